Source: an optimization exercise on an open RTL-to-GDS flow (aim: small area, a short achievable clock period and few clock cycles per item). Production flows keep margins and buffers that such runs may drop.
At most, simulation tests tie the RTL to the original design; equivalence was not proved.
The runs stand in the order in which they began. Some may have run side by side, so a run need not build on the results above it, and the first need not be the original design.
Some runs may be left out. An edit can pass the tests and still lose a function that they never use.
Only the layout flow was run in runs 7 to 11, 18, 19, 22, 28, 32 to 35 and 39; the RTL was not checked for function there.
Power is estimated from default activity; no workload was simulated.

$ cat flow/design.v
package lrb_pkg;
    localparam int unsigned TIME_W = 32;
    localparam int unsigned MS_W = 31;
    localparam int unsigned CFG_IDX_W = 2;
    localparam logic [2:0] MODE_TICK = 3'd0;
    localparam logic [2:0] MODE_LINK_UP = 3'd1;
    localparam logic [2:0] MODE_LINK_DOWN = 3'd2;
    localparam logic [2:0] MODE_RECONNECT = 3'd3;
    localparam logic [2:0] MODE_START_FAILED = 3'd4;
    localparam logic [CFG_IDX_W-1:0] CFG_INITIAL_RETRY = 2'd0;
    localparam logic [CFG_IDX_W-1:0] CFG_MAX_RETRY = 2'd1;
    localparam logic [CFG_IDX_W-1:0] CFG_ATTEMPT_TIMEOUT = 2'd2;
    localparam logic [CFG_IDX_W-1:0] CFG_SETTLE = 2'd3;
    typedef struct packed {
        logic [2:0]        mode;
        logic [TIME_W-1:0] now_ms;
        logic              link_up;
        logic              have_credentials;
        logic              scan_busy;
    } lrb_item_t;
    typedef struct packed {
        logic              cmd_connect;
        logic              cmd_disconnect;
        logic              notify_up;
        logic              notify_down;
        logic              attempt_active;
        logic [TIME_W-1:0] event_epoch;
        logic [MS_W-1:0]   current_backoff_ms;
    } lrb_result_t;
    typedef struct packed {
        logic [MS_W-1:0] initial_retry_ms;
        logic [MS_W-1:0] max_retry_ms;
        logic [MS_W-1:0] attempt_timeout_ms;
        logic [MS_W-1:0] settle_ms;
    } lrb_cfg_t;
    typedef struct packed {
        logic              restart_requested;
        logic              attempting;
        logic              restart_pending;
        logic              was_up;
        logic              next_try_valid;
        logic [MS_W-1:0]   backoff_ms;
        logic [TIME_W-1:0] restart_time;
        logic [TIME_W-1:0] next_try_time;
        logic [TIME_W-1:0] attempt_start_time;
        logic [TIME_W-1:0] epoch_count;
    } lrb_state_t;
endpackage
module lrb_cfg_regs (
    input  logic                          clk,
    input  logic                          rst_n,
    input  logic                          wr_en,
    input  logic [lrb_pkg::CFG_IDX_W-1:0] wr_index,
    input  logic [lrb_pkg::MS_W-1:0]      wr_data,
    output lrb_pkg::lrb_cfg_t             cfg
);
    lrb_pkg::lrb_cfg_t cfg_reg;
    always_ff @(posedge clk or negedge rst_n)
    begin
        if (!rst_n)
        begin
            cfg_reg.initial_retry_ms <= lrb_pkg::MS_W'(1000);
            cfg_reg.max_retry_ms <= lrb_pkg::MS_W'(60000);
            cfg_reg.attempt_timeout_ms <= lrb_pkg::MS_W'(15000);
            cfg_reg.settle_ms <= lrb_pkg::MS_W'(500);
        end
        else if (wr_en)
        begin
            case (wr_index)
                lrb_pkg::CFG_INITIAL_RETRY: cfg_reg.initial_retry_ms <= wr_data;
                lrb_pkg::CFG_MAX_RETRY: cfg_reg.max_retry_ms <= wr_data;
                lrb_pkg::CFG_ATTEMPT_TIMEOUT: cfg_reg.attempt_timeout_ms <= wr_data;
                lrb_pkg::CFG_SETTLE: cfg_reg.settle_ms <= wr_data;
                default: cfg_reg <= cfg_reg;
            endcase
        end
    end
    assign cfg = cfg_reg;
endmodule
module lrb_step (
    input  lrb_pkg::lrb_item_t   item,
    input  lrb_pkg::lrb_state_t  state,
    input  lrb_pkg::lrb_cfg_t    cfg,
    output lrb_pkg::lrb_state_t  state_next,
    output lrb_pkg::lrb_result_t result
);
    function automatic logic reached(logic [lrb_pkg::TIME_W-1:0] now, logic [lrb_pkg::TIME_W-1:0] deadline);
        logic [lrb_pkg::TIME_W-1:0] diff;
        diff = now - deadline;
        reached = !diff[lrb_pkg::TIME_W-1];
    endfunction
    function automatic lrb_pkg::lrb_state_t schedule(lrb_pkg::lrb_state_t s, logic [lrb_pkg::TIME_W-1:0] t,
                                            logic [lrb_pkg::MS_W-1:0] cap);
        lrb_pkg::lrb_state_t        r;
        logic [lrb_pkg::TIME_W-1:0] dbl;
        r = s;
        dbl = {s.backoff_ms, 1'b0};
        if (!s.restart_pending && !(s.next_try_valid && !reached(t, s.next_try_time)))
        begin
            r.next_try_time = t + {1'b0, s.backoff_ms};
            r.next_try_valid = 1'b1;
            r.backoff_ms = (dbl < {1'b0, cap}) ? dbl[lrb_pkg::MS_W-1:0] : cap;
        end
        schedule = r;
    endfunction
    lrb_pkg::lrb_state_t        st;
    logic              conn;
    logic              disc;
    logic              nup;
    logic              ndown;
    logic              active;
    logic [lrb_pkg::TIME_W-1:0] age;
    assign age = item.now_ms - state.attempt_start_time;
    always_comb
    begin
        st = state;
        conn = 1'b0;
        disc = 1'b0;
        nup = 1'b0;
        ndown = 1'b0;
        active = state.attempting || item.link_up;
        case (item.mode)
            lrb_pkg::MODE_TICK:
            begin
                if (st.restart_requested)
                begin
                    st.restart_requested = 1'b0;
                    st.attempting = 1'b0;
                    st.restart_pending = 1'b1;
                    st.backoff_ms = cfg.initial_retry_ms;
                    st.next_try_valid = 1'b0;
                    if (active)
                    begin
                        disc = 1'b1;
                        st.restart_time = item.now_ms + {1'b0, cfg.settle_ms};
                    end
                    else
                    begin
                        st.restart_time = item.now_ms;
                    end
                end
                if (!item.have_credentials)
                begin
                    st.attempting = 1'b0;
                    st.restart_pending = 1'b0;
                    st.next_try_valid = 1'b0;
                end
                else if (item.link_up)
                begin
                    st = st;
                end
                else if (st.restart_pending)
                begin
                    if (!item.scan_busy && reached(item.now_ms, st.restart_time))
                    begin
                        st.restart_pending = 1'b0;
                        st.attempting = 1'b1;
                        st.attempt_start_time = item.now_ms;
                        st.next_try_valid = 1'b0;
                        conn = 1'b1;
                    end
                end
                else if (st.attempting && (age >= {1'b0, cfg.attempt_timeout_ms}))
                begin
                    disc = 1'b1;
                    st.attempting = 1'b0;
                    st = schedule(st, item.now_ms, cfg.max_retry_ms);
                end
                else if (!st.attempting &&
                         (!st.next_try_valid || reached(item.now_ms, st.next_try_time)))
                begin
                    st.attempting = 1'b1;
                    st.attempt_start_time = item.now_ms;
                    st.next_try_valid = 1'b0;
                    conn = 1'b1;
                end
            end
            lrb_pkg::MODE_LINK_UP:
            begin
                st.epoch_count = state.epoch_count + lrb_pkg::TIME_W'(1);
                st.attempting = 1'b0;
                st.restart_pending = 1'b0;
                st.next_try_valid = 1'b0;
                st.backoff_ms = cfg.initial_retry_ms;
                nup = !state.was_up;
                st.was_up = 1'b1;
            end
            lrb_pkg::MODE_LINK_DOWN:
            begin
                st.epoch_count = state.epoch_count + lrb_pkg::TIME_W'(1);
                st.attempting = 1'b0;
                ndown = state.was_up;
                st.was_up = 1'b0;
                if (item.have_credentials)
                begin
                    st = schedule(st, item.now_ms, cfg.max_retry_ms);
                end
            end
            lrb_pkg::MODE_RECONNECT:
            begin
                st.restart_requested = 1'b1;
            end
            lrb_pkg::MODE_START_FAILED:
            begin
                if (state.attempting)
                begin
                    st.attempting = 1'b0;
                    st = schedule(st, state.attempt_start_time, cfg.max_retry_ms);
                end
            end
            default:
            begin
                st = state;
            end
        endcase
    end
    assign state_next = st;
    assign result.cmd_connect = conn;
    assign result.cmd_disconnect = disc;
    assign result.notify_up = nup;
    assign result.notify_down = ndown;
    assign result.attempt_active = st.attempting;
    assign result.event_epoch = st.epoch_count;
    assign result.current_backoff_ms = st.backoff_ms;
endmodule
module link_reconnect_backoff_controller (
    input  logic                          clk,
    input  logic                          rst_n,
    input  logic                          cfg_wr_en,
    input  logic [lrb_pkg::CFG_IDX_W-1:0] cfg_index,
    input  logic [lrb_pkg::MS_W-1:0]      cfg_wr_data,
    input  logic                          items_valid,
    output logic                          items_ready,
    input  logic [2:0]                    items_mode,
    input  logic [lrb_pkg::TIME_W-1:0]    items_now_ms,
    input  logic                          items_link_up,
    input  logic                          items_have_credentials,
    input  logic                          items_scan_busy,
    output logic                          results_valid,
    input  logic                          results_ready,
    output logic                          results_cmd_connect,
    output logic                          results_cmd_disconnect,
    output logic                          results_notify_up,
    output logic                          results_notify_down,
    output logic                          results_attempt_active,
    output logic [lrb_pkg::TIME_W-1:0]    results_event_epoch,
    output logic [lrb_pkg::MS_W-1:0]      results_current_backoff_ms
);
    lrb_pkg::lrb_cfg_t    cfg;
    lrb_pkg::lrb_state_t  state_reg;
    lrb_pkg::lrb_state_t  state_next;
    lrb_pkg::lrb_item_t   s1_item_reg;
    logic        s1_valid_reg;
    lrb_pkg::lrb_result_t result_next;
    lrb_pkg::lrb_result_t result_reg;
    logic        out_valid_reg;
    logic        advance;
    lrb_cfg_regs u_cfg (
        .clk      (clk),
        .rst_n    (rst_n),
        .wr_en    (cfg_wr_en),
        .wr_index (cfg_index),
        .wr_data  (cfg_wr_data),
        .cfg      (cfg)
    );
    lrb_step u_step (
        .item       (s1_item_reg),
        .state      (state_reg),
        .cfg        (cfg),
        .state_next (state_next),
        .result     (result_next)
    );
    assign advance = s1_valid_reg && (!out_valid_reg || results_ready);
    assign items_ready = !s1_valid_reg || advance;
    always_ff @(posedge clk)
    begin
        if (items_valid && items_ready)
        begin
            s1_item_reg.mode <= items_mode;
            s1_item_reg.now_ms <= items_now_ms;
            s1_item_reg.link_up <= items_link_up;
            s1_item_reg.have_credentials <= items_have_credentials;
            s1_item_reg.scan_busy <= items_scan_busy;
        end
        if (advance)
        begin
            result_reg <= result_next;
        end
    end
    always_ff @(posedge clk or negedge rst_n)
    begin
        if (!rst_n)
        begin
            s1_valid_reg <= 1'b0;
            out_valid_reg <= 1'b0;
            state_reg <= '0;
            state_reg.restart_requested <= 1'b1;
        end
        else
        begin
            if (items_ready)
            begin
                s1_valid_reg <= items_valid;
            end
            if (advance)
            begin
                out_valid_reg <= 1'b1;
                state_reg <= state_next;
            end
            else if (results_ready)
            begin
                out_valid_reg <= 1'b0;
            end
        end
    end
    assign results_valid = out_valid_reg;
    assign results_cmd_connect = result_reg.cmd_connect;
    assign results_cmd_disconnect = result_reg.cmd_disconnect;
    assign results_notify_up = result_reg.notify_up;
    assign results_notify_down = result_reg.notify_down;
    assign results_attempt_active = result_reg.attempt_active;
    assign results_event_epoch = result_reg.event_epoch;
    assign results_current_backoff_ms = result_reg.current_backoff_ms;
endmodule
$ cat flow/run.sh
#!/bin/bash
# synth_recipe.tcl (not shown) runs the flow's synth.tcl, then flattens the netlist and writes it again
# the make line also repeats each setting of config.mk as NAME=value (left out here)
make -C /OpenROAD-flow-scripts/flow DESIGN_CONFIG=/design/flow/config.mk WORK_HOME=/design/flow/orfs CLKGATE_MAP_FILE= SYNTH_SCRIPT=/design/flow/synth_recipe.tcl finish
$ cat flow/config.mk
export PLATFORM = sky130hd
export DESIGN_NAME = link_reconnect_backoff_controller
export DESIGN_NICKNAME = link_reconnect_backoff_controller
export VERILOG_FILES = /design/flow/design.v
export SDC_FILE = /design/flow/constraint.sdc
export NUM_CORES = 4
export LEC_CHECK = 0
export CAP_MARGIN = 20
export CORE_MARGIN = 2
export CORE_UTILIZATION = 40
export SLEW_MARGIN = 20
$ cat flow/constraint.sdc
create_clock -name core_clock -period 7.5 [get_ports {clk}]
set_input_delay 1.5000 -clock core_clock [delete_from_list [all_inputs] [get_ports {clk}]]
set_output_delay 1.5000 -clock core_clock [all_outputs]
set_load 0.01 [all_outputs]
==> out/metrics.yaml, run 1 <==
tightest_slew_ns: 1.17
end_kind: "register"
largest_reg_flops: 164
tritoncts: "done"
post-synth-top-area-cell: "dfrtp_1"
drt-wirelength-per-cell_um: 22.4
hold_path_class: "reg2reg"
peakVddDrop_mv: 0.156
rrSetupSlack_ns: 1.07
worst_slack_ns: 1.07
synth_edf_count: 106
cts_repair_resize_count: 0
fmax_mhz: 155
syn_area_per_cell_um2: 9.49
final_nets: 3791
syn-num-nets: 3679
cts.sinks: 396
syn_area_um2: 30900
post-route-period-util: 0.858
synthTopCellsByArea: "dfrtp_1, ha_1, edfxtp_1, mux2_2, a21oi_1"
min_from: "state_reg[119]"
antenna_found_initial: 0
critPathArrivalTime_ns: 6.95
cp.required_ns: 8.02
synthCells: 3261
post_cts_buffers: 0
rsz0062_at_grt: "false"
ys.flop_type: "dfrtp_1"
critPathLaunchType: "register"
synthDistinctLibCells: 82
io_buffers: 145
p_per_area_nw_per_um2: 298
status: "complete, no violations"
grt_pass1_vias: 25000
drive_gt1_frac: 0.125
overflow: 0
rows: 101
ys_seq_area_frac: 0.338
vias: 25900
antenna_cells: 0
fill_cells: 7343
hold_end: "state_reg[119]"
seq_area_um2: 10500
power_mw: 10.5
io_pins: 146
die-area_um2: 79600
first_pass_iters: 5
drcViolationCount: 0
synth_top_area_frac: 0.213
syn2layout_area_growth_pct: 13.8
worstReg2RegEnd: "state_reg[75]"
die_w_um: 282
clk_latency_ns: 0.61
path_max_fanout: 20
path_class: "reg2reg"
max_slew_margin: 0.207
r2r_cells: 24
via_per_inst: 5.84
rr_startpoint: "s1_item_reg[3]"
fp.dieH_um: 282
root_buffer: "clkbuf_16"
post-place-ws_ns: 1.15
routed_wirelength_um: 99700
layout_common_cells: "ha_1, dfrtp_1, a21oi_1, nand2_1, mux2_2"
postCtsHoldBufs: 0
slew_violations: 0
htree_levels: 2
initial_core_util: 0.406
maxCapViolCount: 0
multi_input_area_um2: 19400
grt_util_all_layers: 0.249
dp_hpwl_um: 73700
fin_crit_ns: 6.43
yosys_warnings: 3
dpl.cell_count: 4353
fp.coreArea_um2: 76200
grt_pass1_wl_um: 152000
power_leakage_nw: 15.3
finalSetupViolCount: 0
grt_max_degree: 93
ys_ff_latch: 396
ys_async_sr_fraction: 0.732
skew_ns: 0.0210
final_util: 0.462
finalHoldViolations: 0
hold_path_depth: 2
mostFrequentLayoutCell: "ha_1"
stdcell_count: 4443
ant_nets: 0
setup_tns_ns: 0
cts_buffer_depth: 3
clkTransAtPathRegs_ns: 0.06
drt_iter0_markers: 1849
cts_buffers: 48
gp_congestion: 0.975
==> cell type report <==
class	count	area share
clock buffers	62	0.0370
clock inverters	28	0.00892
inverters	165	0.0177
multi-input cells	2574	0.551
flip-flops and latches	396	0.297
well taps	1030	0.0366
repair buffers	188	0.0512
==> metrics by stage <==
step | instance area, um^2 | hold WS [ns]
global route | 35200 | 0.502
global placement | 33600 | 0.458
floorplan | 30900 | 0.445
detailed placement | 33600 | 0.466
CTS | 35200 | 0.479
finish | 35200 | 0.476
==> power by group <==
part	switching, mW	internal [mW]
clock network	1.02	1.41
logic	2.81	2.14
registers	0.478	2.64
==> cell families after synthesis <==
family	synth area share
multiplexers	0.0915
flip-flops	0.338
XOR/XNOR	0.0546
buffers and inverters	0.0364
AO/OA/AOI/OAI	0.227
AND/OR/NAND/NOR	0.112
adder cells (fa/ha/maj)	0.140
==> layer usage <==
metal / up-vias / GRT usage / part of all wire
met5: - / 0 / 0
li1: 12500 / - / -
met4: 0 / 0.104 / 0.044
met2: 782 / 0.397 / 0.45
met3: 169 / 0.0300 / 0.049
met1: 12500 / 0.341 / 0.46
==> worst max-delay path by stage <==
stage / startpoint / endpoint / slack [ns] / cells after the start
after floorplan: s1_item_reg[3] / state_reg[71] / 1.80 / 25
after global placement: s1_item_reg[3] / state_reg[75] / 1.19 / 24
after detailed placement: s1_item_reg[3] / state_reg[75] / 1.15 / 24
after CTS: s1_item_reg[3] / state_reg[75] / 1.14 / 24
after global routing: s1_item_reg[3] / state_reg[75] / 0.55 / 24
final: s1_item_reg[3] / state_reg[75] / 1.07 / 24
==> cells in the mapped netlist (31+ instances only) <==
cell,n
a211oi_1,66
a21o_1,117
a21oi_1,249
a31oi_1,52
clkbuf_1,103
dfrtp_1,263
edfxtp_1,106
ha_1,337
inv_1,164
mux2_2,222
nand2_1,223
nand3_1,87
nand4_1,39
nor2_1,200
nor3_1,41
o211a_1,65
o211ai_1,81
o21a_1,31
o21ai_0,214
xnor2_1,112
xor2_1,81
==> critical path, stage by stage (launching register included) <==
cell and delay [ns]:
edfxtp_1 0.49, inv_1 0.11, ha_1 0.16, inv_1 0.05, fa_1 0.42, a211oi_1 0.32
o21ai_0 0.17, a31oi_1 0.30, o21ai_0 0.27, nand2_1 0.18, a31oi_1 0.22, a221oi_1 0.40
a21oi_1 0.16, a41oi_1 0.27, xnor2_1 0.09, ha_1 0.29, nand3_1 0.09, nor3_1 0.29
and2_1 0.17, a22o_1 0.21, o41ai_2 0.09, buf_4 0.18, or3_1 0.71, or3_1 0.51
a31oi_2 0.16
Testbench counts, summed over its fixed seeds: cycles 12,016, items 12,000.
==> run 2: changes to the inputs <==
--- a/flow/design.v
+++ b/flow/design.v
@@ -83,35 +83,48 @@
     input  lrb_pkg::lrb_cfg_t    cfg,
+    input  logic                 settle_zero,
     output lrb_pkg::lrb_state_t  state_next,
-    output lrb_pkg::lrb_result_t result
+    output logic                 conn,
+    output logic                 disc,
+    output logic                 nup,
+    output logic                 ndown
 );
-    function automatic logic reached(logic [lrb_pkg::TIME_W-1:0] now, logic [lrb_pkg::TIME_W-1:0] deadline);
-        logic [lrb_pkg::TIME_W-1:0] diff;
-        diff = now - deadline;
-        reached = !diff[lrb_pkg::TIME_W-1];
-    endfunction
-    function automatic lrb_pkg::lrb_state_t schedule(lrb_pkg::lrb_state_t s, logic [lrb_pkg::TIME_W-1:0] t,
-                                            logic [lrb_pkg::MS_W-1:0] cap);
-        lrb_pkg::lrb_state_t        r;
-        logic [lrb_pkg::TIME_W-1:0] dbl;
-        r = s;
-        dbl = {s.backoff_ms, 1'b0};
-        if (!s.restart_pending && !(s.next_try_valid && !reached(t, s.next_try_time)))
-        begin
-            r.next_try_time = t + {1'b0, s.backoff_ms};
-            r.next_try_valid = 1'b1;
-            r.backoff_ms = (dbl < {1'b0, cap}) ? dbl[lrb_pkg::MS_W-1:0] : cap;
-        end
-        schedule = r;
-    endfunction
-    lrb_pkg::lrb_state_t        st;
-    logic              conn;
-    logic              disc;
-    logic              nup;
-    logic              ndown;
-    logic              active;
-    logic [lrb_pkg::TIME_W-1:0] age;
-    assign age = item.now_ms - state.attempt_start_time;
+    logic        m_tick, m_up, m_down, m_recon, m_fail;
+    logic [31:0] now;
+    logic [31:0] t_sel;
+    logic [31:0] d_ntt;
+    logic [31:0] d_rt;
+    logic [31:0] age;
+    logic        reached_ntt;
+    logic        reached_rt;
+    logic        timed_out;
+    logic [31:0] sum_bo;
+    logic [31:0] dbl;
+    logic [30:0] bo_sched;
+    logic        sched_ok;
+    logic [31:0] rt_settle;
+    logic        active;
+    logic        rr;
+    assign now     = item.now_ms;
+    assign m_tick  = (item.mode == lrb_pkg::MODE_TICK);
+    assign m_up    = (item.mode == lrb_pkg::MODE_LINK_UP);
+    assign m_down  = (item.mode == lrb_pkg::MODE_LINK_DOWN);
+    assign m_recon = (item.mode == lrb_pkg::MODE_RECONNECT);
+    assign m_fail  = (item.mode == lrb_pkg::MODE_START_FAILED);
+    assign t_sel       = m_fail ? state.attempt_start_time : now;
+    assign d_ntt       = t_sel - state.next_try_time;
+    assign reached_ntt = !d_ntt[31];
+    assign sum_bo      = t_sel + {1'b0, state.backoff_ms};
+    assign dbl         = {state.backoff_ms, 1'b0};
+    assign bo_sched    = (dbl < {1'b0, cfg.max_retry_ms}) ? dbl[30:0] : cfg.max_retry_ms;
+    assign sched_ok    = !state.restart_pending && !(state.next_try_valid && !reached_ntt);
+    assign d_rt       = now - state.restart_time;
+    assign reached_rt = !d_rt[31];
+    assign age        = now - state.attempt_start_time;
+    assign timed_out  = (age >= {1'b0, cfg.attempt_timeout_ms});
+    assign rt_settle  = now + {1'b0, cfg.settle_ms};
+    assign rr     = state.restart_requested;
+    assign active = state.attempting || item.link_up;
     always_comb
     begin
-        st = state;
+        state_next = state;
         conn = 1'b0;
@@ -120,56 +133,31 @@
         ndown = 1'b0;
-        active = state.attempting || item.link_up;
-        case (item.mode)
-            lrb_pkg::MODE_TICK:
+        if (m_tick)
+        begin
+            state_next.restart_requested = 1'b0;
+            if (rr)
             begin
-                if (st.restart_requested)
-                begin
-                    st.restart_requested = 1'b0;
-                    st.attempting = 1'b0;
-                    st.restart_pending = 1'b1;
-                    st.backoff_ms = cfg.initial_retry_ms;
-                    st.next_try_valid = 1'b0;
-                    if (active)
-                    begin
-                        disc = 1'b1;
-                        st.restart_time = item.now_ms + {1'b0, cfg.settle_ms};
-                    end
-                    else
-                    begin
-                        st.restart_time = item.now_ms;
-                    end
-                end
-                if (!item.have_credentials)
-                begin
-                    st.attempting = 1'b0;
-                    st.restart_pending = 1'b0;
-                    st.next_try_valid = 1'b0;
-                end
-                else if (item.link_up)
-                begin
-                    st = st;
-                end
-                else if (st.restart_pending)
-                begin
-                    if (!item.scan_busy && reached(item.now_ms, st.restart_time))
-                    begin
-                        st.restart_pending = 1'b0;
-                        st.attempting = 1'b1;
-                        st.attempt_start_time = item.now_ms;
-                        st.next_try_valid = 1'b0;
-                        conn = 1'b1;
-                    end
-                end
-                else if (st.attempting && (age >= {1'b0, cfg.attempt_timeout_ms}))
-                begin
-                    disc = 1'b1;
-                    st.attempting = 1'b0;
-                    st = schedule(st, item.now_ms, cfg.max_retry_ms);
-                end
-                else if (!st.attempting &&
-                         (!st.next_try_valid || reached(item.now_ms, st.next_try_time)))
+                state_next.attempting = 1'b0;
+                state_next.restart_pending = 1'b1;
+                state_next.backoff_ms = cfg.initial_retry_ms;
+                state_next.next_try_valid = 1'b0;
+                disc = active;
+                state_next.restart_time = active ? rt_settle : now;
+            end
+            if (!item.have_credentials)
+            begin
+                state_next.attempting = 1'b0;
+                state_next.restart_pending = 1'b0;
+                state_next.next_try_valid = 1'b0;
+            end
+            else if (item.link_up)
+            begin
+            end
+            else if (rr || state.restart_pending)
+            begin
+                if (!item.scan_busy && (rr ? (!state.attempting || settle_zero) : reached_rt))
                 begin
-                    st.attempting = 1'b1;
-                    st.attempt_start_time = item.now_ms;
-                    st.next_try_valid = 1'b0;
+                    state_next.restart_pending = 1'b0;
+                    state_next.attempting = 1'b1;
+                    state_next.attempt_start_time = now;
+                    state_next.next_try_valid = 1'b0;
                     conn = 1'b1;
@@ -177,49 +165,65 @@
             end
-            lrb_pkg::MODE_LINK_UP:
+            else if (state.attempting)
             begin
-                st.epoch_count = state.epoch_count + lrb_pkg::TIME_W'(1);
-                st.attempting = 1'b0;
-                st.restart_pending = 1'b0;
-                st.next_try_valid = 1'b0;
-                st.backoff_ms = cfg.initial_retry_ms;
-                nup = !state.was_up;
-                st.was_up = 1'b1;
-            end
-            lrb_pkg::MODE_LINK_DOWN:
-            begin
-                st.epoch_count = state.epoch_count + lrb_pkg::TIME_W'(1);
-                st.attempting = 1'b0;
-                ndown = state.was_up;
-                st.was_up = 1'b0;
-                if (item.have_credentials)
+                if (timed_out)
                 begin
-                    st = schedule(st, item.now_ms, cfg.max_retry_ms);
+                    disc = 1'b1;
+                    state_next.attempting = 1'b0;
+                    if (sched_ok)
+                    begin
+                        state_next.next_try_time = sum_bo;
+                        state_next.next_try_valid = 1'b1;
+                        state_next.backoff_ms = bo_sched;
+                    end
                 end
             end
-            lrb_pkg::MODE_RECONNECT:
+            else if (!state.next_try_valid || reached_ntt)
             begin
-                st.restart_requested = 1'b1;
+                state_next.attempting = 1'b1;
+                state_next.attempt_start_time = now;
+                state_next.next_try_valid = 1'b0;
+                conn = 1'b1;
             end
-            lrb_pkg::MODE_START_FAILED:
+        end
+        else if (m_up)
+        begin
+            state_next.epoch_count = state.epoch_count + 32'd1;
+            state_next.attempting = 1'b0;
+            state_next.restart_pending = 1'b0;
+            state_next.next_try_valid = 1'b0;
+            state_next.backoff_ms = cfg.initial_retry_ms;
+            nup = !state.was_up;
+            state_next.was_up = 1'b1;
+        end
+        else if (m_down)
+        begin
+            state_next.epoch_count = state.epoch_count + 32'd1;
+            state_next.attempting = 1'b0;
+            ndown = state.was_up;
+            state_next.was_up = 1'b0;
+            if (item.have_credentials && sched_ok)
+            begin
+                state_next.next_try_time = sum_bo;
+                state_next.next_try_valid = 1'b1;
+                state_next.backoff_ms = bo_sched;
+            end
+        end
+        else if (m_recon)
+        begin
+            state_next.restart_requested = 1'b1;
+        end
+        else if (m_fail)
+        begin
+            if (state.attempting)
             begin
-                if (state.attempting)
+                state_next.attempting = 1'b0;
+                if (sched_ok)
                 begin
-                    st.attempting = 1'b0;
-                    st = schedule(st, state.attempt_start_time, cfg.max_retry_ms);
+                    state_next.next_try_time = sum_bo;
+                    state_next.next_try_valid = 1'b1;
+                    state_next.backoff_ms = bo_sched;
                 end
             end
-            default:
-            begin
-                st = state;
-            end
-        endcase
+        end
     end
-    assign state_next = st;
-    assign result.cmd_connect = conn;
-    assign result.cmd_disconnect = disc;
-    assign result.notify_up = nup;
-    assign result.notify_down = ndown;
-    assign result.attempt_active = st.attempting;
-    assign result.event_epoch = st.epoch_count;
-    assign result.current_backoff_ms = st.backoff_ms;
 endmodule
@@ -253,6 +257,7 @@
     logic        s1_valid_reg;
-    lrb_pkg::lrb_result_t result_next;
-    lrb_pkg::lrb_result_t result_reg;
     logic        out_valid_reg;
     logic        advance;
+    logic        conn, disc, nup, ndown;
+    logic [3:0]  cmd_reg;
+    logic        settle_zero;
     lrb_cfg_regs u_cfg (
@@ -265,8 +270,13 @@
     );
+    assign settle_zero = (cfg.settle_ms == '0);
     lrb_step u_step (
-        .item       (s1_item_reg),
-        .state      (state_reg),
-        .cfg        (cfg),
-        .state_next (state_next),
-        .result     (result_next)
+        .item        (s1_item_reg),
+        .state       (state_reg),
+        .cfg         (cfg),
+        .settle_zero (settle_zero),
+        .state_next  (state_next),
+        .conn        (conn),
+        .disc        (disc),
+        .nup         (nup),
+        .ndown       (ndown)
     );
@@ -286,3 +296,3 @@
         begin
-            result_reg <= result_next;
+            cmd_reg <= {conn, disc, nup, ndown};
         end
@@ -316,9 +326,9 @@
     assign results_valid = out_valid_reg;
-    assign results_cmd_connect = result_reg.cmd_connect;
-    assign results_cmd_disconnect = result_reg.cmd_disconnect;
-    assign results_notify_up = result_reg.notify_up;
-    assign results_notify_down = result_reg.notify_down;
-    assign results_attempt_active = result_reg.attempt_active;
-    assign results_event_epoch = result_reg.event_epoch;
-    assign results_current_backoff_ms = result_reg.current_backoff_ms;
+    assign results_cmd_connect = cmd_reg[3];
+    assign results_cmd_disconnect = cmd_reg[2];
+    assign results_notify_up = cmd_reg[1];
+    assign results_notify_down = cmd_reg[0];
+    assign results_attempt_active = state_reg.attempting;
+    assign results_event_epoch = state_reg.epoch_count;
+    assign results_current_backoff_ms = state_reg.backoff_ms;
 endmodule
==> run 2 against run 1 <==
Via count down 34%. Synthesized area shrank 27%. Sequential share of layout area is 3.6 points higher. Clock skew is 0.012 ns higher. Power fell by 20%. Non-clock buffer count fell by 22. First-iteration DRC count down 34%. Largest cell class unchanged. Highest routed layer is now met5.
==> out/metrics.yaml, run 2 <==
tightest_slew_ns: 1.06  # -0.117 ns
slew_violations: 0  # unchanged
drcViolationCount: 0  # unchanged
overflow: 0  # unchanged
max_slew_margin: 0.294  # +0.0877
mostFrequentLayoutCell: "dfrtp_1"
die-area_um2: 58200  # -27%
syn_area_per_cell_um2: 9.91  # +4.4%
fin_crit_ns: 6.47  # +0.0342 ns
pwr-share-clk: 0.238  # +0.006
root_buffer: "clkbuf_16"
largest_reg_flops: 164  # unchanged
post-synth-top-area-cell: "dfrtp_1"
p_per_area_nw_per_um2: 328  # +10%
first_pass_iters: 5  # unchanged
ys_async_sr_fraction: 0.873  # +0.141
io_pins: 146  # unchanged
ys_seq_area_frac: 0.380  # +0.0414
drive_gt1_frac: 0.121  # -0.00417
ys_ff_latch: 332  # -16%
setup_tns_ns: 0  # unchanged
stdcell_count: 3123  # -30%
post-place-ws_ns: 1.12  # -0.0255 ns
cp.required_ns: 7.97  # -0.05 ns
synth_most_common_cell: "dfrtp_1"
yosys_warnings: 3  # unchanged
hold_path_class: "reg2reg"
maxCapViolCount: 0  # unchanged
grt_pass1_vias: 17300  # -31%
syn_area_um2: 22500  # -27%
synth_edf_count: 42  # -60%
final_util: 0.463  # +0.000884
skew_ns: 0.0327  # +0.0117 ns
vias: 17100  # -34%
finalSetupViolCount: 0  # unchanged
fill_cells: 5185  # -29%
finalHoldViolations: 0  # unchanged
clk_latency_ns: 0.59  # -0.02 ns
htree_levels: 2  # unchanged
drt_iter0_markers: 1216  # -34%
grt_util_all_layers: 0.211  # -0.0382
antenna_found_initial: 2  # +2
synthCells: 2272  # -30%
dpl.cell_count: 3050  # -30%
critPathLaunchType: "register"
syn2layout_area_growth_pct: 14.0
dp_hpwl_um: 45500  # -38%
status: "complete, no violations"
worst_slack_ns: 1.03  # -0.0342 ns
die_w_um: 241  # -14%
cts_buffer_depth: 3  # unchanged
routed_wirelength_um: 61000  # -39%
tritoncts: "done"
grt_max_degree: 122  # +31%
synth_top_area_frac: 0.292  # +0.0797
synthDistinctLibCells: 77  # -6.1%
syn-num-nets: 2566  # -30%
gp_congestion: 0.921  # -5.6%
path_class: "reg2reg"
rows: 86  # -15%
post-route-period-util: 0.862  # +0.00456
power.switching_mw: 3.22  # -25%
p_sw_frac: 0.383  # -0.0279
postCtsHoldBufs: 0  # unchanged
via_per_inst: 5.48  # -6.2%
synthTopCellsByArea: "dfrtp_1, ha_1, mux2_2, edfxtp_1, mux2i_1"
cts.sinks: 332  # -16%
power_leakage_nw: 11.5  # -25%
fmax_mhz: 155  # -0.53%
path_max_fanout: 30  # +50%
initial_core_util: 0.406  # about the same
layout_common_cells: "dfrtp_1, inv_1, ha_1, nand2_1, mux2_2"
final_nets: 2638  # -30%
grt_pass1_wl_um: 94800  # -38%
critPathArrivalTime_ns: 6.94  # about the same
fp.coreArea_um2: 55400  # -27%
peakVddDrop_mv: 0.164  # +4.9%
ys.flop_type: "dfrtp_1"
rsz0062_at_grt: "false"
cts_repair_resize_count: 0  # unchanged
io_buffers: 145  # unchanged
p_seq_frac: 0.319  # +0.022
fp.dieH_um: 241  # -14%
end_kind: "register"
cts_buffers: 40  # -17%
power_mw: 8.42  # -20%
drt-wirelength-per-cell_um: 19.5  # -13%
clkTransAtPathRegs_ns: 0.06  # about the same
ant_nets: 0  # unchanged
synthTopCellsByCount: "dfrtp_1, inv_1, ha_1"
p_int_mw: 5.19  # -16%
post_cts_buffers: 0  # unchanged
comb_power_share: 0.444  # -0.028
-- run 2: cell types whose count changed after synthesis, moves of 71 or more --
cell	delta
nor2_1	-100
a21oi_1	-115
ha_1	-122
o21ai_0	-122
mux2_2	-71
mux2i_1	+78
-- run 2: layer usage --
metal  global-route usage  wire, um
met3               0.0286      2960
met2                0.330     26800
met1                0.296     29100
met4               0.0802      2070
met5                    0        13
-- run 2: final cells by class --
cell class	count	area (um^2)	share of cell area
multi-input cells	1588	12400	0.483
flip-flops and latches	332	8550	0.333
repair buffers	166	1630	0.0634
clock buffers	56	1200	0.0466
well taps	748	936	0.0365
inverters	216	811	0.0316
clock inverters	15	153	0.00595
diodes	2	5.00	0.000195
-- run 2: kinds of logic (layout without fill, tap and decap cells) --
family | after synthesis | count (layout) | share of synthesized area
mux | 272 | 272 | 0.132
buf+inv | 352 | 453 | 0.0714
compound gates | 504 | 504 | 0.147
other cells | 0 | 2 | 0
fa+ha+maj | 218 | 218 | 0.122
simple gates | 483 | 483 | 0.105
flops | 332 | 332 | 0.380
xor+xnor | 111 | 111 | 0.0432
-- run 2: path summary, 6_finish.rpt --
check                          startpoint        endpoint  slack [ns]  cells past startpoint
min reg2reg                 state_reg[31]   state_reg[31]        0.48                      1
max reg2reg                s1_item_reg[3]  state_reg[129]        1.03                     26
min in group asynchronous           rst_n  state_reg[123]        0.99                      1
max                        s1_item_reg[3]  state_reg[129]        1.03                     26
min                         state_reg[31]   state_reg[31]        0.48                      1
max in group asynchronous           rst_n  state_reg[127]        5.10                      2
-- run 2: through the flow --
step / hold WS [ns] / area [um^2]
global placement: 0.458 / 24300
finish: 0.478 / 25700
global route: 0.505 / 25700
floorplan: 0.443 / 22500
detailed placement: 0.464 / 24300
CTS: 0.478 / 25700
-- run 2: power groups by stage --
stage | logic, mW | clock network (mW) | registers [mW]
floorplan | 2.89 | 0 | 2.54
global placement | 3.59 | 0 | 2.69
detailed placement | 3.70 | 0 | 2.71
CTS | 3.73 | 2.06 | 2.68
global route | 4.19 | 2.12 | 2.74
finish | 3.73 | 2.00 | 2.68
-- run 2: critical path: stages, from the launching register on --
cell	delay (ns)
edfxtp_1	0.44
inv_1	0.13
ha_1	0.18
inv_1	0.06
fa_1	0.40
a21o_1	0.18
a21oi_1	0.27
o21ai_0	0.15
a31oi_1	0.39
o211ai_1	0.22
a31o_2	0.25
a31oi_1	0.47
o31ai_1	0.14
a21oi_1	0.19
xnor2_1	0.15
ha_1	0.26
nand2_1	0.07
o21ai_0	0.12
nor2_1	0.13
o21ai_0	0.10
o31ai_1	0.35
or4b_1	0.51
nand4_1	0.23
o21a_1	0.14
buf_4	0.39
o211ai_1	0.16
a32o_1	0.27
Testbench counts for the RTL of run 2, summed over its fixed seeds: cycles 12,016, items 12,000.
==> run 3: changes to the inputs <==
==> flow/design.v (replaced) <==
package lrb_pkg;
    localparam int unsigned TIME_W = 32;
    localparam int unsigned MS_W = 31;
    localparam int unsigned CFG_IDX_W = 2;
    localparam logic [2:0] MODE_TICK = 3'd0;
    localparam logic [2:0] MODE_LINK_UP = 3'd1;
    localparam logic [2:0] MODE_LINK_DOWN = 3'd2;
    localparam logic [2:0] MODE_RECONNECT = 3'd3;
    localparam logic [2:0] MODE_START_FAILED = 3'd4;
    localparam logic [CFG_IDX_W-1:0] CFG_INITIAL_RETRY = 2'd0;
    localparam logic [CFG_IDX_W-1:0] CFG_MAX_RETRY = 2'd1;
    localparam logic [CFG_IDX_W-1:0] CFG_ATTEMPT_TIMEOUT = 2'd2;
    localparam logic [CFG_IDX_W-1:0] CFG_SETTLE = 2'd3;
    typedef struct packed {
        logic [2:0]        mode;
        logic [TIME_W-1:0] now_ms;
        logic              link_up;
        logic              have_credentials;
        logic              scan_busy;
    } lrb_item_t;
    typedef struct packed {
        logic [MS_W-1:0] initial_retry_ms;
        logic [MS_W-1:0] max_retry_ms;
        logic [MS_W-1:0] attempt_timeout_ms;
        logic [MS_W-1:0] settle_ms;
    } lrb_cfg_t;
endpackage
module lrb_cfg_regs (
    input  logic                          clk,
    input  logic                          rst_n,
    input  logic                          wr_en,
    input  logic [lrb_pkg::CFG_IDX_W-1:0] wr_index,
    input  logic [lrb_pkg::MS_W-1:0]      wr_data,
    output lrb_pkg::lrb_cfg_t             cfg
);
    lrb_pkg::lrb_cfg_t cfg_reg;
    always_ff @(posedge clk or negedge rst_n)
    begin
        if (!rst_n)
        begin
            cfg_reg.initial_retry_ms <= lrb_pkg::MS_W'(1000);
            cfg_reg.max_retry_ms <= lrb_pkg::MS_W'(60000);
            cfg_reg.attempt_timeout_ms <= lrb_pkg::MS_W'(15000);
            cfg_reg.settle_ms <= lrb_pkg::MS_W'(500);
        end
        else if (wr_en)
        begin
            case (wr_index)
                lrb_pkg::CFG_INITIAL_RETRY: cfg_reg.initial_retry_ms <= wr_data;
                lrb_pkg::CFG_MAX_RETRY: cfg_reg.max_retry_ms <= wr_data;
                lrb_pkg::CFG_ATTEMPT_TIMEOUT: cfg_reg.attempt_timeout_ms <= wr_data;
                lrb_pkg::CFG_SETTLE: cfg_reg.settle_ms <= wr_data;
                default: cfg_reg <= cfg_reg;
            endcase
        end
    end
    assign cfg = cfg_reg;
endmodule
module lrb_step (
    input  logic [2:0]  mode,
    input  logic [31:0] now,
    input  logic        link_up,
    input  logic        have_credentials,
    input  logic        scan_busy,
    input  logic        rr,
    input  logic        att,
    input  logic        rp,
    input  logic        wu,
    input  logic        ntv,
    input  logic [30:0] bo,
    input  logic [31:0] tm,
    input  logic [31:0] ep,
    input  lrb_pkg::lrb_cfg_t cfg,
    input  logic        settle_zero,
    output logic        rr_n,
    output logic        att_n,
    output logic        rp_n,
    output logic        wu_n,
    output logic        ntv_n,
    output logic [30:0] bo_n,
    output logic [31:0] tm_n,
    output logic [31:0] ep_n,
    output logic        conn,
    output logic        disc,
    output logic        nup,
    output logic        ndown
);
    logic        m_tick, m_up, m_down, m_recon, m_fail;
    logic [31:0] add_a;
    logic [30:0] add_b;
    logic [31:0] sum;
    logic [31:0] diff;
    logic        reached;
    logic        timed_out;
    logic [31:0] dbl;
    logic [30:0] bo_sched;
    logic        active;
    assign m_tick  = (mode == lrb_pkg::MODE_TICK);
    assign m_up    = (mode == lrb_pkg::MODE_LINK_UP);
    assign m_down  = (mode == lrb_pkg::MODE_LINK_DOWN);
    assign m_recon = (mode == lrb_pkg::MODE_RECONNECT);
    assign m_fail  = (mode == lrb_pkg::MODE_START_FAILED);
    assign active = att || link_up;
    assign add_a = m_fail ? tm : now;
    assign add_b = (m_tick && rr) ? (active ? cfg.settle_ms : 31'd0) : bo;
    assign sum   = add_a + {1'b0, add_b};
    assign diff      = now - tm;
    assign reached   = !diff[31];
    assign timed_out = (diff >= {1'b0, cfg.attempt_timeout_ms});
    assign dbl      = {bo, 1'b0};
    assign bo_sched = (dbl < {1'b0, cfg.max_retry_ms}) ? dbl[30:0] : cfg.max_retry_ms;
    always_comb
    begin
        rr_n = rr;
        att_n = att;
        rp_n = rp;
        wu_n = wu;
        ntv_n = ntv;
        bo_n = bo;
        tm_n = tm;
        ep_n = ep;
        conn = 1'b0;
        disc = 1'b0;
        nup = 1'b0;
        ndown = 1'b0;
        if (m_tick)
        begin
            rr_n = 1'b0;
            if (rr)
            begin
                att_n = 1'b0;
                rp_n = 1'b1;
                bo_n = cfg.initial_retry_ms;
                ntv_n = 1'b0;
                disc = active;
                tm_n = sum;
            end
            if (!have_credentials)
            begin
                att_n = 1'b0;
                rp_n = 1'b0;
                ntv_n = 1'b0;
            end
            else if (link_up)
            begin
            end
            else if (rr || rp)
            begin
                if (!scan_busy && (rr ? (!att || settle_zero) : reached))
                begin
                    rp_n = 1'b0;
                    att_n = 1'b1;
                    tm_n = now;
                    ntv_n = 1'b0;
                    conn = 1'b1;
                end
            end
            else if (att)
            begin
                if (timed_out)
                begin
                    disc = 1'b1;
                    att_n = 1'b0;
                    tm_n = sum;
                    ntv_n = 1'b1;
                    bo_n = bo_sched;
                end
            end
            else if (!ntv || reached)
            begin
                att_n = 1'b1;
                tm_n = now;
                ntv_n = 1'b0;
                conn = 1'b1;
            end
        end
        else if (m_up)
        begin
            ep_n = ep + 32'd1;
            att_n = 1'b0;
            rp_n = 1'b0;
            ntv_n = 1'b0;
            bo_n = cfg.initial_retry_ms;
            nup = !wu;
            wu_n = 1'b1;
        end
        else if (m_down)
        begin
            ep_n = ep + 32'd1;
            att_n = 1'b0;
            ndown = wu;
            wu_n = 1'b0;
            if (have_credentials && !rp && !(ntv && !reached))
            begin
                tm_n = sum;
                ntv_n = 1'b1;
                bo_n = bo_sched;
            end
        end
        else if (m_recon)
        begin
            rr_n = 1'b1;
        end
        else if (m_fail)
        begin
            if (att)
            begin
                att_n = 1'b0;
                tm_n = sum;
                ntv_n = 1'b1;
                bo_n = bo_sched;
            end
        end
    end
endmodule
module link_reconnect_backoff_controller (
    input  logic                          clk,
    input  logic                          rst_n,
    input  logic                          cfg_wr_en,
    input  logic [lrb_pkg::CFG_IDX_W-1:0] cfg_index,
    input  logic [lrb_pkg::MS_W-1:0]      cfg_wr_data,
    input  logic                          items_valid,
    output logic                          items_ready,
    input  logic [2:0]                    items_mode,
    input  logic [lrb_pkg::TIME_W-1:0]    items_now_ms,
    input  logic                          items_link_up,
    input  logic                          items_have_credentials,
    input  logic                          items_scan_busy,
    output logic                          results_valid,
    input  logic                          results_ready,
    output logic                          results_cmd_connect,
    output logic                          results_cmd_disconnect,
    output logic                          results_notify_up,
    output logic                          results_notify_down,
    output logic                          results_attempt_active,
    output logic [lrb_pkg::TIME_W-1:0]    results_event_epoch,
    output logic [lrb_pkg::MS_W-1:0]      results_current_backoff_ms
);
    lrb_pkg::lrb_cfg_t  cfg;
    lrb_pkg::lrb_item_t s1_item_reg;
    logic        s1_valid_reg;
    logic        out_valid_reg;
    logic        advance;
    logic        settle_zero;
    logic        rr_reg, att_reg, rp_reg, wu_reg, ntv_reg;
    logic [30:0] bo_reg;
    logic [31:0] tm_reg;
    logic [31:0] ep_reg;
    logic        rr_n, att_n, rp_n, wu_n, ntv_n;
    logic [30:0] bo_n;
    logic [31:0] tm_n;
    logic [31:0] ep_n;
    logic        conn, disc, nup, ndown;
    logic [3:0]  cmd_reg;
    lrb_cfg_regs u_cfg (
        .clk      (clk),
        .rst_n    (rst_n),
        .wr_en    (cfg_wr_en),
        .wr_index (cfg_index),
        .wr_data  (cfg_wr_data),
        .cfg      (cfg)
    );
    assign settle_zero = (cfg.settle_ms == '0);
    lrb_step u_step (
        .mode             (s1_item_reg.mode),
        .now              (s1_item_reg.now_ms),
        .link_up          (s1_item_reg.link_up),
        .have_credentials (s1_item_reg.have_credentials),
        .scan_busy        (s1_item_reg.scan_busy),
        .rr               (rr_reg),
        .att              (att_reg),
        .rp               (rp_reg),
        .wu               (wu_reg),
        .ntv              (ntv_reg),
        .bo               (bo_reg),
        .tm               (tm_reg),
        .ep               (ep_reg),
        .cfg              (cfg),
        .settle_zero      (settle_zero),
        .rr_n             (rr_n),
        .att_n            (att_n),
        .rp_n             (rp_n),
        .wu_n             (wu_n),
        .ntv_n            (ntv_n),
        .bo_n             (bo_n),
        .tm_n             (tm_n),
        .ep_n             (ep_n),
        .conn             (conn),
        .disc             (disc),
        .nup              (nup),
        .ndown            (ndown)
    );
    assign advance = s1_valid_reg && (!out_valid_reg || results_ready);
    assign items_ready = !s1_valid_reg || advance;
    always_ff @(posedge clk)
    begin
        if (items_valid && items_ready)
        begin
            s1_item_reg.mode <= items_mode;
            s1_item_reg.now_ms <= items_now_ms;
            s1_item_reg.link_up <= items_link_up;
            s1_item_reg.have_credentials <= items_have_credentials;
            s1_item_reg.scan_busy <= items_scan_busy;
        end
        if (advance)
        begin
            cmd_reg <= {conn, disc, nup, ndown};
            tm_reg <= tm_n;
        end
    end
    always_ff @(posedge clk or negedge rst_n)
    begin
        if (!rst_n)
        begin
            s1_valid_reg <= 1'b0;
            out_valid_reg <= 1'b0;
            rr_reg <= 1'b1;
            att_reg <= 1'b0;
            rp_reg <= 1'b0;
            wu_reg <= 1'b0;
            ntv_reg <= 1'b0;
            bo_reg <= '0;
            ep_reg <= '0;
        end
        else
        begin
            if (items_ready)
            begin
                s1_valid_reg <= items_valid;
            end
            if (advance)
            begin
                out_valid_reg <= 1'b1;
                rr_reg <= rr_n;
                att_reg <= att_n;
                rp_reg <= rp_n;
                wu_reg <= wu_n;
                ntv_reg <= ntv_n;
                bo_reg <= bo_n;
                ep_reg <= ep_n;
            end
            else if (results_ready)
            begin
                out_valid_reg <= 1'b0;
            end
        end
    end
    assign results_valid = out_valid_reg;
    assign results_cmd_connect = cmd_reg[3];
    assign results_cmd_disconnect = cmd_reg[2];
    assign results_notify_up = cmd_reg[1];
    assign results_notify_down = cmd_reg[0];
    assign results_attempt_active = att_reg;
    assign results_event_epoch = ep_reg;
    assign results_current_backoff_ms = bo_reg;
endmodule
==> run 3 against run 2 <==
Setup slack got worse by 0.32 ns. Non-clock buffer count rose by 2. Synthesized cell count fell by 23%. Via count fell by 15%. Cell area fell by 19%. Cell count fell by 20%. Flip-flop and latch count fell by 64. Register-to-register slack got worse by 0.32 ns. First-iteration DRC count fell by 2.4%. Combinational power fell by 23%. Critical endpoint is now bo_reg[3].
==> out/metrics.yaml, run 3 <==
r2r_cells: 24  # -7.7%
top_usage_layer: "met2"
syn2layout_area_growth_pct: 18.1
synth_most_common_cell: "dfrtp_1"
yosys_warnings: 3  # unchanged
routed_wirelength_um: 54600  # -10%
antenna_found_initial: 0  # -2
final_nets: 2083  # -21%
synthDistinctLibCells: 87  # +13%
initial_core_util: 0.403  # -0.00341
postLayoutCellArea_um2: 20900  # -19%
worstPathCellList: "ha_1, inv_1, fa_1, a21o_1, a21oi_1, o211a_1, nor4_1, o21ai_0, a21oi_1, a211o_1, a21oi_1, o31ai_1, xor2_1, ha_1, or3_1, a221oi_2, o211ai_1, o21ai_1, o211ai_2, and2_4, a31oi_2, buf_4, o21ai_0, a22o_1"
dp_hpwl_um: 40100  # -12%
rrSetupSlack_ns: 0.71  # -0.32 ns
via_per_inst: 5.80  # +5.9%
rr_startpoint: "tm_reg[0]"
post-synth-top-area-cell: "dfrtp_1"
worstReg2RegEnd: "bo_reg[3]"
clk_latency_ns: 0.57  # -0.02 ns
maxCapViolCount: 0  # unchanged
postCtsHoldBufs: 0  # unchanged
grt_util_met1: 0.334  # +0.0383
fin_crit_ns: 6.79  # +0.321 ns
critPathArrivalTime_ns: 7.23  # +0.29 ns
cts.sinks: 268  # -19%
fmax_mhz: 147  # -4.7%
post-route-period-util: 0.905  # +0.0428
synthCells: 1743  # -23%
drt_iter0_markers: 1187  # -2.4%
placed_cell_area_um2: 19800  # -18%
slew_violations: 0  # unchanged
synth_top_area_frac: 0.236  # -0.0562
fp.coreArea_um2: 43900  # -21%
ys_async_sr_fraction: 0.724  # -0.150
met2_usage: 0.368  # +0.0383
skew_ns: 0.0292  # -0.00344 ns
critPathLaunchType: "register"
tritoncts: "done"
first_pass_iters: 6  # +1
io_buffers: 145  # unchanged
htree_levels: 2  # unchanged
rows: 77  # -10%
layout_common_cells: "dfrtp_1, mux2_2, clkdlybuf4s50_1, nand2_1, ha_1"
power_leakage_nw: 9.02  # -22%
slowest_delay_ns: 0.77  # +0.26 ns
setup_tns_ns: 0  # unchanged
cp.required_ns: 7.94  # -0.03 ns
post-place-ws_ns: 0.767  # -0.358 ns
max_slew_margin: 0.213  # -0.0814
clkTransAtPathRegs_ns: 0.06  # about the same
p_per_area_nw_per_um2: 314  # -4.2%
worst_slack_ns: 0.713  # -0.321 ns
crit_start: "tm_reg[0]"
syn_area_per_cell_um2: 10.2  # +2.5%
syn-num-nets: 1945  # -24%
grtUsageMet3: 0.0328  # +0.00417
fp.dieH_um: 214  # -11%
drt-wirelength-per-cell_um: 21.9  # +12%
grt_max_degree: 72  # -41%
grt_pass1_wl_um: 84500  # -11%
ys_seq_area_frac: 0.402  # +0.0219
cts_repair_resize_count: 0  # unchanged
post_cts_buffers: 0  # unchanged
path_class: "reg2reg"
drcViolationCount: 0  # unchanged
ant_nets: 0  # unchanged
cpMaxStageDelayCell: "a31oi_2"
end_kind: "register"
ys.flop_type: "dfrtp_1"
synthTopCellsByArea: "dfrtp_1, edfxtp_1, mux2_2, ha_1, dfstp_2"
status: "complete, no violations"
hold_path_class: "reg2reg"
grt_pass1_vias: 14500  # -16%
synthTopCellsByCount: "dfrtp_1, mux2_2, nand2_1"
finalSetupViolCount: 0  # unchanged
die-area_um2: 45900  # -21%
gp_congestion: 0.950  # +3.2%
root_buffer: "clkbuf_16"
largest_reg_flops: 124  # -24%
synth_edf_count: 74  # +76%
cts_buffers: 34  # -15%
grt_util_all_layers: 0.235  # +0.0246
rsz0062_at_grt: "false"
drive_gt1_frac: 0.151  # +0.0303
endpoint: "bo_reg[3]"
finalHoldViolations: 0  # unchanged
path_max_fanout: 17  # -43%
mostFrequentLayoutCell: "dfrtp_1"
tightest_slew_ns: 1.16  # +0.107 ns
ys_ff_latch: 268  # -19%
peakVddDrop_mv: 0.167  # +2.1%
die_w_um: 214  # -11%
io_pins: 146  # unchanged
overflow: 0  # unchanged
cpMostUsedCell: "a21oi_1"
vias: 14500  # -15%
syn_area_um2: 17700  # -21%
cts_buffer_depth: 3  # unchanged
[run 3: critical path: cells and delay by family (launching register included)]
kind	cells	cell delay, ns
AO/OA/AOI/OAI	15	3.86
XOR/XNOR	1	0.12
adder cells (fa/ha/maj)	3	0.63
buffers and inverters	2	0.39
flip-flops	1	0.44
AND/OR/NAND/NOR	3	1.21
[run 3: kinds of logic after synthesis]
| logic type | synth area share |
|---|---|
| compound gates | 0.185 |
| xor+xnor | 0.0450 |
| fa+ha+maj | 0.0905 |
| buf+inv | 0.0387 |
| flops | 0.402 |
| mux | 0.129 |
| simple gates | 0.109 |
[run 3: metal layers]
layer	wire length, um	vias up
li1	-	6767
met1	25100	7114
met2	24500	499
met3	3540	98
met4	1450	0
met5	0	-
[run 3: through the flow]
step / power (mW) / util / hold WS [ns] / cells
floorplan: 4.03 / - / 0.472 / 1743
global placement: 4.89 / 0.451 / 0.456 / 2437
detailed placement: 4.95 / 0.451 / 0.467 / 2437
CTS: 6.57 / 0.476 / 0.477 / 2496
global route: 6.99 / 0.476 / 0.503 / 2496
finish: 6.57 / 0.476 / 0.473 / 2497
[run 3: worst min-delay path by stage]
stage | startpoint | to | slack (ns) | cells past startpoint
after floorplan | s1_valid_reg | out_valid_reg | 0.47 | 2
after global placement | ep_reg[31] | ep_reg[31] | 0.46 | 1
after detailed placement | ep_reg[31] | ep_reg[31] | 0.47 | 1
after CTS | ep_reg[31] | ep_reg[31] | 0.48 | 1
after global routing | ep_reg[31] | ep_reg[31] | 0.50 | 1
final | ep_reg[31] | ep_reg[31] | 0.47 | 1
[run 3: layout make-up]
class / instances / area [um^2]
repair buffers: 168 / 1630
flip-flops and latches: 268 / 7110
clock inverters: 9 / 119
well taps: 592 / 741
fillers: 4177 / 23000
multi-input cells: 1297 / 9930
diodes: 1 / 2.50
inverters: 112 / 420
clock buffers: 50 / 941
[run 3: where the power goes]
group / internal (mW) / switching (mW) / leakage, nW
combinational: 1.31 / 1.56 / 5.47
clock: 0.916 / 0.669 / 0.508
sequential: 1.82 / 0.290 / 3.04
Testbench counts for the RTL of run 3, summed over its fixed seeds: cycles 12,016, items 12,000.
==> run 4: changes to the inputs <==
--- a/flow/design.v
+++ b/flow/design.v
@@ -239,4 +239,2 @@
     lrb_pkg::lrb_cfg_t  cfg;
-    lrb_pkg::lrb_item_t s1_item_reg;
-    logic        s1_valid_reg;
     logic        out_valid_reg;
@@ -264,7 +262,7 @@
     lrb_step u_step (
-        .mode             (s1_item_reg.mode),
-        .now              (s1_item_reg.now_ms),
-        .link_up          (s1_item_reg.link_up),
-        .have_credentials (s1_item_reg.have_credentials),
-        .scan_busy        (s1_item_reg.scan_busy),
+        .mode             (items_mode),
+        .now              (items_now_ms),
+        .link_up          (items_link_up),
+        .have_credentials (items_have_credentials),
+        .scan_busy        (items_scan_busy),
         .rr               (rr_reg),
@@ -292,14 +290,6 @@
     );
-    assign advance = s1_valid_reg && (!out_valid_reg || results_ready);
-    assign items_ready = !s1_valid_reg || advance;
+    assign items_ready = !out_valid_reg || results_ready;
+    assign advance = items_valid && items_ready;
     always_ff @(posedge clk)
     begin
-        if (items_valid && items_ready)
-        begin
-            s1_item_reg.mode <= items_mode;
-            s1_item_reg.now_ms <= items_now_ms;
-            s1_item_reg.link_up <= items_link_up;
-            s1_item_reg.have_credentials <= items_have_credentials;
-            s1_item_reg.scan_busy <= items_scan_busy;
-        end
         if (advance)
@@ -314,3 +304,2 @@
         begin
-            s1_valid_reg <= 1'b0;
             out_valid_reg <= 1'b0;
@@ -326,6 +315,2 @@
         begin
-            if (items_ready)
-            begin
-                s1_valid_reg <= items_valid;
-            end
             if (advance)
==> run 4 against run 3 <==
Hold slack improved by 0.014 ns. Utilization is 0.73 points higher. Combinational power down 5%. Clock-buffer cell count is 13 lower. First-iteration DRC count is 1.7% lower. Synthesized area decreased by 8.6%. Clock skew decreased by 0.0065 ns. Non-clock buffer count up 14. Fmax is 2.3% lower. Largest power group unchanged.
==> out/metrics.yaml, run 4 <==
p_per_area_nw_per_um2: 307  # -2.3%
finalHoldViolations: 0  # unchanged
p_sw_frac: 0.391  # +0.00725
critPathArrivalTime_ns: 7.39  # +0.16 ns
ys_async_sr_fraction: 0.843  # +0.119
finalSetupViolCount: 0  # unchanged
fp.coreArea_um2: 39800  # -9.4%
syn2layout_area_growth_pct: 18.9
dp_hpwl_um: 37700  # -6.1%
final_nets: 2018  # -3.1%
slew_violations: 0  # unchanged
routed_wirelength_um: 51300  # -6.0%
fin_crit_ns: 6.95  # +0.162 ns
ant_nets: 0  # unchanged
dpl.cell_count: 2312  # -5.1%
maxCapViolCount: 0  # unchanged
peakVddDrop_mv: 0.176  # +5.1%
grt_max_degree: 118  # +64%
post-synth-top-area-cell: "dfrtp_1"
path_delay_family: "compound AO/OA/AOI/OAI gates"
mostFrequentLayoutCell: "dfrtp_1"
stdcell_count: 2361  # -5.4%
path_max_fanout: 31  # +14
comb_power_share: 0.461  # +0.024
end_kind: "register"
ys_seq_area_frac: 0.368  # -0.0342
grt_util_all_layers: 0.247  # +0.0118
max_slew_margin: 0.242  # +0.0287
slowest_delay_ns: 0.42  # -0.35 ns
critPathLaunchType: "input port"
drt-wirelength-per-cell_um: 21.7  # -0.54%
synth_most_common_cell: "dfrtp_1"
syn-num-nets: 1882  # -3.2%
post_cts_buffers: 0  # unchanged
power.switching_mw: 2.31  # -8.4%
status: "complete, no violations"
path_class: "in2reg"
cpMaxStageDelayCell: "clkdlybuf4s50_1"
via_per_inst: 5.84  # +0.75%
synthCells: 1680  # -3.6%
cts_repair_resize_count: 0  # unchanged
synth_edf_count: 36  # -51%
hold_path_class: "reg2reg"
io_pins: 146  # unchanged
tritoncts: "done"
power_leakage_nw: 8.50  # -5.7%
drt_iter0_markers: 1167  # -1.7%
gp_congestion: 0.934  # -1.7%
post-route-period-util: 0.927  # +0.0217
ys_ff_latch: 229  # -15%
p_int_mw: 3.60  # -11%
root_buffer: "clkbuf_16"
power_mw: 5.90  # -10%
die_w_um: 205  # -4.3%
grt_pass1_wl_um: 80300  # -5.0%
postCtsHoldBufs: 0  # unchanged
ys.flop_type: "dfrtp_1"
drive_gt1_frac: 0.150  # -0.00148
clkTransAtPathRegs_ns: 0.06  # about the same
tightest_slew_ns: 1.14  # -0.0276 ns
skew_ns: 0.0228  # -0.00647 ns
drcViolationCount: 0  # unchanged
rows: 73  # -5.2%
overflow: 0  # unchanged
cts_buffers: 27  # -21%
cpMostUsedCell: "a21oi_1"
largest_reg_flops: 124  # unchanged
clk_latency_ns: 0.58  # about the same
htree_levels: 1  # -1
fp.dieH_um: 205  # -4.3%
synthTopCellsByCount: "dfrtp_1, mux2_2, ha_1, nand2_1, inv_1"
die-area_um2: 42000  # -8.5%
fill_cells: 3748  # -10%
crit_buf_inv: 7  # +5
pwr-share-clk: 0.227  # -0.014
cts.sinks: 229  # -15%
p_seq_frac: 0.312  # -0.010
first_pass_iters: 5  # -1
fmax_mhz: 144  # -2.3%
cp.required_ns: 7.94  # about the same
grt_pass1_vias: 13800  # -4.7%
io_buffers: 145  # unchanged
synth_top_area_frac: 0.257  # +0.0207
syn_area_per_cell_um2: 9.63  # -5.2%
layout_common_cells: "dfrtp_1, clkdlybuf4s50_1, mux2_2, ha_1, nand2_1"
vias: 13800  # -4.7%
antenna_cells: 0  # -1
rsz0062_at_grt: "false"
cts_buffer_depth: 3  # unchanged
syn_area_um2: 16200  # -8.6%
synthTopCellsByArea: "dfrtp_1, ha_1, mux2_2, edfxtp_1, dfstp_2"
initial_core_util: 0.406  # +0.00323
antenna_found_initial: 0  # unchanged
synthDistinctLibCells: 91  # +4.6%
yosys_warnings: 3  # unchanged
## run 4: cell count changes in the layout (fill, tap and decap cells not counted), sizes merged, moves of 14 or more
cell / delta
a22o: -32
mux2: -30
edfxtp: -38
nor2: +17
a221o: +29
a21oi: +19
buf: +14
a21o: -16
## run 4: logic make-up after synthesis
group	synth area share
multiplexers	0.117
adder cells (fa/ha/maj)	0.0984
AND/OR/NAND/NOR	0.123
AO/OA/AOI/OAI	0.201
flip-flops	0.368
XOR/XNOR	0.0471
buffers and inverters	0.0455
## run 4: per-stage QoR
step	setup TNS [ns]	area [um^2]	setup WS (ns)	utilization	hold WS, ns
2_1_floorplan	0	16200	1.32	-	0.476
3_3_place_gp	0	18300	0.213	0.460	0.456
3_5_place_dp	-0.460	18300	-0.0319	0.460	0.474
4_1_cts	0	19200	0.592	0.483	0.490
5_1_grt	0	19200	0.0120	0.483	0.508
6_report	0	19200	0.551	0.483	0.487
## run 4: path summary, 6_finish.rpt
kind	depth (start not counted)	slack, ns	start	endpoint
worst max-delay path	29	0.55	items_now_ms[0]	bo_reg[1]
min in group asynchronous	1	1.08	rst_n	bo_reg[8]
worst min register to register	1	0.49	ep_reg[31]	ep_reg[31]
max in group asynchronous	2	4.86	rst_n	bo_reg[16]
worst min-delay path	1	0.49	ep_reg[31]	ep_reg[31]
worst max register to register	25	1.43	tm_reg[4]	bo_reg[1]
## run 4: layer usage
layer  GRT usage  vias to the layer above  part of all wire
li1            -                     6479                 -
met1       0.348                     6726              0.46
met2       0.378                      498              0.44
met3      0.0527                       89             0.073
met4      0.0761                        0             0.030
met5           0                        -                 0
## run 4: final cells by class
type	count	area, um^2	area share
clock buffer	37	785	0.0408
clock inverter	12	109	0.00566
inverter	113	424	0.0221
multi-input combinational	1263	9530	0.496
sequential	229	5940	0.309
tap	525	657	0.0342
timing repair buffer	182	1780	0.0927
## run 4: power by group through the flow
| stage | Clock (mW) | Sequential (mW) | Combinational (mW) |
|---|---|---|---|
| floorplan | 0 | 1.79 | 1.84 |
| global placement | 0 | 1.85 | 2.63 |
| detailed placement | 0 | 1.86 | 2.69 |
| CTS | 1.36 | 1.84 | 2.70 |
| global route | 1.41 | 1.88 | 3.01 |
| finish | 1.34 | 1.84 | 2.72 |
Testbench counts for the RTL of run 4, summed over its fixed seeds: cycles 12,008, items 12,000.
==> run 5: changes to the inputs <==
--- a/flow/config.mk
+++ b/flow/config.mk
@@ -10,2 +10,3 @@
 export CORE_UTILIZATION = 40
+export SETUP_SLACK_MARGIN = 3.5
 export SLEW_MARGIN = 20
==> run 5 against run 4 <==
Clock skew fell by 0.0022 ns. Via count rose by 4.4%. Hold slack improved by 0.0055 ns. Clock-buffer cell count rose by 4. Synthesized cell count did not move. Register-to-register slack improved by 0.64 ns. Die area did not move. Utilization rose by 4.8 points. Clock power rose by 3%. Cell count rose by 3.2%. Largest power group unchanged.
==> out/metrics.yaml, run 5 <==
root_buffer: "clkbuf_16"
slew_violations: 0  # unchanged
via_per_inst: 5.91  # +1.1%
final_nets: 2092  # +3.7%
grt_pass1_vias: 14300  # +3.5%
ys_async_sr_fraction: 0.843  # unchanged
ys_seq_area_frac: 0.368  # unchanged
critPathArrivalTime_ns: 6.31  # -1.08 ns
cpMostUsedCell: "a21oi_2"
post-synth-top-area-cell: "dfrtp_1"
antenna_cells: 0  # unchanged
postCtsHoldBufs: 0  # unchanged
yosys_warnings: 3  # unchanged
drt_iter0_markers: 1126  # -3.5%
grt_util_all_layers: 0.254  # +0.00735
setup_tns_ns: 0  # unchanged
initial_core_util: 0.406  # unchanged
gp_congestion: 0.913  # -2.2%
rows: 73  # unchanged
status: "complete, no violations"
overflow: 0  # unchanged
synthCells: 1680  # unchanged
peakVddDrop_mv: 0.188  # +6.8%
synth_most_common_cell: "dfrtp_1"
cts.sinks: 229  # unchanged
fin_crit_ns: 5.84  # -1.11 ns
ant_nets: 0  # unchanged
path_class: "in2reg"
end_kind: "register"
finalHoldViolations: 0  # unchanged
syn_area_um2: 16200  # unchanged
power_leakage_nw: 9.24  # +8.7%
dpl.cell_count: 2308  # -0.17%
syn-num-nets: 1882  # unchanged
vias: 14400  # +4.4%
drive_gt1_frac: 0.270  # +0.120
post-route-period-util: 0.779  # -0.148
stdcell_count: 2437  # +3.2%
io_buffers: 145  # unchanged
skew_ns: 0.0206  # -0.00216 ns
synth_top_area_frac: 0.257  # unchanged
io_pins: 146  # unchanged
ys_ff_latch: 229  # unchanged
fmax_mhz: 171  # +19%
cts_buffer_depth: 3  # unchanged
slowest_delay_ns: 0.33  # -0.09 ns
drt-wirelength-per-cell_um: 22.2  # +2.3%
tritoncts: "done"
fp.coreArea_um2: 39800  # unchanged
finalSetupViolCount: 0  # unchanged
grt_pass1_wl_um: 82600  # +2.9%
mostFrequentLayoutCell: "dfrtp_1"
maxCapViolCount: 0  # unchanged
timing.hold.ws_ns: 0.492  # +0.00554 ns
fp.dieH_um: 205  # unchanged
layout_common_cells: "dfrtp_1, mux2_2, nand2_1, inv_1, clkdlybuf4s50_1"
hold_path_class: "reg2reg"
synthTopCellsByArea: "dfrtp_1, ha_1, mux2_2, edfxtp_1, dfstp_2"
post-place-ws_ns: 0.160  # +0.192 ns
synthDistinctLibCells: 91  # unchanged
path_max_fanout: 8  # -74%
worst_slack_ns: 1.66  # +1.11 ns
rsz0062_at_grt: "true"
dp_hpwl_um: 37500  # -0.36%
clk_latency_ns: 0.58  # about the same
cpMaxStageDelayCell: "ha_1"
drcViolationCount: 0  # unchanged
synthTopCellsByCount: "dfrtp_1, mux2_2, ha_1, nand2_1, inv_1"
cp.required_ns: 7.97  # +0.03 ns
final_util: 0.531  # +0.0481
tightest_slew_ns: 1.07  # -0.0717 ns
clkTransAtPathRegs_ns: 0.06  # about the same
grt_max_degree: 96  # -19%
p_per_area_nw_per_um2: 294  # -4.3%
die-area_um2: 42000  # unchanged
synth_edf_count: 36  # unchanged
max_slew_margin: 0.290  # +0.0478
syn_area_per_cell_um2: 9.63  # unchanged
syn2layout_area_growth_pct: 30.8
cts_buffers: 28  # +3.7%
largest_reg_flops: 124  # unchanged
antenna_found_initial: 1  # +1
ys.flop_type: "dfrtp_1"
critPathLaunchType: "input port"
first_pass_iters: 5  # unchanged
die_w_um: 205  # unchanged
htree_levels: 1  # unchanged
routed_wirelength_um: 54200  # +5.6%
-- run 5: cell counts after synthesis --
No cell type changed its count.
-- run 5: repair_timing --
action / 4_1_cts / 5_1_grt
gates resized for setup: 221 / 112
setup endpoints to repair: 113 / 104
cloned: 8 / 1
pin swaps: 65 / 51
setup buffers: 44 / 23
-- run 5: stage by stage --
step,power (mW),instance area [um^2]
2_1_floorplan,3.65,16300
3_3_place_gp,4.46,18400
3_5_place_dp,4.53,18400
4_1_cts,6.08,20600
5_1_grt,6.59,21100
6_report,6.22,21100
-- run 5: cell families after synthesis --
kind of cell	Yosys count	share of synthesized area
adders and majority gates	126	0.0984
buffers and inverters	188	0.0455
xor gates and xnor gates	87	0.0471
DFF	229	0.368
and+or+nand+nor	417	0.123
muxes	173	0.117
AOI/OAI and AO/OA	460	0.201
-- run 5: final timing paths --
check | start | end | depth (start not counted) | slack, ns
min in group asynchronous | rst_n | u_cfg.cfg_reg[97] | 1 | 1.00
max in group asynchronous | rst_n | u_cfg.cfg_reg[58] | 2 | 5.23
setup reg to reg | tm_reg[4] | bo_reg[12] | 24 | 2.07
hold / removal | ep_reg[31] | ep_reg[31] | 1 | 0.49
hold reg to reg | ep_reg[31] | ep_reg[31] | 1 | 0.49
setup / recovery | items_now_ms[11] | bo_reg[12] | 25 | 1.66
-- run 5: area by class of cell --
type | count | area, um^2
sequential | 229 | 5940
fill | 3565 | 18700
clock buffer | 41 | 832
inverter | 113 | 434
timing repair buffer | 253 | 2510
clock inverter | 11 | 106
multi-input combinational | 1265 | 10700
tap | 525 | 657
-- run 5: where the power goes --
| part | switching [mW] | total, mW | internal [mW] |
|---|---|---|---|
| sequential | 0.283 | 1.85 | 1.57 |
| clock | 0.571 | 1.38 | 0.806 |
| combinational | 1.57 | 2.99 | 1.41 |
| total | 2.43 | 6.22 | 3.79 |
-- run 5: critical path: cells and delay by family --
| kind | cells | cell delay [ns] |
|---|---|---|
| AOI/OAI and AO/OA | 14 | 2.68 |
| and+or+nand+nor | 4 | 0.73 |
| buffers and inverters | 4 | 0.66 |
| adders and majority gates | 2 | 0.63 |
| xor gates and xnor gates | 1 | 0.11 |
-- run 5: routing by layer --
layer  wire (um)  vias up  part of all wire  track usage
met4        1540        2             0.028       0.0730
met2       24800      510              0.46        0.412
met5          11        -           0.00020            0
li1            -     6643                 -            -
met1       23900     7135              0.44        0.347
met3        3930      103             0.073       0.0463
==> run 6: changes to the inputs <==
--- a/flow/config.mk
+++ b/flow/config.mk
@@ -10,3 +10,3 @@
 export CORE_UTILIZATION = 40
-export SETUP_SLACK_MARGIN = 3.5
+export SETUP_SLACK_MARGIN = 2
 export SLEW_MARGIN = 20
==> run 6 against run 5 <==
Still clean. Clock power fell by 5%. First-iteration DRC count rose by 4.2%. Sequential share of layout area rose by 0.52 points. Clock-buffer cell count fell by 3. Flip-flop and latch count did not move. Via count barely moved.
==> out/metrics.yaml, run 6 <==
status: "complete, no violations"
post-synth-top-area-cell: "dfrtp_1"
synth_most_common_cell: "dfrtp_1"
mostFrequentLayoutCell: "dfrtp_1"
antenna_found_initial: 1  # unchanged
syn_area_um2: 16200  # unchanged
synth_top_area_frac: 0.257  # unchanged
vias: 14400  # +0.035%
p_int_mw: 3.71  # -2.0%
synthTopCellsByArea: "dfrtp_1, ha_1, mux2_2, edfxtp_1, dfstp_2"
ys_ff_latch: 229  # unchanged
synthCells: 1680  # unchanged
ys_seq_area_frac: 0.368  # unchanged
synthTopCellsByCount: "dfrtp_1, mux2_2, ha_1, nand2_1, inv_1"
drive_gt1_frac: 0.243  # -0.0271
ant_nets: 0  # unchanged
p_per_area_nw_per_um2: 297  # +1.2%
p_sw_frac: 0.399  # +0.00840
first_pass_iters: 5  # unchanged
syn_area_per_cell_um2: 9.63  # unchanged
setup_tns_ns: 0  # unchanged
slew_violations: 0  # unchanged
tritoncts: "done"
cts_buffers: 27  # -3.6%
cts_buffer_depth: 3  # unchanged
drt_iter0_markers: 1173  # +4.2%
fp.coreArea_um2: 39800  # unchanged
hold_path_class: "reg2reg"
io_buffers: 145  # unchanged
timing.hold.ws_ns: 0.472  # -0.0205 ns
syn-num-nets: 1882  # unchanged
root_buffer: "clkbuf_16"
clk_latency_ns: 0.58  # about the same
initial_core_util: 0.406  # unchanged
grt_max_degree: 72  # -25%
rsz0062_at_grt: "true"
final_util: 0.521  # -0.00958
comb_power_share: 0.489  # +0.008
maxCapViolCount: 0  # unchanged
skew_ns: 0.0179  # -0.00267 ns
critPathLaunchType: "input port"
path_class: "in2reg"
power_mw: 6.17  # -0.66%
critPathArrivalTime_ns: 6.26  # -0.05 ns
dp_hpwl_um: 39200  # +4.4%
end_kind: "register"
finalSetupViolCount: 0  # unchanged
post-route-period-util: 0.794  # +0.0156
max_slew_margin: 0.311  # +0.0217
overflow: 0  # unchanged
largest_reg_flops: 124  # unchanged
cts.sinks: 229  # unchanged
placed_cell_area_um2: 18500  # +0.38%
cpMaxStageDelayCell: "o311a_4"
grt_pass1_vias: 14000  # -2.3%
crit_buf_inv: 10  # +6
final_nets: 2083  # -0.43%
ys_async_sr_fraction: 0.843  # unchanged
io_pins: 146  # unchanged
via_per_inst: 5.94  # +0.57%
grt_util_all_layers: 0.255  # +0.000600
fill_cells: 3663  # +2.7%
die-area_um2: 42000  # unchanged
fmax_mhz: 168  # -2.0%
path_max_fanout: 4  # -4
layout_common_cells: "dfrtp_1, mux2_2, clkdlybuf4s50_1, nand2_1, inv_1"
seq_area_um2: 5940  # unchanged
htree_levels: 1  # unchanged
power.switching_mw: 2.46  # +1.5%
power_leakage_nw: 9.07  # -1.8%
pwr-share-clk: 0.211  # -0.011
yosys_warnings: 3  # unchanged
p_seq_frac: 0.299  # about the same
fin_crit_ns: 5.96  # +0.117 ns
syn2layout_area_growth_pct: 28.4
path_delay_family: "compound AO/OA/AOI/OAI gates"
drcViolationCount: 0  # unchanged
cp.required_ns: 7.81  # -0.16 ns
cpMostUsedCell: "buf_4"
routed_wirelength_um: 54600  # +0.69%
drt-wirelength-per-cell_um: 22.5  # +1.2%
clkTransAtPathRegs_ns: 0.06  # about the same
synthDistinctLibCells: 91  # unchanged
gp_congestion: 0.962  # +5.3%
tightest_slew_ns: 1.03  # -0.0325 ns
postLayoutCellArea_um2: 20800  # -1.8%
ys.flop_type: "dfrtp_1"
antenna_cells: 0  # unchanged
rows: 73  # unchanged
postCtsHoldBufs: 0  # unchanged
peakVddDrop_mv: 0.209  # +11%
slowest_delay_ns: 0.41  # +0.08 ns
multi_input_area_um2: 10500  # -1.9%
fp.dieH_um: 205  # unchanged
grt_pass1_wl_um: 82100  # -0.59%
die_w_um: 205  # unchanged
synth_edf_count: 36  # unchanged
finalHoldViolations: 0  # unchanged
[run 6: cell families (layout without fill, tap and decap cells)]
kind of cell | Yosys count | after routing | synth area share
AOI/OAI and AO/OA | 460 | 460 | 0.201
xor gates and xnor gates | 87 | 87 | 0.0471
adders and majority gates | 126 | 126 | 0.0984
buffers and inverters | 188 | 405 | 0.0455
DFF | 229 | 229 | 0.368
muxes | 173 | 175 | 0.117
and+or+nand+nor | 417 | 417 | 0.123
[run 6: power by group through the flow]
| stage | Sequential [mW] | Clock [mW] | Combinational [mW] |
|---|---|---|---|
| finish | 1.85 | 1.31 | 3.02 |
| detailed placement | 1.86 | 0 | 2.73 |
| floorplan | 1.79 | 0 | 1.86 |
| CTS | 1.85 | 1.33 | 2.84 |
| global route | 1.88 | 1.38 | 3.28 |
| global placement | 1.86 | 0 | 2.66 |
[run 6: worst paths after layout]
| path | cells past startpoint | start | endpoint | slack [ns] |
|---|---|---|---|---|
| max | 29 | items_now_ms[0] | tm_reg[30] | 1.54 |
| min | 1 | ep_reg[31] | ep_reg[31] | 0.47 |
| max reg2reg | 25 | tm_reg[4] | tm_reg[30] | 1.98 |
| min reg2reg | 1 | ep_reg[31] | ep_reg[31] | 0.47 |
| max in group asynchronous | 2 | rst_n | ep_reg[31] | 5.25 |
| min in group asynchronous | 1 | rst_n | u_cfg.cfg_reg[69] | 0.90 |
[run 6: layer usage]
| layer | vias to the layer above | global-route usage | share of wire |
|---|---|---|---|
| li1 | 6614 | - | - |
| met5 | - | 0 | 0.00018 |
| met2 | 536 | 0.402 | 0.45 |
| met4 | 2 | 0.0737 | 0.032 |
| met1 | 7142 | 0.358 | 0.45 |
| met3 | 104 | 0.0445 | 0.072 |
[run 6: metrics by stage]
step / worst slack, ns / instances
after CTS: 1.59 / 2405
after global placement: 0.111 / 2315
after global routing: 1.37 / 2424
after floorplan: 1.60 / 1680
after detailed placement: -0.0105 / 2315
final: 1.54 / 2424
[run 6: area by class of cell]
class	instances	area share
multi-input combinational	1265	0.504
sequential	229	0.286
inverter	113	0.0209
clock inverter	9	0.00440
tap	525	0.0316
clock buffer	38	0.0370
timing repair buffer	245	0.116
[run 6: what timing repair did]
item,CTS,global route
gates resized for setup,130,96
cloned,3,0
pin swaps,49,70
endpoints found under the setup margin,66,66
setup buffers,40,19
==> run 7: changes to the inputs <==
--- a/flow/design.v
+++ b/flow/design.v
@@ -94,2 +94,7 @@
     logic        timed_out;
+    logic        no_wrap;
+    logic [31:0] tmo_n;
+    logic [31:0] csa_s;
+    logic [31:0] csa_c;
+    logic [33:0] age_sum;
     logic [31:0] dbl;
@@ -106,5 +111,9 @@
     assign sum   = add_a + {1'b0, add_b};
-    assign diff      = now - tm;
-    assign reached   = !diff[31];
-    assign timed_out = (diff >= {1'b0, cfg.attempt_timeout_ms});
+    assign {no_wrap, diff} = {1'b0, now} + {1'b0, ~tm} + 33'd1;
+    assign reached = !diff[31];
+    assign tmo_n     = ~{1'b0, cfg.attempt_timeout_ms};
+    assign csa_s     = now ^ ~tm ^ tmo_n;
+    assign csa_c     = (now & ~tm) | (now & tmo_n) | (~tm & tmo_n);
+    assign age_sum   = {2'b00, csa_s} + {1'b0, csa_c, 1'b0} + 34'd2;
+    assign timed_out = age_sum[33] || (age_sum[32] && !no_wrap);
     assign dbl      = {bo, 1'b0};
@@ -239,2 +248,4 @@
     lrb_pkg::lrb_cfg_t  cfg;
+    lrb_pkg::lrb_item_t s1_item_reg;
+    logic        s1_valid_reg;
     logic        out_valid_reg;
@@ -262,7 +273,7 @@
     lrb_step u_step (
-        .mode             (items_mode),
-        .now              (items_now_ms),
-        .link_up          (items_link_up),
-        .have_credentials (items_have_credentials),
-        .scan_busy        (items_scan_busy),
+        .mode             (s1_item_reg.mode),
+        .now              (s1_item_reg.now_ms),
+        .link_up          (s1_item_reg.link_up),
+        .have_credentials (s1_item_reg.have_credentials),
+        .scan_busy        (s1_item_reg.scan_busy),
         .rr               (rr_reg),
@@ -290,6 +301,14 @@
     );
-    assign items_ready = !out_valid_reg || results_ready;
-    assign advance = items_valid && items_ready;
+    assign advance = s1_valid_reg && (!out_valid_reg || results_ready);
+    assign items_ready = !s1_valid_reg || advance;
     always_ff @(posedge clk)
     begin
+        if (items_valid && items_ready)
+        begin
+            s1_item_reg.mode <= items_mode;
+            s1_item_reg.now_ms <= items_now_ms;
+            s1_item_reg.link_up <= items_link_up;
+            s1_item_reg.have_credentials <= items_have_credentials;
+            s1_item_reg.scan_busy <= items_scan_busy;
+        end
         if (advance)
@@ -304,2 +323,3 @@
         begin
+            s1_valid_reg <= 1'b0;
             out_valid_reg <= 1'b0;
@@ -315,2 +335,6 @@
         begin
+            if (items_ready)
+            begin
+                s1_valid_reg <= items_valid;
+            end
             if (advance)
--- a/flow/config.mk
+++ b/flow/config.mk
@@ -10,3 +10,3 @@
 export CORE_UTILIZATION = 40
-export SETUP_SLACK_MARGIN = 2
+export SETUP_SLACK_MARGIN = 3
 export SLEW_MARGIN = 20
==> run 7 against run 6 <==
Clock skew is essentially flat. Power grew 30%. Combinational power grew 33%. Clock-buffer cell count grew 11. Via count grew 10%. Fmax grew 34%. Largest power group unchanged. Still clean. Setup slack gained 1.5 ns. Cell count grew 11%. Flip-flop and latch count grew 39.
==> out/metrics.yaml, run 7 <==
die-area_um2: 49300  # +17%
synth_edf_count: 74  # +110%
setup_tns_ns: 0  # unchanged
rr_startpoint: "s1_item_reg[14]"
root_buffer: "clkbuf_16"
critPathLaunchType: "register"
end_kind: "register"
path_max_fanout: 6  # +2
syn2layout_area_growth_pct: 23.2
fill_cells: 4259  # +16%
status: "complete, no violations"
slew_violations: 0  # unchanged
post-synth-top-area-cell: "dfrtp_1"
cts.sinks: 268  # +17%
grt_util_all_layers: 0.244  # -0.0106
synthCells: 1882  # +12%
syn_area_per_cell_um2: 10.1  # +4.9%
synthDistinctLibCells: 92  # +1.1%
gp_congestion: 0.891  # -7.4%
largest_reg_flops: 124  # unchanged
skew_ns: 0.0182  # +0.000246 ns
clk_latency_ns: 0.55  # -0.03 ns
synth_most_common_cell: "inv_1"
critPathArrivalTime_ns: 4.73  # -1.53 ns
clkTransAtPathRegs_ns: 0.06  # about the same
finalHoldViolations: 0  # unchanged
synth_top_area_frac: 0.220  # -0.0369
ant_nets: 0  # unchanged
cts_buffers: 35  # +30%
drcViolationCount: 0  # unchanged
worstReg2RegEnd: "tm_reg[9]"
vias: 15900  # +10%
io_buffers: 145  # unchanged
rrSetupSlack_ns: 3.04  # +1.06 ns
maxCapViolCount: 0  # unchanged
grt_pass1_vias: 15700  # +12%
grt_pass1_wl_um: 93600  # +14%
overflow: 0  # unchanged
finalSetupViolCount: 0  # unchanged
first_pass_iters: 5  # unchanged
ys_ff_latch: 268  # +17%
postLayoutCellArea_um2: 23400  # +13%
antenna_cells: 0  # unchanged
tightest_slew_ns: 1.10  # +0.0659 ns
htree_levels: 2  # +1
synthTopCellsByCount: "inv_1, mux2_2, dfrtp_1"
rows: 79  # +8.2%
syn-num-nets: 2143  # +14%
peakVddDrop_mv: 0.141  # -33%
postCtsHoldBufs: 0  # unchanged
max_slew_margin: 0.267  # -0.0439
yosys_warnings: 3  # unchanged
grt_max_degree: 84  # +17%
drive_gt1_frac: 0.220  # -0.0226
hold_path_depth: 1  # unchanged
ys_async_sr_fraction: 0.724  # -0.119
rsz0062_at_grt: "true"
worst_slack_ns: 3.04  # +1.49 ns
io_pins: 146  # unchanged
die_w_um: 222  # +8.2%
fp.dieH_um: 222  # +8.2%
p_per_area_nw_per_um2: 342  # +15%
fmax_mhz: 224  # +34%
synthTopCellsByArea: "dfrtp_1, edfxtp_1, ha_1, mux2_2, dfstp_2"
ys_seq_area_frac: 0.374  # +0.00669
initial_core_util: 0.406  # about the same
mostFrequentLayoutCell: "inv_1"
power_leakage_nw: 10.0  # +10%
placed_cell_area_um2: 21000  # +14%
antenna_found_initial: 4  # +3
cts_buffer_depth: 3  # unchanged
tritoncts: "done"
fp.coreArea_um2: 46800  # +17%
drt-wirelength-per-cell_um: 23.2  # +2.9%
syn_area_um2: 19000  # +17%
fin_crit_ns: 4.46  # -1.49 ns
path_class: "reg2reg"
layout_common_cells: "inv_1, dfrtp_1, mux2_2, clkdlybuf4s50_1, ha_1"
hold_end: "ep_reg[31]"
post-place-ws_ns: 1.99  # +2.00 ns
drt_iter0_markers: 1217  # +3.8%
post-route-period-util: 0.595  # -0.199
r2r_cells: 16  # -36%
via_per_inst: 5.90  # -0.72%
ys.flop_type: "dfrtp_1"
min_from: "ep_reg[31]"
hold_path_class: "reg2reg"
final_nets: 2323  # +12%
routed_wirelength_um: 62400  # +14%
cp.required_ns: 7.76  # -0.05 ns
dp_hpwl_um: 43600  # +11%
## run 7: changes by cell type after synthesis, sizes merged, moves of 13 or more
cell,change
a21oi,+20
nor3,-13
inv,+60
nor2,+15
fa,+29
ha,+30
o22ai,+31
a21o,+13
nand2b,-15
mux2i,-14
a221o,-30
edfxtp,+38
xnor2,-20
mux2,+40
## run 7: stage by stage
stage / power, mW / std cells / util / hold slack [ns]
finish: 8.00 / 2696 / 0.501 / 0.471
detailed placement: 5.74 / 2574 / 0.450 / 0.456
CTS: 7.76 / 2664 / 0.487 / 0.476
floorplan: 4.61 / 1882 / - / 0.472
global placement: 5.62 / 2574 / 0.450 / 0.465
global route: 8.49 / 2696 / 0.501 / 0.491
## run 7: metal layers
metal	vias to the layer above	track usage	part of all wire
met5	-	0	0.00061
met3	146	0.0534	0.083
met1	7867	0.334	0.44
met2	635	0.383	0.45
li1	7245	-	-
met4	6	0.0820	0.035
## run 7: layout make-up
type | instances | area [um^2] | area share
Clock buffer | 49 | 1010 | 0.0432
Clock inverter | 15 | 208 | 0.00887
Inverter | 175 | 657 | 0.0281
Multi-Input combinational cell | 1357 | 11400 | 0.486
Sequential cell | 268 | 7110 | 0.304
Tap cell | 607 | 759 | 0.0325
Timing Repair Buffer | 225 | 2280 | 0.0974
## run 7: power breakdown
group          internal, mW  switching (mW)  total [mW]  leakage [nW]
Combinational          1.90            2.11        4.01          6.44
Clock                  1.09           0.703        1.79         0.597
Sequential             1.84           0.356        2.20          2.98
Total                  4.83            3.17        8.00          10.0
## run 7: cells by family (layout without fill, tap and decap cells)
logic type               Yosys count  after routing  synth area share
adder cells (fa/ha/maj)          187            187             0.135
AO/OA/AOI/OAI                    501            501             0.188
multiplexers                     199            199             0.116
flip-flops                       268            268             0.374
XOR/XNOR                          60             60            0.0277
AND/OR/NAND/NOR                  410            410             0.105
buffers and inverters            257            464            0.0545
## run 7: worst max path at each step
stage                    start    endpoint  slack (ns)  cells after the start
2_1_floorplan           rr_reg  tm_reg[17]        3.04                     18
3_3_place_gp   s1_item_reg[36]  tm_reg[26]        2.13                     20
3_5_place_dp   s1_item_reg[36]  tm_reg[22]        1.99                     20
4_1_cts        s1_item_reg[14]  tm_reg[16]        3.03                     16
5_1_grt        s1_item_reg[15]  bo_reg[19]        2.97                     15
6_report       s1_item_reg[14]   tm_reg[9]        3.04                     16
## run 7: timing repair
item / CTS / global route
setup buffers: 24 / 28
pin swaps: 16 / 28
gates resized for setup: 55 / 57
gates cloned: 2 / 4
setup endpoints to repair: 62 / 59
## run 7: critical path, stage by stage (launching register included)
cell,delay [ns]
edfxtp_1,0.48
inv_2,0.09
fa_1,0.52
inv_1,0.04
ha_1,0.31
ha_4,0.26
a21oi_2,0.12
nand2_1,0.10
a2111oi_4,0.54
o311a_4,0.33
o31ai_2,0.09
maj3_4,0.43
nor2_8,0.14
buf_12,0.14
mux2_2,0.34
a22oi_1,0.14
o21ai_0,0.10
==> run 8: changes to the inputs <==
--- a/flow/design.v
+++ b/flow/design.v
@@ -248,4 +248,2 @@
     lrb_pkg::lrb_cfg_t  cfg;
-    lrb_pkg::lrb_item_t s1_item_reg;
-    logic        s1_valid_reg;
     logic        out_valid_reg;
@@ -273,7 +271,7 @@
     lrb_step u_step (
-        .mode             (s1_item_reg.mode),
-        .now              (s1_item_reg.now_ms),
-        .link_up          (s1_item_reg.link_up),
-        .have_credentials (s1_item_reg.have_credentials),
-        .scan_busy        (s1_item_reg.scan_busy),
+        .mode             (items_mode),
+        .now              (items_now_ms),
+        .link_up          (items_link_up),
+        .have_credentials (items_have_credentials),
+        .scan_busy        (items_scan_busy),
         .rr               (rr_reg),
@@ -301,14 +299,6 @@
     );
-    assign advance = s1_valid_reg && (!out_valid_reg || results_ready);
-    assign items_ready = !s1_valid_reg || advance;
+    assign items_ready = !out_valid_reg || results_ready;
+    assign advance = items_valid && items_ready;
     always_ff @(posedge clk)
     begin
-        if (items_valid && items_ready)
-        begin
-            s1_item_reg.mode <= items_mode;
-            s1_item_reg.now_ms <= items_now_ms;
-            s1_item_reg.link_up <= items_link_up;
-            s1_item_reg.have_credentials <= items_have_credentials;
-            s1_item_reg.scan_busy <= items_scan_busy;
-        end
         if (advance)
@@ -323,3 +313,2 @@
         begin
-            s1_valid_reg <= 1'b0;
             out_valid_reg <= 1'b0;
@@ -335,6 +324,2 @@
         begin
-            if (items_ready)
-            begin
-                s1_valid_reg <= items_valid;
-            end
             if (advance)
==> run 8 against run 7 <==
Cell area fell by 3.8%. Via count down 8.3%. Setup slack lost 0.29 ns. Utilization increased by 3.6 points. Critical path depth grew 3. Clock power decreased by 22%. Sequential power fell by 15%.
==> out/metrics.yaml, run 8 <==
cts_buffer_depth: 3  # unchanged
ys_seq_area_frac: 0.350  # -0.0245
power_leakage_nw: 9.79  # -2.2%
largest_reg_flops: 124  # unchanged
overflow: 0  # unchanged
end_kind: "register"
critPathLaunchType: "input port"
tightest_slew_ns: 1.10  # +0.00107 ns
finalSetupViolCount: 0  # unchanged
maxCapViolCount: 0  # unchanged
critPathArrivalTime_ns: 5.19  # +0.46 ns
path_class: "in2reg"
max_slew_margin: 0.264  # -0.00342
synthTopCellsByArea: "dfrtp_1, ha_1, mux2_2, edfxtp_1, dfstp_2"
ant_nets: 0  # unchanged
fp.coreArea_um2: 41900  # -10%
die_w_um: 210  # -5.3%
grt_max_degree: 96  # +14%
postCtsHoldBufs: 0  # unchanged
clk_latency_ns: 0.57  # +0.02 ns
synthCells: 1736  # -7.8%
rsz0062_at_grt: "true"
p_sw_frac: 0.389  # -0.00685
stdcell_count: 2495  # -7.5%
fin_crit_ns: 4.75  # +0.287 ns
syn_area_um2: 17000  # -11%
dpl.cell_count: 2365  # -8.1%
rows: 75  # -5.1%
post-route-period-util: 0.633  # +0.0382
pwr-share-clk: 0.204  # -0.020
dp_hpwl_um: 38700  # -11%
mostFrequentLayoutCell: "dfrtp_1"
drive_gt1_frac: 0.305  # +0.0847
routed_wirelength_um: 55400  # -11%
fp.dieH_um: 210  # -5.3%
p_per_area_nw_per_um2: 303  # -11%
fill_cells: 3624  # -15%
hold_path_class: "reg2reg"
synth_edf_count: 36  # -51%
final_nets: 2196  # -5.5%
synthDistinctLibCells: 86  # -6.5%
setup_tns_ns: 0  # unchanged
ys.flop_type: "dfrtp_1"
p_int_mw: 4.17  # -14%
slew_violations: 0  # unchanged
cp.required_ns: 7.94  # +0.18 ns
multi_input_area_um2: 11700  # +2.8%
peakVddDrop_mv: 0.196  # +39%
seq_area_um2: 5940  # -16%
tritoncts: "done"
die-area_um2: 44200  # -10%
drcViolationCount: 0  # unchanged
grt_util_all_layers: 0.248  # +0.00349
power.switching_mw: 2.65  # -16%
drt-wirelength-per-cell_um: 22.2  # -4.2%
root_buffer: "clkbuf_16"
ys_async_sr_fraction: 0.843  # +0.119
via_per_inst: 5.84  # -0.93%
p_seq_frac: 0.274  # about the same
first_pass_iters: 6  # +1
skew_ns: 0.0237  # +0.00555 ns
htree_levels: 1  # -1
syn2layout_area_growth_pct: 32.4
antenna_found_initial: 3  # -1
gp_congestion: 0.889  # -0.15%
synth_top_area_frac: 0.244  # +0.0244
io_buffers: 145  # unchanged
cts_buffers: 28  # -20%
status: "complete, no violations"
initial_core_util: 0.405  # -0.00116
synth_most_common_cell: "nand2_1"
synthTopCellsByCount: "nand2_1, dfrtp_1, inv_1"
post-synth-top-area-cell: "dfrtp_1"
comb_power_share: 0.522  # +0.021
syn-num-nets: 1997  # -6.8%
layout_common_cells: "dfrtp_1, nand2_1, inv_1, mux2_2, clkdlybuf4s50_1"
grt_pass1_vias: 14500  # -7.4%
drt_iter0_markers: 1006  # -17%
vias: 14600  # -8.3%
fmax_mhz: 211  # -6.0%
yosys_warnings: 3  # unchanged
io_pins: 146  # unchanged
ys_ff_latch: 229  # -15%
syn_area_per_cell_um2: 9.79  # -3.0%
grt_pass1_wl_um: 84700  # -9.5%
cts.sinks: 229  # -15%
finalHoldViolations: 0  # unchanged
path_max_fanout: 8  # +2
final_util: 0.537  # +0.0360
clkTransAtPathRegs_ns: 0.06  # about the same
[run 8: changes by cell type in the layout (fill, tap and decap cells not counted), sizes merged, moves of 35 or more]
cell and delta:
a21oi -59, edfxtp -38, o22ai -43, clkdlybuf4s50 -35, nor2 -49, buf +48
nand2 +55
[run 8: worst max-delay path, stage by stage]
cell and delay, ns:
buf_12 0.09, inv_8 0.03, fa_1 0.52, inv_1 0.04, ha_1 0.27, ha_1 0.28, o21a_1 0.14, o2111ai_2 0.14
o311a_4 0.44, o31ai_4 0.29, a32o_2 0.23, a21oi_4 0.09, buf_12 0.14, buf_12 0.12, buf_6 0.11, o21ai_4 0.16
nand2_4 0.17, buf_12 0.19, a22o_1 0.23
[run 8: timing repair]
item / in CTS / in global routing
endpoints found under the setup margin: 98 / 96
pin swaps: 90 / 85
gates cloned: 8 / 1
setup buffers: 54 / 16
resized for setup: 309 / 122
[run 8: layout make-up]
cell class,instances,share of cell area
clock buffer,43,0.0386
sequential,229,0.264
timing repair buffer,243,0.115
inverter,164,0.0290
clock inverter,7,0.00317
antenna,1,0.000111
tap,539,0.0300
multi-input combinational,1269,0.520
[run 8: kinds of logic (layout without fill, tap and decap cells)]
logic type,after synthesis,count (layout),share of synthesized area
muxes,176,176,0.114
and+or+nand+nor,399,400,0.112
other,0,1,0
adders and majority gates,185,185,0.150
xor gates and xnor gates,61,61,0.0314
buffers and inverters,239,457,0.0567
AOI/OAI and AO/OA,447,447,0.186
DFF,229,229,0.350
[run 8: per-layer routing]
metal | global-route usage | vias to the layer above | share of wire
li1 | - | 6735 | -
met1 | 0.335 | 7248 | 0.44
met2 | 0.403 | 479 | 0.46
met3 | 0.0453 | 113 | 0.065
met4 | 0.0780 | 2 | 0.032
met5 | 0 | - | 0.00029
[run 8: final timing paths]
path	startpoint	end	slack [ns]	cells after the start
max	items_now_ms[7]	bo_reg[28]	2.75	19
min	ep_reg[31]	ep_reg[31]	0.48	1
max reg2reg	rr_reg	tm_reg[22]	3.01	16
min reg2reg	ep_reg[31]	ep_reg[31]	0.48	1
max in group asynchronous	rst_n	ep_reg[21]	5.19	2
min in group asynchronous	rst_n	out_valid_reg	0.98	1
[run 8: power by group through the flow]
stage / Combinational, mW / Sequential (mW) / Clock (mW)
6_report: 3.56 / 1.87 / 1.39
5_1_grt: 3.85 / 1.90 / 1.47
4_1_cts: 3.25 / 1.86 / 1.42
3_5_place_dp: 2.81 / 1.88 / 0
3_3_place_gp: 2.75 / 1.87 / 0
2_1_floorplan: 2.01 / 1.78 / 0
[run 8: per-stage QoR]
stage / setup slack [ns] / instance area (um^2) / power [mW] / hold WS, ns
2_1_floorplan: 2.49 / 17600 / 3.79 / 0.479
3_3_place_gp: 0.961 / 19400 / 4.62 / 0.469
3_5_place_dp: 0.891 / 19400 / 4.69 / 0.465
6_report: 2.75 / 22500 / 6.82 / 0.476
5_1_grt: 2.59 / 22500 / 7.22 / 0.491
4_1_cts: 2.84 / 21800 / 6.54 / 0.481
==> run 9: changes to the inputs <==
--- a/flow/design.v
+++ b/flow/design.v
@@ -248,2 +248,4 @@
     lrb_pkg::lrb_cfg_t  cfg;
+    lrb_pkg::lrb_item_t s1_item_reg;
+    logic        s1_valid_reg;
     logic        out_valid_reg;
@@ -271,7 +273,7 @@
     lrb_step u_step (
-        .mode             (items_mode),
-        .now              (items_now_ms),
-        .link_up          (items_link_up),
-        .have_credentials (items_have_credentials),
-        .scan_busy        (items_scan_busy),
+        .mode             (s1_item_reg.mode),
+        .now              (s1_item_reg.now_ms),
+        .link_up          (s1_item_reg.link_up),
+        .have_credentials (s1_item_reg.have_credentials),
+        .scan_busy        (s1_item_reg.scan_busy),
         .rr               (rr_reg),
@@ -299,6 +301,14 @@
     );
-    assign items_ready = !out_valid_reg || results_ready;
-    assign advance = items_valid && items_ready;
+    assign advance = s1_valid_reg && (!out_valid_reg || results_ready);
+    assign items_ready = !s1_valid_reg || advance;
     always_ff @(posedge clk)
     begin
+        if (items_valid && items_ready)
+        begin
+            s1_item_reg.mode <= items_mode;
+            s1_item_reg.now_ms <= items_now_ms;
+            s1_item_reg.link_up <= items_link_up;
+            s1_item_reg.have_credentials <= items_have_credentials;
+            s1_item_reg.scan_busy <= items_scan_busy;
+        end
         if (advance)
@@ -313,2 +323,3 @@
         begin
+            s1_valid_reg <= 1'b0;
             out_valid_reg <= 1'b0;
@@ -324,2 +335,6 @@
         begin
+            if (items_ready)
+            begin
+                s1_valid_reg <= items_valid;
+            end
             if (advance)
--- a/flow/config.mk
+++ b/flow/config.mk
@@ -10,3 +10,3 @@
 export CORE_UTILIZATION = 40
-export SETUP_SLACK_MARGIN = 3
+export SETUP_SLACK_MARGIN = 5
 export SLEW_MARGIN = 20
==> run 9 against run 8 <==
Largest cell class unchanged. Synthesized cell count grew 8.4%. Fmax up 7.7%. Non-clock buffer count up 171. Wire length is 27% higher. Global-route usage rose by 2.5 points.
==> out/metrics.yaml, run 9 <==
htree_levels: 2  # +1
mostFrequentLayoutCell: "buf_4"
min_from: "ep_reg[21]"
worstPathCellList: "inv_2, fa_1, inv_2, ha_4, ha_4, a21oi_2, nand2_2, a2111oi_4, o311a_4, o31ai_4, maj3_4, buf_2, a2111oi_2, o31ai_1, a221oi_1, o21ai_1"
synthTopCellsByArea: "dfrtp_1, edfxtp_1, ha_1, mux2_2, dfstp_2"
placed_cell_area_um2: 21500  # +11%
root_buffer: "clkbuf_16"
postCtsHoldBufs: 0  # unchanged
clk_latency_ns: 0.55  # -0.02 ns
fp.coreArea_um2: 46800  # +11%
ys_ff_latch: 268  # +17%
post-synth-top-area-cell: "dfrtp_1"
grt_pass1_vias: 16800  # +16%
largest_reg_flops: 124  # unchanged
critPathLaunchType: "register"
die-area_um2: 49300  # +12%
pwr-share-clk: 0.186  # -0.018
status: "complete, no violations"
comb_power_share: 0.567  # +0.045
die_w_um: 222  # +5.6%
cts_buffer_depth: 3  # unchanged
io_buffers: 145  # unchanged
clkTransAtPathRegs_ns: 0.06  # about the same
power.switching_mw: 3.53  # +33%
dpl.cell_count: 2570  # +8.7%
syn_area_um2: 19000  # +12%
vias: 17200  # +18%
path_max_fanout: 4  # -4
first_pass_iters: 7  # +1
path_class: "reg2reg"
layout_common_cells: "buf_4, mux2_2, inv_1, dfrtp_1, ha_1"
via_per_inst: 5.94  # +1.6%
hold_end: "ep_reg[21]"
synth_most_common_cell: "inv_1"
hold_path_depth: 1  # unchanged
drt-wirelength-per-cell_um: 24.4  # +10%
postLayoutCellArea_um2: 26400  # +17%
p_sw_frac: 0.404  # +0.0147
grt_util_all_layers: 0.273  # +0.0252
drcViolationCount: 0  # unchanged
final_nets: 2519  # +15%
cpMaxStageDelayCell: "fa_1"
synth_edf_count: 74  # +110%
overflow: 0  # unchanged
synthCells: 1882  # +8.4%
rrSetupSlack_ns: 3.09  # +0.08 ns
worstReg2RegEnd: "tm_reg[22]"
stdcell_count: 2892  # +16%
synth_top_area_frac: 0.220  # -0.0244
maxCapViolCount: 0  # unchanged
rsz0062_at_grt: "true"
ys.flop_type: "dfrtp_1"
syn-num-nets: 2143  # +7.3%
cts_buffers: 34  # +21%
final_util: 0.565  # +0.0287
p_int_mw: 5.20  # +25%
end_kind: "register"
fp.dieH_um: 222  # +5.6%
synthTopCellsByCount: "inv_1, mux2_2, dfrtp_1"
ant_nets: 0  # unchanged
yosys_warnings: 3  # unchanged
hold_path_class: "reg2reg"
tritoncts: "done"
fmax_mhz: 227  # +7.7%
setup_tns_ns: 0  # unchanged
drt_iter0_markers: 1738  # +73%
finalHoldViolations: 0  # unchanged
initial_core_util: 0.406  # +0.00116
skew_ns: 0.0142  # -0.00953 ns
finalSetupViolCount: 0  # unchanged
ys_seq_area_frac: 0.374  # +0.0245
post-route-period-util: 0.588  # -0.0450
gp_congestion: 0.906  # +1.8%
timing.hold.ws_ns: 0.499  # +0.0224 ns
dp_hpwl_um: 43900  # +13%
routed_wirelength_um: 70600  # +27%
cts.sinks: 268  # +17%
syn2layout_area_growth_pct: 39.1
grt_max_degree: 168  # +75%
peakVddDrop_mv: 0.160  # -19%
max_slew_margin: 0.335  # +0.0711
slowest_delay_ns: 0.53  # about the same
rows: 79  # +5.3%
drive_gt1_frac: 0.417  # +0.112
power_leakage_nw: 11.3  # +16%
antenna_found_initial: 1  # -2
r2r_cells: 16  # unchanged
slew_violations: 0  # unchanged
p_seq_frac: 0.247  # -0.027
fin_crit_ns: 4.41  # -0.338 ns
critPathArrivalTime_ns: 4.70  # -0.49 ns
cp.required_ns: 7.79  # -0.15 ns
ys_async_sr_fraction: 0.724  # -0.119
io_pins: 146  # unchanged
syn_area_per_cell_um2: 10.1  # +3.1%
grt_pass1_wl_um: 103000  # +22%
rr_startpoint: "s1_item_reg[14]"
p_per_area_nw_per_um2: 330  # +9.0%
tightest_slew_ns: 0.994  # -0.106 ns
synthDistinctLibCells: 92  # +7.0%
[run 9: changes by cell type after synthesis, sizes merged, moves of 33 or more]
cell	before	now
edfxtp	36	74
nor2	75	125
mux2	136	169
nand2	168	113
a21oi	69	128
a22oi	39	6
o22ai	4	47
[run 9: power by group through the flow]
stage	clock network, mW	registers [mW]	logic, mW
after global routing	1.71	2.18	5.32
after CTS	1.66	2.15	4.27
after global placement	0	2.24	3.51
after detailed placement	0	2.24	3.61
after floorplan	0	2.11	2.63
final	1.63	2.15	4.95
[run 9: metal layers]
layer	wire, um	global-route usage	vias up
li1	-	-	7669
met1	29600	0.372	8467
met2	31900	0.430	821
met3	6460	0.0615	207
met4	2630	0.0872	2
met5	11	0	-
[run 9: logic make-up after synthesis]
family,synth area share
AO/OA/AOI/OAI,0.188
AND/OR/NAND/NOR,0.105
flip-flops,0.374
buffers and inverters,0.0545
multiplexers,0.116
adder cells (fa/ha/maj),0.135
XOR/XNOR,0.0277
[run 9: final cells by class]
| cell class | instances | area [um^2] |
|---|---|---|
| clock buffer | 50 | 1010 |
| fill | 4028 | 20300 |
| inverter | 175 | 661 |
| timing repair buffer | 414 | 4000 |
| multi-input combinational | 1365 | 12700 |
| sequential | 268 | 7160 |
| antenna | 1 | 2.50 |
| clock inverter | 12 | 87.6 |
| tap | 607 | 759 |
[run 9: what timing repair did]
item,4_1_cts,5_1_grt
gates resized for setup,511,210
pin swaps,59,83
setup buffers,147,93
cloned,15,4
endpoints found under the setup margin,330,267
[run 9: worst max path at each step]
stage,start,end,cells past startpoint
global route,s1_item_reg[14],tm_reg[26],16
global placement,s1_item_reg[37],tm_reg[29],17
finish,s1_item_reg[14],tm_reg[22],16
detailed placement,s1_item_reg[37],tm_reg[28],17
floorplan,s1_item_reg[35],tm_reg[22],16
CTS,s1_item_reg[18],tm_reg[9],17
[run 9: per-stage QoR]
step | total power, mW | setup slack [ns]
after global placement | 5.74 | 2.23
after global routing | 9.21 | 3.03
after detailed placement | 5.84 | 1.99
after CTS | 8.07 | 3.09
final | 8.73 | 3.09
after floorplan | 4.74 | 3.49
[run 9: critical path, delay by kind of cell (launching register included)]
| family | cells | cell delay (ns) |
|---|---|---|
| adder cells (fa/ha/maj) | 4 | 1.37 |
| AO/OA/AOI/OAI | 8 | 1.83 |
| buffers and inverters | 3 | 0.32 |
| flip-flops | 1 | 0.51 |
| AND/OR/NAND/NOR | 1 | 0.09 |
==> run 10: changes to the inputs <==
--- a/flow/design.v
+++ b/flow/design.v
@@ -248,4 +248,2 @@
     lrb_pkg::lrb_cfg_t  cfg;
-    lrb_pkg::lrb_item_t s1_item_reg;
-    logic        s1_valid_reg;
     logic        out_valid_reg;
@@ -273,7 +271,7 @@
     lrb_step u_step (
-        .mode             (s1_item_reg.mode),
-        .now              (s1_item_reg.now_ms),
-        .link_up          (s1_item_reg.link_up),
-        .have_credentials (s1_item_reg.have_credentials),
-        .scan_busy        (s1_item_reg.scan_busy),
+        .mode             (items_mode),
+        .now              (items_now_ms),
+        .link_up          (items_link_up),
+        .have_credentials (items_have_credentials),
+        .scan_busy        (items_scan_busy),
         .rr               (rr_reg),
@@ -301,14 +299,6 @@
     );
-    assign advance = s1_valid_reg && (!out_valid_reg || results_ready);
-    assign items_ready = !s1_valid_reg || advance;
+    assign items_ready = !out_valid_reg || results_ready;
+    assign advance = items_valid && items_ready;
     always_ff @(posedge clk)
     begin
-        if (items_valid && items_ready)
-        begin
-            s1_item_reg.mode <= items_mode;
-            s1_item_reg.now_ms <= items_now_ms;
-            s1_item_reg.link_up <= items_link_up;
-            s1_item_reg.have_credentials <= items_have_credentials;
-            s1_item_reg.scan_busy <= items_scan_busy;
-        end
         if (advance)
@@ -323,3 +313,2 @@
         begin
-            s1_valid_reg <= 1'b0;
             out_valid_reg <= 1'b0;
@@ -335,6 +324,2 @@
         begin
-            if (items_ready)
-            begin
-                s1_valid_reg <= items_valid;
-            end
             if (advance)
==> run 10 against run 9 <==
Setup slack got worse by 0.43 ns. Critical endpoint is now bo_reg[14]. Largest power group unchanged. Power decreased by 19%. Highest routed layer is now met4. Clock power decreased by 17%. First-iteration DRC count decreased by 25%. Critical path type is now in2reg. Wire length decreased by 15%. Clock skew decreased by 0.00069 ns. Largest cell class unchanged. Via count decreased by 10%.
==> out/metrics.yaml, run 10 <==
status: "complete, no violations"
drive_gt1_frac: 0.425  # +0.00794
slew_violations: 0  # unchanged
finalSetupViolCount: 0  # unchanged
grt_pass1_vias: 15500  # -7.7%
antenna_found_initial: 1  # unchanged
power_mw: 7.03  # -19%
min_from: "u_cfg.cfg_reg[64]"
rsz0062_at_grt: "true"
path_max_fanout: 8  # +4
crit_start: "items_now_ms[20]"
synthTopCellsByCount: "nand2_1, dfrtp_1, inv_1"
synthDistinctLibCells: 86  # -6.5%
peakVddDrop_mv: 0.210  # +31%
fp.coreArea_um2: 41900  # -10%
comb_power_share: 0.555  # -0.012
grt_pass1_wl_um: 90600  # -12%
syn_area_um2: 17000  # -11%
fmax_mhz: 207  # -8.9%
power.switching_mw: 2.73  # -23%
multi_input_area_um2: 12200  # -4.6%
synth_most_common_cell: "nand2_1"
p_per_area_nw_per_um2: 291  # -12%
clk_latency_ns: 0.56  # about the same
overflow: 0  # unchanged
postCtsHoldBufs: 0  # unchanged
rr_startpoint: "rr_reg"
fp.dieH_um: 210  # -5.3%
ys_ff_latch: 229  # -15%
syn2layout_area_growth_pct: 42.3
tightest_slew_ns: 0.985  # -0.00898 ns
syn-num-nets: 1997  # -6.8%
yosys_warnings: 3  # unchanged
clkTransAtPathRegs_ns: 0.06  # about the same
synthCells: 1736  # -7.8%
fin_crit_ns: 4.84  # +0.430 ns
max_slew_margin: 0.338  # +0.00297
syn_area_per_cell_um2: 9.79  # -3.0%
vias: 15400  # -10%
grt_util_all_layers: 0.264  # -0.00900
routed_wirelength_um: 59900  # -15%
ys.flop_type: "dfrtp_1"
synthTopCellsByArea: "dfrtp_1, ha_1, mux2_2, edfxtp_1, dfstp_2"
rows: 75  # -5.1%
antenna_cells: 0  # -1
tritoncts: "done"
p_sw_frac: 0.388  # -0.0159
pwr-share-clk: 0.192  # +0.006
critPathArrivalTime_ns: 5.32  # +0.62 ns
setup_tns_ns: 0  # unchanged
io_pins: 146  # unchanged
die_w_um: 210  # -5.3%
htree_levels: 1  # -1
p_seq_frac: 0.253  # +0.006
ys_async_sr_fraction: 0.843  # +0.119
cts_buffer_depth: 3  # unchanged
grt_max_degree: 70  # -58%
largest_reg_flops: 124  # unchanged
drt-wirelength-per-cell_um: 22.9  # -6.0%
layout_common_cells: "nand2_1, inv_1, mux2_2, dfrtp_1, buf_4"
synth_edf_count: 36  # -51%
p_int_mw: 4.30  # -17%
cp.required_ns: 7.98  # +0.19 ns
hold_path_class: "reg2reg"
seq_area_um2: 5990  # -16%
fill_cells: 3468  # -14%
power_leakage_nw: 10.8  # -4.9%
ys_seq_area_frac: 0.350  # -0.0245
gp_congestion: 0.908  # +0.31%
critPathLaunchType: "input port"
initial_core_util: 0.405  # -0.00116
die-area_um2: 44200  # -10%
cts_buffers: 27  # -21%
first_pass_iters: 5  # -2
drt_iter0_markers: 1300  # -25%
synth_top_area_frac: 0.244  # +0.0244
end_kind: "register"
maxCapViolCount: 0  # unchanged
drcViolationCount: 0  # unchanged
post-route-period-util: 0.645  # +0.0573
ant_nets: 0  # unchanged
io_buffers: 145  # unchanged
skew_ns: 0.0135  # -0.000690 ns
finalHoldViolations: 0  # unchanged
cts.sinks: 229  # -15%
final_nets: 2312  # -8.2%
path_class: "in2reg"
mostFrequentLayoutCell: "nand2_1"
dp_hpwl_um: 38600  # -12%
post-synth-top-area-cell: "dfrtp_1"
via_per_inst: 5.89  # -0.76%
root_buffer: "clkbuf_16"
## run 10: changes by cell type after synthesis, moves of 12 or more
cell | before | now
o22ai_2 | 31 | 0
edfxtp_1 | 74 | 36
o22ai_1 | 16 | 4
a22o_1 | 36 | 59
mux2_2 | 168 | 136
a21oi_1 | 128 | 67
nor2_1 | 123 | 73
nand2_1 | 112 | 167
a22oi_1 | 5 | 38
o211ai_1 | 6 | 18
## run 10: kinds of logic after synthesis
logic type	after synthesis	synth area share
buf+inv	239	0.0567
simple gates	399	0.112
mux	176	0.114
flops	229	0.350
fa+ha+maj	185	0.150
compound gates	447	0.186
xor+xnor	61	0.0314
## run 10: metal layers
metal | vias up | part of all wire | wire (um) | GRT usage
met5 | - | 0 | 0 | 0
met4 | 0 | 0.036 | 2150 | 0.0866
met3 | 152 | 0.073 | 4350 | 0.0454
met2 | 585 | 0.46 | 27800 | 0.428
met1 | 7667 | 0.43 | 25600 | 0.358
li1 | 6977 | - | - | -
## run 10: stage by stage
stage	cells	area (um^2)	setup slack, ns	util	hold WS, ns
6_report	2611	24200	2.66	0.577	0.506
2_1_floorplan	1736	17700	2.49	-	0.479
3_3_place_gp	2365	19600	0.824	0.466	0.458
3_5_place_dp	2365	19600	0.818	0.466	0.470
4_1_cts	2574	23300	2.80	0.556	0.490
5_1_grt	2611	24200	2.56	0.577	0.526
## run 10: path summary, 6_finish.rpt
kind	to	slack, ns	cells after the start
max	bo_reg[14]	2.66	19
min	u_cfg.cfg_reg[64]	0.51	1
max reg2reg	tm_reg[14]	2.92	17
min reg2reg	u_cfg.cfg_reg[64]	0.51	1
max in group asynchronous	bo_reg[8]	5.28	2
min in group asynchronous	out_valid_reg	0.91	1
## run 10: what timing repair did
item                                   4_1_cts  5_1_grt
resized for setup                          795      130
pin swaps                                  175       79
setup endpoints to repair                  294      360
setup buffers                              144       33
endpoints found under the hold margin        0        0
cloned                                      15        4
## run 10: power groups by stage
stage          Combinational (mW)  Clock (mW)  Sequential, mW
2_1_floorplan                2.02           0            1.78
3_3_place_gp                 2.75           0            1.86
3_5_place_dp                 2.81           0            1.86
4_1_cts                      3.64        1.37            1.78
5_1_grt                      4.21        1.42            1.81
6_report                     3.90        1.35            1.78
## run 10: area by class of cell
type,count,share of cell area
Sequential cell,229,0.248
Clock inverter,8,0.00212
Timing Repair Buffer,360,0.157
Inverter,164,0.0272
Multi-Input combinational cell,1269,0.503
Tap cell,539,0.0279
Clock buffer,42,0.0354
## run 10: worst max-delay path, cell delays in order
cell and delay [ns]:
buf_12 0.09, inv_6 0.03, fa_1 0.49, inv_1 0.05, ha_1 0.28, ha_1 0.30
nand4_1 0.18, nor4_4 0.37, nand4_1 0.18, o31ai_4 0.35, a32o_2 0.25, buf_6 0.12
a21oi_4 0.08, buf_12 0.15, o21a_4 0.22, buf_12 0.15, buf_16 0.15, a22oi_2 0.18
a22o_1 0.16
==> run 11: changes to the inputs <==
--- a/flow/design.v
+++ b/flow/design.v
@@ -87,2 +87,17 @@
 );
+    function automatic logic carry_out(input logic [31:0] g, input logic [31:0] p, input logic cin);
+        logic [31:0] gg;
+        logic [31:0] pp;
+        gg = g;
+        pp = p;
+        for (int d = 1; d < 32; d = d * 2)
+        begin
+            for (int i = 31; i >= d; i--)
+            begin
+                gg[i] = gg[i] | (pp[i] & gg[i - d]);
+                pp[i] = pp[i] & pp[i - d];
+            end
+        end
+        carry_out = gg[31] | (pp[31] & cin);
+    endfunction
     logic        m_tick, m_up, m_down, m_recon, m_fail;
@@ -91,6 +106,6 @@
     logic [31:0] sum;
-    logic [31:0] diff;
-    logic        reached;
-    logic        timed_out;
+    logic [31:0] ntm;
+    logic        c31;
     logic        no_wrap;
+    logic        reached;
     logic [31:0] tmo_n;
@@ -98,3 +113,5 @@
     logic [31:0] csa_c;
-    logic [33:0] age_sum;
+    logic        csa_k;
+    logic        timed_out;
+    logic        late;
     logic [31:0] dbl;
@@ -102,2 +119,5 @@
     logic        active;
+    logic        t_ok, t_rr_go, t_rp, t_att, t_idle, d_s, f_s;
+    logic        conn0, conn1, sched0, sched1, sched;
+    logic        clr, tm_sum;
     assign m_tick  = (mode == lrb_pkg::MODE_TICK);
@@ -111,114 +131,44 @@
     assign sum   = add_a + {1'b0, add_b};
-    assign {no_wrap, diff} = {1'b0, now} + {1'b0, ~tm} + 33'd1;
-    assign reached = !diff[31];
+    assign ntm     = ~tm;
+    assign c31     = carry_out({1'b0, now[30:0] & ntm[30:0]}, {1'b1, now[30:0] | ntm[30:0]}, 1'b1);
+    assign no_wrap = carry_out(now & ntm, now | ntm, 1'b1);
+    assign reached = !(now[31] ^ ntm[31] ^ c31);
     assign tmo_n     = ~{1'b0, cfg.attempt_timeout_ms};
-    assign csa_s     = now ^ ~tm ^ tmo_n;
-    assign csa_c     = (now & ~tm) | (now & tmo_n) | (~tm & tmo_n);
-    assign age_sum   = {2'b00, csa_s} + {1'b0, csa_c, 1'b0} + 34'd2;
-    assign timed_out = age_sum[33] || (age_sum[32] && !no_wrap);
+    assign csa_s     = now ^ ntm ^ tmo_n;
+    assign csa_c     = (now & ntm) | (now & tmo_n) | (ntm & tmo_n);
+    assign csa_k     = carry_out({csa_s[31:2] & csa_c[30:1], 2'b00},
+                                 {csa_s[31:2] | csa_c[30:1], 2'b11},
+                                 csa_s[1] | csa_c[0]);
+    assign timed_out = (csa_c[31] && csa_k) || ((csa_c[31] ^ csa_k) && !no_wrap);
     assign dbl      = {bo, 1'b0};
     assign bo_sched = (dbl < {1'b0, cfg.max_retry_ms}) ? dbl[30:0] : cfg.max_retry_ms;
-    always_comb
-    begin
-        rr_n = rr;
-        att_n = att;
-        rp_n = rp;
-        wu_n = wu;
-        ntv_n = ntv;
-        bo_n = bo;
-        tm_n = tm;
-        ep_n = ep;
-        conn = 1'b0;
-        disc = 1'b0;
-        nup = 1'b0;
-        ndown = 1'b0;
-        if (m_tick)
-        begin
-            rr_n = 1'b0;
-            if (rr)
-            begin
-                att_n = 1'b0;
-                rp_n = 1'b1;
-                bo_n = cfg.initial_retry_ms;
-                ntv_n = 1'b0;
-                disc = active;
-                tm_n = sum;
-            end
-            if (!have_credentials)
-            begin
-                att_n = 1'b0;
-                rp_n = 1'b0;
-                ntv_n = 1'b0;
-            end
-            else if (link_up)
-            begin
-            end
-            else if (rr || rp)
-            begin
-                if (!scan_busy && (rr ? (!att || settle_zero) : reached))
-                begin
-                    rp_n = 1'b0;
-                    att_n = 1'b1;
-                    tm_n = now;
-                    ntv_n = 1'b0;
-                    conn = 1'b1;
-                end
-            end
-            else if (att)
-            begin
-                if (timed_out)
-                begin
-                    disc = 1'b1;
-                    att_n = 1'b0;
-                    tm_n = sum;
-                    ntv_n = 1'b1;
-                    bo_n = bo_sched;
-                end
-            end
-            else if (!ntv || reached)
-            begin
-                att_n = 1'b1;
-                tm_n = now;
-                ntv_n = 1'b0;
-                conn = 1'b1;
-            end
-        end
-        else if (m_up)
-        begin
-            ep_n = ep + 32'd1;
-            att_n = 1'b0;
-            rp_n = 1'b0;
-            ntv_n = 1'b0;
-            bo_n = cfg.initial_retry_ms;
-            nup = !wu;
-            wu_n = 1'b1;
-        end
-        else if (m_down)
-        begin
-            ep_n = ep + 32'd1;
-            att_n = 1'b0;
-            ndown = wu;
-            wu_n = 1'b0;
-            if (have_credentials && !rp && !(ntv && !reached))
-            begin
-                tm_n = sum;
-                ntv_n = 1'b1;
-                bo_n = bo_sched;
-            end
-        end
-        else if (m_recon)
-        begin
-            rr_n = 1'b1;
-        end
-        else if (m_fail)
-        begin
-            if (att)
-            begin
-                att_n = 1'b0;
-                tm_n = sum;
-                ntv_n = 1'b1;
-                bo_n = bo_sched;
-            end
-        end
-    end
+    assign t_ok    = m_tick && have_credentials && !link_up;
+    assign t_rr_go = t_ok && rr && !scan_busy && (!att || settle_zero);
+    assign t_rp    = t_ok && !rr && rp;
+    assign t_att   = t_ok && !rr && !rp && att;
+    assign t_idle  = t_ok && !rr && !rp && !att;
+    assign d_s     = m_down && have_credentials && !rp;
+    assign f_s     = m_fail && att;
+    assign late    = t_att ? timed_out : reached;
+    assign conn0  = t_rr_go || (t_idle && !ntv);
+    assign conn1  = t_rr_go || (t_rp && !scan_busy) || t_idle;
+    assign sched0 = f_s || (d_s && !ntv);
+    assign sched1 = f_s || d_s || t_att;
+    assign conn   = late ? conn1 : conn0;
+    assign sched  = late ? sched1 : sched0;
+    assign clr    = m_up || (m_tick && (rr || !have_credentials));
+    assign tm_sum = m_tick && rr;
+    assign rr_n  = m_recon || (rr && !m_tick);
+    assign wu_n  = m_up || (wu && !m_down);
+    assign ep_n  = (m_up || m_down) ? ep + 32'd1 : ep;
+    assign att_n = conn || (att && !(m_up || m_down || m_fail || (m_tick && (rr || !have_credentials)) ||
+                                     (t_att && timed_out)));
+    assign rp_n  = (m_tick && rr && have_credentials && !t_rr_go) ||
+                   (rp && !(m_up || (m_tick && !have_credentials) || conn));
+    assign ntv_n = sched || (ntv && !clr && !conn);
+    assign tm_n  = conn ? now : ((sched || tm_sum) ? sum : tm);
+    assign bo_n  = (m_up || (m_tick && rr)) ? cfg.initial_retry_ms : (sched ? bo_sched : bo);
+    assign disc  = (m_tick && rr && active) || (t_att && timed_out);
+    assign nup   = m_up && !wu;
+    assign ndown = m_down && wu;
 endmodule
--- a/flow/config.mk
+++ b/flow/config.mk
@@ -10,3 +10,3 @@
 export CORE_UTILIZATION = 40
-export SETUP_SLACK_MARGIN = 5
+export SETUP_SLACK_MARGIN = 3
 export SLEW_MARGIN = 20
==> run 11 against run 10 <==
Highest routed layer is now met5. Flip-flop and latch count did not move. Register-to-register slack got worse by 0.52 ns. Largest cell class unchanged. Synthesized cell count fell by 14%. Critical endpoint is now tm_reg[27]. Critical path depth rose by 1.
==> out/metrics.yaml, run 11 <==
tightest_slew_ns: 0.826  # -0.159 ns
status: "complete, no violations"
fin_crit_ns: 5.72  # +0.875 ns
largest_reg_flops: 124  # unchanged
dpl.cell_count: 2115  # -11%
ant_nets: 0  # unchanged
via_per_inst: 5.52  # -6.4%
yosys_warnings: 3  # unchanged
finalSetupViolCount: 0  # unchanged
slew_violations: 0  # unchanged
skew_ns: 0.0233  # +0.00977 ns
post-route-period-util: 0.762  # +0.117
power_mw: 5.99  # -15%
io_buffers: 145  # unchanged
placed_cell_area_um2: 17400  # -11%
path_class: "in2reg"
critPathLaunchType: "input port"
met2_usage: 0.382  # -0.0466
first_pass_iters: 5  # unchanged
synth_edf_count: 36  # unchanged
power_leakage_nw: 8.61  # -20%
mostFrequentLayoutCell: "dfrtp_1"
top_usage_layer: "met2"
end_kind: "register"
final_util: 0.525  # -0.0515
ys_seq_area_frac: 0.390  # +0.0403
dp_hpwl_um: 31700  # -18%
drive_gt1_frac: 0.254  # -0.171
worst_slack_ns: 1.78  # -0.875 ns
layout_common_cells: "dfrtp_1, nand2_1, inv_1, mux2_2, ha_1"
syn_area_um2: 15200  # -10%
root_buffer: "clkbuf_16"
io_pins: 146  # unchanged
grt_util_all_layers: 0.231  # -0.0328
rsz0062_at_grt: "true"
grt_max_degree: 99  # +41%
htree_levels: 1  # unchanged
tritoncts: "done"
synthCells: 1496  # -14%
drcViolationCount: 0  # unchanged
cts_buffer_depth: 3  # unchanged
antenna_found_initial: 2  # +1
initial_core_util: 0.406  # about the same
synthDistinctLibCells: 78  # -9.3%
overflow: 0  # unchanged
final_nets: 1947  # -16%
cp.required_ns: 7.78  # -0.20 ns
post-place-ws_ns: 0.551  # -0.268 ns
ys_ff_latch: 229  # unchanged
syn-num-nets: 1728  # -13%
ys.flop_type: "dfrtp_1"
synthTopCellsByCount: "dfrtp_1, inv_1, nand2_1"
grt_pass1_vias: 12300  # -21%
die_w_um: 199  # -5.2%
p_per_area_nw_per_um2: 304  # +4.5%
gp_congestion: 0.903  # -0.65%
syn2layout_area_growth_pct: 29.5
grtUsageMet3: 0.0383  # -0.00713
finalHoldViolations: 0  # unchanged
setup_tns_ns: 0  # unchanged
clkTransAtPathRegs_ns: 0.06  # about the same
cts.sinks: 229  # unchanged
grt_pass1_wl_um: 70200  # -22%
fmax_mhz: 175  # -15%
clk_latency_ns: 0.56  # about the same
die-area_um2: 39700  # -10%
timing.hold.ws_ns: 0.469  # -0.0364 ns
fp.coreArea_um2: 37600  # -10%
drt-wirelength-per-cell_um: 20.9  # -9.1%
maxCapViolCount: 0  # unchanged
post-synth-top-area-cell: "dfrtp_1"
max_slew_margin: 0.449  # +0.111
cts_buffers: 28  # +3.7%
synthTopCellsByArea: "dfrtp_1, ha_1, mux2_2, edfxtp_1, dfstp_2"
critPathArrivalTime_ns: 6.00  # +0.68 ns
synth_most_common_cell: "dfrtp_1"
path_max_fanout: 8  # unchanged
hold_path_class: "reg2reg"
drt_iter0_markers: 788  # -39%
postCtsHoldBufs: 0  # unchanged
routed_wirelength_um: 46900  # -22%
rows: 71  # -5.3%
syn_area_per_cell_um2: 10.2  # +4.1%
postLayoutCellArea_um2: 19700  # -18%
vias: 12400  # -19%
ys_async_sr_fraction: 0.843  # unchanged
peakVddDrop_mv: 0.217  # +3.3%
antenna_cells: 0  # unchanged
fp.dieH_um: 199  # -5.2%
synth_top_area_frac: 0.273  # +0.0282
grt_util_met1: 0.314  # -0.0438
stdcell_count: 2248  # -14%
run 11: changes by cell type in the layout (fill, tap and decap cells not counted), sizes merged, moves of 31 or more:
cell,delta
buf,-213
a22o,-55
a22oi,-31
nor2,-39
nand2,-35
clkdlybuf4s50,+84
run 11: worst max-delay path, stage by stage:
cell      delay, ns
buf_8          0.10
inv_6          0.05
fa_2           0.46
o31ai_4        0.31
a31oi_2        0.15
a31oi_1        0.22
nor2_1         0.10
o311ai_2       0.34
a311oi_4       0.18
maj3_2         0.36
maj3_2         0.31
a221o_1        0.35
o311ai_4       0.11
ha_4           0.25
nor2b_4        0.13
nor3_4         0.22
or3_4          0.17
o211ai_1       0.10
buf_4          0.19
o31a_4         0.37
run 11: final timing paths:
| path | end | cells after the start | slack, ns | startpoint |
|---|---|---|---|---|
| max | tm_reg[27] | 20 | 1.78 | items_now_ms[17] |
| max reg2reg | tm_reg[27] | 18 | 2.40 | u_cfg.cfg_reg[48] |
| max in group asynchronous | rp_reg | 2 | 5.19 | rst_n |
| min in group asynchronous | ep_reg[12] | 1 | 1.03 | rst_n |
| min reg2reg | ep_reg[31] | 1 | 0.47 | ep_reg[31] |
| min | ep_reg[31] | 1 | 0.47 | ep_reg[31] |
run 11: cell families after synthesis:
kind of cell / after synthesis / synth area share
DFF: 229 / 0.390
buffers and inverters: 204 / 0.0521
muxes: 162 / 0.117
and+or+nand+nor: 328 / 0.109
xor gates and xnor gates: 57 / 0.0328
adders and majority gates: 159 / 0.145
AOI/OAI and AO/OA: 357 / 0.153
run 11: area by class of cell:
class	count	area [um^2]
tap	511	639
multi-input combinational	1067	9230
fill	3348	17800
timing repair buffer	241	2440
inverter	148	573
sequential	229	5940
clock buffer	45	867
clock inverter	7	42.5
run 11: repair_timing:
action / in CTS / in global routing
gates cloned: 6 / 3
endpoints found under the setup margin: 98 / 89
pin swaps: 64 / 35
setup buffers: 53 / 18
resized for setup: 164 / 55
run 11: routing by layer:
layer | part of all wire | wire, um
met1 | 0.45 | 21000
met2 | 0.47 | 22000
met3 | 0.056 | 2610
met4 | 0.027 | 1250
met5 | 0.00068 | 32
run 11: where the power goes:
part           internal, mW  total, mW  switching (mW)
clock                 0.789       1.34           0.550
sequential             1.58       1.85           0.266
combinational          1.33       2.80            1.47
total                  3.70       5.99            2.29
==> run 12: changes to the inputs <==
--- a/flow/design.v
+++ b/flow/design.v
@@ -198,2 +198,4 @@
     lrb_pkg::lrb_cfg_t  cfg;
+    lrb_pkg::lrb_item_t s1_item_reg;
+    logic        s1_valid_reg;
     logic        out_valid_reg;
@@ -221,7 +223,7 @@
     lrb_step u_step (
-        .mode             (items_mode),
-        .now              (items_now_ms),
-        .link_up          (items_link_up),
-        .have_credentials (items_have_credentials),
-        .scan_busy        (items_scan_busy),
+        .mode             (s1_item_reg.mode),
+        .now              (s1_item_reg.now_ms),
+        .link_up          (s1_item_reg.link_up),
+        .have_credentials (s1_item_reg.have_credentials),
+        .scan_busy        (s1_item_reg.scan_busy),
         .rr               (rr_reg),
@@ -249,6 +251,14 @@
     );
-    assign items_ready = !out_valid_reg || results_ready;
-    assign advance = items_valid && items_ready;
+    assign advance = s1_valid_reg && (!out_valid_reg || results_ready);
+    assign items_ready = !s1_valid_reg || advance;
     always_ff @(posedge clk)
     begin
+        if (items_valid && items_ready)
+        begin
+            s1_item_reg.mode <= items_mode;
+            s1_item_reg.now_ms <= items_now_ms;
+            s1_item_reg.link_up <= items_link_up;
+            s1_item_reg.have_credentials <= items_have_credentials;
+            s1_item_reg.scan_busy <= items_scan_busy;
+        end
         if (advance)
@@ -263,2 +273,3 @@
         begin
+            s1_valid_reg <= 1'b0;
             out_valid_reg <= 1'b0;
@@ -274,2 +285,6 @@
         begin
+            if (items_ready)
+            begin
+                s1_valid_reg <= items_valid;
+            end
             if (advance)
==> run 12 against run 11 <==
Still clean on timing, DRC and antenna. Register-to-register slack improved by 0.47 ns. Wire length fell by 6.9%. Sequential power increased by 15%. Clock-buffer cell count decreased by 2. Clock power grew 15%. Flip-flop and latch count rose by 39. Combinational power fell by 14%. Synthesized cell count decreased by 1.9%. Cell count fell by 1.8%. First-iteration DRC count is 25% lower. Non-clock buffer count is 41 lower. Clock skew barely moved. Largest power group unchanged.
==> out/metrics.yaml, run 12 <==
slew_violations: 0  # unchanged
status: "complete, no violations"
syn-num-nets: 1699  # -1.7%
ys_seq_area_frac: 0.435  # +0.0445
synth_compound_area_frac: 0.129  # -0.0244
clkTransAtPathRegs_ns: 0.06  # about the same
critPathArrivalTime_ns: 5.09  # -0.91 ns
syn2layout_area_growth_pct: 23.0
cts_buffer_depth: 3  # unchanged
ys_async_sr_fraction: 0.724  # -0.119
layout_common_cells: "dfrtp_1, clkdlybuf4s50_1, nand2_1, mux2_2, ha_1"
gp_congestion: 0.879  # -2.6%
postCtsHoldBufs: 0  # unchanged
fin_crit_ns: 4.63  # -1.09 ns
rows: 74  # +4.2%
synth_most_common_cell: "dfrtp_1"
finalSetupViolCount: 0  # unchanged
hold_path_class: "reg2reg"
antenna_cells: 0  # unchanged
synthCells: 1467  # -1.9%
power_leakage_nw: 8.78  # +2.0%
synthTopCellsByCount: "dfrtp_1, nand2_1, mux2_2"
path_max_fanout: 13  # +5
cts.sinks: 268  # +17%
largest_reg_flops: 124  # unchanged
io_buffers: 145  # unchanged
syn_area_um2: 16400  # +7.4%
tightest_slew_ns: 0.880  # +0.0546 ns
post-route-period-util: 0.617  # -0.145
syn_area_per_cell_um2: 11.2  # +9.5%
overflow: 0  # unchanged
post-synth-top-area-cell: "dfrtp_1"
antenna_found_initial: 0  # -2
grt_util_all_layers: 0.206  # -0.0252
htree_levels: 1  # unchanged
grt_pass1_wl_um: 67900  # -3.3%
synth_top_area_frac: 0.255  # -0.0172
synth_xor_area_frac: 0.0305  # -0.00225
die-area_um2: 42500  # +7.2%
p_per_area_nw_per_um2: 302  # -0.64%
setup_tns_ns: 0  # unchanged
grt_max_degree: 153  # +55%
clk_latency_ns: 0.58  # +0.02 ns
vias: 11800  # -5.2%
ant_nets: 0  # unchanged
synthAdderAreaFrac: 0.140  # -0.00586
max_slew_margin: 0.407  # -0.0426
synthTopCellsByArea: "dfrtp_1, edfxtp_1, ha_1, mux2_2, dfstp_2"
end_kind: "register"
via_per_inst: 5.32  # -3.5%
yosys.area_share.simple: 0.0889  # -0.0199
fp.coreArea_um2: 40600  # +8.2%
initial_core_util: 0.403  # -0.00298
final_util: 0.495  # -0.0300
skew_ns: 0.0235  # +0.000209 ns
fp.dieH_um: 206  # +3.5%
dp_hpwl_um: 31000  # -2.2%
drt-wirelength-per-cell_um: 19.8  # -5.3%
synth_comb_area_leader: "adder cells"
fmax_mhz: 216  # +24%
drt_iter0_markers: 592  # -25%
yosys_warnings: 3  # unchanged
drive_gt1_frac: 0.203  # -0.0516
synth_edf_count: 74  # +110%
finalHoldViolations: 0  # unchanged
cp.required_ns: 7.97  # +0.19 ns
critPathLaunchType: "register"
io_pins: 146  # unchanged
synthDistinctLibCells: 78  # unchanged
muxShareOfSynthArea: 0.135  # +0.0172
peakVddDrop_mv: 0.184  # -15%
first_pass_iters: 5  # unchanged
tritoncts: "done"
die_w_um: 206  # +3.5%
ys_ff_latch: 268  # +17%
path_class: "reg2reg"
maxCapViolCount: 0  # unchanged
final_nets: 1883  # -3.3%
drcViolationCount: 0  # unchanged
rsz0062_at_grt: "true"
ys.flop_type: "dfrtp_1"
grt_pass1_vias: 12100  # -1.8%
root_buffer: "clkbuf_16"
routed_wirelength_um: 43600  # -6.9%
mostFrequentLayoutCell: "dfrtp_1"
cts_buffers: 31  # +11%
-- run 12: changes by cell type after synthesis, moves of 28 or more --
cell,before,now
a211oi_1,35,7
a22o_1,6,35
a311oi_1,29,1
and2_1,34,4
edfxtp_1,36,74
mux2_4,1,30
o21ai_1,33,2
-- run 12: per-stage QoR --
stage | hold WS, ns | area [um^2] | worst slack [ns] | total power, mW | std cells
after CTS | 0.476 | 19800 | 2.94 | 6.07 | 2188
after detailed placement | 0.461 | 18400 | 2.03 | 4.45 | 2109
after floorplan | 0.435 | 16400 | 3.00 | 3.66 | 1467
after global placement | 0.444 | 18400 | 2.14 | 4.40 | 2109
final | 0.472 | 20100 | 2.87 | 6.07 | 2208
after global routing | 0.487 | 20100 | 2.70 | 6.47 | 2208
-- run 12: worst max-delay path, stage by stage (launching register included) --
cell and delay, ns:
edfxtp_1 0.37, inv_2 0.06, fa_1 0.53, o31ai_2 0.23
nand2_1 0.10, maj3_2 0.31, maj3_2 0.30, maj3_2 0.30
maj3_2 0.32, a21boi_4 0.16, o41ai_4 0.09, o311ai_2 0.11
ha_2 0.34, a21oi_2 0.16, a211oi_2 0.06, a21oi_2 0.19
a31oi_4 0.14, buf_6 0.16, buf_6 0.11, buf_12 0.14
mux2_1 0.31
-- run 12: report_power, final --
part	switching, mW	total [mW]	leakage [nW]	internal (mW)
Combinational	1.18	2.40	5.22	1.22
Sequential	0.306	2.13	3.04	1.83
Clock	0.620	1.54	0.516	0.922
Total	2.10	6.07	8.78	3.97
-- run 12: repair_timing --
action / CTS / global route
setup endpoints to repair: 75 / 73
setup buffers: 18 / 16
cloned: 3 / 3
gates resized for setup: 29 / 26
pin swaps: 15 / 13
-- run 12: cell type report --
cell class,instances,area [um^2]
clock buffers,43,882
clock inverters,15,158
fillers,3665,20500
inverters,121,454
multi-input cells,1029,8750
flip-flops and latches,268,7110
well taps,532,666
repair buffers,200,2100
-- run 12: layer usage --
metal	part of all wire	up-vias	routed length, um	track usage
met4	0.035	0	1530	0.0671
met1	0.45	5831	19400	0.270
met5	0	-	0	0
met3	0.042	74	1810	0.0312
met2	0.48	231	20900	0.349
li1	-	5615	-	-
-- run 12: path summary, 6_finish.rpt --
path	from	cells after the start	slack, ns	end
min in group asynchronous	rst_n	1	0.87	bo_reg[5]
hold reg to reg	ep_reg[31]	1	0.47	ep_reg[31]
setup / recovery	s1_item_reg[19]	20	2.87	bo_reg[30]
setup reg to reg	s1_item_reg[19]	20	2.87	bo_reg[30]
hold / removal	ep_reg[31]	1	0.47	ep_reg[31]
max in group asynchronous	rst_n	2	5.41	u_cfg.cfg_reg[114]
-- run 12: kinds of logic after synthesis --
logic type | count (synthesis)
adders and majority gates | 166
and+or+nand+nor | 301
buffers and inverters | 170
xor gates and xnor gates | 57
AOI/OAI and AO/OA | 316
DFF | 268
muxes | 189
Testbench counts for the RTL of run 12, summed over its fixed seeds: cycles 12,016, items 12,000.
==> run 13: changes to the inputs <==
--- a/flow/config.mk
+++ b/flow/config.mk
@@ -10,3 +10,3 @@
 export CORE_UTILIZATION = 40
-export SETUP_SLACK_MARGIN = 3
+export SETUP_SLACK_MARGIN = 2
 export SLEW_MARGIN = 20
==> run 13 against run 12 <==
Still clean. Via count shrank 1.2%. Combinational power is 5% lower. Fmax decreased by 10%. Non-clock buffer count down 36. Setup slack worse by 0.52 ns. Global-route usage is 0.46 points lower. First-iteration DRC count fell by 3.2%. Critical endpoint is now tm_reg[30]. Highest routed layer unchanged.
==> out/metrics.yaml, run 13 <==
drcViolationCount: 0  # unchanged
rsz0062_at_grt: "false"
cts_buffers: 35  # +13%
timing.hold.ws_ns: 0.462  # -0.0100 ns
drive_gt1_frac: 0.174  # -0.0286
dp_hpwl_um: 30700  # -0.99%
p_per_area_nw_per_um2: 307  # +1.8%
slowest_delay_ns: 0.79  # +0.26 ns
ant_nets: 0  # unchanged
stdcell_count: 2180  # -1.3%
cpMaxStageDelayCell: "a2111oi_0"
largest_reg_flops: 124  # unchanged
ys.flop_type: "dfrtp_1"
finalHoldViolations: 0  # unchanged
synth_top_area_frac: 0.255  # unchanged
finalSetupViolCount: 0  # unchanged
initial_core_util: 0.403  # unchanged
max_slew_margin: 0.356  # -0.0508
syn-num-nets: 1699  # unchanged
synthDistinctLibCells: 78  # unchanged
synthCells: 1467  # unchanged
yosys_warnings: 3  # unchanged
rows: 74  # unchanged
fmax_mhz: 194  # -10%
synthTopCellsByCount: "dfrtp_1, nand2_1, mux2_2"
grt_util_all_layers: 0.201  # -0.00463
synth_most_common_cell: "dfrtp_1"
syn_area_um2: 16400  # unchanged
dpl.cell_count: 2111  # +0.095%
gp_congestion: 0.853  # -3.0%
skew_ns: 0.0287  # +0.00522 ns
end_kind: "register"
vias: 11600  # -1.2%
grt_pass1_vias: 11700  # -3.0%
grt_pass1_wl_um: 65700  # -3.3%
cp.required_ns: 7.77  # -0.20 ns
via_per_inst: 5.32  # about the same
routed_wirelength_um: 42300  # -2.9%
critPathLaunchType: "register"
fin_crit_ns: 5.15  # +0.519 ns
antenna_found_initial: 0  # unchanged
htree_levels: 2  # +1
tritoncts: "done"
post-synth-top-area-cell: "dfrtp_1"
syn2layout_area_growth_pct: 19.7
clk_latency_ns: 0.55  # -0.03 ns
grt_max_degree: 159  # +3.9%
fp.dieH_um: 206  # unchanged
ys_async_sr_fraction: 0.724  # unchanged
drt-wirelength-per-cell_um: 19.4  # -1.7%
die_w_um: 206  # unchanged
fill_cells: 3723  # +1.6%
die-area_um2: 42500  # unchanged
io_pins: 146  # unchanged
ys_ff_latch: 268  # unchanged
root_buffer: "clkbuf_16"
critPathArrivalTime_ns: 5.41  # +0.32 ns
cts.sinks: 268  # unchanged
overflow: 0  # unchanged
path_delay_family: "compound AO/OA/AOI/OAI gates"
first_pass_iters: 4  # -1
tightest_slew_ns: 0.956  # +0.0754 ns
ys_seq_area_frac: 0.435  # unchanged
path_max_fanout: 32  # +19
maxCapViolCount: 0  # unchanged
synthTopCellsByArea: "dfrtp_1, edfxtp_1, ha_1, mux2_2, dfstp_2"
post-route-period-util: 0.686  # +0.0691
peakVddDrop_mv: 0.242  # +32%
postLayoutCellArea_um2: 19600  # -2.7%
fp.coreArea_um2: 40600  # unchanged
crit_buf_inv: 2  # -2
hold_path_class: "reg2reg"
synth_edf_count: 74  # unchanged
setup_tns_ns: 0  # unchanged
status: "complete, no violations"
final_nets: 1852  # -1.6%
cts_buffer_depth: 3  # unchanged
layout_common_cells: "dfrtp_1, clkdlybuf4s50_1, nand2_1, mux2_2, ha_1"
placed_cell_area_um2: 18400  # about the same
worstPathCellList: "nor2_1, nand3b_1, buf_4, nor2_2, buf_4, a22o_1, ha_1, fa_1, a211o_1, o211ai_1, a2111oi_0, a2111oi_0, nor2b_1, o311ai_0, a31oi_1, xor2_1, o21ai_0"
slew_violations: 0  # unchanged
path_class: "reg2reg"
power_leakage_nw: 8.55  # -2.7%
syn_area_per_cell_um2: 11.2  # unchanged
io_buffers: 145  # unchanged
clkTransAtPathRegs_ns: 0.06  # about the same
mostFrequentLayoutCell: "dfrtp_1"
drt_iter0_markers: 573  # -3.2%
[run 13: power by group]
part	internal (mW)	switching, mW
clock network	0.966	0.657
registers	1.83	0.299
logic	1.16	1.11
[run 13: worst paths after layout]
| path | end | startpoint | cells past startpoint | slack, ns |
|---|---|---|---|---|
| max | tm_reg[30] | s1_item_reg[35] | 17 | 2.35 |
| min | out_valid_reg | s1_valid_reg | 2 | 0.46 |
| max reg2reg | tm_reg[30] | s1_item_reg[35] | 17 | 2.35 |
| min reg2reg | out_valid_reg | s1_valid_reg | 2 | 0.46 |
| max in group asynchronous | bo_reg[2] | rst_n | 2 | 5.37 |
| min in group asynchronous | ep_reg[31] | rst_n | 1 | 0.86 |
[run 13: cell families (layout without fill, tap and decap cells)]
| kind of cell | after synthesis | in the layout | synth area share |
|---|---|---|---|
| multiplexers | 189 | 189 | 0.135 |
| buffers and inverters | 170 | 349 | 0.0428 |
| other | 0 | 1 | 0 |
| XOR/XNOR | 57 | 57 | 0.0305 |
| flip-flops | 268 | 268 | 0.435 |
| adder cells (fa/ha/maj) | 166 | 166 | 0.140 |
| AND/OR/NAND/NOR | 301 | 301 | 0.0889 |
| AO/OA/AOI/OAI | 316 | 317 | 0.129 |
[run 13: cell type report]
cell class / instances / area (um^2) / share of cell area
multi-input combinational: 1030 / 8600 / 0.439
clock buffer: 51 / 1040 / 0.0530
inverter: 121 / 454 / 0.0232
clock inverter: 13 / 80.1 / 0.00409
antenna: 1 / 2.50 / 0.000128
timing repair buffer: 164 / 1640 / 0.0835
sequential: 268 / 7110 / 0.363
tap: 532 / 666 / 0.0340
[run 13: routing by layer]
layer  routed length [um]  GRT usage
met5                    0          0
met4                 1190     0.0702
met3                 1660     0.0298
met2                20700      0.340
met1                18800      0.264
[run 13: worst register-to-register path: stages, from the launching register on]
cell and delay (ns):
edfxtp_1 0.54, nor2_1 0.15, nand3b_1 0.10, buf_4 0.40, nor2_2 0.11, buf_4 0.24, a22o_1 0.22, ha_1 0.24
fa_1 0.43, a211o_1 0.27, o211ai_1 0.19, a2111oi_0 0.28, a2111oi_0 0.79, nor2b_1 0.29, o311ai_0 0.17, a31oi_1 0.22
xor2_1 0.15, o21ai_0 0.08
[run 13: repair_timing]
item / CTS / global route
hold buffers: 0 / 0
pin swaps: 2 / 1
setup buffers: 1 / 2
hold endpoints to repair: 0 / 0
cloned: 1 / 0
resized for setup: 0 / 1
endpoints found under the setup margin: 31 / 22
[run 13: through the flow]
| stage | power [mW] | setup WS, ns | util |
|---|---|---|---|
| 2_1_floorplan | 3.65 | 2.30 | - |
| 3_3_place_gp | 4.37 | 1.90 | 0.453 |
| 3_5_place_dp | 4.42 | 1.84 | 0.453 |
| 4_1_cts | 6.08 | 2.01 | 0.481 |
| 5_1_grt | 6.40 | 2.01 | 0.482 |
| 6_report | 6.02 | 2.35 | 0.482 |
==> run 14: changes to the inputs <==
--- a/flow/config.mk
+++ b/flow/config.mk
@@ -10,3 +10,3 @@
 export CORE_UTILIZATION = 40
-export SETUP_SLACK_MARGIN = 2
+export SETUP_SLACK_MARGIN = 4
 export SLEW_MARGIN = 20
==> run 14 against run 13 <==
First-iteration DRC count up 37%. Clock-buffer cell count down 1. Utilization up 4.5 points. Flip-flop and latch count unchanged. Critical path depth up 2. Synthesized area unchanged. Fmax up 14%. Critical endpoint is now bo_reg[10]. Largest cell class unchanged. Highest routed layer is now met5.
==> out/metrics.yaml, run 14 <==
status: "complete, no violations"
maxCapViolCount: 0  # unchanged
ant_nets: 0  # unchanged
finalHoldViolations: 0  # unchanged
tritoncts: "done"
die_w_um: 206  # unchanged
synthAdderAreaFrac: 0.140  # unchanged
routed_wirelength_um: 47600  # +12%
final_util: 0.527  # +0.0449
grt_max_degree: 86  # -46%
muxShareOfSynthArea: 0.135  # unchanged
synth_edf_count: 74  # unchanged
syn_area_um2: 16400  # unchanged
synth_most_common_cell: "dfrtp_1"
skew_ns: 0.0148  # -0.0139 ns
power_leakage_nw: 9.27  # +8.4%
antenna_cells: 0  # -1
post-route-period-util: 0.600  # -0.0861
vias: 12300  # +6.2%
synthTopCellsByCount: "dfrtp_1, nand2_1, mux2_2"
synth_comb_area_leader: "adder cells"
cp.required_ns: 7.93  # +0.16 ns
grt_pass1_vias: 12600  # +7.8%
critPathLaunchType: "register"
first_pass_iters: 5  # +1
root_buffer: "clkbuf_16"
rows: 74  # unchanged
cts.sinks: 268  # unchanged
via_per_inst: 5.44  # +2.2%
yosys_warnings: 3  # unchanged
ys_seq_area_frac: 0.435  # unchanged
clk_latency_ns: 0.55  # about the same
worst_slack_ns: 3.00  # +0.646 ns
io_pins: 146  # unchanged
drt-wirelength-per-cell_um: 21.0  # +8.1%
htree_levels: 2  # unchanged
cts_buffer_depth: 3  # unchanged
clkTransAtPathRegs_ns: 0.06  # about the same
post-place-ws_ns: 2.44  # +0.596 ns
final_nets: 1941  # +4.8%
synthCells: 1467  # unchanged
dp_hpwl_um: 31100  # +1.1%
drive_gt1_frac: 0.276  # +0.102
syn-num-nets: 1699  # unchanged
setup_tns_ns: 0  # unchanged
grt_pass1_wl_um: 72300  # +10%
initial_core_util: 0.403  # unchanged
path_class: "reg2reg"
p_per_area_nw_per_um2: 307  # -0.24%
post-synth-top-area-cell: "dfrtp_1"
end_kind: "register"
fin_crit_ns: 4.50  # -0.646 ns
io_buffers: 145  # unchanged
ys.flop_type: "dfrtp_1"
rsz0062_at_grt: "true"
max_slew_margin: 0.374  # +0.0178
syn2layout_area_growth_pct: 30.9
hold_path_class: "reg2reg"
drcViolationCount: 0  # unchanged
critPathArrivalTime_ns: 4.93  # -0.48 ns
synthTopCellsByArea: "dfrtp_1, edfxtp_1, ha_1, mux2_2, dfstp_2"
fp.dieH_um: 206  # unchanged
fp.coreArea_um2: 40600  # unchanged
grt_util_all_layers: 0.224  # +0.0227
fmax_mhz: 222  # +14%
drt_iter0_markers: 785  # +37%
seq_area_um2: 7110  # unchanged
timing.hold.ws_ns: 0.477  # +0.0142 ns
largest_reg_flops: 124  # unchanged
yosys.area_share.simple: 0.0889  # unchanged
peakVddDrop_mv: 0.185  # -24%
synth_xor_area_frac: 0.0305  # unchanged
fill_cells: 3546  # -4.8%
slew_violations: 0  # unchanged
syn_area_per_cell_um2: 11.2  # unchanged
multi_input_area_um2: 9430  # +9.6%
mostFrequentLayoutCell: "dfrtp_1"
tightest_slew_ns: 0.929  # -0.0265 ns
ys_ff_latch: 268  # unchanged
layout_common_cells: "dfrtp_1, clkdlybuf4s50_1, nand2_1, mux2_2, inv_1"
gp_congestion: 0.909  # +6.5%
synth_top_area_frac: 0.255  # unchanged
ys_async_sr_fraction: 0.724  # unchanged
synth_compound_area_frac: 0.129  # unchanged
finalSetupViolCount: 0  # unchanged
antenna_found_initial: 1  # +1
path_max_fanout: 6  # -81%
overflow: 0  # unchanged
cts_buffers: 34  # -2.9%
die-area_um2: 42500  # unchanged
synthDistinctLibCells: 78  # unchanged
-- run 14: cell types whose count changed in the layout (fill, tap and decap cells not counted), sizes merged --
cell	delta
clkbuf	+1
inv	-1
clkdlybuf4s50	-2
bufinv	+1
diode	-1
clkinvlp	+1
clkinv	-4
nor3b	+1
buf	+87
a21oi	-1
bufbuf	+3
-- run 14: per-stage QoR --
step                power, mW  cells  cell area (um^2)
floorplan                3.71   1467             16600
global placement         4.44   2109             18500
detailed placement       4.48   2109             18500
CTS                      6.32   2236             20700
global route             6.96   2265             21400
finish                   6.57   2265             21400
-- run 14: where the power goes --
part	leakage, nW	internal, mW	total (mW)	switching [mW]
logic	5.72	1.51	2.87	1.36
clock network	0.503	0.914	1.56	0.644
registers	3.04	1.83	2.14	0.313
total	9.27	4.25	6.57	2.31
-- run 14: metal layers --
metal  routed length, um  track usage
met1               21900        0.309
met2               21800        0.352
met3                2570       0.0416
met4                1300       0.0804
met5                  11            0
-- run 14: area by class of cell --
type / count / share of cell area
clock inverter: 10 / 0.00368
clock buffer: 50 / 0.0445
sequential: 268 / 0.332
inverter: 121 / 0.0212
timing repair buffer: 254 / 0.127
tap: 532 / 0.0311
multi-input combinational: 1030 / 0.440
-- run 14: final timing paths --
kind | startpoint | endpoint | slack, ns | cells past startpoint
min | s1_valid_reg | out_valid_reg | 0.48 | 2
min in group asynchronous | rst_n | u_cfg.cfg_reg[117] | 0.98 | 1
min reg2reg | s1_valid_reg | out_valid_reg | 0.48 | 2
max reg2reg | s1_item_reg[19] | bo_reg[10] | 3.00 | 19
max in group asynchronous | rst_n | u_cfg.cfg_reg[37] | 5.10 | 2
max | s1_item_reg[19] | bo_reg[10] | 3.00 | 19
-- run 14: repair_timing --
item / 4_1_cts / 5_1_grt
setup endpoints to repair: 119 / 103
setup buffers: 60 / 27
hold buffers: 0 / 0
resized for setup: 112 / 94
pin swaps: 44 / 59
gates cloned: 7 / 2
-- run 14: worst max-delay path: stages (launching register included) --
cell and delay [ns]:
edfxtp_1 0.36, inv_2 0.06, fa_1 0.52, o31ai_1 0.25, nand2_1 0.10, maj3_2 0.30
maj3_2 0.30, maj3_2 0.29, maj3_2 0.30, a21boi_2 0.19, o41ai_4 0.09, o311ai_2 0.10
ha_2 0.24, nor2_2 0.04, a211oi_2 0.26, a21oi_2 0.08, a31oi_4 0.25, buf_6 0.18
clkbuf_16 0.17, mux2_4 0.29
-- run 14: kinds of logic after synthesis --
group / count (synthesis)
fa+ha+maj: 166
buf+inv: 170
flops: 268
xor+xnor: 57
compound gates: 316
simple gates: 301
mux: 189
==> run 15: changes to the inputs <==
==> flow/flow/run.sh (new file) <==
#!/bin/bash
# The standard layout, with the smallest plain buffer as the port buffer (every port is
# still buffered; the standard flow picks a delay cell, and the footprint-matched resizing
# then keeps that footprint).
set -euo pipefail
export BUFFER_PORTS_ARGS="-buffer_cell sky130_fd_sc_hd__buf_1"
bash standard.sh > standard.log 2>&1
==> flow/standard.sh (new file) <==
#!/bin/bash
# synth_recipe.tcl (not shown) runs the flow's synth.tcl, then flattens the netlist and writes it again
# the make line also repeats each setting of config.mk as NAME=value (left out here)
make -C /OpenROAD-flow-scripts/flow DESIGN_CONFIG=/design/flow/config.mk WORK_HOME=/design/flow/orfs CLKGATE_MAP_FILE= SYNTH_SCRIPT=/design/flow/synth_recipe.tcl "${@:-finish}"
--- a/flow/config.mk
+++ b/flow/config.mk
@@ -10,3 +10,3 @@
 export CORE_UTILIZATION = 40
-export SETUP_SLACK_MARGIN = 4
+export SETUP_SLACK_MARGIN = 3
 export SLEW_MARGIN = 20
removed: flow/run.sh
==> run 15 against run 14 <==
Largest power group unchanged. Synthesized area is the same. Register-to-register slack lost 0.08 ns. Sequential power barely moved. Fmax decreased by 1.7%. Clock-buffer cell count up 1. Still clean.
==> out/metrics.yaml, run 15 <==
p_per_area_nw_per_um2: 314  # +2.3%
drive_gt1_frac: 0.200  # -0.0759
dp_hpwl_um: 31000  # -0.19%
synthCells: 1467  # unchanged
gp_congestion: 0.847  # -6.8%
overflow: 0  # unchanged
vias: 11800  # -4.4%
met2_usage: 0.347  # -0.00563
pwr-share-clk: 0.269  # +0.032
tritoncts: "done"
die_w_um: 206  # unchanged
final_nets: 1873  # -3.5%
rsz0062_at_grt: "true"
htree_levels: 2  # unchanged
crit_buf_inv: 3  # unchanged
drt_iter0_markers: 704  # -10%
synthDistinctLibCells: 78  # unchanged
critPathLaunchType: "register"
post-synth-top-area-cell: "dfrtp_1"
syn2layout_area_growth_pct: 17.0
grt_util_met1: 0.268  # -0.0411
ys.flop_type: "dfrtp_1"
synth_edf_count: 74  # unchanged
p_sw_frac: 0.354  # +0.00208
setup_tns_ns: 0  # unchanged
io_pins: 146  # unchanged
path_class: "reg2reg"
finalSetupViolCount: 0  # unchanged
synthTopCellsByCount: "dfrtp_1, nand2_1, mux2_2"
grt_max_degree: 130  # +51%
cts_buffer_depth: 3  # unchanged
cpMaxStageDelayCell: "fa_1"
path_max_fanout: 7  # +1
worstPathCellList: "inv_2, fa_1, o31ai_4, nand2_1, maj3_2, maj3_2, maj3_2, maj3_2, a21boi_4, o41ai_4, o311ai_2, ha_2, a21oi_2, a211oi_2, a21oi_2, a31oi_4, buf_12, buf_16, mux2_4"
cp.required_ns: 7.92  # about the same
finalHoldViolations: 0  # unchanged
largest_reg_flops: 124  # unchanged
maxCapViolCount: 0  # unchanged
cts.sinks: 268  # unchanged
syn_area_um2: 16400  # unchanged
placed_cell_area_um2: 17500  # -5.4%
io_buffers: 145  # unchanged
first_pass_iters: 5  # unchanged
status: "complete, no violations"
end_kind: "register"
ys_ff_latch: 268  # unchanged
fmax_mhz: 218  # -1.7%
ant_nets: 0  # unchanged
peakVddDrop_mv: 0.225  # +22%
syn-num-nets: 1699  # unchanged
comb_power_share: 0.377  # -0.060
path_delay_family: "adder cells"
grtUsageMet3: 0.0360  # -0.00568
rows: 74  # unchanged
ys_seq_area_frac: 0.435  # unchanged
slowest_delay_ns: 0.56  # +0.04 ns
fp.dieH_um: 206  # unchanged
synthTopCellsByArea: "dfrtp_1, edfxtp_1, ha_1, mux2_2, dfstp_2"
post-place-ws_ns: 2.09  # -0.343 ns
initial_core_util: 0.403  # unchanged
grt_util_all_layers: 0.206  # -0.0183
critPathArrivalTime_ns: 5.00  # +0.07 ns
cpMostUsedCell: "maj3_2"
grt_pass1_vias: 11800  # -6.7%
root_buffer: "clkbuf_16"
grt_pass1_wl_um: 66700  # -7.7%
skew_ns: 0.0299  # +0.0151 ns
mostFrequentLayoutCell: "dfrtp_1"
worst_slack_ns: 2.92  # -0.0798 ns
top_usage_layer: "met2"
ys_async_sr_fraction: 0.724  # unchanged
die-area_um2: 42500  # unchanged
power_mw: 6.00  # -8.6%
clk_latency_ns: 0.54  # about the same
postLayoutCellArea_um2: 19100  # -11%
drt-wirelength-per-cell_um: 19.7  # -6.3%
synth_top_area_frac: 0.255  # unchanged
power.switching_mw: 2.13  # -8.1%
fin_crit_ns: 4.58  # +0.0798 ns
post-route-period-util: 0.611  # +0.0106
synth_most_common_cell: "dfrtp_1"
cts_buffers: 35  # +2.9%
syn_area_per_cell_um2: 11.2  # unchanged
clkTransAtPathRegs_ns: 0.06  # about the same
antenna_found_initial: 0  # -1
yosys_warnings: 3  # unchanged
fp.coreArea_um2: 40600  # unchanged
hold_path_class: "reg2reg"
routed_wirelength_um: 43300  # -9.0%
tightest_slew_ns: 1.06  # +0.128 ns
max_slew_margin: 0.295  # -0.0785
power_leakage_nw: 8.35  # -9.9%
p_seq_frac: 0.354  # +0.028
p_int_mw: 3.88  # -8.9%
antenna_cells: 0  # unchanged
via_per_inst: 5.36  # -1.5%
timing.hold.ws_ns: 0.471  # -0.00581 ns
drcViolationCount: 0  # unchanged
slew_violations: 0  # unchanged
layout_common_cells: "dfrtp_1, buf_1, nand2_1, mux2_2, ha_1"
[run 15: power groups by stage]
stage | Sequential [mW] | Clock (mW) | Combinational [mW]
after floorplan | 2.08 | 0 | 1.58
after CTS | 2.13 | 1.66 | 2.22
final | 2.12 | 1.61 | 2.26
after global placement | 2.15 | 0 | 2.11
after detailed placement | 2.16 | 0 | 2.15
after global routing | 2.17 | 1.72 | 2.51
[run 15: cell type report]
type | instances | area, um^2
well taps | 532 | 666
inverters | 121 | 454
fillers | 3745 | 21500
clock buffers | 51 | 1010
repair buffers | 186 | 1040
clock inverters | 11 | 92.6
multi-input cells | 1029 | 8770
flip-flops and latches | 268 | 7110
[run 15: worst paths after layout]
check                           cells after the start  slack (ns)       startpoint                 end
worst max-delay path                               19        2.92  s1_item_reg[20]          bo_reg[25]
worst min-delay path                                2        0.47     s1_valid_reg       out_valid_reg
worst max register to register                     19        2.92  s1_item_reg[20]          bo_reg[25]
worst min register to register                      2        0.47     s1_valid_reg       out_valid_reg
max in group asynchronous                           2        5.44            rst_n  u_cfg.cfg_reg[120]
min in group asynchronous                           1        0.95            rst_n   u_cfg.cfg_reg[97]
[run 15: logic make-up (layout without fill, tap and decap cells)]
group,after synthesis,in the layout,share of synthesized area
AOI/OAI and AO/OA,316,316,0.129
buffers and inverters,170,369,0.0428
and+or+nand+nor,301,301,0.0889
DFF,268,268,0.435
adders and majority gates,166,166,0.140
xor gates and xnor gates,57,57,0.0305
muxes,189,189,0.135
[run 15: layer usage]
metal	up-vias	wire (um)	part of all wire
li1	5596	-	-
met1	5888	18900	0.44
met2	245	21200	0.49
met3	57	2080	0.048
met4	0	1090	0.025
met5	-	0	0
[run 15: worst min-delay path: cells and delay by family (launching register included)]
family,cells,cell delay (ns)
and+or+nand+nor,1,0.05
buffers and inverters,1,0.05
DFF,1,0.34
[run 15: metrics by stage]
stage | std cells | utilization
after floorplan | 1467 | -
after global placement | 2110 | 0.431
after detailed placement | 2110 | 0.431
after CTS | 2193 | 0.466
after global routing | 2198 | 0.471
final | 2198 | 0.471
[run 15: timing repair]
item / in CTS / in global routing
endpoints found under the hold margin: 0 / 0
gates resized for setup: 30 / 18
setup endpoints to repair: 76 / 69
gates cloned: 3 / 1
pin swaps: 18 / 6
hold buffers: 0 / 0
setup buffers: 18 / 2
==> run 16: changes to the inputs <==
--- a/flow/config.mk
+++ b/flow/config.mk
@@ -10,2 +10,4 @@
 export CORE_UTILIZATION = 40
+export CTS_BUF_LIST = sky130_fd_sc_hd__clkbuf_8
+export CTS_CLUSTER_SIZE = 30
 export SETUP_SLACK_MARGIN = 3
==> run 16 against run 15 <==
Via count grew 0.43%. Largest cell class unchanged. Wire length grew 0.30%. First-iteration DRC count shrank 13%. Register-to-register slack is essentially flat. Flip-flop and latch count is the same. Sequential power is essentially flat.
==> out/metrics.yaml, run 16 <==
status: "complete, no violations"
power_leakage_nw: 8.49  # +1.7%
hold_end: "out_valid_reg"
routed_wirelength_um: 43400  # +0.30%
syn-num-nets: 1699  # unchanged
path_class: "reg2reg"
yosys_warnings: 3  # unchanged
overflow: 0  # unchanged
drive_gt1_frac: 0.216  # +0.0162
grt_util_all_layers: 0.205  # -0.00111
mostFrequentLayoutCell: "dfrtp_1"
slew_violations: 0  # unchanged
tritoncts: "done"
gp_congestion: 0.847  # unchanged
end_kind: "register"
synthDistinctLibCells: 78  # unchanged
seq_area_um2: 7110  # unchanged
antenna_found_initial: 0  # unchanged
hold_path_depth: 2  # unchanged
vias: 11800  # +0.43%
final_nets: 1898  # +1.3%
synth_comb_area_leader: "adder cells"
muxShareOfSynthArea: 0.135  # unchanged
postCtsHoldBufs: 0  # unchanged
fmax_mhz: 218  # -0.19%
cp.required_ns: 7.99  # +0.07 ns
r2r_cells: 20  # +1
hold_path_class: "reg2reg"
io_pins: 146  # unchanged
drt-wirelength-per-cell_um: 19.4  # -1.6%
min_from: "s1_valid_reg"
synth_edf_count: 74  # unchanged
power_mw: 5.94  # -0.98%
ys_seq_area_frac: 0.435  # unchanged
fp.dieH_um: 206  # unchanged
fill_cells: 3778  # +0.88%
first_pass_iters: 5  # unchanged
die_w_um: 206  # unchanged
post-route-period-util: 0.612  # +0.00115
post-synth-top-area-cell: "dfrtp_1"
ys_async_sr_fraction: 0.724  # unchanged
synth_most_common_cell: "dfrtp_1"
drt_iter0_markers: 614  # -13%
ys_ff_latch: 268  # unchanged
grt_pass1_wl_um: 66700  # -0.12%
final_util: 0.473  # +0.00222
grt_max_degree: 130  # unchanged
fp.coreArea_um2: 40600  # unchanged
largest_reg_flops: 124  # unchanged
syn2layout_area_growth_pct: 17.5
cts.sinks: 268  # unchanged
peakVddDrop_mv: 0.155  # -31%
antenna_cells: 0  # unchanged
layout_common_cells: "dfrtp_1, buf_1, inv_1, nand2_1, mux2_2"
placed_cell_area_um2: 17500  # unchanged
synth_compound_area_frac: 0.129  # unchanged
setup_tns_ns: 0  # unchanged
maxCapViolCount: 0  # unchanged
synth_xor_area_frac: 0.0305  # unchanged
ant_nets: 0  # unchanged
max_slew_margin: 0.301  # +0.00595
yosys.area_share.simple: 0.0889  # unchanged
rsz0062_at_grt: "true"
post-place-ws_ns: 2.09  # unchanged
clk_latency_ns: 0.63  # +0.09 ns
htree_levels: 2  # unchanged
rr_startpoint: "s1_item_reg[20]"
initial_core_util: 0.403  # unchanged
p_per_area_nw_per_um2: 309  # -1.4%
rrSetupSlack_ns: 2.91  # about the same
synth_top_area_frac: 0.255  # unchanged
cts_buffers: 50  # +43%
worstReg2RegEnd: "bo_reg[20]"
root_buffer: "clkbuf_8"
grt_pass1_vias: 12000  # +1.9%
postLayoutCellArea_um2: 19200  # +0.47%
critPathArrivalTime_ns: 5.08  # +0.08 ns
synthAdderAreaFrac: 0.140  # unchanged
dp_hpwl_um: 31000  # unchanged
drcViolationCount: 0  # unchanged
finalSetupViolCount: 0  # unchanged
finalHoldViolations: 0  # unchanged
synthTopCellsByArea: "dfrtp_1, edfxtp_1, ha_1, mux2_2, dfstp_2"
die-area_um2: 42500  # unchanged
path_max_fanout: 7  # unchanged
syn_area_um2: 16400  # unchanged
worst_slack_ns: 2.91  # -0.00865 ns
rows: 74  # unchanged
via_per_inst: 5.28  # -1.5%
cts_buffer_depth: 3  # unchanged
tightest_slew_ns: 1.05  # -0.00893 ns
multi_input_area_um2: 8760  # -0.16%
synthTopCellsByCount: "dfrtp_1, nand2_1, mux2_2"
io_buffers: 145  # unchanged
syn_area_per_cell_um2: 11.2  # unchanged
synthCells: 1467  # unchanged
fin_crit_ns: 4.59  # +0.00865 ns
critPathLaunchType: "register"
ys.flop_type: "dfrtp_1"
clkTransAtPathRegs_ns: 0.06  # about the same
skew_ns: 0.0338  # +0.00394 ns
[run 16: cell count changes in the layout (fill, tap and decap cells not counted), moves of 2 or more]
cell and delta:
buf_16 -3, buf_4 +5, buf_6 +3, bufinv_16 +2, clkbuf_1 -9, clkbuf_16 -32
clkbuf_8 +58, clkinv_2 +3, clkinvlp_4 -2, inv_1 +14
[run 16: layout make-up]
type	count	area share
clock buffers	65	0.0465
clock inverters	29	0.0109
inverters	121	0.0236
multi-input cells	1029	0.455
flip-flops and latches	268	0.370
well taps	532	0.0346
repair buffers	196	0.0592
[run 16: kinds of logic (layout without fill, tap and decap cells)]
family / count (synthesis) / after routing
muxes: 189 / 189
adders and majority gates: 166 / 166
DFF: 268 / 268
buffers and inverters: 170 / 411
AOI/OAI and AO/OA: 316 / 316
and+or+nand+nor: 301 / 301
xor gates and xnor gates: 57 / 57
[run 16: worst max-delay path: stages, from the launching register on]
cell and delay (ns):
edfxtp_1 0.37, inv_2 0.06, fa_1 0.51, buf_4 0.16
o21ai_0 0.09, nand2_1 0.10, maj3_2 0.32, maj3_2 0.31
maj3_2 0.30, maj3_2 0.33, a21boi_4 0.20, o41ai_4 0.12
o311ai_2 0.10, ha_2 0.32, a21oi_2 0.13, a211oi_2 0.06
a21oi_2 0.19, a31oi_4 0.16, buf_6 0.20, buf_12 0.14
mux2_4 0.29
[run 16: how the worst max path moves through the flow]
stage | from | end | slack [ns] | cells past startpoint
CTS | s1_item_reg[20] | bo_reg[20] | 2.95 | 19
global route | s1_item_reg[19] | bo_reg[20] | 2.71 | 19
global placement | s1_item_reg[19] | bo_reg[16] | 2.16 | 18
finish | s1_item_reg[20] | bo_reg[20] | 2.91 | 20
floorplan | s1_item_reg[5] | tm_reg[0] | 3.00 | 16
detailed placement | s1_item_reg[19] | bo_reg[12] | 2.09 | 18
[run 16: routing by layer]
layer | wire [um] | vias up | GRT usage | share of wire
li1 | - | 5653 | - | -
met1 | 18800 | 5872 | 0.259 | 0.43
met2 | 21100 | 238 | 0.346 | 0.49
met3 | 2170 | 74 | 0.0378 | 0.050
met4 | 1320 | 0 | 0.0811 | 0.030
met5 | 0 | - | 0 | 0
[run 16: what timing repair did]
action                     CTS  global route
gates cloned                 1             5
setup buffers               19             9
resized for setup           29            19
pin swaps                   14             1
setup endpoints to repair   77            70
[run 16: power by group]
part	internal (mW)	total (mW)	switching [mW]
registers	1.83	2.13	0.299
logic	1.09	2.27	1.18
clock network	0.884	1.54	0.660
total	3.80	5.94	2.14
[run 16: stage by stage]
stage	instances	hold slack [ns]
floorplan	1467	0.435
global placement	2110	0.442
detailed placement	2110	0.459
CTS	2224	0.474
global route	2240	0.515
finish	2240	0.472
==> run 17: changes to the inputs <==
--- a/flow/config.mk
+++ b/flow/config.mk
@@ -10,4 +10,4 @@
 export CORE_UTILIZATION = 40
-export CTS_BUF_LIST = sky130_fd_sc_hd__clkbuf_8
-export CTS_CLUSTER_SIZE = 30
+export CTS_BUF_LIST = sky130_fd_sc_hd__clkbuf_4
+export CTS_CLUSTER_SIZE = 20
 export SETUP_SLACK_MARGIN = 3
==> run 17 against run 16 <==
First-iteration DRC count increased by 9.8%. Flip-flop and latch count is the same. Via count increased by 2.6%. Clock-buffer cell count is 56 higher. Setup slack better by 0.052 ns. Clock skew rose by 0.017 ns. Cell area down 0.16%. Non-clock buffer count fell by 1.
==> out/metrics.yaml, run 17 <==
htree_levels: 3  # +1
routed_wirelength_um: 43900  # +1.0%
skew_ns: 0.0511  # +0.0172 ns
yosys_warnings: 3  # unchanged
synth_most_common_cell: "dfrtp_1"
synthCells: 1467  # unchanged
overflow: 0  # unchanged
synth_compound_area_frac: 0.129  # unchanged
crit_start: "s1_item_reg[19]"
path_max_fanout: 7  # unchanged
gp_congestion: 0.847  # unchanged
rrSetupSlack_ns: 2.96  # +0.05 ns
stdcell_count: 2292  # +2.3%
finalSetupViolCount: 0  # unchanged
final_util: 0.472  # -0.000739
muxShareOfSynthArea: 0.135  # unchanged
final_nets: 1926  # +1.5%
synthAdderAreaFrac: 0.140  # unchanged
rows: 74  # unchanged
tightest_slew_ns: 1.03  # -0.0184 ns
hold_path_class: "reg2reg"
path_class: "reg2reg"
tritoncts: "done"
syn_area_um2: 16400  # unchanged
fp.dieH_um: 206  # unchanged
grt_max_degree: 130  # unchanged
critPathLaunchType: "register"
die_w_um: 206  # unchanged
via_per_inst: 5.30  # +0.23%
rr_startpoint: "s1_item_reg[19]"
dpl.cell_count: 2110  # unchanged
io_pins: 146  # unchanged
grt_pass1_wl_um: 67300  # +0.92%
rsz0062_at_grt: "true"
peakVddDrop_mv: 0.167  # +8.1%
synth_comb_area_leader: "adder cells"
dp_hpwl_um: 31000  # unchanged
drt_iter0_markers: 674  # +9.8%
p_per_area_nw_per_um2: 304  # -1.5%
ys_async_sr_fraction: 0.724  # unchanged
max_slew_margin: 0.314  # +0.0123
status: "complete, no violations"
end_kind: "register"
drt-wirelength-per-cell_um: 19.1  # -1.3%
maxCapViolCount: 0  # unchanged
syn-num-nets: 1699  # unchanged
die-area_um2: 42500  # unchanged
first_pass_iters: 5  # unchanged
finalHoldViolations: 0  # unchanged
cp.required_ns: 8.15  # +0.16 ns
fp.coreArea_um2: 40600  # unchanged
ys_seq_area_frac: 0.435  # unchanged
post-place-ws_ns: 2.09  # unchanged
min_from: "s1_valid_reg"
syn_area_per_cell_um2: 11.2  # unchanged
drive_gt1_frac: 0.241  # +0.0246
fin_crit_ns: 4.54  # -0.0523 ns
postCtsHoldBufs: 0  # unchanged
synthDistinctLibCells: 78  # unchanged
synthTopCellsByCount: "dfrtp_1, nand2_1, mux2_2"
syn2layout_area_growth_pct: 17.3
worst_slack_ns: 2.96  # +0.0523 ns
fill_cells: 3797  # +0.50%
layout_common_cells: "dfrtp_1, buf_1, nand2_1, mux2_2, ha_1"
initial_core_util: 0.403  # unchanged
largest_reg_flops: 124  # unchanged
mostFrequentLayoutCell: "dfrtp_1"
grt_pass1_vias: 12200  # +2.1%
root_buffer: "clkbuf_4"
post-route-period-util: 0.605  # -0.00697
post-synth-top-area-cell: "dfrtp_1"
drcViolationCount: 0  # unchanged
power_leakage_nw: 8.49  # about the same
yosys.area_share.simple: 0.0889  # unchanged
grt_util_all_layers: 0.208  # +0.00294
r2r_cells: 19  # -5.0%
ys.flop_type: "dfrtp_1"
io_buffers: 145  # unchanged
ant_nets: 0  # unchanged
setup_tns_ns: 0  # unchanged
antenna_found_initial: 2  # +2
fmax_mhz: 220  # +1.2%
clkTransAtPathRegs_ns: 0.07  # about the same
cts_buffer_depth: 3  # unchanged
synthTopCellsByArea: "dfrtp_1, edfxtp_1, ha_1, mux2_2, dfstp_2"
synth_top_area_frac: 0.255  # unchanged
vias: 12100  # +2.6%
cts.sinks: 268  # unchanged
cts_buffers: 79  # +58%
clk_latency_ns: 0.80  # +0.17 ns
synth_xor_area_frac: 0.0305  # unchanged
synth_edf_count: 74  # unchanged
slew_violations: 0  # unchanged
critPathArrivalTime_ns: 5.18  # +0.10 ns
hold_path_depth: 2  # unchanged
ys_ff_latch: 268  # unchanged
==> run 17: per-layer routing <==
metal	vias to the layer above	GRT usage	share of wire
li1	5760	-	-
met1	6007	0.259	0.43
met2	285	0.348	0.49
met3	88	0.0501	0.053
met4	0	0.0778	0.029
met5	-	0	0
==> run 17: worst paths after layout <==
check	endpoint
worst max-delay path	bo_reg[20]
worst min-delay path	out_valid_reg
worst max register to register	bo_reg[20]
worst min register to register	out_valid_reg
max in group asynchronous	u_cfg.cfg_reg[118]
min in group asynchronous	u_cfg.cfg_reg[97]
==> run 17: metrics by stage <==
stage / total power [mW] / hold slack [ns] / instance area (um^2)
final: 5.84 / 0.472 / 19200
after CTS: 5.85 / 0.475 / 18900
after detailed placement: 4.31 / 0.459 / 17500
after floorplan: 3.66 / 0.435 / 16400
after global placement: 4.25 / 0.442 / 17500
after global routing: 6.26 / 0.515 / 19200
==> run 17: cell families after synthesis <==
logic type	count (synthesis)
buffers and inverters	170
xor gates and xnor gates	57
muxes	189
DFF	268
adders and majority gates	166
and+or+nand+nor	301
AOI/OAI and AO/OA	316
==> run 17: final cells by class <==
cell class / instances / area, um^2 / area share
inverter: 121 / 454 / 0.0237
sequential: 268 / 7110 / 0.370
tap: 532 / 666 / 0.0347
clock inverter: 24 / 128 / 0.00665
clock buffer: 121 / 908 / 0.0473
timing repair buffer: 195 / 1160 / 0.0605
antenna: 2 / 5.00 / 0.000261
multi-input combinational: 1029 / 8760 / 0.456
==> run 17: critical path, cell delays in order (launching register included) <==
cell and delay, ns:
edfxtp_1 0.37, inv_2 0.06, fa_1 0.53, o21ai_0 0.21
nand2_1 0.10, maj3_2 0.30, maj3_2 0.31, maj3_2 0.30
maj3_2 0.33, a21boi_4 0.19, o41ai_4 0.12, o311ai_2 0.10
ha_2 0.32, a21oi_2 0.13, a211oi_2 0.06, a21oi_2 0.19
a31oi_4 0.12, buf_12 0.20, buf_16 0.16, mux2_4 0.29
==> run 17: power by group <==
group	internal [mW]	switching, mW	total (mW)
registers	1.83	0.300	2.13
logic	1.09	1.19	2.28
clock network	0.771	0.668	1.44
==> run 17: what timing repair did <==
| action | in CTS | in global routing |
|---|---|---|
| endpoints found under the setup margin | 77 | 69 |
| pin swaps | 15 | 2 |
| resized for setup | 33 | 19 |
| gates cloned | 2 | 5 |
| setup buffers | 16 | 10 |
==> run 18: changes to the inputs <==
--- a/flow/design.v
+++ b/flow/design.v
@@ -14,3 +14,3 @@
     typedef struct packed {
-        logic [2:0]        mode;
+        logic [4:0]        mode_oh;
         logic [TIME_W-1:0] now_ms;
@@ -59,3 +59,3 @@
 module lrb_step (
-    input  logic [2:0]  mode,
+    input  logic [4:0]  mode_oh,
     input  logic [31:0] now,
@@ -122,7 +122,3 @@
     logic        clr, tm_sum;
-    assign m_tick  = (mode == lrb_pkg::MODE_TICK);
-    assign m_up    = (mode == lrb_pkg::MODE_LINK_UP);
-    assign m_down  = (mode == lrb_pkg::MODE_LINK_DOWN);
-    assign m_recon = (mode == lrb_pkg::MODE_RECONNECT);
-    assign m_fail  = (mode == lrb_pkg::MODE_START_FAILED);
+    assign {m_fail, m_recon, m_down, m_up, m_tick} = mode_oh;
     assign active = att || link_up;
@@ -223,3 +219,3 @@
     lrb_step u_step (
-        .mode             (s1_item_reg.mode),
+        .mode_oh          (s1_item_reg.mode_oh),
         .now              (s1_item_reg.now_ms),
@@ -257,3 +253,7 @@
         begin
-            s1_item_reg.mode <= items_mode;
+            s1_item_reg.mode_oh <= {items_mode == lrb_pkg::MODE_START_FAILED,
+                                    items_mode == lrb_pkg::MODE_RECONNECT,
+                                    items_mode == lrb_pkg::MODE_LINK_DOWN,
+                                    items_mode == lrb_pkg::MODE_LINK_UP,
+                                    items_mode == lrb_pkg::MODE_TICK};
             s1_item_reg.now_ms <= items_now_ms;
--- a/flow/config.mk
+++ b/flow/config.mk
@@ -10,4 +10,2 @@
 export CORE_UTILIZATION = 40
-export CTS_BUF_LIST = sky130_fd_sc_hd__clkbuf_4
-export CTS_CLUSTER_SIZE = 20
 export SETUP_SLACK_MARGIN = 3
==> run 18 against run 17 <==
Utilization is essentially flat. Power grew 17%. Still clean. Critical path depth rose by 2. Fmax fell by 2.0%. Highest routed layer is now met5. Clock skew is 0.028 ns lower. Die area is 0.59% higher. Global-route usage increased by 0.095 points. Clock power up about 20%. Wire length is essentially flat. Synthesized area grew 0.60%.
==> out/metrics.yaml, run 18 <==
status: "complete, no violations"
critPathLaunchType: "register"
root_buffer: "clkbuf_16"
antenna_found_initial: 2  # unchanged
peakVddDrop_mv: 0.222  # +33%
routed_wirelength_um: 43900  # about the same
max_slew_margin: 0.425  # +0.111
dpl.cell_count: 2113  # +0.14%
slew_violations: 0  # unchanged
muxShareOfSynthArea: 0.152  # +0.0177
overflow: 0  # unchanged
top_usage_layer: "met2"
io_buffers: 145  # unchanged
finalSetupViolCount: 0  # unchanged
placed_cell_area_um2: 17600  # +0.74%
end_kind: "register"
post-synth-top-area-cell: "dfrtp_1"
fmax_mhz: 216  # -2.0%
setup_tns_ns: 0  # unchanged
cp.required_ns: 7.90  # -0.25 ns
syn2layout_area_growth_pct: 16.9
grt_util_all_layers: 0.209  # +0.000945
initial_core_util: 0.404  # +0.00151
die-area_um2: 42800  # +0.59%
synthDistinctLibCells: 74  # -5.1%
ys.flop_type: "dfrtp_1"
layout_common_cells: "dfrtp_1, buf_1, ha_1, inv_1, mux2_2"
hold_path_class: "reg2reg"
grtUsageMet3: 0.0416  # -0.00854
clkTransAtPathRegs_ns: 0.05  # -0.02 ns
path_delay_family: "adder cells"
dp_hpwl_um: 30900  # -0.30%
power_mw: 6.85  # +17%
synth_edf_count: 76  # +2.7%
clk_latency_ns: 0.54  # -0.26 ns
skew_ns: 0.0228  # -0.0283 ns
postLayoutCellArea_um2: 19200  # +0.21%
synth_most_common_cell: "dfrtp_1"
power_leakage_nw: 8.22  # -3.2%
synthAdderAreaFrac: 0.136  # -0.00388
syn_area_per_cell_um2: 11.2  # +0.60%
syn_area_um2: 16500  # +0.60%
mostFrequentLayoutCell: "dfrtp_1"
ant_nets: 0  # unchanged
via_per_inst: 5.42  # +2.4%
stdcell_count: 2196  # -4.2%
worstPathCellList: "inv_2, fa_1, o31ai_2, a31oi_1, maj3_2, maj3_2, maj3_2, o21ai_2, a21oi_2, o2111ai_1, and3_1, ha_1, nor2b_4, nand4_1, o211ai_1, nor3_2, buf_4, a21oi_4, buf_6, buf_16, mux2_4"
post-route-period-util: 0.617  # +0.0123
finalHoldViolations: 0  # unchanged
synth_top_area_frac: 0.254  # -0.00153
maxCapViolCount: 0  # unchanged
syn-num-nets: 1699  # unchanged
critPathArrivalTime_ns: 5.03  # -0.15 ns
final_nets: 1872  # -2.8%
rsz0062_at_grt: "true"
cts.sinks: 270  # +0.75%
synthCells: 1467  # unchanged
ys_ff_latch: 270  # +0.75%
met2_usage: 0.322  # -0.0260
gp_congestion: 0.874  # +3.1%
cts_buffer_depth: 3  # unchanged
rows: 74  # unchanged
grt_pass1_vias: 11700  # -4.1%
fp.dieH_um: 207  # +0.30%
synth_xor_area_frac: 0.0303  # -0.000183
timing.hold.ws_ns: 0.471  # -0.000443 ns
tightest_slew_ns: 0.860  # -0.170 ns
drcViolationCount: 0  # unchanged
cts_buffers: 34  # -57%
io_pins: 146  # unchanged
path_max_fanout: 8  # +1
slowest_delay_ns: 0.53  # about the same
synthTopCellsByCount: "dfrtp_1, ha_1, inv_1"
vias: 11900  # -1.9%
synth_comb_area_leader: "multiplexers"
drt_iter0_markers: 795  # +18%
fin_crit_ns: 4.63  # +0.0922 ns
postCtsHoldBufs: 0  # unchanged
fp.coreArea_um2: 40700  # +0.23%
cpMaxStageDelayCell: "fa_1"
grt_util_met1: 0.298  # +0.0382
p_per_area_nw_per_um2: 356  # +17%
drive_gt1_frac: 0.167  # -0.0734
tritoncts: "done"
first_pass_iters: 7  # +2
cpMostUsedCell: "maj3_2"
synthTopCellsByArea: "dfrtp_1, edfxtp_1, ha_1, mux2_2, dfstp_2"
synth_compound_area_frac: 0.116  # -0.0133
ys_async_sr_fraction: 0.719  # -0.00536
largest_reg_flops: 124  # unchanged
path_class: "reg2reg"
yosys.area_share.simple: 0.0924  # +0.00349
grt_pass1_wl_um: 68000  # +1.1%
fill_cells: 3729  # -1.8%
die_w_um: 207  # +0.30%
htree_levels: 2  # -1
yosys_warnings: 3  # unchanged
crit_buf_inv: 4  # +1
grt_max_degree: 157  # +21%
drt-wirelength-per-cell_um: 20.0  # +4.4%
ys_seq_area_frac: 0.436  # +0.00104
[run 18: cell type report]
cell class	count	area, um^2	share of cell area
repair buffers	176	918	0.0477
flip-flops and latches	270	7170	0.373
clock inverters	9	174	0.00904
multi-input cells	1042	8870	0.461
inverters	116	435	0.0226
well taps	532	666	0.0346
clock buffers	50	1000	0.0522
diodes	1	2.50	0.000130
[run 18: cell families after synthesis]
| family | count (synthesis) |
|---|---|
| AOI/OAI and AO/OA | 289 |
| xor gates and xnor gates | 57 |
| adders and majority gates | 161 |
| buffers and inverters | 159 |
| DFF | 270 |
| muxes | 219 |
| and+or+nand+nor | 312 |
[run 18: final timing paths]
| path | startpoint | to | slack [ns] | cells past startpoint |
|---|---|---|---|---|
| max | s1_item_reg[20] | bo_reg[19] | 2.87 | 21 |
| min | s1_valid_reg | out_valid_reg | 0.47 | 2 |
| max reg2reg | s1_item_reg[20] | bo_reg[19] | 2.87 | 21 |
| min reg2reg | s1_valid_reg | out_valid_reg | 0.47 | 2 |
| max in group asynchronous | rst_n | u_cfg.cfg_reg[36] | 5.18 | 2 |
| min in group asynchronous | rst_n | att_reg | 1.04 | 1 |
[run 18: where the power goes]
group | internal, mW | switching, mW | leakage [nW]
Sequential | 1.91 | 0.394 | 3.03
Clock | 1.10 | 0.631 | 0.577
Combinational | 1.33 | 1.48 | 4.61
Total | 4.34 | 2.51 | 8.22
[run 18: worst min-delay path, delay by kind of cell (launching register included)]
kind          cells  cell delay, ns
buf+inv           1            0.05
flops             1            0.34
simple gates      1            0.05
[run 18: repair_timing]
item	in CTS	in global routing
endpoints found under the hold margin	0	0
resized for setup	32	16
setup buffers	10	6
setup endpoints to repair	71	67
pin swaps	24	13
cloned	7	0
[run 18: per-stage QoR]
| stage | util | worst slack [ns] |
|---|---|---|
| after global placement | 0.433 | 2.61 |
| after floorplan | - | 3.06 |
| after global routing | 0.472 | 2.67 |
| final | 0.472 | 2.87 |
| after detailed placement | 0.433 | 2.46 |
| after CTS | 0.469 | 2.90 |
[run 18: layer usage]
metal  share of wire  wire [um]
met3           0.065       2850
met4           0.019        830
met2            0.45      19700
met1            0.47      20400
met5         0.00030         13
==> run 19: changes to the inputs <==
==> flow/flow/run.sh (replaced) <==
#!/bin/bash
# The standard layout, with two changes:
# - the smallest plain buffer as the port buffer (every port is still buffered; the
#   standard flow picks a delay cell, and the footprint-matched resizing keeps it);
# - no separate half/full adder extraction before ABC maps the logic (the same
#   synthesis otherwise, so the same registers with the same names and cells).
set -euo pipefail
export BUFFER_PORTS_ARGS="-buffer_cell sky130_fd_sc_hd__buf_1"
export ADDER_MAP_FILE=
bash standard.sh > standard.log 2>&1
==> run 19 against run 18 <==
Via count rose by 7.3%. Non-clock buffer count decreased by 14. Hold slack improved by 0.0052 ns. Setup slack improved by 0.24 ns. Fmax up 5.6%. Global-route usage grew 1.1 points. Utilization decreased by 1.3 points. Power is 9.6% lower. Sequential share of layout area increased by 1.2 points. Critical path type unchanged. Critical endpoint is now tm_reg[31]. Largest cell class unchanged. Largest power group is now sequential cells. Highest routed layer is now met4.
==> out/metrics.yaml, run 19 <==
ys.flop_type: "dfrtp_1"
rrSetupSlack_ns: 3.12  # +0.24 ns
mostFrequentLayoutCell: "dfrtp_1"
critPathArrivalTime_ns: 4.66  # -0.37 ns
path_class: "reg2reg"
die-area_um2: 42600  # -0.44%
muxShareOfSynthArea: 0.126  # -0.0260
drcViolationCount: 0  # unchanged
cp.required_ns: 7.77  # -0.13 ns
via_per_inst: 5.63  # +3.8%
p_per_area_nw_per_um2: 332  # -6.8%
grt_util_met1: 0.303  # +0.00577
layout_common_cells: "dfrtp_1, buf_1, mux2_2, nand2_1, xnor2_1"
ys_seq_area_frac: 0.438  # +0.00196
syn_area_um2: 16400  # -0.45%
endpoint: "tm_reg[31]"
final_nets: 1790  # -4.4%
first_pass_iters: 5  # -2
largest_reg_flops: 124  # unchanged
routed_wirelength_um: 46300  # +5.5%
rsz0062_at_grt: "true"
yosys_warnings: 3  # unchanged
root_buffer: "clkbuf_16"
syn2layout_area_growth_pct: 13.9
path_delay_family: "compound AO/OA/AOI/OAI gates"
path_max_fanout: 32  # +24
clk_latency_ns: 0.55  # about the same
finalSetupViolCount: 0  # unchanged
grt_max_degree: 69  # -56%
grt_pass1_wl_um: 71700  # +5.4%
synth_most_common_cell: "dfrtp_1"
met2_usage: 0.341  # +0.0198
placed_cell_area_um2: 17400  # -1.4%
ant_nets: 0  # unchanged
worst_slack_ns: 3.12  # +0.244 ns
synth_compound_area_frac: 0.163  # +0.0473
synthTopCellsByArea: "dfrtp_1, edfxtp_1, mux2_2, xnor2_1, dfstp_2"
setup_tns_ns: 0  # unchanged
cpMostUsedCell: "o21a_1"
clkTransAtPathRegs_ns: 0.06  # about the same
postLayoutCellArea_um2: 18700  # -2.9%
antenna_found_initial: 1  # -1
critPathLaunchType: "register"
gp_congestion: 0.878  # +0.47%
drt_iter0_markers: 906  # +14%
syn_area_per_cell_um2: 10.4  # -7.5%
slowest_delay_ns: 0.81  # +0.28 ns
stdcell_count: 2272  # +3.5%
grtUsageMet3: 0.0460  # +0.00444
post-synth-top-area-cell: "dfrtp_1"
hold_path_class: "reg2reg"
dpl.cell_count: 2208  # +4.5%
path_depth: 13  # -38%
post-place-ws_ns: 2.65  # +0.191 ns
max_slew_margin: 0.334  # -0.0911
fmax_mhz: 228  # +5.6%
drt-wirelength-per-cell_um: 20.4  # +2.0%
synthCells: 1579  # +7.6%
r2r_cells: 13  # -38%
vias: 12800  # +7.3%
synth_edf_count: 76  # unchanged
syn-num-nets: 1655  # -2.6%
synthAdderAreaFrac: 0.0373  # -0.0984
status: "complete, no violations"
tightest_slew_ns: 0.999  # +0.140 ns
ys_ff_latch: 270  # unchanged
overflow: 0  # unchanged
cts_buffer_depth: 3  # unchanged
yosys.area_share.simple: 0.112  # +0.0194
dp_hpwl_um: 32900  # +6.4%
post-route-period-util: 0.585  # -0.0325
maxCapViolCount: 0  # unchanged
peakVddDrop_mv: 0.172  # -23%
grt_pass1_vias: 12600  # +6.8%
end_kind: "register"
antenna_cells: 0  # -1
top_usage_layer: "met2"
cpMaxStageDelayCell: "dfstp_4"
finalHoldViolations: 0  # unchanged
io_pins: 146  # unchanged
synth_xor_area_frac: 0.0866  # +0.0563
synthDistinctLibCells: 88  # +19%
rr_startpoint: "rr_reg"
worstReg2RegEnd: "tm_reg[31]"
die_w_um: 206  # -0.22%
htree_levels: 2  # unchanged
power_leakage_nw: 7.23  # -12%
fp.coreArea_um2: 40600  # -0.23%
synthTopCellsByCount: "dfrtp_1, mux2_2, nand2_1"
crit_start: "rr_reg"
fp.dieH_um: 206  # -0.22%
postCtsHoldBufs: 0  # unchanged
cts_buffers: 34  # unchanged
synth_top_area_frac: 0.255  # +0.00114
skew_ns: 0.0200  # -0.00276 ns
drive_gt1_frac: 0.161  # -0.00567
crit_buf_inv: 0  # -4
initial_core_util: 0.403  # -0.000896
io_buffers: 145  # unchanged
ys_async_sr_fraction: 0.719  # unchanged
fill_cells: 3762  # +0.88%
slew_violations: 0  # unchanged
rows: 74  # unchanged
worstPathCellList: "and2_2, a31oi_1, maj3_1, o21a_1, maj3_1, o32ai_1, o21a_1, o21a_1, a21boi_2, o21ai_2, a211oi_1, o31ai_1, o311ai_1"
fin_crit_ns: 4.38  # -0.244 ns
grt_util_all_layers: 0.219  # +0.0106
synth_comb_area_leader: "compound AO/OA/AOI/OAI gates"
cts.sinks: 270  # unchanged
tritoncts: "done"
[run 19: cells by family after synthesis]
logic type                 Yosys count
AOI/OAI and AO/OA                  385
and+or+nand+nor                    378
DFF                                270
muxes                              189
xor gates and xnor gates           162
buffers and inverters              135
adders and majority gates           60
[run 19: report_power, final]
part | total (mW) | internal (mW) | switching (mW)
combinational | 2.21 | 1.02 | 1.19
clock | 1.74 | 1.07 | 0.673
sequential | 2.25 | 1.86 | 0.383
[run 19: area by class of cell]
cell class	instances	area, um^2	share of cell area
multi-input combinational	1174	8660	0.464
clock inverter	8	90.1	0.00482
timing repair buffer	162	687	0.0368
sequential	270	7180	0.384
tap	532	666	0.0356
clock buffer	54	1120	0.0601
inverter	72	273	0.0146
[run 19: worst min-delay path by stage]
stage,slack [ns],to,cells after the start,start
after detailed placement,0.47,ep_reg[31],1,ep_reg[31]
after CTS,0.48,ep_reg[31],1,ep_reg[31]
after floorplan,0.45,rr_reg,1,s1_item_reg[38]
after global placement,0.46,ep_reg[31],1,ep_reg[31]
after global routing,0.50,ep_reg[31],1,ep_reg[31]
final,0.48,ep_reg[31],1,ep_reg[31]
[run 19: repair_timing]
item | 4_1_cts | 5_1_grt
hold endpoints to repair | 0 | 0
cloned | 0 | 0
setup buffers | 0 | 2
gates resized for setup | 4 | 12
setup endpoints to repair | 24 | 53
[run 19: stage by stage]
step | utilization | hold WS, ns | power, mW
after floorplan | - | 0.451 | 3.88
after detailed placement | 0.428 | 0.467 | 4.44
final | 0.459 | 0.477 | 6.19
after global placement | 0.428 | 0.461 | 4.39
after global routing | 0.459 | 0.497 | 6.57
after CTS | 0.458 | 0.478 | 6.21
[run 19: layer usage]
metal,share of wire,wire length (um)
met1,0.46,21300
met2,0.45,20700
met3,0.065,3020
met4,0.028,1300
met5,0,0
==> run 20: changes to the inputs <==
--- a/flow/design.v
+++ b/flow/design.v
@@ -14,3 +14,3 @@
     typedef struct packed {
-        logic [4:0]        mode_oh;
+        logic [2:0]        mode;
         logic [TIME_W-1:0] now_ms;
@@ -59,3 +59,3 @@
 module lrb_step (
-    input  logic [4:0]  mode_oh,
+    input  logic [2:0]  mode,
     input  logic [31:0] now,
@@ -122,3 +122,7 @@
     logic        clr, tm_sum;
-    assign {m_fail, m_recon, m_down, m_up, m_tick} = mode_oh;
+    assign m_tick  = (mode == lrb_pkg::MODE_TICK);
+    assign m_up    = (mode == lrb_pkg::MODE_LINK_UP);
+    assign m_down  = (mode == lrb_pkg::MODE_LINK_DOWN);
+    assign m_recon = (mode == lrb_pkg::MODE_RECONNECT);
+    assign m_fail  = (mode == lrb_pkg::MODE_START_FAILED);
     assign active = att || link_up;
@@ -219,3 +223,3 @@
     lrb_step u_step (
-        .mode_oh          (s1_item_reg.mode_oh),
+        .mode             (s1_item_reg.mode),
         .now              (s1_item_reg.now_ms),
@@ -253,7 +257,3 @@
         begin
-            s1_item_reg.mode_oh <= {items_mode == lrb_pkg::MODE_START_FAILED,
-                                    items_mode == lrb_pkg::MODE_RECONNECT,
-                                    items_mode == lrb_pkg::MODE_LINK_DOWN,
-                                    items_mode == lrb_pkg::MODE_LINK_UP,
-                                    items_mode == lrb_pkg::MODE_TICK};
+            s1_item_reg.mode <= items_mode;
             s1_item_reg.now_ms <= items_now_ms;
==> run 20 against run 19 <==
First-iteration DRC count decreased by 10%. Critical endpoint is now tm_reg[23]. Clock-buffer cell count decreased by 9. Clock skew decreased by 0.0088 ns.
==> out/metrics.yaml, run 20 <==
final_nets: 1817  # +1.5%
drcViolationCount: 0  # unchanged
syn-num-nets: 1604  # -3.1%
first_pass_iters: 5  # unchanged
routed_wirelength_um: 44400  # -4.1%
layout_common_cells: "dfrtp_1, mux2_2, buf_1, xnor2_1, a21oi_1"
ys_async_sr_fraction: 0.724  # +0.00536
synthAdderAreaFrac: 0.0486  # +0.0113
tightest_slew_ns: 1.05  # +0.0515 ns
ys_ff_latch: 268  # -0.74%
cts_buffers: 31  # -8.8%
muxShareOfSynthArea: 0.153  # +0.0271
antenna_found_initial: 0  # -1
tritoncts: "done"
grt_max_degree: 168  # +140%
synth_comb_area_leader: "multiplexers"
dp_hpwl_um: 30800  # -6.4%
synth_compound_area_frac: 0.131  # -0.0321
slew_violations: 0  # unchanged
post-route-period-util: 0.619  # +0.0349
fp.dieH_um: 204  # -1.2%
io_buffers: 145  # unchanged
path_class: "reg2reg"
ys_seq_area_frac: 0.445  # +0.00713
htree_levels: 1  # -1
yosys_warnings: 3  # unchanged
hold_path_class: "reg2reg"
maxCapViolCount: 0  # unchanged
io_pins: 146  # unchanged
syn2layout_area_growth_pct: 21.8
drive_gt1_frac: 0.249  # +0.0875
critPathLaunchType: "register"
cts_buffer_depth: 3  # unchanged
ant_nets: 0  # unchanged
fin_crit_ns: 4.65  # +0.262 ns
yosys.area_share.simple: 0.102  # -0.00950
post-synth-top-area-cell: "dfrtp_1"
syn_area_per_cell_um2: 10.5  # +0.83%
synth_xor_area_frac: 0.0862  # -0.000350
overflow: 0  # unchanged
finalHoldViolations: 0  # unchanged
synthTopCellsByArea: "dfrtp_1, edfxtp_1, mux2_2, xnor2_1, maj3_1"
mostFrequentLayoutCell: "dfrtp_1"
synthCells: 1528  # -3.2%
largest_reg_flops: 124  # unchanged
synth_edf_count: 74  # -2.6%
finalSetupViolCount: 0  # unchanged
end_kind: "register"
synth_most_common_cell: "dfrtp_1"
synthTopCellsByCount: "dfrtp_1, mux2_2, xnor2_1"
cts.sinks: 268  # -0.74%
vias: 12600  # -1.6%
via_per_inst: 5.50  # -2.3%
critPathArrivalTime_ns: 4.97  # +0.31 ns
die_w_um: 204  # -1.2%
max_slew_margin: 0.299  # -0.0343
setup_tns_ns: 0  # unchanged
drt_iter0_markers: 815  # -10%
die-area_um2: 41600  # -2.4%
path_max_fanout: 7  # -78%
clk_latency_ns: 0.57  # +0.02 ns
grt_pass1_wl_um: 68300  # -4.7%
fp.coreArea_um2: 39600  # -2.5%
fmax_mhz: 215  # -5.6%
ys.flop_type: "dfrtp_1"
status: "complete, no violations"
cp.required_ns: 7.82  # +0.05 ns
gp_congestion: 0.848  # -3.4%
initial_core_util: 0.403  # about the same
drt-wirelength-per-cell_um: 19.4  # -4.8%
rows: 73  # -1.4%
p_per_area_nw_per_um2: 326  # -1.9%
fill_cells: 3614  # -3.9%
peakVddDrop_mv: 0.191  # +11%
final_util: 0.491  # +0.0321
power_leakage_nw: 7.70  # +6.5%
root_buffer: "clkbuf_16"
clkTransAtPathRegs_ns: 0.06  # about the same
synth_top_area_frac: 0.261  # +0.00635
grt_pass1_vias: 12100  # -3.2%
antenna_cells: 0  # unchanged
grt_util_all_layers: 0.209  # -0.0103
rsz0062_at_grt: "true"
skew_ns: 0.0112  # -0.00884 ns
synthDistinctLibCells: 82  # -6.8%
syn_area_um2: 16000  # -2.4%
-- run 20: cell count changes in the layout (fill, tap and decap cells not counted), moves of 12 or more --
| cell | before | now |
|---|---|---|
| nand2_1 | 134 | 94 |
| mux2_2 | 135 | 156 |
| o21ai_0 | 77 | 60 |
| maj3_1 | 51 | 63 |
| a21oi_1 | 55 | 107 |
| buf_4 | 15 | 72 |
| nor2_1 | 85 | 97 |
| a22oi_1 | 26 | 4 |
| o21ai_1 | 29 | 9 |
| a21boi_0 | 18 | 2 |
| a2bb2oi_1 | 22 | 2 |
| xor2_1 | 44 | 31 |
-- run 20: cell families (layout without fill, tap and decap cells) --
logic type	Yosys count	after routing
DFF	268	268
AOI/OAI and AO/OA	328	328
adders and majority gates	77	77
xor gates and xnor gates	154	154
and+or+nand+nor	338	338
buffers and inverters	140	375
muxes	223	223
-- run 20: worst paths after layout --
kind	slack [ns]	startpoint	end	depth (start not counted)
max	2.85	s1_item_reg[36]	tm_reg[23]	17
min	0.49	ep_reg[17]	ep_reg[17]	1
max reg2reg	2.85	s1_item_reg[36]	tm_reg[23]	17
min reg2reg	0.49	ep_reg[17]	ep_reg[17]	1
max in group asynchronous	5.26	rst_n	u_cfg.cfg_reg[103]	2
min in group asynchronous	0.89	rst_n	bo_reg[7]	1
-- run 20: worst max-delay path: stages (launching register included) --
cell      delay (ns)
edfxtp_1        0.41
buf_6           0.14
or3b_4          0.43
buf_12          0.17
mux2i_4         0.21
xnor2_2         0.18
or4_4           0.54
a2111o_1        0.40
a21oi_2         0.17
o21ai_2         0.11
a31oi_4         0.23
o21ai_2         0.09
maj3_2          0.31
maj3_2          0.31
maj3_2          0.34
o21ai_2         0.13
xnor2_1         0.14
o21ai_2         0.06
-- run 20: power breakdown --
group | internal, mW | total [mW] | switching [mW]
sequential | 1.84 | 2.20 | 0.363
clock | 0.894 | 1.51 | 0.615
combinational | 1.29 | 2.63 | 1.34
-- run 20: final cells by class --
type	count	area (um^2)	share of cell area
clock buffers	45	973	0.0500
clock inverters	10	55.1	0.00283
repair buffers	239	1490	0.0763
multi-input cells	1120	8890	0.457
inverters	81	304	0.0156
well taps	525	657	0.0337
flip-flops and latches	268	7110	0.365
-- run 20: stage by stage --
stage	std cells	total power [mW]	setup slack (ns)	hold slack, ns	cell area [um^2]
floorplan	1528	3.87	3.00	0.457	16000
detailed placement	2153	4.53	2.20	0.485	17200
global route	2288	6.74	2.74	0.514	19500
CTS	2261	6.22	2.93	0.499	19000
finish	2288	6.34	2.85	0.492	19500
global placement	2152	4.45	2.20	0.478	17100
-- run 20: repair_timing --
action                                 4_1_cts  5_1_grt
setup endpoints to repair                  100       92
pin swaps                                   31       28
endpoints found under the hold margin        0        0
hold buffers                                 0        0
setup buffers                               50       24
cloned                                       3        3
gates resized for setup                     69       51
-- run 20: metal layers --
metal	vias to the layer above	global-route usage	share of wire
met5	-	0	0
met4	0	0.0461	0.017
met3	49	0.0328	0.057
met2	312	0.334	0.46
met1	6270	0.299	0.46
li1	5955	-	-
Testbench counts for the RTL of run 20, summed over its fixed seeds: cycles 12,016, items 12,000.
==> run 21: changes to the inputs <==
--- a/flow/design.v
+++ b/flow/design.v
@@ -14,3 +14,3 @@
     typedef struct packed {
-        logic [2:0]        mode;
+        logic [4:0]        mode_oh;
         logic [TIME_W-1:0] now_ms;
@@ -59,3 +59,3 @@
 module lrb_step (
-    input  logic [2:0]  mode,
+    input  logic [4:0]  mode_oh,
     input  logic [31:0] now,
@@ -122,7 +122,5 @@
     logic        clr, tm_sum;
-    assign m_tick  = (mode == lrb_pkg::MODE_TICK);
-    assign m_up    = (mode == lrb_pkg::MODE_LINK_UP);
-    assign m_down  = (mode == lrb_pkg::MODE_LINK_DOWN);
-    assign m_recon = (mode == lrb_pkg::MODE_RECONNECT);
-    assign m_fail  = (mode == lrb_pkg::MODE_START_FAILED);
+    logic [31:0] tm_if0, tm_if1;
+    logic [30:0] bo_if0, bo_if1;
+    assign {m_fail, m_recon, m_down, m_up, m_tick} = mode_oh;
     assign active = att || link_up;
@@ -168,4 +166,8 @@
     assign ntv_n = sched || (ntv && !clr && !conn);
-    assign tm_n  = conn ? now : ((sched || tm_sum) ? sum : tm);
-    assign bo_n  = (m_up || (m_tick && rr)) ? cfg.initial_retry_ms : (sched ? bo_sched : bo);
+    assign tm_if0 = conn0 ? now : ((sched0 || tm_sum) ? sum : tm);
+    assign tm_if1 = conn1 ? now : ((sched1 || tm_sum) ? sum : tm);
+    assign bo_if0 = (m_up || (m_tick && rr)) ? cfg.initial_retry_ms : (sched0 ? bo_sched : bo);
+    assign bo_if1 = (m_up || (m_tick && rr)) ? cfg.initial_retry_ms : (sched1 ? bo_sched : bo);
+    assign tm_n   = late ? tm_if1 : tm_if0;
+    assign bo_n   = late ? bo_if1 : bo_if0;
     assign disc  = (m_tick && rr && active) || (t_att && timed_out);
@@ -223,3 +225,3 @@
     lrb_step u_step (
-        .mode             (s1_item_reg.mode),
+        .mode_oh          (s1_item_reg.mode_oh),
         .now              (s1_item_reg.now_ms),
@@ -257,3 +259,7 @@
         begin
-            s1_item_reg.mode <= items_mode;
+            s1_item_reg.mode_oh <= {items_mode == lrb_pkg::MODE_START_FAILED,
+                                    items_mode == lrb_pkg::MODE_RECONNECT,
+                                    items_mode == lrb_pkg::MODE_LINK_DOWN,
+                                    items_mode == lrb_pkg::MODE_LINK_UP,
+                                    items_mode == lrb_pkg::MODE_TICK};
             s1_item_reg.now_ms <= items_now_ms;
==> run 21 against run 20 <==
Combinational power decreased by 7%. Power rose by 2.8%. Flip-flop and latch count grew 2. Fmax is 7.5% higher. First-iteration DRC count shrank 5.5%. Register-to-register slack better by 0.32 ns. Utilization is 2.6 points lower. Cell count down 5.4%.
==> out/metrics.yaml, run 21 <==
ys_async_sr_fraction: 0.719  # -0.00536
io_buffers: 145  # unchanged
synthDistinctLibCells: 82  # unchanged
skew_ns: 0.00959  # -0.00158 ns
worstReg2RegEnd: "tm_reg[31]"
cp.required_ns: 7.81  # about the same
hold_end: "ep_reg[31]"
rows: 72  # -1.4%
drt_iter0_markers: 770  # -5.5%
max_slew_margin: 0.340  # +0.0405
power_leakage_nw: 6.97  # -9.5%
final_nets: 1697  # -6.6%
finalHoldViolations: 0  # unchanged
die-area_um2: 41200  # -0.92%
hold_path_class: "reg2reg"
post-synth-top-area-cell: "dfrtp_1"
tritoncts: "done"
syn2layout_area_growth_pct: 14.2
slew_violations: 0  # unchanged
gp_congestion: 0.882  # +4.0%
cts.sinks: 270  # +0.75%
grt_util_all_layers: 0.206  # -0.00292
yosys_warnings: 3  # unchanged
setup_tns_ns: 0  # unchanged
drt-wirelength-per-cell_um: 19.7  # +1.5%
synth_most_common_cell: "dfrtp_1"
rr_startpoint: "rr_reg"
fp.dieH_um: 203  # -0.46%
routed_wirelength_um: 42600  # -4.0%
antenna_found_initial: 0  # unchanged
power_mw: 6.52  # +2.8%
postCtsHoldBufs: 0  # unchanged
peakVddDrop_mv: 0.179  # -6.7%
htree_levels: 1  # unchanged
r2r_cells: 13  # -4
root_buffer: "clkbuf_16"
synthTopCellsByArea: "dfrtp_1, edfxtp_1, mux2_2, xnor2_1, dfstp_2"
syn_area_um2: 15800  # -0.94%
layout_common_cells: "dfrtp_1, buf_1, mux2_2, xnor2_1, o21ai_0"
first_pass_iters: 7  # +2
finalSetupViolCount: 0  # unchanged
fin_crit_ns: 4.32  # -0.323 ns
vias: 12000  # -4.7%
critPathLaunchType: "register"
fp.coreArea_um2: 38800  # -2.1%
hold_path_depth: 1  # unchanged
ys.flop_type: "dfrtp_1"
maxCapViolCount: 0  # unchanged
clkTransAtPathRegs_ns: 0.06  # about the same
clk_latency_ns: 0.59  # +0.02 ns
via_per_inst: 5.54  # +0.75%
p_per_area_nw_per_um2: 360  # +11%
critPathArrivalTime_ns: 4.64  # -0.33 ns
ant_nets: 0  # unchanged
overflow: 0  # unchanged
synthCells: 1493  # -2.3%
syn_area_per_cell_um2: 10.6  # +1.4%
post-route-period-util: 0.576  # -0.0430
timing.hold.ws_ns: 0.478  # -0.0137 ns
drive_gt1_frac: 0.159  # -0.0904
grt_max_degree: 154  # -8.3%
synth_edf_count: 76  # +2.7%
die_w_um: 203  # -0.46%
path_max_fanout: 30  # +23
ys_ff_latch: 270  # +0.75%
mostFrequentLayoutCell: "dfrtp_1"
ys_seq_area_frac: 0.453  # +0.00801
rrSetupSlack_ns: 3.18  # +0.32 ns
min_from: "ep_reg[31]"
dp_hpwl_um: 30600  # -0.37%
drcViolationCount: 0  # unchanged
status: "complete, no violations"
synth_top_area_frac: 0.264  # +0.00248
grt_pass1_vias: 11600  # -4.6%
cts_buffer_depth: 3  # unchanged
cts_buffers: 31  # unchanged
path_class: "reg2reg"
syn-num-nets: 1569  # -2.2%
largest_reg_flops: 124  # unchanged
tightest_slew_ns: 0.990  # -0.0607 ns
end_kind: "register"
rsz0062_at_grt: "true"
fmax_mhz: 231  # +7.5%
grt_pass1_wl_um: 67000  # -2.0%
initial_core_util: 0.408  # +0.00458
synthTopCellsByCount: "dfrtp_1, mux2_2, xnor2_1"
io_pins: 146  # unchanged
run 21: timing repair:
item,CTS,global route
gates resized for setup,4,3
setup endpoints to repair,8,36
gates cloned,0,0
setup buffers,1,0
run 21: worst max path at each step:
stage	start	to	slack (ns)	depth (start not counted)
after floorplan	results_ready	ep_reg[31]	3.30	13
after global placement	s1_item_reg[35]	tm_reg[31]	2.82	13
after detailed placement	s1_item_reg[35]	tm_reg[31]	2.61	13
after CTS	s1_item_reg[9]	bo_reg[24]	3.05	13
after global routing	s1_item_reg[35]	tm_reg[31]	2.93	13
final	rr_reg	tm_reg[31]	3.18	13
run 21: where the power goes:
group          leakage, nW  internal (mW)  switching (mW)
logic                 3.34           1.14            1.30
registers             3.07           1.92           0.479
clock network        0.563           1.02           0.654
total                 6.97           4.08            2.43
run 21: worst max-delay path, stage by stage, from the launching register on:
cell and delay, ns:
dfstp_4 0.79, nand2_4 0.22, a22oi_1 0.45, xnor2_1 0.20
or4_4 0.56, nor4b_2 0.28, a311oi_2 0.13, a21oi_2 0.24
o21ai_2 0.09, a221oi_2 0.35, o21ai_1 0.15, a31oi_2 0.28
mux2i_1 0.20, o311ai_1 0.11
run 21: kinds of logic (layout without fill, tap and decap cells):
| family | after synthesis | count (layout) | synth area share |
|---|---|---|---|
| AO/OA/AOI/OAI | 371 | 371 | 0.156 |
| flip-flops | 270 | 270 | 0.453 |
| adder cells (fa/ha/maj) | 57 | 57 | 0.0361 |
| AND/OR/NAND/NOR | 336 | 336 | 0.105 |
| buffers and inverters | 122 | 275 | 0.0314 |
| other | 0 | 1 | 0 |
| XOR/XNOR | 158 | 158 | 0.0958 |
| multiplexers | 179 | 179 | 0.123 |
run 21: layout make-up:
class / count / area [um^2]
diodes: 1 / 2.50
inverters: 60 / 225
multi-input cells: 1101 / 8250
fillers: 3605 / 20700
repair buffers: 157 / 651
clock inverters: 18 / 235
clock buffers: 40 / 902
flip-flops and latches: 270 / 7170
well taps: 518 / 648
run 21: metrics by stage:
step                      worst slack, ns  instances  instance area (um^2)  utilization
after CTS                            3.05       2164                 18100        0.465
after detailed placement             2.61       2105                 16900        0.436
after global routing                 2.93       2164                 18100        0.466
after global placement               2.82       2105                 16900        0.436
after floorplan                      3.30       1493                 15800            -
final                                3.18       2165                 18100        0.466
run 21: routing by layer:
| metal | vias up | wire length, um | GRT usage |
|---|---|---|---|
| li1 | 5746 | - | - |
| met3 | 82 | 1810 | 0.0316 |
| met5 | - | 0 | 0 |
| met1 | 5890 | 20800 | 0.303 |
| met4 | 0 | 1420 | 0.0673 |
| met2 | 281 | 18600 | 0.310 |
Testbench counts for the RTL of run 21, summed over its fixed seeds: cycles 12,016, items 12,000.
==> run 22: changes to the inputs <==
--- a/flow/design.v
+++ b/flow/design.v
@@ -87,34 +87,10 @@
 );
-    function automatic logic carry_out(input logic [31:0] g, input logic [31:0] p, input logic cin);
-        logic [31:0] gg;
-        logic [31:0] pp;
-        gg = g;
-        pp = p;
-        for (int d = 1; d < 32; d = d * 2)
-        begin
-            for (int i = 31; i >= d; i--)
-            begin
-                gg[i] = gg[i] | (pp[i] & gg[i - d]);
-                pp[i] = pp[i] & pp[i - d];
-            end
-        end
-        carry_out = gg[31] | (pp[31] & cin);
-    endfunction
     logic        m_tick, m_up, m_down, m_recon, m_fail;
-    logic [31:0] add_a;
-    logic [30:0] add_b;
     logic [31:0] sum;
-    logic [31:0] ntm;
-    logic        c31;
-    logic        no_wrap;
     logic        reached;
-    logic [31:0] tmo_n;
-    logic [31:0] csa_s;
-    logic [31:0] csa_c;
-    logic        csa_k;
     logic        timed_out;
-    logic        late;
-    logic [31:0] dbl;
     logic [30:0] bo_sched;
+    logic [31:0] ep_inc;
     logic        active;
+    logic        late;
     logic        t_ok, t_rr_go, t_rp, t_att, t_idle, d_s, f_s;
@@ -126,18 +102,28 @@
     assign active = att || link_up;
-    assign add_a = m_fail ? tm : now;
-    assign add_b = (m_tick && rr) ? (active ? cfg.settle_ms : 31'd0) : bo;
-    assign sum   = add_a + {1'b0, add_b};
-    assign ntm     = ~tm;
-    assign c31     = carry_out({1'b0, now[30:0] & ntm[30:0]}, {1'b1, now[30:0] | ntm[30:0]}, 1'b1);
-    assign no_wrap = carry_out(now & ntm, now | ntm, 1'b1);
-    assign reached = !(now[31] ^ ntm[31] ^ c31);
-    assign tmo_n     = ~{1'b0, cfg.attempt_timeout_ms};
-    assign csa_s     = now ^ ntm ^ tmo_n;
-    assign csa_c     = (now & ntm) | (now & tmo_n) | (ntm & tmo_n);
-    assign csa_k     = carry_out({csa_s[31:2] & csa_c[30:1], 2'b00},
-                                 {csa_s[31:2] | csa_c[30:1], 2'b11},
-                                 csa_s[1] | csa_c[0]);
-    assign timed_out = (csa_c[31] && csa_k) || ((csa_c[31] ^ csa_k) && !no_wrap);
-    assign dbl      = {bo, 1'b0};
-    assign bo_sched = (dbl < {1'b0, cfg.max_retry_ms}) ? dbl[30:0] : cfg.max_retry_ms;
+    lrb_time_add u_add (
+        .now      (now),
+        .tm       (tm),
+        .bo       (bo),
+        .settle   (cfg.settle_ms),
+        .use_tm   (m_fail),
+        .use_set  (m_tick && rr),
+        .active   (active),
+        .sum      (sum)
+    );
+    lrb_age_cmp u_cmp (
+        .now       (now),
+        .tm        (tm),
+        .timeout   (cfg.attempt_timeout_ms),
+        .reached   (reached),
+        .timed_out (timed_out)
+    );
+    lrb_backoff_cap u_cap (
+        .bo       (bo),
+        .cap      (cfg.max_retry_ms),
+        .bo_sched (bo_sched)
+    );
+    lrb_inc u_inc (
+        .a (ep),
+        .y (ep_inc)
+    );
     assign t_ok    = m_tick && have_credentials && !link_up;
@@ -160,3 +146,3 @@
     assign wu_n  = m_up || (wu && !m_down);
-    assign ep_n  = (m_up || m_down) ? ep + 32'd1 : ep;
+    assign ep_n  = (m_up || m_down) ? ep_inc : ep;
     assign att_n = conn || (att && !(m_up || m_down || m_fail || (m_tick && (rr || !have_credentials)) ||
@@ -176,2 +162,74 @@
 endmodule
+module lrb_time_add (
+    input  logic [31:0] now,
+    input  logic [31:0] tm,
+    input  logic [30:0] bo,
+    input  logic [30:0] settle,
+    input  logic        use_tm,
+    input  logic        use_set,
+    input  logic        active,
+    output logic [31:0] sum
+);
+    logic [31:0] a;
+    logic [30:0] b;
+    assign a   = use_tm ? tm : now;
+    assign b   = use_set ? (active ? settle : 31'd0) : bo;
+    assign sum = a + {1'b0, b};
+endmodule
+module lrb_age_cmp (
+    input  logic [31:0] now,
+    input  logic [31:0] tm,
+    input  logic [30:0] timeout,
+    output logic        reached,
+    output logic        timed_out
+);
+    function automatic logic carry_out(input logic [31:0] g, input logic [31:0] p, input logic cin);
+        logic [31:0] gg;
+        logic [31:0] pp;
+        gg = g;
+        pp = p;
+        for (int d = 1; d < 32; d = d * 2)
+        begin
+            for (int i = 31; i >= d; i--)
+            begin
+                gg[i] = gg[i] | (pp[i] & gg[i - d]);
+                pp[i] = pp[i] & pp[i - d];
+            end
+        end
+        carry_out = gg[31] | (pp[31] & cin);
+    endfunction
+    logic [31:0] ntm;
+    logic        c31;
+    logic        no_wrap;
+    logic [31:0] tmo_n;
+    logic [31:0] csa_s;
+    logic [31:0] csa_c;
+    logic        csa_k;
+    assign ntm     = ~tm;
+    assign c31     = carry_out({1'b0, now[30:0] & ntm[30:0]}, {1'b1, now[30:0] | ntm[30:0]}, 1'b1);
+    assign no_wrap = carry_out(now & ntm, now | ntm, 1'b1);
+    assign reached = !(now[31] ^ ntm[31] ^ c31);
+    assign tmo_n     = ~{1'b0, timeout};
+    assign csa_s     = now ^ ntm ^ tmo_n;
+    assign csa_c     = (now & ntm) | (now & tmo_n) | (ntm & tmo_n);
+    assign csa_k     = carry_out({csa_s[31:2] & csa_c[30:1], 2'b00},
+                                 {csa_s[31:2] | csa_c[30:1], 2'b11},
+                                 csa_s[1] | csa_c[0]);
+    assign timed_out = (csa_c[31] && csa_k) || ((csa_c[31] ^ csa_k) && !no_wrap);
+endmodule
+module lrb_backoff_cap (
+    input  logic [30:0] bo,
+    input  logic [30:0] cap,
+    output logic [30:0] bo_sched
+);
+    logic [31:0] dbl;
+    assign dbl      = {bo, 1'b0};
+    assign bo_sched = (dbl < {1'b0, cap}) ? dbl[30:0] : cap;
+endmodule
+module lrb_inc (
+    input  logic [31:0] a,
+    output logic [31:0] y
+);
+    assign y = a + 32'd1;
+endmodule
 module link_reconnect_backoff_controller (
--- a/flow/config.mk
+++ b/flow/config.mk
@@ -12 +12,2 @@
 export SLEW_MARGIN = 20
+export SYNTH_HIERARCHICAL = 1
==> run 22 against run 21 <==
Setup slack worse by 0.27 ns. Sequential share of layout area fell by 6.9 points. Register-to-register slack worse by 0.27 ns. Largest power group unchanged.
==> out/metrics.yaml, run 22 <==
ys.flop_type: "dfrtp_1"
clk_latency_ns: 0.56  # -0.03 ns
status: "complete, no violations"
crit_buf_inv: 10  # +10
critPathLaunchType: "register"
peakVddDrop_mv: 0.231  # +30%
power_leakage_nw: 8.65  # +24%
finalSetupViolCount: 0  # unchanged
synth_xor_area_frac: 0.0770  # -0.0189
drcViolationCount: 0  # unchanged
min_from: "u_cfg.cfg_reg[97]"
rsz0062_at_grt: "true"
post-route-period-util: 0.612  # +0.0356
path_delay_family: "compound AO/OA/AOI/OAI gates"
fin_crit_ns: 4.59  # +0.267 ns
yosys.area_share.simple: 0.116  # +0.0118
drive_gt1_frac: 0.287  # +0.128
tightest_slew_ns: 1.03  # +0.0424 ns
synthCells: 1694  # +13%
cts_buffer_depth: 3  # unchanged
routed_wirelength_um: 55300  # +30%
p_per_area_nw_per_um2: 449  # +25%
finalHoldViolations: 0  # unchanged
ys_ff_latch: 270  # unchanged
slew_violations: 0  # unchanged
final_nets: 1976  # +16%
cts_buffers: 35  # +13%
path_class: "reg2reg"
grt_pass1_vias: 14200  # +23%
largest_reg_flops: 124  # unchanged
dp_hpwl_um: 37400  # +22%
synth_compound_area_frac: 0.131  # -0.0245
skew_ns: 0.0250  # +0.0154 ns
fp.coreArea_um2: 45600  # +17%
syn-num-nets: 1770  # +13%
grt_max_degree: 95  # -38%
syn_area_um2: 18600  # +17%
synth_comb_area_leader: "multiplexers"
rr_startpoint: "tm_reg[25]"
overflow: 0  # unchanged
power_mw: 9.82  # +51%
synthAdderAreaFrac: 0.0349  # -0.00116
post-synth-top-area-cell: "dfrtp_1"
path_max_fanout: 6  # -80%
ant_nets: 0  # unchanged
first_pass_iters: 7  # unchanged
maxCapViolCount: 0  # unchanged
max_slew_margin: 0.311  # -0.0290
setup_tns_ns: 0  # unchanged
initial_core_util: 0.408  # about the same
synthTopCellsByCount: "mux2_2, dfrtp_1, xnor2_1"
ys_seq_area_frac: 0.386  # -0.0668
worstPathCellList: "buf_4, nor2_1, o21ai_2, a22o_1, nor4_4, nand4_2, a2111o_1, a211o_1, o41a_1, nand4_1, nand3_2, a222oi_1, buf_4, buf_6, buf_6, buf_6, buf_6, buf_6, buf_8, buf_12, clkbuf_16, a221o_1"
root_buffer: "clkbuf_16"
cpMaxStageDelayCell: "a222oi_1"
rrSetupSlack_ns: 2.91  # -0.27 ns
yosys_warnings: 9  # +6
hold_end: "u_cfg.cfg_reg[97]"
tritoncts: "done"
antenna_cells: 0  # -1
synth_most_common_cell: "mux2_2"
muxShareOfSynthArea: 0.217  # +0.0934
mostFrequentLayoutCell: "mux2_2"
drt-wirelength-per-cell_um: 21.9  # +11%
postCtsHoldBufs: 0  # unchanged
timing.hold.ws_ns: 0.484  # +0.00575 ns
drt_iter0_markers: 1013  # +32%
gp_congestion: 0.885  # +0.40%
fmax_mhz: 218  # -5.8%
hold_path_depth: 1  # unchanged
cpMostUsedCell: "buf_6"
synth_top_area_frac: 0.225  # -0.0390
synthDistinctLibCells: 108  # +32%
htree_levels: 2  # +1
layout_common_cells: "mux2_2, dfrtp_1, buf_1, xnor2_1, nor2_1"
slowest_delay_ns: 0.45  # -0.34 ns
clkTransAtPathRegs_ns: 0.06  # about the same
fp.dieH_um: 220  # +8.2%
syn2layout_area_growth_pct: 17.6
hold_path_class: "reg2reg"
cp.required_ns: 7.91  # +0.10 ns
worstReg2RegEnd: "tm_reg[18]"
fill_cells: 4186  # +16%
synthTopCellsByArea: "dfrtp_1, mux2_2, edfxtp_1, xnor2_1, dfstp_2"
end_kind: "register"
die_w_um: 220  # +8.2%
io_buffers: 145  # unchanged
io_pins: 146  # unchanged
antenna_found_initial: 1  # +1
critPathArrivalTime_ns: 5.00  # +0.36 ns
via_per_inst: 5.76  # +3.8%
vias: 14500  # +21%
ys_async_sr_fraction: 0.719  # unchanged
grt_util_all_layers: 0.227  # +0.0212
rows: 78  # +8.3%
grt_pass1_wl_um: 83800  # +25%
die-area_um2: 48200  # +17%
cts.sinks: 270  # unchanged
r2r_cells: 22  # +9
synth_edf_count: 76  # unchanged
syn_area_per_cell_um2: 11.0  # +3.4%
-- run 22: cell types whose count changed in the layout (fill, tap and decap cells not counted), sizes merged, moves of 15 or more --
cell,previous run,this run
nand2,104,64
nor2b,21,63
a22oi,49,27
mux2i,48,64
clkbuf,41,57
buf,156,231
inv,62,77
nand3,18,38
o21ai,110,40
mux2,131,288
a221o,1,62
-- run 22: power by group --
group	total (mW)	internal (mW)	leakage [nW]	switching, mW
Sequential	2.62	2.00	3.06	0.619
Combinational	5.52	2.80	5.02	2.72
Clock	1.68	1.00	0.564	0.675
Total	9.82	5.81	8.65	4.02
-- run 22: cell families after synthesis --
group / Yosys count
XOR/XNOR: 160
multiplexers: 352
AND/OR/NAND/NOR: 391
buffers and inverters: 145
AO/OA/AOI/OAI: 312
flip-flops: 270
adder cells (fa/ha/maj): 64
-- run 22: layout make-up --
cell class	instances	area (um^2)	share of cell area
clock inverters	12	105	0.00481
flip-flops and latches	270	7170	0.328
multi-input cells	1280	11000	0.501
repair buffers	236	1540	0.0704
inverters	77	298	0.0136
clock buffers	52	1040	0.0477
well taps	600	751	0.0343
-- run 22: layer usage --
metal	share of wire	vias to the layer above	GRT usage
li1	-	6743	-
met1	0.44	7304	0.301
met2	0.47	408	0.366
met3	0.060	88	0.0529
met4	0.029	0	0.0748
met5	0	-	0
-- run 22: Yosys stat by module (local to each module, per instance) --
module / cell area [um^2] / cells / flops+latches
lrb_backoff_cap: 1200 / 139 / 0
lrb_time_add: 2400 / 311 / 0
lrb_inc: 608 / 83 / 0
lrb_step: 2450 / 310 / 0
link_reconnect_backoff_controller: 5040 / 244 / 146
lrb_cfg_regs: 4630 / 264 / 124
lrb_age_cmp: 2260 / 343 / 0
-- run 22: per-stage QoR --
stage,area (um^2),setup slack [ns],util,std cells
after global placement,19600,2.42,0.431,2388
final,21900,2.91,0.480,2527
after global routing,21900,2.80,0.480,2527
after detailed placement,19700,2.31,0.431,2388
after floorplan,18600,3.06,-,1694
after CTS,21400,2.86,0.470,2496
-- run 22: worst max path at each step --
stage	slack, ns	to	depth (start not counted)	start
after floorplan	3.06	tm_reg[30]	16	att_reg
after global placement	2.42	bo_reg[15]	15	s1_item_reg[31]
after detailed placement	2.31	tm_reg[2]	15	s1_item_reg[31]
after CTS	2.86	tm_reg[26]	21	s1_item_reg[29]
after global routing	2.80	tm_reg[26]	22	tm_reg[25]
final	2.91	tm_reg[18]	22	tm_reg[25]
-- run 22: timing repair --
action                                  in CTS  in global routing
setup buffers                               39                 28
cloned                                       5                  3
pin swaps                                   24                 30
gates resized for setup                     44                 29
endpoints found under the setup margin      64                 64
==> run 23: changes to the inputs <==
==> flow/design.v: back to that of run 21 <==
--- a/flow/config.mk
+++ b/flow/config.mk
@@ -10,4 +10,3 @@
 export CORE_UTILIZATION = 40
-export SETUP_SLACK_MARGIN = 3
+export SETUP_SLACK_MARGIN = 4
 export SLEW_MARGIN = 20
-export SYNTH_HIERARCHICAL = 1
==> run 23 against run 22 <==
Still clean. Sequential power down 8.0%. Synthesized cell count decreased by 12%. Clock power rose by 2%. Wire length shrank 12%. Clock-buffer cell count up 1. Critical endpoint is now tm_reg[31]. Largest cell class unchanged. Largest power group unchanged.
==> out/metrics.yaml, run 23 <==
status: "complete, no violations"
htree_levels: 2  # unchanged
synthCells: 1493  # -12%
post-synth-top-area-cell: "dfrtp_1"
peakVddDrop_mv: 0.146  # -37%
drcViolationCount: 0  # unchanged
yosys_warnings: 3  # -6
timing.hold.ws_ns: 0.475  # -0.00911 ns
final_nets: 1826  # -7.6%
synth_edf_count: 76  # unchanged
drive_gt1_frac: 0.307  # +0.0205
ys_seq_area_frac: 0.453  # +0.0668
initial_core_util: 0.408  # about the same
postLayoutCellArea_um2: 20300  # -7.1%
hold_path_class: "reg2reg"
synth_most_common_cell: "dfrtp_1"
p_per_area_nw_per_um2: 365  # -19%
root_buffer: "clkbuf_16"
grt_pass1_vias: 12300  # -13%
path_max_fanout: 9  # +3
ys_async_sr_fraction: 0.719  # unchanged
ant_nets: 0  # unchanged
syn-num-nets: 1569  # -11%
die_w_um: 203  # -7.5%
synthTopCellsByCount: "dfrtp_1, mux2_2, xnor2_1"
syn2layout_area_growth_pct: 28.2
ys.flop_type: "dfrtp_1"
fmax_mhz: 258  # +19%
via_per_inst: 5.69  # -1.1%
cp.required_ns: 7.77  # -0.14 ns
path_class: "reg2reg"
drt-wirelength-per-cell_um: 21.2  # -3.2%
layout_common_cells: "dfrtp_1, buf_1, mux2_2, buf_4, nand2_1"
finalSetupViolCount: 0  # unchanged
slew_violations: 0  # unchanged
finalHoldViolations: 0  # unchanged
grt_util_all_layers: 0.221  # -0.00601
ys_ff_latch: 270  # unchanged
power_mw: 7.40  # -25%
postCtsHoldBufs: 0  # unchanged
final_util: 0.523  # +0.0434
max_slew_margin: 0.324  # +0.0135
fp.coreArea_um2: 38800  # -15%
die-area_um2: 41200  # -15%
slowest_delay_ns: 0.59  # +0.14 ns
grt_max_degree: 175  # +84%
worst_slack_ns: 3.63  # +0.719 ns
tightest_slew_ns: 1.01  # -0.0191 ns
critPathLaunchType: "register"
synthTopCellsByArea: "dfrtp_1, edfxtp_1, mux2_2, xnor2_1, dfstp_2"
mostFrequentLayoutCell: "dfrtp_1"
cts_buffers: 34  # -2.9%
tritoncts: "done"
routed_wirelength_um: 48600  # -12%
dpl.cell_count: 2104  # -12%
io_pins: 146  # unchanged
io_buffers: 145  # unchanged
overflow: 0  # unchanged
dp_hpwl_um: 31200  # -16%
worstPathCellList: "buf_6, mux2_2, xor2_1, or4_4, nor4b_4, a311oi_4, a21oi_2, o21ai_2, a221oi_2, buf_4, o31ai_4, a31oi_4, mux2i_1, o311ai_1"
drt_iter0_markers: 948  # -6.4%
rsz0062_at_grt: "true"
fp.dieH_um: 203  # -7.5%
critPathArrivalTime_ns: 4.14  # -0.86 ns
cts.sinks: 270  # unchanged
end_kind: "register"
synthDistinctLibCells: 82  # -24%
gp_congestion: 0.881  # -0.42%
vias: 13100  # -10%
antenna_found_initial: 5  # +4
first_pass_iters: 6  # -1
stdcell_count: 2295  # -9.2%
fin_crit_ns: 3.87  # -0.719 ns
syn_area_per_cell_um2: 10.6  # -3.3%
synth_top_area_frac: 0.264  # +0.0390
setup_tns_ns: 0  # unchanged
maxCapViolCount: 0  # unchanged
cts_buffer_depth: 3  # unchanged
post-route-period-util: 0.516  # -0.0959
rows: 72  # -7.7%
clk_latency_ns: 0.54  # -0.02 ns
grt_pass1_wl_um: 71300  # -15%
placed_cell_area_um2: 17000  # -13%
syn_area_um2: 15800  # -15%
clkTransAtPathRegs_ns: 0.06  # about the same
skew_ns: 0.0201  # -0.00495 ns
post-place-ws_ns: 2.73  # +0.420 ns
largest_reg_flops: 124  # unchanged
cpMaxStageDelayCell: "or4_4"
power_leakage_nw: 7.92  # -8.4%
fill_cells: 3399  # -19%
[run 23: repair_timing]
item	4_1_cts	5_1_grt
setup buffers	69	46
cloned	3	10
pin swaps	46	64
resized for setup	112	146
setup endpoints to repair	101	100
endpoints found under the hold margin	0	0
[run 23: critical path, delay by kind of cell, from the launching register on]
family,cells,cell delay (ns)
DFF,1,0.45
AOI/OAI and AO/OA,7,1.09
and+or+nand+nor,2,0.87
xor gates and xnor gates,1,0.19
buffers and inverters,2,0.40
muxes,2,0.59
[run 23: cell type report]
| cell class | count | area (um^2) | share of cell area |
|---|---|---|---|
| diodes | 1 | 2.50 | 0.000123 |
| flip-flops and latches | 270 | 7180 | 0.353 |
| repair buffers | 276 | 1760 | 0.0867 |
| clock buffers | 53 | 1060 | 0.0524 |
| multi-input cells | 1108 | 9310 | 0.459 |
| clock inverters | 9 | 119 | 0.00585 |
| inverters | 60 | 228 | 0.0112 |
| well taps | 518 | 648 | 0.0319 |
[run 23: kinds of logic after synthesis]
logic type	after synthesis	share of synthesized area
flip-flops	270	0.453
XOR/XNOR	158	0.0958
AND/OR/NAND/NOR	336	0.105
AO/OA/AOI/OAI	371	0.156
buffers and inverters	122	0.0314
multiplexers	179	0.123
adder cells (fa/ha/maj)	57	0.0361
[run 23: final timing paths]
path / cells after the start / from / slack (ns) / to
min: 1 / s1_item_reg[38] / 0.47 / rr_reg
max reg2reg: 14 / s1_item_reg[39] / 3.63 / tm_reg[31]
min in group asynchronous: 1 / rst_n / 0.89 / bo_reg[3]
min reg2reg: 1 / s1_item_reg[38] / 0.47 / rr_reg
max in group asynchronous: 2 / rst_n / 5.32 / att_reg
max: 14 / s1_item_reg[39] / 3.63 / tm_reg[31]
[run 23: per-layer routing]
metal,part of all wire,up-vias,track usage
li1,-,6038,-
met1,0.44,6532,0.306
met2,0.48,399,0.358
met3,0.056,96,0.0368
met4,0.028,4,0.0615
met5,0.00049,-,0
[run 23: report_power, final]
part,switching (mW),internal [mW],leakage (nW)
Clock,0.666,1.05,0.579
Combinational,1.68,1.59,4.27
Sequential,0.491,1.92,3.07
Total,2.84,4.57,7.92
Testbench counts for the RTL of run 23, summed over its fixed seeds: cycles 12,016, items 12,000.
==> run 24: changes to the inputs <==
--- a/flow/config.mk
+++ b/flow/config.mk
@@ -10,3 +10,3 @@
 export CORE_UTILIZATION = 40
-export SETUP_SLACK_MARGIN = 4
+export SETUP_SLACK_MARGIN = 3.5
 export SLEW_MARGIN = 20
==> run 24 against run 23 <==
Global-route usage fell by 1.2 points. Flip-flop and latch count unchanged. Utilization down 4.2 points. Largest power group unchanged. Critical endpoint is now tm_reg[18]. Clock-buffer cell count shrank 5. Critical path depth is 1 lower. Clock skew grew 0.0070 ns. First-iteration DRC count is 18% lower. Cell area fell by 8.0%. Sequential share of layout area is 3.1 points higher. Cell count fell by 4.2%. Combinational power decreased by about 20%.
==> out/metrics.yaml, run 24 <==
ys_ff_latch: 270  # unchanged
worstPathCellList: "buf_6, a21oi_1, a211o_1, maj3_1, o31ai_2, a31o_4, a21oi_1, o21a_1, maj3_2, o211a_1, xor2_2, xnor2_1, o311ai_0"
cts_buffers: 31  # -8.8%
final_nets: 1731  # -5.2%
wl_met1_um: 21100  # -0.92%
synth_most_common_cell: "dfrtp_1"
antenna_cells: 0  # -1
fp.coreArea_um2: 38800  # unchanged
fin_crit_ns: 3.99  # +0.115 ns
grt_util_all_layers: 0.209  # -0.0119
drcViolationCount: 0  # unchanged
syn-num-nets: 1569  # unchanged
vias: 12400  # -5.0%
drive_gt1_frac: 0.196  # -0.112
io_buffers: 145  # unchanged
ys_async_sr_fraction: 0.719  # unchanged
cpMaxStageDelayCell: "dfstp_4"
rows: 72  # unchanged
end_kind: "register"
path_delay_family: "compound AO/OA/AOI/OAI gates"
r2r_cells: 13  # -1
min_from: "ep_reg[31]"
crit_buf_inv: 1  # -1
grt_pass1_wl_um: 68400  # -4.0%
worst_slack_ns: 3.51  # -0.115 ns
grt_max_degree: 153  # -13%
clk_latency_ns: 0.59  # +0.05 ns
finalSetupViolCount: 0  # unchanged
syn_area_um2: 15800  # unchanged
fp.dieH_um: 203  # unchanged
drt_iter0_markers: 774  # -18%
rrSetupSlack_ns: 3.51  # -0.12 ns
power.switching_mw: 2.49  # -12%
max_slew_margin: 0.444  # +0.120
finalHoldViolations: 0  # unchanged
mostFrequentLayoutCell: "dfrtp_1"
path_class: "reg2reg"
synthTopCellsByArea: "dfrtp_1, edfxtp_1, mux2_2, xnor2_1, dfstp_2"
yosys_warnings: 3  # unchanged
overflow: 0  # unchanged
dr_wl_met3_um: 2380  # -13%
antenna_found_initial: 2  # -3
syn_area_per_cell_um2: 10.6  # unchanged
cp.required_ns: 7.84  # +0.07 ns
die-area_um2: 41200  # unchanged
p_per_area_nw_per_um2: 355  # -2.5%
ys.flop_type: "dfrtp_1"
rsz0062_at_grt: "true"
fmax_mhz: 251  # -2.9%
hold_path_depth: 1  # unchanged
htree_levels: 1  # -1
slowest_delay_ns: 0.65  # +0.06 ns
cpMostUsedCell: "a21oi_1"
synthDistinctLibCells: 82  # unchanged
crit_start: "rr_reg"
post-route-period-util: 0.532  # +0.0154
rr_startpoint: "rr_reg"
tritoncts: "done"
synthCells: 1493  # unchanged
io_pins: 146  # unchanged
maxCapViolCount: 0  # unchanged
synthTopCellsByCount: "dfrtp_1, mux2_2, xnor2_1"
die_w_um: 203  # unchanged
synth_top_area_frac: 0.264  # unchanged
comb_power_share: 0.394  # -0.048
power_mw: 6.64  # -10%
cts.sinks: 270  # unchanged
via_per_inst: 5.65  # -0.83%
routed_wirelength_um: 44900  # -7.7%
status: "complete, no violations"
worstReg2RegEnd: "tm_reg[18]"
largest_reg_flops: 124  # unchanged
p_int_mw: 4.15  # -9.2%
drt-wirelength-per-cell_um: 20.4  # -3.6%
synth_edf_count: 76  # unchanged
root_buffer: "clkbuf_16"
path_max_fanout: 8  # -1
met2_wirelength_um: 20500  # -11%
post-synth-top-area-cell: "dfrtp_1"
hold_path_class: "reg2reg"
hold_end: "ep_reg[31]"
p_seq_frac: 0.361  # +0.035
slew_violations: 0  # unchanged
skew_ns: 0.0271  # +0.00704 ns
initial_core_util: 0.408  # unchanged
power_leakage_nw: 7.23  # -8.7%
ant_nets: 0  # unchanged
gp_congestion: 0.857  # -2.8%
p_sw_frac: 0.376  # -0.00753
dp_hpwl_um: 30900  # -0.95%
peakVddDrop_mv: 0.194  # +33%
ys_seq_area_frac: 0.453  # unchanged
grt_pass1_vias: 12000  # -2.6%
critPathArrivalTime_ns: 4.33  # +0.19 ns
critPathLaunchType: "register"
layout_common_cells: "dfrtp_1, buf_1, mux2_2, nand2_1, xnor2_1"
first_pass_iters: 5  # -1
pwr-share-clk: 0.245  # +0.013
syn2layout_area_growth_pct: 18.0
top_layer_used: "met4"
cts_buffer_depth: 3  # unchanged
setup_tns_ns: 0  # unchanged
post-place-ws_ns: 2.59  # -0.141 ns
clkTransAtPathRegs_ns: 0.07  # about the same
postCtsHoldBufs: 0  # unchanged
tightest_slew_ns: 0.834  # -0.180 ns
run 24: cell types whose count changed in the layout (fill, tap and decap cells not counted), moves of 8 or more:
cell / previous run / this run
o21ai_1: 28 / 8
o21ai_2: 20 / 4
buf_4: 106 / 32
o21ai_0: 59 / 98
xnor2_2: 16 / 6
a22oi_2: 32 / 6
xnor2_1: 91 / 102
a22oi_1: 17 / 43
buf_6: 12 / 4
run 24: power by group through the flow:
stage	clock network [mW]	logic (mW)	registers, mW
floorplan	0	1.92	2.25
global placement	0	2.38	2.40
detailed placement	0	2.43	2.41
CTS	1.66	2.47	2.38
global route	1.72	2.89	2.45
finish	1.63	2.62	2.40
run 24: area by class of cell:
class                   instances  area, um^2
well taps                     518         648
flip-flops and latches        270        7180
repair buffers                189         988
clock inverters                10         139
multi-input cells            1103        8550
clock buffers                  48         965
inverters                      60         225
fillers                      3527       20100
run 24: logic make-up after synthesis:
logic type,count (synthesis),share of synthesized area
muxes,179,0.123
adders and majority gates,57,0.0361
and+or+nand+nor,336,0.105
AOI/OAI and AO/OA,371,0.156
xor gates and xnor gates,158,0.0958
buffers and inverters,122,0.0314
DFF,270,0.453
run 24: worst max path at each step:
stage	endpoint	slack, ns	cells after the start
2_1_floorplan	ep_reg[31]	3.52	13
3_3_place_gp	tm_reg[31]	2.80	13
3_5_place_dp	tm_reg[31]	2.59	13
4_1_cts	tm_reg[31]	3.37	13
5_1_grt	tm_reg[18]	3.42	13
6_report	tm_reg[18]	3.51	13
run 24: stage by stage:
stage / util / cells / hold slack (ns) / cell area [um^2]
2_1_floorplan: - / 1493 / 0.451 / 15900
3_3_place_gp: 0.436 / 2104 / 0.459 / 16900
3_5_place_dp: 0.436 / 2104 / 0.473 / 16900
4_1_cts: 0.467 / 2169 / 0.465 / 18100
5_1_grt: 0.481 / 2198 / 0.506 / 18700
6_report: 0.481 / 2198 / 0.473 / 18700
run 24: repair_timing:
action,in CTS,in global routing
pin swaps,1,20
endpoints found under the setup margin,79,79
setup buffers,7,25
cloned,0,4
gates resized for setup,15,62
endpoints found under the hold margin,0,0
run 24: layer usage:
layer / vias to the layer above / GRT usage
met5: - / 0
met2: 336 / 0.330
met3: 57 / 0.0291
met4: 0 / 0.0485
li1: 5817 / -
met1: 6203 / 0.304
==> run 25: changes to the inputs <==
--- a/flow/config.mk
+++ b/flow/config.mk
@@ -9,3 +9,4 @@
 export CORE_MARGIN = 2
-export CORE_UTILIZATION = 40
+export CORE_UTILIZATION = 65
+export PLACE_DENSITY = 0.75
 export SETUP_SLACK_MARGIN = 3.5
==> run 25 against run 24 <==
Clock-buffer cell count down 14. Sequential power is essentially flat. Cell count is 8.8% lower. Still clean on timing, DRC and antenna. Highest routed layer unchanged. Flip-flop and latch count is the same. Clock power decreased by 5%.
==> out/metrics.yaml, run 25 <==
tritoncts: "done"
drt_iter0_markers: 1322  # +71%
critPathArrivalTime_ns: 4.28  # -0.05 ns
synthTopCellsByCount: "dfrtp_1, mux2_2, xnor2_1"
first_pass_iters: 6  # +1
syn2layout_area_growth_pct: 15.7
ys_ff_latch: 270  # unchanged
finalHoldViolations: 0  # unchanged
rr_startpoint: "rr_reg"
end_kind: "register"
routed_wirelength_um: 41300  # -7.8%
gp_congestion: 0.895  # +4.5%
die-area_um2: 25600  # -38%
rrSetupSlack_ns: 3.53  # +0.02 ns
seq_area_um2: 7180  # unchanged
post-place-ws_ns: 2.74  # +0.155 ns
multi_input_area_um2: 8480  # -0.81%
root_buffer: "clkbuf_16"
drt-wirelength-per-cell_um: 20.6  # +1.0%
cts_buffer_depth: 3  # unchanged
skew_ns: 0.0166  # -0.0105 ns
min_from: "ep_reg[31]"
p_sw_frac: 0.378  # +0.00242
fp.coreArea_um2: 24100  # -38%
grt_pass1_wl_um: 65000  # -5.1%
cp.required_ns: 7.81  # -0.03 ns
fin_crit_ns: 3.97  # -0.0150 ns
synth_edf_count: 76  # unchanged
path_class: "reg2reg"
yosys_warnings: 3  # unchanged
synthDistinctLibCells: 82  # unchanged
worstReg2RegEnd: "tm_reg[31]"
fmax_mhz: 252  # +0.38%
ant_nets: 0  # unchanged
antenna_found_initial: 0  # -2
cts.sinks: 270  # unchanged
hold_path_depth: 1  # unchanged
initial_core_util: 0.657  # +0.249
ys_seq_area_frac: 0.453  # unchanged
power_leakage_nw: 7.20  # -0.41%
dpl.cell_count: 1913  # -9.1%
max_slew_margin: 0.496  # +0.0523
grt_pass1_vias: 12100  # +1.4%
htree_levels: 1  # unchanged
overflow: 0  # unchanged
drcViolationCount: 0  # unchanged
power.switching_mw: 2.49  # about the same
hold_end: "ep_reg[31]"
pwr-share-clk: 0.235  # -0.010
status: "complete, no violations"
maxCapViolCount: 0  # unchanged
syn_area_per_cell_um2: 10.6  # unchanged
p_int_mw: 4.10  # -1.1%
ys_async_sr_fraction: 0.719  # unchanged
finalSetupViolCount: 0  # unchanged
via_per_inst: 6.26  # +11%
drive_gt1_frac: 0.195  # -0.000711
peakVddDrop_mv: 0.233  # +20%
synthCells: 1493  # unchanged
final_util: 0.760  # +0.279
io_pins: 146  # unchanged
ys.flop_type: "dfrtp_1"
syn_area_um2: 15800  # unchanged
synth_top_area_frac: 0.264  # unchanged
synthTopCellsByArea: "dfrtp_1, edfxtp_1, mux2_2, xnor2_1, dfstp_2"
antenna_cells: 0  # unchanged
hold_path_class: "reg2reg"
cts_buffers: 29  # -6.5%
mostFrequentLayoutCell: "dfrtp_1"
grt_util_all_layers: 0.317  # +0.108
critPathLaunchType: "register"
grt_max_degree: 68  # -56%
rows: 57  # -21%
setup_tns_ns: 0  # unchanged
clk_latency_ns: 0.58  # about the same
worst_slack_ns: 3.53  # +0.0150 ns
post-route-period-util: 0.530  # -0.00200
crit_start: "rr_reg"
largest_reg_flops: 124  # unchanged
die_w_um: 160  # -21%
fp.dieH_um: 160  # -21%
p_seq_frac: 0.365  # +0.004
comb_power_share: 0.400  # +0.006
rsz0062_at_grt: "true"
synth_most_common_cell: "dfrtp_1"
slew_violations: 0  # unchanged
layout_common_cells: "dfrtp_1, buf_1, mux2_2, xnor2_1, nand2_1"
timing.hold.ws_ns: 0.482  # +0.00843 ns
post-synth-top-area-cell: "dfrtp_1"
clkTransAtPathRegs_ns: 0.06  # about the same
p_per_area_nw_per_um2: 360  # +1.2%
r2r_cells: 15  # +2
syn-num-nets: 1569  # unchanged
dp_hpwl_um: 28300  # -8.5%
final_nets: 1734  # +0.17%
stdcell_count: 2005  # -8.8%
vias: 12500  # +1.1%
tightest_slew_ns: 0.755  # -0.0784 ns
path_max_fanout: 6  # -2
io_buffers: 145  # unchanged
fill_cells: 1680  # -52%
## run 25: changes by cell type in the layout (fill, tap and decap cells not counted), moves of 3 or more
cell	delta
o21ai_0	+4
clkbuf_1	-8
clkinv_1	+3
xnor2_2	-3
clkbuf_8	-4
a21boi_0	-4
inv_4	+3
o21ai_2	-3
clkbuf_16	-4
clkinv_2	+5
xnor2_1	+3
a21boi_1	+4
or3_4	-3
buf_4	+8
## run 25: worst max path at each step
stage | end | slack [ns] | depth (start not counted)
6_report | tm_reg[31] | 3.53 | 15
5_1_grt | tm_reg[31] | 3.36 | 16
4_1_cts | tm_reg[18] | 3.43 | 13
3_5_place_dp | tm_reg[31] | 2.74 | 13
3_3_place_gp | tm_reg[31] | 2.82 | 13
2_1_floorplan | ep_reg[31] | 3.52 | 13
## run 25: layer usage
metal | GRT usage | wire length, um | vias to the layer above
met5 | 0 | 0 | -
met4 | 0.0794 | 1030 | 0
met3 | 0.0532 | 3270 | 79
met2 | 0.483 | 18200 | 511
met1 | 0.477 | 18800 | 6149
li1 | - | - | 5806
## run 25: logic make-up (layout without fill, tap and decap cells)
logic type               Yosys count  after routing  synth area share
adder cells (fa/ha/maj)           57             57            0.0361
AND/OR/NAND/NOR                  336            337             0.105
buffers and inverters            122            308            0.0314
XOR/XNOR                         158            158            0.0958
multiplexers                     179            179             0.123
flip-flops                       270            270             0.453
AO/OA/AOI/OAI                    371            372             0.156
## run 25: cell type report
type                    count  area share
clock buffers              34      0.0453
clock inverters            20      0.0119
inverters                  60      0.0123
multi-input cells        1103       0.463
flip-flops and latches    270       0.392
well taps                 324      0.0221
repair buffers            194      0.0542
## run 25: power by group through the flow
stage | logic [mW] | clock network (mW) | registers [mW]
after floorplan | 1.92 | 0 | 2.25
after global placement | 2.33 | 0 | 2.40
after detailed placement | 2.39 | 0 | 2.41
after CTS | 2.51 | 1.57 | 2.39
after global routing | 2.89 | 1.62 | 2.45
final | 2.64 | 1.55 | 2.41
## run 25: metrics by stage
step | area (um^2) | power, mW
after floorplan | 15900 | 4.17
after global placement | 16700 | 4.73
after detailed placement | 16700 | 4.80
after CTS | 18100 | 6.47
after global routing | 18300 | 6.96
final | 18300 | 6.59
## run 25: timing repair
item,4_1_cts,5_1_grt
hold buffers,0,0
pin swaps,9,16
setup endpoints to repair,76,52
setup buffers,21,15
gates cloned,1,1
gates resized for setup,22,33
## run 25: critical path, cell delays in order, from the launching register on
cell and delay [ns]:
dfstp_4 0.68, buf_6 0.15, o211a_4 0.22, buf_4 0.13, a22oi_1 0.09, maj3_2 0.36
o31ai_2 0.26, a31o_2 0.20, a311oi_2 0.15, a21oi_2 0.25, o21ai_2 0.09, a221oi_2 0.39
o21ai_1 0.13, a31oi_2 0.28, mux2i_1 0.21, o311ai_1 0.10
==> run 26: changes to the inputs <==
--- a/flow/design.v
+++ b/flow/design.v
@@ -205,3 +205,3 @@
     logic        settle_zero;
-    logic        rr_reg, att_reg, rp_reg, wu_reg, ntv_reg;
+    logic        no_rr_reg, att_reg, rp_reg, wu_reg, ntv_reg;
     logic [30:0] bo_reg;
@@ -230,3 +230,3 @@
         .scan_busy        (s1_item_reg.scan_busy),
-        .rr               (rr_reg),
+        .rr               (!no_rr_reg),
         .att              (att_reg),
@@ -281,3 +281,3 @@
             out_valid_reg <= 1'b0;
-            rr_reg <= 1'b1;
+            no_rr_reg <= 1'b0;
             att_reg <= 1'b0;
@@ -298,3 +298,3 @@
                 out_valid_reg <= 1'b1;
-                rr_reg <= rr_n;
+                no_rr_reg <= !rr_n;
                 att_reg <= att_n;
--- a/flow/config.mk
+++ b/flow/config.mk
@@ -9,4 +9,5 @@
 export CORE_MARGIN = 2
-export CORE_UTILIZATION = 65
-export PLACE_DENSITY = 0.75
+export CORE_UTILIZATION = 40
+export CTS_BUF_LIST = sky130_fd_sc_hd__clkbuf_4
+export CTS_CLUSTER_SIZE = 20
 export SETUP_SLACK_MARGIN = 3.5
==> run 26 against run 25 <==
Utilization is 29 points lower. Clock-buffer cell count is 86 higher. Synthesized cell count is 3.8% higher. Combinational power is 15% higher. First-iteration DRC count is 40% lower. Flip-flop and latch count stayed put. Critical endpoint unchanged. Clock skew is 0.052 ns higher. Power is 5.0% higher. Hold slack worse by 0.0027 ns. Sequential share of layout area is 0.95 points lower. Sequential power hardly changed. Global-route usage is 10 points lower.
==> out/metrics.yaml, run 26 <==
gp_congestion: 0.890  # -0.57%
path_max_fanout: 8  # +2
hold_path_class: "reg2reg"
status: "complete, no violations"
grt_max_degree: 160  # +140%
critPathLaunchType: "register"
clkTransAtPathRegs_ns: 0.07  # about the same
fin_crit_ns: 3.94  # -0.0265 ns
io_pins: 146  # unchanged
largest_reg_flops: 124  # unchanged
grt_pass1_vias: 12500  # +3.0%
mostFrequentLayoutCell: "dfrtp_1"
hold_end: "ep_reg[31]"
peakVddDrop_mv: 0.129  # -45%
drt-wirelength-per-cell_um: 19.0  # -7.8%
critPathArrivalTime_ns: 4.51  # +0.23 ns
rr_startpoint: "s1_item_reg[35]"
rows: 73  # +28%
end_kind: "register"
ys_async_sr_fraction: 0.719  # unchanged
overflow: 0  # unchanged
cts_buffer_depth: 3  # unchanged
worst_slack_ns: 3.56  # +0.0265 ns
die_w_um: 204  # +27%
grt_util_all_layers: 0.214  # -0.103
finalSetupViolCount: 0  # unchanged
synth_most_common_cell: "dfrtp_1"
syn2layout_area_growth_pct: 17.4
via_per_inst: 5.42  # -13%
skew_ns: 0.0691  # +0.0524 ns
post-synth-top-area-cell: "dfrtp_1"
syn_area_per_cell_um2: 10.3  # -2.6%
p_per_area_nw_per_um2: 369  # +2.5%
power_leakage_nw: 7.33  # +1.8%
cp.required_ns: 8.07  # +0.26 ns
synth_edf_count: 76  # unchanged
synth_top_area_frac: 0.263  # -0.00108
met2_wirelength_um: 19900  # +9.2%
postLayoutCellArea_um2: 18800  # +2.5%
htree_levels: 3  # +2
slew_violations: 0  # unchanged
placed_cell_area_um2: 17100  # +2.6%
synthCells: 1549  # +3.8%
first_pass_iters: 9  # +3
syn-num-nets: 1625  # +3.6%
fmax_mhz: 253  # +0.67%
setup_tns_ns: 0  # unchanged
hold_path_depth: 1  # unchanged
worstReg2RegEnd: "tm_reg[31]"
ys.flop_type: "dfrtp_1"
fp.coreArea_um2: 39600  # +64%
yosys_warnings: 3  # unchanged
drt_iter0_markers: 795  # -40%
cts_buffers: 77  # +170%
r2r_cells: 15  # unchanged
final_util: 0.474  # -0.286
syn_area_um2: 16000  # +1.0%
io_buffers: 145  # unchanged
cts.sinks: 270  # unchanged
timing.hold.ws_ns: 0.479  # -0.00266 ns
rrSetupSlack_ns: 3.56  # +0.03 ns
fp.dieH_um: 204  # +27%
rsz0062_at_grt: "true"
final_nets: 1831  # +5.6%
initial_core_util: 0.404  # -0.253
dr_wl_met3_um: 2910  # -11%
antenna_found_initial: 1  # +1
wl_met1_um: 20800  # +10%
drcViolationCount: 0  # unchanged
max_slew_margin: 0.409  # -0.0877
layout_common_cells: "dfrtp_1, buf_1, nor2_1, mux2_2"
synthTopCellsByArea: "dfrtp_1, edfxtp_1, mux2_2, xnor2_1, dfstp_2"
post-place-ws_ns: 2.63  # -0.118 ns
synthDistinctLibCells: 77  # -6.1%
routed_wirelength_um: 44600  # +7.8%
clk_latency_ns: 0.74  # +0.16 ns
die-area_um2: 41600  # +62%
tritoncts: "done"
vias: 12700  # +1.1%
ant_nets: 0  # unchanged
synthTopCellsByCount: "dfrtp_1, nor2_1, mux2_2"
drive_gt1_frac: 0.231  # +0.0356
min_from: "ep_reg[31]"
dp_hpwl_um: 31600  # +12%
root_buffer: "clkbuf_4"
finalHoldViolations: 0  # unchanged
maxCapViolCount: 0  # unchanged
grt_pass1_wl_um: 69400  # +6.8%
ys_seq_area_frac: 0.448  # -0.00461
ys_ff_latch: 270  # unchanged
post-route-period-util: 0.526  # -0.00354
top_layer_used: "met4"
path_class: "reg2reg"
tightest_slew_ns: 0.887  # +0.132 ns
-- run 26: cell count changes after synthesis, sizes merged, moves of 10 or more --
| cell | delta |
|---|---|
| a22oi | -34 |
| mux2 | +10 |
| a31oi | -12 |
| mux2i | +15 |
| xnor2 | +17 |
| inv | +15 |
| nor2 | +66 |
| o21ai | -39 |
| a21oi | +23 |
| o21a | +13 |
| a311oi | +25 |
| a21boi | -12 |
-- run 26: routing by layer --
layer / vias up / GRT usage
met4: 0 / 0.0748
met1: 6184 / 0.300
met5: - / 0
li1: 6061 / -
met2: 375 / 0.325
met3: 69 / 0.0461
-- run 26: cells by family after synthesis --
group | synth area share
AOI/OAI and AO/OA | 0.142
adders and majority gates | 0.0352
and+or+nand+nor | 0.108
xor gates and xnor gates | 0.0931
DFF | 0.448
buffers and inverters | 0.0350
muxes | 0.139
-- run 26: worst max path at each step --
stage                          startpoint         end  slack, ns
after global routing            no_rr_reg  tm_reg[20]       3.39
after floorplan             results_ready  ep_reg[31]       3.49
final                     s1_item_reg[35]  tm_reg[31]       3.56
after CTS                       no_rr_reg  tm_reg[19]       3.47
after global placement    s1_item_reg[35]  tm_reg[19]       2.82
after detailed placement  s1_item_reg[35]  tm_reg[19]       2.63
-- run 26: cell type report --
type,instances,area [um^2]
clock buffers,120,901
inverters,74,278
multi-input cells,1139,8640
clock inverters,20,143
repair buffers,193,985
diodes,2,5.00
well taps,525,657
fillers,3776,20900
flip-flops and latches,270,7180
-- run 26: timing repair --
action	4_1_cts	5_1_grt
hold buffers	0	0
endpoints found under the setup margin	81	73
setup buffers	11	20
cloned	0	0
resized for setup	25	49
pin swaps	2	16
-- run 26: critical path, stage by stage (launching register included) --
cell and delay [ns]:
edfxtp_1 0.41, nor2b_4 0.17, buf_6 0.12, buf_12 0.13, and2_4 0.18, a22o_1 0.23, o22a_1 0.26, a211oi_4 0.32
a211oi_4 0.09, o31ai_4 0.37, a21oi_2 0.13, o41ai_4 0.43, a21oi_2 0.14, maj3_2 0.32, a311o_1 0.34, a31oi_1 0.14
-- run 26: report_power, final --
part           internal [mW]  total (mW)  switching [mW]
registers               1.96        2.43           0.475
logic                   1.40        3.04            1.64
clock network          0.797        1.46           0.658
-- run 26: per-stage QoR --
stage	total power [mW]	std cells
final	6.92	2343
after global routing	7.42	2343
after CTS	6.82	2321
after detailed placement	5.25	2170
after global placement	5.18	2170
after floorplan	4.51	1549
Testbench counts for the RTL of run 26, summed over its fixed seeds: cycles 12,016, items 12,000.
==> run 27: changes to the inputs <==
--- a/flow/config.mk
+++ b/flow/config.mk
@@ -10,5 +10,3 @@
 export CORE_UTILIZATION = 40
-export CTS_BUF_LIST = sky130_fd_sc_hd__clkbuf_4
-export CTS_CLUSTER_SIZE = 20
-export SETUP_SLACK_MARGIN = 3.5
+export SETUP_SLACK_MARGIN = 3.75
 export SLEW_MARGIN = 20
==> run 27 against run 26 <==
Flip-flop and latch count did not move. Non-clock buffer count rose by 24. Sequential share of layout area fell by 0.93 points. Cell area rose by 2.5%. Sequential power barely moved. Largest power group unchanged. Still clean. Register-to-register slack improved by 0.02 ns.
==> out/metrics.yaml, run 27 <==
slowest_delay_ns: 0.44  # about the same
via_per_inst: 5.51  # +1.7%
yosys_warnings: 3  # unchanged
synth_most_common_cell: "dfrtp_1"
routed_wirelength_um: 45200  # +1.5%
finalSetupViolCount: 0  # unchanged
grt_util_all_layers: 0.212  # -0.00192
ys.flop_type: "dfrtp_1"
peakVddDrop_mv: 0.209  # +62%
syn_area_um2: 16000  # unchanged
synthTopCellsByCount: "dfrtp_1, nor2_1, mux2_2"
post-synth-top-area-cell: "dfrtp_1"
power_leakage_nw: 7.48  # +2.1%
vias: 12600  # -0.87%
layout_common_cells: "dfrtp_1, buf_1, nor2_1, mux2_2, xnor2_1"
finalHoldViolations: 0  # unchanged
maxCapViolCount: 0  # unchanged
overflow: 0  # unchanged
syn2layout_area_growth_pct: 20.3
post-route-period-util: 0.523  # -0.00253
cp.required_ns: 7.80  # -0.27 ns
drive_gt1_frac: 0.222  # -0.00876
synth_edf_count: 76  # unchanged
gp_congestion: 0.868  # -2.5%
path_class: "reg2reg"
fill_cells: 3599  # -4.7%
ys_async_sr_fraction: 0.719  # unchanged
fmax_mhz: 255  # +0.48%
seq_area_um2: 7170  # about the same
mostFrequentLayoutCell: "dfrtp_1"
antenna_found_initial: 2  # +1
hold_path_class: "reg2reg"
slew_violations: 0  # unchanged
end_kind: "register"
critPathLaunchType: "register"
ant_nets: 0  # unchanged
synthTopCellsByArea: "dfrtp_1, edfxtp_1, mux2_2, xnor2_1, dfstp_2"
p_per_area_nw_per_um2: 374  # +1.4%
first_pass_iters: 8  # -1
tritoncts: "done"
grt_pass1_vias: 12200  # -2.3%
synthCells: 1549  # unchanged
cpMostUsedCell: "buf_4"
grt_max_degree: 76  # -53%
cts_buffer_depth: 3  # unchanged
ys_ff_latch: 270  # unchanged
cts.sinks: 270  # unchanged
tightest_slew_ns: 0.965  # +0.0783 ns
path_max_fanout: 5  # -3
root_buffer: "clkbuf_16"
drt-wirelength-per-cell_um: 19.8  # +4.1%
die_w_um: 204  # unchanged
rsz0062_at_grt: "true"
fp.dieH_um: 204  # unchanged
fin_crit_ns: 3.93  # -0.0190 ns
skew_ns: 0.0131  # -0.0560 ns
clkTransAtPathRegs_ns: 0.07  # about the same
clk_latency_ns: 0.58  # -0.16 ns
critPathArrivalTime_ns: 4.23  # -0.28 ns
final_util: 0.485  # +0.0117
syn-num-nets: 1625  # unchanged
multi_input_area_um2: 8800  # +1.9%
io_buffers: 145  # unchanged
dpl.cell_count: 2170  # unchanged
status: "complete, no violations"
synth_top_area_frac: 0.263  # unchanged
final_nets: 1809  # -1.2%
syn_area_per_cell_um2: 10.3  # unchanged
cts_buffers: 31  # -60%
grt_pass1_wl_um: 69200  # -0.19%
stdcell_count: 2283  # -2.6%
ys_seq_area_frac: 0.448  # unchanged
fp.coreArea_um2: 39600  # unchanged
largest_reg_flops: 124  # unchanged
drt_iter0_markers: 823  # +3.5%
drcViolationCount: 0  # unchanged
cpMaxStageDelayCell: "dfrtp_2"
htree_levels: 1  # -2
rows: 73  # unchanged
worstPathCellList: "nor2b_4, buf_12, mux2_4, a221oi_4, a21oi_1, a22o_2, a211oi_4, o31ai_2, buf_4, buf_6, a21oi_4, o41ai_4, buf_4, maj3_1, xor2_1, nor2_1, a211oi_1"
initial_core_util: 0.404  # unchanged
setup_tns_ns: 0  # unchanged
io_pins: 146  # unchanged
die-area_um2: 41600  # unchanged
max_slew_margin: 0.357  # -0.0522
dp_hpwl_um: 31700  # +0.43%
synthDistinctLibCells: 77  # unchanged
-- run 27: cell counts after synthesis --
No cell type changed its count.
-- run 27: logic make-up (layout without fill, tap and decap cells) --
kind of cell    count (synthesis)  after routing  share of synthesized area
compound gates                334            334                      0.142
xor+xnor                      170            170                     0.0931
fa+ha+maj                      56             56                     0.0352
buf+inv                       140            348                     0.0350
flops                         270            270                      0.448
mux                           204            204                      0.139
other cells                     0              1                          0
simple gates                  375            375                      0.108
-- run 27: worst paths after layout --
path / from / to / slack (ns) / depth (start not counted)
max reg2reg: no_rr_reg / tm_reg[30] / 3.57 / 17
min: ep_reg[31] / ep_reg[31] / 0.48 / 1
max: no_rr_reg / tm_reg[30] / 3.57 / 17
min reg2reg: ep_reg[31] / ep_reg[31] / 0.48 / 1
min in group asynchronous: rst_n / u_cfg.cfg_reg[37] / 1.01 / 1
max in group asynchronous: rst_n / u_cfg.cfg_reg[118] / 5.00 / 2
-- run 27: stage by stage --
stage / area [um^2] / power, mW / hold WS [ns] / setup WS [ns]
final: 19200 / 7.19 / 0.476 / 3.57
after floorplan: 16100 / 4.51 / 0.395 / 3.69
after CTS: 18700 / 6.98 / 0.471 / 3.59
after global placement: 17100 / 5.17 / 0.467 / 3.02
after global routing: 19200 / 7.66 / 0.482 / 3.44
after detailed placement: 17100 / 5.25 / 0.464 / 2.79
-- run 27: power by group --
| group | leakage, nW | switching (mW) | total [mW] | internal (mW) |
|---|---|---|---|---|
| clock network | 0.532 | 0.643 | 1.55 | 0.907 |
| logic | 3.93 | 1.69 | 3.21 | 1.52 |
| registers | 3.02 | 0.480 | 2.44 | 1.96 |
| total | 7.48 | 2.81 | 7.19 | 4.38 |
-- run 27: layout make-up --
class                           count  share of cell area
Inverter                           74              0.0144
Multi-Input combinational cell   1139               0.457
Timing Repair Buffer              217              0.0669
Clock inverter                     17             0.00813
Antenna cell                        1            0.000130
Clock buffer                       40              0.0462
Tap cell                          525              0.0341
Sequential cell                   270               0.373
-- run 27: worst max-delay path, delay by kind of cell, from the launching register on --
family | cells | cell delay, ns
and+or+nand+nor | 2 | 0.36
buffers and inverters | 4 | 0.62
adders and majority gates | 1 | 0.34
DFF | 1 | 0.44
xor gates and xnor gates | 1 | 0.16
muxes | 1 | 0.34
AOI/OAI and AO/OA | 8 | 1.38
-- run 27: routing by layer --
metal  wire length [um]  GRT usage  vias to the layer above
li1                   -          -                     5971
met1              20500      0.298                     6201
met2              20600      0.331                      334
met3               2800     0.0384                       71
met4               1300     0.0686                        2
met5                 13          0                        -
-- run 27: timing repair --
action / 4_1_cts / 5_1_grt
pin swaps: 16 / 44
cloned: 3 / 2
hold endpoints to repair: 0 / 0
hold buffers: 0 / 0
setup buffers: 24 / 26
gates resized for setup: 58 / 53
setup endpoints to repair: 88 / 88
==> run 28: changes to the inputs <==
--- a/flow/design.v
+++ b/flow/design.v
@@ -65,2 +65,3 @@
     input  logic        rr,
+    input  logic        tick_rr,
     input  logic        att,
@@ -127,3 +128,3 @@
     assign add_a = m_fail ? tm : now;
-    assign add_b = (m_tick && rr) ? (active ? cfg.settle_ms : 31'd0) : bo;
+    assign add_b = tick_rr ? (active ? cfg.settle_ms : 31'd0) : bo;
     assign sum   = add_a + {1'b0, add_b};
@@ -157,3 +158,3 @@
     assign clr    = m_up || (m_tick && (rr || !have_credentials));
-    assign tm_sum = m_tick && rr;
+    assign tm_sum = tick_rr;
     assign rr_n  = m_recon || (rr && !m_tick);
@@ -163,3 +164,3 @@
                                      (t_att && timed_out)));
-    assign rp_n  = (m_tick && rr && have_credentials && !t_rr_go) ||
+    assign rp_n  = (tick_rr && have_credentials && !t_rr_go) ||
                    (rp && !(m_up || (m_tick && !have_credentials) || conn));
@@ -168,7 +169,7 @@
     assign tm_if1 = conn1 ? now : ((sched1 || tm_sum) ? sum : tm);
-    assign bo_if0 = (m_up || (m_tick && rr)) ? cfg.initial_retry_ms : (sched0 ? bo_sched : bo);
-    assign bo_if1 = (m_up || (m_tick && rr)) ? cfg.initial_retry_ms : (sched1 ? bo_sched : bo);
+    assign bo_if0 = (m_up || tick_rr) ? cfg.initial_retry_ms : (sched0 ? bo_sched : bo);
+    assign bo_if1 = (m_up || tick_rr) ? cfg.initial_retry_ms : (sched1 ? bo_sched : bo);
     assign tm_n   = late ? tm_if1 : tm_if0;
     assign bo_n   = late ? bo_if1 : bo_if0;
-    assign disc  = (m_tick && rr && active) || (t_att && timed_out);
+    assign disc  = (tick_rr && active) || (t_att && timed_out);
     assign nup   = m_up && !wu;
@@ -204,2 +205,3 @@
     logic        advance;
+    logic        tick_rr_reg;
     logic        settle_zero;
@@ -231,2 +233,3 @@
         .rr               (!no_rr_reg),
+        .tick_rr          (tick_rr_reg),
         .att              (att_reg),
@@ -268,2 +271,3 @@
             s1_item_reg.scan_busy <= items_scan_busy;
+            tick_rr_reg <= (items_mode == lrb_pkg::MODE_TICK) && (advance ? rr_n : !no_rr_reg);
         end
--- a/flow/config.mk
+++ b/flow/config.mk
@@ -10,3 +10,3 @@
 export CORE_UTILIZATION = 40
-export SETUP_SLACK_MARGIN = 3.75
+export SETUP_SLACK_MARGIN = 3.5
 export SLEW_MARGIN = 20
==> run 28 against run 27 <==
Still clean. Clock skew is 0.023 ns higher. Critical path depth shrank 4. First-iteration DRC count is 36% higher. Cell count down 0.18%.
==> out/metrics.yaml, run 28 <==
synthCells: 1567  # +1.2%
worstPathCellList: "xor3_2, nor3_1, a2111oi_2, o311ai_2, a2111oi_4, o311ai_2, o2111ai_2, nor3_1, a21o_1, o2bb2ai_1, a22o_1, a41oi_4, buf_8"
ys.flop_type: "dfrtp_1"
gp_congestion: 0.890  # +2.6%
layout_common_cells: "dfrtp_1, buf_1, mux2_2, nand2_1, nor2_1"
overflow: 0  # unchanged
first_pass_iters: 5  # -3
slowest_delay_ns: 0.50  # +0.06 ns
antenna_found_initial: 0  # -2
rsz0062_at_grt: "true"
skew_ns: 0.0364  # +0.0233 ns
cts_buffers: 30  # -3.2%
fmax_mhz: 259  # +1.6%
grt_pass1_wl_um: 69900  # +1.0%
via_per_inst: 5.55  # +0.65%
ys_seq_area_frac: 0.441  # -0.00722
drive_gt1_frac: 0.177  # -0.0451
p_int_mw: 3.55  # -19%
max_slew_margin: 0.345  # -0.0117
critPathLaunchType: "register"
largest_reg_flops: 124  # unchanged
power.switching_mw: 2.00  # -29%
end_kind: "register"
slew_violations: 0  # unchanged
synthTopCellsByCount: "dfrtp_1, mux2_2, nand2_1"
htree_levels: 1  # unchanged
grt_util_all_layers: 0.213  # +0.00104
peakVddDrop_mv: 0.187  # -11%
clk_latency_ns: 0.59  # about the same
synthTopCellsByArea: "dfrtp_1, edfxtp_1, mux2_2, xnor2_1, dfstp_2"
cp.required_ns: 7.76  # -0.04 ns
rows: 74  # +1.4%
drt-wirelength-per-cell_um: 20.0  # +1.1%
synth_top_area_frac: 0.257  # -0.00531
io_pins: 146  # unchanged
syn_area_um2: 16300  # +2.1%
cpMaxStageDelayCell: "edfxtp_1"
tritoncts: "done"
fp.coreArea_um2: 40600  # +2.3%
dpl.cell_count: 2198  # +1.3%
setup_tns_ns: 0  # unchanged
ant_nets: 0  # unchanged
stdcell_count: 2279  # -0.18%
post-place-ws_ns: 2.25  # -0.539 ns
ys_async_sr_fraction: 0.716  # -0.00265
initial_core_util: 0.403  # -0.000946
finalSetupViolCount: 0  # unchanged
grt_pass1_vias: 12300  # +0.49%
tightest_slew_ns: 0.972  # +0.00726 ns
root_buffer: "clkbuf_16"
p_seq_frac: 0.394  # +0.055
pwr-share-clk: 0.264  # +0.049
cts_buffer_depth: 3  # unchanged
p_sw_frac: 0.361  # -0.0302
status: "complete, no violations"
synth_most_common_cell: "dfrtp_1"
dp_hpwl_um: 32900  # +3.9%
routed_wirelength_um: 45600  # +0.91%
vias: 12600  # +0.47%
synthDistinctLibCells: 86  # +12%
drt_iter0_markers: 1119  # +36%
p_per_area_nw_per_um2: 293  # -22%
ys_ff_latch: 271  # +0.37%
final_util: 0.468  # -0.0176
syn-num-nets: 1643  # +1.1%
die-area_um2: 42500  # +2.0%
cts.sinks: 271  # +0.37%
placed_cell_area_um2: 17400  # +1.7%
worst_slack_ns: 3.64  # +0.0627 ns
drcViolationCount: 0  # unchanged
synth_edf_count: 77  # +1.3%
path_class: "reg2reg"
hold_path_class: "reg2reg"
fp.dieH_um: 206  # +1.0%
final_nets: 1799  # -0.55%
io_buffers: 145  # unchanged
finalHoldViolations: 0  # unchanged
antenna_cells: 0  # -1
die_w_um: 206  # +1.0%
mostFrequentLayoutCell: "dfrtp_1"
clkTransAtPathRegs_ns: 0.06  # about the same
yosys_warnings: 3  # unchanged
maxCapViolCount: 0  # unchanged
post-synth-top-area-cell: "dfrtp_1"
critPathArrivalTime_ns: 4.12  # -0.11 ns
comb_power_share: 0.342  # -0.104
path_max_fanout: 17  # +12
syn_area_per_cell_um2: 10.4  # +0.89%
syn2layout_area_growth_pct: 16.2
post-route-period-util: 0.515  # -0.00835
power_leakage_nw: 7.44  # -0.53%
fill_cells: 3825  # +6.3%
grt_max_degree: 158  # +110%
postLayoutCellArea_um2: 19000  # -1.4%
fin_crit_ns: 3.86  # -0.0627 ns
[run 28: per-layer routing]
layer,global-route usage,wire (um),part of all wire
met1,0.306,21600,0.47
met2,0.338,21000,0.46
met3,0.0311,2220,0.049
met5,0,0,0
met4,0.0505,834,0.018
[run 28: cells by family after synthesis]
logic type               Yosys count  share of synthesized area
multiplexers                     177                      0.119
buffers and inverters            150                     0.0375
XOR/XNOR                         152                     0.0934
AND/OR/NAND/NOR                  405                      0.122
AO/OA/AOI/OAI                    356                      0.154
adder cells (fa/ha/maj)           56                     0.0343
flip-flops                       271                      0.441
[run 28: repair_timing]
action / in CTS / in global routing
endpoints found under the setup margin: 95 / 92
hold buffers: 0 / 0
endpoints found under the hold margin: 0 / 0
cloned: 3 / 0
setup buffers: 11 / 11
pin swaps: 7 / 8
resized for setup: 28 / 44
[run 28: per-stage QoR]
| step | total power [mW] | hold slack [ns] |
|---|---|---|
| finish | 5.56 | 0.481 |
| global route | 5.88 | 0.514 |
| CTS | 5.52 | 0.482 |
| detailed placement | 4.00 | 0.473 |
| global placement | 3.96 | 0.461 |
| floorplan | 3.47 | 0.410 |
[run 28: worst paths after layout]
| check | startpoint | end | slack [ns] | cells after the start |
|---|---|---|---|---|
| setup reg to reg | tm_reg[29] | tm_reg[9] | 3.64 | 13 |
| hold reg to reg | s1_item_reg[38] | no_rr_reg | 0.48 | 1 |
| min in group asynchronous | rst_n | bo_reg[5] | 0.95 | 1 |
| hold / removal | s1_item_reg[38] | no_rr_reg | 0.48 | 1 |
| setup / recovery | tm_reg[29] | tm_reg[9] | 3.64 | 13 |
| max in group asynchronous | rst_n | att_reg | 5.16 | 2 |
[run 28: layout make-up]
type | count | area [um^2] | share of cell area
clock buffer | 48 | 921 | 0.0485
clock inverter | 8 | 62.6 | 0.00330
inverter | 90 | 342 | 0.0180
multi-input combinational | 1147 | 8850 | 0.466
sequential | 271 | 7200 | 0.380
tap | 532 | 666 | 0.0351
timing repair buffer | 183 | 935 | 0.0493
[run 28: critical path: cells and delay by family, from the launching register on]
kind	cells	cell delay [ns]
compound gates	9	2.22
flops	1	0.50
xor+xnor	1	0.38
buf+inv	1	0.23
simple gates	2	0.18
[run 28: power by group through the flow]
stage	clock network [mW]	registers (mW)	logic, mW
detailed placement	0	2.20	1.79
global placement	0	2.19	1.76
finish	1.47	2.19	1.90
CTS	1.50	2.18	1.84
global route	1.56	2.23	2.10
floorplan	0	2.09	1.38
==> run 29: changes to the inputs <==
--- a/flow/design.v
+++ b/flow/design.v
@@ -65,3 +65,2 @@
     input  logic        rr,
-    input  logic        tick_rr,
     input  logic        att,
@@ -128,3 +127,3 @@
     assign add_a = m_fail ? tm : now;
-    assign add_b = tick_rr ? (active ? cfg.settle_ms : 31'd0) : bo;
+    assign add_b = (m_tick && rr) ? (active ? cfg.settle_ms : 31'd0) : bo;
     assign sum   = add_a + {1'b0, add_b};
@@ -158,3 +157,3 @@
     assign clr    = m_up || (m_tick && (rr || !have_credentials));
-    assign tm_sum = tick_rr;
+    assign tm_sum = m_tick && rr;
     assign rr_n  = m_recon || (rr && !m_tick);
@@ -164,3 +163,3 @@
                                      (t_att && timed_out)));
-    assign rp_n  = (tick_rr && have_credentials && !t_rr_go) ||
+    assign rp_n  = (m_tick && rr && have_credentials && !t_rr_go) ||
                    (rp && !(m_up || (m_tick && !have_credentials) || conn));
@@ -169,7 +168,7 @@
     assign tm_if1 = conn1 ? now : ((sched1 || tm_sum) ? sum : tm);
-    assign bo_if0 = (m_up || tick_rr) ? cfg.initial_retry_ms : (sched0 ? bo_sched : bo);
-    assign bo_if1 = (m_up || tick_rr) ? cfg.initial_retry_ms : (sched1 ? bo_sched : bo);
+    assign bo_if0 = (m_up || (m_tick && rr)) ? cfg.initial_retry_ms : (sched0 ? bo_sched : bo);
+    assign bo_if1 = (m_up || (m_tick && rr)) ? cfg.initial_retry_ms : (sched1 ? bo_sched : bo);
     assign tm_n   = late ? tm_if1 : tm_if0;
     assign bo_n   = late ? bo_if1 : bo_if0;
-    assign disc  = (tick_rr && active) || (t_att && timed_out);
+    assign disc  = (m_tick && rr && active) || (t_att && timed_out);
     assign nup   = m_up && !wu;
@@ -205,3 +204,2 @@
     logic        advance;
-    logic        tick_rr_reg;
     logic        settle_zero;
@@ -233,3 +231,2 @@
         .rr               (!no_rr_reg),
-        .tick_rr          (tick_rr_reg),
         .att              (att_reg),
@@ -271,3 +268,2 @@
             s1_item_reg.scan_busy <= items_scan_busy;
-            tick_rr_reg <= (items_mode == lrb_pkg::MODE_TICK) && (advance ? rr_n : !no_rr_reg);
         end
==> flow/flow/run.sh (replaced) <==
#!/bin/bash
# The standard layout, with three changes:
# - the smallest plain buffer as the port buffer (every port is still buffered; the
#   standard flow picks a delay cell, and the footprint-matched resizing keeps it);
# - no separate half/full adder extraction before ABC maps the logic (the same
#   synthesis otherwise, so the same registers with the same names and cells);
# - ORFS's power recovery after global routing, which downsizes gates off the
#   critical paths.
set -euo pipefail
export BUFFER_PORTS_ARGS="-buffer_cell sky130_fd_sc_hd__buf_1"
export ADDER_MAP_FILE=
export RECOVER_POWER=100
bash standard.sh > standard.log 2>&1
==> run 29 against run 28 <==
The layout now fails its checks (capacitance limit, slew limit). Register-to-register slack worse by 1.5 ns. Synthesized area is 2.0% lower. Largest cell class unchanged. Setup slack got worse by 1.5 ns. Clock power about the same. Sequential share of layout area is 1.2 points higher. Flip-flop and latch count is 1 lower. Largest power group is now combinational logic. Clock-buffer cell count down 4. Highest routed layer unchanged. Cell area fell by 3.4%. Die area fell by 2.0%. Sequential power grew 11%. Combinational power rose by 54%. Fmax is 28% lower.
==> out/metrics.yaml, run 29 <==
slowest_delay_ns: 0.72  # +0.22 ns
path_max_fanout: 13  # -4
maxCapViolCount: 8  # +8
synth_most_common_cell: "dfrtp_1"
io_buffers: 145  # unchanged
finalSetupViolCount: 0  # unchanged
overflow: 0  # unchanged
final_nets: 1775  # -1.3%
die_w_um: 204  # -1.0%
die-area_um2: 41600  # -2.0%
vias: 12400  # -1.8%
comb_power_share: 0.428  # +0.086
power_mw: 6.84  # +23%
power_leakage_nw: 7.06  # -5.1%
grt_max_degree: 160  # +1.3%
setup_tns_ns: 0  # unchanged
peakVddDrop_mv: 0.202  # +8.2%
ant_nets: 0  # unchanged
min_from: "s1_item_reg[38]"
max_slew_margin: -0.444  # -0.789
rr_startpoint: "s1_item_reg[35]"
violatedChecks: "capacitance limit, slew limit"
fill_cells: 3789  # -0.94%
synthTopCellsByCount: "dfrtp_1, nor2_1, mux2_2"
path_class: "reg2reg"
drt_iter0_markers: 897  # -20%
skew_ns: 0.00755  # -0.0288 ns
post-route-period-util: 0.714  # +0.199
synthDistinctLibCells: 77  # -10%
post-synth-top-area-cell: "dfrtp_1"
mostFrequentLayoutCell: "dfrtp_1"
ys_ff_latch: 270  # -0.37%
worstPathCellList: "nor2b_1, clkbuf_1, mux2i_1, nand3_1, o22a_1, a211oi_4, a211oi_1, o31ai_1, a21oi_2, o41ai_1, a21oi_2, maj3_2, a311o_1, a31oi_1"
drive_gt1_frac: 0.166  # -0.0109
critPathLaunchType: "register"
routed_wirelength_um: 44100  # -3.2%
cpMostUsedCell: "a21oi_2"
root_buffer: "clkbuf_16"
end_kind: "register"
rsz0062_at_grt: "true"
p_per_area_nw_per_um2: 373  # +27%
gp_congestion: 0.890  # about the same
yosys_warnings: 3  # unchanged
slew_violations: 254  # +254
dpl.cell_count: 2170  # -1.3%
stdcell_count: 2249  # -1.3%
via_per_inst: 5.52  # -0.52%
p_sw_frac: 0.393  # +0.0324
grt_pass1_vias: 12100  # -1.4%
largest_reg_flops: 124  # unchanged
rows: 73  # -1.4%
finalHoldViolations: 0  # unchanged
dp_hpwl_um: 31600  # -4.1%
tightest_slew_ns: 2.17  # +1.19 ns
hold_path_class: "reg2reg"
fmax_mhz: 187  # -28%
antenna_found_initial: 1  # +1
io_pins: 146  # unchanged
layout_common_cells: "dfrtp_1, nor2_1, buf_1, mux2_2, xnor2_1"
ys_async_sr_fraction: 0.719  # +0.00265
synthCells: 1549  # -1.1%
htree_levels: 1  # unchanged
timing.hold.ws_ns: 0.479  # -0.00216 ns
p_int_mw: 4.15  # +17%
cts_buffer_depth: 3  # unchanged
status: "complete, but fails checks"
ys_seq_area_frac: 0.448  # +0.00722
p_seq_frac: 0.356  # -0.038
syn2layout_area_growth_pct: 14.6
tritoncts: "done"
drcViolationCount: 0  # unchanged
grt_pass1_wl_um: 68700  # -1.7%
fp.coreArea_um2: 39600  # -2.3%
pwr-share-clk: 0.216  # -0.048
first_pass_iters: 5  # unchanged
fin_crit_ns: 5.36  # +1.49 ns
fp.dieH_um: 204  # -1.0%
drt-wirelength-per-cell_um: 19.6  # -1.9%
synth_top_area_frac: 0.263  # +0.00531
syn_area_per_cell_um2: 10.3  # -0.88%
cp.required_ns: 7.91  # +0.15 ns
grt_util_all_layers: 0.210  # -0.00274
ys.flop_type: "dfrtp_1"
critPathArrivalTime_ns: 5.77  # +1.65 ns
crit_start: "s1_item_reg[35]"
cts_buffers: 31  # +3.3%
cts.sinks: 270  # -0.37%
synth_edf_count: 76  # -1.3%
power.switching_mw: 2.69  # +34%
initial_core_util: 0.404  # +0.000946
cpMaxStageDelayCell: "o31ai_1"
clkTransAtPathRegs_ns: 0.06  # about the same
syn_area_um2: 16000  # -2.0%
syn-num-nets: 1625  # -1.1%
clk_latency_ns: 0.57  # -0.02 ns
synthTopCellsByArea: "dfrtp_1, edfxtp_1, mux2_2, xnor2_1, dfstp_2"
[run 29: path summary, 6_finish.rpt]
check,endpoint,slack (ns),cells after the start
hold reg to reg,no_rr_reg,0.48,1
max in group asynchronous,u_cfg.cfg_reg[56],4.24,2
min in group asynchronous,u_cfg.cfg_reg[41],1.53,1
setup / recovery,tm_reg[31],2.14,14
hold / removal,no_rr_reg,0.48,1
setup reg to reg,tm_reg[31],2.14,14
[run 29: what timing repair did]
item                                    CTS  global route
pin swaps                                 3             7
setup buffers                            11            10
endpoints found under the setup margin   82            85
hold buffers                              0             0
resized for setup                        27            32
[run 29: worst max-delay path: cells and delay by family (launching register included)]
kind,cells,cell delay (ns)
buf+inv,1,0.65
fa+ha+maj,1,0.35
mux,1,0.52
simple gates,2,0.54
compound gates,9,2.71
flops,1,0.42
[run 29: cell families (layout without fill, tap and decap cells)]
family                   Yosys count  in the layout  share of synthesized area
adder cells (fa/ha/maj)           56             56                     0.0352
XOR/XNOR                         170            170                     0.0931
flip-flops                       270            270                      0.448
buffers and inverters            140            314                     0.0350
AO/OA/AOI/OAI                    334            334                      0.142
other                              0              1                          0
multiplexers                     204            204                      0.139
AND/OR/NAND/NOR                  375            375                      0.108
[run 29: power groups by stage]
stage	Clock (mW)	Sequential, mW	Combinational, mW
2_1_floorplan	0	2.28	2.23
3_3_place_gp	0	2.43	2.75
3_5_place_dp	0	2.45	2.81
4_1_cts	1.50	2.42	2.90
5_1_grt	1.57	2.49	3.24
6_report	1.47	2.43	2.93
[run 29: area by class of cell]
cell class              instances  area (um^2)  share of cell area
multi-input cells            1139         8420               0.459
inverters                      74          278              0.0152
clock inverters                13         68.8             0.00375
flip-flops and latches        270         7170               0.391
well taps                     525          657              0.0358
repair buffers                183          812              0.0443
diodes                          1         2.50            0.000137
clock buffers                  44          917              0.0500
[run 29: metrics by stage]
stage / setup WS (ns) / cell area (um^2) / util
2_1_floorplan: 3.49 / 16000 / -
3_3_place_gp: 2.82 / 17100 / 0.432
3_5_place_dp: 2.63 / 17100 / 0.432
4_1_cts: 3.47 / 18300 / 0.462
5_1_grt: 1.96 / 18300 / 0.462
6_report: 2.14 / 18300 / 0.462
[run 29: routing by layer]
layer | GRT usage | vias to the layer above | part of all wire
met5 | 0 | - | 0
met4 | 0.0559 | 0 | 0.019
met3 | 0.0341 | 54 | 0.067
met2 | 0.326 | 366 | 0.45
met1 | 0.304 | 6082 | 0.46
li1 | - | 5905 | -
Testbench counts for the RTL of run 29, summed over its fixed seeds: cycles 12,016, items 12,000.
==> run 30: changes to the inputs <==
==> flow/flow/run.sh (replaced) <==
#!/bin/bash
# The standard layout, with two changes:
# - the smallest plain buffer as the port buffer (every port is still buffered; the
#   standard flow picks a delay cell, and the footprint-matched resizing keeps it);
# - no separate half/full adder extraction before ABC maps the logic (the same
#   synthesis otherwise, so the same registers with the same names and cells).
set -euo pipefail
export BUFFER_PORTS_ARGS="-buffer_cell sky130_fd_sc_hd__buf_1"
export ADDER_MAP_FILE=
bash standard.sh > standard.log 2>&1
--- a/flow/config.mk
+++ b/flow/config.mk
@@ -7,3 +7,3 @@
 export LEC_CHECK = 0
-export CAP_MARGIN = 20
+export CAP_MARGIN = 10
 export CORE_MARGIN = 2
@@ -11,2 +11,2 @@
 export SETUP_SLACK_MARGIN = 3.5
-export SLEW_MARGIN = 20
+export SLEW_MARGIN = 10
==> run 30 against run 29 <==
The run now finishes clean. Clock-buffer cell count is the same. Sequential power is essentially flat. Non-clock buffer count is the same. First-iteration DRC count shrank 3.5%. Utilization grew 0.58 points. Largest power group unchanged. Hold slack gained 0.0013 ns. Flip-flop and latch count is the same. Cell count is the same. Cell area grew 1.2%. Largest cell class unchanged.
==> out/metrics.yaml, run 30 <==
fmax_mhz: 253  # +36%
yosys_warnings: 3  # unchanged
slowest_delay_ns: 0.43  # -0.29 ns
syn2layout_area_growth_pct: 16.0
synthTopCellsByCount: "dfrtp_1, nor2_1, mux2_2"
drt_iter0_markers: 866  # -3.5%
synth_top_area_frac: 0.263  # unchanged
peakVddDrop_mv: 0.201  # -0.59%
p_sw_frac: 0.394  # +0.00106
post-synth-top-area-cell: "dfrtp_1"
synth_edf_count: 76  # unchanged
hold_path_class: "reg2reg"
critPathLaunchType: "register"
synthDistinctLibCells: 77  # unchanged
syn_area_um2: 16000  # unchanged
rsz0062_at_grt: "true"
fp.coreArea_um2: 39600  # unchanged
ys_async_sr_fraction: 0.719  # unchanged
synthCells: 1549  # unchanged
ys_seq_area_frac: 0.448  # unchanged
cp.required_ns: 7.91  # about the same
antenna_found_initial: 1  # unchanged
post-route-period-util: 0.527  # -0.187
first_pass_iters: 6  # +1
status: "complete, no violations"
grt_pass1_wl_um: 68700  # unchanged
grt_util_all_layers: 0.210  # unchanged
multi_input_area_um2: 8580  # +1.8%
power_leakage_nw: 7.15  # +1.2%
crit_buf_inv: 1  # unchanged
pwr-share-clk: 0.213  # -0.003
ys_ff_latch: 270  # unchanged
io_pins: 146  # unchanged
root_buffer: "clkbuf_16"
largest_reg_flops: 124  # unchanged
gp_congestion: 0.890  # unchanged
critPathArrivalTime_ns: 4.36  # -1.41 ns
setup_tns_ns: 0  # unchanged
die_w_um: 204  # unchanged
skew_ns: 0.00983  # +0.00228 ns
fp.dieH_um: 204  # unchanged
overflow: 0  # unchanged
dp_hpwl_um: 31600  # unchanged
drcViolationCount: 0  # unchanged
p_seq_frac: 0.353  # -0.003
dpl.cell_count: 2170  # unchanged
cts_buffer_depth: 3  # unchanged
tritoncts: "done"
synth_most_common_cell: "dfrtp_1"
grt_max_degree: 160  # unchanged
seq_area_um2: 7170  # about the same
slew_violations: 0  # -100%
rows: 73  # unchanged
timing.hold.ws_ns: 0.480  # +0.00125 ns
mostFrequentLayoutCell: "dfrtp_1"
end_kind: "register"
placed_cell_area_um2: 17100  # unchanged
syn_area_per_cell_um2: 10.3  # unchanged
power.switching_mw: 2.71  # +0.99%
cts.sinks: 270  # unchanged
finalHoldViolations: 0  # unchanged
tightest_slew_ns: 0.911  # -1.26 ns
via_per_inst: 5.51  # -0.12%
fill_cells: 3745  # -1.2%
ys.flop_type: "dfrtp_1"
routed_wirelength_um: 44000  # -0.41%
finalSetupViolCount: 0  # unchanged
maxCapViolCount: 0  # -8
vias: 12400  # -0.12%
io_buffers: 145  # unchanged
comb_power_share: 0.434  # +0.006
layout_common_cells: "dfrtp_1, buf_1, nor2_1, mux2_2, xnor2_1"
max_slew_margin: 0.393  # +0.837
path_class: "reg2reg"
synthTopCellsByArea: "dfrtp_1, edfxtp_1, mux2_2, xnor2_1, dfstp_2"
clk_latency_ns: 0.57  # about the same
grt_pass1_vias: 12100  # unchanged
final_nets: 1775  # unchanged
path_delay_family: "compound AO/OA/AOI/OAI gates"
syn-num-nets: 1625  # unchanged
path_max_fanout: 13  # unchanged
die-area_um2: 41600  # unchanged
drt-wirelength-per-cell_um: 19.6  # -0.41%
cts_buffers: 31  # unchanged
drive_gt1_frac: 0.187  # +0.0209
cpMaxStageDelayCell: "edfxtp_1"
p_int_mw: 4.17  # +0.55%
htree_levels: 1  # unchanged
stdcell_count: 2249  # unchanged
clkTransAtPathRegs_ns: 0.06  # about the same
ant_nets: 0  # unchanged
initial_core_util: 0.404  # unchanged
p_per_area_nw_per_um2: 371  # -0.52%
postLayoutCellArea_um2: 18600  # +1.2%
worstPathCellList: "nor2b_4, buf_12, mux2i_4, nand3_1, o22a_1, a211oi_4, a211oi_4, o31ai_4, a21oi_2, o41ai_4, a21oi_2, maj3_2, a311o_1, a31oi_1"
fin_crit_ns: 3.95  # -1.40 ns
-- run 30: cell count changes in the layout (fill, tap and decap cells not counted), moves of 3 or more --
cell	delta
and2_0	-3
buf_4	+10
clkbuf_1	-14
nor2_1	-3
nor2_2	+3
nor4_1	-3
-- run 30: path summary, 6_finish.rpt --
path,startpoint,to,slack (ns),depth (start not counted)
min in group asynchronous,rst_n,u_cfg.cfg_reg[41],0.94,1
max in group asynchronous,rst_n,u_cfg.cfg_reg[59],5.27,2
min,ep_reg[31],ep_reg[31],0.48,1
max reg2reg,s1_item_reg[35],tm_reg[31],3.55,14
min reg2reg,ep_reg[31],ep_reg[31],0.48,1
max,s1_item_reg[35],tm_reg[31],3.55,14
-- run 30: kinds of logic after synthesis --
family | count (synthesis) | synth area share
flip-flops | 270 | 0.448
adder cells (fa/ha/maj) | 56 | 0.0352
AND/OR/NAND/NOR | 375 | 0.108
XOR/XNOR | 170 | 0.0931
buffers and inverters | 140 | 0.0350
multiplexers | 204 | 0.139
AO/OA/AOI/OAI | 334 | 0.142
-- run 30: routing by layer --
metal / wire length [um] / vias up / GRT usage
met5: 0 / - / 0
met4: 972 / 0 / 0.0559
met3: 2590 / 62 / 0.0341
met2: 19600 / 346 / 0.326
met1: 20800 / 6092 / 0.304
li1: - / 5892 / -
-- run 30: area by class of cell --
type | count | area share
multi-input combinational | 1139 | 0.462
clock inverter | 13 | 0.00371
sequential | 270 | 0.387
tap | 525 | 0.0354
antenna | 1 | 0.000135
clock buffer | 44 | 0.0494
timing repair buffer | 183 | 0.0477
inverter | 74 | 0.0150
-- run 30: repair_timing --
| action | 4_1_cts | 5_1_grt |
|---|---|---|
| endpoints found under the hold margin | 0 | 0 |
| pin swaps | 3 | 7 |
| setup buffers | 11 | 10 |
| hold buffers | 0 | 0 |
| resized for setup | 27 | 32 |
| endpoints found under the setup margin | 82 | 85 |
-- run 30: power groups by stage --
stage | logic, mW | clock network, mW | registers, mW
global route | 3.30 | 1.57 | 2.49
detailed placement | 2.81 | 0 | 2.45
floorplan | 2.23 | 0 | 2.28
finish | 2.99 | 1.47 | 2.43
global placement | 2.75 | 0 | 2.43
CTS | 2.90 | 1.50 | 2.42
-- run 30: metrics by stage --
step                      setup WS [ns]  power (mW)  utilization
final                              3.55        6.88        0.468
after CTS                          3.47        6.82        0.462
after detailed placement           2.63        5.25        0.432
after global placement             2.82        5.18        0.432
after global routing               3.45        7.35        0.468
after floorplan                    3.49        4.51            -
==> run 31: changes to the inputs <==
--- a/flow/config.mk
+++ b/flow/config.mk
@@ -7,6 +7,7 @@
 export LEC_CHECK = 0
-export CAP_MARGIN = 10
+export CAP_MARGIN = 20
 export CORE_MARGIN = 2
 export CORE_UTILIZATION = 40
+export GPL_TIMING_DRIVEN = 0
 export SETUP_SLACK_MARGIN = 3.5
-export SLEW_MARGIN = 10
+export SLEW_MARGIN = 20
==> run 31 against run 30 <==
Sequential power is 2% lower. Synthesized cell count stayed put. Register-to-register slack worse by 0.11 ns. Largest cell class unchanged. Non-clock buffer count is 66 higher. Critical endpoint unchanged. Cell count is 2.9% higher. Clock-buffer cell count is 1 lower. Largest power group unchanged. Still clean. Clock power hardly changed. First-iteration DRC count is 6.4% lower. Wire length is 6.5% higher. Highest routed layer unchanged.
==> out/metrics.yaml, run 31 <==
worstReg2RegEnd: "tm_reg[31]"
antenna_found_initial: 1  # unchanged
crit_start: "att_reg"
drcViolationCount: 0  # unchanged
first_pass_iters: 5  # -1
syn2layout_area_growth_pct: 19.8
dpl.cell_count: 2228  # +2.7%
root_buffer: "clkbuf_16"
synth_top_area_frac: 0.263  # unchanged
largest_reg_flops: 124  # unchanged
die-area_um2: 41600  # unchanged
rr_startpoint: "att_reg"
rows: 73  # unchanged
endpoint: "tm_reg[31]"
rrSetupSlack_ns: 3.44  # -0.11 ns
power_mw: 7.06  # +2.6%
critPathArrivalTime_ns: 4.48  # +0.12 ns
via_per_inst: 5.48  # -0.59%
die_w_um: 204  # unchanged
rsz0062_at_grt: "true"
post-synth-top-area-cell: "dfrtp_1"
ant_nets: 0  # unchanged
fill_cells: 3707  # -1.0%
fmax_mhz: 246  # -2.6%
layout_common_cells: "dfrtp_1, buf_1, nor2_1, mux2_2, xnor2_1"
io_pins: 146  # unchanged
synthDistinctLibCells: 77  # unchanged
cts.sinks: 270  # unchanged
drt_iter0_markers: 811  # -6.4%
overflow: 0  # unchanged
final_util: 0.483  # +0.0153
ys_seq_area_frac: 0.448  # unchanged
mostFrequentLayoutCell: "dfrtp_1"
gp_congestion: 0.945  # +6.3%
vias: 12700  # +2.3%
end_kind: "register"
tritoncts: "done"
maxCapViolCount: 0  # unchanged
grt_max_degree: 32  # -80%
slew_violations: 0  # unchanged
critPathLaunchType: "register"
finalHoldViolations: 0  # unchanged
tightest_slew_ns: 0.820  # -0.0914 ns
fp.coreArea_um2: 39600  # unchanged
postLayoutCellArea_um2: 19200  # +3.3%
grt_pass1_vias: 12500  # +2.8%
grt_util_all_layers: 0.223  # +0.0132
yosys_warnings: 3  # unchanged
slowest_delay_ns: 0.47  # +0.04 ns
ys_async_sr_fraction: 0.719  # unchanged
htree_levels: 1  # unchanged
synthCells: 1549  # unchanged
synth_edf_count: 76  # unchanged
peakVddDrop_mv: 0.173  # -14%
stdcell_count: 2314  # +2.9%
syn-num-nets: 1625  # unchanged
r2r_cells: 16  # +2
skew_ns: 0.00802  # -0.00181 ns
ys.flop_type: "dfrtp_1"
path_max_fanout: 8  # -5
finalSetupViolCount: 0  # unchanged
grt_pass1_wl_um: 72000  # +4.7%
worstPathCellList: "buf_6, or2_4, and2_4, buf_6, a22o_4, o22a_1, a211oi_4, a211oi_4, o31ai_4, buf_4, a21oi_4, o41ai_4, a21oi_2, maj3_2, a311o_1, a31oi_1"
routed_wirelength_um: 46800  # +6.5%
synth_most_common_cell: "dfrtp_1"
synthTopCellsByArea: "dfrtp_1, edfxtp_1, mux2_2, xnor2_1, dfstp_2"
clkTransAtPathRegs_ns: 0.06  # about the same
ys_ff_latch: 270  # unchanged
path_class: "reg2reg"
dp_hpwl_um: 35500  # +12%
synthTopCellsByCount: "dfrtp_1, nor2_1, mux2_2"
io_buffers: 145  # unchanged
post-route-period-util: 0.541  # +0.0143
cpMaxStageDelayCell: "o41ai_4"
drive_gt1_frac: 0.204  # +0.0173
placed_cell_area_um2: 17400  # +1.8%
fp.dieH_um: 204  # unchanged
p_per_area_nw_per_um2: 369  # -0.66%
final_nets: 1841  # +3.7%
crit_buf_inv: 3  # +2
path_depth: 16  # +2
syn_area_per_cell_um2: 10.3  # unchanged
syn_area_um2: 16000  # unchanged
postCtsHoldBufs: 0  # unchanged
power_leakage_nw: 7.40  # +3.5%
status: "complete, no violations"
max_slew_margin: 0.452  # +0.0597
initial_core_util: 0.404  # unchanged
fin_crit_ns: 4.06  # +0.107 ns
path_delay_family: "compound AO/OA/AOI/OAI gates"
cp.required_ns: 7.92  # about the same
cts_buffer_depth: 3  # unchanged
drt-wirelength-per-cell_um: 20.2  # +3.5%
setup_tns_ns: 0  # unchanged
cts_buffers: 31  # unchanged
hold_path_class: "reg2reg"
clk_latency_ns: 0.57  # about the same
==> run 31: cell counts after synthesis <==
Identical to the previous run, type by type.
==> run 31: timing repair <==
action / in CTS / in global routing
setup buffers: 10 / 19
setup endpoints to repair: 96 / 81
endpoints found under the hold margin: 0 / 0
pin swaps: 9 / 20
resized for setup: 67 / 72
==> run 31: cell type report <==
cell class | count | area (um^2) | area share
Buffer | 66 | 395 | 0.0206
Inverter | 74 | 278 | 0.0145
Timing Repair Buffer | 183 | 967 | 0.0505
Clock inverter | 13 | 101 | 0.00529
Clock buffer | 43 | 881 | 0.0460
Tap cell | 525 | 657 | 0.0343
Multi-Input combinational cell | 1139 | 8710 | 0.455
Antenna cell | 1 | 2.50 | 0.000131
Sequential cell | 270 | 7170 | 0.374
==> run 31: logic make-up after synthesis <==
family,count (synthesis),synth area share
muxes,204,0.139
DFF,270,0.448
and+or+nand+nor,375,0.108
AOI/OAI and AO/OA,334,0.142
buffers and inverters,140,0.0350
adders and majority gates,56,0.0352
xor gates and xnor gates,170,0.0931
==> run 31: how the worst min path moves through the flow <==
stage	start	end	cells past startpoint
global route	s1_item_reg[38]	no_rr_reg	1
finish	s1_item_reg[38]	no_rr_reg	1
CTS	s1_item_reg[38]	no_rr_reg	1
global placement	s1_item_reg[38]	no_rr_reg	1
floorplan	s1_item_reg[38]	no_rr_reg	1
detailed placement	s1_item_reg[38]	no_rr_reg	1
==> run 31: worst reg2reg max path, stage by stage, from the launching register on <==
cell,delay (ns)
dfrtp_1,0.42
buf_6,0.16
or2_4,0.25
and2_4,0.16
buf_6,0.13
a22o_4,0.23
o22a_1,0.22
a211oi_4,0.27
a211oi_4,0.08
o31ai_4,0.35
buf_4,0.19
a21oi_4,0.06
o41ai_4,0.47
a21oi_2,0.14
maj3_2,0.33
a311o_1,0.32
a31oi_1,0.14
==> run 31: layer usage <==
layer  up-vias  track usage  share of wire
met4         0       0.0727          0.029
met5         -            0              0
li1       6041            -              -
met1      6234        0.303           0.46
met2       323        0.365           0.47
met3        77       0.0352          0.050
==> run 31: through the flow <==
| stage | setup WS, ns | hold WS, ns |
|---|---|---|
| after floorplan | 3.49 | 0.395 |
| after global placement | -4.55 | 0.399 |
| after detailed placement | 2.69 | 0.415 |
| after CTS | 3.40 | 0.426 |
| after global routing | 3.37 | 0.450 |
| final | 3.44 | 0.418 |
==> run 31: power breakdown <==
part / internal, mW / switching, mW
Sequential: 1.95 / 0.425
Combinational: 1.48 / 1.73
Clock: 0.849 / 0.624
==> run 32: changes to the inputs <==
--- a/flow/design.v
+++ b/flow/design.v
@@ -65,2 +65,3 @@
     input  logic        rr,
+    input  logic        tick_rr,
     input  logic        att,
@@ -121,3 +122,3 @@
     logic        conn0, conn1, sched0, sched1, sched;
-    logic        clr, tm_sum;
+    logic        clr, tm_sum, tm_now;
     logic [31:0] tm_if0, tm_if1;
@@ -127,3 +128,3 @@
     assign add_a = m_fail ? tm : now;
-    assign add_b = (m_tick && rr) ? (active ? cfg.settle_ms : 31'd0) : bo;
+    assign add_b = tick_rr ? cfg.settle_ms : bo;
     assign sum   = add_a + {1'b0, add_b};
@@ -157,3 +158,3 @@
     assign clr    = m_up || (m_tick && (rr || !have_credentials));
-    assign tm_sum = m_tick && rr;
+    assign tm_sum = tick_rr;
     assign rr_n  = m_recon || (rr && !m_tick);
@@ -163,12 +164,13 @@
                                      (t_att && timed_out)));
-    assign rp_n  = (m_tick && rr && have_credentials && !t_rr_go) ||
+    assign rp_n  = (tick_rr && have_credentials && !t_rr_go) ||
                    (rp && !(m_up || (m_tick && !have_credentials) || conn));
     assign ntv_n = sched || (ntv && !clr && !conn);
-    assign tm_if0 = conn0 ? now : ((sched0 || tm_sum) ? sum : tm);
-    assign tm_if1 = conn1 ? now : ((sched1 || tm_sum) ? sum : tm);
-    assign bo_if0 = (m_up || (m_tick && rr)) ? cfg.initial_retry_ms : (sched0 ? bo_sched : bo);
-    assign bo_if1 = (m_up || (m_tick && rr)) ? cfg.initial_retry_ms : (sched1 ? bo_sched : bo);
+    assign tm_now = tick_rr && !active;
+    assign tm_if0 = (conn0 || tm_now) ? now : ((sched0 || tm_sum) ? sum : tm);
+    assign tm_if1 = (conn1 || tm_now) ? now : ((sched1 || tm_sum) ? sum : tm);
+    assign bo_if0 = (m_up || tick_rr) ? cfg.initial_retry_ms : (sched0 ? bo_sched : bo);
+    assign bo_if1 = (m_up || tick_rr) ? cfg.initial_retry_ms : (sched1 ? bo_sched : bo);
     assign tm_n   = late ? tm_if1 : tm_if0;
     assign bo_n   = late ? bo_if1 : bo_if0;
-    assign disc  = (m_tick && rr && active) || (t_att && timed_out);
+    assign disc  = (tick_rr && active) || (t_att && timed_out);
     assign nup   = m_up && !wu;
@@ -204,2 +206,3 @@
     logic        advance;
+    logic        tick_rr_reg;
     logic        settle_zero;
@@ -231,2 +234,3 @@
         .rr               (!no_rr_reg),
+        .tick_rr          (tick_rr_reg),
         .att              (att_reg),
@@ -268,2 +272,3 @@
             s1_item_reg.scan_busy <= items_scan_busy;
+            tick_rr_reg <= (items_mode == lrb_pkg::MODE_TICK) && (advance ? rr_n : !no_rr_reg);
         end
--- a/flow/config.mk
+++ b/flow/config.mk
@@ -10,3 +10,2 @@
 export CORE_UTILIZATION = 40
-export GPL_TIMING_DRIVEN = 0
 export SETUP_SLACK_MARGIN = 3.5
==> run 32 against run 31 <==
Global-route usage is 0.93 points lower. Die area is 0.87% higher. Critical endpoint unchanged. Setup slack worse by 0.082 ns. Fmax is 2.0% lower. Clock power is 18% higher. Cell count is 3.8% lower. First-iteration DRC count is 5.4% lower. Largest power group is now sequential cells. Hold slack better by 0.020 ns. Still clean. Via count is 2.5% lower.
==> out/metrics.yaml, run 32 <==
post-synth-top-area-cell: "dfrtp_1"
cts.sinks: 271  # +0.37%
cts_buffer_depth: 3  # unchanged
post-route-period-util: 0.552  # +0.0110
clk_latency_ns: 0.56  # about the same
ys_seq_area_frac: 0.446  # -0.00210
rsz0062_at_grt: "true"
overflow: 0  # unchanged
p_sw_frac: 0.356  # -0.0374
power_leakage_nw: 7.29  # -1.5%
grt_pass1_vias: 12000  # -4.1%
fill_cells: 3696  # -0.30%
maxCapViolCount: 0  # unchanged
grt_max_degree: 75  # +130%
fmax_mhz: 241  # -2.0%
io_pins: 146  # unchanged
root_buffer: "clkbuf_16"
seq_area_um2: 7200  # +0.40%
mostFrequentLayoutCell: "dfrtp_1"
ys.flop_type: "dfrtp_1"
synth_top_area_frac: 0.260  # -0.00232
setup_tns_ns: 0  # unchanged
end_kind: "register"
die_w_um: 205  # +0.44%
routed_wirelength_um: 44800  # -4.4%
power.switching_mw: 2.13  # -23%
skew_ns: 0.0260  # +0.0180 ns
multi_input_area_um2: 8720  # about the same
dpl.cell_count: 2133  # -4.3%
comb_power_share: 0.342  # -0.113
synthTopCellsByArea: "dfrtp_1, edfxtp_1, mux2_2, xnor2_1, mux2i_1"
postCtsHoldBufs: 0  # unchanged
htree_levels: 2  # +1
vias: 12400  # -2.5%
synthCells: 1507  # -2.7%
ant_nets: 0  # unchanged
drive_gt1_frac: 0.189  # -0.0153
layout_common_cells: "dfrtp_1, buf_1, mux2_2, xnor2_1, nor2_1"
fp.coreArea_um2: 39800  # +0.46%
final_nets: 1750  # -4.9%
finalHoldViolations: 0  # unchanged
fin_crit_ns: 4.14  # +0.0823 ns
critPathArrivalTime_ns: 4.44  # -0.04 ns
syn_area_um2: 16100  # +0.89%
die-area_um2: 42000  # +0.87%
path_max_fanout: 5  # -3
synth_most_common_cell: "dfrtp_1"
via_per_inst: 5.55  # +1.4%
p_per_area_nw_per_um2: 315  # -15%
drt_iter0_markers: 767  # -5.4%
drt-wirelength-per-cell_um: 20.1  # -0.64%
ys_async_sr_fraction: 0.716  # -0.00265
peakVddDrop_mv: 0.144  # -17%
finalSetupViolCount: 0  # unchanged
synthDistinctLibCells: 81  # +5.2%
postLayoutCellArea_um2: 19000  # -0.89%
p_seq_frac: 0.369  # +0.032
stdcell_count: 2226  # -3.8%
first_pass_iters: 5  # unchanged
timing.hold.ws_ns: 0.439  # +0.0204 ns
grt_util_all_layers: 0.214  # -0.00927
rrSetupSlack_ns: 3.36  # -0.08 ns
status: "complete, no violations"
io_buffers: 145  # unchanged
gp_congestion: 0.884  # -6.5%
dp_hpwl_um: 31700  # -11%
tightest_slew_ns: 0.925  # +0.106 ns
critPathLaunchType: "register"
tritoncts: "done"
rows: 73  # unchanged
max_slew_margin: 0.383  # -0.0692
initial_core_util: 0.405  # +0.00173
syn2layout_area_growth_pct: 17.7
cts_buffers: 34  # +9.7%
grt_pass1_wl_um: 69000  # -4.2%
antenna_found_initial: 1  # unchanged
hold_path_class: "reg2reg"
drcViolationCount: 0  # unchanged
p_int_mw: 3.85  # -10%
pwr-share-clk: 0.289  # +0.080
final_util: 0.477  # -0.00649
synth_edf_count: 77  # +1.3%
syn_area_per_cell_um2: 10.7  # +3.7%
synthTopCellsByCount: "dfrtp_1, mux2_2, xnor2_1"
clkTransAtPathRegs_ns: 0.06  # about the same
syn-num-nets: 1583  # -2.6%
cp.required_ns: 7.79  # -0.13 ns
slew_violations: 0  # unchanged
fp.dieH_um: 205  # +0.44%
ys_ff_latch: 271  # +0.37%
largest_reg_flops: 124  # unchanged
placed_cell_area_um2: 17300  # -0.91%
yosys_warnings: 3  # unchanged
path_class: "reg2reg"
[run 32: cell count changes in the layout (fill, tap and decap cells not counted), moves of 11 or more]
cell,previous run,this run
o21a_1,20,7
nor2_1,142,102
o21ai_0,67,56
a311oi_1,28,2
a21oi_1,78,55
mux2i_1,45,75
a31oi_1,4,38
xor2_1,44,32
clkbuf_1,32,5
o22a_1,2,30
[run 32: cell families (layout without fill, tap and decap cells)]
| kind of cell | after synthesis | count (layout) | synth area share |
|---|---|---|---|
| AND/OR/NAND/NOR | 340 | 340 | 0.103 |
| other | 0 | 1 | 0 |
| XOR/XNOR | 162 | 162 | 0.0938 |
| adder cells (fa/ha/maj) | 48 | 48 | 0.0298 |
| multiplexers | 218 | 218 | 0.146 |
| flip-flops | 271 | 271 | 0.446 |
| AO/OA/AOI/OAI | 339 | 340 | 0.149 |
| buffers and inverters | 129 | 321 | 0.0326 |
[run 32: stage by stage]
| stage | total power [mW] | worst slack, ns |
|---|---|---|
| 3_3_place_gp | 4.09 | 2.73 |
| 3_5_place_dp | 4.14 | 2.67 |
| 6_report | 5.98 | 3.36 |
| 2_1_floorplan | 3.60 | 3.52 |
| 5_1_grt | 6.33 | 3.22 |
| 4_1_cts | 5.94 | 3.40 |
[run 32: timing repair]
| item | 4_1_cts | 5_1_grt |
|---|---|---|
| setup buffers | 15 | 14 |
| pin swaps | 7 | 20 |
| gates cloned | 1 | 0 |
| setup endpoints to repair | 96 | 83 |
| resized for setup | 22 | 36 |
[run 32: cell type report]
type                       instances  share of cell area
multi-input combinational       1108               0.459
sequential                       271               0.379
clock buffer                      48              0.0523
timing repair buffer             189              0.0513
tap                              525              0.0346
inverter                          70              0.0138
clock inverter                    14             0.00995
antenna                            1            0.000132
[run 32: final timing paths]
| check | from | end | cells after the start |
|---|---|---|---|
| min reg2reg | s1_item_reg[38] | no_rr_reg | 1 |
| min | s1_item_reg[38] | no_rr_reg | 1 |
| max | tick_rr_reg | tm_reg[31] | 13 |
| max in group asynchronous | rst_n | bo_reg[8] | 2 |
| min in group asynchronous | rst_n | ep_reg[7] | 1 |
| max reg2reg | tick_rr_reg | tm_reg[31] | 13 |
[run 32: power groups by stage]
stage	logic, mW	registers (mW)	clock network, mW
after detailed placement	1.92	2.22	0
after CTS	1.98	2.19	1.77
after floorplan	1.50	2.10	0
after global routing	2.26	2.25	1.82
final	2.05	2.21	1.73
after global placement	1.88	2.21	0
[run 32: layer usage]
metal,track usage,up-vias,wire [um],share of wire
li1,-,5889,-,-
met5,0,-,0,0
met2,0.324,313,19600,0.44
met4,0.0820,0,1680,0.037
met1,0.304,6079,21400,0.48
met3,0.0382,83,2160,0.048
[run 32: critical path, cell delays in order (launching register included)]
cell and delay (ns):
edfxtp_1 0.44, buf_6 0.17, mux2i_4 0.20, or2_4 0.27
a2111o_1 0.47, a2111oi_4 0.39, o31a_2 0.24, o2111ai_2 0.13
o41a_1 0.37, o21a_1 0.24, a2bb2oi_4 0.19, maj3_2 0.33
xnor2_1 0.13, a221o_1 0.30
==> run 33: changes to the inputs <==
--- a/flow/design.v
+++ b/flow/design.v
@@ -72,3 +72,2 @@
     input  logic [31:0] tm,
-    input  logic [31:0] ep,
     input  lrb_pkg::lrb_cfg_t cfg,
@@ -82,3 +81,2 @@
     output logic [31:0] tm_n,
-    output logic [31:0] ep_n,
     output logic        conn,
@@ -161,3 +159,2 @@
     assign wu_n  = m_up || (wu && !m_down);
-    assign ep_n  = (m_up || m_down) ? ep + 32'd1 : ep;
     assign att_n = conn || (att && !(m_up || m_down || m_fail || (m_tick && (rr || !have_credentials)) ||
@@ -211,3 +208,6 @@
     logic [31:0] tm_reg;
-    logic [31:0] ep_reg;
+    logic [31:0] ep_raw_reg;
+    logic        ep_ok_reg;
+    logic [31:0] ep_cur;
+    logic        ep_step;
     logic        rr_n, att_n, rp_n, wu_n, ntv_n;
@@ -215,3 +215,2 @@
     logic [31:0] tm_n;
-    logic [31:0] ep_n;
     logic        conn, disc, nup, ndown;
@@ -241,3 +240,2 @@
         .tm               (tm_reg),
-        .ep               (ep_reg),
         .cfg              (cfg),
@@ -251,3 +249,2 @@
         .tm_n             (tm_n),
-        .ep_n             (ep_n),
         .conn             (conn),
@@ -257,2 +254,4 @@
     );
+    assign ep_cur  = ep_ok_reg ? ep_raw_reg : '0;
+    assign ep_step = s1_item_reg.mode_oh[1] || s1_item_reg.mode_oh[2];
     assign advance = s1_valid_reg && (!out_valid_reg || results_ready);
@@ -278,2 +277,6 @@
             tm_reg <= tm_n;
+            if (ep_step)
+            begin
+                ep_raw_reg <= ep_cur + 32'd1;
+            end
         end
@@ -292,3 +295,3 @@
             bo_reg <= '0;
-            ep_reg <= '0;
+            ep_ok_reg <= 1'b0;
         end
@@ -309,3 +312,6 @@
                 bo_reg <= bo_n;
-                ep_reg <= ep_n;
+                if (ep_step)
+                begin
+                    ep_ok_reg <= 1'b1;
+                end
             end
@@ -323,3 +329,3 @@
     assign results_attempt_active = att_reg;
-    assign results_event_epoch = ep_reg;
+    assign results_event_epoch = ep_cur;
     assign results_current_backoff_ms = bo_reg;
==> run 33 against run 32 <==
Still clean on timing, DRC and antenna. Synthesized cell count up 1.9%. Clock skew down 0.0020 ns. Global-route usage down 1.6 points. Largest power group unchanged. Sequential power about the same. First-iteration DRC count up 3.0%. Clock-buffer cell count up 1. Flip-flop and latch count up 1. Hold slack worse by 0.0042 ns. Largest cell class unchanged. Sequential share of layout area up 0.64 points.
==> out/metrics.yaml, run 33 <==
status: "complete, no violations"
cts_buffers: 34  # unchanged
first_pass_iters: 5  # unchanged
die-area_um2: 42400  # +1.0%
grt_util_all_layers: 0.198  # -0.0161
path_class: "reg2reg"
synthCells: 1536  # +1.9%
final_nets: 1773  # +1.3%
post-place-ws_ns: 2.80  # +0.129 ns
fin_crit_ns: 3.96  # -0.179 ns
pwr-share-clk: 0.287  # -0.002
power_leakage_nw: 7.19  # -1.3%
synthTopCellsByCount: "dfrtp_1, mux2_2, nand2_1"
hold_path_class: "reg2reg"
post-synth-top-area-cell: "dfrtp_1"
root_buffer: "clkbuf_16"
grt_pass1_vias: 11700  # -2.1%
cts.sinks: 272  # +0.37%
power.switching_mw: 2.08  # -2.2%
syn-num-nets: 1612  # +1.8%
ys_seq_area_frac: 0.453  # +0.00684
power_mw: 5.91  # -1.2%
rows: 73  # unchanged
max_slew_margin: 0.426  # +0.0430
critPathArrivalTime_ns: 4.24  # -0.20 ns
peakVddDrop_mv: 0.205  # +42%
via_per_inst: 5.54  # -0.34%
overflow: 0  # unchanged
clk_latency_ns: 0.55  # about the same
setup_tns_ns: 0  # unchanged
mostFrequentLayoutCell: "buf_1"
syn2layout_area_growth_pct: 17.5
synthTopCellsByArea: "dfrtp_1, edfxtp_1, mux2_2, xnor2_1, mux2i_1"
syn_area_um2: 16300  # +1.0%
synthDistinctLibCells: 80  # -1.2%
io_pins: 146  # unchanged
grt_max_degree: 68  # -9.3%
finalSetupViolCount: 0  # unchanged
end_kind: "register"
slew_violations: 0  # unchanged
post-route-period-util: 0.528  # -0.0239
comb_power_share: 0.337  # -0.005
gp_congestion: 0.885  # +0.19%
clkTransAtPathRegs_ns: 0.06  # about the same
htree_levels: 2  # unchanged
maxCapViolCount: 0  # unchanged
synth_edf_count: 109  # +42%
vias: 12400  # +0.60%
p_sw_frac: 0.352  # -0.00360
dp_hpwl_um: 30700  # -3.4%
routed_wirelength_um: 43100  # -3.7%
ant_nets: 0  # unchanged
path_max_fanout: 6  # +1
largest_reg_flops: 124  # unchanged
layout_common_cells: "buf_1, dfrtp_1, mux2_2, nand2_1, xnor2_1"
finalHoldViolations: 0  # unchanged
rsz0062_at_grt: "true"
tritoncts: "done"
ys_ff_latch: 272  # +0.37%
cp.required_ns: 7.78  # about the same
skew_ns: 0.0240  # -0.00204 ns
p_per_area_nw_per_um2: 308  # -2.1%
p_seq_frac: 0.377  # +0.008
tightest_slew_ns: 0.861  # -0.0646 ns
drcViolationCount: 0  # unchanged
drive_gt1_frac: 0.179  # -0.00996
worst_slack_ns: 3.54  # +0.179 ns
initial_core_util: 0.408  # +0.00228
drt-wirelength-per-cell_um: 19.2  # -4.6%
synth_most_common_cell: "dfrtp_1"
drt_iter0_markers: 790  # +3.0%
fmax_mhz: 252  # +4.5%
syn_area_per_cell_um2: 10.6  # -0.88%
critPathLaunchType: "register"
grt_pass1_wl_um: 65300  # -5.3%
ys.flop_type: "dfrtp_1"
antenna_found_initial: 0  # -1
p_int_mw: 3.83  # -0.68%
ys_async_sr_fraction: 0.599  # -0.117
io_buffers: 145  # unchanged
fp.coreArea_um2: 40000  # +0.46%
fp.dieH_um: 206  # +0.50%
antenna_cells: 0  # -1
cts_buffer_depth: 3  # unchanged
synth_top_area_frac: 0.210  # -0.0502
yosys_warnings: 3  # unchanged
die_w_um: 206  # +0.50%
## run 33: cell count changes in the layout (fill, tap and decap cells not counted), moves of 29 or more
cell / previous run / this run
o21ai_0: 56 / 93
and2_1: 6 / 47
edfxtp_1: 77 / 109
o22a_1: 30 / 1
a31oi_1: 38 / 8
dfrtp_1: 167 / 137
nor2_1: 102 / 72
## run 33: final timing paths
path	from	endpoint	depth (start not counted)	slack, ns
setup reg to reg	s1_item_reg[39]	tm_reg[31]	15	3.54
hold reg to reg	s1_item_reg[38]	no_rr_reg	1	0.43
min in group asynchronous	rst_n	bo_reg[6]	1	1.06
hold / removal	s1_item_reg[38]	no_rr_reg	1	0.43
max in group asynchronous	rst_n	u_cfg.cfg_reg[26]	2	5.10
setup / recovery	s1_item_reg[39]	tm_reg[31]	15	3.54
## run 33: cell type report
class	instances	area [um^2]
Multi-Input combinational cell	1135	8730
Inverter	72	270
Tap cell	525	657
Clock buffer	49	988
Sequential cell	272	7380
Timing Repair Buffer	182	950
Fill cell	3750	20800
Clock inverter	12	179
## run 33: layer usage
layer | wire length, um | up-vias | global-route usage
met2 | 19400 | 325 | 0.301
met5 | 0 | - | 0
li1 | - | 5961 | -
met1 | 20300 | 6085 | 0.286
met4 | 1320 | 0 | 0.0786
met3 | 2050 | 67 | 0.0262
## run 33: cells by family after synthesis
kind of cell	Yosys count	synth area share
buf+inv	131	0.0325
compound gates	333	0.137
mux	217	0.143
simple gates	373	0.113
flops	272	0.453
xor+xnor	161	0.0911
fa+ha+maj	49	0.0302
## run 33: critical path, stage by stage, from the launching register on
cell and delay (ns):
edfxtp_1 0.40, buf_4 0.16, buf_12 0.14, mux2i_4 0.20
nor2_2 0.08, maj3_2 0.33, a2111o_1 0.39, a221o_1 0.41
a222oi_1 0.23, buf_4 0.19, o31ai_4 0.07, o2111a_2 0.32
o31ai_4 0.28, a2111oi_1 0.12, a311oi_1 0.27, o31ai_1 0.10
## run 33: stage by stage
step	utilization	hold slack (ns)	instances	cell area, um^2
global placement	0.435	0.438	2163	17400
CTS	0.468	0.442	2229	18700
floorplan	-	0.410	1536	16300
global route	0.479	0.455	2247	19200
finish	0.479	0.435	2247	19200
detailed placement	0.435	0.435	2163	17400
## run 33: repair_timing
action	in CTS	in global routing
hold buffers	0	0
gates cloned	0	4
setup endpoints to repair	89	88
endpoints found under the hold margin	0	0
setup buffers	5	14
pin swaps	2	10
gates resized for setup	17	54
## run 33: power by group through the flow
| stage | combinational, mW | sequential (mW) | clock, mW |
|---|---|---|---|
| floorplan | 1.43 | 2.12 | 0 |
| global route | 2.19 | 2.27 | 1.81 |
| global placement | 1.79 | 2.23 | 0 |
| finish | 1.99 | 2.23 | 1.69 |
| CTS | 1.87 | 2.21 | 1.74 |
| detailed placement | 1.83 | 2.24 | 0 |
==> run 34: changes to the inputs <==
--- a/flow/design.v
+++ b/flow/design.v
@@ -72,2 +72,3 @@
     input  logic [31:0] tm,
+    input  logic [31:0] ep,
     input  lrb_pkg::lrb_cfg_t cfg,
@@ -81,2 +82,3 @@
     output logic [31:0] tm_n,
+    output logic [31:0] ep_n,
     output logic        conn,
@@ -159,2 +161,3 @@
     assign wu_n  = m_up || (wu && !m_down);
+    assign ep_n  = (m_up || m_down) ? ep + 32'd1 : ep;
     assign att_n = conn || (att && !(m_up || m_down || m_fail || (m_tick && (rr || !have_credentials)) ||
@@ -208,6 +211,3 @@
     logic [31:0] tm_reg;
-    logic [31:0] ep_raw_reg;
-    logic        ep_ok_reg;
-    logic [31:0] ep_cur;
-    logic        ep_step;
+    logic [31:0] ep_reg;
     logic        rr_n, att_n, rp_n, wu_n, ntv_n;
@@ -215,2 +215,3 @@
     logic [31:0] tm_n;
+    logic [31:0] ep_n;
     logic        conn, disc, nup, ndown;
@@ -240,2 +241,3 @@
         .tm               (tm_reg),
+        .ep               (ep_reg),
         .cfg              (cfg),
@@ -249,2 +251,3 @@
         .tm_n             (tm_n),
+        .ep_n             (ep_n),
         .conn             (conn),
@@ -254,4 +257,2 @@
     );
-    assign ep_cur  = ep_ok_reg ? ep_raw_reg : '0;
-    assign ep_step = s1_item_reg.mode_oh[1] || s1_item_reg.mode_oh[2];
     assign advance = s1_valid_reg && (!out_valid_reg || results_ready);
@@ -277,6 +278,2 @@
             tm_reg <= tm_n;
-            if (ep_step)
-            begin
-                ep_raw_reg <= ep_cur + 32'd1;
-            end
         end
@@ -295,3 +292,3 @@
             bo_reg <= '0;
-            ep_ok_reg <= 1'b0;
+            ep_reg <= '0;
         end
@@ -312,6 +309,3 @@
                 bo_reg <= bo_n;
-                if (ep_step)
-                begin
-                    ep_ok_reg <= 1'b1;
-                end
+                ep_reg <= ep_n;
             end
@@ -329,3 +323,3 @@
     assign results_attempt_active = att_reg;
-    assign results_event_epoch = ep_cur;
+    assign results_event_epoch = ep_reg;
     assign results_current_backoff_ms = bo_reg;
--- a/flow/config.mk
+++ b/flow/config.mk
@@ -12 +12,2 @@
 export SLEW_MARGIN = 20
+export TNS_END_PERCENT = 20
==> run 34 against run 33 <==
Still clean on timing, DRC and antenna. Die area decreased by 0.99%. Cell count decreased by 1.2%. Cell area decreased by 1.3%. Via count decreased by 0.90%. Highest routed layer unchanged. Largest power group unchanged.
==> out/metrics.yaml, run 34 <==
comb_power_share: 0.340  # +0.003
critPathArrivalTime_ns: 4.44  # +0.20 ns
antenna_found_initial: 1  # +1
power.switching_mw: 2.12  # +1.8%
r2r_cells: 13  # -2
status: "complete, no violations"
rsz0062_at_grt: "true"
cp.required_ns: 7.79  # about the same
syn_area_um2: 16100  # -1.0%
routed_wirelength_um: 44700  # +3.7%
cts.sinks: 271  # -0.37%
mostFrequentLayoutCell: "dfrtp_1"
p_seq_frac: 0.370  # -0.007
synth_xor_area_frac: 0.0938  # +0.00271
synth_compound_area_frac: 0.149  # +0.0115
setup_tns_ns: 0  # unchanged
syn2layout_area_growth_pct: 17.1
path_class: "reg2reg"
fmax_mhz: 241  # -4.3%
p_per_area_nw_per_um2: 315  # +2.2%
io_buffers: 145  # unchanged
initial_core_util: 0.405  # -0.00228
synthDistinctLibCells: 81  # +1.3%
synth_edf_count: 77  # -29%
hold_path_class: "reg2reg"
htree_levels: 2  # unchanged
clkTransAtPathRegs_ns: 0.06  # about the same
worstReg2RegEnd: "tm_reg[31]"
p_sw_frac: 0.355  # +0.00329
root_buffer: "clkbuf_16"
io_pins: 146  # unchanged
stdcell_count: 2219  # -1.2%
seq_area_um2: 7200  # -2.5%
timing.hold.ws_ns: 0.438  # +0.00325 ns
cts_buffers: 34  # unchanged
drt_iter0_markers: 792  # +0.25%
fp.coreArea_um2: 39800  # -0.46%
max_slew_margin: 0.384  # -0.0421
synth_comb_area_leader: "compound AO/OA/AOI/OAI gates"
syn_area_per_cell_um2: 10.7  # +0.89%
finalSetupViolCount: 0  # unchanged
endpoint: "tm_reg[31]"
finalHoldViolations: 0  # unchanged
ys.flop_type: "dfrtp_1"
drive_gt1_frac: 0.183  # +0.00365
rows: 73  # unchanged
fin_crit_ns: 4.14  # +0.180 ns
final_nets: 1743  # -1.7%
overflow: 0  # unchanged
peakVddDrop_mv: 0.144  # -30%
dpl.cell_count: 2133  # -1.4%
multi_input_area_um2: 8690  # -0.49%
skew_ns: 0.0252  # +0.00122 ns
p_int_mw: 3.84  # +0.38%
rr_startpoint: "tick_rr_reg"
ant_nets: 0  # unchanged
muxShareOfSynthArea: 0.146  # +0.00294
critPathLaunchType: "register"
largest_reg_flops: 124  # unchanged
crit_start: "tick_rr_reg"
synth_top_area_frac: 0.260  # +0.0502
yosys_warnings: 3  # unchanged
ys_async_sr_fraction: 0.716  # +0.117
syn-num-nets: 1583  # -1.8%
clk_latency_ns: 0.56  # about the same
die_w_um: 205  # -0.50%
final_util: 0.475  # -0.00402
synthTopCellsByArea: "dfrtp_1, edfxtp_1, mux2_2, xnor2_1, mux2i_1"
synthAdderAreaFrac: 0.0298  # -0.000312
via_per_inst: 5.55  # +0.35%
end_kind: "register"
ys_seq_area_frac: 0.446  # -0.00684
grt_max_degree: 75  # +10%
grt_pass1_vias: 11900  # +2.0%
synthCells: 1507  # -1.9%
fp.dieH_um: 205  # -0.50%
ys_ff_latch: 271  # -0.37%
synth_most_common_cell: "dfrtp_1"
tightest_slew_ns: 0.924  # +0.0631 ns
grt_pass1_wl_um: 68900  # +5.5%
post-synth-top-area-cell: "dfrtp_1"
yosys.area_share.simple: 0.103  # -0.0101
vias: 12300  # -0.90%
grt_util_all_layers: 0.214  # +0.0159
maxCapViolCount: 0  # unchanged
die-area_um2: 42000  # -0.99%
slew_violations: 0  # unchanged
pwr-share-clk: 0.290  # +0.003
rrSetupSlack_ns: 3.36  # -0.18 ns
gp_congestion: 0.884  # -0.19%
drcViolationCount: 0  # unchanged
fill_cells: 3699  # -1.4%
path_max_fanout: 5  # -1
cts_buffer_depth: 3  # unchanged
layout_common_cells: "dfrtp_1, buf_1, mux2_2, xnor2_1, nor2_1"
dp_hpwl_um: 31700  # +3.5%
post-route-period-util: 0.552  # +0.0240
drt-wirelength-per-cell_um: 20.1  # +5.0%
tritoncts: "done"
first_pass_iters: 7  # +2
synthTopCellsByCount: "dfrtp_1, mux2_2, xnor2_1"
power_leakage_nw: 7.23  # +0.58%
==> run 34: changes by cell type in the layout (fill, tap and decap cells not counted), sizes merged, moves of 23 or more <==
cell,before,now
and2,49,7
o21ai,97,60
edfxtp,109,77
a31oi,9,40
dfrtp,137,168
nor2,75,104
o22a,1,30
nand2,116,90
a22oi,32,9
==> run 34: timing repair <==
item | 4_1_cts | 5_1_grt
cloned | 1 | 0
setup buffers | 12 | 10
hold buffers | 0 | 0
pin swaps | 6 | 16
hold endpoints to repair | 0 | 0
gates resized for setup | 22 | 25
endpoints found under the setup margin | 96 | 83
==> run 34: critical path, cell delays in order (launching register included) <==
cell       delay, ns
edfxtp_1        0.44
buf_6           0.17
mux2i_4         0.20
or2_4           0.27
a2111o_1        0.47
a2111oi_4       0.39
o31a_2          0.24
o2111ai_2       0.14
o41a_1          0.37
o21a_1          0.24
a2bb2oi_4       0.19
maj3_2          0.33
xnor2_1         0.13
a221o_1         0.29
==> run 34: power groups by stage <==
stage               combinational, mW  sequential, mW  clock (mW)
finish                           2.03            2.20        1.73
global route                     2.24            2.25        1.82
floorplan                        1.50            2.10           0
CTS                              1.97            2.19        1.77
detailed placement               1.92            2.22           0
global placement                 1.88            2.21           0
==> run 34: layer usage <==
| metal | wire [um] | global-route usage | up-vias | part of all wire |
|---|---|---|---|---|
| li1 | - | - | 5872 | - |
| met1 | 21100 | 0.304 | 6052 | 0.47 |
| met2 | 19400 | 0.323 | 319 | 0.43 |
| met3 | 2360 | 0.0382 | 83 | 0.053 |
| met4 | 1750 | 0.0820 | 0 | 0.039 |
| met5 | 0 | 0 | - | 0 |
==> run 34: kinds of logic after synthesis <==
logic type | Yosys count
and+or+nand+nor | 340
DFF | 271
xor gates and xnor gates | 162
muxes | 218
AOI/OAI and AO/OA | 339
buffers and inverters | 129
adders and majority gates | 48
==> run 34: layout make-up <==
class                           instances  area share
Antenna cell                            1    0.000132
Clock buffer                           48      0.0525
Clock inverter                         14     0.00999
Inverter                               70      0.0139
Multi-Input combinational cell       1108       0.459
Sequential cell                       271       0.381
Tap cell                              525      0.0347
Timing Repair Buffer                  182      0.0486
==> run 34: how the worst min path moves through the flow <==
stage                      endpoint       startpoint  slack, ns  cells after the start
after detailed placement  no_rr_reg  s1_item_reg[38]       0.43                      1
after global placement    no_rr_reg  s1_item_reg[38]       0.42                      1
final                     no_rr_reg  s1_item_reg[38]       0.44                      1
after CTS                 no_rr_reg  s1_item_reg[38]       0.44                      1
after floorplan           no_rr_reg  s1_item_reg[38]       0.41                      1
after global routing      no_rr_reg  s1_item_reg[38]       0.47                      1
==> run 34: metrics by stage <==
stage	setup slack, ns	cell area [um^2]	total power, mW
final	3.36	18900	5.96
after global placement	2.73	17300	4.09
after global routing	3.22	18900	6.31
after detailed placement	2.67	17300	4.14
after floorplan	3.52	16200	3.60
after CTS	3.40	18700	5.94
==> run 35: changes to the inputs <==
--- a/flow/design.v
+++ b/flow/design.v
@@ -122,3 +122,3 @@
     logic        conn0, conn1, sched0, sched1, sched;
-    logic        clr, tm_sum, tm_now;
+    logic        clr, tm_sum;
     logic [31:0] tm_if0, tm_if1;
@@ -128,3 +128,3 @@
     assign add_a = m_fail ? tm : now;
-    assign add_b = tick_rr ? cfg.settle_ms : bo;
+    assign add_b = tick_rr ? (active ? cfg.settle_ms : 31'd0) : bo;
     assign sum   = add_a + {1'b0, add_b};
@@ -167,5 +167,4 @@
     assign ntv_n = sched || (ntv && !clr && !conn);
-    assign tm_now = tick_rr && !active;
-    assign tm_if0 = (conn0 || tm_now) ? now : ((sched0 || tm_sum) ? sum : tm);
-    assign tm_if1 = (conn1 || tm_now) ? now : ((sched1 || tm_sum) ? sum : tm);
+    assign tm_if0 = conn0 ? now : ((sched0 || tm_sum) ? sum : tm);
+    assign tm_if1 = conn1 ? now : ((sched1 || tm_sum) ? sum : tm);
     assign bo_if0 = (m_up || tick_rr) ? cfg.initial_retry_ms : (sched0 ? bo_sched : bo);
==> run 35 against run 34 <==
Die area rose by 1.1%. Power decreased by 4.5%. Sequential share of layout area is 0.24 points lower. Synthesized cell count up 4.0%. Hold slack improved by 0.023 ns. Largest power group unchanged. Still clean on timing, DRC and antenna. Clock skew shrank 0.0083 ns. Clock-buffer cell count fell by 5. Cell count rose by 2.7%. Global-route usage decreased by 0.076 points.
==> out/metrics.yaml, run 35 <==
htree_levels: 1  # -1
synthTopCellsByArea: "dfrtp_1, edfxtp_1, mux2_2, xnor2_1, dfstp_2"
fin_crit_ns: 4.02  # -0.120 ns
power_mw: 5.69  # -4.5%
root_buffer: "clkbuf_16"
ys_async_sr_fraction: 0.716  # unchanged
gp_congestion: 0.877  # -0.74%
path_max_fanout: 18  # +13
syn-num-nets: 1643  # +3.8%
rr_startpoint: "att_reg"
final_nets: 1798  # +3.2%
drt-wirelength-per-cell_um: 20.3  # +0.83%
postLayoutCellArea_um2: 19000  # +0.62%
clk_latency_ns: 0.59  # +0.03 ns
fmax_mhz: 249  # +3.0%
status: "complete, no violations"
final_util: 0.469  # -0.00566
io_pins: 146  # unchanged
end_kind: "register"
die_w_um: 206  # +0.57%
synth_edf_count: 77  # unchanged
syn_area_per_cell_um2: 10.4  # -2.7%
yosys_warnings: 3  # unchanged
setup_tns_ns: 0  # unchanged
min_from: "s1_item_reg[38]"
rows: 74  # +1.4%
crit_start: "att_reg"
r2r_cells: 12  # -1
placed_cell_area_um2: 17400  # +0.91%
die-area_um2: 42500  # +1.1%
crit_buf_inv: 0  # -1
layout_common_cells: "dfrtp_1, buf_1, mux2_2, nand2_1, nor2_1"
tightest_slew_ns: 0.889  # -0.0349 ns
first_pass_iters: 6  # -1
clkTransAtPathRegs_ns: 0.06  # about the same
cts_buffers: 30  # -12%
dp_hpwl_um: 33100  # +4.3%
ys_ff_latch: 271  # unchanged
via_per_inst: 5.56  # +0.16%
finalHoldViolations: 0  # unchanged
grt_pass1_wl_um: 70500  # +2.3%
largest_reg_flops: 124  # unchanged
drcViolationCount: 0  # unchanged
maxCapViolCount: 0  # unchanged
hold_path_class: "reg2reg"
syn_area_um2: 16300  # +1.2%
worstPathCellList: "o211ai_1, nand2_1, xnor2_1, or4_1, or3_1, o311a_1, nand4b_2, a31oi_2, o21ai_2, maj3_1, mux2_2, o311ai_2"
slew_violations: 0  # unchanged
path_delay_family: "simple AND/OR/NAND/NOR gates"
ant_nets: 0  # unchanged
cts_buffer_depth: 3  # unchanged
grt_util_all_layers: 0.213  # -0.000755
postCtsHoldBufs: 0  # unchanged
finalSetupViolCount: 0  # unchanged
grt_pass1_vias: 12400  # +3.6%
p_per_area_nw_per_um2: 299  # -5.1%
synth_top_area_frac: 0.257  # -0.00299
cpMaxStageDelayCell: "or4_1"
hold_path_depth: 1  # unchanged
post-synth-top-area-cell: "dfrtp_1"
io_buffers: 145  # unchanged
slowest_delay_ns: 0.58  # +0.11 ns
synthCells: 1567  # +4.0%
vias: 12700  # +2.8%
drt_iter0_markers: 854  # +7.8%
peakVddDrop_mv: 0.187  # +30%
synthDistinctLibCells: 86  # +6.2%
path_depth: 12  # -1
cts.sinks: 271  # unchanged
initial_core_util: 0.403  # -0.00268
max_slew_margin: 0.403  # +0.0193
mostFrequentLayoutCell: "dfrtp_1"
path_class: "reg2reg"
tritoncts: "done"
syn2layout_area_growth_pct: 16.5
critPathArrivalTime_ns: 4.44  # about the same
overflow: 0  # unchanged
fp.dieH_um: 206  # +0.57%
post-route-period-util: 0.536  # -0.0160
drive_gt1_frac: 0.178  # -0.00439
cp.required_ns: 7.91  # +0.12 ns
rsz0062_at_grt: "true"
skew_ns: 0.0169  # -0.00828 ns
ys_seq_area_frac: 0.441  # -0.00513
antenna_cells: 0  # -1
antenna_found_initial: 0  # -1
fp.coreArea_um2: 40600  # +1.8%
grt_max_degree: 129  # +72%
ys.flop_type: "dfrtp_1"
synthTopCellsByCount: "dfrtp_1, mux2_2, nand2_1"
timing.hold.ws_ns: 0.461  # +0.0234 ns
synth_most_common_cell: "dfrtp_1"
critPathLaunchType: "register"
routed_wirelength_um: 46300  # +3.5%
power_leakage_nw: 7.44  # +2.8%
## run 35: cell types whose count changed after synthesis, sizes merged, moves of 22 or more
cell	delta
a31oi	-22
mux2i	-43
xnor2	-38
o22a	-23
nand2	+35
## run 35: timing repair
item,4_1_cts,5_1_grt
pin swaps,6,4
setup buffers,6,12
cloned,2,3
setup endpoints to repair,97,96
gates resized for setup,35,33
## run 35: worst reg2reg max path, cell delays in order (launching register included)
cell and delay [ns]:
dfrtp_2 0.56, o211ai_1 0.32, nand2_1 0.14, xnor2_1 0.22, or4_1 0.58, or3_1 0.42
o311a_1 0.41, nand4b_2 0.14, a31oi_2 0.15, o21ai_2 0.23, maj3_1 0.24, mux2_2 0.35
o311ai_2 0.08
## run 35: cell families (layout without fill, tap and decap cells)
kind of cell	count (synthesis)	after routing	synth area share
AOI/OAI and AO/OA	356	357	0.154
xor gates and xnor gates	152	152	0.0934
adders and majority gates	56	56	0.0343
buffers and inverters	150	327	0.0375
DFF	271	271	0.441
muxes	177	177	0.119
and+or+nand+nor	405	406	0.122
## run 35: final timing paths
| kind | end | slack, ns |
|---|---|---|
| setup reg to reg | tm_reg[31] | 3.48 |
| min in group asynchronous | u_cfg.cfg_reg[70] | 0.84 |
| setup / recovery | tm_reg[31] | 3.48 |
| hold reg to reg | no_rr_reg | 0.46 |
| hold / removal | no_rr_reg | 0.46 |
| max in group asynchronous | att_reg | 5.31 |
## run 35: per-layer routing
metal  vias to the layer above  global-route usage  routed length (um)
li1                       6035                   -                   -
met1                      6231               0.305               21600
met2                       349               0.337               21100
met3                        59              0.0322                2590
met4                         0              0.0533                 993
met5                         -                   0                   0
## run 35: area by class of cell
cell class | count | area (um^2)
clock inverter | 13 | 110
clock buffer | 43 | 955
inverter | 90 | 342
fill | 3821 | 21500
sequential | 271 | 7200
tap | 532 | 666
timing repair buffer | 181 | 922
multi-input combinational | 1148 | 8830
## run 35: metrics by stage
| stage | cells | setup slack [ns] |
|---|---|---|
| detailed placement | 2198 | 2.27 |
| floorplan | 1567 | 3.46 |
| finish | 2278 | 3.48 |
| global route | 2278 | 3.40 |
| global placement | 2198 | 2.36 |
| CTS | 2262 | 3.41 |
## run 35: power by group
part           internal, mW  switching, mW
clock                 0.922          0.647
combinational         0.879           1.06
sequential             1.84          0.350
==> run 36: changes to the inputs <==
--- a/flow/design.v
+++ b/flow/design.v
@@ -65,3 +65,2 @@
     input  logic        rr,
-    input  logic        tick_rr,
     input  logic        att,
@@ -128,3 +127,3 @@
     assign add_a = m_fail ? tm : now;
-    assign add_b = tick_rr ? (active ? cfg.settle_ms : 31'd0) : bo;
+    assign add_b = (m_tick && rr) ? (active ? cfg.settle_ms : 31'd0) : bo;
     assign sum   = add_a + {1'b0, add_b};
@@ -158,3 +157,3 @@
     assign clr    = m_up || (m_tick && (rr || !have_credentials));
-    assign tm_sum = tick_rr;
+    assign tm_sum = m_tick && rr;
     assign rr_n  = m_recon || (rr && !m_tick);
@@ -164,3 +163,3 @@
                                      (t_att && timed_out)));
-    assign rp_n  = (tick_rr && have_credentials && !t_rr_go) ||
+    assign rp_n  = (m_tick && rr && have_credentials && !t_rr_go) ||
                    (rp && !(m_up || (m_tick && !have_credentials) || conn));
@@ -169,7 +168,7 @@
     assign tm_if1 = conn1 ? now : ((sched1 || tm_sum) ? sum : tm);
-    assign bo_if0 = (m_up || tick_rr) ? cfg.initial_retry_ms : (sched0 ? bo_sched : bo);
-    assign bo_if1 = (m_up || tick_rr) ? cfg.initial_retry_ms : (sched1 ? bo_sched : bo);
+    assign bo_if0 = (m_up || (m_tick && rr)) ? cfg.initial_retry_ms : (sched0 ? bo_sched : bo);
+    assign bo_if1 = (m_up || (m_tick && rr)) ? cfg.initial_retry_ms : (sched1 ? bo_sched : bo);
     assign tm_n   = late ? tm_if1 : tm_if0;
     assign bo_n   = late ? bo_if1 : bo_if0;
-    assign disc  = (tick_rr && active) || (t_att && timed_out);
+    assign disc  = (m_tick && rr && active) || (t_att && timed_out);
     assign nup   = m_up && !wu;
@@ -205,3 +204,2 @@
     logic        advance;
-    logic        tick_rr_reg;
     logic        settle_zero;
@@ -233,3 +231,2 @@
         .rr               (!no_rr_reg),
-        .tick_rr          (tick_rr_reg),
         .att              (att_reg),
@@ -271,3 +268,2 @@
             s1_item_reg.scan_busy <= items_scan_busy;
-            tick_rr_reg <= (items_mode == lrb_pkg::MODE_TICK) && (advance ? rr_n : !no_rr_reg);
         end
--- a/flow/config.mk
+++ b/flow/config.mk
@@ -12,2 +12 @@
 export SLEW_MARGIN = 20
-export TNS_END_PERCENT = 20
==> run 36 against run 35 <==
Clock skew decreased by 0.0071 ns. Die area decreased by 2.0%. Combinational power increased by 55%. First-iteration DRC count increased by 1.4%.
==> out/metrics.yaml, run 36 <==
rr_startpoint: "s1_item_reg[35]"
syn_area_per_cell_um2: 10.3  # -0.88%
tightest_slew_ns: 0.911  # +0.0222 ns
post-route-period-util: 0.527  # -0.00934
path_delay_family: "compound AO/OA/AOI/OAI gates"
maxCapViolCount: 0  # unchanged
htree_levels: 1  # unchanged
cpMaxStageDelayCell: "edfxtp_1"
final_nets: 1775  # -1.3%
post-place-ws_ns: 2.63  # +0.354 ns
ys_seq_area_frac: 0.448  # +0.00722
finalHoldViolations: 0  # unchanged
initial_core_util: 0.404  # +0.000946
gp_congestion: 0.890  # +1.4%
grt_pass1_wl_um: 68700  # -2.5%
syn_area_um2: 16000  # -2.0%
slowest_delay_ns: 0.43  # -0.15 ns
first_pass_iters: 6  # unchanged
path_class: "reg2reg"
vias: 12400  # -2.2%
grt_pass1_vias: 12100  # -1.9%
crit_start: "s1_item_reg[35]"
cts.sinks: 270  # -0.37%
layout_common_cells: "dfrtp_1, buf_1, nor2_1, mux2_2, xnor2_1"
ys.flop_type: "dfrtp_1"
via_per_inst: 5.51  # -0.96%
p_sw_frac: 0.394  # +0.0335
fp.dieH_um: 204  # -1.0%
hold_path_class: "reg2reg"
fin_crit_ns: 3.95  # -0.0701 ns
dp_hpwl_um: 31600  # -4.6%
post-synth-top-area-cell: "dfrtp_1"
postCtsHoldBufs: 0  # unchanged
ant_nets: 0  # unchanged
syn2layout_area_growth_pct: 16.0
synth_most_common_cell: "dfrtp_1"
status: "complete, no violations"
die_w_um: 204  # -1.0%
rsz0062_at_grt: "true"
synthDistinctLibCells: 77  # -10%
slew_violations: 0  # unchanged
antenna_found_initial: 1  # +1
yosys_warnings: 3  # unchanged
crit_buf_inv: 1  # +1
clk_latency_ns: 0.57  # -0.02 ns
critPathArrivalTime_ns: 4.36  # -0.08 ns
cts_buffer_depth: 3  # unchanged
synthCells: 1549  # -1.1%
root_buffer: "clkbuf_16"
fp.coreArea_um2: 39600  # -2.3%
p_int_mw: 4.17  # +15%
clkTransAtPathRegs_ns: 0.06  # about the same
p_seq_frac: 0.353  # -0.031
p_per_area_nw_per_um2: 371  # +24%
rows: 73  # -1.4%
max_slew_margin: 0.393  # -0.0108
fmax_mhz: 253  # +1.8%
power.switching_mw: 2.71  # +32%
synth_top_area_frac: 0.263  # +0.00531
routed_wirelength_um: 44000  # -5.0%
worstPathCellList: "nor2b_4, buf_12, mux2i_4, nand3_1, o22a_1, a211oi_4, a211oi_4, o31ai_4, a21oi_2, o41ai_4, a21oi_2, maj3_2, a311o_1, a31oi_1"
drive_gt1_frac: 0.187  # +0.00876
pwr-share-clk: 0.213  # -0.063
min_from: "ep_reg[31]"
overflow: 0  # unchanged
power_leakage_nw: 7.15  # -3.9%
tritoncts: "done"
syn-num-nets: 1625  # -1.1%
largest_reg_flops: 124  # unchanged
setup_tns_ns: 0  # unchanged
die-area_um2: 41600  # -2.0%
cp.required_ns: 7.91  # about the same
mostFrequentLayoutCell: "dfrtp_1"
io_buffers: 145  # unchanged
cts_buffers: 31  # +3.3%
skew_ns: 0.00983  # -0.00710 ns
finalSetupViolCount: 0  # unchanged
drt-wirelength-per-cell_um: 19.6  # -3.7%
ys_ff_latch: 270  # -0.37%
io_pins: 146  # unchanged
peakVddDrop_mv: 0.201  # +7.4%
grt_util_all_layers: 0.210  # -0.00299
synthTopCellsByCount: "dfrtp_1, nor2_1, mux2_2"
path_max_fanout: 13  # -5
end_kind: "register"
drt_iter0_markers: 866  # +1.4%
critPathLaunchType: "register"
synthTopCellsByArea: "dfrtp_1, edfxtp_1, mux2_2, xnor2_1, dfstp_2"
worst_slack_ns: 3.55  # +0.0701 ns
ys_async_sr_fraction: 0.719  # +0.00265
grt_max_degree: 160  # +24%
comb_power_share: 0.434  # +0.094
drcViolationCount: 0  # unchanged
synth_edf_count: 76  # -1.3%
## run 36: changes by cell type after synthesis, sizes merged, moves of 12 or more
| cell | change |
|---|---|
| xnor2 | +40 |
| o221ai | -24 |
| nor2 | +49 |
| a31oi | -13 |
| clkbuf | +16 |
| xor3 | -12 |
| mux2i | +17 |
| a21oi | +14 |
| a311oi | +26 |
| o21a | +13 |
| a21boi | -13 |
| inv | -15 |
| nand2 | -30 |
## run 36: per-layer routing
metal | GRT usage | up-vias | part of all wire
li1 | - | 5892 | -
met1 | 0.304 | 6092 | 0.47
met4 | 0.0559 | 0 | 0.022
met3 | 0.0341 | 62 | 0.059
met2 | 0.326 | 346 | 0.45
met5 | 0 | - | 0
## run 36: cell type report
class,instances,area (um^2)
repair buffers,183,885
clock buffers,44,917
diodes,1,2.50
inverters,74,278
flip-flops and latches,270,7170
fillers,3745,21100
multi-input cells,1139,8580
clock inverters,13,68.8
well taps,525,657
## run 36: worst reg2reg max path, stage by stage, from the launching register on
cell and delay (ns):
edfxtp_1 0.43, nor2b_4 0.26, buf_12 0.18, mux2i_4 0.31, nand3_1 0.17, o22a_1 0.26
a211oi_4 0.28, a211oi_4 0.09, o31ai_4 0.38, a21oi_2 0.14, o41ai_4 0.40, a21oi_2 0.14
maj3_2 0.33, a311o_1 0.30, a31oi_1 0.14
## run 36: final timing paths
path	to	slack, ns	cells past startpoint
worst min register to register	ep_reg[31]	0.48	1
worst max register to register	tm_reg[31]	3.55	14
max in group asynchronous	u_cfg.cfg_reg[59]	5.27	2
worst max-delay path	tm_reg[31]	3.55	14
min in group asynchronous	u_cfg.cfg_reg[41]	0.94	1
worst min-delay path	ep_reg[31]	0.48	1
## run 36: logic make-up after synthesis
logic type	synth area share
xor+xnor	0.0931
flops	0.448
buf+inv	0.0350
compound gates	0.142
simple gates	0.108
mux	0.139
fa+ha+maj	0.0352
## run 36: per-stage QoR
| step | util | power (mW) | hold slack, ns | cells | area, um^2 |
|---|---|---|---|---|---|
| after floorplan | - | 4.51 | 0.395 | 1549 | 16000 |
| after global placement | 0.432 | 5.18 | 0.465 | 2170 | 17100 |
| after detailed placement | 0.432 | 5.25 | 0.470 | 2170 | 17100 |
| after CTS | 0.462 | 6.82 | 0.480 | 2238 | 18300 |
| after global routing | 0.468 | 7.35 | 0.494 | 2249 | 18600 |
| final | 0.468 | 6.88 | 0.480 | 2249 | 18600 |
## run 36: what timing repair did
item                       4_1_cts  5_1_grt
setup endpoints to repair       82       85
cloned                           0        0
pin swaps                        3        7
resized for setup               27       32
setup buffers                   11       10
## run 36: power by group through the flow
stage                     combinational (mW)  clock, mW  sequential [mW]
after CTS                               2.90       1.50             2.42
after floorplan                         2.23          0             2.28
after global routing                    3.30       1.57             2.49
after global placement                  2.75          0             2.43
final                                   2.99       1.47             2.43
after detailed placement                2.81          0             2.45
Testbench counts for the RTL of run 36, summed over its fixed seeds: cycles 12,016, items 12,000.
==> run 37: changes to the inputs <==
--- a/flow/config.mk
+++ b/flow/config.mk
@@ -10,2 +10,4 @@
 export CORE_UTILIZATION = 40
+export CTS_CLUSTER_DIAMETER = 200
+export CTS_CLUSTER_SIZE = 25
 export SETUP_SLACK_MARGIN = 3.5
==> run 37 against run 36 <==
Clock-buffer cell count fell by 22. Cell area fell by 3.3%. Setup slack improved by 0.0024 ns. Power fell by 8.9%. Synthesized area unchanged. Combinational power about the same. Cell count down 1.8%. Largest cell class unchanged. Largest power group unchanged. Highest routed layer unchanged.
==> out/metrics.yaml, run 37 <==
synthTopCellsByArea: "dfrtp_1, edfxtp_1, mux2_2, xnor2_1, dfstp_2"
overflow: 0  # unchanged
worstPathCellList: "or2_4, and2_4, a22o_1, o22a_1, a211oi_4, a211oi_4, o31ai_4, a21oi_2, o41ai_4, a21oi_2, maj3_2, a311o_1, a31oi_1"
synthDistinctLibCells: 77  # unchanged
ys_ff_latch: 270  # unchanged
tritoncts: "done"
synthTopCellsByCount: "dfrtp_1, nor2_1, mux2_2"
final_nets: 1753  # -1.2%
dpl.cell_count: 2170  # unchanged
syn_area_um2: 16000  # unchanged
dp_hpwl_um: 31600  # unchanged
layout_common_cells: "dfrtp_1, buf_1, nor2_1, mux2_2, xnor2_1"
die-area_um2: 41600  # unchanged
end_kind: "register"
path_max_fanout: 15  # +2
path_class: "reg2reg"
fill_cells: 3790  # +1.2%
peakVddDrop_mv: 0.127  # -37%
slew_violations: 0  # unchanged
postCtsHoldBufs: 0  # unchanged
cts_buffer_depth: 3  # unchanged
power_leakage_nw: 6.83  # -4.5%
drcViolationCount: 0  # unchanged
initial_core_util: 0.404  # unchanged
setup_tns_ns: 0  # unchanged
via_per_inst: 5.54  # +0.53%
cts.sinks: 270  # unchanged
synth_top_area_frac: 0.263  # unchanged
syn_area_per_cell_um2: 10.3  # unchanged
clkTransAtPathRegs_ns: 0.12  # +0.06 ns
gp_congestion: 0.890  # unchanged
ys_seq_area_frac: 0.448  # unchanged
finalSetupViolCount: 0  # unchanged
ys_async_sr_fraction: 0.719  # unchanged
largest_reg_flops: 124  # unchanged
ys.flop_type: "dfrtp_1"
antenna_cells: 0  # -1
yosys_warnings: 3  # unchanged
post-synth-top-area-cell: "dfrtp_1"
p_per_area_nw_per_um2: 350  # -5.8%
grt_pass1_vias: 11900  # -1.7%
routed_wirelength_um: 43600  # -0.91%
ant_nets: 0  # unchanged
root_buffer: "clkbuf_16"
fmax_mhz: 253  # about the same
cts_buffers: 14  # -55%
syn-num-nets: 1625  # unchanged
syn2layout_area_growth_pct: 12.2
rows: 73  # unchanged
stdcell_count: 2209  # -1.8%
io_buffers: 145  # unchanged
critPathArrivalTime_ns: 4.33  # -0.03 ns
die_w_um: 204  # unchanged
vias: 12200  # -1.3%
tightest_slew_ns: 0.900  # -0.0117 ns
skew_ns: 0.0281  # +0.0183 ns
power_mw: 6.28  # -8.9%
status: "complete, no violations"
drive_gt1_frac: 0.167  # -0.0194
synth_most_common_cell: "dfrtp_1"
synthCells: 1549  # unchanged
cp.required_ns: 7.88  # -0.03 ns
fp.coreArea_um2: 39600  # unchanged
post-route-period-util: 0.527  # about the same
cpMaxStageDelayCell: "edfxtp_1"
synth_edf_count: 76  # unchanged
grt_max_degree: 160  # unchanged
first_pass_iters: 6  # unchanged
drt_iter0_markers: 922  # +6.5%
htree_levels: 1  # unchanged
drt-wirelength-per-cell_um: 19.7  # +0.88%
hold_path_class: "reg2reg"
maxCapViolCount: 0  # unchanged
finalHoldViolations: 0  # unchanged
fin_crit_ns: 3.95  # -0.00241 ns
clk_latency_ns: 0.52  # -0.05 ns
grt_pass1_wl_um: 67600  # -1.7%
max_slew_margin: 0.400  # +0.00780
critPathLaunchType: "register"
antenna_found_initial: 1  # unchanged
grt_util_all_layers: 0.206  # -0.00381
slowest_delay_ns: 0.53  # +0.10 ns
mostFrequentLayoutCell: "dfrtp_1"
fp.dieH_um: 204  # unchanged
rsz0062_at_grt: "true"
io_pins: 146  # unchanged
-- run 37: cells by family after synthesis --
kind of cell               after synthesis  share of synthesized area
AOI/OAI and AO/OA                      334                      0.142
xor gates and xnor gates               170                     0.0931
adders and majority gates               56                     0.0352
buffers and inverters                  140                     0.0350
DFF                                    270                      0.448
muxes                                  204                      0.139
and+or+nand+nor                        375                      0.108
-- run 37: final cells by class --
cell class | count | area, um^2 | share of cell area
clock inverter | 1 | 7.51 | 0.000418
clock buffer | 22 | 402 | 0.0224
sequential | 270 | 7180 | 0.400
multi-input combinational | 1139 | 8580 | 0.478
tap | 525 | 657 | 0.0366
inverter | 74 | 278 | 0.0155
timing repair buffer | 178 | 856 | 0.0477
-- run 37: layer usage --
layer	vias to the layer above	track usage	routed length, um
li1	5832	-	-
met1	6034	0.301	20700
met2	317	0.323	19400
met3	53	0.0290	2490
met4	0	0.0515	979
met5	-	0	0
-- run 37: path summary, 6_finish.rpt --
kind,start,end,slack [ns],depth (start not counted)
max,s1_item_reg[2],tm_reg[31],3.55,13
min,ep_reg[31],ep_reg[31],0.48,1
max reg2reg,s1_item_reg[2],tm_reg[31],3.55,13
min reg2reg,ep_reg[31],ep_reg[31],0.48,1
max in group asynchronous,rst_n,u_cfg.cfg_reg[58],5.25,2
min in group asynchronous,rst_n,u_cfg.cfg_reg[37],0.98,1
-- run 37: power by group --
part / internal (mW) / switching (mW)
Sequential: 1.95 / 0.471
Combinational: 1.36 / 1.61
Clock: 0.376 / 0.500
-- run 37: critical path: cells and delay by family, from the launching register on --
kind / cells / cell delay, ns
adders and majority gates: 1 / 0.33
AOI/OAI and AO/OA: 10 / 2.38
DFF: 1 / 0.53
and+or+nand+nor: 2 / 0.57
-- run 37: metrics by stage --
step                      instance area, um^2  setup WS, ns  utilization  hold WS, ns
after floorplan                         16000          3.49            -        0.395
after global placement                  17100          2.82        0.432        0.465
after detailed placement                17100          2.63        0.432        0.470
after CTS                               17700          3.50        0.447        0.489
after global routing                    18000          3.45        0.453        0.502
final                                   18000          3.55        0.453        0.484
-- run 37: timing repair --
item | CTS | global route
setup endpoints to repair | 82 | 86
gates resized for setup | 21 | 38
pin swaps | 1 | 10
setup buffers | 10 | 6
==> run 38: changes to the inputs <==
--- a/flow/config.mk
+++ b/flow/config.mk
@@ -11,3 +11,3 @@
 export CTS_CLUSTER_DIAMETER = 200
-export CTS_CLUSTER_SIZE = 25
+export CTS_CLUSTER_SIZE = 20
 export SETUP_SLACK_MARGIN = 3.5
==> run 38 against run 37 <==
Critical endpoint unchanged. Sequential share of layout area shrank 0.15 points. Still clean. Die area is the same. Non-clock buffer count grew 2. Highest routed layer unchanged.
==> out/metrics.yaml, run 38 <==
status: "complete, no violations"
ys.flop_type: "dfrtp_1"
fmax_mhz: 255  # +0.70%
postCtsHoldBufs: 0  # unchanged
cts_buffer_depth: 3  # unchanged
post-synth-top-area-cell: "dfrtp_1"
grt_max_degree: 160  # unchanged
max_slew_margin: 0.406  # +0.00606
maxCapViolCount: 0  # unchanged
dpl.cell_count: 2170  # unchanged
top_layer_used: "met4"
mostFrequentLayoutCell: "dfrtp_1"
die-area_um2: 41600  # unchanged
drcViolationCount: 0  # unchanged
post-route-period-util: 0.523  # -0.00367
synthCells: 1549  # unchanged
ys_seq_area_frac: 0.448  # unchanged
placed_cell_area_um2: 17100  # unchanged
synth_edf_count: 76  # unchanged
p_per_area_nw_per_um2: 352  # +0.85%
dr_wl_met3_um: 2540  # +2.3%
ys_async_sr_fraction: 0.719  # unchanged
postLayoutCellArea_um2: 18000  # +0.38%
io_pins: 146  # unchanged
pwr-share-clk: 0.150  # +0.010
grt_util_all_layers: 0.207  # +0.000919
power.switching_mw: 2.60  # +0.66%
wl_met1_um: 20700  # +0.23%
p_seq_frac: 0.382  # -0.004
overflow: 0  # unchanged
synth_most_common_cell: "dfrtp_1"
tightest_slew_ns: 0.890  # -0.00909 ns
cts_buffers: 17  # +3
finalHoldViolations: 0  # unchanged
synthDistinctLibCells: 77  # unchanged
routed_wirelength_um: 43500  # -0.12%
hold_path_class: "reg2reg"
root_buffer: "clkbuf_16"
finalSetupViolCount: 0  # unchanged
peakVddDrop_mv: 0.146  # +15%
rsz0062_at_grt: "true"
slew_violations: 0  # unchanged
antenna_cells: 0  # unchanged
rows: 73  # unchanged
syn_area_um2: 16000  # unchanged
io_buffers: 145  # unchanged
dp_hpwl_um: 31600  # unchanged
vias: 12200  # -0.23%
critPathArrivalTime_ns: 4.29  # -0.04 ns
syn-num-nets: 1625  # unchanged
first_pass_iters: 6  # unchanged
antenna_found_initial: 1  # unchanged
fp.dieH_um: 204  # unchanged
power_leakage_nw: 6.87  # +0.68%
drive_gt1_frac: 0.168  # +0.000981
drt-wirelength-per-cell_um: 19.6  # -0.48%
final_nets: 1758  # +0.29%
fin_crit_ns: 3.92  # -0.0275 ns
synth_top_area_frac: 0.263  # unchanged
timing.hold.ws_ns: 0.478  # -0.00609 ns
largest_reg_flops: 124  # unchanged
die_w_um: 204  # unchanged
ys_ff_latch: 270  # unchanged
cp.required_ns: 7.86  # -0.02 ns
worst_slack_ns: 3.58  # +0.0275 ns
fp.coreArea_um2: 39600  # unchanged
stdcell_count: 2217  # +0.36%
end_kind: "register"
via_per_inst: 5.51  # -0.59%
syn_area_per_cell_um2: 10.3  # unchanged
syn2layout_area_growth_pct: 12.6
drt_iter0_markers: 948  # +2.8%
htree_levels: 1  # unchanged
p_sw_frac: 0.409  # -0.00235
clk_latency_ns: 0.51  # about the same
path_max_fanout: 14  # -1
comb_power_share: 0.469  # -0.005
p_int_mw: 3.75  # +1.6%
synthTopCellsByCount: "dfrtp_1, nor2_1, mux2_2"
grt_pass1_wl_um: 67900  # +0.51%
path_class: "reg2reg"
layout_common_cells: "dfrtp_1, buf_1, nor2_1, mux2_2, xnor2_1"
grt_pass1_vias: 11900  # -0.025%
cts.sinks: 270  # unchanged
tritoncts: "done"
setup_tns_ns: 0  # unchanged
synthTopCellsByArea: "dfrtp_1, edfxtp_1, mux2_2, xnor2_1, dfstp_2"
critPathLaunchType: "register"
yosys_warnings: 3  # unchanged
clkTransAtPathRegs_ns: 0.10  # -0.02 ns
gp_congestion: 0.890  # unchanged
initial_core_util: 0.404  # unchanged
skew_ns: 0.0257  # -0.00243 ns
post-place-ws_ns: 2.63  # unchanged
met2_wirelength_um: 19500  # +0.62%
ant_nets: 0  # unchanged
-- run 38: cell types whose count changed in the layout (fill, tap and decap cells not counted), sizes merged --
cell / change
clkbuf: +6
inv: +1
clkinvlp: -1
buf: +2
-- run 38: worst paths after layout --
check                                start                end  slack, ns  cells past startpoint
setup / recovery                 no_rr_reg         tm_reg[31]       3.58                     14
hold / removal             s1_item_reg[38]          no_rr_reg       0.48                      1
max in group asynchronous            rst_n            att_reg       5.20                      2
min in group asynchronous            rst_n  u_cfg.cfg_reg[46]       0.99                      1
setup reg to reg                 no_rr_reg         tm_reg[31]       3.58                     14
hold reg to reg            s1_item_reg[38]          no_rr_reg       0.48                      1
-- run 38: worst max-delay path: stages (launching register included) --
cell and delay, ns:
dfrtp_2 0.46, nor2b_4 0.18, buf_12 0.18, mux2i_4 0.31
nand3_1 0.16, o22a_1 0.26, a211oi_4 0.28, a211oi_4 0.09
o31ai_4 0.40, a21oi_2 0.14, o41ai_4 0.40, a21oi_2 0.14
maj3_2 0.33, a311o_1 0.30, a31oi_1 0.14
-- run 38: layout make-up --
class	count	area [um^2]
clock buffer	28	467
clock inverter	1	11.3
fill	3787	21600
inverter	74	278
multi-input combinational	1139	8580
sequential	270	7180
tap	525	657
timing repair buffer	180	858
-- run 38: per-layer routing --
metal  up-vias  GRT usage
met2       300      0.326
li1       5837          -
met5         -          0
met1      6023      0.302
met3        48     0.0332
met4         0     0.0419
-- run 38: what timing repair did --
action | in CTS | in global routing
setup endpoints to repair | 82 | 86
pin swaps | 3 | 8
resized for setup | 23 | 35
setup buffers | 12 | 6
-- run 38: per-stage QoR --
step / util / power (mW)
after floorplan: - / 4.51
after global routing: 0.455 / 6.81
after global placement: 0.432 / 5.18
after detailed placement: 0.432 / 5.25
final: 0.455 / 6.35
after CTS: 0.449 / 6.27
-- run 38: logic make-up (layout without fill, tap and decap cells) --
family / count (synthesis) / after routing / share of synthesized area
compound gates: 334 / 334 / 0.142
xor+xnor: 170 / 170 / 0.0931
fa+ha+maj: 56 / 56 / 0.0352
buf+inv: 140 / 283 / 0.0350
flops: 270 / 270 / 0.448
mux: 204 / 204 / 0.139
simple gates: 375 / 375 / 0.108
-- run 38: power groups by stage --
stage	clock network [mW]	registers, mW	logic (mW)
2_1_floorplan	0	2.28	2.23
3_3_place_gp	0	2.43	2.75
3_5_place_dp	0	2.45	2.81
4_1_cts	0.979	2.41	2.88
5_1_grt	1.03	2.48	3.29
6_report	0.950	2.43	2.98
==> run 39: changes to the inputs <==
--- a/flow/design.v
+++ b/flow/design.v
@@ -65,2 +65,3 @@
     input  logic        rr,
+    input  logic        tick_rr,
     input  logic        att,
@@ -127,3 +128,3 @@
     assign add_a = m_fail ? tm : now;
-    assign add_b = (m_tick && rr) ? (active ? cfg.settle_ms : 31'd0) : bo;
+    assign add_b = tick_rr ? (active ? cfg.settle_ms : 31'd0) : bo;
     assign sum   = add_a + {1'b0, add_b};
@@ -157,3 +158,3 @@
     assign clr    = m_up || (m_tick && (rr || !have_credentials));
-    assign tm_sum = m_tick && rr;
+    assign tm_sum = tick_rr;
     assign rr_n  = m_recon || (rr && !m_tick);
@@ -163,3 +164,3 @@
                                      (t_att && timed_out)));
-    assign rp_n  = (m_tick && rr && have_credentials && !t_rr_go) ||
+    assign rp_n  = (tick_rr && have_credentials && !t_rr_go) ||
                    (rp && !(m_up || (m_tick && !have_credentials) || conn));
@@ -168,7 +169,7 @@
     assign tm_if1 = conn1 ? now : ((sched1 || tm_sum) ? sum : tm);
-    assign bo_if0 = (m_up || (m_tick && rr)) ? cfg.initial_retry_ms : (sched0 ? bo_sched : bo);
-    assign bo_if1 = (m_up || (m_tick && rr)) ? cfg.initial_retry_ms : (sched1 ? bo_sched : bo);
+    assign bo_if0 = (m_up || tick_rr) ? cfg.initial_retry_ms : (sched0 ? bo_sched : bo);
+    assign bo_if1 = (m_up || tick_rr) ? cfg.initial_retry_ms : (sched1 ? bo_sched : bo);
     assign tm_n   = late ? tm_if1 : tm_if0;
     assign bo_n   = late ? bo_if1 : bo_if0;
-    assign disc  = (m_tick && rr && active) || (t_att && timed_out);
+    assign disc  = (tick_rr && active) || (t_att && timed_out);
     assign nup   = m_up && !wu;
@@ -204,2 +205,3 @@
     logic        advance;
+    logic        tick_rr_reg;
     logic        settle_zero;
@@ -231,2 +233,3 @@
         .rr               (!no_rr_reg),
+        .tick_rr          (tick_rr_reg),
         .att              (att_reg),
@@ -268,2 +271,3 @@
             s1_item_reg.scan_busy <= items_scan_busy;
+            tick_rr_reg <= (items_mode == lrb_pkg::MODE_TICK) && (advance ? rr_n : !no_rr_reg);
         end
==> run 39 against run 38 <==
Clock power down 1%. First-iteration DRC count is 9.1% higher. Wire length increased by 3.5%. Setup slack better by 0.044 ns. Hold slack better by 0.0041 ns. Non-clock buffer count grew 5. Cell count rose by 1.6%. Critical path depth decreased by 1. Critical path type unchanged. Critical endpoint is now tm_reg[9].
==> out/metrics.yaml, run 39 <==
synthTopCellsByCount: "dfrtp_1, mux2_2, nand2_1"
p_int_mw: 3.14  # -16%
yosys_warnings: 3  # unchanged
finalSetupViolCount: 0  # unchanged
cp.required_ns: 7.72  # -0.14 ns
drt-wirelength-per-cell_um: 20.0  # +1.8%
htree_levels: 1  # unchanged
final_nets: 1788  # +1.7%
setup_tns_ns: 0  # unchanged
clkTransAtPathRegs_ns: 0.09  # about the same
grt_util_all_layers: 0.210  # +0.00246
postCtsHoldBufs: 0  # unchanged
wl_met1_um: 21200  # +2.2%
post-synth-top-area-cell: "dfrtp_1"
critPathLaunchType: "register"
comb_power_share: 0.380  # -0.089
cts_buffers: 17  # unchanged
timing.hold.ws_ns: 0.482  # +0.00409 ns
first_pass_iters: 7  # +1
antenna_found_initial: 0  # -1
synth_top_area_frac: 0.257  # -0.00531
clk_latency_ns: 0.52  # about the same
critPathArrivalTime_ns: 4.09  # -0.20 ns
ant_nets: 0  # unchanged
synthDistinctLibCells: 86  # +12%
max_slew_margin: 0.330  # -0.0765
synthTopCellsByArea: "dfrtp_1, edfxtp_1, mux2_2, xnor2_1, dfstp_2"
synth_edf_count: 77  # +1.3%
cts.sinks: 271  # +0.37%
mostFrequentLayoutCell: "dfrtp_1"
drive_gt1_frac: 0.164  # -0.00458
via_per_inst: 5.55  # +0.74%
die_w_um: 206  # +1.0%
hold_end: "no_rr_reg"
rr_startpoint: "s1_item_reg[29]"
r2r_cells: 13  # -1
overflow: 0  # unchanged
grt_pass1_vias: 12100  # +1.9%
min_from: "s1_item_reg[38]"
syn_area_per_cell_um2: 10.4  # +0.89%
pwr-share-clk: 0.186  # +0.036
initial_core_util: 0.403  # -0.000946
status: "complete, no violations"
io_buffers: 145  # unchanged
top_layer_used: "met4"
peakVddDrop_mv: 0.166  # +13%
p_sw_frac: 0.376  # -0.0339
power.switching_mw: 1.89  # -27%
p_seq_frac: 0.434  # +0.052
fp.dieH_um: 206  # +1.0%
fp.coreArea_um2: 40600  # +2.3%
grt_pass1_wl_um: 69100  # +1.6%
fin_crit_ns: 3.88  # -0.0437 ns
hold_path_depth: 1  # unchanged
routed_wirelength_um: 45000  # +3.5%
ys.flop_type: "dfrtp_1"
end_kind: "register"
slew_violations: 0  # unchanged
dpl.cell_count: 2198  # +1.3%
power_leakage_nw: 7.19  # +4.6%
drcViolationCount: 0  # unchanged
stdcell_count: 2253  # +1.6%
root_buffer: "clkbuf_16"
ys_ff_latch: 271  # +0.37%
worstReg2RegEnd: "tm_reg[9]"
dr_wl_met3_um: 2230  # -12%
dp_hpwl_um: 32900  # +4.3%
drt_iter0_markers: 1034  # +9.1%
hold_path_class: "reg2reg"
met2_wirelength_um: 20700  # +5.8%
rrSetupSlack_ns: 3.62  # +0.04 ns
tightest_slew_ns: 0.995  # +0.104 ns
tritoncts: "done"
synthCells: 1567  # +1.2%
post-route-period-util: 0.517  # -0.00583
ys_async_sr_fraction: 0.716  # -0.00265
io_pins: 146  # unchanged
fmax_mhz: 258  # +1.1%
syn2layout_area_growth_pct: 13.2
cts_buffer_depth: 3  # unchanged
rsz0062_at_grt: "true"
layout_common_cells: "dfrtp_1, buf_1, mux2_2, nand2_1, nor2_1"
syn_area_um2: 16300  # +2.1%
gp_congestion: 0.890  # about the same
antenna_cells: 0  # unchanged
largest_reg_flops: 124  # unchanged
final_util: 0.456  # +0.00133
ys_seq_area_frac: 0.441  # -0.00722
syn-num-nets: 1643  # +1.1%
path_class: "reg2reg"
grt_max_degree: 158  # -1.3%
finalHoldViolations: 0  # unchanged
synth_most_common_cell: "dfrtp_1"
rows: 74  # +1.4%
maxCapViolCount: 0  # unchanged
die-area_um2: 42500  # +2.0%
p_per_area_nw_per_um2: 272  # -23%
path_max_fanout: 17  # +3
vias: 12500  # +2.4%
skew_ns: 0.0310  # +0.00538 ns
-- run 39: final cells by class --
type                    instances  area [um^2]
flip-flops and latches        271         7200
clock inverters                 1         11.3
clock buffers                  27          463
multi-input cells            1147         8860
inverters                      90          342
fillers                      3863        22100
well taps                     532          666
repair buffers                185          946
-- run 39: timing repair --
action | 4_1_cts | 5_1_grt
setup endpoints to repair | 96 | 95
resized for setup | 31 | 41
gates cloned | 2 | 1
setup buffers | 12 | 12
pin swaps | 5 | 7
-- run 39: worst max path at each step --
stage / startpoint / endpoint / slack [ns] / cells after the start
final: s1_item_reg[29] / tm_reg[9] / 3.62 / 13
after floorplan: s1_item_reg[31] / tm_reg[0] / 3.53 / 12
after CTS: tm_reg[5] / tm_reg[1] / 3.44 / 12
after detailed placement: s1_item_reg[31] / tm_reg[1] / 2.25 / 13
after global placement: s1_item_reg[31] / tm_reg[1] / 2.37 / 13
after global routing: tm_reg[0] / tm_reg[1] / 3.44 / 12
-- run 39: cells by family (layout without fill, tap and decap cells) --
kind of cell | Yosys count | in the layout | share of synthesized area
and+or+nand+nor | 405 | 406 | 0.122
AOI/OAI and AO/OA | 356 | 356 | 0.154
DFF | 271 | 271 | 0.441
muxes | 177 | 177 | 0.119
xor gates and xnor gates | 152 | 152 | 0.0934
buffers and inverters | 150 | 303 | 0.0375
adders and majority gates | 56 | 56 | 0.0343
-- run 39: stage by stage --
stage / setup WS (ns) / instance area, um^2 / total power, mW
2_1_floorplan: 3.53 / 16400 / 3.47
3_3_place_gp: 2.37 / 17400 / 3.96
3_5_place_dp: 2.25 / 17400 / 4.00
4_1_cts: 3.44 / 18200 / 4.98
5_1_grt: 3.44 / 18500 / 5.35
6_report: 3.62 / 18500 / 5.04
-- run 39: power groups by stage --
stage | Combinational (mW) | Sequential (mW) | Clock [mW]
after floorplan | 1.38 | 2.09 | 0
after global placement | 1.76 | 2.19 | 0
after detailed placement | 1.79 | 2.20 | 0
after CTS | 1.84 | 2.17 | 0.966
after global routing | 2.11 | 2.22 | 1.01
final | 1.91 | 2.18 | 0.939
-- run 39: per-layer routing --
| layer | track usage | vias up |
|---|---|---|
| li1 | - | 5989 |
| met1 | 0.306 | 6167 |
| met2 | 0.333 | 287 |
| met3 | 0.0246 | 55 |
| met4 | 0.0482 | 0 |
| met5 | 0 | - |
-- run 39: worst max-delay path: stages, from the launching register on --
cell	delay, ns
edfxtp_1	0.50
inv_1	0.12
nor2_1	0.07
maj3_1	0.37
a41oi_1	0.28
a21oi_1	0.11
or4_1	0.55
nor3_1	0.31
nor2_1	0.16
a21o_1	0.21
o2bb2ai_1	0.13
a22o_1	0.24
a41oi_4	0.31
buf_8	0.23
==> run 40: changes to the inputs <==
--- a/flow/design.v
+++ b/flow/design.v
@@ -65,3 +65,2 @@
     input  logic        rr,
-    input  logic        tick_rr,
     input  logic        att,
@@ -128,3 +127,3 @@
     assign add_a = m_fail ? tm : now;
-    assign add_b = tick_rr ? (active ? cfg.settle_ms : 31'd0) : bo;
+    assign add_b = (m_tick && rr) ? (active ? cfg.settle_ms : 31'd0) : bo;
     assign sum   = add_a + {1'b0, add_b};
@@ -158,3 +157,3 @@
     assign clr    = m_up || (m_tick && (rr || !have_credentials));
-    assign tm_sum = tick_rr;
+    assign tm_sum = m_tick && rr;
     assign rr_n  = m_recon || (rr && !m_tick);
@@ -164,3 +163,3 @@
                                      (t_att && timed_out)));
-    assign rp_n  = (tick_rr && have_credentials && !t_rr_go) ||
+    assign rp_n  = (m_tick && rr && have_credentials && !t_rr_go) ||
                    (rp && !(m_up || (m_tick && !have_credentials) || conn));
@@ -169,7 +168,7 @@
     assign tm_if1 = conn1 ? now : ((sched1 || tm_sum) ? sum : tm);
-    assign bo_if0 = (m_up || tick_rr) ? cfg.initial_retry_ms : (sched0 ? bo_sched : bo);
-    assign bo_if1 = (m_up || tick_rr) ? cfg.initial_retry_ms : (sched1 ? bo_sched : bo);
+    assign bo_if0 = (m_up || (m_tick && rr)) ? cfg.initial_retry_ms : (sched0 ? bo_sched : bo);
+    assign bo_if1 = (m_up || (m_tick && rr)) ? cfg.initial_retry_ms : (sched1 ? bo_sched : bo);
     assign tm_n   = late ? tm_if1 : tm_if0;
     assign bo_n   = late ? bo_if1 : bo_if0;
-    assign disc  = (tick_rr && active) || (t_att && timed_out);
+    assign disc  = (m_tick && rr && active) || (t_att && timed_out);
     assign nup   = m_up && !wu;
@@ -205,3 +204,2 @@
     logic        advance;
-    logic        tick_rr_reg;
     logic        settle_zero;
@@ -233,3 +231,2 @@
         .rr               (!no_rr_reg),
-        .tick_rr          (tick_rr_reg),
         .att              (att_reg),
@@ -271,3 +268,2 @@
             s1_item_reg.scan_busy <= items_scan_busy;
-            tick_rr_reg <= (items_mode == lrb_pkg::MODE_TICK) && (advance ? rr_n : !no_rr_reg);
         end
--- a/flow/config.mk
+++ b/flow/config.mk
@@ -10,4 +10,5 @@
 export CORE_UTILIZATION = 40
+export CTS_BUF_LIST = sky130_fd_sc_hd__clkbuf_8
 export CTS_CLUSTER_DIAMETER = 200
-export CTS_CLUSTER_SIZE = 20
+export CTS_CLUSTER_SIZE = 16
 export SETUP_SLACK_MARGIN = 3.5
==> run 40 against run 39 <==
Utilization decreased by 0.064 points. Largest power group is now combinational logic. Critical endpoint is now tm_reg[31]. Non-clock buffer count increased by 8. Synthesized cell count decreased by 1.1%. Die area decreased by 2.0%. Fmax decreased by 1.9%. Hold slack got worse by 0.021 ns. Global-route usage decreased by 0.29 points.
==> out/metrics.yaml, run 40 <==
status: "complete, no violations"
cpMaxStageDelayCell: "dfrtp_2"
ant_nets: 0  # unchanged
ys_async_sr_fraction: 0.719  # +0.00265
overflow: 0  # unchanged
rows: 73  # -1.4%
fin_crit_ns: 3.95  # +0.0760 ns
syn_area_um2: 16000  # -2.0%
final_nets: 1774  # -0.78%
initial_core_util: 0.404  # +0.000946
synth_edf_count: 76  # -1.3%
cts.sinks: 270  # -0.37%
min_from: "s1_item_reg[38]"
htree_levels: 1  # unchanged
finalSetupViolCount: 0  # unchanged
antenna_found_initial: 1  # +1
power_mw: 6.20  # +23%
io_pins: 146  # unchanged
peakVddDrop_mv: 0.123  # -25%
post-synth-top-area-cell: "dfrtp_1"
path_class: "reg2reg"
drt-wirelength-per-cell_um: 19.5  # -2.3%
max_slew_margin: 0.403  # +0.0727
clk_latency_ns: 0.57  # +0.05 ns
synth_top_area_frac: 0.263  # +0.00531
setup_tns_ns: 0  # unchanged
slowest_delay_ns: 0.45  # -0.10 ns
slew_violations: 0  # unchanged
synth_most_common_cell: "dfrtp_1"
tritoncts: "done"
synthTopCellsByArea: "dfrtp_1, edfxtp_1, mux2_2, xnor2_1, dfstp_2"
cp.required_ns: 7.92  # +0.20 ns
routed_wirelength_um: 43700  # -3.0%
crit_start: "no_rr_reg"
grt_pass1_wl_um: 67800  # -1.9%
io_buffers: 145  # unchanged
mostFrequentLayoutCell: "dfrtp_1"
clkTransAtPathRegs_ns: 0.11  # +0.02 ns
finalHoldViolations: 0  # unchanged
fmax_mhz: 253  # -1.9%
fp.coreArea_um2: 39600  # -2.3%
die-area_um2: 41600  # -2.0%
worstPathCellList: "nor2b_4, buf_12, mux2i_4, a21oi_1, o22a_1, a211oi_4, a211oi_4, o31ai_4, a21oi_2, o41ai_4, a21oi_2, maj3_2, a311o_1, a31oi_1"
syn-num-nets: 1625  # -1.1%
hold_path_class: "reg2reg"
largest_reg_flops: 124  # unchanged
drt_iter0_markers: 889  # -14%
yosys_warnings: 3  # unchanged
post-route-period-util: 0.527  # +0.0101
critPathLaunchType: "register"
crit_buf_inv: 1  # -1
dp_hpwl_um: 31600  # -4.1%
rsz0062_at_grt: "true"
syn_area_per_cell_um2: 10.3  # -0.88%
root_buffer: "clkbuf_8"
tightest_slew_ns: 0.896  # -0.0986 ns
skew_ns: 0.0212  # -0.00988 ns
synthDistinctLibCells: 77  # -10%
grt_util_all_layers: 0.207  # -0.00294
syn2layout_area_growth_pct: 12.8
grt_max_degree: 160  # +1.3%
gp_congestion: 0.890  # about the same
cts_buffers: 20  # +3
fp.dieH_um: 204  # -1.0%
p_per_area_nw_per_um2: 343  # +26%
end_kind: "register"
postCtsHoldBufs: 0  # unchanged
synthTopCellsByCount: "dfrtp_1, nor2_1, mux2_2"
grt_pass1_vias: 12000  # -1.4%
cts_buffer_depth: 3  # unchanged
critPathArrivalTime_ns: 4.37  # +0.28 ns
power_leakage_nw: 6.95  # -3.3%
first_pass_iters: 7  # unchanged
maxCapViolCount: 0  # unchanged
path_delay_family: "compound AO/OA/AOI/OAI gates"
drive_gt1_frac: 0.179  # +0.0149
antenna_cells: 0  # unchanged
rr_startpoint: "no_rr_reg"
die_w_um: 204  # -1.0%
ys.flop_type: "dfrtp_1"
drcViolationCount: 0  # unchanged
layout_common_cells: "dfrtp_1, buf_1, nor2_1, mux2_2, xnor2_1"
via_per_inst: 5.51  # -0.72%
ys_seq_area_frac: 0.448  # +0.00722
synthCells: 1549  # -1.1%
path_max_fanout: 13  # -4
vias: 12300  # -1.4%
ys_ff_latch: 270  # -0.37%
==> run 40: power by group <==
part | leakage, nW | internal [mW] | total, mW | switching [mW]
registers | 3.02 | 1.95 | 2.43 | 0.475
clock network | 0.233 | 0.272 | 0.765 | 0.493
logic | 3.70 | 1.38 | 3.00 | 1.62
total | 6.95 | 3.61 | 6.20 | 2.59
==> run 40: repair_timing <==
item | CTS | global route
pin swaps | 4 | 18
setup endpoints to repair | 82 | 76
resized for setup | 29 | 41
setup buffers | 14 | 17
==> run 40: final cells by class <==
type                       instances  area (um^2)
clock buffer                      22          303
tap                              525          657
clock inverter                    14         52.6
sequential                       270         7180
multi-input combinational       1139         8600
timing repair buffer             193          980
inverter                          74          278
fill                            3813        21600
==> run 40: per-layer routing <==
| metal | part of all wire | track usage | vias up |
|---|---|---|---|
| met4 | 0.019 | 0.0466 | 0 |
| met3 | 0.065 | 0.0360 | 51 |
| met5 | 0 | 0 | - |
| li1 | - | - | 5873 |
| met2 | 0.45 | 0.323 | 330 |
| met1 | 0.47 | 0.299 | 6066 |
==> run 40: path summary, 6_finish.rpt <==
| path | endpoint | slack (ns) | cells past startpoint |
|---|---|---|---|
| max | tm_reg[31] | 3.55 | 14 |
| min | no_rr_reg | 0.46 | 1 |
| max reg2reg | tm_reg[31] | 3.55 | 14 |
| min reg2reg | no_rr_reg | 0.46 | 1 |
| max in group asynchronous | u_cfg.cfg_reg[59] | 5.28 | 2 |
| min in group asynchronous | u_cfg.cfg_reg[41] | 0.93 | 1 |
==> run 40: cells by family after synthesis <==
family | Yosys count | share of synthesized area
buffers and inverters | 140 | 0.0350
XOR/XNOR | 170 | 0.0931
flip-flops | 270 | 0.448
AO/OA/AOI/OAI | 334 | 0.142
adder cells (fa/ha/maj) | 56 | 0.0352
multiplexers | 204 | 0.139
AND/OR/NAND/NOR | 375 | 0.108
==> run 40: stage by stage <==
stage / instances / utilization / setup WS (ns) / hold slack [ns] / area, um^2
2_1_floorplan: 1549 / - / 3.49 / 0.395 / 16000
3_3_place_gp: 2170 / 0.432 / 2.82 / 0.465 / 17100
3_5_place_dp: 2170 / 0.432 / 2.63 / 0.470 / 17100
4_1_cts: 2220 / 0.447 / 3.51 / 0.480 / 17700
5_1_grt: 2237 / 0.455 / 3.44 / 0.490 / 18000
6_report: 2237 / 0.455 / 3.55 / 0.461 / 18000
==> run 40: worst reg2reg max path, cell delays in order, from the launching register on <==
cell and delay, ns:
dfrtp_2 0.45, nor2b_4 0.19, buf_12 0.18, mux2i_4 0.32, a21oi_1 0.16, o22a_1 0.23, a211oi_4 0.32, a211oi_4 0.10
o31ai_4 0.39, a21oi_2 0.13, o41ai_4 0.40, a21oi_2 0.13, maj3_2 0.32, a311o_1 0.34, a31oi_1 0.14
Testbench counts for the RTL of run 40, summed over its fixed seeds: cycles 12,016, items 12,000.
==> run 41: changes to the inputs <==
--- a/flow/config.mk
+++ b/flow/config.mk
@@ -10,6 +10,5 @@
 export CORE_UTILIZATION = 40
-export CTS_BUF_LIST = sky130_fd_sc_hd__clkbuf_8
 export CTS_CLUSTER_DIAMETER = 200
-export CTS_CLUSTER_SIZE = 16
-export SETUP_SLACK_MARGIN = 3.5
+export CTS_CLUSTER_SIZE = 20
+export SETUP_SLACK_MARGIN = 3.75
 export SLEW_MARGIN = 20
==> run 41 against run 40 <==
Still clean. Utilization is 1.5 points higher. Fmax is 3.0% higher. Clock power is 24% higher. Non-clock buffer count is 21 higher. Sequential power hardly changed. Via count is 1.3% higher. First-iteration DRC count is 5.2% lower. Power is 6.0% higher. Combinational power is 6% higher. Setup slack better by 0.12 ns. Cell area is 3.4% higher. Cell count is 0.58% higher. Critical path type unchanged.
==> out/metrics.yaml, run 41 <==
dp_hpwl_um: 31700  # +0.43%
initial_core_util: 0.404  # unchanged
peakVddDrop_mv: 0.168  # +36%
largest_reg_flops: 124  # unchanged
rrSetupSlack_ns: 3.66  # +0.12 ns
die_w_um: 204  # unchanged
layout_common_cells: "dfrtp_1, buf_1, nor2_1, mux2_2, xnor2_1"
clkTransAtPathRegs_ns: 0.10  # about the same
maxCapViolCount: 0  # unchanged
tritoncts: "done"
timing.hold.ws_ns: 0.479  # +0.0180 ns
vias: 12500  # +1.3%
syn_area_per_cell_um2: 10.3  # unchanged
power_mw: 6.57  # +6.0%
htree_levels: 1  # unchanged
synthDistinctLibCells: 77  # unchanged
postLayoutCellArea_um2: 18700  # +3.4%
cts_buffers: 17  # -15%
synth_top_area_frac: 0.263  # unchanged
slew_violations: 0  # unchanged
root_buffer: "clkbuf_16"
grt_pass1_vias: 12000  # +0.47%
status: "complete, no violations"
rsz0062_at_grt: "true"
antenna_found_initial: 1  # unchanged
path_max_fanout: 6  # -7
postCtsHoldBufs: 0  # unchanged
yosys.area_share.simple: 0.108  # unchanged
critPathArrivalTime_ns: 4.20  # -0.17 ns
finalSetupViolCount: 0  # unchanged
overflow: 0  # unchanged
drcViolationCount: 0  # unchanged
final_nets: 1792  # +1.0%
power_leakage_nw: 7.16  # +3.0%
synth_compound_area_frac: 0.142  # unchanged
clk_latency_ns: 0.51  # -0.06 ns
critPathLaunchType: "register"
p_per_area_nw_per_um2: 352  # +2.5%
tightest_slew_ns: 1.01  # +0.111 ns
setup_tns_ns: 0  # unchanged
yosys_warnings: 3  # unchanged
gp_congestion: 0.868  # -2.5%
muxShareOfSynthArea: 0.139  # unchanged
drive_gt1_frac: 0.208  # +0.0294
cts_buffer_depth: 3  # unchanged
placed_cell_area_um2: 17100  # about the same
synth_comb_area_leader: "compound AO/OA/AOI/OAI gates"
rows: 73  # unchanged
max_slew_margin: 0.327  # -0.0754
synth_xor_area_frac: 0.0931  # unchanged
fin_crit_ns: 3.84  # -0.116 ns
synthTopCellsByArea: "dfrtp_1, edfxtp_1, mux2_2, xnor2_1, dfstp_2"
cp.required_ns: 7.86  # -0.06 ns
synth_edf_count: 76  # unchanged
fmax_mhz: 260  # +3.0%
path_class: "reg2reg"
ys_ff_latch: 270  # unchanged
synthAdderAreaFrac: 0.0352  # unchanged
end_kind: "register"
post-route-period-util: 0.512  # -0.0155
antenna_cells: 0  # unchanged
io_pins: 146  # unchanged
synthTopCellsByCount: "dfrtp_1, nor2_1, mux2_2"
drt-wirelength-per-cell_um: 19.8  # +1.5%
first_pass_iters: 6  # -1
mostFrequentLayoutCell: "dfrtp_1"
syn_area_um2: 16000  # unchanged
finalHoldViolations: 0  # unchanged
syn-num-nets: 1625  # unchanged
skew_ns: 0.0333  # +0.0122 ns
io_buffers: 145  # unchanged
grt_util_all_layers: 0.209  # +0.00279
ys_seq_area_frac: 0.448  # unchanged
grt_max_degree: 76  # -53%
ys.flop_type: "dfrtp_1"
fp.coreArea_um2: 39600  # unchanged
fp.dieH_um: 204  # unchanged
synthCells: 1549  # unchanged
hold_path_class: "reg2reg"
cts.sinks: 270  # unchanged
synth_most_common_cell: "dfrtp_1"
ys_async_sr_fraction: 0.719  # unchanged
grt_pass1_wl_um: 68700  # +1.4%
routed_wirelength_um: 44600  # +2.1%
drt_iter0_markers: 843  # -5.2%
die-area_um2: 41600  # unchanged
syn2layout_area_growth_pct: 16.6
ant_nets: 0  # unchanged
post-synth-top-area-cell: "dfrtp_1"
via_per_inst: 5.55  # +0.75%
-- run 41: worst paths after layout --
kind	end	cells past startpoint	from
min	ep_reg[31]	1	ep_reg[31]
min in group asynchronous	u_cfg.cfg_reg[39]	1	rst_n
min reg2reg	ep_reg[31]	1	ep_reg[31]
max in group asynchronous	s1_valid_reg	2	rst_n
max	tm_reg[31]	15	no_rr_reg
max reg2reg	tm_reg[31]	15	no_rr_reg
-- run 41: cell type report --
| type | count | area (um^2) |
|---|---|---|
| Sequential cell | 270 | 7170 |
| Inverter | 74 | 278 |
| Tap cell | 525 | 657 |
| Fill cell | 3660 | 21000 |
| Clock buffer | 27 | 463 |
| Timing Repair Buffer | 214 | 1210 |
| Multi-Input combinational cell | 1139 | 8870 |
| Clock inverter | 1 | 11.3 |
-- run 41: timing repair --
action | in CTS | in global routing
resized for setup | 69 | 56
pin swaps | 18 | 33
hold endpoints to repair | 0 | 0
setup buffers | 27 | 23
endpoints found under the setup margin | 90 | 83
gates cloned | 1 | 1
-- run 41: per-stage QoR --
step,std cells,utilization,setup slack (ns)
floorplan,1549,-,3.69
global placement,2170,0.432,3.02
detailed placement,2170,0.432,2.79
CTS,2226,0.458,3.63
global route,2250,0.471,3.54
finish,2250,0.471,3.66
-- run 41: report_power, final --
group	total, mW	internal (mW)	switching [mW]	leakage, nW
logic	3.18	1.51	1.68	3.91
registers	2.44	1.95	0.486	3.02
clock network	0.946	0.431	0.515	0.227
-- run 41: cells by family (layout without fill, tap and decap cells) --
| group | count (synthesis) | after routing |
|---|---|---|
| fa+ha+maj | 56 | 56 |
| simple gates | 375 | 375 |
| compound gates | 334 | 334 |
| flops | 270 | 270 |
| mux | 204 | 204 |
| buf+inv | 140 | 316 |
| xor+xnor | 170 | 170 |
-- run 41: worst max-delay path, stage by stage (launching register included) --
cell and delay (ns):
dfrtp_2 0.45, nor2b_4 0.18, buf_12 0.16, buf_12 0.13, mux2i_4 0.25, nor2_2 0.08, maj3_2 0.34, o31a_1 0.26
a221o_1 0.35, nor2_2 0.16, a21oi_4 0.09, o41ai_4 0.32, a21oi_2 0.13, maj3_2 0.33, a311o_1 0.30, a31oi_1 0.14
-- run 41: routing by layer --
metal | global-route usage | share of wire
met4 | 0.0634 | 0.030
met3 | 0.0322 | 0.061
met2 | 0.325 | 0.45
met1 | 0.302 | 0.46
met5 | 0 | 0.00029
==> run 42: changes to the inputs <==
--- a/flow/config.mk
+++ b/flow/config.mk
@@ -12,3 +12,3 @@
 export CTS_CLUSTER_SIZE = 20
-export SETUP_SLACK_MARGIN = 3.75
+export SETUP_SLACK_MARGIN = 3.25
 export SLEW_MARGIN = 20
==> run 42 against run 41 <==
Still clean. Clock skew shrank 0.013 ns. Utilization fell by 2.1 points. Hold slack worse by 0.00069 ns. Synthesized cell count unchanged. Flip-flop and latch count stayed put. Die area stayed put. Setup slack worse by 0.23 ns. Combinational power down 9.4%. Largest cell class unchanged. Highest routed layer unchanged.
==> out/metrics.yaml, run 42 <==
syn-num-nets: 1625  # unchanged
cts.sinks: 270  # unchanged
grt_max_degree: 159  # +110%
dr_wl_met3_um: 2210  # -19%
synth_top_area_frac: 0.263  # unchanged
clkTransAtPathRegs_ns: 0.09  # about the same
antenna_cells: 0  # unchanged
syn2layout_area_growth_pct: 11.3
cp.required_ns: 7.87  # about the same
mostFrequentLayoutCell: "dfrtp_1"
drive_gt1_frac: 0.155  # -0.0526
peakVddDrop_mv: 0.196  # +17%
path_max_fanout: 8  # +2
postCtsHoldBufs: 0  # unchanged
critPathLaunchType: "register"
final_nets: 1752  # -2.2%
slowest_delay_ns: 0.55  # +0.10 ns
fmax_mhz: 246  # -5.6%
root_buffer: "clkbuf_16"
path_delay_family: "compound AO/OA/AOI/OAI gates"
synthTopCellsByArea: "dfrtp_1, edfxtp_1, mux2_2, xnor2_1, dfstp_2"
synthDistinctLibCells: 77  # unchanged
skew_ns: 0.0208  # -0.0126 ns
setup_tns_ns: 0  # unchanged
layout_common_cells: "dfrtp_1, buf_1, nor2_1, mux2_2, xnor2_1"
critPathArrivalTime_ns: 4.44  # +0.24 ns
synth_edf_count: 76  # unchanged
post-synth-top-area-cell: "dfrtp_1"
fill_cells: 3820  # +4.4%
finalHoldViolations: 0  # unchanged
ant_nets: 0  # unchanged
finalSetupViolCount: 0  # unchanged
power_leakage_nw: 6.80  # -5.0%
crit_buf_inv: 2  # unchanged
wl_met1_um: 21000  # +3.0%
drcViolationCount: 0  # unchanged
dp_hpwl_um: 31400  # -1.0%
die-area_um2: 41600  # unchanged
clk_latency_ns: 0.51  # about the same
htree_levels: 1  # unchanged
io_buffers: 145  # unchanged
cts_buffer_depth: 3  # unchanged
end_kind: "register"
synth_most_common_cell: "dfrtp_1"
tritoncts: "done"
cpMaxStageDelayCell: "edfxtp_1"
stdcell_count: 2210  # -1.8%
drt-wirelength-per-cell_um: 20.0  # +0.66%
synthCells: 1549  # unchanged
routed_wirelength_um: 44100  # -1.1%
tightest_slew_ns: 0.917  # -0.0898 ns
worstPathCellList: "buf_4, buf_4, o21a_1, mux2i_1, or2_2, maj3_1, o31ai_1, a221o_1, nor2_2, a21oi_2, o41ai_4, a21oi_2, maj3_2, a311o_1, a31oi_1"
grt_pass1_wl_um: 68200  # -0.68%
status: "complete, no violations"
vias: 12300  # -1.8%
met2_wirelength_um: 20000  # -0.57%
io_pins: 146  # unchanged
fp.dieH_um: 204  # unchanged
via_per_inst: 5.55  # about the same
cts_buffers: 17  # unchanged
rows: 73  # unchanged
ys_async_sr_fraction: 0.719  # unchanged
ys.flop_type: "dfrtp_1"
initial_core_util: 0.404  # unchanged
drt_iter0_markers: 838  # -0.59%
largest_reg_flops: 124  # unchanged
yosys_warnings: 3  # unchanged
slew_violations: 0  # unchanged
grt_pass1_vias: 11900  # -1.4%
gp_congestion: 0.881  # +1.6%
grt_util_all_layers: 0.208  # -0.000978
ys_ff_latch: 270  # unchanged
path_class: "reg2reg"
rsz0062_at_grt: "true"
syn_area_um2: 16000  # unchanged
top_layer_used: "met5"
fp.coreArea_um2: 39600  # unchanged
maxCapViolCount: 0  # unchanged
dpl.cell_count: 2169  # -0.046%
ys_seq_area_frac: 0.448  # unchanged
syn_area_per_cell_um2: 10.3  # unchanged
max_slew_margin: 0.388  # +0.0613
hold_path_class: "reg2reg"
post-route-period-util: 0.542  # +0.0306
antenna_found_initial: 1  # unchanged
overflow: 0  # unchanged
fin_crit_ns: 4.07  # +0.230 ns
multi_input_area_um2: 8440  # -4.8%
p_per_area_nw_per_um2: 351  # -0.18%
synthTopCellsByCount: "dfrtp_1, nor2_1, mux2_2"
first_pass_iters: 5  # -1
die_w_um: 204  # unchanged
seq_area_um2: 7170  # about the same
[run 42: kinds of logic after synthesis]
| kind of cell | count (synthesis) | share of synthesized area |
|---|---|---|
| buffers and inverters | 140 | 0.0350 |
| flip-flops | 270 | 0.448 |
| AND/OR/NAND/NOR | 375 | 0.108 |
| XOR/XNOR | 170 | 0.0931 |
| AO/OA/AOI/OAI | 334 | 0.142 |
| adder cells (fa/ha/maj) | 56 | 0.0352 |
| multiplexers | 204 | 0.139 |
[run 42: worst paths after layout]
kind / startpoint / end / slack [ns] / cells after the start
worst max-delay path: s1_item_reg[2] / tm_reg[31] / 3.43 / 15
worst min-delay path: s1_item_reg[38] / no_rr_reg / 0.48 / 1
worst max register to register: s1_item_reg[2] / tm_reg[31] / 3.43 / 15
worst min register to register: s1_item_reg[38] / no_rr_reg / 0.48 / 1
max in group asynchronous: rst_n / att_reg / 5.16 / 2
min in group asynchronous: rst_n / u_cfg.cfg_reg[41] / 0.99 / 1
[run 42: area by class of cell]
class / count / share of cell area
Inverter: 74 / 0.0156
Tap cell: 525 / 0.0369
Sequential cell: 270 / 0.403
Timing Repair Buffer: 173 / 0.0447
Multi-Input combinational cell: 1140 / 0.474
Clock inverter: 1 / 0.000632
Clock buffer: 27 / 0.0260
[run 42: timing repair]
action	in CTS	in global routing
setup buffers	6	5
pin swaps	2	1
resized for setup	10	18
setup endpoints to repair	47	41
cloned	1	1
[run 42: report_power, final]
| part | total (mW) | leakage, nW | internal [mW] | switching (mW) |
|---|---|---|---|---|
| clock network | 0.950 | 0.227 | 0.431 | 0.519 |
| registers | 2.43 | 3.02 | 1.95 | 0.474 |
| logic | 2.88 | 3.55 | 1.31 | 1.57 |
[run 42: layer usage]
layer	vias to the layer above	global-route usage
met5	-	0
met2	276	0.331
met3	51	0.0274
met4	2	0.0430
met1	6103	0.304
li1	5826	-
[run 42: through the flow]
| step | hold slack (ns) | setup WS [ns] | power [mW] | cell area, um^2 | utilization |
|---|---|---|---|---|---|
| floorplan | 0.395 | 3.34 | 4.51 | 16000 | - |
| global placement | 0.448 | 2.86 | 5.18 | 17100 | 0.431 |
| detailed placement | 0.450 | 2.71 | 5.25 | 17100 | 0.431 |
| CTS | 0.463 | 3.27 | 6.25 | 17700 | 0.446 |
| global route | 0.501 | 3.24 | 6.71 | 17800 | 0.449 |
| finish | 0.479 | 3.43 | 6.26 | 17800 | 0.449 |
[run 42: worst reg2reg max path: stages (launching register included)]
cell	delay (ns)
edfxtp_1	0.55
buf_4	0.23
buf_4	0.14
o21a_1	0.17
mux2i_1	0.36
or2_2	0.19
maj3_1	0.20
o31ai_1	0.13
a221o_1	0.41
nor2_2	0.11
a21oi_2	0.08
o41ai_4	0.45
a21oi_2	0.16
maj3_2	0.32
a311o_1	0.31
a31oi_1	0.13
==> run 43: changes to the inputs <==
--- a/flow/config.mk
+++ b/flow/config.mk
@@ -9,6 +9,6 @@
 export CORE_MARGIN = 2
-export CORE_UTILIZATION = 40
+export CORE_UTILIZATION = 55
 export CTS_CLUSTER_DIAMETER = 200
 export CTS_CLUSTER_SIZE = 20
-export SETUP_SLACK_MARGIN = 3.25
+export SETUP_SLACK_MARGIN = 3.5
 export SLEW_MARGIN = 20
==> run 43 against run 42 <==
Sequential share of layout area decreased by 0.45 points. Still clean. Flip-flop and latch count unchanged. Largest cell class unchanged. Via count increased by 1.6%. Critical endpoint unchanged. Power increased by 1.7%. Synthesized area unchanged. Clock-buffer cell count unchanged. Critical path depth unchanged. Fmax increased by 1.2%.
==> out/metrics.yaml, run 43 <==
worst_slack_ns: 3.48  # +0.0494 ns
synthDistinctLibCells: 77  # unchanged
grt_pass1_vias: 11900  # +0.62%
muxShareOfSynthArea: 0.139  # unchanged
overflow: 0  # unchanged
die-area_um2: 30500  # -27%
ys_ff_latch: 270  # unchanged
end_kind: "register"
grt_pass1_wl_um: 66300  # -2.8%
ant_nets: 0  # unchanged
max_slew_margin: 0.376  # -0.0128
synth_comb_area_leader: "compound AO/OA/AOI/OAI gates"
rsz0062_at_grt: "true"
setup_tns_ns: 0  # unchanged
drcViolationCount: 0  # unchanged
tritoncts: "done"
routed_wirelength_um: 42500  # -3.6%
dp_hpwl_um: 30300  # -3.6%
ys_async_sr_fraction: 0.719  # unchanged
post-route-period-util: 0.536  # -0.00658
dr_wl_met3_um: 2630  # +19%
largest_reg_flops: 124  # unchanged
syn-num-nets: 1625  # unchanged
gp_congestion: 0.898  # +1.9%
cts_buffers: 17  # unchanged
antenna_found_initial: 0  # -1
maxCapViolCount: 0  # unchanged
first_pass_iters: 7  # +2
cts_buffer_depth: 3  # unchanged
hold_path_class: "reg2reg"
syn2layout_area_growth_pct: 12.6
fill_cells: 2444  # -36%
drt_iter0_markers: 984  # +17%
root_buffer: "clkbuf_16"
p_per_area_nw_per_um2: 353  # +0.52%
post-place-ws_ns: 2.87  # +0.158 ns
post-synth-top-area-cell: "dfrtp_1"
synth_xor_area_frac: 0.0931  # unchanged
cpMaxStageDelayCell: "o41ai_4"
antenna_cells: 0  # unchanged
io_buffers: 145  # unchanged
postCtsHoldBufs: 0  # unchanged
final_nets: 1772  # +1.1%
finalSetupViolCount: 0  # unchanged
htree_levels: 1  # unchanged
top_layer_used: "met4"
syn_area_um2: 16000  # unchanged
critPathLaunchType: "register"
status: "complete, no violations"
path_max_fanout: 7  # -1
via_per_inst: 5.96  # +7.4%
dpl.cell_count: 2029  # -6.5%
die_w_um: 175  # -14%
comb_power_share: 0.470  # +0.009
cp.required_ns: 7.86  # about the same
drive_gt1_frac: 0.179  # +0.0239
stdcell_count: 2090  # -5.4%
wl_met1_um: 20800  # -1.3%
synthAdderAreaFrac: 0.0352  # unchanged
slew_violations: 0  # unchanged
fp.dieH_um: 175  # -14%
initial_core_util: 0.557  # +0.154
power.switching_mw: 2.59  # +1.2%
drt-wirelength-per-cell_um: 20.3  # +1.9%
fp.coreArea_um2: 28700  # -28%
clk_latency_ns: 0.52  # about the same
synthTopCellsByCount: "dfrtp_1, nor2_1, mux2_2"
clkTransAtPathRegs_ns: 0.09  # about the same
path_class: "reg2reg"
tightest_slew_ns: 0.936  # +0.0192 ns
power_leakage_nw: 6.94  # +2.1%
worstPathCellList: "nor2b_4, buf_6, clkbuf_16, and2_4, a22o_4, maj3_2, a211o_1, a221o_1, nor2_2, a21oi_2, o41ai_4, a21oi_2, maj3_2, a311o_1, a31oi_1"
ys.flop_type: "dfrtp_1"
yosys_warnings: 3  # unchanged
grt_max_degree: 74  # -53%
peakVddDrop_mv: 0.179  # -8.6%
fin_crit_ns: 4.02  # -0.0494 ns
ys_seq_area_frac: 0.448  # unchanged
critPathArrivalTime_ns: 4.38  # -0.06 ns
layout_common_cells: "dfrtp_1, buf_1, nor2_1, mux2_2, xnor2_1"
synthCells: 1549  # unchanged
cts.sinks: 270  # unchanged
fmax_mhz: 249  # +1.2%
p_seq_frac: 0.382  # -0.006
synthTopCellsByArea: "dfrtp_1, edfxtp_1, mux2_2, xnor2_1, dfstp_2"
synth_compound_area_frac: 0.142  # unchanged
rows: 62  # -15%
synth_top_area_frac: 0.263  # unchanged
slowest_delay_ns: 0.45  # -0.10 ns
syn_area_per_cell_um2: 10.3  # unchanged
skew_ns: 0.0261  # +0.00528 ns
mostFrequentLayoutCell: "dfrtp_1"
finalHoldViolations: 0  # unchanged
grt_util_all_layers: 0.275  # +0.0663
vias: 12500  # +1.6%
p_sw_frac: 0.407  # -0.00203
pwr-share-clk: 0.148  # -0.004
yosys.area_share.simple: 0.108  # unchanged
synth_edf_count: 76  # unchanged
io_pins: 146  # unchanged
p_int_mw: 3.77  # +2.0%
synth_most_common_cell: "dfrtp_1"
met2_wirelength_um: 18300  # -8.6%
[run 43: kinds of logic after synthesis]
kind of cell,Yosys count
AO/OA/AOI/OAI,334
flip-flops,270
multiplexers,204
AND/OR/NAND/NOR,375
XOR/XNOR,170
buffers and inverters,140
adder cells (fa/ha/maj),56
[run 43: path summary, 6_finish.rpt]
kind                            startpoint         end  slack, ns  cells after the start
max in group asynchronous            rst_n   bo_reg[0]       4.93                      2
min in group asynchronous            rst_n   ep_reg[3]       1.12                      1
hold / removal             s1_item_reg[38]   no_rr_reg       0.44                      1
hold reg to reg            s1_item_reg[38]   no_rr_reg       0.44                      1
setup / recovery           s1_item_reg[35]  tm_reg[31]       3.48                     15
setup reg to reg           s1_item_reg[35]  tm_reg[31]       3.48                     15
[run 43: layout make-up]
type / count / area (um^2) / share of cell area
tap: 384 / 480 / 0.0267
clock buffer: 27 / 463 / 0.0257
inverter: 74 / 278 / 0.0154
clock inverter: 2 / 20.0 / 0.00111
sequential: 270 / 7170 / 0.398
multi-input combinational: 1140 / 8600 / 0.478
timing repair buffer: 193 / 1000 / 0.0555
[run 43: timing repair]
action	CTS	global route
setup buffers	14	15
hold endpoints to repair	0	0
pin swaps	4	24
gates resized for setup	21	42
endpoints found under the setup margin	76	48
cloned	1	2
[run 43: per-stage QoR]
| stage | utilization | cell area [um^2] | hold WS [ns] | total power, mW |
|---|---|---|---|---|
| 6_report | 0.628 | 18000 | 0.442 | 6.37 |
| 5_1_grt | 0.628 | 18000 | 0.466 | 6.81 |
| 4_1_cts | 0.615 | 17600 | 0.445 | 6.26 |
| 3_5_place_dp | 0.590 | 16900 | 0.451 | 5.24 |
| 3_3_place_gp | 0.590 | 16900 | 0.450 | 5.18 |
| 2_1_floorplan | - | 16000 | 0.395 | 4.51 |
[run 43: per-layer routing]
metal,vias to the layer above,track usage
met2,383,0.413
met4,0,0.0587
met3,55,0.0341
li1,5883,-
met5,-,0
met1,6131,0.426
[run 43: worst max-delay path: cells and delay by family, from the launching register on]
kind | cells | cell delay (ns)
simple gates | 3 | 0.50
fa+ha+maj | 2 | 0.64
compound gates | 8 | 2.05
flops | 1 | 0.40
buf+inv | 2 | 0.29
[run 43: power groups by stage]
stage          clock, mW  sequential [mW]  combinational (mW)
5_1_grt             1.02             2.49                3.30
4_1_cts            0.966             2.41                2.88
3_3_place_gp           0             2.43                2.74
3_5_place_dp           0             2.44                2.80
2_1_floorplan          0             2.28                2.23
6_report           0.945             2.43                2.99
==> run 44: changes to the inputs <==
--- a/flow/config.mk
+++ b/flow/config.mk
@@ -9,5 +9,6 @@
 export CORE_MARGIN = 2
-export CORE_UTILIZATION = 55
+export CORE_UTILIZATION = 40
 export CTS_CLUSTER_DIAMETER = 200
 export CTS_CLUSTER_SIZE = 20
+export GPL_ROUTABILITY_DRIVEN = 0
 export SETUP_SLACK_MARGIN = 3.5
==> run 44 against run 43 <==
Still clean on timing, DRC and antenna. Clock power increased by 0.5%. Die area increased by 37%. Global-route usage down 6.8 points. Utilization shrank 17 points. First-iteration DRC count down 3.7%. Critical path depth down 1. Power fell by 0.19%. Combinational power is essentially flat. Critical endpoint unchanged. Largest power group unchanged. Highest routed layer unchanged.
==> out/metrics.yaml, run 44 <==
status: "complete, no violations"
slew_violations: 0  # unchanged
tritoncts: "done"
synth_edf_count: 76  # unchanged
stdcell_count: 2217  # +6.1%
max_slew_margin: 0.406  # +0.0307
finalHoldViolations: 0  # unchanged
setup_tns_ns: 0  # unchanged
grt_util_all_layers: 0.207  # -0.0676
htree_levels: 1  # unchanged
maxCapViolCount: 0  # unchanged
cp.required_ns: 7.86  # about the same
root_buffer: "clkbuf_16"
drt-wirelength-per-cell_um: 19.6  # -3.5%
finalSetupViolCount: 0  # unchanged
fill_cells: 3787  # +55%
yosys_warnings: 3  # unchanged
via_per_inst: 5.51  # -7.6%
path_class: "reg2reg"
layout_common_cells: "dfrtp_1, buf_1, nor2_1, mux2_2, xnor2_1"
drcViolationCount: 0  # unchanged
ys_seq_area_frac: 0.448  # unchanged
cts_buffer_depth: 3  # unchanged
grt_max_degree: 160  # +120%
syn2layout_area_growth_pct: 12.6  # about the same
fmax_mhz: 255  # +2.5%
drive_gt1_frac: 0.168  # -0.0109
power_mw: 6.35  # -0.19%
io_buffers: 145  # unchanged
grt_pass1_vias: 11900  # -0.26%
postLayoutCellArea_um2: 18000  # about the same
ant_nets: 0  # unchanged
synthCells: 1549  # unchanged
synth_most_common_cell: "dfrtp_1"
power_leakage_nw: 6.87  # -1.0%
placed_cell_area_um2: 17100  # +1.1%
overflow: 0  # unchanged
clkTransAtPathRegs_ns: 0.10  # about the same
rows: 73  # +18%
fp.coreArea_um2: 39600  # +38%
timing.hold.ws_ns: 0.478  # +0.0359 ns
ys_async_sr_fraction: 0.719  # unchanged
syn-num-nets: 1625  # unchanged
synthTopCellsByCount: "dfrtp_1, nor2_1, mux2_2"
postCtsHoldBufs: 0  # unchanged
critPathArrivalTime_ns: 4.29  # -0.09 ns
die-area_um2: 41600  # +37%
cts_buffers: 17  # unchanged
die_w_um: 204  # +17%
largest_reg_flops: 124  # unchanged
routed_wirelength_um: 43500  # +2.3%
first_pass_iters: 6  # -1
grt_pass1_wl_um: 67900  # +2.5%
hold_path_class: "reg2reg"
fin_crit_ns: 3.92  # -0.0966 ns
clk_latency_ns: 0.51  # about the same
syn_area_um2: 16000  # unchanged
tightest_slew_ns: 0.890  # -0.0461 ns
final_nets: 1758  # -0.79%
cts.sinks: 270  # unchanged
ys_ff_latch: 270  # unchanged
end_kind: "register"
p_per_area_nw_per_um2: 352  # -0.21%
peakVddDrop_mv: 0.146  # -18%
rsz0062_at_grt: "true"
synthDistinctLibCells: 77  # unchanged
antenna_cells: 0  # unchanged
fp.dieH_um: 204  # +17%
path_max_fanout: 14  # +7
post-route-period-util: 0.523  # -0.0129
mostFrequentLayoutCell: "dfrtp_1"
io_pins: 146  # unchanged
synthTopCellsByArea: "dfrtp_1, edfxtp_1, mux2_2, xnor2_1, dfstp_2"
vias: 12200  # -2.0%
critPathLaunchType: "register"
initial_core_util: 0.404  # -0.154
post-synth-top-area-cell: "dfrtp_1"
ys.flop_type: "dfrtp_1"
syn_area_per_cell_um2: 10.3  # unchanged
skew_ns: 0.0257  # -0.000410 ns
dp_hpwl_um: 31600  # +4.3%
drt_iter0_markers: 948  # -3.7%
dpl.cell_count: 2170  # +6.9%
antenna_found_initial: 1  # +1
synth_top_area_frac: 0.263  # unchanged
-- run 44: power by group --
group / leakage, nW / internal [mW] / total (mW) / switching [mW]
Clock: 0.229 / 0.433 / 0.950 / 0.517
Sequential: 3.02 / 1.95 / 2.43 / 0.472
Combinational: 3.63 / 1.37 / 2.98 / 1.61
Total: 6.87 / 3.75 / 6.35 / 2.60
-- run 44: layout make-up --
class | count | area, um^2 | area share
tap | 525 | 657 | 0.0364
inverter | 74 | 278 | 0.0154
clock inverter | 1 | 11.3 | 0.000625
sequential | 270 | 7180 | 0.398
timing repair buffer | 180 | 858 | 0.0476
clock buffer | 28 | 467 | 0.0259
multi-input combinational | 1139 | 8580 | 0.476
-- run 44: kinds of logic after synthesis --
| logic type | count (synthesis) | synth area share |
|---|---|---|
| multiplexers | 204 | 0.139 |
| AND/OR/NAND/NOR | 375 | 0.108 |
| adder cells (fa/ha/maj) | 56 | 0.0352 |
| flip-flops | 270 | 0.448 |
| AO/OA/AOI/OAI | 334 | 0.142 |
| XOR/XNOR | 170 | 0.0931 |
| buffers and inverters | 140 | 0.0350 |
-- run 44: critical path, cell delays in order (launching register included) --
cell and delay, ns:
dfrtp_2 0.46, nor2b_4 0.18, buf_12 0.18, mux2i_4 0.31, nand3_1 0.16, o22a_1 0.26, a211oi_4 0.28, a211oi_4 0.09
o31ai_4 0.40, a21oi_2 0.14, o41ai_4 0.40, a21oi_2 0.14, maj3_2 0.33, a311o_1 0.30, a31oi_1 0.14
-- run 44: worst paths after layout --
kind,endpoint,start,cells after the start,slack [ns]
worst max register to register,tm_reg[31],no_rr_reg,14,3.58
worst max-delay path,tm_reg[31],no_rr_reg,14,3.58
min in group asynchronous,u_cfg.cfg_reg[46],rst_n,1,0.99
max in group asynchronous,att_reg,rst_n,2,5.20
worst min-delay path,no_rr_reg,s1_item_reg[38],1,0.48
worst min register to register,no_rr_reg,s1_item_reg[38],1,0.48
-- run 44: timing repair --
item | 4_1_cts | 5_1_grt
setup buffers | 12 | 6
cloned | 0 | 0
pin swaps | 3 | 8
hold endpoints to repair | 0 | 0
gates resized for setup | 23 | 35
setup endpoints to repair | 82 | 86
-- run 44: routing by layer --
metal / vias to the layer above / global-route usage / wire length (um)
met5: - / 0 / 0
met4: 0 / 0.0419 / 701
met3: 48 / 0.0332 / 2540
met2: 300 / 0.326 / 19500
met1: 6023 / 0.302 / 20700
li1: 5837 / - / -
-- run 44: through the flow --
| step | utilization | setup WS [ns] |
|---|---|---|
| floorplan | - | 3.49 |
| global placement | 0.432 | 2.82 |
| detailed placement | 0.432 | 2.63 |
| CTS | 0.449 | 3.50 |
| global route | 0.455 | 3.46 |
| finish | 0.455 | 3.58 |

==> static timing again, ports no longer ideal <==
Ports are ideal in the flow. The routed layouts listed here were re-timed in OpenROAD. Step 1: set_driving_cell puts a clkbuf_16 on clk and a buf_2 on each other input, an assumption about the parent block. Step 2 moves the port delays by t, midway between the first and last clock arrival at a register: inputs arrive t later, outputs are due t later. That takes back most of the time a late clock gives input paths. a / b / c = no drivers / after step 1 / after step 2; a / b = the first two.
run	t (ns)	slack for setup (ns)	worst setup path after step 2	slew at the worst register clock pin (ns)	pins driven straight from the clock port
run 1	0.663	1.068 / 1.068 / 1.068	register to register	0.07 / 0.07	1
run 2	0.631	1.034 / 1.034 / 1.034	register to register	0.06 / 0.06	1
run 3	0.612	0.713 / 0.713 / 0.713	register to register	0.06 / 0.06	1
run 4	0.626	0.551 / 0.587 / -0.039	input to register	0.07 / 0.07	1
run 5	0.629	1.660 / 1.681 / 1.052	input to register	0.07 / 0.07	1
run 6	0.621	1.543 / 1.556 / 0.935	input to register	0.06 / 0.06	1
run 7	0.598	3.038 / 3.038 / 2.991	input to register	0.06 / 0.06	1
run 8	0.615	2.751 / 2.748 / 2.132	input to register	0.07 / 0.07	1
run 9	0.604	3.089 / 3.089 / 3.089	register to register	0.06 / 0.06	1
run 10	0.610	2.660 / 2.648 / 2.038	input to register	0.07 / 0.07	1
run 11	0.601	1.785 / 1.785 / 1.185	input to register	0.06 / 0.06	1
run 12	0.625	2.873 / 2.873 / 2.873	register to register	0.06 / 0.06	1
run 13	0.595	2.355 / 2.355 / 2.355	register to register	0.06 / 0.06	1
run 14	0.599	3.001 / 3.001 / 3.001	register to register	0.06 / 0.06	1
run 15	0.577	2.921 / 2.921 / 2.921	register to register	0.06 / 0.06	1
run 16	0.665	2.912 / 2.912 / 2.912	register to register	0.07 / 0.07	1
run 17	0.827	2.965 / 2.965 / 2.965	register to register	0.08 / 0.08	1
run 18	0.580	2.872 / 2.872 / 2.872	register to register	0.06 / 0.06	1
run 19	0.596	3.116 / 3.116 / 2.698	input to register	0.06 / 0.06	1
run 20	0.615	2.854 / 2.854 / 2.701	input to register	0.06 / 0.06	1
run 21	0.636	3.177 / 3.177 / 2.869	input to register	0.07 / 0.07	1
run 22	0.599	2.910 / 2.910 / 2.910	register to register	0.06 / 0.06	1
run 23	0.587	3.629 / 3.629 / 3.545	input to register	0.06 / 0.06	1
run 24	0.623	3.514 / 3.514 / 3.205	input to register	0.07 / 0.07	1
run 25	0.622	3.529 / 3.529 / 3.171	input to register	0.07 / 0.07	1
run 26	0.762	3.555 / 3.555 / 3.057	input to register	0.07 / 0.07	1
run 27	0.629	3.574 / 3.574 / 3.261	input to register	0.07 / 0.07	1
run 28	0.631	3.637 / 3.637 / 3.240	input to register	0.07 / 0.07	1
run 29	0.622	2.143 / 2.143 / 2.143	register to register	0.06 / 0.06	1
run 30	0.618	3.547 / 3.547 / 3.219	input to register	0.06 / 0.06	1
run 31	0.623	3.440 / 3.440 / 3.181	input to register	0.06 / 0.06	1
run 32	0.600	3.358 / 3.358 / 3.136	input to register	0.06 / 0.06	1
run 33	0.583	3.537 / 3.537 / 3.537	register to register	0.07 / 0.07	1
run 34	0.598	3.357 / 3.357 / 3.071	input to register	0.06 / 0.06	1
run 35	0.637	3.477 / 3.477 / 3.082	input to register	0.06 / 0.06	1
run 36	0.618	3.547 / 3.547 / 3.219	input to register	0.06 / 0.06	1
run 37	0.561	3.550 / 3.550 / 3.254	input to register	0.12 / 0.12	1
run 38	0.552	3.577 / 3.577 / 3.259	input to register	0.10 / 0.10	1
run 39	0.555	3.621 / 3.621 / 3.257	input to register	0.10 / 0.10	1
run 40	0.607	3.545 / 3.545 / 3.259	input to register	0.12 / 0.12	1
run 41	0.545	3.661 / 3.661 / 3.366	input to register	0.10 / 0.10	1
run 42	0.554	3.431 / 3.431 / 3.034	input to register	0.09 / 0.09	1
run 43	0.557	3.481 / 3.481 / 3.215	input to register	0.09 / 0.09	1
run 44	0.552	3.577 / 3.577 / 3.259	input to register	0.10 / 0.10	1
Met with ideal ports but missed after step 2: setup timing in run 4. The setup slack of run 10, which loses most, moves by -0.012 ns with the drivers and by -0.622 ns with both steps.
